What follows belongs to an exercise in optimizing a design on an open flow for small area and a short achievable clock period; a production flow would make more cautious choices. RTL that was checked went through simulation tests only; none was proved equivalent to the original. Order is by start time. A run may have started before the one above it ended, and the first run may already hold edits. Not every run is shown, and edits may drop behaviour that the tests do not exercise. Only the layout flow was run in runs 4, 5, 7 to 18, 20, 24, 25 and 27 to 30; the RTL was not checked for function there. Power figures rest on the tool's default switching activity, not on a simulated workload.

`flow/constraint.sdc`:
```
create_clock -name core_clock -period 5.0 [get_ports {CLK}]
set_input_delay 1.0000 -clock core_clock [delete_from_list [all_inputs] [get_ports {CLK}]]
set_output_delay 1.0000 -clock core_clock [all_outputs]
set_load 0.01 [all_outputs]
```
`flow/config.mk`:
```
export PLATFORM = sky130hd
export DESIGN_NAME = inv_shift_sub_stage
export DESIGN_NICKNAME = inv_shift_sub_stage
export VERILOG_FILES = /design/flow/design.v
export SDC_FILE = /design/flow/constraint.sdc
export NUM_CORES = 4
export LEC_CHECK = 0
export CAP_MARGIN = 20
export CORE_MARGIN = 2
export CORE_UTILIZATION = 22
export PLACE_DENSITY = 0.3
export SLEW_MARGIN = 20
```
`flow/run.sh`:
```
#!/bin/bash
# synth_recipe.tcl (not shown) runs the flow's synth.tcl, then flattens the netlist and writes it again
# the make line also repeats each setting of config.mk as NAME=value (left out here)
make -C /OpenROAD-flow-scripts/flow DESIGN_CONFIG=/design/flow/config.mk WORK_HOME=/design/flow/orfs CLKGATE_MAP_FILE= SYNTH_SCRIPT=/design/flow/synth_recipe.tcl finish
```
`flow/design.v`:
```
module inv_sbox_rom (
    input  logic       CLK,
    input  logic       Read_Enable,
    input  logic [7:0] Read_Address,
    output logic [7:0] Read_Data
);
    localparam logic [0:2047] INV_SBOX = {
        128'h52096ad53036a538bf40a39e81f3d7fb,
        128'h7ce339829b2fff87348e4344c4dee9cb,
        128'h547b9432a6c2233dee4c950b42fac34e,
        128'h082ea16628d924b2765ba2496d8bd125,
        128'h72f8f66486689816d4a45ccc5d65b692,
        128'h6c704850fdedb9da5e154657a78d9d84,
        128'h90d8ab008cbcd30af7e45805b8b34506,
        128'hd02c1e8fca3f0f02c1afbd0301138a6b,
        128'h3a9111414f67dcea97f2cfcef0b4e673,
        128'h96ac7422e7ad3585e2f937e81c75df6e,
        128'h47f11a711d29c5896fb7620eaa18be1b,
        128'hfc563e4bc6d279209adbc0fe78cd5af4,
        128'h1fdda8338807c731b11210592780ec5f,
        128'h60517fa919b54a0d2de57a9f93c99cef,
        128'ha0e03b4dae2af5b0c8ebbb3c83539961,
        128'h172b047eba77d626e169146355210c7d
    };
    always_ff @(posedge CLK) begin
        if (Read_Enable) begin
            Read_Data <= INV_SBOX[{Read_Address, 3'b000} +: 8];
        end
    end
endmodule
module inv_shift_sub_stage #(
    parameter int TAG_W = 4
) (
    input  logic             CLK,
    input  logic             RST_N,
    input  logic             IN_VALID,
    output logic             IN_READY,
    input  logic [0:127]     IN,
    input  logic [TAG_W-1:0] IN_TAG,
    output logic             OUT_VALID,
    input  logic             OUT_READY,
    output logic [0:127]     OUT,
    output logic [TAG_W-1:0] OUT_TAG
);
    logic             en;
    logic [0:127]     shifted;
    logic [0:127]     rom_q;
    logic             v1;
    logic [TAG_W-1:0] tag1;
    assign en       = ~OUT_VALID | OUT_READY;
    assign IN_READY = en;
    for (genvar k = 0; k < 16; k++) begin : g_byte
        localparam int COL = k / 4;
        localparam int ROW = k % 4;
        localparam int SRC = 4 * ((COL - ROW + 4) % 4) + ROW;
        assign shifted[8*k +: 8] = IN[8*SRC +: 8];
        inv_sbox_rom u_rom (
            .CLK          (CLK),
            .Read_Enable  (en),
            .Read_Address (shifted[8*k +: 8]),
            .Read_Data    (rom_q[8*k +: 8])
        );
    end
    always_ff @(posedge CLK) begin
        if (!RST_N) begin
            v1 <= 1'b0;
        end else if (en) begin
            v1 <= IN_VALID;
        end
    end
    always_ff @(posedge CLK) begin
        if (en) begin
            tag1 <= IN_TAG;
        end
    end
    always_ff @(posedge CLK) begin
        if (!RST_N) begin
            OUT_VALID <= 1'b0;
            OUT       <= '0;
            OUT_TAG   <= '0;
        end else if (en) begin
            OUT_VALID <= v1;
            OUT       <= rom_q;
            OUT_TAG   <= tag1;
        end
    end
endmodule
```
==> results of run 1 <==
[per-stage QoR]
step / cell area, um2 / setup slack (ps) / util (%) / hold WS [ps]
5_1_grt: 68150 / 1063 / 24.67 / 479.8
3_5_place_dp: 66610 / 503.7 / 24.11 / 450.3
4_1_cts: 68140 / 1263 / 24.67 / 463.7
3_3_place_gp: 66610 / 408.3 / 24.11 / 451.7
2_1_floorplan: 61060 / 855.2 / - / 440.6
6_report: 68160 / 1112 / 24.67 / 460.3
[logic make-up after synthesis]
group / share of synthesized area [%]
xor+xnor: 0.4570
fa+ha+maj: 5.779
simple gates: 25.07
mux: 8.445
buf+inv: 8.746
compound gates: 40.62
flops: 10.89
[metal layers]
| layer | track usage (%) | part of all wire [%] | vias up | wire (um) |
|---|---|---|---|---|
| met3 | 3.447 | 8.1 | 826 | 28640 |
| met4 | 9.968 | 4.7 | 22 | 16610 |
| met5 | 0 | 0.040 | - | 141 |
| met2 | 37.45 | 45 | 4387 | 158300 |
| li1 | - | - | 33370 | - |
| met1 | 32.14 | 42 | 37420 | 149900 |
[cell usage after synthesis, drive strengths merged, types with 92 or more instances]
| master | n | area (um2) |
|---|---|---|
| buf | 452 | 2270 |
| a31oi | 237 | 1483 |
| a221oi | 92 | 805.8 |
| o31ai | 106 | 795.8 |
| clkbuf | 642 | 2410 |
| nor2b | 251 | 1570 |
| a211oi | 221 | 1659 |
| mux2i | 109 | 1091 |
| and2 | 97 | 606.8 |
| ha | 282 | 3528 |
| nor3 | 283 | 1426 |
| nand3 | 260 | 1301 |
| a311oi | 160 | 1401 |
| a21boi | 151 | 1134 |
| a21oi | 712 | 3563 |
| dfxtp | 134 | 2683 |
| nand2 | 993 | 3740 |
| o211ai | 209 | 1569 |
| inv | 155 | 581.8 |
| o311ai | 169 | 1480 |
| nand2b | 302 | 1892 |
| nor2 | 649 | 2449 |
| mux4 | 158 | 3558 |
| edfxtp | 132 | 3964 |
| o21ai | 781 | 3909 |
[flip-flops by register name, indices dropped and copies added (netlist names)]
name	count
OUT_VALID	1
v1	1
g_byte.u_rom.Read_Data	128
OUT	128
tag1	4
OUT_TAG	4
[layout make-up]
class                      count  area share, %
timing repair buffer         662          8.196
sequential                   266          9.751
clock buffer                  64          1.957
clock inverter                22         0.2900
inverter                     176         0.9803
antenna                        6        0.02203
tap                         3705          6.801
multi-input combinational   7448          72.00
[critical path, stage by stage]
cell	delay, ps
clkdlybuf4s50_1	510
buf_4	300
ha_1	570
nand2b_1	510
nand2_1	370
o21ai_0	110
mux4_2	500
nand2_1	90
o211ai_1	220
[power by group]
group	switching, uW	internal [uW]	leakage [uW]
Sequential	168	2610	0.00249
Clock	1440	1930	0.000747
Combinational	4520	2400	0.0207
[path summary, 6_finish.rpt]
kind,start,end,slack (ps),depth (start not counted)
hold reg to reg,OUT[40]$_SDFFE_PN0P_,OUT[40]$_SDFFE_PN0P_,460,2
hold / removal,OUT[40]$_SDFFE_PN0P_,OUT[40]$_SDFFE_PN0P_,460,2
setup reg to reg,OUT_VALID$_SDFFE_PN0P_,OUT[102]$_SDFFE_PN0P_,2650,5
setup / recovery,IN[54],g_byte[14].u_rom.Read_Data[6]$_DFFE_PP_,1110,9
==> flow_summary.yaml, run 1 <==
critical_path:
  crit_fanout: 20
  crit_type: "in -> reg"
  cp-start-kind: "input port"
  critPathArrivalTime_ps: 4210
  required_ps: 5330
  end_kind: "register"
sta:
  fmax_ghz: 0.2572
  relSlewSlack_pct: 32.28
  drv_slew: 0
  fin_skew_ps: 30.31
  min_period_over_period_pct: 77.76
  tightestPinTransition_ps: 1015
  setup_viol: 0
  hold_viol: 0
  fin_setup_tns_ps: 0
  fin_crit_ps: 3888
  rsz0062_at_grt: "false"
min_path:
  min_path_type: "reg -> reg"
logic_synthesis:
  synth_enable_flop_cells: 132
  ys_warn_count: 2
  syn_nets: 9402
  synth.avg_cell_area_um2: 6.796
  yosys_register_bits: 266
  synth_top_flop_cell: "dfxtp_1"
  syn-cell-area_um2: 61050
  synth_seq_area_share_pct: 10.89
  syn_inst: 8984
  ys_types: 95
  synthArstFlopShare_pct: 0
cells_and_area:
  final_cell_mix: "nand2_1, o21ai_0, a21oi_1"
  drive_gt1_share_pct: 10.29
  register_area_um2: 6646
  fin_nets: 9018
  multiInputGateArea_um2: 49080
  final_cells: 12350
  fillers: 31120
  mostFrequentLayoutCell: "nand2_1"
  area.growth.synth_to_final_pct: 11.64
power_and_ir_drop:
  power_leakage_uw: 0.02396
  p_per_area_nw_per_um2: 191.7
  vdd_drop_max_v: 0.0002483
  finalPower_uw: 13070
global_routing:
  first_global_vias: 71360
  grt_use_total_pct: 23.76
  grt_pass1_wl_mm: 514.4
  grt_max_degree: 130
  antenna_found_initial: 29
  overflow: 0
floorplan:
  start_util_pct: 22.10
  rows: 193
  io_pins: 270
  design.core.area_um2: 276300
  die_area_um2: 281800
  fp.dieW_um: 530.8
  die_y_um: 530.8
cts:
  numClockSinks: 266
  cts_root_buf: "clkbuf_16"
  numCtsBuffers: 46
  post_cts_buffers: 0
  clk_pin_slew_ps: 60
  clk_latency_ps: 680
  cts_buffer_depth: 3
  htreeDepth: 2
  cts_resized: 0
  cts_tree: "done"
  cts_hold_buffers: 0
job:
  maxCapViolations: 0
run_status:
  status: "timing/DRC/antenna clean"
routing:
  drc_errors: 0
  drt-total-wl_mm: 353.5
  ant_nets: 0
  drtIter0Drc: 10150
  viasPerCell: 6.156
  wl_per_cell_um: 28.63
  firstDrtPassIters: 7
  vias: 76030
place:
  io_buffer_count: 269
  dp_cells: 12260
  dpl.hpwl_mm: 248.8
  gp_congestion: 0.9418
==> run 2, diff against run 1 <==
==> flow/design.v (replaced) <==
module g_a21oi_1 (input logic A1, input logic A2, input logic B1, output logic Y); assign Y = (~A1&~B1) | (~A2&~B1); endmodule
module g_a31oi_1 (input logic A1, input logic A2, input logic A3, input logic B1, output logic Y); assign Y = (~A1&~B1) | (~A2&~B1) | (~A3&~B1); endmodule
module g_inv_1 (input logic A, output logic Y); assign Y = (~A); endmodule
module g_nand2_1 (input logic A, input logic B, output logic Y); assign Y = (~A) | (~B); endmodule
module g_nand3_1 (input logic A, input logic B, input logic C, output logic Y); assign Y = (~A) | (~B) | (~C); endmodule
module g_xor  (input logic a, input logic b, output logic y); assign y = a ^ b;    endmodule
module g_xnor (input logic a, input logic b, output logic y); assign y = ~(a ^ b); endmodule
module g_nand (input logic a, input logic b, output logic y); assign y = ~(a & b); endmodule
module g_ready (input logic out_valid, input logic out_ready, output logic ready);
    assign ready = ~out_valid | out_ready;
endmodule
module inv_shift_sub_stage #(
    parameter int TAG_W = 4
) (
    input  logic             CLK,
    input  logic             RST_N,
    input  logic             IN_VALID,
    output logic             IN_READY,
    input  logic [0:127]     IN,
    input  logic [TAG_W-1:0] IN_TAG,
    output logic             OUT_VALID,
    input  logic             OUT_READY,
    output logic [0:127]     OUT,
    output logic [TAG_W-1:0] OUT_TAG
);
    localparam int NEN = 16;           
    logic [NEN:0]      en;      
    logic              v1;
    logic [TAG_W-1:0]  tag1;
    logic [15:0][11:0] s1;      
    logic [15:0][11:0] s1_d;
    logic [15:0][7:0]  s2;      
    logic [15:0][7:0]  s2_d;
    g_ready u_ready (.out_valid(OUT_VALID), .out_ready(OUT_READY), .ready(IN_READY));
    for (genvar e = 0; e <= NEN; e++) begin : g_en
        g_ready u_en (.out_valid(OUT_VALID), .out_ready(OUT_READY), .ready(en[e]));
    end
    for (genvar k = 0; k < 16; k++) begin : g_byte
        localparam int COL = k / 4;
        localparam int ROW = k % 4;
        localparam int SRC = 4 * ((COL - ROW + 4) % 4) + ROW;
        logic [7:0]  x;
        logic [11:0] o1;
        logic [7:0]  r;
        logic [3:0]  t;
        logic [7:0]  y;
        assign x = IN[8*SRC +: 8];
        logic p8; g_xor u_p8 (.a(x[0]), .b(x[1]), .y(p8));
        logic p9; g_xor u_p9 (.a(x[2]), .b(x[5]), .y(p9));
        logic p10; g_xor u_p10 (.a(x[6]), .b(x[7]), .y(p10));
        logic p11; g_xor u_p11 (.a(x[2]), .b(x[3]), .y(p11));
        logic p12; g_xor u_p12 (.a(x[1]), .b(x[4]), .y(p12));
        logic p13; g_xor u_p13 (.a(x[3]), .b(x[5]), .y(p13));
        logic p14; g_xor u_p14 (.a(p8), .b(p9), .y(p14));
        logic p15; g_xor u_p15 (.a(x[0]), .b(x[4]), .y(p15));
        logic p16; g_xor u_p16 (.a(p8), .b(x[4]), .y(p16));
        logic p17; g_xor u_p17 (.a(p10), .b(p11), .y(p17));
        logic p18; g_xor u_p18 (.a(x[0]), .b(x[5]), .y(p18));
        logic p19; g_xor u_p19 (.a(p12), .b(p13), .y(p19));
        logic p20; g_xor u_p20 (.a(p13), .b(x[6]), .y(p20));
        logic p21; g_xor u_p21 (.a(p9), .b(p10), .y(p21));
        logic p22; g_xor u_p22 (.a(p14), .b(x[6]), .y(p22));
        logic p23; g_xor u_p23 (.a(x[1]), .b(x[2]), .y(p23));
        logic p24; g_xor u_p24 (.a(p8), .b(x[3]), .y(p24));
        logic p25; g_xor u_p25 (.a(p11), .b(x[1]), .y(p25));
        logic p26; g_xor u_p26 (.a(p8), .b(p11), .y(p26));
        logic p27; g_xor u_p27 (.a(p8), .b(x[5]), .y(p27));
        logic p28; g_xor u_p28 (.a(p9), .b(x[4]), .y(p28));
        logic p29; g_xor u_p29 (.a(p12), .b(x[6]), .y(p29));
        logic p30; g_xor u_p30 (.a(p8), .b(x[7]), .y(p30));
        logic p31; g_xor u_p31 (.a(p10), .b(p15), .y(p31));
        logic p32; g_xor u_p32 (.a(p16), .b(x[2]), .y(p32));
        logic p33; g_xor u_p33 (.a(p15), .b(p17), .y(p33));
        logic p34; g_xor u_p34 (.a(p12), .b(p17), .y(p34));
        logic p35; assign p35 = ~x[1];
        logic p36; g_xnor u_p36 (.a(p8), .b(p9), .y(p36));
        logic p37; g_nand u_p37 (.a(p32), .b(p31), .y(p37));
        logic p38; g_nand u_p38 (.a(p15), .b(p34), .y(p38));
        logic p39; g_nand u_p39 (.a(p23), .b(p26), .y(p39));
        logic p40; g_nand u_p40 (.a(p28), .b(p30), .y(p40));
        logic p41; g_nand u_p41 (.a(p16), .b(p21), .y(p41));
        logic p42; g_nand u_p42 (.a(p14), .b(p22), .y(p42));
        logic p43; g_nand u_p43 (.a(p27), .b(p29), .y(p43));
        logic p44; g_nand u_p44 (.a(x[1]), .b(p19), .y(p44));
        logic p45; g_nand u_p45 (.a(p18), .b(p20), .y(p45));
        logic p46; g_xor u_p46 (.a(p37), .b(p38), .y(p46));
        logic p47; g_xor u_p47 (.a(p38), .b(p39), .y(p47));
        logic p48; g_xor u_p48 (.a(p17), .b(p43), .y(p48));
        logic p49; g_xor u_p49 (.a(p25), .b(p43), .y(p49));
        logic p50; g_xor u_p50 (.a(p24), .b(p40), .y(p50));
        logic p51; g_xor u_p51 (.a(p33), .b(p40), .y(p51));
        logic p52; g_xor u_p52 (.a(p48), .b(p45), .y(p52));
        logic p53; g_xor u_p53 (.a(p49), .b(p44), .y(p53));
        logic p54; g_xor u_p54 (.a(p50), .b(p42), .y(p54));
        logic p55; g_xor u_p55 (.a(p51), .b(p41), .y(p55));
        logic p56; g_xor u_p56 (.a(p46), .b(p52), .y(p56));
        logic p57; g_xor u_p57 (.a(p47), .b(p53), .y(p57));
        logic p58; g_xor u_p58 (.a(p46), .b(p54), .y(p58));
        logic p60; g_xnor u_p60 (.a(p47), .b(p55), .y(p60));
        assign o1[0] = p20;
        assign o1[1] = p19;
        assign o1[2] = p22;
        assign o1[3] = p21;
        assign o1[4] = p18;
        assign o1[5] = p35;
        assign o1[6] = p36;
        assign o1[7] = p16;
        assign o1[8] = p56;
        assign o1[9] = p57;
        assign o1[10] = p58;
        assign o1[11] = p60;
        assign s1_d[k] = o1;
        assign r = s1[k][7:0];
        assign t = s1[k][11:8];
        logic q12; g_nand2_1 u_q12 (.A(t[0]), .B(t[1]), .Y(q12));
        logic q13; g_inv_1 u_q13 (.A(t[0]), .Y(q13));
        logic q14; g_inv_1 u_q14 (.A(t[1]), .Y(q14));
        logic q15; g_nand2_1 u_q15 (.A(q13), .B(q14), .Y(q15));
        logic q16; g_inv_1 u_q16 (.A(t[3]), .Y(q16));
        logic q17; g_nand3_1 u_q17 (.A(q16), .B(t[0]), .C(t[2]), .Y(q17));
        logic q18; g_inv_1 u_q18 (.A(t[2]), .Y(q18));
        logic q19; g_nand2_1 u_q19 (.A(q18), .B(t[3]), .Y(q19));
        logic q20; g_nand2_1 u_q20 (.A(q17), .B(q19), .Y(q20));
        logic q21; g_a31oi_1 u_q21 (.A1(t[3]), .A2(q12), .A3(q15), .B1(q20), .Y(q21));
        logic q22; g_nand2_1 u_q22 (.A(q15), .B(q12), .Y(q22));
        logic q23; g_a21oi_1 u_q23 (.A1(q16), .A2(t[1]), .B1(t[2]), .Y(q23));
        logic q24; g_a21oi_1 u_q24 (.A1(q22), .A2(t[3]), .B1(q23), .Y(q24));
        logic q25; g_nand2_1 u_q25 (.A(q16), .B(t[2]), .Y(q25));
        logic q26; g_nand3_1 u_q26 (.A(q13), .B(q14), .C(q18), .Y(q26));
        logic q27; g_nand2_1 u_q27 (.A(q26), .B(q12), .Y(q27));
        logic q28; g_a31oi_1 u_q28 (.A1(t[1]), .A2(q25), .A3(q19), .B1(q27), .Y(q28));
        logic q29; g_nand2_1 u_q29 (.A(q25), .B(q19), .Y(q29));
        logic q30; g_a21oi_1 u_q30 (.A1(q14), .A2(t[3]), .B1(q13), .Y(q30));
        logic q31; g_a21oi_1 u_q31 (.A1(q29), .A2(t[1]), .B1(q30), .Y(q31));
        logic q32; g_xor u_q32 (.a(r[5]), .b(r[7]), .y(q32));
        logic q33; g_xor u_q33 (.a(r[4]), .b(r[6]), .y(q33));
        logic q34; g_xor u_q34 (.a(r[0]), .b(r[2]), .y(q34));
        logic q35; g_xor u_q35 (.a(r[1]), .b(r[3]), .y(q35));
        logic q36; g_xor u_q36 (.a(q32), .b(q33), .y(q36));
        logic q37; g_xor u_q37 (.a(q33), .b(r[3]), .y(q37));
        logic q38; g_xor u_q38 (.a(q32), .b(r[6]), .y(q38));
        logic q39; g_xor u_q39 (.a(r[2]), .b(r[5]), .y(q39));
        logic q40; g_xor u_q40 (.a(q32), .b(q35), .y(q40));
        logic q41; g_xor u_q41 (.a(r[0]), .b(r[1]), .y(q41));
        logic q42; g_xor u_q42 (.a(r[0]), .b(r[3]), .y(q42));
        logic q43; g_xor u_q43 (.a(r[3]), .b(r[4]), .y(q43));
        logic q44; g_xor u_q44 (.a(r[5]), .b(r[6]), .y(q44));
        logic q45; g_xor u_q45 (.a(r[1]), .b(r[6]), .y(q45));
        logic q46; g_xor u_q46 (.a(r[0]), .b(r[5]), .y(q46));
        logic q47; g_xor u_q47 (.a(r[0]), .b(r[4]), .y(q47));
        logic q48; g_xor u_q48 (.a(r[2]), .b(r[3]), .y(q48));
        logic q49; g_xor u_q49 (.a(q35), .b(r[2]), .y(q49));
        logic q50; g_xor u_q50 (.a(q43), .b(r[5]), .y(q50));
        logic q51; g_xor u_q51 (.a(q33), .b(q34), .y(q51));
        logic q52; g_xor u_q52 (.a(q44), .b(q34), .y(q52));
        logic q53; g_xor u_q53 (.a(q45), .b(q39), .y(q53));
        logic q54; g_xor u_q54 (.a(q33), .b(q39), .y(q54));
        logic q55; g_xor u_q55 (.a(q47), .b(r[7]), .y(q55));
        logic q56; g_xor u_q56 (.a(q32), .b(r[0]), .y(q56));
        logic q57; g_xor u_q57 (.a(q32), .b(q41), .y(q57));
        logic q58; g_xor u_q58 (.a(q32), .b(r[4]), .y(q58));
        logic q59; g_xor u_q59 (.a(q33), .b(r[7]), .y(q59));
        logic q60; g_xor u_q60 (.a(q34), .b(r[7]), .y(q60));
        logic q61; g_xor u_q61 (.a(q34), .b(r[1]), .y(q61));
        logic q62; g_xor u_q62 (.a(q34), .b(q35), .y(q62));
        logic q63; g_xor u_q63 (.a(q37), .b(r[0]), .y(q63));
        logic q64; g_xor u_q64 (.a(q37), .b(r[5]), .y(q64));
        logic q65; g_xor u_q65 (.a(q46), .b(q37), .y(q65));
        logic q66; g_xor u_q66 (.a(q40), .b(r[2]), .y(q66));
        logic q67; g_xor u_q67 (.a(q34), .b(q40), .y(q67));
        logic q68; g_xor u_q68 (.a(q40), .b(r[4]), .y(q68));
        logic q69; g_xor u_q69 (.a(q60), .b(q37), .y(q69));
        logic q70; g_xor u_q70 (.a(q38), .b(r[1]), .y(q70));
        logic q71; g_xor u_q71 (.a(q38), .b(r[2]), .y(q71));
        logic q72; g_xor u_q72 (.a(q61), .b(q38), .y(q72));
        logic q73; g_xor u_q73 (.a(q48), .b(q38), .y(q73));
        logic q74; g_xor u_q74 (.a(q36), .b(r[0]), .y(q74));
        logic q75; g_xor u_q75 (.a(q36), .b(r[1]), .y(q75));
        logic q76; g_xor u_q76 (.a(q34), .b(q36), .y(q76));
        logic q77; g_xor u_q77 (.a(q62), .b(q36), .y(q77));
        logic q78; g_nand u_q78 (.a(q21), .b(q67), .y(q78));
        logic q79; g_nand u_q79 (.a(q24), .b(q76), .y(q79));
        logic q80; g_nand u_q80 (.a(q28), .b(q72), .y(q80));
        logic q81; g_nand u_q81 (.a(q31), .b(q65), .y(q81));
        logic q82; g_nand u_q82 (.a(q21), .b(q69), .y(q82));
        logic q83; g_nand u_q83 (.a(q24), .b(q53), .y(q83));
        logic q84; g_nand u_q84 (.a(q28), .b(q77), .y(q84));
        logic q85; g_nand u_q85 (.a(q31), .b(q51), .y(q85));
        logic q86; g_nand u_q86 (.a(q21), .b(q57), .y(q86));
        logic q87; g_nand u_q87 (.a(q24), .b(q74), .y(q87));
        logic q88; g_nand u_q88 (.a(q28), .b(q73), .y(q88));
        logic q89; g_nand u_q89 (.a(q31), .b(q54), .y(q89));
        logic q90; g_nand u_q90 (.a(q21), .b(q42), .y(q90));
        logic q91; g_nand u_q91 (.a(q24), .b(q49), .y(q91));
        logic q92; g_nand u_q92 (.a(q28), .b(r[1]), .y(q92));
        logic q93; g_nand u_q93 (.a(q31), .b(q41), .y(q93));
        logic q94; g_nand u_q94 (.a(q21), .b(q55), .y(q94));
        logic q95; g_nand u_q95 (.a(q24), .b(q70), .y(q95));
        logic q96; g_nand u_q96 (.a(q28), .b(q39), .y(q96));
        logic q97; g_nand u_q97 (.a(q31), .b(q50), .y(q97));
        logic q98; g_nand u_q98 (.a(q21), .b(q56), .y(q98));
        logic q99; g_nand u_q99 (.a(q24), .b(q75), .y(q99));
        logic q100; g_nand u_q100 (.a(q28), .b(q71), .y(q100));
        logic q101; g_nand u_q101 (.a(q31), .b(q64), .y(q101));
        logic q102; g_nand u_q102 (.a(q21), .b(q52), .y(q102));
        logic q103; g_nand u_q103 (.a(q24), .b(q68), .y(q103));
        logic q104; g_nand u_q104 (.a(q28), .b(q63), .y(q104));
        logic q105; g_nand u_q105 (.a(q31), .b(q66), .y(q105));
        logic q106; g_nand u_q106 (.a(q21), .b(q58), .y(q106));
        logic q107; g_nand u_q107 (.a(q24), .b(q59), .y(q107));
        logic q108; g_nand u_q108 (.a(q28), .b(q32), .y(q108));
        logic q109; g_nand u_q109 (.a(q31), .b(q36), .y(q109));
        logic q110; g_xor u_q110 (.a(q78), .b(q79), .y(q110));
        logic q111; g_xor u_q111 (.a(q80), .b(q81), .y(q111));
        logic q112; g_xor u_q112 (.a(q82), .b(q83), .y(q112));
        logic q113; g_xor u_q113 (.a(q84), .b(q85), .y(q113));
        logic q114; g_xor u_q114 (.a(q86), .b(q87), .y(q114));
        logic q115; g_xor u_q115 (.a(q88), .b(q89), .y(q115));
        logic q116; g_xor u_q116 (.a(q90), .b(q91), .y(q116));
        logic q117; g_xor u_q117 (.a(q92), .b(q93), .y(q117));
        logic q118; g_xor u_q118 (.a(q94), .b(q95), .y(q118));
        logic q119; g_xor u_q119 (.a(q96), .b(q97), .y(q119));
        logic q120; g_xor u_q120 (.a(q100), .b(q101), .y(q120));
        logic q121; g_xor u_q121 (.a(q98), .b(q99), .y(q121));
        logic q122; g_xor u_q122 (.a(q102), .b(q103), .y(q122));
        logic q123; g_xor u_q123 (.a(q104), .b(q105), .y(q123));
        logic q124; g_xor u_q124 (.a(q106), .b(q107), .y(q124));
        logic q125; g_xor u_q125 (.a(q108), .b(q109), .y(q125));
        logic q126; g_xor u_q126 (.a(q110), .b(q111), .y(q126));
        logic q127; g_xor u_q127 (.a(q112), .b(q113), .y(q127));
        logic q128; g_xor u_q128 (.a(q114), .b(q115), .y(q128));
        logic q129; g_xor u_q129 (.a(q116), .b(q117), .y(q129));
        logic q130; g_xor u_q130 (.a(q118), .b(q119), .y(q130));
        logic q131; g_xor u_q131 (.a(q120), .b(q121), .y(q131));
        logic q132; g_xor u_q132 (.a(q122), .b(q123), .y(q132));
        logic q133; g_xor u_q133 (.a(q124), .b(q125), .y(q133));
        assign y[0] = q126;
        assign y[1] = q127;
        assign y[2] = q128;
        assign y[3] = q129;
        assign y[4] = q130;
        assign y[5] = q131;
        assign y[6] = q132;
        assign y[7] = q133;
        assign s2_d[k]       = y;
        assign OUT[8*k +: 8] = s2[k];
    end
    always_ff @(posedge CLK) begin
        for (int k = 0; k < 16; k++) begin
            if (en[k * NEN / 16]) begin
                s1[k] <= s1_d[k];
                s2[k] <= s2_d[k];
            end
        end
        if (en[NEN]) begin
            tag1    <= IN_TAG;
            OUT_TAG <= tag1;
        end
    end
    always_ff @(posedge CLK) begin
        if (!RST_N) begin
            v1        <= 1'b0;
            OUT_VALID <= 1'b0;
        end else if (en[NEN]) begin
            v1        <= IN_VALID;
            OUT_VALID <= v1;
        end
    end
endmodule
==> flow/flow/run.sh (new file) <==
#!/bin/bash
set -euo pipefail
bash standard.sh BUFFER_PORTS_ARGS="-buffer_cell sky130_fd_sc_hd__buf_2" finish > run_make.log 2>&1
==> flow/standard.sh (new file) <==
#!/bin/bash
# synth_recipe.tcl (not shown) runs the flow's synth.tcl, then flattens the netlist and writes it again
# the make line also repeats each setting of config.mk as NAME=value (left out here)
make -C /OpenROAD-flow-scripts/flow DESIGN_CONFIG=/design/flow/config.mk WORK_HOME=/design/flow/orfs CLKGATE_MAP_FILE= SYNTH_SCRIPT=/design/flow/synth_recipe.tcl "${@:-finish}"
--- a/flow/config.mk
+++ b/flow/config.mk
@@ -7,6 +7,8 @@
 export LEC_CHECK = 0
 export CAP_MARGIN = 20
 export CORE_MARGIN = 2
-export CORE_UTILIZATION = 22
-export PLACE_DENSITY = 0.3
+export CORE_UTILIZATION = 40
+export PLACE_DENSITY = 0.55
+export SETUP_SLACK_MARGIN = 2.5
 export SLEW_MARGIN = 20
+export SYNTH_HIERARCHICAL = 1
removed: flow/run.sh
==> run 2 against run 1 <==
Still clean. Synthesized cell count fell by 65%. Register-to-register slack got worse by 20 ps. Setup slack improved by 1300 ps. First-iteration DRC count fell by 92%. Count of clock-buffer cells in the layout fell by 17. Non-clock buffer count fell by 391. Die area fell by 73%. Clock skew fell by 5.8 ps. Core utilization rose by 22 points. Global-route usage fell by 7.3 points.
==> flow_summary.yaml, run 2 <==
cts:
  clk_pin_slew_ps: 60
  cts_buffer_depth: 3
  cts_hold_buffers: 0
  numCtsBuffers: 43
  cts_tree: "done"
  htreeDepth: 2
  numClockSinks: 330
  cts_root_buf: "clkbuf_16"
  clk_latency_ps: 580
floorplan:
  fp.dieW_um: 277.4
  die_area_um2: 76940
  design.core.area_um2: 74200
  io_pins: 270
  die_y_um: 277.4
  start_util_pct: 40.29
  rows: 100
critical_path:
  required_ps: 4000
  slowest_stage: "buf_8"
  critPathMaxStageDelay_ps: 210
  crit_chain: "buf_8 > nand2b_4 > buf_2"
  crit_type: "in -> out"
  crit_family: "buffers and inverters"
  end_kind: "output port"
  cp.buffers_inverters: 2
  cp-start-kind: "input port"
  crit_fanout: 19
  critPathArrivalTime_ps: 1550
logic_synthesis:
  ys_warn_count: 7
  netlist_top_cells_area: "xor2_1, edfxtp_1, nand2_1"
  synth.avg_cell_area_um2: 9.532
  syn_nets: 3272
  yosys_register_bits: 330
  yosysMostFrequentCell: "xor2_1"
  syn-cell-area_um2: 29890
  synth_enable_flop_cells: 328
  synth_xor_area_share_pct: 52.50
  synth_common_cells: "xor2_1, nand2_1, edfxtp_1, inv_1, a21oi_2"
  synth_top_flop_cell: "edfxtp_1"
  synth_comb_area_leader: "XOR/XNOR gates"
  syn_inst: 3136
  synthArstFlopShare_pct: 0
  synth_compound_gate_area_share_pct: 2.545
  ys_types: 12
  yosysTopAreaCell: "xor2_1"
  synth_fa_ha_area_share_pct: 0
  synthSimpleGateAreaFrac_pct: 10.80
  synth_mux_area_share_pct: 0.06697
  synth_top_area_share_pct: 51.57
  synth_seq_area_share_pct: 33.08
sta:
  hold_viol: 0
  tightestPinTransition_ps: 1019
  relSlewSlack_pct: 32.09
  drv_slew: 0
  fin_crit_ps: 2554
  fin_setup_tns_ps: 0
  setup_viol: 0
  fmax_ghz: 0.3916
  fin_skew_ps: 24.52
  min_period_over_period_pct: 51.08
  rsz0062_at_grt: "true"
global_routing:
  grtUsageMet2_pct: 27.76
  grt_max_degree: 21
  first_global_vias: 19830
  overflow: 0
  use_met1_pct: 21.59
  grt_pass1_wl_mm: 104.1
  busiest_layer: "met2"
  antenna_found_initial: 10
  met3_usage_pct: 2.779
  grt_use_total_pct: 16.49
cells_and_area:
  fillers: 7178
  area.growth.synth_to_final_pct: 16.50
  mostFrequentLayoutCell: "xor2_1"
  drive_gt1_share_pct: 14.14
  fin_nets: 3588
  top_regs: "s1 x192, s2 x128"
  largest_register_ffs: 192
  final_cell_mix: "xor2_1, nand2_1, edfxtp_1"
  regMostFlops: "s1"
run_status:
  status: "timing/DRC/antenna clean"
routing:
  vias: 20230
  ant_nets: 0
  drc_errors: 0
  drtIter0Drc: 807
  firstDrtPassIters: 5
  drt-total-wl_mm: 64.35
  viasPerCell: 4.534
  wl_per_cell_um: 14.43
place:
  io_buffer_count: 269
  dpl.hpwl_mm: 47.44
  gp_congestion: 0.8298
min_path:
  min_path_type: "reg -> reg"
job:
  maxCapViolations: 0
==> run 2: cell count changes after synthesis, sizes merged, moves of 221 or more <==
cell    change
a211oi    -221
a21oi     -648
buf       -452
clkbuf    -642
ha        -282
nand2b    -284
nand3     -228
nor2      -649
nor2b     -249
nor3      -283
o21ai     -781
xor2     +1742
==> run 2: timing repair <==
item	in CTS	in global routing
gates cloned	0	0
endpoints found under the setup margin	91	89
setup buffers	1	1
resized for setup	20	65
pin swaps	0	0
==> run 2: kinds of logic after synthesis <==
group / Yosys count
AND/OR/NAND/NOR: 836
buffers and inverters: 80
XOR/XNOR: 1792
multiplexers: 2
AO/OA/AOI/OAI: 96
flip-flops: 330
==> run 2: stage by stage <==
stage          cell area (um2)  cells  hold WS, ps  utilization [%]  setup slack [ps]
5_1_grt                  34820   4460        437.7            46.93              2414
3_5_place_dp             32570   4374        405.2            43.90              1970
2_1_floorplan            30010   3136        400.3                -              2511
6_report                 34830   4461        417.8            46.94              2446
3_3_place_gp             32570   4374        403.5            43.90              1957
4_1_cts                  34260   4455        419.0            46.17              2337
==> run 2: metal layers <==
| metal | up-vias | routed length, um |
|---|---|---|
| li1 | 10500 | - |
| met1 | 9365 | 29400 |
| met2 | 256 | 30680 |
| met3 | 95 | 2469 |
| met4 | 10 | 1736 |
| met5 | - | 61 |
==> run 2: path summary, 6_finish.rpt <==
path              slack (ps)                   end               from  cells after the start
setup / recovery        2450              IN_READY          OUT_READY                      3
hold / removal           420  OUT_TAG[2]$_DFFE_PP_  tag1[2]$_DFFE_PP_                      0
setup reg to reg        2630      s2[56]$_DFFE_PP_   s1[84]$_DFFE_PP_                      6
hold reg to reg          420  OUT_TAG[2]$_DFFE_PP_  tag1[2]$_DFFE_PP_                      0
==> run 2: per-module statistics from Yosys, one instance, submodules excluded, a selection <==
| module | area (um2) | cells | times used |
|---|---|---|---|
| g_nand | 3.754 | 1 | 656 |
| g_nand3_1 | 5.005 | 1 | 32 |
| g_xnor | 8.758 | 1 | 32 |
| g_nand2_1 | 3.754 | 1 | 128 |
| g_ready | 6.256 | 1 | 18 |
| g_a31oi_1 | 6.256 | 1 | 32 |
| g_a21oi_1 | 8.758 | 1 | 64 |
| g_xor | 8.758 | 1 | 1760 |
| g_inv_1 | 3.754 | 1 | 64 |
==> run 2: final cells by class <==
class,instances,area (um2),area share [%]
Multi-Input combinational cell,2726,20480,58.82
Inverter,80,300.3,0.8623
Sequential cell,330,9893,28.41
Clock inverter,33,404.1,1.160
Tap cell,969,1212,3.481
Antenna cell,5,12.51,0.03593
Clock buffer,47,1122,3.223
Timing Repair Buffer,271,1396,4.009
Power of run 2 is not shown: the default activity estimate is doubtful for this run.
==> run 3, diff against run 2 <==
--- a/flow/config.mk
+++ b/flow/config.mk
@@ -9,6 +9,6 @@
 export CORE_MARGIN = 2
 export CORE_UTILIZATION = 40
 export PLACE_DENSITY = 0.55
-export SETUP_SLACK_MARGIN = 2.5
+export SETUP_SLACK_MARGIN = 2.7
 export SLEW_MARGIN = 20
 export SYNTH_HIERARCHICAL = 1
==> run 3 against run 2 <==
Via count grew 3.7%. Sequential share of layout area is 1.8 points lower. Fmax rose by 7.1%. Largest cell class unchanged. Register-to-register slack improved by 90 ps. Sequential cell count did not move. Cell area up 6.8%. Still clean. Global-route usage up 1.1 points.
==> flow_summary.yaml, run 3 <==
floorplan:
  io_pins: 270
  design.core.area_um2: 74200
  start_util_pct: 40.29
  die_area_um2: 76940
  rows: 100
  fp.dieW_um: 277.4
  die_y_um: 277.4
logic_synthesis:
  synth_enable_flop_cells: 328
  ys_warn_count: 7
  ys_types: 12
  synth_top_flop_cell: "edfxtp_1"
  yosys_register_bits: 330
  synth_common_cells: "xor2_1, nand2_1, edfxtp_1, inv_1, a21oi_2"
  synth_top_area_share_pct: 51.57
  synth_seq_area_share_pct: 33.08
  yosysTopAreaCell: "xor2_1"
  yosysMostFrequentCell: "xor2_1"
  syn_nets: 3272
  synth.avg_cell_area_um2: 9.532
  syn_inst: 3136
  netlist_top_cells_area: "xor2_1, edfxtp_1, nand2_1"
  syn-cell-area_um2: 29890
  synthArstFlopShare_pct: 0
place:
  dp_cells: 4375
  gp_congestion: 0.8630
  io_buffer_count: 269
  dpl.hpwl_mm: 50.75
  place_ws_ps: 2039
sta:
  rsz0062_at_grt: "true"
  setup_viol: 0
  tightestPinTransition_ps: 983.6
  fin_ws_ps: 2616
  fin_crit_ps: 2384
  fin_setup_tns_ps: 0
  hold_viol: 0
  fin_skew_ps: 16.54
  relSlewSlack_pct: 34.43
  min_period_over_period_pct: 47.68
  drv_slew: 0
  fmax_ghz: 0.4195
cts:
  cts_tree: "done"
  cts_hold_buffers: 0
  htreeDepth: 2
  clk_latency_ps: 560
  cts_buffer_depth: 3
  clk_pin_slew_ps: 50
  numCtsBuffers: 43
  cts_root_buf: "clkbuf_16"
  numClockSinks: 330
critical_path:
  crit_path_end: "IN_READY"
  rr_startpoint: "s1[13]$_DFFE_PP_"
  end_kind: "output port"
  critPathArrivalTime_ps: 1380
  required_ps: 4000
  crit_fanout: 3
  rrSetupSlack_ps: 2720
  r2r-end: "s2[14]$_DFFE_PP_"
  crit_type: "in -> out"
  crit_start: "OUT_READY"
  cp-start-kind: "input port"
  rr_worst_depth: 6
cells_and_area:
  area.growth.synth_to_final_pct: 24.41
  final_cell_mix: "xor2_1, nand2_1, edfxtp_1"
  regMostFlops: "s1"
  largest_register_ffs: 192
  fillers: 6760
  drive_gt1_share_pct: 19.45
  fin_nets: 3669
  final_cells: 4539
  top_regs: "s1 x192, s2 x128"
  mostFrequentLayoutCell: "xor2_1"
power_and_ir_drop:
  p_per_area_nw_per_um2: 680.2
  power_leakage_uw: 0.01583
  finalPower_uw: 25300
  vdd_drop_max_v: 0.0002347
global_routing:
  grt_pass1_wl_mm: 111.9
  antenna_found_initial: 13
  grt_max_degree: 21
  first_global_vias: 21390
  overflow: 0
  grt_use_total_pct: 17.62
routing:
  drc_errors: 0
  ant_nets: 0
  vias: 20970
  drt-total-wl_mm: 68.91
  drtIter0Drc: 865
  firstDrtPassIters: 5
  viasPerCell: 4.620
  wl_per_cell_um: 15.18
run_status:
  status: "timing/DRC/antenna clean"
job:
  maxCapViolations: 0
min_path:
  min_path_type: "reg -> reg"
-- run 3: cell counts after synthesis --
No cell type changed its count.
-- run 3: power by group --
group	switching, uW	internal, uW	leakage (uW)
logic	9300	6260	0.0116
registers	1120	5340	0.00348
clock network	1230	2050	0.000720
total	11600	13600	0.0158
-- run 3: cell families (layout without fill, tap and decap cells) --
logic type	count (synthesis)	after routing	share of synthesized area (%)
multiplexers	2	2	0.06697
AO/OA/AOI/OAI	96	96	2.545
flip-flops	330	330	33.08
XOR/XNOR	1792	1792	52.50
buffers and inverters	80	507	1.005
other	0	7	0
AND/OR/NAND/NOR	836	836	10.80
-- run 3: metal layers --
| layer | vias to the layer above | wire, um | global-route usage [%] |
|---|---|---|---|
| met5 | - | 60 | 0 |
| met4 | 8 | 1734 | 5.059 |
| met3 | 103 | 2212 | 2.560 |
| met2 | 292 | 35280 | 31.65 |
| met1 | 9971 | 29630 | 21.86 |
| li1 | 10600 | - | - |
-- run 3: worst max-delay path: stages --
cell and delay, ps:
buf_16 120, nand2b_4 140, buf_6 120
-- run 3: how the worst min path moves through the flow --
stage / from / to / depth (start not counted)
6_report: tag1[0]$_DFFE_PP_ / OUT_TAG[0]$_DFFE_PP_ / 0
5_1_grt: tag1[1]$_DFFE_PP_ / OUT_TAG[1]$_DFFE_PP_ / 0
2_1_floorplan: tag1[0]$_DFFE_PP_ / OUT_TAG[0]$_DFFE_PP_ / 0
4_1_cts: tag1[0]$_DFFE_PP_ / OUT_TAG[0]$_DFFE_PP_ / 0
3_3_place_gp: tag1[0]$_DFFE_PP_ / OUT_TAG[0]$_DFFE_PP_ / 0
3_5_place_dp: tag1[0]$_DFFE_PP_ / OUT_TAG[0]$_DFFE_PP_ / 0
-- run 3: layout make-up --
type	count	area, um2	share of cell area [%]
antenna	7	17.52	0.04710
multi-input combinational	2726	22230	59.77
clock inverter	26	350.3	0.9420
sequential	330	9893	26.60
tap	969	1212	3.260
inverter	80	300.3	0.8075
timing repair buffer	352	2048	5.508
clock buffer	49	1141	3.068
-- run 3: metrics by stage --
step	hold slack [ps]	utilization, %	instance area, um2
after global placement	405.6	45.29	33600
after floorplan	400.3	-	31030
after global routing	432.9	50.12	37190
after detailed placement	404.5	45.29	33600
after CTS	417.8	48.50	35980
final	416.7	50.12	37190
-- run 3: timing repair --
item,in CTS,in global routing
endpoints found under the hold margin,0,0
endpoints found under the setup margin,130,125
cloned,1,0
setup buffers,6,75
gates resized for setup,105,75
pin swaps,0,13
-- run 3: Yosys stat by module (local to each module, per instance), excerpt --
module	area, um2	flops+latches	cells	copies in the design
g_a21oi_1	8.758	0	1	64
g_a31oi_1	6.256	0	1	32
g_xor	8.758	0	1	1760
g_nand2_1	3.754	0	1	128
g_nand3_1	5.005	0	1	32
g_xnor	8.758	0	1	32
g_nand	3.754	0	1	656
inv_shift_sub_stage	9982	330	350	1
==> run 4, diff against run 3 <==
==> flow/design.v (replaced) <==
module g_a21oi_1 (input logic A1, input logic A2, input logic B1, output logic Y); assign Y = (~A1&~B1) | (~A2&~B1); endmodule
module g_a31oi_1 (input logic A1, input logic A2, input logic A3, input logic B1, output logic Y); assign Y = (~A1&~B1) | (~A2&~B1) | (~A3&~B1); endmodule
module g_inv_1 (input logic A, output logic Y); assign Y = (~A); endmodule
module g_nand2_1 (input logic A, input logic B, output logic Y); assign Y = (~A) | (~B); endmodule
module g_nor2_1 (input logic A, input logic B, output logic Y); assign Y = (~A&~B); endmodule
module g_o21a_1 (input logic A1, input logic A2, input logic B1, output logic Y); assign Y = (A1&B1) | (A2&B1); endmodule
module g_o21ai_0 (input logic A1, input logic A2, input logic B1, output logic Y); assign Y = (~A1&~A2) | (~B1); endmodule
module g_o21bai_1 (input logic A1, input logic A2, input logic B1_N, output logic Y); assign Y = (~A1&~A2) | (B1_N); endmodule
module g_o22ai_1 (input logic A1, input logic A2, input logic B1, input logic B2, output logic Y); assign Y = (~B1&~B2) | (~A1&~A2); endmodule
module g_xor  (input logic a, input logic b, output logic y); assign y = a ^ b;    endmodule
module g_xnor (input logic a, input logic b, output logic y); assign y = ~(a ^ b); endmodule
module g_nand (input logic a, input logic b, output logic y); assign y = ~(a & b); endmodule
module g_ready (input logic out_valid, input logic out_ready, output logic ready);
    assign ready = ~out_valid | out_ready;
endmodule
module inv_shift_sub_stage #(
    parameter int TAG_W = 4
) (
    input  logic             CLK,
    input  logic             RST_N,
    input  logic             IN_VALID,
    output logic             IN_READY,
    input  logic [0:127]     IN,
    input  logic [TAG_W-1:0] IN_TAG,
    output logic             OUT_VALID,
    input  logic             OUT_READY,
    output logic [0:127]     OUT,
    output logic [TAG_W-1:0] OUT_TAG
);
    localparam int NEN = 16;           
    logic [NEN:0]      en;      
    logic              v1;
    logic [TAG_W-1:0]  tag1;
    logic [15:0][11:0] s1;      
    logic [15:0][11:0] s1_d;
    logic [15:0][7:0]  s2;      
    logic [15:0][7:0]  s2_d;
    g_ready u_ready (.out_valid(OUT_VALID), .out_ready(OUT_READY), .ready(IN_READY));
    for (genvar e = 0; e <= NEN; e++) begin : g_en
        g_ready u_en (.out_valid(OUT_VALID), .out_ready(OUT_READY), .ready(en[e]));
    end
    for (genvar k = 0; k < 16; k++) begin : g_byte
        localparam int COL = k / 4;
        localparam int ROW = k % 4;
        localparam int SRC = 4 * ((COL - ROW + 4) % 4) + ROW;
        logic [7:0]  x;
        logic [11:0] o1;
        logic [7:0]  r;
        logic [3:0]  t;
        logic [7:0]  y;
        assign x = IN[8*SRC +: 8];
        logic p8; g_xor u_p8 (.a(x[0]), .b(x[1]), .y(p8));
        logic p9; g_xor u_p9 (.a(x[2]), .b(x[5]), .y(p9));
        logic p10; g_xor u_p10 (.a(x[6]), .b(x[7]), .y(p10));
        logic p11; g_xor u_p11 (.a(x[2]), .b(x[3]), .y(p11));
        logic p12; g_xor u_p12 (.a(x[1]), .b(x[4]), .y(p12));
        logic p13; g_xor u_p13 (.a(x[3]), .b(x[5]), .y(p13));
        logic p14; g_xor u_p14 (.a(p8), .b(p9), .y(p14));
        logic p15; g_xor u_p15 (.a(x[0]), .b(x[4]), .y(p15));
        logic p16; g_xor u_p16 (.a(p8), .b(x[4]), .y(p16));
        logic p17; g_xor u_p17 (.a(p10), .b(p11), .y(p17));
        logic p18; g_xor u_p18 (.a(x[0]), .b(x[5]), .y(p18));
        logic p19; g_xor u_p19 (.a(p12), .b(p13), .y(p19));
        logic p20; g_xor u_p20 (.a(p13), .b(x[6]), .y(p20));
        logic p21; g_xor u_p21 (.a(p9), .b(p10), .y(p21));
        logic p22; g_xor u_p22 (.a(p14), .b(x[6]), .y(p22));
        logic p23; g_xor u_p23 (.a(x[1]), .b(x[2]), .y(p23));
        logic p24; g_xor u_p24 (.a(p8), .b(x[3]), .y(p24));
        logic p25; g_xor u_p25 (.a(p11), .b(x[1]), .y(p25));
        logic p26; g_xor u_p26 (.a(p8), .b(p11), .y(p26));
        logic p27; g_xor u_p27 (.a(p8), .b(x[5]), .y(p27));
        logic p28; g_xor u_p28 (.a(p9), .b(x[4]), .y(p28));
        logic p29; g_xor u_p29 (.a(p12), .b(x[6]), .y(p29));
        logic p30; g_xor u_p30 (.a(p8), .b(x[7]), .y(p30));
        logic p31; g_xor u_p31 (.a(p10), .b(p15), .y(p31));
        logic p32; g_xor u_p32 (.a(p16), .b(x[2]), .y(p32));
        logic p33; g_xor u_p33 (.a(p15), .b(p17), .y(p33));
        logic p34; g_xor u_p34 (.a(p12), .b(p17), .y(p34));
        logic p35; assign p35 = ~x[1];
        logic p36; g_xnor u_p36 (.a(p8), .b(p9), .y(p36));
        logic p37; g_nand u_p37 (.a(p32), .b(p31), .y(p37));
        logic p38; g_nand u_p38 (.a(p15), .b(p34), .y(p38));
        logic p39; g_nand u_p39 (.a(p23), .b(p26), .y(p39));
        logic p40; g_nand u_p40 (.a(p28), .b(p30), .y(p40));
        logic p41; g_nand u_p41 (.a(p16), .b(p21), .y(p41));
        logic p42; g_nand u_p42 (.a(p14), .b(p22), .y(p42));
        logic p43; g_nand u_p43 (.a(p27), .b(p29), .y(p43));
        logic p44; g_nand u_p44 (.a(x[1]), .b(p19), .y(p44));
        logic p45; g_nand u_p45 (.a(p18), .b(p20), .y(p45));
        logic p46; g_xor u_p46 (.a(p37), .b(p38), .y(p46));
        logic p47; g_xor u_p47 (.a(p38), .b(p39), .y(p47));
        logic p48; g_xor u_p48 (.a(p17), .b(p43), .y(p48));
        logic p49; g_xor u_p49 (.a(p25), .b(p43), .y(p49));
        logic p50; g_xor u_p50 (.a(p24), .b(p40), .y(p50));
        logic p51; g_xor u_p51 (.a(p33), .b(p40), .y(p51));
        logic p52; g_xor u_p52 (.a(p48), .b(p45), .y(p52));
        logic p53; g_xor u_p53 (.a(p49), .b(p44), .y(p53));
        logic p54; g_xor u_p54 (.a(p50), .b(p42), .y(p54));
        logic p55; g_xor u_p55 (.a(p51), .b(p41), .y(p55));
        logic p57; g_xor u_p57 (.a(p47), .b(p53), .y(p57));
        logic p60; g_xnor u_p60 (.a(p46), .b(p52), .y(p60));
        logic p61; g_xnor u_p61 (.a(p46), .b(p54), .y(p61));
        logic p62; g_xnor u_p62 (.a(p47), .b(p55), .y(p62));
        assign o1[0] = p20;
        assign o1[1] = p19;
        assign o1[2] = p22;
        assign o1[3] = p21;
        assign o1[4] = p18;
        assign o1[5] = p35;
        assign o1[6] = p36;
        assign o1[7] = p16;
        assign o1[8] = p60;
        assign o1[9] = p57;
        assign o1[10] = p61;
        assign o1[11] = p62;
        assign s1_d[k] = o1;
        assign r = s1[k][7:0];
        assign t = s1[k][11:8];
        logic q12; g_a21oi_1 u_q12 (.A1(t[0]), .A2(t[2]), .B1(t[3]), .Y(q12));
        logic q13; g_inv_1 u_q13 (.A(t[1]), .Y(q13));
        logic q14; g_o21ai_0 u_q14 (.A1(t[0]), .A2(t[2]), .B1(q13), .Y(q14));
        logic q15; g_nor2_1 u_q15 (.A(q12), .B(q14), .Y(q15));
        logic q16; g_inv_1 u_q16 (.A(t[0]), .Y(q16));
        logic q17; g_a21oi_1 u_q17 (.A1(t[2]), .A2(t[3]), .B1(q16), .Y(q17));
        logic q18; g_nand2_1 u_q18 (.A(t[0]), .B(t[2]), .Y(q18));
        logic q19; g_inv_1 u_q19 (.A(t[3]), .Y(q19));
        logic q20; g_nand2_1 u_q20 (.A(q18), .B(q19), .Y(q20));
        logic q21; g_o21a_1 u_q21 (.A1(t[0]), .A2(t[3]), .B1(q13), .Y(q21));
        logic q22; g_a21oi_1 u_q22 (.A1(q17), .A2(q20), .B1(q21), .Y(q22));
        logic q23; g_inv_1 u_q23 (.A(t[2]), .Y(q23));
        logic q24; g_nand2_1 u_q24 (.A(q16), .B(q23), .Y(q24));
        logic q25; g_a21oi_1 u_q25 (.A1(q24), .A2(q13), .B1(q20), .Y(q25));
        logic q26; g_o21bai_1 u_q26 (.A1(q15), .A2(q22), .B1_N(q25), .Y(q26));
        logic q27; g_nor2_1 u_q27 (.A(t[1]), .B(t[3]), .Y(q27));
        logic q28; g_nor2_1 u_q28 (.A(q23), .B(q27), .Y(q28));
        logic q29; g_a21oi_1 u_q29 (.A1(t[0]), .A2(q12), .B1(q28), .Y(q29));
        logic q30; g_nand2_1 u_q30 (.A(t[2]), .B(t[3]), .Y(q30));
        logic q31; g_inv_1 u_q31 (.A(q30), .Y(q31));
        logic q32; g_a21oi_1 u_q32 (.A1(q26), .A2(q29), .B1(q31), .Y(q32));
        logic q33; g_inv_1 u_q33 (.A(q22), .Y(q33));
        logic q34; g_nor2_1 u_q34 (.A(t[0]), .B(q13), .Y(q34));
        logic q35; g_o21ai_0 u_q35 (.A1(q34), .A2(q21), .B1(q18), .Y(q35));
        logic q36; g_a21oi_1 u_q36 (.A1(q33), .A2(q35), .B1(q34), .Y(q36));
        logic q37; g_a31oi_1 u_q37 (.A1(q23), .A2(t[1]), .A3(t[3]), .B1(q16), .Y(q37));
        logic q38; g_a21oi_1 u_q38 (.A1(q16), .A2(q23), .B1(q37), .Y(q38));
        logic q39; g_nor2_1 u_q39 (.A(q27), .B(q38), .Y(q39));
        logic q40; g_nor2_1 u_q40 (.A(q15), .B(q25), .Y(q40));
        logic q41; g_nand2_1 u_q41 (.A(q39), .B(q40), .Y(q41));
        logic q42; g_o22ai_1 u_q42 (.A1(q15), .A2(q25), .B1(q27), .B2(q38), .Y(q42));
        logic q43; g_nand2_1 u_q43 (.A(q41), .B(q42), .Y(q43));
        logic q44; g_inv_1 u_q44 (.A(q40), .Y(q44));
        logic q45; g_xor u_q45 (.a(r[0]), .b(r[1]), .y(q45));
        logic q46; g_xor u_q46 (.a(r[2]), .b(r[3]), .y(q46));
        logic q47; g_xor u_q47 (.a(r[4]), .b(r[5]), .y(q47));
        logic q48; g_xor u_q48 (.a(r[6]), .b(r[7]), .y(q48));
        logic q49; g_xor u_q49 (.a(r[0]), .b(r[2]), .y(q49));
        logic q50; g_xor u_q50 (.a(r[1]), .b(r[3]), .y(q50));
        logic q51; g_xor u_q51 (.a(r[4]), .b(r[6]), .y(q51));
        logic q52; g_xor u_q52 (.a(r[5]), .b(r[7]), .y(q52));
        logic q53; g_xor u_q53 (.a(q45), .b(q46), .y(q53));
        logic q54; g_xor u_q54 (.a(q47), .b(q48), .y(q54));
        logic q55; g_nand u_q55 (.a(q53), .b(q39), .y(q55));
        logic q56; g_nand u_q56 (.a(q50), .b(q44), .y(q56));
        logic q57; g_nand u_q57 (.a(q49), .b(q43), .y(q57));
        logic q58; g_nand u_q58 (.a(q46), .b(q35), .y(q58));
        logic q59; g_nand u_q59 (.a(r[3]), .b(q33), .y(q59));
        logic q60; g_nand u_q60 (.a(r[2]), .b(q36), .y(q60));
        logic q61; g_nand u_q61 (.a(q45), .b(q29), .y(q61));
        logic q62; g_nand u_q62 (.a(r[1]), .b(q26), .y(q62));
        logic q63; g_nand u_q63 (.a(r[0]), .b(q32), .y(q63));
        logic q64; g_nand u_q64 (.a(q54), .b(q39), .y(q64));
        logic q65; g_nand u_q65 (.a(q52), .b(q44), .y(q65));
        logic q66; g_nand u_q66 (.a(q51), .b(q43), .y(q66));
        logic q67; g_nand u_q67 (.a(q48), .b(q35), .y(q67));
        logic q68; g_nand u_q68 (.a(r[7]), .b(q33), .y(q68));
        logic q69; g_nand u_q69 (.a(r[6]), .b(q36), .y(q69));
        logic q70; g_nand u_q70 (.a(q47), .b(q29), .y(q70));
        logic q71; g_nand u_q71 (.a(r[5]), .b(q26), .y(q71));
        logic q72; g_nand u_q72 (.a(r[4]), .b(q32), .y(q72));
        logic q73; g_xor u_q73 (.a(q64), .b(q66), .y(q73));
        logic q74; g_xor u_q74 (.a(q73), .b(q69), .y(q74));
        logic q75; g_xor u_q75 (.a(q59), .b(q62), .y(q75));
        logic q76; g_xor u_q76 (.a(q74), .b(q68), .y(q76));
        logic q77; g_xor u_q77 (.a(q58), .b(q61), .y(q77));
        logic q78; g_xor u_q78 (.a(q55), .b(q60), .y(q78));
        logic q79; g_xor u_q79 (.a(q70), .b(q71), .y(q79));
        logic q80; g_xor u_q80 (.a(q75), .b(q63), .y(q80));
        logic q81; g_xor u_q81 (.a(q56), .b(q65), .y(q81));
        logic q82; g_xor u_q82 (.a(q80), .b(q60), .y(q82));
        logic q83; g_xor u_q83 (.a(q61), .b(q70), .y(q83));
        logic q84; g_xor u_q84 (.a(q83), .b(q64), .y(q84));
        logic q85; g_xor u_q85 (.a(q77), .b(q62), .y(q85));
        logic q86; g_xor u_q86 (.a(q58), .b(q59), .y(q86));
        logic q87; g_xor u_q87 (.a(q55), .b(q63), .y(q87));
        logic q88; g_xor u_q88 (.a(q84), .b(q72), .y(q88));
        logic q89; g_xor u_q89 (.a(q86), .b(q79), .y(q89));
        logic q90; g_xor u_q90 (.a(q79), .b(q67), .y(q90));
        logic q91; g_xor u_q91 (.a(q71), .b(q72), .y(q91));
        logic q92; g_xor u_q92 (.a(q56), .b(q58), .y(q92));
        logic q93; g_xor u_q93 (.a(q75), .b(q77), .y(q93));
        logic q94; g_xor u_q94 (.a(q87), .b(q88), .y(q94));
        logic q95; g_xor u_q95 (.a(q89), .b(q81), .y(q95));
        logic q96; g_xor u_q96 (.a(q57), .b(q66), .y(q96));
        logic q97; g_xor u_q97 (.a(q95), .b(q96), .y(q97));
        logic q98; g_xor u_q98 (.a(q78), .b(q57), .y(q98));
        logic q99; g_xor u_q99 (.a(q85), .b(q98), .y(q99));
        logic q100; g_xor u_q100 (.a(q92), .b(q78), .y(q100));
        logic q101; g_xor u_q101 (.a(q90), .b(q82), .y(q101));
        logic q102; g_xor u_q102 (.a(q73), .b(q91), .y(q102));
        logic q103; g_xor u_q103 (.a(q93), .b(q76), .y(q103));
        logic q104; g_xor u_q104 (.a(q94), .b(q81), .y(q104));
        logic q105; g_xor u_q105 (.a(q74), .b(q101), .y(q105));
        logic q106; g_xor u_q106 (.a(q100), .b(q76), .y(q106));
        logic q107; g_xor u_q107 (.a(q76), .b(q82), .y(q107));
        assign y[0] = q106;
        assign y[1] = q104;
        assign y[2] = q103;
        assign y[3] = q99;
        assign y[4] = q105;
        assign y[5] = q107;
        assign y[6] = q97;
        assign y[7] = q102;
        assign s2_d[k]       = y;
        assign OUT[8*k +: 8] = s2[k];
    end
    always_ff @(posedge CLK) begin
        for (int k = 0; k < 16; k++) begin
            if (en[k * NEN / 16]) begin
                s1[k] <= s1_d[k];
                s2[k] <= s2_d[k];
            end
        end
        if (en[NEN]) begin
            tag1    <= IN_TAG;
            OUT_TAG <= tag1;
        end
    end
    always_ff @(posedge CLK) begin
        if (!RST_N) begin
            v1        <= 1'b0;
            OUT_VALID <= 1'b0;
        end else if (en[NEN]) begin
            v1        <= IN_VALID;
            OUT_VALID <= v1;
        end
    end
endmodule
--- a/flow/config.mk
+++ b/flow/config.mk
@@ -7,8 +7,8 @@
 export LEC_CHECK = 0
 export CAP_MARGIN = 20
 export CORE_MARGIN = 2
-export CORE_UTILIZATION = 40
-export PLACE_DENSITY = 0.55
-export SETUP_SLACK_MARGIN = 2.7
+export CORE_UTILIZATION = 22
+export PLACE_DENSITY = 0.3
+export SETUP_SLACK_MARGIN = 2.5
 export SLEW_MARGIN = 20
 export SYNTH_HIERARCHICAL = 1
==> run 4 against run 3 <==
Setup slack worse by 120 ps. Critical path depth up 8. Clock skew down 5.8 ps. Sequential cell count unchanged. Hold slack better by 4.4 ps. Fmax down 4.8%. Sequential share of layout area up 1.8 points.
==> flow_summary.yaml, run 4 <==
sta:
  drv_slew: 0
  rsz0062_at_grt: "true"
  fmax_ghz: 0.3993
  relSlewSlack_pct: 29.36
  fin_skew_ps: 10.79
  tightestPinTransition_ps: 1060
  setup_viol: 0
  fin_crit_ps: 2504
  min_period_over_period_pct: 50.08
  hold_viol: 0
  fin_setup_tns_ps: 0
floorplan:
  die_area_um2: 124500
  fp.dieW_um: 352.8
  die_y_um: 352.8
  design.core.area_um2: 120300
  rows: 127
  start_util_pct: 22.26
  io_pins: 270
critical_path:
  cp_common_cell: "xor2_2"
  end_kind: "register"
  crit_chain: "buf_6 > o21ai_1 > nor2_2 > nor2_1 > nand2_1 > nand2_2 > nand2_2 > xor2_2 > xor2_2 > xor2_2 > xor2_1"
  crit_fanout: 5
  rr_worst_depth: 11
  critPathMaxStageDelay_ps: 510
  crit_type: "reg -> reg"
  required_ps: 5330
  slowest_stage: "edfxtp_1"
  cp-start-kind: "register"
  critPathArrivalTime_ps: 2830
cts:
  clk_pin_slew_ps: 60
  htreeDepth: 2
  cts_buffer_depth: 3
  numClockSinks: 330
  cts_tree: "done"
  cts_root_buf: "clkbuf_16"
  clk_latency_ps: 600
  numCtsBuffers: 45
logic_synthesis:
  synth_top_area_share_pct: 43.45
  syn_nets: 2856
  ys_types: 16
  synth_seq_area_share_pct: 36.94
  netlist_top_cells_area: "xor2_1, edfxtp_1, nand2_1"
  synth.avg_cell_area_um2: 9.842
  synthArstFlopShare_pct: 0
  syn-cell-area_um2: 26770
  ys_warn_count: 7
  syn_inst: 2720
  yosys_register_bits: 330
  yosysTopAreaCell: "xor2_1"
  synth_common_cells: "xor2_1, nand2_1, edfxtp_1, a21oi_2, inv_1"
  synth_top_flop_cell: "edfxtp_1"
  synth_enable_flop_cells: 328
  yosysMostFrequentCell: "xor2_1"
run_status:
  status: "timing/DRC/antenna clean"
routing:
  drt-total-wl_mm: 72.26
  viasPerCell: 3.854
  wl_per_cell_um: 14.83
  firstDrtPassIters: 4
  drtIter0Drc: 590
  ant_nets: 0
  vias: 18780
  drc_errors: 0
job:
  maxCapViolations: 0
global_routing:
  grt_use_total_pct: 11.14
  first_global_vias: 19750
  grt_max_degree: 21
  antenna_found_initial: 14
  grt_pass1_wl_mm: 110.0
  overflow: 0
cells_and_area:
  final_cell_mix: "xor2_1, nand2_1, edfxtp_1"
  fillers: 12650
  fin_nets: 3362
  register_area_um2: 9893
  largest_register_ffs: 192
  mostFrequentLayoutCell: "xor2_1"
  drive_gt1_share_pct: 29.15
  regMostFlops: "s1"
  area.growth.synth_to_final_pct: 30.10
  top_regs: "s1 x192, s2 x128"
  multiInputGateArea_um2: 18020
min_path:
  min_path_type: "reg -> reg"
  min_delay_path_depth: 0
place:
  io_buffer_count: 269
  gp_congestion: 0.8279
  dpl.hpwl_mm: 56.47
## run 4: cell count changes in the layout (fill, tap and decap cells not counted), sizes merged, moves of 47 or more
cell,previous run,this run
inv,81,128
a21oi,64,128
buf,351,459
nor2,0,96
xor2,1760,1328
nand2,784,528
## run 4: final timing paths
kind	startpoint	end	slack, ps
worst max register to register	s1[94]$_DFFE_PP_	s2[58]$_DFFE_PP_	2500
worst min-delay path	tag1[3]$_DFFE_PP_	OUT_TAG[3]$_DFFE_PP_	420
worst min register to register	tag1[3]$_DFFE_PP_	OUT_TAG[3]$_DFFE_PP_	420
worst max-delay path	s1[94]$_DFFE_PP_	s2[58]$_DFFE_PP_	2500
## run 4: logic make-up after synthesis
logic type | synth area share [%]
xor+xnor | 45.54
simple gates | 9.217
flops | 36.94
compound gates | 6.431
buf+inv | 1.795
mux | 0.07478
## run 4: worst max-delay path: cells and delay by family (launching register included)
kind            cells  cell delay (ps)
xor+xnor            4              860
flops               1              510
simple gates        5              490
compound gates      1              200
buf+inv             1              170
## run 4: cell type report
cell class	instances	share of cell area, %
Clock buffer	56	3.409
Antenna cell	3	0.02155
Sequential cell	330	28.41
Multi-Input combinational cell	2262	51.73
Clock inverter	24	1.013
Inverter	128	1.394
Timing Repair Buffer	459	8.234
Tap cell	1612	5.791
## run 4: layer usage
metal | up-vias | track usage (%) | share of wire, % | wire, um
met5 | - | 0 | 0.051 | 37
met4 | 6 | 3.752 | 2.5 | 1781
met3 | 101 | 1.736 | 3.5 | 2522
met2 | 258 | 19.05 | 49 | 35100
met1 | 8774 | 14.26 | 45 | 32820
li1 | 9645 | - | - | -
## run 4: Yosys stat by module, one instance, submodules excluded, excerpt
module / flops+latches / cells
g_a21oi_1: 0 / 1
g_nand2_1: 0 / 1
g_inv_1: 0 / 1
g_xnor: 0 / 1
g_nand: 0 / 1
g_ready: 0 / 1
g_xor: 0 / 1
g_a31oi_1: 0 / 1
g_o22ai_1: 0 / 1
## run 4: timing repair
item,CTS,global route
setup buffers,77,112
hold buffers,0,0
gates resized for setup,110,259
pin swaps,60,191
setup endpoints to repair,247,79
hold endpoints to repair,0,0
## run 4: through the flow
step | util, % | hold slack [ps] | setup slack [ps] | cells | cell area (um2)
after floorplan | - | 400.3 | 2511 | 2720 | 26890
after detailed placement | 25.16 | 406.6 | 1948 | 4602 | 30260
after global routing | 28.95 | 438.4 | 2305 | 4872 | 34820
after global placement | 25.16 | 402.3 | 1972 | 4602 | 30260
after CTS | 27.41 | 421.0 | 2475 | 4759 | 32980
final | 28.95 | 421.1 | 2496 | 4874 | 34830
Power of run 4 is not shown: the default activity estimate is doubtful for this run.
==> run 5, diff against run 4 <==
--- a/flow/config.mk
+++ b/flow/config.mk
@@ -9,6 +9,6 @@
 export CORE_MARGIN = 2
 export CORE_UTILIZATION = 22
 export PLACE_DENSITY = 0.3
-export SETUP_SLACK_MARGIN = 2.5
+export SETUP_SLACK_MARGIN = 2.0
 export SLEW_MARGIN = 20
 export SYNTH_HIERARCHICAL = 1
==> run 5 against run 4 <==
Die area stayed put. Final cell count is 3.9% lower. Sequential cell count stayed put. Setup slack worse by 260 ps. Hold slack better by 7.5 ps. Sequential share of layout area is 2.8 points higher. First-iteration DRC count is 9.7% lower. Wire length is 6.7% lower.
==> flow_summary.yaml, run 5 <==
logic_synthesis:
  synth_top_flop_cell: "edfxtp_1"
  syn_nets: 2856
  syn_inst: 2720
  ys_types: 16
  synth.avg_cell_area_um2: 9.842
  synth_common_cells: "xor2_1, nand2_1, edfxtp_1, a21oi_2, inv_1"
  synthArstFlopShare_pct: 0
  synth_enable_flop_cells: 328
  netlist_top_cells_area: "xor2_1, edfxtp_1, nand2_1"
  synth_seq_area_share_pct: 36.94
  synthSimpleGateAreaFrac_pct: 9.217
  synth_compound_gate_area_share_pct: 6.431
  synth_fa_ha_area_share_pct: 0
  syn-cell-area_um2: 26770
  ys_warn_count: 7
  yosysMostFrequentCell: "xor2_1"
  synth_comb_area_leader: "XOR/XNOR gates"
  synth_mux_area_share_pct: 0.07478
  yosysTopAreaCell: "xor2_1"
  yosys_register_bits: 330
  synth_xor_area_share_pct: 45.54
  synth_top_area_share_pct: 43.45
cells_and_area:
  drive_gt1_share_pct: 15.44
  mostFrequentLayoutCell: "xor2_1"
  area.growth.synth_to_final_pct: 18.49
  regMostFlops: "s1"
  final_cells: 4684
  fin_nets: 3175
  top_regs: "s1 x192, s2 x128"
  final_cell_mix: "xor2_1, nand2_1, edfxtp_1"
  largest_register_ffs: 192
sta:
  rsz0062_at_grt: "true"
  min_period_over_period_pct: 55.24
  fin_skew_ps: 12.48
  tightestPinTransition_ps: 1035
  hold_viol: 0
  fin_crit_ps: 2762
  fin_setup_tns_ps: 0
  relSlewSlack_pct: 31.00
  drv_slew: 0
  fmax_ghz: 0.3620
  setup_viol: 0
  fin_ws_ps: 2238
critical_path:
  r2r-end: "s2[0]$_DFFE_PP_"
  crit_type: "reg -> reg"
  rr_worst_depth: 11
  cp.depth: 11
  cp.buffers_inverters: 1
  crit_chain: "inv_1 > a31oi_1 > a21oi_2 > nor2_1 > nand2_1 > nand2_1 > nand2_1 > xor2_1 > xor2_1 > xor2_1 > xor2_1"
  rrSetupSlack_ps: 2240
  crit_fanout: 7
  crit_family: "XOR/XNOR gates"
  critPathMaxStageDelay_ps: 480
  cp-start-kind: "register"
  critPathArrivalTime_ps: 3090
  cp_common_cell: "xor2_1"
  required_ps: 5330
  slowest_stage: "edfxtp_1"
  rr_startpoint: "s1[8]$_DFFE_PP_"
  end_kind: "register"
min_path:
  hold_start: "tag1[0]$_DFFE_PP_"
  min_path_type: "reg -> reg"
  min_delay_path_depth: 0
  min_to: "OUT_TAG[0]$_DFFE_PP_"
routing:
  wl_per_cell_um: 14.40
  drc_errors: 0
  wl_met1_mm: 30.26
  ant_nets: 0
  firstDrtPassIters: 5
  vias: 18030
  drtIter0Drc: 533
  top_layer: "met5"
  dr_wl_met3_mm: 3.029
  viasPerCell: 3.850
  route.met2.wl_mm: 32.62
  drt-total-wl_mm: 67.43
floorplan:
  rows: 127
  io_pins: 270
  die_y_um: 352.8
  design.core.area_um2: 120300
  fp.dieW_um: 352.8
  start_util_pct: 22.26
  die_area_um2: 124500
global_routing:
  overflow: 0
  antenna_found_initial: 12
  grt_pass1_wl_mm: 106.8
  grt_max_degree: 21
  first_global_vias: 19320
  grt_use_total_pct: 10.67
cts:
  cts_hold_buffers: 0
  clk_pin_slew_ps: 50
  clk_latency_ps: 600
  htreeDepth: 2
  cts_tree: "done"
  numCtsBuffers: 48
  cts_buffer_depth: 3
  cts_root_buf: "clkbuf_16"
  numClockSinks: 330
place:
  gp_congestion: 0.8212
  dp_cells: 4601
  place_ws_ps: 1870
  dpl.hpwl_mm: 54.96
  io_buffer_count: 269
run_status:
  status: "timing/DRC/antenna clean"
job:
  maxCapViolations: 0
[run 5: cell counts after synthesis]
Identical to the previous run, type by type.
[run 5: per-stage QoR]
step	hold WS [ps]	utilization [%]	instance area (um2)
3_5_place_dp	411.3	25.05	30140
3_3_place_gp	411.4	25.05	30140
2_1_floorplan	400.3	-	26770
5_1_grt	439.1	26.37	31720
4_1_cts	424.4	26.28	31610
6_report	428.6	26.37	31720
[run 5: Yosys stat by module, one instance, submodules excluded, a selection]
module               area (um2)  copies in the design  cells
g_o21bai_1                7.507                    16      1
g_o21ai_0                 5.005                    32      1
g_nand2_1                 3.754                    96      1
inv_shift_sub_stage        9982                     1    350
g_o21a_1                  7.507                    16      1
g_nand                    3.754                   432      1
g_nor2_1                  3.754                    96      1
g_xnor                    8.758                    64      1
[run 5: what timing repair did]
item                                    4_1_cts  5_1_grt
hold endpoints to repair                      0        0
endpoints found under the setup margin        2       25
gates resized for setup                       2       14
setup buffers                                 0        0
[run 5: cells by family (layout without fill, tap and decap cells)]
kind of cell | after synthesis | count (layout)
flops | 330 | 330
xor+xnor | 1392 | 1392
compound gates | 224 | 224
simple gates | 644 | 644
mux | 2 | 2
buf+inv | 128 | 477
other cells | 0 | 3
[run 5: worst max path at each step]
stage                startpoint  slack (ps)           endpoint
5_1_grt        s1[56]$_DFFE_PP_        1950   s2[32]$_DFFE_PP_
6_report        s1[8]$_DFFE_PP_        2240    s2[0]$_DFFE_PP_
3_3_place_gp          OUT_READY        1870           IN_READY
3_5_place_dp          OUT_READY        1870           IN_READY
4_1_cts        s1[56]$_DFFE_PP_        2060   s2[32]$_DFFE_PP_
2_1_floorplan            IN[70]        2430  s1[104]$_DFFE_PP_
[run 5: layout make-up]
class	count	area, um2
fillers	12860	88570
multi-input cells	2262	16510
flip-flops and latches	330	9893
well taps	1612	2017
repair buffers	269	1349
clock buffers	58	1260
inverters	128	480.5
clock inverters	22	207.7
diodes	3	7.507
[run 5: routing by layer]
metal  GRT usage, %  vias to the layer above
li1               -                     9346
met1          13.25                     8334
met2          18.56                      269
met3          2.284                       79
met4          2.897                        6
met5              0                        -
Power of run 5 is not shown: the default activity estimate is doubtful for this run.
==> run 6, diff against run 5 <==
==> flow/design.v: back to that of run 2 <==
--- a/flow/config.mk
+++ b/flow/config.mk
@@ -9,6 +9,6 @@
 export CORE_MARGIN = 2
 export CORE_UTILIZATION = 22
 export PLACE_DENSITY = 0.3
-export SETUP_SLACK_MARGIN = 2.0
+export SETUP_SLACK_MARGIN = 2.5
 export SLEW_MARGIN = 20
 export SYNTH_HIERARCHICAL = 1
==> run 6 against run 5 <==
Still clean. Non-clock buffer count rose by 14. Via count rose by 12%. Core utilization increased by 0.44 points. Die area grew 12%. Register-to-register slack improved by 400 ps. Final cell count up 13%. Wire length is 21% higher. Critical path type is now in -> out. Critical endpoint is now IN_READY. Largest cell class unchanged.
==> flow_summary.yaml, run 6 <==
global_routing:
  grt_use_total_pct: 11.58
  antenna_found_initial: 4
  grt_max_degree: 21
  grt_pass1_wl_mm: 127.2
  overflow: 0
  first_global_vias: 21040
critical_path:
  crit_family: "buffers and inverters"
  end_kind: "output port"
  crit_type: "in -> out"
  cp-start-kind: "input port"
  rr_startpoint: "s1[5]$_DFFE_PP_"
  crit_fanout: 7
  crit_start: "OUT_READY"
  cp.buffers_inverters: 2
  critPathMaxStageDelay_ps: 140
  crit_chain: "buf_16 > nand2b_4 > buf_2"
  critPathArrivalTime_ps: 1420
  required_ps: 4000
  slowest_stage: "nand2b_4"
cts:
  htreeDepth: 2
  clk_pin_slew_ps: 50
  numClockSinks: 330
  cts_tree: "done"
  cts_buffer_depth: 3
  numCtsBuffers: 47
  cts_root_buf: "clkbuf_16"
  clk_latency_ps: 610
  cts_hold_buffers: 0
logic_synthesis:
  netlist_top_cells_area: "xor2_1, edfxtp_1, nand2_1"
  synth_seq_area_share_pct: 33.08
  synth_common_cells: "xor2_1, nand2_1, edfxtp_1, inv_1, a21oi_2"
  yosys_register_bits: 330
  ys_types: 12
  yosysTopAreaCell: "xor2_1"
  syn_inst: 3136
  ys_warn_count: 7
  yosysMostFrequentCell: "xor2_1"
  synth_enable_flop_cells: 328
  synthArstFlopShare_pct: 0
  syn_nets: 3272
  synth.avg_cell_area_um2: 9.532
  synth_top_flop_cell: "edfxtp_1"
  synth_top_area_share_pct: 51.57
  syn-cell-area_um2: 29890
routing:
  drc_errors: 0
  wl_per_cell_um: 15.37
  drtIter0Drc: 625
  ant_nets: 0
  firstDrtPassIters: 4
  viasPerCell: 3.829
  vias: 20250
  drt-total-wl_mm: 81.30
sta:
  relSlewSlack_pct: 31.55
  tightestPinTransition_ps: 1027
  min_period_over_period_pct: 48.43
  fin_ws_ps: 2579
  fmax_ghz: 0.4130
  hold_viol: 0
  drv_slew: 0
  fin_crit_ps: 2421
  setup_viol: 0
  rsz0062_at_grt: "true"
  fin_skew_ps: 19.01
  fin_setup_tns_ps: 0
cells_and_area:
  fin_nets: 3604
  drive_gt1_share_pct: 14.89
  regMostFlops: "s1"
  largest_register_ffs: 192
  area.growth.synth_to_final_pct: 21.21
  top_regs: "s1 x192, s2 x128"
  mostFrequentLayoutCell: "xor2_1"
  final_cell_mix: "xor2_1, nand2_1, edfxtp_1"
job:
  maxCapViolations: 0
place:
  gp_congestion: 0.7449
  place_ws_ps: 1821
  io_buffer_count: 269
  dpl.hpwl_mm: 61.74
min_path:
  min_path_type: "reg -> reg"
  hold_start: "tag1[1]$_DFFE_PP_"
floorplan:
  rows: 135
  fp.dieW_um: 372.6
  die_y_um: 372.6
  start_util_pct: 22.12
  die_area_um2: 138800
  design.core.area_um2: 135100
  io_pins: 270
run_status:
  status: "timing/DRC/antenna clean"
==> run 6: changes by cell type after synthesis, sizes merged <==
cell | before | now
xor2 | 1328 | 1760
nand2 | 528 | 784
nor2 | 96 | 0
a21oi | 128 | 64
inv | 128 | 80
nand3 | 0 | 32
o21ai | 32 | 0
xnor2 | 64 | 32
a31oi | 16 | 32
o21a | 16 | 0
o21bai | 16 | 0
o22ai | 16 | 0
==> run 6: metal layers <==
| metal | global-route usage, % | share of wire [%] | up-vias |
|---|---|---|---|
| met5 | 0 | 0 | - |
| met4 | 3.091 | 2.2 | 0 |
| met3 | 1.834 | 3.0 | 82 |
| met2 | 19.66 | 48 | 225 |
| met1 | 15.18 | 47 | 9442 |
| li1 | - | - | 10510 |
==> run 6: path summary, 6_finish.rpt <==
path                                              to  slack [ps]  cells after the start
worst max-delay path                        IN_READY        2580                      3
worst min-delay path            OUT_TAG[1]$_DFFE_PP_         420                      0
worst max register to register       s2[5]$_DFFE_PP_        2640                      6
worst min register to register  OUT_TAG[1]$_DFFE_PP_         420                      0
==> run 6: cell type report <==
| cell class | instances | area, um2 |
|---|---|---|
| Fill cell | 14530 | 98890 |
| Multi-Input combinational cell | 2726 | 20670 |
| Sequential cell | 330 | 9891 |
| Tap cell | 1781 | 2228 |
| Timing Repair Buffer | 283 | 1499 |
| Clock buffer | 51 | 1234 |
| Clock inverter | 36 | 407.9 |
| Inverter | 80 | 300.3 |
| Antenna cell | 3 | 7.507 |
==> run 6: what timing repair did <==
action | 4_1_cts | 5_1_grt
setup buffers | 0 | 13
setup endpoints to repair | 114 | 78
resized for setup | 58 | 54
==> run 6: worst reg2reg max path: stages (launching register included) <==
cell and delay (ps):
edfxtp_1 610, xor2_4 360, xor2_1 530, xor2_1 190, nand2_1 80, xor2_1 180
xor2_1 160
==> run 6: per-stage QoR <==
stage          cells  util [%]  area (um2)  hold WS, ps
4_1_cts         5274     26.40       35680        423.5
3_3_place_gp    5187     24.86       33600        400.6
5_1_grt         5290     26.81       36230        425.3
6_report        5290     26.81       36230        420.4
3_5_place_dp    5187     24.86       33600        420.4
2_1_floorplan   3136         -       30010        400.3
==> run 6: kinds of logic (layout without fill, tap and decap cells) <==
group	count (synthesis)	count (layout)	synth area share, %
XOR/XNOR	1792	1792	52.50
AND/OR/NAND/NOR	836	836	10.80
flip-flops	330	330	33.08
AO/OA/AOI/OAI	96	96	2.545
buffers and inverters	80	450	1.005
multiplexers	2	2	0.06697
other	0	3	0
==> run 6: modules after synthesis, one instance, submodules excluded <==
module	copies in the design	cell area [um2]	flip-flops and latches
inv_shift_sub_stage	1	9982	330
g_a21oi_1	64	8.758	0
g_xnor	32	8.758	0
g_xor	1760	8.758	0
g_a31oi_1	32	6.256	0
g_ready	18	6.256	0
g_nand3_1	32	5.005	0
g_inv_1	64	3.754	0
g_nand	656	3.754	0
g_nand2_1	128	3.754	0
Power of run 6 is not shown: the default activity estimate is doubtful for this run.
==> run 7, diff against run 6 <==
==> flow/design.v: back to that of run 4 <==
--- a/flow/config.mk
+++ b/flow/config.mk
@@ -9,6 +9,6 @@
 export CORE_MARGIN = 2
 export CORE_UTILIZATION = 22
 export PLACE_DENSITY = 0.3
-export SETUP_SLACK_MARGIN = 2.5
+export SETUP_SLACK_MARGIN = 2.2
 export SLEW_MARGIN = 20
 export SYNTH_HIERARCHICAL = 1
==> run 7 against run 6 <==
Still clean on timing, DRC and antenna. Wire length is 16% lower. Fmax decreased by 8.5%. Final cell count decreased by 11%. Area after synthesis is 10% lower. Hold slack gained 7.7 ps. Cell area is 11% lower. Clock skew decreased by 4.2 ps. Count of clock-buffer cells in the layout up 7. Critical endpoint unchanged. Largest cell class unchanged.
==> flow_summary.yaml, run 7 <==
cells_and_area:
  largest_register_ffs: 192
  fin_nets: 3207
  area.growth.synth_to_final_pct: 20.85
  mostFrequentLayoutCell: "xor2_1"
  postLayoutCellArea_um2: 32350
  final_cell_mix: "xor2_1, nand2_1, edfxtp_1"
  final_cells: 4719
  top_regs: "s1 x192, s2 x128"
  regMostFlops: "s1"
  final_util_pct: 26.90
  drive_gt1_share_pct: 18.22
floorplan:
  fp.dieW_um: 352.8
  die_area_um2: 124500
  design.core.area_um2: 120300
  die_y_um: 352.8
  io_pins: 270
  start_util_pct: 22.26
  rows: 127
routing:
  drtIter0Drc: 535
  ant_nets: 0
  viasPerCell: 3.844
  drt-total-wl_mm: 67.89
  vias: 18140
  wl_per_cell_um: 14.39
  drc_errors: 0
  firstDrtPassIters: 5
sta:
  tightestPinTransition_ps: 1034
  relSlewSlack_pct: 31.10
  min_period_over_period_pct: 52.95
  fmax_ghz: 0.3777
  setup_viol: 0
  drv_slew: 0
  fin_crit_ps: 2648
  fin_setup_tns_ps: 0
  hold_viol: 0
  rsz0062_at_grt: "true"
  fin_skew_ps: 14.76
critical_path:
  crit_family: "flip-flops"
  crit_chain: "nand2b_1 > buf_2"
  crit_fanout: 20
  critPathMaxStageDelay_ps: 680
  crit_type: "reg -> out"
  cp-start-kind: "register"
  cp.buffers_inverters: 1
  end_kind: "output port"
  required_ps: 4000
  critPathArrivalTime_ps: 1650
  slowest_stage: "dfxtp_4"
global_routing:
  busiest_layer: "met2"
  first_global_vias: 19310
  antenna_found_initial: 12
  grt_use_total_pct: 10.67
  use_met1_pct: 13.25
  overflow: 0
  grt_max_degree: 21
  grtUsageMet2_pct: 18.57
  grt_pass1_wl_mm: 106.7
  met3_usage_pct: 2.284
logic_synthesis:
  syn_nets: 2856
  synthArstFlopShare_pct: 0
  ys_warn_count: 7
  ys_types: 16
  yosysMostFrequentCell: "xor2_1"
  synth_common_cells: "xor2_1, nand2_1, edfxtp_1, a21oi_2, inv_1"
  synth_seq_area_share_pct: 36.94
  synth_top_area_share_pct: 43.45
  yosys_register_bits: 330
  synth.avg_cell_area_um2: 9.842
  syn-cell-area_um2: 26770
  yosysTopAreaCell: "xor2_1"
  synth_enable_flop_cells: 328
  syn_inst: 2720
  netlist_top_cells_area: "xor2_1, edfxtp_1, nand2_1"
  synth_top_flop_cell: "edfxtp_1"
place:
  place_area_um2: 30140
  dpl.hpwl_mm: 54.96
  gp_congestion: 0.8212
  dp_cells: 4601
  io_buffer_count: 269
cts:
  numCtsBuffers: 48
  cts_buffer_depth: 3
  numClockSinks: 330
  htreeDepth: 2
  clk_pin_slew_ps: 50
  clk_latency_ps: 600
  cts_tree: "done"
  cts_root_buf: "clkbuf_16"
run_status:
  status: "timing/DRC/antenna clean"
job:
  maxCapViolations: 0
min_path:
  min_path_type: "reg -> reg"
-- run 7: kinds of logic (layout without fill, tap and decap cells) --
family,after synthesis,in the layout,synth area share [%]
buffers and inverters,128,509,1.795
other,0,6,0
AOI/OAI and AO/OA,224,224,6.431
xor gates and xnor gates,1392,1392,45.54
muxes,2,2,0.07478
and+or+nand+nor,644,644,9.217
DFF,330,330,36.94
-- run 7: per-layer routing --
| layer | part of all wire, % | routed length, um |
|---|---|---|
| met1 | 45 | 30360 |
| met2 | 49 | 33000 |
| met3 | 4.4 | 3012 |
| met4 | 2.2 | 1485 |
| met5 | 0.056 | 38 |
-- run 7: what timing repair did --
item / CTS / global route
pin swaps: 0 / 13
endpoints found under the setup margin: 13 / 65
hold buffers: 0 / 0
setup buffers: 0 / 32
resized for setup: 11 / 65
-- run 7: metrics by stage --
stage,setup slack (ps),hold WS (ps)
after floorplan,2427,400.3
after global placement,1870,411.4
final,2352,428.2
after global routing,2168,439.1
after detailed placement,1870,411.3
after CTS,2172,424.4
-- run 7: path summary, 6_finish.rpt --
kind,from,endpoint,slack (ps),cells after the start
worst min-delay path,tag1[3]$_DFFE_PP_,OUT_TAG[3]$_DFFE_PP_,430,0
worst max-delay path,OUT_VALID$_SDFFE_PN0P_,IN_READY,2350,2
worst min register to register,tag1[3]$_DFFE_PP_,OUT_TAG[3]$_DFFE_PP_,430,0
worst max register to register,s1[164]$_DFFE_PP_,s2[108]$_DFFE_PP_,2380,10
-- run 7: modules after synthesis (local to each module, per instance) --
module	cells inside	copies in the design	cell area, um2
g_xnor	1	64	8.758
g_nand	1	432	3.754
g_o21a_1	1	16	7.507
g_a21oi_1	1	128	8.758
g_o21bai_1	1	16	7.507
g_o21ai_0	1	32	5.005
g_xor	1	1328	8.758
g_a31oi_1	1	16	6.256
inv_shift_sub_stage	350	1	9982
g_ready	1	18	6.256
g_inv_1	1	112	3.754
g_nor2_1	1	96	3.754
g_o22ai_1	1	16	6.256
g_nand2_1	1	96	3.754
-- run 7: final cells by class --
class,instances,area (um2)
Sequential cell,330,9893
Antenna cell,6,15.01
Timing Repair Buffer,301,1593
Tap cell,1612,2017
Multi-Input combinational cell,2262,16890
Clock buffer,58,1260
Inverter,128,480.5
Clock inverter,22,207.7
Fill cell,12820,87940
Power of run 7 is not shown: the default activity estimate is doubtful for this run.
==> run 8, diff against run 7 <==
--- a/flow/config.mk
+++ b/flow/config.mk
@@ -9,6 +9,6 @@
 export CORE_MARGIN = 2
 export CORE_UTILIZATION = 22
 export PLACE_DENSITY = 0.3
-export SETUP_SLACK_MARGIN = 2.2
+export SETUP_SLACK_MARGIN = 2.35
 export SLEW_MARGIN = 20
 export SYNTH_HIERARCHICAL = 1
==> run 8 against run 7 <==
Area after synthesis stayed put. Core utilization is 0.63 points higher. Hold slack worse by 2.8 ps. Via count is 1.6% higher. Wire length is 1.6% higher. Synthesized cell count stayed put. First-iteration DRC count is 4.5% higher. Critical path depth is 1 higher. Final cell count is 1.6% higher. Non-clock buffer count is 76 higher.
==> flow_summary.yaml, run 8 <==
run_status:
  status: "timing/DRC/antenna clean"
logic_synthesis:
  synth.avg_cell_area_um2: 9.842
  syn_nets: 2856
  synth_mux_area_share_pct: 0.07478
  synth_common_cells: "xor2_1, nand2_1, edfxtp_1, a21oi_2, inv_1"
  synth_top_flop_cell: "edfxtp_1"
  synth_xor_area_share_pct: 45.54
  synthSimpleGateAreaFrac_pct: 9.217
  syn-cell-area_um2: 26770
  synth_top_area_share_pct: 43.45
  ys_types: 16
  yosys_register_bits: 330
  synthArstFlopShare_pct: 0
  yosysMostFrequentCell: "xor2_1"
  synth_fa_ha_area_share_pct: 0
  synth_comb_area_leader: "XOR/XNOR gates"
  synth_enable_flop_cells: 328
  syn_inst: 2720
  netlist_top_cells_area: "xor2_1, edfxtp_1, nand2_1"
  ys_warn_count: 7
  synth_compound_gate_area_share_pct: 6.431
  synth_seq_area_share_pct: 36.94
  yosysTopAreaCell: "xor2_1"
critical_path:
  end_kind: "output port"
  required_ps: 4000
  crit_type: "in -> out"
  crit_family: "buffers and inverters"
  crit_fanout: 18
  cp.buffers_inverters: 2
  rr_startpoint: "s1[188]$_DFFE_PP_"
  critPathMaxStageDelay_ps: 220
  slowest_stage: "buf_8"
  critPathArrivalTime_ps: 1570
  crit_start: "OUT_READY"
  crit_chain: "buf_8 > nand2b_1 > buf_2"
  cp-start-kind: "input port"
cells_and_area:
  regMostFlops: "s1"
  mostFrequentLayoutCell: "xor2_1"
  drive_gt1_share_pct: 21.59
  final_cell_mix: "xor2_1, nand2_1, edfxtp_1"
  fin_nets: 3283
  largest_register_ffs: 192
  top_regs: "s1 x192, s2 x128"
  area.growth.synth_to_final_pct: 23.67
place:
  io_buffer_count: 269
  dpl.hpwl_mm: 54.96
  gp_congestion: 0.8212
cts:
  cts_buffer_depth: 3
  clk_pin_slew_ps: 50
  cts_root_buf: "clkbuf_16"
  numCtsBuffers: 48
  clk_latency_ps: 600
  numClockSinks: 330
  cts_tree: "done"
  cts_hold_buffers: 0
  htreeDepth: 2
routing:
  vias: 18430
  ant_nets: 0
  drtIter0Drc: 559
  viasPerCell: 3.845
  firstDrtPassIters: 5
  drt-total-wl_mm: 69.00
  wl_per_cell_um: 14.40
  drc_errors: 0
sta:
  setup_viol: 0
  fin_skew_ps: 13.64
  hold_viol: 0
  rsz0062_at_grt: "false"
  relSlewSlack_pct: 30.32
  drv_slew: 0
  fin_crit_ps: 2565
  min_period_over_period_pct: 51.31
  fin_setup_tns_ps: 0
  fmax_ghz: 0.3898
  tightestPinTransition_ps: 1045
global_routing:
  grt_max_degree: 21
  antenna_found_initial: 13
  grt_use_total_pct: 10.79
  overflow: 0
  grt_pass1_wl_mm: 107.6
  first_global_vias: 19440
floorplan:
  die_y_um: 352.8
  io_pins: 270
  design.core.area_um2: 120300
  fp.dieW_um: 352.8
  start_util_pct: 22.26
  die_area_um2: 124500
  rows: 127
job:
  maxCapViolations: 0
min_path:
  min_path_type: "reg -> reg"
  hold_start: "tag1[2]$_DFFE_PP_"
[run 8: changes by cell type in the layout (fill, tap and decap cells not counted), moves of 9 or more]
cell and change:
buf_4 +74, nor2_1 -17, nor2_2 +17, nand2_1 -9, nand2_2 +9
[run 8: modules after synthesis (local to each module, per instance), excerpt]
module	cells	flops+latches	area (um2)
g_o22ai_1	1	0	6.256
g_a31oi_1	1	0	6.256
g_inv_1	1	0	3.754
g_nand	1	0	3.754
g_o21ai_0	1	0	5.005
g_o21a_1	1	0	7.507
g_o21bai_1	1	0	7.507
g_xnor	1	0	8.758
g_nor2_1	1	0	3.754
inv_shift_sub_stage	350	330	9982
g_nand2_1	1	0	3.754
[run 8: metrics by stage]
| step | std cells | util [%] | cell area (um2) | setup WS (ps) | hold slack (ps) |
|---|---|---|---|---|---|
| 2_1_floorplan | 2720 | - | 26770 | 2427 | 400.3 |
| 3_3_place_gp | 4601 | 25.05 | 30140 | 1870 | 411.4 |
| 6_report | 4793 | 27.52 | 33110 | 2435 | 425.3 |
| 3_5_place_dp | 4601 | 25.05 | 30140 | 1870 | 411.3 |
| 4_1_cts | 4703 | 26.68 | 32090 | 2284 | 424.4 |
| 5_1_grt | 4790 | 27.52 | 33100 | 2305 | 439.1 |
[run 8: timing repair]
| action | 4_1_cts | 5_1_grt |
|---|---|---|
| endpoints found under the setup margin | 59 | 65 |
| pin swaps | 12 | 62 |
| resized for setup | 46 | 76 |
| setup buffers | 22 | 86 |
[run 8: per-layer routing]
layer  share of wire, %  vias up  track usage [%]
met5              0.055        -                0
met4                2.2        6            2.966
met3                4.6       80            2.284
met2                 49      246            18.82
met1                 44     8585            13.36
li1                   -     9512                -
[run 8: cells by family (layout without fill, tap and decap cells)]
family / Yosys count / in the layout
compound gates: 224 / 224
xor+xnor: 1392 / 1392
buf+inv: 128 / 585
flops: 330 / 330
mux: 2 / 2
other cells: 0 / 4
simple gates: 644 / 644
[run 8: final timing paths]
check / to / depth (start not counted) / slack, ps
setup reg to reg: s2[124]$_DFFE_PP_ / 10 / 2500
hold reg to reg: OUT_TAG[2]$_DFFE_PP_ / 0 / 430
hold / removal: OUT_TAG[2]$_DFFE_PP_ / 0 / 430
setup / recovery: IN_READY / 3 / 2430
[run 8: cell type report]
class	count	area [um2]
clock buffer	58	1260
fill	12790	87180
multi-input combinational	2262	17050
sequential	330	9893
antenna	4	10.01
tap	1612	2017
clock inverter	22	207.7
inverter	128	480.5
timing repair buffer	377	2192
Power of run 8 is not shown: the default activity estimate is doubtful for this run.
==> run 9, diff against run 8 <==
--- a/flow/config.mk
+++ b/flow/config.mk
@@ -8,6 +8,8 @@
 export CAP_MARGIN = 20
 export CORE_MARGIN = 2
 export CORE_UTILIZATION = 22
+export CTS_BUF_LIST = sky130_fd_sc_hd__clkbuf_4 sky130_fd_sc_hd__clkbuf_8
+export CTS_CLUSTER_SIZE = 20
 export PLACE_DENSITY = 0.3
 export SETUP_SLACK_MARGIN = 2.35
 export SLEW_MARGIN = 20
==> run 9 against run 8 <==
Register-to-register slack is essentially flat. Still clean. Highest routed layer unchanged. Non-clock buffer count grew 3. Via count grew 1.1%. Critical endpoint unchanged.
==> flow_summary.yaml, run 9 <==
cells_and_area:
  drive_gt1_share_pct: 22.98
  mostFrequentLayoutCell: "xor2_1"
  multiInputGateArea_um2: 17080
  register_area_um2: 9893
  fin_nets: 3310
  regMostFlops: "s1"
  top_regs: "s1 x192, s2 x128"
  largest_register_ffs: 192
  fillers: 12830
  area.growth.synth_to_final_pct: 24.11
  final_cell_mix: "xor2_1, nand2_1, edfxtp_1"
logic_synthesis:
  netlist_top_cells_area: "xor2_1, edfxtp_1, nand2_1"
  ys_warn_count: 7
  yosysTopAreaCell: "xor2_1"
  yosysMostFrequentCell: "xor2_1"
  syn_inst: 2720
  ys_types: 16
  syn-cell-area_um2: 26770
  synth_enable_flop_cells: 328
  synth_top_area_share_pct: 43.45
  synth.avg_cell_area_um2: 9.842
  synthArstFlopShare_pct: 0
  syn_nets: 2856
  synth_seq_area_share_pct: 36.94
  yosys_register_bits: 330
  synth_common_cells: "xor2_1, nand2_1, edfxtp_1, a21oi_2, inv_1"
  synth_top_flop_cell: "edfxtp_1"
routing:
  firstDrtPassIters: 4
  ant_nets: 0
  vias: 18630
  viasPerCell: 3.848
  drc_errors: 0
  wl_per_cell_um: 14.42
  drtIter0Drc: 532
  drt-total-wl_mm: 69.80
place:
  dpl.hpwl_mm: 54.96
  io_buffer_count: 269
  gp_congestion: 0.8212
sta:
  fin_crit_ps: 2597
  hold_viol: 0
  tightestPinTransition_ps: 1037
  setup_viol: 0
  drv_slew: 0
  fin_setup_tns_ps: 0
  fin_skew_ps: 32.94
  relSlewSlack_pct: 30.89
  rsz0062_at_grt: "false"
  fmax_ghz: 0.3850
  min_period_over_period_pct: 51.95
global_routing:
  first_global_vias: 19760
  antenna_found_initial: 14
  grt_use_total_pct: 10.96
  overflow: 0
  grt_max_degree: 21
  grt_pass1_wl_mm: 108.7
cts:
  cts_root_buf: "clkbuf_8"
  numClockSinks: 330
  cts_buffer_depth: 3
  clk_latency_ps: 670
  cts_hold_buffers: 0
  clk_pin_slew_ps: 50
  htreeDepth: 3
  cts_tree: "done"
  numCtsBuffers: 72
critical_path:
  required_ps: 4000
  end_kind: "output port"
  crit_type: "in -> out"
  crit_fanout: 18
  critPathArrivalTime_ps: 1600
  cp-start-kind: "input port"
floorplan:
  design.core.area_um2: 120300
  start_util_pct: 22.26
  rows: 127
  fp.dieW_um: 352.8
  io_pins: 270
  die_area_um2: 124500
  die_y_um: 352.8
job:
  maxCapViolations: 0
run_status:
  status: "timing/DRC/antenna clean"
min_path:
  min_path_type: "reg -> reg"
-- run 9: cell counts after synthesis --
Identical to the previous run, type by type.
-- run 9: routing by layer --
layer / vias up / track usage [%] / wire [um]
met3: 105 / 2.398 / 3490
met2: 303 / 18.82 / 33710
met1: 8637 / 13.34 / 30660
met5: - / 0 / 38
li1: 9575 / - / -
met4: 6 / 4.137 / 1907
-- run 9: final cells by class --
| class | instances | share of cell area, % |
|---|---|---|
| inverter | 128 | 1.446 |
| multi-input combinational | 2262 | 51.40 |
| clock inverter | 36 | 1.190 |
| antenna | 4 | 0.03013 |
| sequential | 330 | 29.78 |
| tap | 1612 | 6.070 |
| timing repair buffer | 380 | 6.665 |
| clock buffer | 89 | 3.423 |
-- run 9: path summary, 6_finish.rpt --
| check | from | to | slack, ps | depth (start not counted) |
|---|---|---|---|---|
| hold reg to reg | tag1[2]$_DFFE_PP_ | OUT_TAG[2]$_DFFE_PP_ | 420 | 0 |
| setup reg to reg | s1[56]$_DFFE_PP_ | s2[37]$_DFFE_PP_ | 2490 | 11 |
| setup / recovery | OUT_READY | IN_READY | 2400 | 3 |
| hold / removal | tag1[2]$_DFFE_PP_ | OUT_TAG[2]$_DFFE_PP_ | 420 | 0 |
-- run 9: kinds of logic after synthesis --
kind of cell	synth area share, %
compound gates	6.431
xor+xnor	45.54
buf+inv	1.795
flops	36.94
mux	0.07478
simple gates	9.217
-- run 9: Yosys stat by module, one instance, submodules excluded, excerpt --
module               times used  cell area (um2)  flops+latches  cells
g_o21bai_1                   16            7.507              0      1
g_a21oi_1                   128            8.758              0      1
g_xor                      1328            8.758              0      1
g_xnor                       64            8.758              0      1
g_ready                      18            6.256              0      1
g_o21ai_0                    32            5.005              0      1
inv_shift_sub_stage           1             9982            330    350
g_nand                      432            3.754              0      1
g_a31oi_1                    16            6.256              0      1
g_o22ai_1                    16            6.256              0      1
g_o21a_1                     16            7.507              0      1
g_nand2_1                    96            3.754              0      1
-- run 9: worst max-delay path, cell delays in order --
cell and delay [ps]:
buf_8 230, nand2b_1 190, buf_2 140
-- run 9: timing repair --
action,in CTS,in global routing
setup endpoints to repair,60,65
pin swaps,13,64
gates resized for setup,47,81
setup buffers,28,83
-- run 9: per-stage QoR --
step,worst slack (ps),cells,instance area (um2),hold slack [ps],util (%)
after global placement,1870,4601,30140,411.4,25.05
after detailed placement,1870,4601,30140,411.3,25.05
after global routing,2315,4839,33220,436.8,27.62
after CTS,2306,4754,32210,372.1,26.78
final,2403,4841,33230,420.3,27.62
after floorplan,2427,2720,26770,400.3,-
Power of run 9 is not shown: the default activity estimate is doubtful for this run.
==> run 10, diff against run 9 <==
==> flow/config.mk (replaced) <==
export PLATFORM = sky130hd
export DESIGN_NAME = inv_shift_sub_stage
export DESIGN_NICKNAME = inv_shift_sub_stage
export VERILOG_FILES = /design/flow/design.v
export SDC_FILE = /design/flow/constraint.sdc
export NUM_CORES = 4
export LEC_CHECK = 0
export CAP_MARGIN = 20
export CORE_MARGIN = 2
export CORE_UTILIZATION = 35
export PLACE_DENSITY = 0.45
export SETUP_SLACK_MARGIN = 2.35
export SLEW_MARGIN = 20
export SYNTH_HIERARCHICAL = 1
==> run 10 against run 9 <==
Still clean on timing, DRC and antenna. Sequential cell count stayed put. Sequential share of layout area is 1.0 points higher. Die area is 37% lower. Count of clock-buffer cells in the layout is 34 lower. Largest cell class unchanged. Highest routed layer unchanged.
==> flow_summary.yaml, run 10 <==
sta:
  tightestPinTransition_ps: 1026
  drv_slew: 0
  fin_skew_ps: 13.58
  rsz0062_at_grt: "true"
  setup_viol: 0
  fin_setup_tns_ps: 0
  relSlewSlack_pct: 31.60
  fin_crit_ps: 2548
  hold_viol: 0
  min_period_over_period_pct: 50.96
  fmax_ghz: 0.3925
logic_synthesis:
  synth_xor_area_share_pct: 45.54
  syn_inst: 2720
  synth_common_cells: "xor2_1, nand2_1, edfxtp_1, a21oi_2, inv_1"
  synth_compound_gate_area_share_pct: 6.431
  synth_fa_ha_area_share_pct: 0
  synth_top_flop_cell: "edfxtp_1"
  syn-cell-area_um2: 26770
  synth_enable_flop_cells: 328
  yosysMostFrequentCell: "xor2_1"
  synth_mux_area_share_pct: 0.07478
  ys_warn_count: 7
  synth.avg_cell_area_um2: 9.842
  synth_comb_area_leader: "XOR/XNOR gates"
  yosysTopAreaCell: "xor2_1"
  synth_top_area_share_pct: 43.45
  netlist_top_cells_area: "xor2_1, edfxtp_1, nand2_1"
  yosys_register_bits: 330
  ys_types: 16
  syn_nets: 2856
  synth_seq_area_share_pct: 36.94
  synthArstFlopShare_pct: 0
  synthSimpleGateAreaFrac_pct: 9.217
critical_path:
  crit_fanout: 5
  required_ps: 5330
  cp-start-kind: "register"
  crit_type: "reg -> reg"
  end_kind: "register"
  critPathArrivalTime_ps: 2880
  rr_worst_depth: 11
cts:
  htreeDepth: 2
  numCtsBuffers: 46
  cts_tree: "done"
  clk_latency_ps: 580
  clk_pin_slew_ps: 60
  cts_buffer_depth: 3
  cts_hold_buffers: 0
  numClockSinks: 330
  cts_root_buf: "clkbuf_16"
cells_and_area:
  fillers: 7372
  register_area_um2: 9893
  mostFrequentLayoutCell: "xor2_1"
  fin_nets: 3238
  multiInputGateArea_um2: 17000
  drive_gt1_share_pct: 20.64
  regMostFlops: "s1"
  top_regs: "s1 x192, s2 x128"
  final_cell_mix: "xor2_1, nand2_1, edfxtp_1"
  largest_register_ffs: 192
  area.growth.synth_to_final_pct: 20.03
routing:
  ant_nets: 0
  firstDrtPassIters: 5
  vias: 18230
  wl_per_cell_um: 14.69
  viasPerCell: 4.424
  drtIter0Drc: 493
  drt-total-wl_mm: 60.54
  drc_errors: 0
global_routing:
  grt_use_total_pct: 14.85
  first_global_vias: 18710
  overflow: 0
  grt_pass1_wl_mm: 95.01
  grt_max_degree: 21
  antenna_found_initial: 5
min_path:
  min_path_type: "reg -> reg"
  min_delay_path_depth: 0
floorplan:
  die_y_um: 280.6
  design.core.area_um2: 75820
  start_util_pct: 35.31
  die_area_um2: 78720
  io_pins: 270
  rows: 101
  fp.dieW_um: 280.6
place:
  gp_congestion: 0.8647
  dpl.hpwl_mm: 47.94
  io_buffer_count: 269
job:
  maxCapViolations: 0
run_status:
  status: "timing/DRC/antenna clean"
run 10: stage by stage:
stage / instances / setup WS, ps / hold WS, ps / util (%) / instance area, um2
floorplan: 2720 / 2427 / 400.3 / - / 26770
global placement: 3968 / 2019 / 409.8 / 38.71 / 29350
detailed placement: 3968 / 1935 / 407.7 / 38.71 / 29350
CTS: 4061 / 2324 / 423.4 / 41.29 / 31310
global route: 4120 / 2301 / 435.2 / 42.38 / 32130
finish: 4120 / 2452 / 429.0 / 42.38 / 32130
run 10: cell families (layout without fill, tap and decap cells):
logic type | after synthesis | count (layout)
other cells | 0 | 2
simple gates | 644 | 644
xor+xnor | 1392 | 1392
flops | 330 | 330
compound gates | 224 | 224
buf+inv | 128 | 548
mux | 2 | 2
run 10: layout make-up:
class | count | area share, %
timing repair buffer | 334 | 5.740
clock buffer | 55 | 3.917
tap | 978 | 3.808
clock inverter | 31 | 1.336
multi-input combinational | 2262 | 52.90
sequential | 330 | 30.79
antenna | 2 | 0.01558
inverter | 128 | 1.495
run 10: per-module statistics from Yosys (local to each module, per instance):
module / times used / flops+latches / cells / area (um2)
g_nand2_1: 96 / 0 / 1 / 3.754
g_a31oi_1: 16 / 0 / 1 / 6.256
g_a21oi_1: 128 / 0 / 1 / 8.758
g_o22ai_1: 16 / 0 / 1 / 6.256
g_o21a_1: 16 / 0 / 1 / 7.507
g_o21ai_0: 32 / 0 / 1 / 5.005
inv_shift_sub_stage: 1 / 330 / 350 / 9982
g_nor2_1: 96 / 0 / 1 / 3.754
g_xnor: 64 / 0 / 1 / 8.758
g_ready: 18 / 0 / 1 / 6.256
g_xor: 1328 / 0 / 1 / 8.758
g_nand: 432 / 0 / 1 / 3.754
g_o21bai_1: 16 / 0 / 1 / 7.507
g_inv_1: 112 / 0 / 1 / 3.754
run 10: final timing paths:
| kind | from | endpoint | slack, ps |
|---|---|---|---|
| max | s1[178]$_DFFE_PP_ | s2[116]$_DFFE_PP_ | 2450 |
| min | tag1[0]$_DFFE_PP_ | OUT_TAG[0]$_DFFE_PP_ | 430 |
| max reg2reg | s1[178]$_DFFE_PP_ | s2[116]$_DFFE_PP_ | 2450 |
| min reg2reg | tag1[0]$_DFFE_PP_ | OUT_TAG[0]$_DFFE_PP_ | 430 |
run 10: routing by layer:
layer  wire length (um)  share of wire, %  vias up  global-route usage [%]
li1                   -                 -     9452                       -
met1              26240                43     8419                   18.07
met2              30100                50      257                   26.20
met3               2482               4.1       95                   2.865
met4               1697               2.8        2                   4.909
met5                 13             0.021        -                       0
run 10: worst max-delay path, cell delays in order, from the launching register on:
cell	delay [ps]
edfxtp_1	500
buf_4	190
nand2_1	60
nand2_1	100
a21oi_2	160
o21bai_2	170
nand2_1	150
xor2_2	230
xor2_1	190
xor2_1	250
xor2_1	200
xor2_1	90
run 10: timing repair:
action / in CTS / in global routing
gates resized for setup: 33 / 82
hold endpoints to repair: 0 / 0
setup buffers: 7 / 57
pin swaps: 5 / 29
setup endpoints to repair: 54 / 66
Power of run 10 is not shown: the default activity estimate is doubtful for this run.
==> run 11, diff against run 10 <==
--- a/flow/config.mk
+++ b/flow/config.mk
@@ -7,8 +7,8 @@
 export LEC_CHECK = 0
 export CAP_MARGIN = 20
 export CORE_MARGIN = 2
-export CORE_UTILIZATION = 35
-export PLACE_DENSITY = 0.45
+export CORE_UTILIZATION = 15
+export PLACE_DENSITY = 0.25
 export SETUP_SLACK_MARGIN = 2.35
 export SLEW_MARGIN = 20
 export SYNTH_HIERARCHICAL = 1
==> run 11 against run 10 <==
Setup slack worse by 30 ps. Register-to-register slack hardly changed. Fmax down 1.2%. Highest routed layer is now met4. Critical endpoint is now IN_READY. Core utilization shrank 23 points. Wire length rose by 29%. Non-clock buffer count grew 49. Global-route usage shrank 6.4 points. Hold slack got worse by 8.7 ps.
==> flow_summary.yaml, run 11 <==
cells_and_area:
  postLayoutCellArea_um2: 34300
  top_regs: "s1 x192, s2 x128"
  area.growth.synth_to_final_pct: 28.13
  final_cells: 5551
  final_cell_mix: "xor2_1, nand2_1, edfxtp_1"
  drive_gt1_share_pct: 22.19
  fin_nets: 3291
  fillers: 19790
  mostFrequentLayoutCell: "xor2_1"
  largest_register_ffs: 192
  regMostFlops: "s1"
global_routing:
  antenna_found_initial: 2
  overflow: 0
  first_global_vias: 19680
  grt_use_total_pct: 8.411
  grt_pass1_wl_mm: 117.7
  grt_max_degree: 21
job:
  maxCapViolations: 0
floorplan:
  die_y_um: 426.5
  start_util_pct: 15.05
  design.core.area_um2: 177800
  io_pins: 270
  fp.dieW_um: 426.5
  die_area_um2: 181900
  rows: 155
sta:
  drv_slew: 0
  fin_ws_ps: 2422
  fin_skew_ps: 14.41
  relSlewSlack_pct: 30.62
  tightestPinTransition_ps: 1041
  min_period_over_period_pct: 51.56
  fin_crit_ps: 2578
  fmax_ghz: 0.3879
  setup_viol: 0
  fin_setup_tns_ps: 0
  rsz0062_at_grt: "true"
  hold_viol: 0
critical_path:
  crit_fanout: 18
  cp-start-kind: "input port"
  required_ps: 4000
  critPathArrivalTime_ps: 1580
  rrSetupSlack_ps: 2450
  end_kind: "output port"
  crit_type: "in -> out"
routing:
  ant_nets: 0
  viasPerCell: 3.315
  firstDrtPassIters: 4
  drt-total-wl_mm: 78.10
  drtIter0Drc: 551
  wl_per_cell_um: 14.07
  drc_errors: 0
  vias: 18400
place:
  place_ws_ps: 1760
  place_area_um2: 31070
  gp_congestion: 0.7240
  dpl.hpwl_mm: 63.71
  dp_cells: 5345
  io_buffer_count: 269
cts:
  clk_pin_slew_ps: 60
  cts_tree: "done"
  numCtsBuffers: 50
  cts_root_buf: "clkbuf_16"
  htreeDepth: 2
  numClockSinks: 330
  clk_latency_ps: 630
  cts_buffer_depth: 3
  cts_hold_buffers: 0
logic_synthesis:
  ys_warn_count: 7
  synth.avg_cell_area_um2: 9.842
  syn_nets: 2856
  syn-cell-area_um2: 26770
  yosysMostFrequentCell: "xor2_1"
  synth_seq_area_share_pct: 36.94
  synthArstFlopShare_pct: 0
  synth_enable_flop_cells: 328
  yosysTopAreaCell: "xor2_1"
  netlist_top_cells_area: "xor2_1, edfxtp_1, nand2_1"
  synth_top_flop_cell: "edfxtp_1"
  syn_inst: 2720
  synth_top_area_share_pct: 43.45
  synth_common_cells: "xor2_1, nand2_1, edfxtp_1, a21oi_2, inv_1"
  yosys_register_bits: 330
  ys_types: 16
run_status:
  status: "timing/DRC/antenna clean"
min_path:
  min_path_type: "reg -> reg"
==> run 11: cell counts after synthesis <==
No cell type changed its count.
==> run 11: path summary, 6_finish.rpt <==
check | start | end | cells after the start
setup / recovery | OUT_READY | IN_READY | 3
hold / removal | tag1[1]$_DFFE_PP_ | OUT_TAG[1]$_DFFE_PP_ | 0
setup reg to reg | s1[22]$_DFFE_PP_ | s2[12]$_DFFE_PP_ | 10
hold reg to reg | tag1[1]$_DFFE_PP_ | OUT_TAG[1]$_DFFE_PP_ | 0
==> run 11: layout make-up <==
cell class,count,area (um2),share of cell area (%)
Tap cell,2355,2947,8.591
Inverter,128,480.5,1.401
Clock inverter,31,272.8,0.7952
Sequential cell,330,9893,28.84
Timing Repair Buffer,383,2216,6.460
Multi-Input combinational cell,2262,17130,49.95
Antenna cell,1,2.502,0.007296
Clock buffer,61,1356,3.954
==> run 11: timing repair <==
item	CTS	global route
pin swaps	13	73
setup endpoints to repair	65	69
gates resized for setup	58	73
hold endpoints to repair	0	0
setup buffers	15	98
cloned	0	0
==> run 11: Yosys stat by module, one instance, submodules excluded, a selection <==
module,flip-flops and latches,cell area [um2],cells inside,copies in the design
inv_shift_sub_stage,330,9982,350,1
g_xnor,0,8.758,1,64
g_xor,0,8.758,1,1328
g_o21a_1,0,7.507,1,16
g_o21bai_1,0,7.507,1,16
g_ready,0,6.256,1,18
g_o21ai_0,0,5.005,1,32
g_nand,0,3.754,1,432
g_nor2_1,0,3.754,1,96
g_inv_1,0,3.754,1,112
==> run 11: cell families (layout without fill, tap and decap cells) <==
logic type	after synthesis	in the layout	share of synthesized area, %
compound gates	224	224	6.431
simple gates	644	644	9.217
flops	330	330	36.94
buf+inv	128	603	1.795
other cells	0	1	0
xor+xnor	1392	1392	45.54
mux	2	2	0.07478
==> run 11: worst max-delay path, stage by stage <==
cell and delay [ps]:
buf_8 260, nand2b_1 160, buf_2 130
==> run 11: metrics by stage <==
step / utilization [%] / hold WS, ps
after floorplan: - / 400.3
after global placement: 17.47 / 401.1
after detailed placement: 17.47 / 408.9
after CTS: 18.65 / 422.4
after global routing: 19.29 / 427.2
final: 19.29 / 420.3
==> run 11: routing by layer <==
metal / part of all wire [%] / vias to the layer above / track usage [%] / routed length [um]
met5: 0 / - / 0 / 0
met4: 2.6 / 0 / 2.562 / 2016
met3: 3.8 / 86 / 1.660 / 2937
met2: 51 / 207 / 15.25 / 40010
met1: 42 / 8563 / 9.890 / 33140
li1: - / 9544 / - / -
Power of run 11 is not shown: the default activity estimate is doubtful for this run.
==> run 12, diff against run 11 <==
--- a/flow/config.mk
+++ b/flow/config.mk
@@ -7,8 +7,9 @@
 export LEC_CHECK = 0
 export CAP_MARGIN = 20
 export CORE_MARGIN = 2
-export CORE_UTILIZATION = 15
-export PLACE_DENSITY = 0.25
+export CORE_UTILIZATION = 22
+export PLACE_DENSITY = 0.3
 export SETUP_SLACK_MARGIN = 2.35
 export SLEW_MARGIN = 20
 export SYNTH_HIERARCHICAL = 1
+export TNS_END_PERCENT = 0
==> run 12 against run 11 <==
Via count is 0.89% lower. Non-clock buffer count is 56 lower. Wire length is 12% lower. Setup slack worse by 48 ps. Register-to-register slack worse by 50 ps. Synthesized cell count stayed put. Sequential cell count stayed put. First-iteration DRC count is 7.8% higher. Highest routed layer is now met5.
==> flow_summary.yaml, run 12 <==
sta:
  relSlewSlack_pct: 30.60
  rsz0062_at_grt: "true"
  hold_viol: 0
  setup_viol: 0
  drv_slew: 0
  fin_setup_tns_ps: 0
  fmax_ghz: 0.3808
  tightestPinTransition_ps: 1041
  fin_skew_ps: 14.02
  fin_crit_ps: 2626
  min_period_over_period_pct: 52.52
logic_synthesis:
  netlist_top_cells_area: "xor2_1, edfxtp_1, nand2_1"
  synth_common_cells: "xor2_1, nand2_1, edfxtp_1, a21oi_2, inv_1"
  ys_warn_count: 7
  synth_top_area_share_pct: 43.45
  yosysMostFrequentCell: "xor2_1"
  synth_top_flop_cell: "edfxtp_1"
  yosys_register_bits: 330
  syn-cell-area_um2: 26770
  synth_seq_area_share_pct: 36.94
  synth_enable_flop_cells: 328
  syn_inst: 2720
  synth.avg_cell_area_um2: 9.842
  ys_types: 16
  synthArstFlopShare_pct: 0
  yosysTopAreaCell: "xor2_1"
  syn_nets: 2856
routing:
  drc_errors: 0
  drt-total-wl_mm: 68.61
  drtIter0Drc: 594
  viasPerCell: 3.843
  firstDrtPassIters: 5
  wl_per_cell_um: 14.46
  vias: 18240
  ant_nets: 0
cts:
  htreeDepth: 2
  numClockSinks: 330
  clk_pin_slew_ps: 50
  numCtsBuffers: 48
  clk_latency_ps: 600
  cts_tree: "done"
  cts_root_buf: "clkbuf_16"
  cts_buffer_depth: 3
run_status:
  status: "timing/DRC/antenna clean"
floorplan:
  fp.dieW_um: 352.8
  io_pins: 270
  die_y_um: 352.8
  die_area_um2: 124500
  design.core.area_um2: 120300
  rows: 127
  start_util_pct: 22.26
critical_path:
  rr_startpoint: "s1[56]$_DFFE_PP_"
  rr_worst_depth: 13
  critPathArrivalTime_ps: 1630
  cp-start-kind: "input port"
  crit_fanout: 20
  rrSetupSlack_ps: 2400
  crit_type: "in -> out"
  end_kind: "output port"
  required_ps: 4000
  r2r-end: "s2[32]$_DFFE_PP_"
cells_and_area:
  final_util_pct: 27.13
  postLayoutCellArea_um2: 32640
  drive_gt1_share_pct: 19.60
  final_cells: 4745
  final_cell_mix: "xor2_1, nand2_1, edfxtp_1"
  fillers: 12800
  top_regs: "s1 x192, s2 x128"
  fin_nets: 3233
  regMostFlops: "s1"
  area.growth.synth_to_final_pct: 21.92
  largest_register_ffs: 192
  mostFrequentLayoutCell: "xor2_1"
min_path:
  min_to: "OUT_TAG[0]$_DFFE_PP_"
  min_delay_path_depth: 0
  hold_start: "tag1[0]$_DFFE_PP_"
  min_path_type: "reg -> reg"
place:
  gp_congestion: 0.8212
  dp_cells: 4601
  io_buffer_count: 269
  place_area_um2: 30140
  dpl.hpwl_mm: 54.96
job:
  maxCapViolations: 0
global_routing:
  grt_max_degree: 21
  antenna_found_initial: 13
  first_global_vias: 19320
  grt_pass1_wl_mm: 107.2
  overflow: 0
  grt_use_total_pct: 10.75
run 12: cell counts after synthesis:
Identical to the previous run, type by type.
run 12: metal layers:
| layer | routed length (um) | track usage (%) |
|---|---|---|
| met1 | 30070 | 13.35 |
| met2 | 33520 | 18.73 |
| met3 | 3495 | 2.284 |
| met4 | 1484 | 2.897 |
| met5 | 38 | 0 |
run 12: worst max path at each step:
| stage | from | cells past startpoint | end |
|---|---|---|---|
| 4_1_cts | s1[56]$_DFFE_PP_ | 11 | s2[37]$_DFFE_PP_ |
| 2_1_floorplan | IN[70] | 6 | s1[104]$_DFFE_PP_ |
| 3_3_place_gp | OUT_READY | 3 | IN_READY |
| 5_1_grt | s1[32]$_DFFE_PP_ | 10 | s2[20]$_DFFE_PP_ |
| 3_5_place_dp | OUT_READY | 3 | IN_READY |
| 6_report | OUT_READY | 3 | IN_READY |
run 12: through the flow:
step / setup WS [ps] / hold WS, ps
floorplan: 2427 / 400.3
global placement: 1870 / 411.4
detailed placement: 1870 / 411.3
CTS: 2251 / 424.4
global route: 2226 / 439.1
finish: 2374 / 425.5
run 12: critical path, stage by stage:
cell and delay [ps]:
buf_6 260, nand2b_1 190, buf_2 150
run 12: final cells by class:
type                    instances  area, um2  share of cell area, %
well taps                    1612       2017                  6.180
inverters                     128      480.5                  1.472
multi-input cells            2262      16970                  51.98
diodes                          6      15.01                0.04600
repair buffers                327       1800                  5.516
clock inverters                22      207.7                 0.6364
clock buffers                  58       1260                  3.860
flip-flops and latches        330       9893                  30.31
run 12: timing repair:
item                                    4_1_cts  5_1_grt
gates resized for setup                      21       77
pin swaps                                     1       27
endpoints found under the setup margin       59       65
setup buffers                                 2       56
hold endpoints to repair                      0        0
hold buffers                                  0        0
run 12: per-module statistics from Yosys (local to each module, per instance), a selection:
module / cells / area, um2 / times used
g_a21oi_1: 1 / 8.758 / 128
g_nor2_1: 1 / 3.754 / 96
inv_shift_sub_stage: 350 / 9982 / 1
g_a31oi_1: 1 / 6.256 / 16
g_inv_1: 1 / 3.754 / 112
g_o21bai_1: 1 / 7.507 / 16
g_xor: 1 / 8.758 / 1328
g_xnor: 1 / 8.758 / 64
g_o22ai_1: 1 / 6.256 / 16
g_nand2_1: 1 / 3.754 / 96
g_ready: 1 / 6.256 / 18
run 12: kinds of logic (layout without fill, tap and decap cells):
family	after synthesis	count (layout)	share of synthesized area, %
flip-flops	330	330	36.94
XOR/XNOR	1392	1392	45.54
buffers and inverters	128	535	1.795
AO/OA/AOI/OAI	224	224	6.431
AND/OR/NAND/NOR	644	644	9.217
multiplexers	2	2	0.07478
other	0	6	0
Power of run 12 is not shown: the default activity estimate is doubtful for this run.
==> run 13, diff against run 12 <==
--- a/flow/config.mk
+++ b/flow/config.mk
@@ -12,4 +12,4 @@
 export SETUP_SLACK_MARGIN = 2.35
 export SLEW_MARGIN = 20
 export SYNTH_HIERARCHICAL = 1
-export TNS_END_PERCENT = 0
+export TNS_END_PERCENT = 10
==> run 13 against run 12 <==
Die area unchanged. Setup slack got worse by 10 ps. Count of clock-buffer cells in the layout unchanged. Sequential share of layout area about the same. Hold slack about the same. Via count about the same. Final cell count unchanged. Sequential cell count unchanged. First-iteration DRC count decreased by 8.9%. Cell area about the same. Critical endpoint unchanged.
==> flow_summary.yaml, run 13 <==
sta:
  relSlewSlack_pct: 30.84
  hold_viol: 0
  fmax_ghz: 0.3793
  drv_slew: 0
  finalHoldWorstSlack_ps: 425.5
  setup_viol: 0
  fin_skew_ps: 14.58
  min_period_over_period_pct: 52.72
  fin_setup_tns_ps: 0
  tightestPinTransition_ps: 1037
  fin_crit_ps: 2636
  rsz0062_at_grt: "true"
cells_and_area:
  final_util_pct: 27.13
  fin_nets: 3233
  regMostFlops: "s1"
  top_regs: "s1 x192, s2 x128"
  final_cell_mix: "xor2_1, nand2_1, edfxtp_1"
  area.growth.synth_to_final_pct: 21.89
  largest_register_ffs: 192
  drive_gt1_share_pct: 19.48
  mostFrequentLayoutCell: "xor2_1"
place:
  gp_congestion: 0.8212
  dpl.hpwl_mm: 54.96
  io_buffer_count: 269
logic_synthesis:
  synth_common_cells: "xor2_1, nand2_1, edfxtp_1, a21oi_2, inv_1"
  synth_compound_gate_area_share_pct: 6.431
  syn-cell-area_um2: 26770
  ys_types: 16
  synth_enable_flop_cells: 328
  yosysMostFrequentCell: "xor2_1"
  syn_nets: 2856
  synth_xor_area_share_pct: 45.54
  ys_warn_count: 7
  synth_mux_area_share_pct: 0.07478
  netlist_top_cells_area: "xor2_1, edfxtp_1, nand2_1"
  synth_top_flop_cell: "edfxtp_1"
  synth_fa_ha_area_share_pct: 0
  syn_inst: 2720
  yosysTopAreaCell: "xor2_1"
  synth_comb_area_leader: "XOR/XNOR gates"
  synth_top_area_share_pct: 43.45
  synthArstFlopShare_pct: 0
  yosys_register_bits: 330
  synth_seq_area_share_pct: 36.94
  synth.avg_cell_area_um2: 9.842
  synthSimpleGateAreaFrac_pct: 9.217
floorplan:
  design.core.area_um2: 120300
  fp.dieW_um: 352.8
  start_util_pct: 22.26
  die_area_um2: 124500
  die_y_um: 352.8
  rows: 127
  io_pins: 270
critical_path:
  rr_worst_depth: 10
  r2r-end: "s2[124]$_DFFE_PP_"
  end_kind: "output port"
  rrSetupSlack_ps: 2410
  crit_type: "in -> out"
  required_ps: 4000
  critPathArrivalTime_ps: 1640
  cp-start-kind: "input port"
  rr_startpoint: "s1[190]$_DFFE_PP_"
  crit_fanout: 20
cts:
  cts_buffer_depth: 3
  cts_hold_buffers: 0
  numClockSinks: 330
  htreeDepth: 2
  clk_latency_ps: 610
  numCtsBuffers: 48
  cts_tree: "done"
  clk_pin_slew_ps: 50
  cts_root_buf: "clkbuf_16"
routing:
  viasPerCell: 3.842
  drc_errors: 0
  vias: 18230
  ant_nets: 0
  firstDrtPassIters: 5
  drt-total-wl_mm: 68.62
  wl_per_cell_um: 14.46
  drtIter0Drc: 541
job:
  maxCapViolations: 0
min_path:
  hold_start: "tag1[0]$_DFFE_PP_"
  min_to: "OUT_TAG[0]$_DFFE_PP_"
  min_path_type: "reg -> reg"
  min_delay_path_depth: 0
global_routing:
  grt_use_total_pct: 10.76
  antenna_found_initial: 13
  first_global_vias: 19380
  grt_pass1_wl_mm: 107.4
  grt_max_degree: 21
  overflow: 0
run_status:
  status: "timing/DRC/antenna clean"
## run 13: cell counts after synthesis
Identical to the previous run, type by type.
## run 13: how the worst max path moves through the flow
stage / startpoint / to / cells past startpoint
final: OUT_READY / IN_READY / 3
after global routing: s1[32]$_DFFE_PP_ / s2[20]$_DFFE_PP_ / 10
after CTS: s1[92]$_DFFE_PP_ / s2[58]$_DFFE_PP_ / 11
after detailed placement: OUT_READY / IN_READY / 3
after global placement: OUT_READY / IN_READY / 3
after floorplan: IN[70] / s1[104]$_DFFE_PP_ / 6
## run 13: layout make-up
type | count | area, um2
Tap cell | 1612 | 2017
Timing Repair Buffer | 327 | 1800
Fill cell | 12800 | 87660
Clock buffer | 58 | 1260
Inverter | 128 | 480.5
Multi-Input combinational cell | 2262 | 16960
Antenna cell | 6 | 15.01
Sequential cell | 330 | 9893
Clock inverter | 22 | 207.7
## run 13: per-module statistics from Yosys (local to each module, per instance)
module,cells,area (um2)
inv_shift_sub_stage,350,9982
g_a21oi_1,1,8.758
g_xnor,1,8.758
g_xor,1,8.758
g_o21a_1,1,7.507
g_o21bai_1,1,7.507
g_a31oi_1,1,6.256
g_o22ai_1,1,6.256
g_ready,1,6.256
g_o21ai_0,1,5.005
g_inv_1,1,3.754
g_nand,1,3.754
g_nand2_1,1,3.754
g_nor2_1,1,3.754
## run 13: metal layers
| metal | part of all wire (%) | global-route usage, % | vias up |
|---|---|---|---|
| li1 | - | - | 9414 |
| met1 | 43 | 13.34 | 8456 |
| met2 | 49 | 18.77 | 272 |
| met3 | 5.6 | 2.284 | 80 |
| met4 | 2.2 | 2.906 | 6 |
| met5 | 0.055 | 0 | - |
## run 13: logic make-up after synthesis
| group | after synthesis |
|---|---|
| flip-flops | 330 |
| XOR/XNOR | 1392 |
| multiplexers | 2 |
| AND/OR/NAND/NOR | 644 |
| buffers and inverters | 128 |
| AO/OA/AOI/OAI | 224 |
## run 13: per-stage QoR
step,worst slack [ps],cells,instance area [um2]
floorplan,2427,2720,26770
global placement,1870,4601,30140
detailed placement,1870,4601,30140
CTS,2254,4690,31830
global route,2226,4741,32620
finish,2364,4745,32630
## run 13: critical path, stage by stage
cell and delay [ps]:
buf_6 270, nand2b_1 190, buf_2 150
## run 13: timing repair
action | in CTS | in global routing
pin swaps | 3 | 20
endpoints found under the setup margin | 59 | 65
resized for setup | 23 | 71
setup buffers | 9 | 49
Power of run 13 is not shown: the default activity estimate is doubtful for this run.
==> run 14, diff against run 13 <==
--- a/flow/config.mk
+++ b/flow/config.mk
@@ -9,7 +9,7 @@
 export CORE_MARGIN = 2
 export CORE_UTILIZATION = 22
 export PLACE_DENSITY = 0.3
-export SETUP_SLACK_MARGIN = 2.35
+export SETUP_SLACK_MARGIN = 2.5
 export SLEW_MARGIN = 20
 export SYNTH_HIERARCHICAL = 1
-export TNS_END_PERCENT = 10
+export TNS_END_PERCENT = 0
==> run 14 against run 13 <==
Synthesized cell count unchanged. Hold slack got worse by 2.1 ps. Global-route usage about the same. Via count increased by 1.6%. Register-to-register slack improved by 100 ps. Cell area increased by 2.1%. Core utilization increased by 0.57 points. Wire length increased by 0.65%. Critical path depth unchanged. Highest routed layer unchanged.
==> flow_summary.yaml, run 14 <==
cts:
  numCtsBuffers: 48
  cts_tree: "done"
  cts_buffer_depth: 3
  clk_latency_ps: 610
  cts_root_buf: "clkbuf_16"
  numClockSinks: 330
  clk_pin_slew_ps: 60
  htreeDepth: 2
critical_path:
  crit_chain: "buf_8 > nand2b_4 > buf_2"
  crit_type: "in -> out"
  critPathArrivalTime_ps: 1520
  rrSetupSlack_ps: 2510
  end_kind: "output port"
  crit_fanout: 18
  slowest_stage: "nand2b_4"
  critPathMaxStageDelay_ps: 190
  required_ps: 4000
  cp-start-kind: "input port"
logic_synthesis:
  synthArstFlopShare_pct: 0
  synth_seq_area_share_pct: 36.94
  synth_enable_flop_cells: 328
  netlist_top_cells_area: "xor2_1, edfxtp_1, nand2_1"
  synth_top_area_share_pct: 43.45
  yosys_register_bits: 330
  synth.avg_cell_area_um2: 9.842
  syn-cell-area_um2: 26770
  yosysMostFrequentCell: "xor2_1"
  syn_nets: 2856
  ys_warn_count: 7
  syn_inst: 2720
  yosysTopAreaCell: "xor2_1"
  ys_types: 16
  synth_common_cells: "xor2_1, nand2_1, edfxtp_1, a21oi_2, inv_1"
  synth_top_flop_cell: "edfxtp_1"
cells_and_area:
  area.growth.synth_to_final_pct: 24.46
  largest_register_ffs: 192
  top_regs: "s1 x192, s2 x128"
  final_cell_mix: "xor2_1, nand2_1, edfxtp_1"
  drive_gt1_share_pct: 22.58
  mostFrequentLayoutCell: "xor2_1"
  fin_nets: 3281
  regMostFlops: "s1"
  final_util_pct: 27.70
floorplan:
  die_y_um: 352.8
  io_pins: 270
  design.core.area_um2: 120300
  fp.dieW_um: 352.8
  rows: 127
  die_area_um2: 124500
  start_util_pct: 22.26
sta:
  fmax_ghz: 0.3966
  min_period_over_period_pct: 50.43
  drv_slew: 0
  setup_viol: 0
  fin_ws_ps: 2479
  tightestPinTransition_ps: 1071
  finalHoldWorstSlack_ps: 423.3
  relSlewSlack_pct: 28.60
  fin_setup_tns_ps: 0
  hold_viol: 0
  rsz0062_at_grt: "true"
  fin_crit_ps: 2521
  fin_skew_ps: 13.08
routing:
  vias: 18520
  viasPerCell: 3.860
  firstDrtPassIters: 5
  drtIter0Drc: 434
  drc_errors: 0
  wl_per_cell_um: 14.39
  ant_nets: 0
  drt-total-wl_mm: 69.06
place:
  gp_congestion: 0.8241
  io_buffer_count: 269
  place_ws_ps: 1925
  dpl.hpwl_mm: 54.96
global_routing:
  antenna_found_initial: 11
  first_global_vias: 19290
  grt_max_degree: 21
  overflow: 0
  grt_pass1_wl_mm: 107.3
  grt_use_total_pct: 10.77
job:
  maxCapViolations: 0
min_path:
  min_path_type: "reg -> reg"
run_status:
  status: "timing/DRC/antenna clean"
## run 14: cell count changes in the layout (fill, tap and decap cells not counted), sizes merged
| cell | before | now |
|---|---|---|
| buf | 327 | 375 |
| diode | 6 | 2 |
| clkinv | 16 | 19 |
| clkinvlp | 2 | 5 |
| clkbuf | 58 | 60 |
| inv | 128 | 130 |
| bufinv | 4 | 3 |
## run 14: per-module statistics from Yosys (local to each module, per instance), a selection
module | cells | times used
g_ready | 1 | 18
g_xnor | 1 | 64
g_o21a_1 | 1 | 16
g_o21bai_1 | 1 | 16
g_inv_1 | 1 | 112
g_a31oi_1 | 1 | 16
g_o21ai_0 | 1 | 32
## run 14: area by class of cell
type,instances,area (um2)
Clock buffer,60,1267
Timing Repair Buffer,375,2167
Inverter,128,480.5
Tap cell,1612,2017
Multi-Input combinational cell,2262,17260
Antenna cell,2,5.005
Clock inverter,29,234.0
Sequential cell,330,9893
Fill cell,12690,86970
## run 14: path summary, 6_finish.rpt
| path | startpoint | end | depth (start not counted) |
|---|---|---|---|
| setup reg to reg | s1[128]$_DFFE_PP_ | s2[82]$_DFFE_PP_ | 11 |
| hold reg to reg | tag1[1]$_DFFE_PP_ | OUT_TAG[1]$_DFFE_PP_ | 0 |
| setup / recovery | OUT_READY | IN_READY | 3 |
| hold / removal | tag1[1]$_DFFE_PP_ | OUT_TAG[1]$_DFFE_PP_ | 0 |
## run 14: logic make-up after synthesis
group           share of synthesized area [%]
xor+xnor                                45.54
simple gates                            9.217
flops                                   36.94
compound gates                          6.431
buf+inv                                 1.795
mux                                   0.07478
## run 14: per-stage QoR
stage,instances,instance area (um2)
after floorplan,2720,26780
after global placement,4601,30140
after detailed placement,4601,30140
after CTS,4730,32320
after global routing,4796,33310
final,4798,33320
## run 14: worst max-delay path, delay by kind of cell
kind	cells	cell delay, ps
and+or+nand+nor	1	190
buffers and inverters	2	320
## run 14: layer usage
metal  track usage (%)  share of wire, %  vias up
met3             2.005               3.9      102
met1             13.53                45     8633
li1                  -                 -     9511
met5                 0             0.038        -
met4             3.120               2.4        4
met2             18.68                49      270
## run 14: repair_timing
action | 4_1_cts | 5_1_grt
gates resized for setup | 61 | 109
setup endpoints to repair | 67 | 103
setup buffers | 40 | 66
pin swaps | 19 | 88
endpoints found under the hold margin | 0 | 0
hold buffers | 0 | 0
Power of run 14 is not shown: the default activity estimate is doubtful for this run.
==> run 15, diff against run 14 <==
--- a/flow/design.v
+++ b/flow/design.v
@@ -27,7 +27,7 @@
     output logic [0:127]     OUT,
     output logic [TAG_W-1:0] OUT_TAG
 );
-    localparam int NEN = 16;           
+    localparam int NEN = 4;           
     logic [NEN:0]      en;      
     logic              v1;
     logic [TAG_W-1:0]  tag1;
--- a/flow/config.mk
+++ b/flow/config.mk
@@ -9,7 +9,6 @@
 export CORE_MARGIN = 2
 export CORE_UTILIZATION = 22
 export PLACE_DENSITY = 0.3
-export SETUP_SLACK_MARGIN = 2.5
+export SETUP_SLACK_MARGIN = 2.35
 export SLEW_MARGIN = 20
 export SYNTH_HIERARCHICAL = 1
-export TNS_END_PERCENT = 0
==> run 15 against run 14 <==
Sequential share of layout area increased by 0.46 points. First-iteration DRC count is 11% higher. Count of clock-buffer cells in the layout shrank 1. Fmax is 0.67% lower. Via count decreased by 0.84%. Die area decreased by 0.28%. Final cell count decreased by 0.54%. Global-route usage shrank 0.19 points. Clock skew rose by 15 ps. Setup slack lost 17 ps. Synthesized cell count decreased by 0.44%. Register-to-register slack lost 50 ps. Critical endpoint is now s2[60]$_DFFE_PP_. Highest routed layer unchanged.
==> flow_summary.yaml, run 15 <==
cells_and_area:
  regMostFlops: "s1"
  fin_nets: 3256
  final_cells: 4772
  top_regs: "s1 x192, s2 x128"
  mostFrequentLayoutCell: "xor2_1"
  drive_gt1_share_pct: 21.19
  area.growth.synth_to_final_pct: 22.90
  fillers: 12850
  final_cell_mix: "xor2_1, nand2_1, edfxtp_1"
  largest_register_ffs: 192
critical_path:
  crit_fanout: 5
  required_ps: 5420
  critPathArrivalTime_ps: 2960
  end_kind: "register"
  crit_type: "reg -> reg"
  cp-start-kind: "register"
floorplan:
  io_pins: 270
  start_util_pct: 22.22
  die_y_um: 352.3
  fp.dieW_um: 352.3
  design.core.area_um2: 120100
  rows: 127
  die_area_um2: 124100
sta:
  fin_ws_ps: 2462
  setup_viol: 0
  tightestPinTransition_ps: 975.0
  drv_slew: 0
  rsz0062_at_grt: "true"
  fin_skew_ps: 28.36
  min_period_over_period_pct: 50.77
  fin_setup_tns_ps: 0
  hold_viol: 0
  relSlewSlack_pct: 35.00
  finalHoldWorstSlack_ps: 419.0
  fin_crit_ps: 2538
  fmax_ghz: 0.3939
place:
  gp_congestion: 0.8291
  dpl.hpwl_mm: 54.48
  place_ws_ps: 1919
  io_buffer_count: 269
  dp_cells: 4593
global_routing:
  grt_use_total_pct: 10.57
  overflow: 0
  first_global_vias: 19580
  grt_pass1_wl_mm: 105.4
  grt_max_degree: 64
  antenna_found_initial: 15
logic_synthesis:
  yosys_register_bits: 330
  yosysTopAreaCell: "xor2_1"
  syn-cell-area_um2: 26700
  syn_inst: 2708
  synth_top_flop_cell: "edfxtp_1"
  synth_common_cells: "xor2_1, nand2_1, edfxtp_1, a21oi_2, inv_1"
  synthArstFlopShare_pct: 0
  synth_enable_flop_cells: 328
  synth_seq_area_share_pct: 37.05
  ys_warn_count: 7
  yosysMostFrequentCell: "xor2_1"
  syn_nets: 2844
  netlist_top_cells_area: "xor2_1, edfxtp_1, nand2_1"
  synth.avg_cell_area_um2: 9.858
  ys_types: 16
  synth_top_area_share_pct: 43.57
cts:
  cts_buffer_depth: 3
  htreeDepth: 2
  numCtsBuffers: 47
  cts_root_buf: "clkbuf_16"
  numClockSinks: 330
  cts_tree: "done"
  clk_pin_slew_ps: 50
  clk_latency_ps: 620
routing:
  drc_errors: 0
  ant_nets: 0
  firstDrtPassIters: 4
  wl_per_cell_um: 14.16
  drtIter0Drc: 480
  vias: 18360
  drt-total-wl_mm: 67.56
  viasPerCell: 3.848
run_status:
  status: "timing/DRC/antenna clean"
job:
  maxCapViolations: 0
min_path:
  min_path_type: "reg -> reg"
run 15: area by class of cell:
class	count	area, um2	area share (%)
Antenna cell	3	7.507	0.02288
Clock buffer	59	1242	3.787
Clock inverter	27	165.2	0.5034
Inverter	128	480.5	1.464
Multi-Input combinational cell	2250	16950	51.67
Sequential cell	330	9891	30.15
Tap cell	1612	2017	6.148
Timing Repair Buffer	363	2052	6.255
run 15: what timing repair did:
item	in CTS	in global routing
hold buffers	0	0
endpoints found under the setup margin	61	64
setup buffers	6	84
resized for setup	48	62
pin swaps	5	48
run 15: path summary, 6_finish.rpt:
kind / endpoint / cells after the start / slack [ps] / start
min: OUT_TAG[0]$_DFFE_PP_ / 0 / 420 / tag1[0]$_DFFE_PP_
min reg2reg: OUT_TAG[0]$_DFFE_PP_ / 0 / 420 / tag1[0]$_DFFE_PP_
max reg2reg: s2[60]$_DFFE_PP_ / 10 / 2460 / s1[94]$_DFFE_PP_
max: s2[60]$_DFFE_PP_ / 10 / 2460 / s1[94]$_DFFE_PP_
run 15: stage by stage:
step	utilization [%]	area, um2
3_3_place_gp	25.07	30120
6_report	27.31	32810
4_1_cts	26.55	31890
3_5_place_dp	25.07	30120
5_1_grt	27.31	32810
2_1_floorplan	-	26710
run 15: worst max-delay path, cell delays in order, from the launching register on:
cell and delay [ps]:
edfxtp_1 460, buf_4 180, a21oi_2 160, nor2_1 100, o21bai_2 190, nand2_1 160
xor2_2 240, xor2_1 200, xor2_1 240, xor2_1 200, xor2_1 220
run 15: per-module statistics from Yosys (local to each module, per instance), a selection:
module	cells	flops+latches	cell area, um2
g_xor	1	0	8.758
g_nand2_1	1	0	3.754
g_o21bai_1	1	0	7.507
g_o21ai_0	1	0	5.005
g_o21a_1	1	0	7.507
g_a31oi_1	1	0	6.256
g_inv_1	1	0	3.754
inv_shift_sub_stage	350	330	9982
g_ready	1	0	6.256
g_a21oi_1	1	0	8.758
g_nand	1	0	3.754
g_xnor	1	0	8.758
g_nor2_1	1	0	3.754
run 15: logic make-up (layout without fill, tap and decap cells):
| group | Yosys count | after routing | synth area share [%] |
|---|---|---|---|
| buffers and inverters | 128 | 577 | 1.800 |
| AO/OA/AOI/OAI | 224 | 224 | 6.449 |
| flip-flops | 330 | 330 | 37.05 |
| multiplexers | 2 | 2 | 0.07499 |
| XOR/XNOR | 1392 | 1392 | 45.67 |
| other | 0 | 3 | 0 |
| AND/OR/NAND/NOR | 632 | 632 | 8.961 |
run 15: metal layers:
metal  part of all wire (%)  wire [um]  vias up  GRT usage (%)
met1                     41      27500     8503          11.80
li1                       -          -     9451              -
met2                     51      34570      272          19.18
met4                    3.0       2009       16          3.795
met5                   0.15        104        -              0
met3                    5.0       3379      122          2.805
Power of run 15 is not shown: the default activity estimate is doubtful for this run.
==> run 16, diff against run 15 <==
--- a/flow/config.mk
+++ b/flow/config.mk
@@ -9,6 +9,7 @@
 export CORE_MARGIN = 2
 export CORE_UTILIZATION = 22
 export PLACE_DENSITY = 0.3
-export SETUP_SLACK_MARGIN = 2.35
+export SETUP_SLACK_MARGIN = 2.5
 export SLEW_MARGIN = 20
 export SYNTH_HIERARCHICAL = 1
+export TNS_END_PERCENT = 0
==> run 16 against run 15 <==
Still clean on timing, DRC and antenna. Final cell count down 0.31%. Synthesized cell count unchanged. Global-route usage grew 0.14 points. Die area stayed put. First-iteration DRC count increased by 15%. Setup slack gained 2.5 ps. Non-clock buffer count is 14 lower. Highest routed layer unchanged.
==> flow_summary.yaml, run 16 <==
sta:
  fin_skew_ps: 17.99
  fin_ws_ps: 2464
  hold_viol: 0
  relSlewSlack_pct: 33.54
  fin_setup_tns_ps: 0
  fin_crit_ps: 2536
  drv_slew: 0
  setup_viol: 0
  tightestPinTransition_ps: 996.9
  rsz0062_at_grt: "true"
  min_period_over_period_pct: 50.72
  fmax_ghz: 0.3943
cts:
  cts_hold_buffers: 0
  numClockSinks: 330
  cts_tree: "done"
  htreeDepth: 2
  clk_pin_slew_ps: 60
  cts_root_buf: "clkbuf_16"
  cts_buffer_depth: 3
  numCtsBuffers: 48
  clk_latency_ps: 610
logic_synthesis:
  syn-cell-area_um2: 26700
  yosysMostFrequentCell: "xor2_1"
  synth_common_cells: "xor2_1, nand2_1, edfxtp_1, a21oi_2, inv_1"
  synth_seq_area_share_pct: 37.05
  ys_warn_count: 7
  synth_top_area_share_pct: 43.57
  ys_types: 16
  yosys_register_bits: 330
  syn_nets: 2844
  synthArstFlopShare_pct: 0
  yosysTopAreaCell: "xor2_1"
  synth_top_flop_cell: "edfxtp_1"
  synth.avg_cell_area_um2: 9.858
  syn_inst: 2708
  synth_enable_flop_cells: 328
  netlist_top_cells_area: "xor2_1, edfxtp_1, nand2_1"
floorplan:
  die_y_um: 352.3
  rows: 127
  design.core.area_um2: 120100
  fp.dieW_um: 352.3
  die_area_um2: 124100
  start_util_pct: 22.22
  io_pins: 270
critical_path:
  crit_fanout: 6
  crit_type: "reg -> reg"
  crit_path_end: "s2[4]$_DFFE_PP_"
  r2r-end: "s2[4]$_DFFE_PP_"
  end_kind: "register"
  rr_worst_depth: 10
  crit_chain: "buf_4 > o21a_1 > a21oi_2 > o21bai_2 > a21oi_2 > nand2_1 > xor2_1 > xor2_1 > xor2_1 > xor2_2"
  cp.buffers_inverters: 1
  critPathArrivalTime_ps: 2970
  crit_family: "XOR/XNOR gates"
  critPathMaxStageDelay_ps: 470
  required_ps: 5430
  cp_common_cell: "xor2_1"
  cp-start-kind: "register"
  cp.depth: 10
  crit_start: "s1[8]$_DFFE_PP_"
  rrSetupSlack_ps: 2460
  slowest_stage: "edfxtp_1"
  rr_startpoint: "s1[8]$_DFFE_PP_"
routing:
  drc_errors: 0
  wl_per_cell_um: 14.33
  drt-total-wl_mm: 68.18
  firstDrtPassIters: 5
  viasPerCell: 3.833
  drtIter0Drc: 551
  vias: 18240
  ant_nets: 0
min_path:
  min_path_type: "reg -> reg"
  min_delay_path_depth: 0
global_routing:
  grt_max_degree: 65
  antenna_found_initial: 10
  overflow: 0
  first_global_vias: 19350
  grt_pass1_wl_mm: 107.0
  grt_use_total_pct: 10.71
place:
  dpl.hpwl_mm: 54.59
  place_ws_ps: 1889
  gp_congestion: 0.8056
  io_buffer_count: 269
cells_and_area:
  final_cell_mix: "xor2_1, nand2_1, edfxtp_1"
  drive_gt1_share_pct: 21.79
  multiInputGateArea_um2: 17050
  largest_register_ffs: 192
  fin_nets: 3243
  fillers: 12760
  area.growth.synth_to_final_pct: 23.64
  mostFrequentLayoutCell: "xor2_1"
  regMostFlops: "s1"
  register_area_um2: 9891
  top_regs: "s1 x192, s2 x128"
job:
  maxCapViolations: 0
run_status:
  status: "timing/DRC/antenna clean"
run 16: changes by cell type in the layout (fill, tap and decap cells not counted), sizes merged:
cell	delta
clkinvlp	+1
bufinv	+7
inv	+1
clkinv	-9
diode	-1
buf	-14
run 16: final cells by class:
class	count	share of cell area (%)
Clock inverter	27	0.9781
Clock buffer	59	3.920
Timing Repair Buffer	349	5.899
Antenna cell	2	0.01516
Sequential cell	330	29.97
Multi-Input combinational cell	2250	51.65
Inverter	128	1.456
Tap cell	1612	6.111
run 16: metrics by stage:
step / cells / hold WS, ps / util [%] / cell area, um2
4_1_cts: 4680 / 420.8 / 26.52 / 31860
5_1_grt: 4757 / 427.7 / 27.47 / 33010
2_1_floorplan: 2708 / 400.3 / - / 26700
3_3_place_gp: 4593 / 400.6 / 25.07 / 30120
6_report: 4757 / 416.5 / 27.47 / 33010
3_5_place_dp: 4593 / 411.9 / 25.07 / 30120
run 16: routing by layer:
metal	GRT usage, %	vias to the layer above	share of wire [%]
li1	-	9425	-
met1	12.60	8448	43
met2	19.02	238	50
met3	2.510	112	4.3
met4	3.573	12	3.0
met5	0	-	0.10
run 16: what timing repair did:
action                     CTS  global route
gates resized for setup     17           117
pin swaps                    0            80
setup endpoints to repair   66           107
setup buffers                1            75
run 16: logic make-up (layout without fill, tap and decap cells):
group	after synthesis	count (layout)	share of synthesized area, %
buffers and inverters	128	563	1.800
muxes	2	2	0.07499
other	0	2	0
DFF	330	330	37.05
and+or+nand+nor	632	632	8.961
xor gates and xnor gates	1392	1392	45.67
AOI/OAI and AO/OA	224	224	6.449
run 16: worst min-delay path by stage:
stage,startpoint,end,slack (ps)
CTS,tag1[2]$_DFFE_PP_,OUT_TAG[2]$_DFFE_PP_,420
detailed placement,tag1[0]$_DFFE_PP_,OUT_TAG[0]$_DFFE_PP_,410
floorplan,tag1[0]$_DFFE_PP_,OUT_TAG[0]$_DFFE_PP_,400
global route,tag1[0]$_DFFE_PP_,OUT_TAG[0]$_DFFE_PP_,430
global placement,tag1[3]$_DFFE_PP_,OUT_TAG[3]$_DFFE_PP_,400
finish,tag1[3]$_DFFE_PP_,OUT_TAG[3]$_DFFE_PP_,420
run 16: per-module statistics from Yosys (local to each module, per instance), excerpt:
module / flip-flops and latches / copies in the design
g_nand2_1: 0 / 96
g_o21ai_0: 0 / 32
g_nand: 0 / 432
g_inv_1: 0 / 112
g_xnor: 0 / 64
g_o21a_1: 0 / 16
g_o22ai_1: 0 / 16
g_ready: 0 / 6
g_xor: 0 / 1328
g_nor2_1: 0 / 96
g_a21oi_1: 0 / 128
inv_shift_sub_stage: 330 / 1
Power of run 16 is not shown: the default activity estimate is doubtful for this run.
==> run 17, diff against run 16 <==
--- a/flow/config.mk
+++ b/flow/config.mk
@@ -9,7 +9,7 @@
 export CORE_MARGIN = 2
 export CORE_UTILIZATION = 22
 export PLACE_DENSITY = 0.3
-export SETUP_SLACK_MARGIN = 2.5
+export SETUP_SLACK_MARGIN = 2.7
 export SLEW_MARGIN = 20
 export SYNTH_HIERARCHICAL = 1
 export TNS_END_PERCENT = 0
==> run 17 against run 16 <==
Non-clock buffer count up 50. Sequential share of layout area down 0.73 points. Register-to-register slack better by 20 ps. Synthesized cell count unchanged. Critical path depth unchanged. Setup slack better by 21 ps. Clock skew up 5.2 ps. Global-route usage up 0.23 points. Sequential cell count unchanged.
==> flow_summary.yaml, run 17 <==
critical_path:
  required_ps: 5330
  slowest_stage: "edfxtp_1"
  critPathArrivalTime_ps: 2840
  rr_worst_depth: 10
  crit_family: "XOR/XNOR gates"
  rr_startpoint: "s1[94]$_DFFE_PP_"
  crit_type: "reg -> reg"
  cp.buffers_inverters: 1
  rrSetupSlack_ps: 2490
  crit_fanout: 5
  crit_chain: "buf_4 > o21ai_1 > nor2_1 > o21bai_2 > nand2_2 > xor2_4 > xor2_1 > xor2_1 > xor2_1 > xor2_1"
  end_kind: "register"
  cp.depth: 10
  cp_common_cell: "xor2_1"
  critPathMaxStageDelay_ps: 500
  r2r-end: "s2[60]$_DFFE_PP_"
  cp-start-kind: "register"
cells_and_area:
  area.growth.synth_to_final_pct: 26.77
  final_cell_mix: "xor2_1, nand2_1, edfxtp_1"
  largest_register_ffs: 192
  mostFrequentLayoutCell: "xor2_1"
  drive_gt1_share_pct: 25.30
  register_area_um2: 9893
  regMostFlops: "s1"
  fillers: 12820
  fin_nets: 3293
  multiInputGateArea_um2: 17590
  top_regs: "s1 x192, s2 x128"
  final_cells: 4808
logic_synthesis:
  synth_common_cells: "xor2_1, nand2_1, edfxtp_1, a21oi_2, inv_1"
  synth.avg_cell_area_um2: 9.858
  ys_types: 16
  synth_top_flop_cell: "edfxtp_1"
  synth_top_area_share_pct: 43.57
  yosys_register_bits: 330
  netlist_top_cells_area: "xor2_1, edfxtp_1, nand2_1"
  syn-cell-area_um2: 26700
  syn_nets: 2844
  syn_inst: 2708
  synth_enable_flop_cells: 328
  ys_warn_count: 7
  yosysMostFrequentCell: "xor2_1"
  yosysTopAreaCell: "xor2_1"
  synthArstFlopShare_pct: 0
  synth_seq_area_share_pct: 37.05
sta:
  fin_setup_tns_ps: 0
  fin_skew_ps: 23.16
  fmax_ghz: 0.3976
  relSlewSlack_pct: 37.89
  hold_viol: 0
  fin_crit_ps: 2515
  min_period_over_period_pct: 50.30
  rsz0062_at_grt: "true"
  tightestPinTransition_ps: 931.7
  setup_viol: 0
  drv_slew: 0
floorplan:
  io_pins: 270
  rows: 127
  die_y_um: 352.3
  design.core.area_um2: 120100
  fp.dieW_um: 352.3
  start_util_pct: 22.22
  die_area_um2: 124100
global_routing:
  overflow: 0
  first_global_vias: 19960
  grt_pass1_wl_mm: 109.0
  grt_max_degree: 64
  antenna_found_initial: 12
  grt_use_total_pct: 10.94
min_path:
  hold_start: "tag1[2]$_DFFE_PP_"
  min_to: "OUT_TAG[2]$_DFFE_PP_"
  min_delay_path_depth: 0
  min_path_type: "reg -> reg"
routing:
  ant_nets: 0
  drc_errors: 0
  firstDrtPassIters: 4
  drtIter0Drc: 584
  viasPerCell: 3.859
  drt-total-wl_mm: 69.67
  wl_per_cell_um: 14.49
  vias: 18560
place:
  dpl.hpwl_mm: 55.58
  dp_cells: 4593
  io_buffer_count: 269
  gp_congestion: 0.7988
cts:
  clk_latency_ps: 610
  numCtsBuffers: 48
  cts_buffer_depth: 3
  cts_root_buf: "clkbuf_16"
  htreeDepth: 2
  cts_tree: "done"
  numClockSinks: 330
  clk_pin_slew_ps: 50
job:
  maxCapViolations: 0
run_status:
  status: "timing/DRC/antenna clean"
run 17: cell counts after synthesis:
Identical to the previous run, type by type.
run 17: per-stage QoR:
stage	setup slack, ps	hold slack [ps]	utilization [%]	cell area [um2]
6_report	2485	418.5	28.17	33840
5_1_grt	2310	429.4	28.17	33840
4_1_cts	2505	420.9	27.71	33280
3_5_place_dp	2078	412.6	25.39	30500
3_3_place_gp	2063	403.3	25.37	30470
2_1_floorplan	2533	400.3	-	27070
run 17: what timing repair did:
item,CTS,global route
setup buffers,84,42
pin swaps,57,72
setup endpoints to repair,139,125
resized for setup,117,56
hold buffers,0,0
run 17: logic make-up after synthesis:
family / Yosys count / share of synthesized area [%]
xor+xnor: 1392 / 45.67
buf+inv: 128 / 1.800
compound gates: 224 / 6.449
mux: 2 / 0.07499
flops: 330 / 37.05
simple gates: 632 / 8.961
run 17: cell type report:
class	instances	area share [%]
Antenna cell	2	0.01479
Clock buffer	61	3.819
Clock inverter	26	0.6433
Inverter	128	1.420
Multi-Input combinational cell	2250	51.98
Sequential cell	330	29.23
Tap cell	1612	5.960
Timing Repair Buffer	399	6.929
run 17: worst max-delay path by stage:
stage | slack, ps | to | start
2_1_floorplan | 2530 | s1[100]$_DFFE_PP_ | OUT_READY
3_3_place_gp | 2060 | s1[22]$_DFFE_PP_ | IN[110]
3_5_place_dp | 2080 | s1[22]$_DFFE_PP_ | IN[110]
4_1_cts | 2510 | s2[92]$_DFFE_PP_ | s1[142]$_DFFE_PP_
5_1_grt | 2310 | s2[29]$_DFFE_PP_ | s1[44]$_DFFE_PP_
6_report | 2490 | s2[60]$_DFFE_PP_ | s1[94]$_DFFE_PP_
run 17: per-layer routing:
metal / track usage, % / up-vias / wire, um
met3: 2.768 / 92 / 3382
met4: 2.863 / 14 / 1445
met1: 12.87 / 8721 / 29590
met5: 0 / - / 92
li1: - / 9472 / -
met2: 19.62 / 256 / 35160
run 17: per-module statistics from Yosys, one instance, submodules excluded, a selection:
module | times used | cells | flops+latches
g_o21ai_0 | 32 | 1 | 0
g_o22ai_1 | 16 | 1 | 0
g_ready | 6 | 1 | 0
g_a21oi_1 | 128 | 1 | 0
g_a31oi_1 | 16 | 1 | 0
g_xor | 1328 | 1 | 0
g_nand | 432 | 1 | 0
g_nand2_1 | 96 | 1 | 0
g_o21bai_1 | 16 | 1 | 0
g_inv_1 | 112 | 1 | 0
g_o21a_1 | 16 | 1 | 0
inv_shift_sub_stage | 1 | 350 | 330
run 17: worst reg2reg max path, delay by kind of cell (launching register included):
family,cells,cell delay (ps)
buf+inv,1,190
xor+xnor,5,960
flops,1,500
compound gates,2,360
simple gates,2,240
Power of run 17 is not shown: the default activity estimate is doubtful for this run.
==> run 18, diff against run 17 <==
--- a/flow/design.v
+++ b/flow/design.v
@@ -27,7 +27,7 @@
     output logic [0:127]     OUT,
     output logic [TAG_W-1:0] OUT_TAG
 );
-    localparam int NEN = 4;           
+    localparam int NEN = 2;           
     logic [NEN:0]      en;      
     logic              v1;
     logic [TAG_W-1:0]  tag1;
--- a/flow/config.mk
+++ b/flow/config.mk
@@ -9,7 +9,7 @@
 export CORE_MARGIN = 2
 export CORE_UTILIZATION = 22
 export PLACE_DENSITY = 0.3
-export SETUP_SLACK_MARGIN = 2.7
+export SETUP_SLACK_MARGIN = 2.5
 export SLEW_MARGIN = 20
 export SYNTH_HIERARCHICAL = 1
 export TNS_END_PERCENT = 0
==> run 18 against run 17 <==
Area after synthesis about the same. Count of clock-buffer cells in the layout down 4. Cell area down 1.7%. Global-route usage down 0.50 points. Critical path depth unchanged. Critical endpoint is now s2[92]$_DFFE_PP_. Largest cell class unchanged.
==> flow_summary.yaml, run 18 <==
critical_path:
  crit_type: "reg -> reg"
  end_kind: "register"
  required_ps: 5400
  crit_fanout: 5
  critPathArrivalTime_ps: 2930
  cp-start-kind: "register"
sta:
  rsz0062_at_grt: "true"
  tightestPinTransition_ps: 809.3
  relSlewSlack_pct: 45.87
  setup_viol: 0
  fin_skew_ps: 17.54
  hold_viol: 0
  fmax_ghz: 0.3954
  finalHoldWorstSlack_ps: 420.6
  fin_crit_ps: 2529
  drv_slew: 0
  min_period_over_period_pct: 50.59
  fin_setup_tns_ps: 0
global_routing:
  first_global_vias: 19140
  grt_max_degree: 86
  antenna_found_initial: 12
  busiest_layer: "met2"
  grtUsageMet2_pct: 17.48
  overflow: 0
  grt_pass1_wl_mm: 105.1
  met3_usage_pct: 2.018
  grt_use_total_pct: 10.44
  use_met1_pct: 13.65
cells_and_area:
  largest_register_ffs: 192
  top_regs: "s1 x192, s2 x128"
  area.growth.synth_to_final_pct: 24.63
  mostFrequentLayoutCell: "xor2_1"
  fin_nets: 3281
  drive_gt1_share_pct: 22.92
  regMostFlops: "s1"
  final_cell_mix: "xor2_1, nand2_1, edfxtp_1"
routing:
  ant_nets: 0
  firstDrtPassIters: 5
  drt-total-wl_mm: 66.77
  drtIter0Drc: 618
  drc_errors: 0
  viasPerCell: 3.832
  vias: 18370
  wl_per_cell_um: 13.93
logic_synthesis:
  ys_warn_count: 7
  syn_inst: 2706
  synth_enable_flop_cells: 328
  synth.avg_cell_area_um2: 9.861
  ys_types: 16
  synth_top_flop_cell: "edfxtp_1"
  netlist_top_cells_area: "xor2_1, edfxtp_1, nand2_1"
  yosysTopAreaCell: "xor2_1"
  syn-cell-area_um2: 26680
  yosys_register_bits: 330
  syn_nets: 2842
  yosysMostFrequentCell: "xor2_1"
  synth_common_cells: "xor2_1, nand2_1, edfxtp_1, a21oi_2, inv_1"
  synth_seq_area_share_pct: 37.06
  synth_top_area_share_pct: 43.59
  synthArstFlopShare_pct: 0
place:
  io_buffer_count: 269
  gp_congestion: 0.7973
  dpl.hpwl_mm: 53.47
min_path:
  min_path_type: "reg -> reg"
job:
  maxCapViolations: 0
cts:
  htreeDepth: 2
  clk_pin_slew_ps: 60
  numCtsBuffers: 45
  numClockSinks: 330
  clk_latency_ps: 590
  cts_tree: "done"
  cts_root_buf: "clkbuf_16"
  cts_buffer_depth: 3
  cts_hold_buffers: 0
floorplan:
  die_y_um: 352.3
  design.core.area_um2: 120100
  fp.dieW_um: 352.3
  start_util_pct: 22.21
  die_area_um2: 124100
  io_pins: 270
  rows: 127
run_status:
  status: "timing/DRC/antenna clean"
run 18: final timing paths:
path,startpoint,to,slack [ps],depth (start not counted)
hold / removal,tag1[2]$_DFFE_PP_,OUT_TAG[2]$_DFFE_PP_,420,0
setup reg to reg,s1[140]$_DFFE_PP_,s2[92]$_DFFE_PP_,2470,10
hold reg to reg,tag1[2]$_DFFE_PP_,OUT_TAG[2]$_DFFE_PP_,420,0
setup / recovery,s1[140]$_DFFE_PP_,s2[92]$_DFFE_PP_,2470,10
run 18: metrics by stage:
stage / util (%) / worst slack (ps) / area [um2] / cells
6_report: 27.68 / 2471 / 33250 / 4794
5_1_grt: 27.68 / 2306 / 33250 / 4794
3_5_place_dp: 25.09 / 1947 / 30140 / 4593
3_3_place_gp: 25.09 / 1963 / 30140 / 4593
4_1_cts: 26.93 / 2411 / 32360 / 4715
2_1_floorplan: - / 2427 / 26710 / 2706
run 18: worst max-delay path: stages, from the launching register on:
cell,delay (ps)
edfxtp_1,500
buf_6,170
o21a_4,200
a21oi_4,170
o21bai_4,100
nand2_4,120
xor2_4,180
xor2_2,200
xor2_2,250
xor2_1,200
xor2_1,250
run 18: logic make-up (layout without fill, tap and decap cells):
logic type      after synthesis  after routing  share of synthesized area [%]
xor+xnor                   1392           1392                          45.69
flops                       330            330                          37.06
compound gates              224            224                          6.452
other cells                   0              2                              0
simple gates                630            630                          8.919
buf+inv                     128            602                          1.801
mux                           2              2                        0.07503
run 18: what timing repair did:
| item | CTS | global route |
|---|---|---|
| setup buffers | 40 | 77 |
| endpoints found under the setup margin | 65 | 94 |
| resized for setup | 77 | 77 |
| pin swaps | 24 | 81 |
run 18: modules after synthesis (local to each module, per instance):
module	area, um2	flops+latches	cells
inv_shift_sub_stage	9982	330	350
g_a21oi_1	8.758	0	1
g_xnor	8.758	0	1
g_xor	8.758	0	1
g_o21a_1	7.507	0	1
g_o21bai_1	7.507	0	1
g_a31oi_1	6.256	0	1
g_o22ai_1	6.256	0	1
g_ready	6.256	0	1
g_o21ai_0	5.005	0	1
g_inv_1	3.754	0	1
g_nand	3.754	0	1
g_nand2_1	3.754	0	1
g_nor2_1	3.754	0	1
run 18: per-layer routing:
layer / wire, um / part of all wire [%]
met1: 31120 / 47
met2: 31690 / 47
met3: 2452 / 3.7
met4: 1486 / 2.2
met5: 8 / 0.012
run 18: layout make-up:
cell class                      instances  area (um2)
Antenna cell                            2       5.005
Clock buffer                           57        1234
Clock inverter                         25       187.7
Fill cell                           12870       86880
Inverter                              128       480.5
Multi-Input combinational cell       2248       17140
Sequential cell                       330        9889
Tap cell                             1612        2017
Timing Repair Buffer                  392        2306
Power of run 18 is not shown: the default activity estimate is doubtful for this run.
==> run 19, diff against run 18 <==
--- a/flow/design.v
+++ b/flow/design.v
@@ -27,7 +27,7 @@
     output logic [0:127]     OUT,
     output logic [TAG_W-1:0] OUT_TAG
 );
-    localparam int NEN = 2;           
+    localparam int NEN = 4;           
     logic [NEN:0]      en;      
     logic              v1;
     logic [TAG_W-1:0]  tag1;
@@ -36,8 +36,10 @@
     logic [15:0][7:0]  s2;      
     logic [15:0][7:0]  s2_d;
     g_ready u_ready (.out_valid(OUT_VALID), .out_ready(OUT_READY), .ready(IN_READY));
+    logic en_root;
+    g_ready u_en_root (.out_valid(OUT_VALID), .out_ready(OUT_READY), .ready(en_root));
     for (genvar e = 0; e <= NEN; e++) begin : g_en
-        g_ready u_en (.out_valid(OUT_VALID), .out_ready(OUT_READY), .ready(en[e]));
+        g_ready u_en (.out_valid(OUT_VALID), .out_ready(en_root), .ready(en[e]));
     end
     for (genvar k = 0; k < 16; k++) begin : g_byte
         localparam int COL = k / 4;
@@ -149,77 +151,83 @@
         logic q42; g_o22ai_1 u_q42 (.A1(q15), .A2(q25), .B1(q27), .B2(q38), .Y(q42));
         logic q43; g_nand2_1 u_q43 (.A(q41), .B(q42), .Y(q43));
         logic q44; g_inv_1 u_q44 (.A(q40), .Y(q44));
-        logic q45; g_xor u_q45 (.a(r[0]), .b(r[1]), .y(q45));
-        logic q46; g_xor u_q46 (.a(r[2]), .b(r[3]), .y(q46));
-        logic q47; g_xor u_q47 (.a(r[4]), .b(r[5]), .y(q47));
-        logic q48; g_xor u_q48 (.a(r[6]), .b(r[7]), .y(q48));
-        logic q49; g_xor u_q49 (.a(r[0]), .b(r[2]), .y(q49));
-        logic q50; g_xor u_q50 (.a(r[1]), .b(r[3]), .y(q50));
-        logic q51; g_xor u_q51 (.a(r[4]), .b(r[6]), .y(q51));
-        logic q52; g_xor u_q52 (.a(r[5]), .b(r[7]), .y(q52));
-        logic q53; g_xor u_q53 (.a(q45), .b(q46), .y(q53));
-        logic q54; g_xor u_q54 (.a(q47), .b(q48), .y(q54));
-        logic q55; g_nand u_q55 (.a(q53), .b(q39), .y(q55));
-        logic q56; g_nand u_q56 (.a(q50), .b(q44), .y(q56));
-        logic q57; g_nand u_q57 (.a(q49), .b(q43), .y(q57));
-        logic q58; g_nand u_q58 (.a(q46), .b(q35), .y(q58));
-        logic q59; g_nand u_q59 (.a(r[3]), .b(q33), .y(q59));
-        logic q60; g_nand u_q60 (.a(r[2]), .b(q36), .y(q60));
-        logic q61; g_nand u_q61 (.a(q45), .b(q29), .y(q61));
-        logic q62; g_nand u_q62 (.a(r[1]), .b(q26), .y(q62));
-        logic q63; g_nand u_q63 (.a(r[0]), .b(q32), .y(q63));
-        logic q64; g_nand u_q64 (.a(q54), .b(q39), .y(q64));
-        logic q65; g_nand u_q65 (.a(q52), .b(q44), .y(q65));
-        logic q66; g_nand u_q66 (.a(q51), .b(q43), .y(q66));
-        logic q67; g_nand u_q67 (.a(q48), .b(q35), .y(q67));
-        logic q68; g_nand u_q68 (.a(r[7]), .b(q33), .y(q68));
-        logic q69; g_nand u_q69 (.a(r[6]), .b(q36), .y(q69));
-        logic q70; g_nand u_q70 (.a(q47), .b(q29), .y(q70));
-        logic q71; g_nand u_q71 (.a(r[5]), .b(q26), .y(q71));
-        logic q72; g_nand u_q72 (.a(r[4]), .b(q32), .y(q72));
-        logic q73; g_xor u_q73 (.a(q64), .b(q66), .y(q73));
-        logic q74; g_xor u_q74 (.a(q73), .b(q69), .y(q74));
-        logic q75; g_xor u_q75 (.a(q59), .b(q62), .y(q75));
-        logic q76; g_xor u_q76 (.a(q74), .b(q68), .y(q76));
-        logic q77; g_xor u_q77 (.a(q58), .b(q61), .y(q77));
-        logic q78; g_xor u_q78 (.a(q55), .b(q60), .y(q78));
-        logic q79; g_xor u_q79 (.a(q70), .b(q71), .y(q79));
-        logic q80; g_xor u_q80 (.a(q75), .b(q63), .y(q80));
-        logic q81; g_xor u_q81 (.a(q56), .b(q65), .y(q81));
-        logic q82; g_xor u_q82 (.a(q80), .b(q60), .y(q82));
-        logic q83; g_xor u_q83 (.a(q61), .b(q70), .y(q83));
-        logic q84; g_xor u_q84 (.a(q83), .b(q64), .y(q84));
-        logic q85; g_xor u_q85 (.a(q77), .b(q62), .y(q85));
-        logic q86; g_xor u_q86 (.a(q58), .b(q59), .y(q86));
-        logic q87; g_xor u_q87 (.a(q55), .b(q63), .y(q87));
-        logic q88; g_xor u_q88 (.a(q84), .b(q72), .y(q88));
-        logic q89; g_xor u_q89 (.a(q86), .b(q79), .y(q89));
-        logic q90; g_xor u_q90 (.a(q79), .b(q67), .y(q90));
-        logic q91; g_xor u_q91 (.a(q71), .b(q72), .y(q91));
-        logic q92; g_xor u_q92 (.a(q56), .b(q58), .y(q92));
-        logic q93; g_xor u_q93 (.a(q75), .b(q77), .y(q93));
-        logic q94; g_xor u_q94 (.a(q87), .b(q88), .y(q94));
-        logic q95; g_xor u_q95 (.a(q89), .b(q81), .y(q95));
-        logic q96; g_xor u_q96 (.a(q57), .b(q66), .y(q96));
-        logic q97; g_xor u_q97 (.a(q95), .b(q96), .y(q97));
-        logic q98; g_xor u_q98 (.a(q78), .b(q57), .y(q98));
-        logic q99; g_xor u_q99 (.a(q85), .b(q98), .y(q99));
-        logic q100; g_xor u_q100 (.a(q92), .b(q78), .y(q100));
-        logic q101; g_xor u_q101 (.a(q90), .b(q82), .y(q101));
-        logic q102; g_xor u_q102 (.a(q73), .b(q91), .y(q102));
-        logic q103; g_xor u_q103 (.a(q93), .b(q76), .y(q103));
-        logic q104; g_xor u_q104 (.a(q94), .b(q81), .y(q104));
-        logic q105; g_xor u_q105 (.a(q74), .b(q101), .y(q105));
-        logic q106; g_xor u_q106 (.a(q100), .b(q76), .y(q106));
-        logic q107; g_xor u_q107 (.a(q76), .b(q82), .y(q107));
-        assign y[0] = q106;
-        assign y[1] = q104;
-        assign y[2] = q103;
-        assign y[3] = q99;
-        assign y[4] = q105;
-        assign y[5] = q107;
-        assign y[6] = q97;
-        assign y[7] = q102;
+        logic q45; g_xor u_q45 (.a(r[5]), .b(r[7]), .y(q45));
+        logic q46; g_xor u_q46 (.a(r[4]), .b(r[5]), .y(q46));
+        logic q47; g_xor u_q47 (.a(r[0]), .b(r[2]), .y(q47));
+        logic q48; g_xor u_q48 (.a(r[1]), .b(r[3]), .y(q48));
+        logic q49; g_xor u_q49 (.a(r[4]), .b(r[6]), .y(q49));
+        logic q50; g_xor u_q50 (.a(r[0]), .b(r[7]), .y(q50));
+        logic q51; g_xor u_q51 (.a(r[2]), .b(r[5]), .y(q51));
+        logic q52; g_xor u_q52 (.a(r[2]), .b(r[3]), .y(q52));
+        logic q53; g_xor u_q53 (.a(r[1]), .b(r[6]), .y(q53));
+        logic q54; g_xor u_q54 (.a(r[0]), .b(r[1]), .y(q54));
+        logic q55; g_xor u_q55 (.a(q47), .b(q48), .y(q55));
+        logic q56; g_xor u_q56 (.a(q50), .b(r[4]), .y(q56));
+        logic q57; g_xor u_q57 (.a(q45), .b(q53), .y(q57));
+        logic q58; g_xor u_q58 (.a(q46), .b(r[3]), .y(q58));
+        logic q59; g_xor u_q59 (.a(q45), .b(q49), .y(q59));
+        logic q60; g_nand u_q60 (.a(q55), .b(q39), .y(q60));
+        logic q61; g_nand u_q61 (.a(q48), .b(q44), .y(q61));
+        logic q62; g_nand u_q62 (.a(q47), .b(q43), .y(q62));
+        logic q63; g_nand u_q63 (.a(q52), .b(q35), .y(q63));
+        logic q64; g_nand u_q64 (.a(r[3]), .b(q33), .y(q64));
+        logic q65; g_nand u_q65 (.a(r[2]), .b(q36), .y(q65));
+        logic q66; g_nand u_q66 (.a(q54), .b(q29), .y(q66));
+        logic q67; g_nand u_q67 (.a(r[1]), .b(q26), .y(q67));
+        logic q68; g_nand u_q68 (.a(r[0]), .b(q32), .y(q68));
+        logic q69; g_nand u_q69 (.a(q59), .b(q39), .y(q69));
+        logic q70; g_nand u_q70 (.a(q45), .b(q44), .y(q70));
+        logic q71; g_nand u_q71 (.a(q49), .b(q43), .y(q71));
+        logic q72; g_nand u_q72 (.a(r[7]), .b(q33), .y(q72));
+        logic q73; g_nand u_q73 (.a(r[6]), .b(q36), .y(q73));
+        logic q74; g_nand u_q74 (.a(q46), .b(q29), .y(q74));
+        logic q75; g_nand u_q75 (.a(r[5]), .b(q26), .y(q75));
+        logic q76; g_nand u_q76 (.a(r[4]), .b(q32), .y(q76));
+        logic q77; g_nand u_q77 (.a(q32), .b(q56), .y(q77));
+        logic q78; g_nand u_q78 (.a(q26), .b(q57), .y(q78));
+        logic q79; g_nand u_q79 (.a(q36), .b(q51), .y(q79));
+        logic q80; g_nand u_q80 (.a(q33), .b(q58), .y(q80));
+        logic q81; g_xor u_q81 (.a(q69), .b(q71), .y(q81));
+        logic q82; g_xor u_q82 (.a(q72), .b(q73), .y(q82));
+        logic q83; g_xor u_q83 (.a(q81), .b(q82), .y(q83));
+        logic q84; g_xor u_q84 (.a(q63), .b(q64), .y(q84));
+        logic q85; g_xor u_q85 (.a(q66), .b(q67), .y(q85));
+        logic q86; g_xor u_q86 (.a(q60), .b(q63), .y(q86));
+        logic q87; g_xor u_q87 (.a(q61), .b(q70), .y(q87));
+        logic q88; g_xor u_q88 (.a(q86), .b(q65), .y(q88));
+        logic q89; g_xor u_q89 (.a(q87), .b(q74), .y(q89));
+        logic q90; g_xor u_q90 (.a(q66), .b(q69), .y(q90));
+        logic q91; g_xor u_q91 (.a(q64), .b(q67), .y(q91));
+        logic q92; g_xor u_q92 (.a(q78), .b(q80), .y(q92));
+        logic q93; g_xor u_q93 (.a(q90), .b(q68), .y(q93));
+        logic q94; g_xor u_q94 (.a(q91), .b(q65), .y(q94));
+        logic q95; g_xor u_q95 (.a(q75), .b(q76), .y(q95));
+        logic q96; g_xor u_q96 (.a(q93), .b(q60), .y(q96));
+        logic q97; g_xor u_q97 (.a(q84), .b(q75), .y(q97));
+        logic q98; g_xor u_q98 (.a(q84), .b(q85), .y(q98));
+        logic q99; g_xor u_q99 (.a(q92), .b(q79), .y(q99));
+        logic q100; g_xor u_q100 (.a(q88), .b(q61), .y(q100));
+        logic q101; g_xor u_q101 (.a(q99), .b(q77), .y(q101));
+        logic q102; g_xor u_q102 (.a(q62), .b(q71), .y(q102));
+        logic q103; g_xor u_q103 (.a(q89), .b(q76), .y(q103));
+        logic q104; g_xor u_q104 (.a(q85), .b(q88), .y(q104));
+        logic q105; g_xor u_q105 (.a(q96), .b(q103), .y(q105));
+        logic q106; g_xor u_q106 (.a(q94), .b(q68), .y(q106));
+        logic q107; g_xor u_q107 (.a(q97), .b(q102), .y(q107));
+        logic q108; g_xor u_q108 (.a(q81), .b(q95), .y(q108));
+        logic q109; g_xor u_q109 (.a(q104), .b(q62), .y(q109));
+        logic q110; g_xor u_q110 (.a(q98), .b(q83), .y(q110));
+        logic q111; g_xor u_q111 (.a(q100), .b(q83), .y(q111));
+        logic q112; g_xor u_q112 (.a(q107), .b(q89), .y(q112));
+        logic q113; g_xor u_q113 (.a(q83), .b(q106), .y(q113));
+        assign y[0] = q111;
+        assign y[1] = q105;
+        assign y[2] = q110;
+        assign y[3] = q109;
+        assign y[4] = q101;
+        assign y[5] = q113;
+        assign y[6] = q112;
+        assign y[7] = q108;
         assign s2_d[k]       = y;
         assign OUT[8*k +: 8] = s2[k];
     end
==> run 19 against run 18 <==
Still clean. Final cell count increased by 0.40%. Clock skew increased by 13 ps. Area after synthesis increased by 2.3%. First-iteration DRC count increased by 12%. Setup slack improved by 59 ps. Fmax increased by 2.4%. Hold slack got worse by 3.7 ps. Wire length increased by 3.6%. Sequential share of layout area increased by 0.52 points. Sequential cell count unchanged. Core utilization decreased by 1.2 points.
==> flow_summary.yaml, run 19 <==
routing:
  viasPerCell: 3.833
  drc_errors: 0
  wl_per_cell_um: 14.38
  vias: 18450
  drtIter0Drc: 693
  ant_nets: 0
  drt-total-wl_mm: 69.20
  firstDrtPassIters: 5
cells_and_area:
  regMostFlops: "s1"
  mostFrequentLayoutCell: "xor2_1"
  area.growth.synth_to_final_pct: 19.71
  fin_nets: 3270
  largest_register_ffs: 192
  final_cell_mix: "xor2_1, nand2_1, edfxtp_1"
  fillers: 13190
  top_regs: "s1 x192, s2 x128"
  drive_gt1_share_pct: 16.14
critical_path:
  critPathArrivalTime_ps: 2840
  end_kind: "register"
  cp-start-kind: "register"
  crit_type: "reg -> reg"
  crit_fanout: 5
  required_ps: 5370
logic_synthesis:
  netlist_top_cells_area: "xor2_1, edfxtp_1, nand2_1"
  yosysMostFrequentCell: "xor2_1"
  synth_seq_area_share_pct: 36.22
  syn-cell-area_um2: 27300
  synth_top_flop_cell: "edfxtp_1"
  syn_nets: 2941
  synth_common_cells: "xor2_1, nand2_1, edfxtp_1, a21oi_2, inv_1"
  synthArstFlopShare_pct: 0
  yosysTopAreaCell: "xor2_1"
  ys_types: 16
  yosys_register_bits: 330
  synth_top_area_share_pct: 44.14
  synth_enable_flop_cells: 328
  ys_warn_count: 7
  syn_inst: 2805
  synth.avg_cell_area_um2: 9.733
cts:
  cts_tree: "done"
  clk_pin_slew_ps: 60
  numCtsBuffers: 49
  cts_root_buf: "clkbuf_16"
  cts_buffer_depth: 3
  cts_hold_buffers: 0
  clk_latency_ps: 640
  numClockSinks: 330
  htreeDepth: 2
place:
  gp_congestion: 0.7848
  io_buffer_count: 269
  dpl.hpwl_mm: 56.81
floorplan:
  fp.dieW_um: 356.3
  rows: 129
  start_util_pct: 22.11
  die_area_um2: 126900
  die_y_um: 356.3
  io_pins: 270
  design.core.area_um2: 123500
sta:
  min_period_over_period_pct: 49.41
  hold_viol: 0
  fin_crit_ps: 2470
  fin_setup_tns_ps: 0
  setup_viol: 0
  fmax_ghz: 0.4048
  tightestPinTransition_ps: 825.5
  rsz0062_at_grt: "true"
  relSlewSlack_pct: 44.97
  fin_skew_ps: 30.97
  drv_slew: 0
min_path:
  min_path_type: "reg -> reg"
global_routing:
  first_global_vias: 19530
  grt_use_total_pct: 10.67
  antenna_found_initial: 15
  grt_pass1_wl_mm: 108.3
  overflow: 0
  grt_max_degree: 60
job:
  maxCapViolations: 0
run_status:
  status: "timing/DRC/antenna clean"
==> run 19: cell types whose count changed in the layout (fill, tap and decap cells not counted), sizes merged <==
cell	previous run	this run
buf	392	278
bufinv	2	9
clkbuf	57	56
clkinv	18	19
clkinvlp	4	3
diode	2	3
inv	129	131
nand2	528	576
nand2b	4	7
xor2	1328	1376
==> run 19: metal layers <==
metal | global-route usage [%] | vias up | part of all wire, %
met2 | 17.50 | 244 | 46
met3 | 2.885 | 103 | 5.2
met4 | 3.181 | 14 | 2.3
li1 | - | 9632 | -
met5 | 0 | - | 0.11
met1 | 13.66 | 8454 | 47
==> run 19: metrics by stage <==
stage / instances / util (%) / cell area, um2 / hold WS (ps) / worst slack [ps]
floorplan: 2805 / - / 27310 / 400.3 / 2387
global route: 4813 / 26.47 / 32690 / 426.3 / 2396
detailed placement: 4717 / 24.92 / 30770 / 405.2 / 1888
CTS: 4807 / 26.30 / 32480 / 418.8 / 2375
finish: 4813 / 26.47 / 32690 / 416.8 / 2530
global placement: 4717 / 24.92 / 30770 / 402.4 / 1907
==> run 19: area by class of cell <==
class / instances / area (um2) / area share (%)
antenna: 3 / 7.507 / 0.02297
clock buffer: 56 / 1252 / 3.832
clock inverter: 34 / 454.2 / 1.390
inverter: 128 / 480.5 / 1.470
multi-input combinational: 2347 / 17140 / 52.43
sequential: 330 / 9891 / 30.26
tap: 1637 / 2048 / 6.266
timing repair buffer: 278 / 1414 / 4.326
==> run 19: cell families (layout without fill, tap and decap cells) <==
logic type      Yosys count  count (layout)  synth area share (%)
buf+inv                 128             496                 1.760
flops                   330             330                 36.22
compound gates          224             224                 6.306
simple gates            681             681                 9.445
mux                       2               2               0.07333
other cells               0               3                     0
xor+xnor               1440            1440                 46.19
==> run 19: what timing repair did <==
item	4_1_cts	5_1_grt
gates cloned	0	0
pin swaps	0	0
setup buffers	0	3
endpoints found under the setup margin	7	55
gates resized for setup	1	25
==> run 19: path summary, 6_finish.rpt <==
path,from,end,slack (ps),depth (start not counted)
max,s1[80]$_DFFE_PP_,s2[50]$_DFFE_PP_,2530,9
min,tag1[1]$_DFFE_PP_,OUT_TAG[1]$_DFFE_PP_,420,0
max reg2reg,s1[80]$_DFFE_PP_,s2[50]$_DFFE_PP_,2530,9
min reg2reg,tag1[1]$_DFFE_PP_,OUT_TAG[1]$_DFFE_PP_,420,0
==> run 19: worst max-delay path: stages (launching register included) <==
cell	delay (ps)
edfxtp_1	460
buf_4	180
o21a_1	200
a21oi_2	140
inv_1	110
a21oi_2	190
nand2_1	90
xor2_1	320
xor2_2	340
xor2_2	160
==> run 19: per-module statistics from Yosys (local to each module, per instance), a selection <==
module,area (um2),times used,cells
g_inv_1,3.754,112,1
g_o21ai_0,5.005,32,1
g_a21oi_1,8.758,128,1
g_xnor,8.758,64,1
g_o21bai_1,7.507,16,1
g_o22ai_1,6.256,16,1
g_o21a_1,7.507,16,1
Power of run 19 is not shown: the default activity estimate is doubtful for this run.
==> run 20, diff against run 19 <==
--- a/flow/design.v
+++ b/flow/design.v
@@ -151,83 +151,77 @@
         logic q42; g_o22ai_1 u_q42 (.A1(q15), .A2(q25), .B1(q27), .B2(q38), .Y(q42));
         logic q43; g_nand2_1 u_q43 (.A(q41), .B(q42), .Y(q43));
         logic q44; g_inv_1 u_q44 (.A(q40), .Y(q44));
-        logic q45; g_xor u_q45 (.a(r[5]), .b(r[7]), .y(q45));
-        logic q46; g_xor u_q46 (.a(r[4]), .b(r[5]), .y(q46));
-        logic q47; g_xor u_q47 (.a(r[0]), .b(r[2]), .y(q47));
-        logic q48; g_xor u_q48 (.a(r[1]), .b(r[3]), .y(q48));
-        logic q49; g_xor u_q49 (.a(r[4]), .b(r[6]), .y(q49));
-        logic q50; g_xor u_q50 (.a(r[0]), .b(r[7]), .y(q50));
-        logic q51; g_xor u_q51 (.a(r[2]), .b(r[5]), .y(q51));
-        logic q52; g_xor u_q52 (.a(r[2]), .b(r[3]), .y(q52));
-        logic q53; g_xor u_q53 (.a(r[1]), .b(r[6]), .y(q53));
-        logic q54; g_xor u_q54 (.a(r[0]), .b(r[1]), .y(q54));
-        logic q55; g_xor u_q55 (.a(q47), .b(q48), .y(q55));
-        logic q56; g_xor u_q56 (.a(q50), .b(r[4]), .y(q56));
-        logic q57; g_xor u_q57 (.a(q45), .b(q53), .y(q57));
-        logic q58; g_xor u_q58 (.a(q46), .b(r[3]), .y(q58));
-        logic q59; g_xor u_q59 (.a(q45), .b(q49), .y(q59));
-        logic q60; g_nand u_q60 (.a(q55), .b(q39), .y(q60));
-        logic q61; g_nand u_q61 (.a(q48), .b(q44), .y(q61));
-        logic q62; g_nand u_q62 (.a(q47), .b(q43), .y(q62));
-        logic q63; g_nand u_q63 (.a(q52), .b(q35), .y(q63));
-        logic q64; g_nand u_q64 (.a(r[3]), .b(q33), .y(q64));
-        logic q65; g_nand u_q65 (.a(r[2]), .b(q36), .y(q65));
-        logic q66; g_nand u_q66 (.a(q54), .b(q29), .y(q66));
-        logic q67; g_nand u_q67 (.a(r[1]), .b(q26), .y(q67));
-        logic q68; g_nand u_q68 (.a(r[0]), .b(q32), .y(q68));
-        logic q69; g_nand u_q69 (.a(q59), .b(q39), .y(q69));
-        logic q70; g_nand u_q70 (.a(q45), .b(q44), .y(q70));
-        logic q71; g_nand u_q71 (.a(q49), .b(q43), .y(q71));
-        logic q72; g_nand u_q72 (.a(r[7]), .b(q33), .y(q72));
-        logic q73; g_nand u_q73 (.a(r[6]), .b(q36), .y(q73));
-        logic q74; g_nand u_q74 (.a(q46), .b(q29), .y(q74));
-        logic q75; g_nand u_q75 (.a(r[5]), .b(q26), .y(q75));
-        logic q76; g_nand u_q76 (.a(r[4]), .b(q32), .y(q76));
-        logic q77; g_nand u_q77 (.a(q32), .b(q56), .y(q77));
-        logic q78; g_nand u_q78 (.a(q26), .b(q57), .y(q78));
-        logic q79; g_nand u_q79 (.a(q36), .b(q51), .y(q79));
-        logic q80; g_nand u_q80 (.a(q33), .b(q58), .y(q80));
-        logic q81; g_xor u_q81 (.a(q69), .b(q71), .y(q81));
-        logic q82; g_xor u_q82 (.a(q72), .b(q73), .y(q82));
-        logic q83; g_xor u_q83 (.a(q81), .b(q82), .y(q83));
-        logic q84; g_xor u_q84 (.a(q63), .b(q64), .y(q84));
-        logic q85; g_xor u_q85 (.a(q66), .b(q67), .y(q85));
-        logic q86; g_xor u_q86 (.a(q60), .b(q63), .y(q86));
-        logic q87; g_xor u_q87 (.a(q61), .b(q70), .y(q87));
-        logic q88; g_xor u_q88 (.a(q86), .b(q65), .y(q88));
-        logic q89; g_xor u_q89 (.a(q87), .b(q74), .y(q89));
-        logic q90; g_xor u_q90 (.a(q66), .b(q69), .y(q90));
-        logic q91; g_xor u_q91 (.a(q64), .b(q67), .y(q91));
-        logic q92; g_xor u_q92 (.a(q78), .b(q80), .y(q92));
-        logic q93; g_xor u_q93 (.a(q90), .b(q68), .y(q93));
-        logic q94; g_xor u_q94 (.a(q91), .b(q65), .y(q94));
-        logic q95; g_xor u_q95 (.a(q75), .b(q76), .y(q95));
-        logic q96; g_xor u_q96 (.a(q93), .b(q60), .y(q96));
-        logic q97; g_xor u_q97 (.a(q84), .b(q75), .y(q97));
-        logic q98; g_xor u_q98 (.a(q84), .b(q85), .y(q98));
-        logic q99; g_xor u_q99 (.a(q92), .b(q79), .y(q99));
-        logic q100; g_xor u_q100 (.a(q88), .b(q61), .y(q100));
-        logic q101; g_xor u_q101 (.a(q99), .b(q77), .y(q101));
-        logic q102; g_xor u_q102 (.a(q62), .b(q71), .y(q102));
-        logic q103; g_xor u_q103 (.a(q89), .b(q76), .y(q103));
-        logic q104; g_xor u_q104 (.a(q85), .b(q88), .y(q104));
-        logic q105; g_xor u_q105 (.a(q96), .b(q103), .y(q105));
-        logic q106; g_xor u_q106 (.a(q94), .b(q68), .y(q106));
-        logic q107; g_xor u_q107 (.a(q97), .b(q102), .y(q107));
-        logic q108; g_xor u_q108 (.a(q81), .b(q95), .y(q108));
-        logic q109; g_xor u_q109 (.a(q104), .b(q62), .y(q109));
-        logic q110; g_xor u_q110 (.a(q98), .b(q83), .y(q110));
-        logic q111; g_xor u_q111 (.a(q100), .b(q83), .y(q111));
-        logic q112; g_xor u_q112 (.a(q107), .b(q89), .y(q112));
-        logic q113; g_xor u_q113 (.a(q83), .b(q106), .y(q113));
-        assign y[0] = q111;
-        assign y[1] = q105;
-        assign y[2] = q110;
-        assign y[3] = q109;
-        assign y[4] = q101;
-        assign y[5] = q113;
-        assign y[6] = q112;
-        assign y[7] = q108;
+        logic q45; g_xor u_q45 (.a(r[0]), .b(r[1]), .y(q45));
+        logic q46; g_xor u_q46 (.a(r[2]), .b(r[3]), .y(q46));
+        logic q47; g_xor u_q47 (.a(r[4]), .b(r[5]), .y(q47));
+        logic q48; g_xor u_q48 (.a(r[6]), .b(r[7]), .y(q48));
+        logic q49; g_xor u_q49 (.a(r[0]), .b(r[2]), .y(q49));
+        logic q50; g_xor u_q50 (.a(r[1]), .b(r[3]), .y(q50));
+        logic q51; g_xor u_q51 (.a(r[4]), .b(r[6]), .y(q51));
+        logic q52; g_xor u_q52 (.a(r[5]), .b(r[7]), .y(q52));
+        logic q53; g_xor u_q53 (.a(q45), .b(q46), .y(q53));
+        logic q54; g_xor u_q54 (.a(q47), .b(q48), .y(q54));
+        logic q55; g_nand u_q55 (.a(q53), .b(q39), .y(q55));
+        logic q56; g_nand u_q56 (.a(q50), .b(q44), .y(q56));
+        logic q57; g_nand u_q57 (.a(q49), .b(q43), .y(q57));
+        logic q58; g_nand u_q58 (.a(q46), .b(q35), .y(q58));
+        logic q59; g_nand u_q59 (.a(r[3]), .b(q33), .y(q59));
+        logic q60; g_nand u_q60 (.a(r[2]), .b(q36), .y(q60));
+        logic q61; g_nand u_q61 (.a(q45), .b(q29), .y(q61));
+        logic q62; g_nand u_q62 (.a(r[1]), .b(q26), .y(q62));
+        logic q63; g_nand u_q63 (.a(r[0]), .b(q32), .y(q63));
+        logic q64; g_nand u_q64 (.a(q54), .b(q39), .y(q64));
+        logic q65; g_nand u_q65 (.a(q52), .b(q44), .y(q65));
+        logic q66; g_nand u_q66 (.a(q51), .b(q43), .y(q66));
+        logic q67; g_nand u_q67 (.a(q48), .b(q35), .y(q67));
+        logic q68; g_nand u_q68 (.a(r[7]), .b(q33), .y(q68));
+        logic q69; g_nand u_q69 (.a(r[6]), .b(q36), .y(q69));
+        logic q70; g_nand u_q70 (.a(q47), .b(q29), .y(q70));
+        logic q71; g_nand u_q71 (.a(r[5]), .b(q26), .y(q71));
+        logic q72; g_nand u_q72 (.a(r[4]), .b(q32), .y(q72));
+        logic q73; g_xor u_q73 (.a(q64), .b(q66), .y(q73));
+        logic q74; g_xor u_q74 (.a(q73), .b(q69), .y(q74));
+        logic q75; g_xor u_q75 (.a(q59), .b(q62), .y(q75));
+        logic q76; g_xor u_q76 (.a(q74), .b(q68), .y(q76));
+        logic q77; g_xor u_q77 (.a(q58), .b(q61), .y(q77));
+        logic q78; g_xor u_q78 (.a(q55), .b(q60), .y(q78));
+        logic q79; g_xor u_q79 (.a(q70), .b(q71), .y(q79));
+        logic q80; g_xor u_q80 (.a(q75), .b(q63), .y(q80));
+        logic q81; g_xor u_q81 (.a(q56), .b(q65), .y(q81));
+        logic q82; g_xor u_q82 (.a(q80), .b(q60), .y(q82));
+        logic q83; g_xor u_q83 (.a(q61), .b(q70), .y(q83));
+        logic q84; g_xor u_q84 (.a(q83), .b(q64), .y(q84));
+        logic q85; g_xor u_q85 (.a(q77), .b(q62), .y(q85));
+        logic q86; g_xor u_q86 (.a(q58), .b(q59), .y(q86));
+        logic q87; g_xor u_q87 (.a(q55), .b(q63), .y(q87));
+        logic q88; g_xor u_q88 (.a(q84), .b(q72), .y(q88));
+        logic q89; g_xor u_q89 (.a(q86), .b(q79), .y(q89));
+        logic q90; g_xor u_q90 (.a(q79), .b(q67), .y(q90));
+        logic q91; g_xor u_q91 (.a(q71), .b(q72), .y(q91));
+        logic q92; g_xor u_q92 (.a(q56), .b(q58), .y(q92));
+        logic q93; g_xor u_q93 (.a(q75), .b(q77), .y(q93));
+        logic q94; g_xor u_q94 (.a(q87), .b(q88), .y(q94));
+        logic q95; g_xor u_q95 (.a(q89), .b(q81), .y(q95));
+        logic q96; g_xor u_q96 (.a(q57), .b(q66), .y(q96));
+        logic q97; g_xor u_q97 (.a(q95), .b(q96), .y(q97));
+        logic q98; g_xor u_q98 (.a(q78), .b(q57), .y(q98));
+        logic q99; g_xor u_q99 (.a(q85), .b(q98), .y(q99));
+        logic q100; g_xor u_q100 (.a(q92), .b(q78), .y(q100));
+        logic q101; g_xor u_q101 (.a(q90), .b(q82), .y(q101));
+        logic q102; g_xor u_q102 (.a(q73), .b(q91), .y(q102));
+        logic q103; g_xor u_q103 (.a(q93), .b(q76), .y(q103));
+        logic q104; g_xor u_q104 (.a(q94), .b(q81), .y(q104));
+        logic q105; g_xor u_q105 (.a(q74), .b(q101), .y(q105));
+        logic q106; g_xor u_q106 (.a(q100), .b(q76), .y(q106));
+        logic q107; g_xor u_q107 (.a(q76), .b(q82), .y(q107));
+        assign y[0] = q106;
+        assign y[1] = q104;
+        assign y[2] = q103;
+        assign y[3] = q99;
+        assign y[4] = q105;
+        assign y[5] = q107;
+        assign y[6] = q97;
+        assign y[7] = q102;
         assign s2_d[k]       = y;
         assign OUT[8*k +: 8] = s2[k];
     end
==> run 20 against run 19 <==
Sequential cell count did not move. Via count decreased by 1.5%. Die area is 2.2% lower. First-iteration DRC count fell by 2.6%. Non-clock buffer count up 55. Critical path depth increased by 2. Count of clock-buffer cells in the layout fell by 2. Area after synthesis fell by 2.2%. Sequential share of layout area decreased by 0.21 points. Wire length decreased by 1.3%.
==> flow_summary.yaml, run 20 <==
global_routing:
  antenna_found_initial: 20
  grt_use_total_pct: 10.81
  first_global_vias: 19270
  overflow: 0
  grt_pass1_wl_mm: 107.6
  grt_max_degree: 76
logic_synthesis:
  synthArstFlopShare_pct: 0
  ys_types: 16
  syn_nets: 2845
  yosys_register_bits: 330
  synth_comb_area_leader: "XOR/XNOR gates"
  synth_top_flop_cell: "edfxtp_1"
  synth_seq_area_share_pct: 37.04
  synth_compound_gate_area_share_pct: 6.448
  synth_fa_ha_area_share_pct: 0
  synth_xor_area_share_pct: 45.66
  synthSimpleGateAreaFrac_pct: 8.983
  yosysTopAreaCell: "xor2_1"
  syn_inst: 2709
  synth_top_area_share_pct: 43.56
  synth_enable_flop_cells: 328
  yosysMostFrequentCell: "xor2_1"
  syn-cell-area_um2: 26700
  netlist_top_cells_area: "xor2_1, edfxtp_1, nand2_1"
  synth.avg_cell_area_um2: 9.857
  synth_mux_area_share_pct: 0.07497
  synth_common_cells: "xor2_1, nand2_1, edfxtp_1, a21oi_2, inv_1"
  ys_warn_count: 7
cts:
  numCtsBuffers: 47
  cts_root_buf: "clkbuf_16"
  numClockSinks: 330
  clk_pin_slew_ps: 60
  cts_buffer_depth: 3
  cts_tree: "done"
  clk_latency_ps: 630
  htreeDepth: 2
floorplan:
  io_pins: 270
  die_y_um: 352.4
  fp.dieW_um: 352.4
  die_area_um2: 124200
  rows: 127
  start_util_pct: 22.23
  design.core.area_um2: 120100
min_path:
  min_path_type: "reg -> reg"
critical_path:
  crit_fanout: 4
  end_kind: "register"
  cp-start-kind: "register"
  critPathMaxStageDelay_ps: 450
  required_ps: 5420
  crit_chain: "buf_6 > buf_6 > a21oi_4 > nor2_4 > o21bai_4 > nand2_2 > xor2_2 > xor2_1 > xor2_1 > xor2_1 > xor2_1"
  cp_common_cell: "xor2_1"
  critPathArrivalTime_ps: 3000
  slowest_stage: "edfxtp_1"
  crit_type: "reg -> reg"
routing:
  drt-total-wl_mm: 68.28
  vias: 18170
  firstDrtPassIters: 5
  drc_errors: 0
  viasPerCell: 3.831
  wl_per_cell_um: 14.40
  ant_nets: 0
  drtIter0Drc: 675
sta:
  fin_ws_ps: 2422
  fin_crit_ps: 2578
  drv_slew: 0
  relSlewSlack_pct: 34.36
  min_period_over_period_pct: 51.56
  fin_skew_ps: 20.15
  hold_viol: 0
  setup_viol: 0
  rsz0062_at_grt: "true"
  fmax_ghz: 0.3879
  fin_setup_tns_ps: 0
  tightestPinTransition_ps: 984.6
place:
  dp_cells: 4596
  io_buffer_count: 269
  place_ws_ps: 1886
  gp_congestion: 0.8102
  dpl.hpwl_mm: 55.47
cells_and_area:
  fin_nets: 3227
  drive_gt1_share_pct: 20.81
  largest_register_ffs: 192
  area.growth.synth_to_final_pct: 23.27
  final_cell_mix: "xor2_1, nand2_1, edfxtp_1"
  regMostFlops: "s1"
  mostFrequentLayoutCell: "xor2_1"
  final_cells: 4743
  fillers: 12800
  final_util_pct: 27.40
  top_regs: "s1 x192, s2 x128"
job:
  maxCapViolations: 0
run_status:
  status: "timing/DRC/antenna clean"
## run 20: cell count changes after synthesis, sizes merged
cell	delta
xor2	-48
nand2	-48
## run 20: cell type report
| cell class | instances | area (um2) | share of cell area (%) |
|---|---|---|---|
| multi-input cells | 2251 | 17000 | 51.65 |
| flip-flops and latches | 330 | 9891 | 30.05 |
| well taps | 1612 | 2017 | 6.127 |
| repair buffers | 333 | 1847 | 5.610 |
| clock buffers | 54 | 1222 | 3.714 |
| inverters | 128 | 480.5 | 1.460 |
| clock inverters | 32 | 451.7 | 1.372 |
| diodes | 3 | 7.507 | 0.02281 |
## run 20: path summary, 6_finish.rpt
path	from	end	slack (ps)	cells after the start
max	s1[80]$_DFFE_PP_	s2[52]$_DFFE_PP_	2420	11
min	tag1[1]$_DFFE_PP_	OUT_TAG[1]$_DFFE_PP_	420	0
max reg2reg	s1[80]$_DFFE_PP_	s2[52]$_DFFE_PP_	2420	11
min reg2reg	tag1[1]$_DFFE_PP_	OUT_TAG[1]$_DFFE_PP_	420	0
## run 20: metrics by stage
| stage | cell area (um2) | hold WS, ps |
|---|---|---|
| floorplan | 26710 | 400.3 |
| global placement | 30140 | 401.2 |
| detailed placement | 30140 | 415.2 |
| CTS | 32040 | 420.4 |
| global route | 32920 | 430.8 |
| finish | 32920 | 420.8 |
## run 20: kinds of logic (layout without fill, tap and decap cells)
family                    after synthesis  after routing
xor gates and xnor gates             1392           1392
and+or+nand+nor                       633            633
DFF                                   330            330
AOI/OAI and AO/OA                     224            224
buffers and inverters                 128            547
muxes                                   2              2
other                                   0              3
## run 20: modules after synthesis, one instance, submodules excluded, a selection
| module | times used | cell area, um2 | flops+latches |
|---|---|---|---|
| g_o21a_1 | 16 | 7.507 | 0 |
| g_o21bai_1 | 16 | 7.507 | 0 |
| g_ready | 7 | 6.256 | 0 |
| g_a21oi_1 | 128 | 8.758 | 0 |
| g_xnor | 64 | 8.758 | 0 |
| g_nand2_1 | 96 | 3.754 | 0 |
| inv_shift_sub_stage | 1 | 9982 | 330 |
| g_a31oi_1 | 16 | 6.256 | 0 |
| g_nand | 432 | 3.754 | 0 |
## run 20: repair_timing
action / 4_1_cts / 5_1_grt
hold buffers: 0 / 0
pin swaps: 1 / 42
setup endpoints to repair: 114 / 100
resized for setup: 28 / 86
setup buffers: 4 / 53
## run 20: per-layer routing
layer,GRT usage (%),part of all wire (%),vias up,wire [um]
li1,-,-,9401,-
met3,3.358,5.8,99,3931
met5,0,0.26,-,176
met1,13.55,45,8391,30650
met2,17.80,47,252,31910
met4,3.034,2.4,26,1612
## run 20: worst max-delay path, delay by kind of cell (launching register included)
kind | cells | cell delay [ps]
flops | 1 | 450
simple gates | 2 | 180
buf+inv | 2 | 280
xor+xnor | 5 | 1100
compound gates | 2 | 370
Power of run 20 is not shown: the default activity estimate is doubtful for this run.
==> run 21, diff against run 20 <==
==> flow/design.v: back to that of run 19 <==
--- a/flow/config.mk
+++ b/flow/config.mk
@@ -9,7 +9,7 @@
 export CORE_MARGIN = 2
 export CORE_UTILIZATION = 22
 export PLACE_DENSITY = 0.3
-export SETUP_SLACK_MARGIN = 2.5
+export SETUP_SLACK_MARGIN = 2.6
 export SLEW_MARGIN = 20
 export SYNTH_HIERARCHICAL = 1
 export TNS_END_PERCENT = 0
==> run 21 against run 20 <==
Die area rose by 2.2%. Critical path depth decreased by 2. First-iteration DRC count decreased by 0.59%. Count of clock-buffer cells in the layout grew 2. Setup slack improved by 120 ps. Hold slack lost 1.6 ps. Wire length is 1.3% higher. Sequential share of layout area increased by 0.22 points. Register-to-register slack improved by 120 ps. Final cell count up 1.5%.
==> flow_summary.yaml, run 21 <==
cts:
  cts_buffer_depth: 3
  clk_pin_slew_ps: 60
  clk_latency_ps: 640
  cts_root_buf: "clkbuf_16"
  cts_tree: "done"
  htreeDepth: 2
  numClockSinks: 330
  numCtsBuffers: 49
  cts_hold_buffers: 0
cells_and_area:
  area.growth.synth_to_final_pct: 19.71
  drive_gt1_share_pct: 16.10
  fin_nets: 3271
  regMostFlops: "s1"
  final_cell_mix: "xor2_1, nand2_1, edfxtp_1"
  largest_register_ffs: 192
  top_regs: "s1 x192, s2 x128"
  final_cells: 4814
  mostFrequentLayoutCell: "xor2_1"
critical_path:
  cp-start-kind: "register"
  r2r-end: "s2[50]$_DFFE_PP_"
  rr_worst_depth: 9
  rr_startpoint: "s1[80]$_DFFE_PP_"
  critPathArrivalTime_ps: 2830
  rrSetupSlack_ps: 2550
  end_kind: "register"
  crit_type: "reg -> reg"
  crit_fanout: 4
  required_ps: 5370
logic_synthesis:
  netlist_top_cells_area: "xor2_1, edfxtp_1, nand2_1"
  synth_top_flop_cell: "edfxtp_1"
  synth.avg_cell_area_um2: 9.733
  synth_common_cells: "xor2_1, nand2_1, edfxtp_1, a21oi_2, inv_1"
  yosysTopAreaCell: "xor2_1"
  ys_types: 16
  synth_seq_area_share_pct: 36.22
  ys_warn_count: 7
  synthArstFlopShare_pct: 0
  synth_enable_flop_cells: 328
  syn-cell-area_um2: 27300
  synth_top_area_share_pct: 44.14
  yosys_register_bits: 330
  syn_inst: 2805
  syn_nets: 2941
  yosysMostFrequentCell: "xor2_1"
floorplan:
  rows: 129
  start_util_pct: 22.11
  io_pins: 270
  fp.dieW_um: 356.3
  die_area_um2: 126900
  die_y_um: 356.3
  design.core.area_um2: 123500
routing:
  ant_nets: 0
  wl_per_cell_um: 14.37
  drtIter0Drc: 671
  drt-total-wl_mm: 69.19
  vias: 18470
  drc_errors: 0
  viasPerCell: 3.837
  firstDrtPassIters: 5
global_routing:
  antenna_found_initial: 15
  use_met1_pct: 13.68
  grtUsageMet2_pct: 17.55
  overflow: 0
  grt_max_degree: 60
  grt_pass1_wl_mm: 108.4
  first_global_vias: 19530
  busiest_layer: "met2"
  grt_use_total_pct: 10.69
  met3_usage_pct: 2.839
place:
  dpl.hpwl_mm: 56.81
  io_buffer_count: 269
  gp_congestion: 0.7848
  dp_cells: 4717
sta:
  rsz0062_at_grt: "true"
  fin_skew_ps: 29.70
  setup_viol: 0
  drv_slew: 0
  fin_setup_tns_ps: 0
  fmax_ghz: 0.4074
  finalHoldWorstSlack_ps: 419.2
  hold_viol: 0
  min_period_over_period_pct: 49.09
  tightestPinTransition_ps: 827.3
  fin_crit_ps: 2455
  relSlewSlack_pct: 44.84
min_path:
  min_path_type: "reg -> reg"
  hold_start: "tag1[2]$_DFFE_PP_"
  min_to: "OUT_TAG[2]$_DFFE_PP_"
  min_delay_path_depth: 0
job:
  maxCapViolations: 0
run_status:
  status: "timing/DRC/antenna clean"
==> run 21: cell count changes after synthesis, sizes merged <==
cell and change:
nand2 +48, xor2 +48
==> run 21: worst max path at each step <==
| stage | from | endpoint | slack [ps] | cells past startpoint |
|---|---|---|---|---|
| 6_report | s1[80]$_DFFE_PP_ | s2[50]$_DFFE_PP_ | 2550 | 9 |
| 5_1_grt | s1[164]$_DFFE_PP_ | s2[106]$_DFFE_PP_ | 2400 | 10 |
| 4_1_cts | s1[128]$_DFFE_PP_ | s2[85]$_DFFE_PP_ | 2550 | 10 |
| 3_5_place_dp | IN[46] | s1[116]$_DFFE_PP_ | 1890 | 7 |
| 3_3_place_gp | IN[46] | s1[116]$_DFFE_PP_ | 1910 | 7 |
| 2_1_floorplan | OUT_READY | s1[0]$_DFFE_PP_ | 2390 | 2 |
==> run 21: stage by stage <==
stage / util (%) / setup WS [ps] / cell area [um2]
finish: 26.47 / 2545 / 32680
global route: 26.47 / 2396 / 32680
CTS: 26.36 / 2547 / 32540
detailed placement: 24.92 / 1888 / 30770
global placement: 24.92 / 1907 / 30770
floorplan: - / 2387 / 27310
==> run 21: repair_timing <==
action,in CTS,in global routing
resized for setup,10,14
setup buffers,0,4
endpoints found under the setup margin,40,126
pin swaps,0,1
==> run 21: kinds of logic after synthesis <==
kind of cell	synth area share (%)
multiplexers	0.07333
AND/OR/NAND/NOR	9.445
buffers and inverters	1.760
flip-flops	36.22
AO/OA/AOI/OAI	6.306
XOR/XNOR	46.19
==> run 21: area by class of cell <==
type,instances,area [um2]
Inverter,128,480.5
Multi-Input combinational cell,2347,17130
Fill cell,13190,90790
Tap cell,1637,2048
Timing Repair Buffer,279,1421
Sequential cell,330,9891
Clock buffer,56,1252
Antenna cell,3,7.507
Clock inverter,34,454.2
==> run 21: layer usage <==
layer	wire, um	vias to the layer above	share of wire (%)
met2	31760	248	46
met3	3490	104	5.0
met1	32210	8473	47
met4	1644	14	2.4
li1	-	9631	-
met5	85	-	0.12
==> run 21: critical path: stages, from the launching register on <==
cell,delay (ps)
edfxtp_1,450
buf_4,180
o21a_1,200
a21oi_2,140
inv_1,110
a21oi_2,190
nand2_1,90
xor2_1,330
xor2_2,340
xor2_2,150
==> run 21: modules after synthesis (local to each module, per instance), excerpt <==
module,cells,flip-flops and latches
inv_shift_sub_stage,350,330
g_xnor,1,0
g_a21oi_1,1,0
g_xor,1,0
g_o21a_1,1,0
g_a31oi_1,1,0
g_ready,1,0
g_o21ai_0,1,0
g_nand,1,0
g_inv_1,1,0
g_nand2_1,1,0
Power of run 21 is not shown: the default activity estimate is doubtful for this run.
==> run 22, diff against run 21 <==
--- a/flow/config.mk
+++ b/flow/config.mk
@@ -7,9 +7,11 @@
 export LEC_CHECK = 0
 export CAP_MARGIN = 20
 export CORE_MARGIN = 2
-export CORE_UTILIZATION = 22
-export PLACE_DENSITY = 0.3
-export SETUP_SLACK_MARGIN = 2.6
+export CORE_UTILIZATION = 35
+export CTS_CLUSTER_DIAMETER = 200
+export CTS_CLUSTER_SIZE = 30
+export PLACE_DENSITY = 0.45
+export SETUP_SLACK_MARGIN = 2.5
 export SLEW_MARGIN = 20
 export SYNTH_HIERARCHICAL = 1
 export TNS_END_PERCENT = 0
==> run 22 against run 21 <==
Still clean. Wire length is 15% lower. First-iteration DRC count rose by 5.5%. Register-to-register slack better by 30 ps. Die area decreased by 37%. Count of clock-buffer cells in the layout fell by 36.
==> flow_summary.yaml, run 22 <==
logic_synthesis:
  syn-cell-area_um2: 27300
  synthArstFlopShare_pct: 0
  netlist_top_cells_area: "xor2_1, edfxtp_1, nand2_1"
  yosys_register_bits: 330
  ys_types: 16
  synth_enable_flop_cells: 328
  synth_top_flop_cell: "edfxtp_1"
  synth_top_area_share_pct: 44.14
  synth.avg_cell_area_um2: 9.733
  yosysTopAreaCell: "xor2_1"
  syn_inst: 2805
  yosysMostFrequentCell: "xor2_1"
  synth_seq_area_share_pct: 36.22
  ys_warn_count: 7
  syn_nets: 2941
  synth_common_cells: "xor2_1, nand2_1, edfxtp_1, a21oi_2, inv_1"
global_routing:
  grt_pass1_wl_mm: 95.25
  grt_use_total_pct: 14.19
  overflow: 0
  grt_max_degree: 81
  first_global_vias: 18750
  antenna_found_initial: 9
routing:
  wl_per_cell_um: 14.15
  vias: 18270
  viasPerCell: 4.405
  ant_nets: 0
  drtIter0Drc: 708
  drt-total-wl_mm: 58.68
  firstDrtPassIters: 5
  drc_errors: 0
cells_and_area:
  largest_register_ffs: 192
  mostFrequentLayoutCell: "xor2_1"
  top_regs: "s1 x192, s2 x128"
  area.growth.synth_to_final_pct: 12.19
  drive_gt1_share_pct: 14.37
  postLayoutCellArea_um2: 30630
  fillers: 7746
  final_cell_mix: "xor2_1, nand2_1, edfxtp_1"
  fin_nets: 3235
  regMostFlops: "s1"
floorplan:
  design.core.area_um2: 77340
  rows: 102
  start_util_pct: 35.30
  die_area_um2: 80260
  die_y_um: 283.3
  fp.dieW_um: 283.3
  io_pins: 270
cts:
  numCtsBuffers: 14
  clk_pin_slew_ps: 120
  cts_buffer_depth: 3
  numClockSinks: 330
  htreeDepth: 1
  cts_hold_buffers: 0
  cts_tree: "done"
  clk_latency_ps: 550
  cts_root_buf: "clkbuf_16"
place:
  dpl.hpwl_mm: 47.79
  place_area_um2: 30000
  io_buffer_count: 269
  gp_congestion: 0.8672
critical_path:
  critPathArrivalTime_ps: 2740
  end_kind: "register"
  crit_fanout: 7
  crit_chain: "buf_2 > xor2_1 > xor2_1 > xor2_1 > nand2_1 > xor2_1 > xnor2_1"
  required_ps: 5310
  cp-start-kind: "input port"
  slowest_stage: "xor2_1"
  critPathMaxStageDelay_ps: 660
  cp_common_cell: "xor2_1"
  crit_type: "in -> reg"
sta:
  rsz0062_at_grt: "true"
  min_period_over_period_pct: 48.68
  fin_crit_ps: 2434
  tightestPinTransition_ps: 900.7
  fin_skew_ps: 17.49
  drv_slew: 0
  relSlewSlack_pct: 39.95
  hold_viol: 0
  fin_setup_tns_ps: 0
  finalHoldWorstSlack_ps: 434.5
  fmax_ghz: 0.4109
  setup_viol: 0
job:
  maxCapViolations: 0
run_status:
  status: "timing/DRC/antenna clean"
min_path:
  min_path_type: "reg -> reg"
run 22: area by class of cell:
class | count | area, um2 | area share [%]
repair buffers | 278 | 1446 | 4.722
clock buffers | 20 | 394.1 | 1.287
flip-flops and latches | 330 | 9891 | 32.29
diodes | 5 | 12.51 | 0.04085
well taps | 1040 | 1301 | 4.248
multi-input cells | 2347 | 17110 | 55.84
inverters | 128 | 480.5 | 1.569
run 22: routing by layer:
| layer | vias up | routed length, um | GRT usage (%) |
|---|---|---|---|
| li1 | 9504 | - | - |
| met4 | 8 | 1047 | 3.069 |
| met1 | 8506 | 26850 | 18.22 |
| met3 | 43 | 1967 | 2.085 |
| met5 | - | 59 | 0 |
| met2 | 209 | 28750 | 25.14 |
run 22: what timing repair did:
item	CTS	global route
pin swaps	0	0
gates resized for setup	1	20
setup buffers	0	5
hold endpoints to repair	0	0
setup endpoints to repair	52	76
run 22: cell families after synthesis:
family          Yosys count  synth area share [%]
xor+xnor               1440                 46.19
simple gates            681                 9.445
buf+inv                 128                 1.760
mux                       2               0.07333
compound gates          224                 6.306
flops                   330                 36.22
run 22: worst max-delay path, delay by kind of cell:
family	cells	cell delay (ps)
buf+inv	1	170
simple gates	1	80
xor+xnor	5	1490
run 22: final timing paths:
path | endpoint | startpoint | cells past startpoint | slack (ps)
worst min register to register | OUT_TAG[3]$_DFFE_PP_ | tag1[3]$_DFFE_PP_ | 0 | 430
worst min-delay path | OUT_TAG[3]$_DFFE_PP_ | tag1[3]$_DFFE_PP_ | 0 | 430
worst max register to register | s2[117]$_DFFE_PP_ | s1[178]$_DFFE_PP_ | 9 | 2580
worst max-delay path | s1[70]$_DFFE_PP_ | IN[14] | 7 | 2570
run 22: metrics by stage:
step	instances	setup WS [ps]	utilization [%]
2_1_floorplan	2805	2387	-
3_3_place_gp	4116	2057	38.78
3_5_place_dp	4116	1955	38.78
4_1_cts	4136	2447	39.30
5_1_grt	4147	2379	39.60
6_report	4148	2566	39.61
run 22: modules after synthesis, one instance, submodules excluded, a selection:
module	cell area, um2	flip-flops and latches	cells
g_xnor	8.758	0	1
g_a31oi_1	6.256	0	1
g_o21bai_1	7.507	0	1
g_a21oi_1	8.758	0	1
g_ready	6.256	0	1
g_o21a_1	7.507	0	1
g_nand	3.754	0	1
g_o21ai_0	5.005	0	1
Power of run 22 is not shown: the default activity estimate is doubtful for this run.
==> run 23, diff against run 22 <==
--- a/flow/config.mk
+++ b/flow/config.mk
@@ -8,8 +8,8 @@
 export CAP_MARGIN = 20
 export CORE_MARGIN = 2
 export CORE_UTILIZATION = 35
-export CTS_CLUSTER_DIAMETER = 200
-export CTS_CLUSTER_SIZE = 30
+export CTS_CLUSTER_DIAMETER = 150
+export CTS_CLUSTER_SIZE = 24
 export PLACE_DENSITY = 0.45
 export SETUP_SLACK_MARGIN = 2.5
 export SLEW_MARGIN = 20
==> run 23 against run 22 <==
Via count grew 0.31%. Count of clock-buffer cells in the layout grew 3. Non-clock buffer count shrank 2. Sequential share of layout area is essentially flat. Clock skew shrank 3.9 ps.
==> flow_summary.yaml, run 23 <==
place:
  place_ws_ps: 1955
  dpl.hpwl_mm: 47.79
  gp_congestion: 0.8672
  io_buffer_count: 269
critical_path:
  crit_chain: "buf_2 > xor2_1 > xor2_1 > xor2_1 > nand2_1 > xor2_1 > xnor2_1"
  cp.buffers_inverters: 1
  crit_fanout: 7
  critPathMaxStageDelay_ps: 670
  end_kind: "register"
  critPathArrivalTime_ps: 2760
  cp-start-kind: "input port"
  rr_worst_depth: 10
  crit_family: "XOR/XNOR gates"
  cp.depth: 7
  crit_type: "in -> reg"
  cp_common_cell: "xor2_1"
  slowest_stage: "xor2_1"
  required_ps: 5290
routing:
  viasPerCell: 4.416
  ant_nets: 0
  firstDrtPassIters: 6
  vias: 18330
  drtIter0Drc: 616
  drc_errors: 0
  route.met2.wl_mm: 28.46
  top_layer: "met5"
  dr_wl_met3_mm: 2.334
  wl_met1_mm: 26.97
  drt-total-wl_mm: 58.75
  wl_per_cell_um: 14.16
cells_and_area:
  drive_gt1_share_pct: 14.36
  largest_register_ffs: 192
  fin_nets: 3236
  final_cell_mix: "xor2_1, nand2_1, edfxtp_1"
  final_util_pct: 39.65
  mostFrequentLayoutCell: "xor2_1"
  area.growth.synth_to_final_pct: 12.33
  fillers: 7747
  regMostFlops: "s1"
  top_regs: "s1 x192, s2 x128"
job:
  maxCapViolations: 0
logic_synthesis:
  netlist_top_cells_area: "xor2_1, edfxtp_1, nand2_1"
  syn-cell-area_um2: 27300
  syn_nets: 2941
  synth.avg_cell_area_um2: 9.733
  yosysMostFrequentCell: "xor2_1"
  ys_warn_count: 7
  synth_top_flop_cell: "edfxtp_1"
  syn_inst: 2805
  synthArstFlopShare_pct: 0
  synth_common_cells: "xor2_1, nand2_1, edfxtp_1, a21oi_2, inv_1"
  ys_types: 16
  yosys_register_bits: 330
  yosysTopAreaCell: "xor2_1"
  synth_enable_flop_cells: 328
  synth_top_area_share_pct: 44.14
  synth_seq_area_share_pct: 36.22
min_path:
  min_path_type: "reg -> reg"
  min_delay_path_depth: 0
sta:
  rsz0062_at_grt: "true"
  fin_setup_tns_ps: 0
  fin_crit_ps: 2472
  relSlewSlack_pct: 40.05
  fin_skew_ps: 13.58
  drv_slew: 0
  fin_ws_ps: 2528
  tightestPinTransition_ps: 899.3
  fmax_ghz: 0.4045
  setup_viol: 0
  hold_viol: 0
  min_period_over_period_pct: 49.44
  finalHoldWorstSlack_ps: 419.9
cts:
  numCtsBuffers: 17
  cts_buffer_depth: 3
  clk_pin_slew_ps: 100
  htreeDepth: 1
  numClockSinks: 330
  cts_tree: "done"
  cts_root_buf: "clkbuf_16"
  clk_latency_ps: 540
floorplan:
  fp.dieW_um: 283.3
  io_pins: 270
  die_y_um: 283.3
  start_util_pct: 35.30
  design.core.area_um2: 77340
  die_area_um2: 80260
  rows: 102
run_status:
  status: "timing/DRC/antenna clean"
global_routing:
  antenna_found_initial: 8
  grt_pass1_wl_mm: 95.39
  first_global_vias: 18780
  grt_max_degree: 81
  grt_use_total_pct: 14.22
  overflow: 0
-- run 23: changes by cell type in the layout (fill, tap and decap cells not counted), sizes merged --
cell	delta
clkbuf	+3
buf	-2
clkinv	+2
diode	-1
-- run 23: worst paths after layout --
kind / from / endpoint / slack [ps]
max: IN[14] / s1[70]$_DFFE_PP_ / 2530
min: tag1[3]$_DFFE_PP_ / OUT_TAG[3]$_DFFE_PP_ / 420
max reg2reg: s1[56]$_DFFE_PP_ / s2[32]$_DFFE_PP_ / 2580
min reg2reg: tag1[3]$_DFFE_PP_ / OUT_TAG[3]$_DFFE_PP_ / 420
-- run 23: per-module statistics from Yosys, one instance, submodules excluded, excerpt --
module               cells inside  times used  area [um2]
g_a31oi_1                       1          16       6.256
g_nand                          1         480       3.754
g_ready                         1           7       6.256
inv_shift_sub_stage           350           1        9982
g_nand2_1                       1          96       3.754
g_o22ai_1                       1          16       6.256
g_o21bai_1                      1          16       7.507
g_nor2_1                        1          96       3.754
g_inv_1                         1         112       3.754
g_xnor                          1          64       8.758
g_o21a_1                        1          16       7.507
g_o21ai_0                       1          32       5.005
-- run 23: worst register-to-register path, stage by stage (launching register included) --
cell      delay (ps)
edfxtp_1         510
inv_1            150
a31oi_1          190
a21oi_2           60
nor2_1           190
nand2_1           70
nand2_1           90
nand2_1          110
xor2_2           280
xor2_2           290
xor2_1           290
-- run 23: cell families after synthesis --
kind of cell              count (synthesis)  synth area share (%)
xor gates and xnor gates               1440                 46.19
and+or+nand+nor                         681                 9.445
DFF                                     330                 36.22
AOI/OAI and AO/OA                       224                 6.306
buffers and inverters                   128                 1.760
muxes                                     2               0.07333
-- run 23: layout make-up --
type	instances	area, um2	area share [%]
Clock inverter	2	8.758	0.02856
Multi-Input combinational cell	2347	17100	55.75
Sequential cell	330	9891	32.25
Timing Repair Buffer	276	1431	4.667
Tap cell	1040	1301	4.243
Antenna cell	4	10.01	0.03264
Inverter	128	480.5	1.567
Clock buffer	23	447.9	1.461
-- run 23: what timing repair did --
| action | CTS | global route |
|---|---|---|
| resized for setup | 1 | 19 |
| hold buffers | 0 | 0 |
| setup buffers | 0 | 3 |
| setup endpoints to repair | 52 | 74 |
-- run 23: routing by layer --
layer	vias up	track usage, %
met3	56	2.238
met4	8	3.122
met1	8530	18.32
met5	-	0
li1	9509	-
met2	224	25.00
-- run 23: metrics by stage --
step / std cells / area [um2]
6_report: 4150 / 30670
3_5_place_dp: 4116 / 30000
4_1_cts: 4141 / 30450
5_1_grt: 4149 / 30670
2_1_floorplan: 2805 / 27310
3_3_place_gp: 4116 / 30000
Power of run 23 is not shown: the default activity estimate is doubtful for this run.
==> run 24, diff against run 23 <==
--- a/flow/design.v
+++ b/flow/design.v
@@ -59,7 +59,7 @@
         logic p13; g_xor u_p13 (.a(x[3]), .b(x[5]), .y(p13));
         logic p14; g_xor u_p14 (.a(p8), .b(p9), .y(p14));
         logic p15; g_xor u_p15 (.a(x[0]), .b(x[4]), .y(p15));
-        logic p16; g_xor u_p16 (.a(p8), .b(x[4]), .y(p16));
+        logic p16; g_xor u_p16 (.a(p63), .b(x[4]), .y(p16));
         logic p17; g_xor u_p17 (.a(p10), .b(p11), .y(p17));
         logic p18; g_xor u_p18 (.a(x[0]), .b(x[5]), .y(p18));
         logic p19; g_xor u_p19 (.a(p12), .b(p13), .y(p19));
@@ -69,11 +69,11 @@
         logic p23; g_xor u_p23 (.a(x[1]), .b(x[2]), .y(p23));
         logic p24; g_xor u_p24 (.a(p8), .b(x[3]), .y(p24));
         logic p25; g_xor u_p25 (.a(p11), .b(x[1]), .y(p25));
-        logic p26; g_xor u_p26 (.a(p8), .b(p11), .y(p26));
+        logic p26; g_xor u_p26 (.a(p63), .b(p11), .y(p26));
         logic p27; g_xor u_p27 (.a(p8), .b(x[5]), .y(p27));
         logic p28; g_xor u_p28 (.a(p9), .b(x[4]), .y(p28));
         logic p29; g_xor u_p29 (.a(p12), .b(x[6]), .y(p29));
-        logic p30; g_xor u_p30 (.a(p8), .b(x[7]), .y(p30));
+        logic p30; g_xor u_p30 (.a(p63), .b(x[7]), .y(p30));
         logic p31; g_xor u_p31 (.a(p10), .b(p15), .y(p31));
         logic p32; g_xor u_p32 (.a(p16), .b(x[2]), .y(p32));
         logic p33; g_xor u_p33 (.a(p15), .b(p17), .y(p33));
@@ -103,6 +103,7 @@
         logic p60; g_xnor u_p60 (.a(p46), .b(p52), .y(p60));
         logic p61; g_xnor u_p61 (.a(p46), .b(p54), .y(p61));
         logic p62; g_xnor u_p62 (.a(p47), .b(p55), .y(p62));
+        logic p63; g_xor u_p63 (.a(x[0]), .b(x[1]), .y(p63));
         assign o1[0] = p20;
         assign o1[1] = p19;
         assign o1[2] = p22;
@@ -187,47 +188,48 @@
         logic q78; g_nand u_q78 (.a(q26), .b(q57), .y(q78));
         logic q79; g_nand u_q79 (.a(q36), .b(q51), .y(q79));
         logic q80; g_nand u_q80 (.a(q33), .b(q58), .y(q80));
-        logic q81; g_xor u_q81 (.a(q69), .b(q71), .y(q81));
-        logic q82; g_xor u_q82 (.a(q72), .b(q73), .y(q82));
-        logic q83; g_xor u_q83 (.a(q81), .b(q82), .y(q83));
-        logic q84; g_xor u_q84 (.a(q63), .b(q64), .y(q84));
-        logic q85; g_xor u_q85 (.a(q66), .b(q67), .y(q85));
-        logic q86; g_xor u_q86 (.a(q60), .b(q63), .y(q86));
-        logic q87; g_xor u_q87 (.a(q61), .b(q70), .y(q87));
-        logic q88; g_xor u_q88 (.a(q86), .b(q65), .y(q88));
-        logic q89; g_xor u_q89 (.a(q87), .b(q74), .y(q89));
-        logic q90; g_xor u_q90 (.a(q66), .b(q69), .y(q90));
-        logic q91; g_xor u_q91 (.a(q64), .b(q67), .y(q91));
-        logic q92; g_xor u_q92 (.a(q78), .b(q80), .y(q92));
-        logic q93; g_xor u_q93 (.a(q90), .b(q68), .y(q93));
-        logic q94; g_xor u_q94 (.a(q91), .b(q65), .y(q94));
-        logic q95; g_xor u_q95 (.a(q75), .b(q76), .y(q95));
-        logic q96; g_xor u_q96 (.a(q93), .b(q60), .y(q96));
-        logic q97; g_xor u_q97 (.a(q84), .b(q75), .y(q97));
-        logic q98; g_xor u_q98 (.a(q84), .b(q85), .y(q98));
-        logic q99; g_xor u_q99 (.a(q92), .b(q79), .y(q99));
-        logic q100; g_xor u_q100 (.a(q88), .b(q61), .y(q100));
-        logic q101; g_xor u_q101 (.a(q99), .b(q77), .y(q101));
-        logic q102; g_xor u_q102 (.a(q62), .b(q71), .y(q102));
-        logic q103; g_xor u_q103 (.a(q89), .b(q76), .y(q103));
-        logic q104; g_xor u_q104 (.a(q85), .b(q88), .y(q104));
-        logic q105; g_xor u_q105 (.a(q96), .b(q103), .y(q105));
-        logic q106; g_xor u_q106 (.a(q94), .b(q68), .y(q106));
-        logic q107; g_xor u_q107 (.a(q97), .b(q102), .y(q107));
-        logic q108; g_xor u_q108 (.a(q81), .b(q95), .y(q108));
-        logic q109; g_xor u_q109 (.a(q104), .b(q62), .y(q109));
-        logic q110; g_xor u_q110 (.a(q98), .b(q83), .y(q110));
-        logic q111; g_xor u_q111 (.a(q100), .b(q83), .y(q111));
-        logic q112; g_xor u_q112 (.a(q107), .b(q89), .y(q112));
-        logic q113; g_xor u_q113 (.a(q83), .b(q106), .y(q113));
-        assign y[0] = q111;
-        assign y[1] = q105;
-        assign y[2] = q110;
-        assign y[3] = q109;
-        assign y[4] = q101;
-        assign y[5] = q113;
-        assign y[6] = q112;
-        assign y[7] = q108;
+        logic q81; g_xor u_q81 (.a(q69), .b(q72), .y(q81));
+        logic q82; g_xor u_q82 (.a(q81), .b(q73), .y(q82));
+        logic q83; g_xor u_q83 (.a(q82), .b(q71), .y(q83));
+        logic q84; g_xor u_q84 (.a(q66), .b(q67), .y(q84));
+        logic q85; g_xor u_q85 (.a(q60), .b(q63), .y(q85));
+        logic q86; g_xor u_q86 (.a(q63), .b(q64), .y(q86));
+        logic q87; g_xor u_q87 (.a(q85), .b(q65), .y(q87));
+        logic q88; g_xor u_q88 (.a(q61), .b(q70), .y(q88));
+        logic q89; g_xor u_q89 (.a(q69), .b(q76), .y(q89));
+        logic q90; g_xor u_q90 (.a(q66), .b(q74), .y(q90));
+        logic q91; g_xor u_q91 (.a(q78), .b(q80), .y(q91));
+        logic q92; g_xor u_q92 (.a(q74), .b(q75), .y(q92));
+        logic q93; g_xor u_q93 (.a(q90), .b(q60), .y(q93));
+        logic q94; g_xor u_q94 (.a(q84), .b(q87), .y(q94));
+        logic q95; g_xor u_q95 (.a(q88), .b(q68), .y(q95));
+        logic q96; g_xor u_q96 (.a(q64), .b(q67), .y(q96));
+        logic q97; g_xor u_q97 (.a(q84), .b(q86), .y(q97));
+        logic q98; g_xor u_q98 (.a(q96), .b(q68), .y(q98));
+        logic q99; g_xor u_q99 (.a(q87), .b(q61), .y(q99));
+        logic q100; g_xor u_q100 (.a(q92), .b(q86), .y(q100));
+        logic q101; g_xor u_q101 (.a(q91), .b(q77), .y(q101));
+        logic q102; g_xor u_q102 (.a(q99), .b(q83), .y(q102));
+        logic q103; g_xor u_q103 (.a(q98), .b(q65), .y(q103));
+        logic q104; g_xor u_q104 (.a(q100), .b(q71), .y(q104));
+        logic q105; g_xor u_q105 (.a(q88), .b(q62), .y(q105));
+        logic q106; g_xor u_q106 (.a(q89), .b(q75), .y(q106));
+        logic q107; g_xor u_q107 (.a(q93), .b(q89), .y(q107));
+        logic q108; g_xor u_q108 (.a(q101), .b(q79), .y(q108));
+        logic q109; g_xor u_q109 (.a(q97), .b(q83), .y(q109));
+        logic q110; g_xor u_q110 (.a(q94), .b(q62), .y(q110));
+        logic q111; g_xor u_q111 (.a(q106), .b(q71), .y(q111));
+        logic q112; g_xor u_q112 (.a(q83), .b(q103), .y(q112));
+        logic q113; g_xor u_q113 (.a(q95), .b(q107), .y(q113));
+        logic q114; g_xor u_q114 (.a(q104), .b(q105), .y(q114));
+        assign y[0] = q102;
+        assign y[1] = q113;
+        assign y[2] = q109;
+        assign y[3] = q110;
+        assign y[4] = q108;
+        assign y[5] = q112;
+        assign y[6] = q114;
+        assign y[7] = q111;
         assign s2_d[k]       = y;
         assign OUT[8*k +: 8] = s2[k];
     end
--- a/flow/config.mk
+++ b/flow/config.mk
@@ -8,8 +8,8 @@
 export CAP_MARGIN = 20
 export CORE_MARGIN = 2
 export CORE_UTILIZATION = 35
-export CTS_CLUSTER_DIAMETER = 150
-export CTS_CLUSTER_SIZE = 24
+export CTS_CLUSTER_DIAMETER = 200
+export CTS_CLUSTER_SIZE = 20
 export PLACE_DENSITY = 0.45
 export SETUP_SLACK_MARGIN = 2.5
 export SLEW_MARGIN = 20
==> run 24 against run 23 <==
Still clean. Count of clock-buffer cells in the layout rose by 5. Global-route usage grew 0.16 points. Setup slack improved by 4.9 ps. Via count up 0.87%. Non-clock buffer count up 4. Cell area grew 1.1%. Synthesized cell count is 1.1% higher. Wire length up 1.3%. Fmax is 0.20% higher. Final cell count increased by 0.92%. Die area up 1.0%. Area after synthesis increased by 1.0%. Critical path type is now reg -> reg. Critical endpoint is now s2[38]$_DFFE_PP_. Largest cell class unchanged.
==> flow_summary.yaml, run 24 <==
logic_synthesis:
  yosysTopAreaCell: "xor2_1"
  synth.avg_cell_area_um2: 9.722
  ys_types: 16
  syn_inst: 2837
  synth_seq_area_share_pct: 35.85
  syn_nets: 2973
  yosys_register_bits: 330
  synth_top_flop_cell: "edfxtp_1"
  ys_warn_count: 7
  synth_common_cells: "xor2_1, nand2_1, edfxtp_1, a21oi_2, inv_1"
  netlist_top_cells_area: "xor2_1, edfxtp_1, nand2_1"
  synth_top_area_share_pct: 44.71
  synth_enable_flop_cells: 328
  synthArstFlopShare_pct: 0
  yosysMostFrequentCell: "xor2_1"
  syn-cell-area_um2: 27580
critical_path:
  crit_fanout: 7
  cp_common_cell: "xor2_1"
  crit_chain: "inv_1 > a21oi_2 > a21oi_2 > o21bai_1 > nand2_1 > xor2_1 > xor2_1 > xor2_1 > xor2_1"
  required_ps: 5360
  slowest_stage: "edfxtp_1"
  critPathMaxStageDelay_ps: 480
  critPathArrivalTime_ps: 2830
  end_kind: "register"
  crit_type: "reg -> reg"
  cp-start-kind: "register"
  crit_family: "XOR/XNOR gates"
  cp.buffers_inverters: 1
routing:
  wl_per_cell_um: 14.21
  vias: 18490
  firstDrtPassIters: 5
  ant_nets: 0
  drc_errors: 0
  viasPerCell: 4.414
  drtIter0Drc: 765
  drt-total-wl_mm: 59.53
cts:
  clk_latency_ps: 560
  numClockSinks: 330
  numCtsBuffers: 20
  cts_root_buf: "clkbuf_16"
  cts_buffer_depth: 3
  htreeDepth: 1
  cts_tree: "done"
  clk_pin_slew_ps: 90
cells_and_area:
  final_cell_mix: "xor2_1, nand2_1, edfxtp_1"
  mostFrequentLayoutCell: "xor2_1"
  fin_nets: 3275
  regMostFlops: "s1"
  drive_gt1_share_pct: 14.24
  area.growth.synth_to_final_pct: 12.44
  top_regs: "s1 x192, s2 x128"
  largest_register_ffs: 192
sta:
  fin_skew_ps: 22.92
  finalHoldWorstSlack_ps: 425.2
  min_period_over_period_pct: 49.35
  fin_ws_ps: 2533
  fin_setup_tns_ps: 0
  rsz0062_at_grt: "true"
  setup_viol: 0
  drv_slew: 0
  fmax_ghz: 0.4053
  fin_crit_ps: 2467
  hold_viol: 0
  relSlewSlack_pct: 48.30
  tightestPinTransition_ps: 775.5
global_routing:
  grt_max_degree: 81
  grt_pass1_wl_mm: 97.65
  antenna_found_initial: 12
  first_global_vias: 18890
  grt_use_total_pct: 14.39
  overflow: 0
floorplan:
  fp.dieW_um: 284.7
  start_util_pct: 35.49
  die_area_um2: 81070
  io_pins: 270
  rows: 102
  die_y_um: 284.7
  design.core.area_um2: 77720
place:
  place_ws_ps: 2086
  io_buffer_count: 269
  dpl.hpwl_mm: 48.78
  gp_congestion: 0.8587
run_status:
  status: "timing/DRC/antenna clean"
job:
  maxCapViolations: 0
min_path:
  min_path_type: "reg -> reg"
## run 24: changes by cell type in the layout (fill, tap and decap cells not counted), moves of 2 or more
cell,before,now
xor2_1,1359,1399
xor2_2,17,9
buf_4,5,10
diode_2,4,2
clkbuf_16,17,21
## run 24: per-layer routing
metal  vias to the layer above  global-route usage (%)  wire [um]
met1                      8550                   19.48      28420
met5                         -                       0         87
met4                        14                   2.434        921
met2                       240                   24.12      27430
met3                        51                   2.689       2676
li1                       9632                       -          -
## run 24: cells by family after synthesis
group,Yosys count,synth area share [%]
xor gates and xnor gates,1472,46.74
and+or+nand+nor,681,9.349
DFF,330,35.85
AOI/OAI and AO/OA,224,6.242
buffers and inverters,128,1.742
muxes,2,0.07258
## run 24: cell type report
type,count,area [um2]
Antenna cell,2,5.005
Clock buffer,28,551.8
Clock inverter,1,11.26
Fill cell,7735,46710
Inverter,128,480.5
Multi-Input combinational cell,2379,17320
Sequential cell,330,9891
Tap cell,1040,1301
Timing Repair Buffer,280,1449
## run 24: path summary, 6_finish.rpt
kind	from	to	slack (ps)	depth (start not counted)
min reg2reg	tag1[3]$_DFFE_PP_	OUT_TAG[3]$_DFFE_PP_	430	0
min	tag1[3]$_DFFE_PP_	OUT_TAG[3]$_DFFE_PP_	430	0
max	s1[56]$_DFFE_PP_	s2[38]$_DFFE_PP_	2530	9
max reg2reg	s1[56]$_DFFE_PP_	s2[38]$_DFFE_PP_	2530	9
## run 24: worst register-to-register path: cells and delay by family (launching register included)
kind,cells,cell delay (ps)
and+or+nand+nor,1,190
xor gates and xnor gates,4,900
buffers and inverters,1,140
AOI/OAI and AO/OA,3,560
DFF,1,480
## run 24: stage by stage
stage	area [um2]	utilization, %	cells
6_report	31010	39.90	4188
5_1_grt	31010	39.90	4188
4_1_cts	30850	39.70	4179
3_5_place_dp	30290	38.97	4150
3_3_place_gp	30290	38.97	4150
2_1_floorplan	27590	-	2837
## run 24: Yosys stat by module, one instance, submodules excluded, a selection
module | flip-flops and latches | cells inside | area (um2) | times used
g_o21a_1 | 0 | 1 | 7.507 | 16
inv_shift_sub_stage | 330 | 350 | 9982 | 1
g_inv_1 | 0 | 1 | 3.754 | 112
g_xnor | 0 | 1 | 8.758 | 64
g_nand2_1 | 0 | 1 | 3.754 | 96
g_a21oi_1 | 0 | 1 | 8.758 | 128
g_o21bai_1 | 0 | 1 | 7.507 | 16
g_xor | 0 | 1 | 8.758 | 1408
g_o22ai_1 | 0 | 1 | 6.256 | 16
g_nor2_1 | 0 | 1 | 3.754 | 96
g_a31oi_1 | 0 | 1 | 6.256 | 16
g_nand | 0 | 1 | 3.754 | 480
## run 24: repair_timing
item                                   CTS  global route
setup buffers                            0             6
endpoints found under the hold margin    0             0
hold buffers                             0             0
gates resized for setup                  1            13
pin swaps                                0             0
gates cloned                             0             0
setup endpoints to repair                5            60
Power of run 24 is not shown: the default activity estimate is doubtful for this run.
==> run 25, diff against run 24 <==
--- a/flow/design.v
+++ b/flow/design.v
@@ -59,7 +59,7 @@
         logic p13; g_xor u_p13 (.a(x[3]), .b(x[5]), .y(p13));
         logic p14; g_xor u_p14 (.a(p8), .b(p9), .y(p14));
         logic p15; g_xor u_p15 (.a(x[0]), .b(x[4]), .y(p15));
-        logic p16; g_xor u_p16 (.a(p63), .b(x[4]), .y(p16));
+        logic p16; g_xor u_p16 (.a(p8), .b(x[4]), .y(p16));
         logic p17; g_xor u_p17 (.a(p10), .b(p11), .y(p17));
         logic p18; g_xor u_p18 (.a(x[0]), .b(x[5]), .y(p18));
         logic p19; g_xor u_p19 (.a(p12), .b(p13), .y(p19));
@@ -69,11 +69,11 @@
         logic p23; g_xor u_p23 (.a(x[1]), .b(x[2]), .y(p23));
         logic p24; g_xor u_p24 (.a(p8), .b(x[3]), .y(p24));
         logic p25; g_xor u_p25 (.a(p11), .b(x[1]), .y(p25));
-        logic p26; g_xor u_p26 (.a(p63), .b(p11), .y(p26));
+        logic p26; g_xor u_p26 (.a(p8), .b(p11), .y(p26));
         logic p27; g_xor u_p27 (.a(p8), .b(x[5]), .y(p27));
         logic p28; g_xor u_p28 (.a(p9), .b(x[4]), .y(p28));
         logic p29; g_xor u_p29 (.a(p12), .b(x[6]), .y(p29));
-        logic p30; g_xor u_p30 (.a(p63), .b(x[7]), .y(p30));
+        logic p30; g_xor u_p30 (.a(p8), .b(x[7]), .y(p30));
         logic p31; g_xor u_p31 (.a(p10), .b(p15), .y(p31));
         logic p32; g_xor u_p32 (.a(p16), .b(x[2]), .y(p32));
         logic p33; g_xor u_p33 (.a(p15), .b(p17), .y(p33));
@@ -103,7 +103,6 @@
         logic p60; g_xnor u_p60 (.a(p46), .b(p52), .y(p60));
         logic p61; g_xnor u_p61 (.a(p46), .b(p54), .y(p61));
         logic p62; g_xnor u_p62 (.a(p47), .b(p55), .y(p62));
-        logic p63; g_xor u_p63 (.a(x[0]), .b(x[1]), .y(p63));
         assign o1[0] = p20;
         assign o1[1] = p19;
         assign o1[2] = p22;
==> run 25 against run 24 <==
Critical endpoint is now s2[117]$_DFFE_PP_. Via count down 0.99%. Die area down 0.50%. Highest routed layer unchanged. Largest cell class unchanged. Wire length down 0.37%. Non-clock buffer count down 7. First-iteration DRC count down 14%. Still clean. Synthesized cell count down 0.56%. Critical path type unchanged. Global-route usage about the same.
==> flow_summary.yaml, run 25 <==
run_status:
  status: "timing/DRC/antenna clean"
critical_path:
  crit_fanout: 7
  crit_family: "XOR/XNOR gates"
  critPathArrivalTime_ps: 2800
  cp-start-kind: "register"
  r2r-end: "s2[117]$_DFFE_PP_"
  end_kind: "register"
  crit_path_end: "s2[117]$_DFFE_PP_"
  slowest_stage: "edfxtp_1"
  cp.buffers_inverters: 1
  cp.depth: 9
  cp_common_cell: "xor2_1"
  critPathMaxStageDelay_ps: 550
  rr_worst_depth: 9
  rr_startpoint: "s1[176]$_DFFE_PP_"
  crit_type: "reg -> reg"
  crit_start: "s1[176]$_DFFE_PP_"
  rrSetupSlack_ps: 2490
  required_ps: 5290
  crit_chain: "inv_1 > a31oi_1 > a21oi_2 > nor2_1 > nand2_1 > xor2_1 > xor2_1 > xor2_1 > xor2_1"
sta:
  fin_setup_tns_ps: 0
  fin_ws_ps: 2491
  drv_slew: 0
  fin_crit_ps: 2509
  fin_skew_ps: 27.12
  min_period_over_period_pct: 50.19
  tightestPinTransition_ps: 932.3
  relSlewSlack_pct: 37.85
  rsz0062_at_grt: "true"
  setup_viol: 0
  fmax_ghz: 0.3985
  hold_viol: 0
global_routing:
  grt_max_degree: 81
  overflow: 0
  first_global_vias: 18810
  grt_pass1_wl_mm: 96.41
  grt_use_total_pct: 14.36
  antenna_found_initial: 7
routing:
  top_layer: "met5"
  drt-total-wl_mm: 59.31
  wl_per_cell_um: 14.24
  route.met2.wl_mm: 27.76
  firstDrtPassIters: 5
  drtIter0Drc: 661
  ant_nets: 0
  viasPerCell: 4.394
  vias: 18300
  dr_wl_met3_mm: 3.093
  wl_met1_mm: 27.56
  drc_errors: 0
logic_synthesis:
  syn_inst: 2821
  ys_warn_count: 7
  yosys_register_bits: 330
  synthArstFlopShare_pct: 0
  synth.avg_cell_area_um2: 9.728
  syn_nets: 2957
  yosysTopAreaCell: "xor2_1"
  yosysMostFrequentCell: "xor2_1"
  synth_seq_area_share_pct: 36.04
  synth_common_cells: "xor2_1, nand2_1, edfxtp_1, a21oi_2, inv_1"
  synth_top_flop_cell: "edfxtp_1"
  syn-cell-area_um2: 27440
  synth_enable_flop_cells: 328
  synth_top_area_share_pct: 44.43
  ys_types: 16
  netlist_top_cells_area: "xor2_1, edfxtp_1, nand2_1"
cts:
  numClockSinks: 330
  clk_pin_slew_ps: 90
  htreeDepth: 1
  cts_root_buf: "clkbuf_16"
  cts_hold_buffers: 0
  cts_buffer_depth: 3
  clk_latency_ps: 570
  cts_tree: "done"
  numCtsBuffers: 20
  post_cts_buffers: 0
cells_and_area:
  final_cell_mix: "xor2_1, nand2_1, edfxtp_1"
  drive_gt1_share_pct: 13.86
  largest_register_ffs: 192
  mostFrequentLayoutCell: "xor2_1"
  fin_nets: 3252
  postLayoutCellArea_um2: 30790
  area.growth.synth_to_final_pct: 12.20
  top_regs: "s1 x192, s2 x128"
  regMostFlops: "s1"
  multiInputGateArea_um2: 17140
  register_area_um2: 9891
  fillers: 7777
floorplan:
  start_util_pct: 35.37
  rows: 102
  die_area_um2: 80660
  fp.dieW_um: 284.0
  io_pins: 270
  design.core.area_um2: 77590
  die_y_um: 284.0
job:
  maxCapViolations: 0
min_path:
  min_path_type: "reg -> reg"
place:
  dpl.hpwl_mm: 48.31
  io_buffer_count: 269
  place_ws_ps: 1961
  gp_congestion: 0.8462
  place_area_um2: 30140
run 25: cell count changes in the layout (fill, tap and decap cells not counted):
cell,before,now
clkbuf_1,7,8
nor2_2,1,0
buf_4,10,2
xor2_1,1399,1388
nor2_1,95,96
o21bai_1,13,15
buf_12,0,1
xor2_2,9,4
o21bai_2,3,1
run 25: worst min path at each step:
stage               cells after the start              start              endpoint
global route                            0  tag1[0]$_DFFE_PP_  OUT_TAG[0]$_DFFE_PP_
detailed placement                      0  tag1[2]$_DFFE_PP_  OUT_TAG[2]$_DFFE_PP_
global placement                        0  tag1[3]$_DFFE_PP_  OUT_TAG[3]$_DFFE_PP_
floorplan                               0  tag1[0]$_DFFE_PP_  OUT_TAG[0]$_DFFE_PP_
finish                                  0  tag1[1]$_DFFE_PP_  OUT_TAG[1]$_DFFE_PP_
CTS                                     0  tag1[1]$_DFFE_PP_  OUT_TAG[1]$_DFFE_PP_
run 25: per-stage QoR:
stage          cells  hold slack [ps]  utilization (%)
2_1_floorplan   2821            400.3                -
3_3_place_gp    4132            401.4            38.84
3_5_place_dp    4132            407.0            38.84
4_1_cts         4162            428.4            39.57
5_1_grt         4164            433.4            39.67
6_report        4166            429.6            39.68
run 25: cells by family after synthesis:
kind of cell,Yosys count,share of synthesized area [%]
buf+inv,128,1.751
flops,330,36.04
xor+xnor,1456,46.47
mux,2,0.07295
simple gates,681,9.397
compound gates,224,6.274
run 25: routing by layer:
layer	global-route usage [%]	vias up
met5	0	-
met4	2.592	10
met3	3.006	60
met2	24.40	245
met1	18.94	8412
li1	-	9577
run 25: repair_timing:
item / in CTS / in global routing
endpoints found under the setup margin: 6 / 92
gates resized for setup: 1 / 5
gates cloned: 0 / 0
run 25: cell type report:
cell class,instances,share of cell area [%]
inverters,128,1.560
flip-flops and latches,330,32.12
repair buffers,273,4.576
well taps,1040,4.226
multi-input cells,2363,55.66
clock buffers,29,1.804
diodes,2,0.01625
clock inverters,1,0.03657
run 25: modules after synthesis (local to each module, per instance), a selection:
module | cells inside | cell area (um2)
g_o21bai_1 | 1 | 7.507
g_nor2_1 | 1 | 3.754
g_xor | 1 | 8.758
g_xnor | 1 | 8.758
g_inv_1 | 1 | 3.754
g_o21ai_0 | 1 | 5.005
Power of run 25 is not shown: the default activity estimate is doubtful for this run.
==> run 26, diff against run 25 <==
==> flow/design.v: back to that of run 19 <==
==> run 26 against run 25 <==
Die area shrank 0.51%. Clock skew grew 11 ps. Area after synthesis shrank 0.51%. Via count grew 0.26%. Hold slack gained 1.6 ps. Cell area is essentially flat. Largest cell class unchanged. Critical endpoint is now s2[98]$_DFFE_PP_. Core utilization grew 0.13 points. Non-clock buffer count grew 5. Sequential cell count is the same. Setup slack gained 74 ps.
==> flow_summary.yaml, run 26 <==
sta:
  rsz0062_at_grt: "true"
  fin_skew_ps: 38.41
  setup_viol: 0
  hold_viol: 0
  fin_crit_ps: 2435
  min_period_over_period_pct: 48.70
  fmax_ghz: 0.4107
  drv_slew: 0
  fin_setup_tns_ps: 0
  tightestPinTransition_ps: 895.5
  relSlewSlack_pct: 40.30
cts:
  cts_tree: "done"
  clk_latency_ps: 580
  cts_root_buf: "clkbuf_16"
  clk_pin_slew_ps: 90
  cts_buffer_depth: 3
  cts_hold_buffers: 0
  htreeDepth: 1
  numClockSinks: 330
  numCtsBuffers: 20
routing:
  ant_nets: 0
  vias: 18350
  drc_errors: 0
  drt-total-wl_mm: 59.12
  firstDrtPassIters: 5
  viasPerCell: 4.416
  wl_per_cell_um: 14.22
  drtIter0Drc: 688
logic_synthesis:
  yosysMostFrequentCell: "xor2_1"
  synthArstFlopShare_pct: 0
  yosysTopAreaCell: "xor2_1"
  synth.avg_cell_area_um2: 9.733
  synth_enable_flop_cells: 328
  ys_warn_count: 7
  netlist_top_cells_area: "xor2_1, edfxtp_1, nand2_1"
  yosys_register_bits: 330
  syn_nets: 2941
  synth_top_flop_cell: "edfxtp_1"
  synth_top_area_share_pct: 44.14
  ys_types: 16
  synth_seq_area_share_pct: 36.22
  synth_common_cells: "xor2_1, nand2_1, edfxtp_1, a21oi_2, inv_1"
  syn_inst: 2805
  syn-cell-area_um2: 27300
place:
  io_buffer_count: 269
  dpl.hpwl_mm: 47.79
  gp_congestion: 0.8672
global_routing:
  grt_pass1_wl_mm: 95.79
  overflow: 0
  antenna_found_initial: 8
  first_global_vias: 18810
  grt_max_degree: 81
  grt_use_total_pct: 14.29
critical_path:
  crit_type: "reg -> reg"
  critPathArrivalTime_ps: 2730
  required_ps: 5290
  crit_fanout: 7
  end_kind: "register"
  cp-start-kind: "register"
cells_and_area:
  fin_nets: 3241
  top_regs: "s1 x192, s2 x128"
  drive_gt1_share_pct: 14.59
  mostFrequentLayoutCell: "xor2_1"
  regMostFlops: "s1"
  final_cell_mix: "xor2_1, nand2_1, edfxtp_1"
  area.growth.synth_to_final_pct: 12.78
  largest_register_ffs: 192
floorplan:
  die_y_um: 283.3
  start_util_pct: 35.30
  fp.dieW_um: 283.3
  design.core.area_um2: 77340
  die_area_um2: 80260
  io_pins: 270
  rows: 102
min_path:
  min_path_type: "reg -> reg"
job:
  maxCapViolations: 0
run_status:
  status: "timing/DRC/antenna clean"
[run 26: per-layer routing]
metal | vias up | wire length (um) | GRT usage, %
met3 | 46 | 2181 | 2.295
met4 | 8 | 1100 | 3.016
met2 | 230 | 28770 | 25.25
met1 | 8539 | 27000 | 18.31
li1 | 9529 | - | -
met5 | - | 59 | 0
[run 26: critical path: stages, from the launching register on]
cell and delay [ps]:
edfxtp_1 500, inv_1 150, a31oi_1 200, a21oi_2 60
nor2_1 220, nand2_1 80, nand2_1 90, nand2_1 100
xor2_1 360, xor2_2 260, xor2_1 120
[run 26: timing repair]
| item | CTS | global route |
|---|---|---|
| pin swaps | 0 | 0 |
| endpoints found under the setup margin | 52 | 72 |
| setup buffers | 0 | 5 |
| gates resized for setup | 1 | 21 |
[run 26: worst paths after layout]
check,start,to,slack (ps),cells past startpoint
worst min register to register,tag1[3]$_DFFE_PP_,OUT_TAG[3]$_DFFE_PP_,430,0
worst max register to register,s1[152]$_DFFE_PP_,s2[98]$_DFFE_PP_,2560,10
worst max-delay path,s1[152]$_DFFE_PP_,s2[98]$_DFFE_PP_,2560,10
worst min-delay path,tag1[3]$_DFFE_PP_,OUT_TAG[3]$_DFFE_PP_,430,0
[run 26: layout make-up]
cell class,instances,area [um2]
Inverter,128,480.5
Clock inverter,2,27.53
Fill cell,7742,46550
Clock buffer,27,526.8
Timing Repair Buffer,278,1446
Multi-Input combinational cell,2347,17110
Tap cell,1040,1301
Sequential cell,330,9891
Antenna cell,4,10.01
[run 26: kinds of logic after synthesis]
kind of cell | count (synthesis) | synth area share (%)
multiplexers | 2 | 0.07333
AND/OR/NAND/NOR | 681 | 9.445
buffers and inverters | 128 | 1.760
flip-flops | 330 | 36.22
AO/OA/AOI/OAI | 224 | 6.306
XOR/XNOR | 1440 | 46.19
[run 26: metrics by stage]
step                instance area [um2]  util (%)  setup WS [ps]  cells  hold WS, ps
floorplan                         27310         -           2387   2805        400.3
CTS                               30550     39.50           2454   4145        431.9
global placement                  30000     38.78           2057   4116        401.4
global route                      30790     39.81           2384   4155        446.6
detailed placement                30000     38.78           1955   4116        411.0
finish                            30790     39.81           2565   4156        431.2
[run 26: per-module statistics from Yosys (local to each module, per instance), excerpt]
module,flip-flops and latches,copies in the design,cells inside
g_xor,0,1376,1
g_a21oi_1,0,128,1
inv_shift_sub_stage,330,1,350
g_o22ai_1,0,16,1
g_nand2_1,0,96,1
g_nand,0,480,1
Power of run 26 is not shown: the default activity estimate is doubtful for this run.
==> run 27, diff against run 26 <==
--- a/flow/design.v
+++ b/flow/design.v
@@ -59,7 +59,7 @@
         logic p13; g_xor u_p13 (.a(x[3]), .b(x[5]), .y(p13));
         logic p14; g_xor u_p14 (.a(p8), .b(p9), .y(p14));
         logic p15; g_xor u_p15 (.a(x[0]), .b(x[4]), .y(p15));
-        logic p16; g_xor u_p16 (.a(p8), .b(x[4]), .y(p16));
+        logic p16; g_xor u_p16 (.a(p63), .b(x[4]), .y(p16));
         logic p17; g_xor u_p17 (.a(p10), .b(p11), .y(p17));
         logic p18; g_xor u_p18 (.a(x[0]), .b(x[5]), .y(p18));
         logic p19; g_xor u_p19 (.a(p12), .b(p13), .y(p19));
@@ -69,11 +69,11 @@
         logic p23; g_xor u_p23 (.a(x[1]), .b(x[2]), .y(p23));
         logic p24; g_xor u_p24 (.a(p8), .b(x[3]), .y(p24));
         logic p25; g_xor u_p25 (.a(p11), .b(x[1]), .y(p25));
-        logic p26; g_xor u_p26 (.a(p8), .b(p11), .y(p26));
+        logic p26; g_xor u_p26 (.a(p63), .b(p11), .y(p26));
         logic p27; g_xor u_p27 (.a(p8), .b(x[5]), .y(p27));
         logic p28; g_xor u_p28 (.a(p9), .b(x[4]), .y(p28));
         logic p29; g_xor u_p29 (.a(p12), .b(x[6]), .y(p29));
-        logic p30; g_xor u_p30 (.a(p8), .b(x[7]), .y(p30));
+        logic p30; g_xor u_p30 (.a(p63), .b(x[7]), .y(p30));
         logic p31; g_xor u_p31 (.a(p10), .b(p15), .y(p31));
         logic p32; g_xor u_p32 (.a(p16), .b(x[2]), .y(p32));
         logic p33; g_xor u_p33 (.a(p15), .b(p17), .y(p33));
@@ -103,6 +103,7 @@
         logic p60; g_xnor u_p60 (.a(p46), .b(p52), .y(p60));
         logic p61; g_xnor u_p61 (.a(p46), .b(p54), .y(p61));
         logic p62; g_xnor u_p62 (.a(p47), .b(p55), .y(p62));
+        logic p63; g_xor u_p63 (.a(x[0]), .b(x[1]), .y(p63));
         assign o1[0] = p20;
         assign o1[1] = p19;
         assign o1[2] = p22;
==> run 27 against run 26 <==
Largest cell class unchanged. Final cell count is 0.65% higher. Clock skew is 20 ps lower. Count of clock-buffer cells in the layout is 8 higher. Setup slack better by 9.2 ps. Sequential share of layout area is 0.25 points lower.
==> flow_summary.yaml, run 27 <==
sta:
  setup_viol: 0
  fmax_ghz: 0.4122
  relSlewSlack_pct: 35.02
  hold_viol: 0
  fin_skew_ps: 18.11
  rsz0062_at_grt: "true"
  finalHoldWorstSlack_ps: 433.0
  tightestPinTransition_ps: 974.7
  fin_setup_tns_ps: 0
  fin_crit_ps: 2426
  drv_slew: 0
  min_period_over_period_pct: 48.52
logic_synthesis:
  synth_top_area_share_pct: 44.43
  synth_top_flop_cell: "edfxtp_1"
  ys_warn_count: 7
  synthArstFlopShare_pct: 0
  ys_types: 16
  yosysMostFrequentCell: "xor2_1"
  yosysTopAreaCell: "xor2_1"
  synth_common_cells: "xor2_1, nand2_1, edfxtp_1, a21oi_2, inv_1"
  syn_inst: 2821
  synth.avg_cell_area_um2: 9.728
  synth_enable_flop_cells: 328
  yosys_register_bits: 330
  synth_seq_area_share_pct: 36.04
  syn_nets: 2957
  syn-cell-area_um2: 27440
  netlist_top_cells_area: "xor2_1, edfxtp_1, nand2_1"
routing:
  drt-total-wl_mm: 60.77
  vias: 18620
  viasPerCell: 4.451
  firstDrtPassIters: 4
  ant_nets: 0
  drc_errors: 0
  drtIter0Drc: 780
  wl_per_cell_um: 14.53
cells_and_area:
  regMostFlops: "s1"
  drive_gt1_share_pct: 14.90
  top_regs: "s1 x192, s2 x128"
  fin_nets: 3263
  area.growth.synth_to_final_pct: 13.09
  final_cell_mix: "xor2_1, nand2_1, edfxtp_1"
  postLayoutCellArea_um2: 31030
  mostFrequentLayoutCell: "xor2_1"
  largest_register_ffs: 192
job:
  maxCapViolations: 0
critical_path:
  cp_common_cell: "nand2_1"
  rr_startpoint: "s1[68]$_DFFE_PP_"
  crit_fanout: 5
  crit_chain: "buf_4 > nand2_1 > nand2_1 > a21oi_2 > inv_1 > a21oi_2 > nand2_1 > xor2_1 > xor2_1 > xor2_2"
  critPathMaxStageDelay_ps: 460
  cp-start-kind: "register"
  required_ps: 5290
  slowest_stage: "edfxtp_1"
  critPathArrivalTime_ps: 2720
  rr_worst_depth: 10
  rrSetupSlack_ps: 2570
  r2r-end: "s2[40]$_DFFE_PP_"
  end_kind: "register"
  crit_type: "reg -> reg"
floorplan:
  die_y_um: 284.0
  fp.dieW_um: 284.0
  die_area_um2: 80660
  io_pins: 270
  rows: 102
  design.core.area_um2: 77590
  start_util_pct: 35.37
global_routing:
  antenna_found_initial: 2
  grt_use_total_pct: 14.69
  grt_pass1_wl_mm: 98.47
  first_global_vias: 19090
  grt_max_degree: 81
  overflow: 0
run_status:
  status: "timing/DRC/antenna clean"
place:
  io_buffer_count: 269
  dpl.hpwl_mm: 48.71
  place_area_um2: 30140
  gp_congestion: 0.8313
cts:
  cts_buffer_depth: 3
  cts_tree: "done"
  clk_latency_ps: 570
  htreeDepth: 1
  cts_root_buf: "clkbuf_16"
  numClockSinks: 330
  clk_pin_slew_ps: 90
  numCtsBuffers: 20
min_path:
  min_delay_path_depth: 0
  min_path_type: "reg -> reg"
  min_to: "OUT_TAG[1]$_DFFE_PP_"
  hold_start: "tag1[1]$_DFFE_PP_"
## run 27: cell count changes in the layout (fill, tap and decap cells not counted), sizes merged
cell,change
xor2,+16
buf,+6
diode,-2
clkbuf,+8
clkinv,-1
## run 27: cell families after synthesis
family / count (synthesis) / share of synthesized area [%]
AO/OA/AOI/OAI: 224 / 6.274
multiplexers: 2 / 0.07295
buffers and inverters: 128 / 1.751
AND/OR/NAND/NOR: 681 / 9.397
XOR/XNOR: 1456 / 46.47
flip-flops: 330 / 36.04
## run 27: worst max path at each step
stage | cells past startpoint | endpoint | from
final | 10 | s2[40]$_DFFE_PP_ | s1[68]$_DFFE_PP_
after global routing | 10 | s2[74]$_DFFE_PP_ | s1[116]$_DFFE_PP_
after CTS | 10 | s2[0]$_DFFE_PP_ | s1[8]$_DFFE_PP_
after detailed placement | 7 | s1[32]$_DFFE_PP_ | IN[86]
after global placement | 7 | s1[32]$_DFFE_PP_ | IN[86]
after floorplan | 2 | s1[0]$_DFFE_PP_ | OUT_READY
## run 27: timing repair
item,CTS,global route
setup buffers,0,11
hold buffers,0,0
pin swaps,0,3
resized for setup,1,29
setup endpoints to repair,5,53
## run 27: modules after synthesis (local to each module, per instance), excerpt
module      copies in the design  area [um2]  flops+latches  cells inside
g_inv_1                      112       3.754              0             1
g_ready                        7       6.256              0             1
g_o21bai_1                    16       7.507              0             1
g_o21ai_0                     32       5.005              0             1
g_nor2_1                      96       3.754              0             1
g_xor                       1392       8.758              0             1
g_nand                       480       3.754              0             1
g_xnor                        64       8.758              0             1
## run 27: metal layers
layer	global-route usage [%]	share of wire [%]	up-vias
met5	0	0	-
met4	3.395	1.8	0
met3	1.969	3.6	58
met2	26.12	49	233
met1	18.82	45	8744
li1	-	-	9584
## run 27: through the flow
stage | util, % | instances | worst slack, ps
floorplan | - | 2821 | 2387
global placement | 38.85 | 4133 | 2038
detailed placement | 38.85 | 4133 | 2031
CTS | 39.61 | 4169 | 2434
global route | 39.99 | 4182 | 2401
finish | 40.00 | 4183 | 2574
## run 27: layout make-up
cell class                 count  area [um2]
antenna                        2       5.005
clock buffer                  35       578.1
clock inverter                 1       11.26
fill                        7798       46560
inverter                     128       480.5
multi-input combinational   2363       17300
sequential                   330        9891
tap                         1040        1301
timing repair buffer         284        1471
## run 27: critical path: cells and delay by family, from the launching register on
kind | cells | cell delay (ps)
AND/OR/NAND/NOR | 3 | 310
XOR/XNOR | 3 | 680
AO/OA/AOI/OAI | 2 | 410
flip-flops | 1 | 460
buffers and inverters | 2 | 280
Power of run 27 is not shown: the default activity estimate is doubtful for this run.
==> run 28, diff against run 27 <==
--- a/flow/config.mk
+++ b/flow/config.mk
@@ -11,7 +11,7 @@
 export CTS_CLUSTER_DIAMETER = 200
 export CTS_CLUSTER_SIZE = 20
 export PLACE_DENSITY = 0.45
-export SETUP_SLACK_MARGIN = 2.5
+export SETUP_SLACK_MARGIN = 2.6
 export SLEW_MARGIN = 20
 export SYNTH_HIERARCHICAL = 1
 export TNS_END_PERCENT = 0
==> run 28 against run 27 <==
Still clean. Final cell count grew 0.81%. First-iteration DRC count shrank 12%. Clock skew is essentially flat. Die area is the same. Global-route usage is essentially flat. Hold slack is essentially flat. Area after synthesis is the same. Synthesized cell count is the same. Wire length grew 0.87%. Highest routed layer unchanged.
==> flow_summary.yaml, run 28 <==
run_status:
  status: "timing/DRC/antenna clean"
logic_synthesis:
  synth_top_flop_cell: "edfxtp_1"
  synth_seq_area_share_pct: 36.04
  synth_enable_flop_cells: 328
  ys_warn_count: 7
  synth.avg_cell_area_um2: 9.728
  yosysMostFrequentCell: "xor2_1"
  syn_nets: 2957
  synthArstFlopShare_pct: 0
  yosysTopAreaCell: "xor2_1"
  syn_inst: 2821
  syn-cell-area_um2: 27440
  yosys_register_bits: 330
  synth_top_area_share_pct: 44.43
  netlist_top_cells_area: "xor2_1, edfxtp_1, nand2_1"
  ys_types: 16
  synth_common_cells: "xor2_1, nand2_1, edfxtp_1, a21oi_2, inv_1"
sta:
  hold_viol: 0
  rsz0062_at_grt: "true"
  min_period_over_period_pct: 48.22
  fin_setup_tns_ps: 0
  fin_crit_ps: 2411
  fmax_ghz: 0.4147
  relSlewSlack_pct: 34.80
  drv_slew: 0
  setup_viol: 0
  tightestPinTransition_ps: 978.0
  fin_skew_ps: 18.09
cts:
  clk_latency_ps: 570
  clk_pin_slew_ps: 90
  cts_root_buf: "clkbuf_16"
  cts_hold_buffers: 0
  cts_tree: "done"
  numCtsBuffers: 20
  cts_buffer_depth: 3
  htreeDepth: 1
  numClockSinks: 330
min_path:
  min_to: "OUT_TAG[1]$_DFFE_PP_"
  min_path_type: "reg -> reg"
  hold_start: "tag1[1]$_DFFE_PP_"
  min_delay_path_depth: 0
routing:
  route.met2.wl_mm: 30.48
  firstDrtPassIters: 4
  wl_per_cell_um: 14.53
  vias: 18710
  dr_wl_met3_mm: 2.146
  drc_errors: 0
  drtIter0Drc: 684
  top_layer: "met4"
  drt-total-wl_mm: 61.29
  wl_met1_mm: 27.61
  viasPerCell: 4.436
  ant_nets: 0
job:
  maxCapViolations: 0
floorplan:
  die_area_um2: 80660
  io_pins: 270
  die_y_um: 284.0
  fp.dieW_um: 284.0
  rows: 102
  start_util_pct: 35.37
  design.core.area_um2: 77590
critical_path:
  cp-start-kind: "input port"
  end_kind: "output port"
  crit_type: "in -> out"
  critPathArrivalTime_ps: 1410
  rr_startpoint: "s1[68]$_DFFE_PP_"
  rrSetupSlack_ps: 2610
  required_ps: 4000
  rr_worst_depth: 10
  r2r-end: "s2[40]$_DFFE_PP_"
  crit_fanout: 2
cells_and_area:
  top_regs: "s1 x192, s2 x128"
  fin_nets: 3298
  largest_register_ffs: 192
  fillers: 7783
  regMostFlops: "s1"
  final_cell_mix: "xor2_1, nand2_1, edfxtp_1"
  drive_gt1_share_pct: 17.57
  area.growth.synth_to_final_pct: 15.26
  mostFrequentLayoutCell: "xor2_1"
global_routing:
  grt_max_degree: 81
  antenna_found_initial: 2
  grt_use_total_pct: 14.71
  grt_pass1_wl_mm: 98.56
  overflow: 0
  first_global_vias: 19110
place:
  gp_congestion: 0.8313
  io_buffer_count: 269
  dpl.hpwl_mm: 48.71
-- run 28: timing repair --
| item | CTS | global route |
|---|---|---|
| gates resized for setup | 8 | 88 |
| setup endpoints to repair | 68 | 107 |
| pin swaps | 0 | 26 |
| setup buffers | 0 | 46 |
-- run 28: cell families after synthesis --
family	synth area share (%)
AND/OR/NAND/NOR	9.397
flip-flops	36.04
buffers and inverters	1.751
XOR/XNOR	46.47
multiplexers	0.07295
AO/OA/AOI/OAI	6.274
-- run 28: how the worst max path moves through the flow --
stage,from,end,slack (ps),depth (start not counted)
6_report,OUT_READY,IN_READY,2590,3
5_1_grt,s1[68]$_DFFE_PP_,s2[41]$_DFFE_PP_,2510,10
4_1_cts,s1[164]$_DFFE_PP_,s2[104]$_DFFE_PP_,2550,10
3_5_place_dp,IN[86],s1[32]$_DFFE_PP_,2030,7
3_3_place_gp,IN[86],s1[32]$_DFFE_PP_,2040,7
2_1_floorplan,OUT_READY,s1[0]$_DFFE_PP_,2390,2
-- run 28: layout make-up --
type,instances,area [um2],area share (%)
Sequential cell,330,9893,31.28
Clock buffer,35,578.1,1.827
Inverter,128,483.0,1.527
Timing Repair Buffer,319,1742,5.506
Clock inverter,1,11.26,0.03560
Antenna cell,1,2.502,0.007911
Multi-Input combinational cell,2363,17620,55.71
Tap cell,1040,1301,4.114
-- run 28: stage by stage --
stage / setup WS (ps) / cell area (um2) / utilization (%) / hold WS, ps / instances
2_1_floorplan: 2387 / 27450 / - / 400.3 / 2821
3_3_place_gp: 2038 / 30140 / 38.85 / 400.5 / 4133
3_5_place_dp: 2031 / 30140 / 38.85 / 412.8 / 4133
4_1_cts: 2546 / 30780 / 39.67 / 429.7 / 4169
5_1_grt: 2509 / 31630 / 40.77 / 438.2 / 4217
6_report: 2589 / 31630 / 40.77 / 432.5 / 4217
-- run 28: per-module statistics from Yosys (local to each module, per instance), a selection --
module / flip-flops and latches / cell area, um2
inv_shift_sub_stage: 330 / 9982
g_xor: 0 / 8.758
g_xnor: 0 / 8.758
g_o21a_1: 0 / 7.507
g_o21bai_1: 0 / 7.507
g_o22ai_1: 0 / 6.256
g_a31oi_1: 0 / 6.256
g_o21ai_0: 0 / 5.005
g_inv_1: 0 / 3.754
g_nand: 0 / 3.754
g_nor2_1: 0 / 3.754
-- run 28: worst max-delay path, stage by stage --
cell	delay [ps]
buf_2	140
nand2b_1	140
buf_2	140
-- run 28: layer usage --
layer  GRT usage [%]  vias to the layer above
met5               0                        -
met1           18.85                     8786
met4           3.395                        0
met2           26.14                      240
met3           1.969                       50
li1                -                     9629
Power of run 28 is not shown: the default activity estimate is doubtful for this run.
==> run 29, diff against run 28 <==
==> flow/design.v (replaced) <==
module g_a221oi_1 (input logic A1, input logic A2, input logic B1, input logic B2, input logic C1, output logic Y); assign Y = (~A1&~B1&~C1) | (~A1&~B2&~C1) | (~A2&~B1&~C1) | (~A2&~B2&~C1); endmodule
module g_a22oi_1 (input logic A1, input logic A2, input logic B1, input logic B2, output logic Y); assign Y = (~A1&~B1) | (~A1&~B2) | (~A2&~B1) | (~A2&~B2); endmodule
module g_inv_1 (input logic A, output logic Y); assign Y = (~A); endmodule
module g_nand2_1 (input logic A, input logic B, output logic Y); assign Y = (~A) | (~B); endmodule
module g_nor2_1 (input logic A, input logic B, output logic Y); assign Y = (~A&~B); endmodule
module g_o21ai_0 (input logic A1, input logic A2, input logic B1, output logic Y); assign Y = (~A1&~A2) | (~B1); endmodule
module g_o22ai_1 (input logic A1, input logic A2, input logic B1, input logic B2, output logic Y); assign Y = (~B1&~B2) | (~A1&~A2); endmodule
module g_xor2_1 (input logic A, input logic B, output logic Y); assign Y = (A&~B) | (~A&B); endmodule
module g_xor  (input logic a, input logic b, output logic y); assign y = a ^ b;    endmodule
module g_xnor (input logic a, input logic b, output logic y); assign y = ~(a ^ b); endmodule
module g_nand (input logic a, input logic b, output logic y); assign y = ~(a & b); endmodule
module g_ready (input logic out_valid, input logic out_ready, output logic ready);
    assign ready = ~out_valid | out_ready;
endmodule
module inv_shift_sub_stage #(
    parameter int TAG_W = 4
) (
    input  logic             CLK,
    input  logic             RST_N,
    input  logic             IN_VALID,
    output logic             IN_READY,
    input  logic [0:127]     IN,
    input  logic [TAG_W-1:0] IN_TAG,
    output logic             OUT_VALID,
    input  logic             OUT_READY,
    output logic [0:127]     OUT,
    output logic [TAG_W-1:0] OUT_TAG
);
    localparam int NEN = 4;           
    logic [NEN:0]      en;      
    logic              v1;
    logic [TAG_W-1:0]  tag1;
    logic [15:0][11:0] s1;      
    logic [15:0][11:0] s1_d;
    logic [15:0][7:0]  s2;      
    logic [15:0][7:0]  s2_d;
    g_ready u_ready (.out_valid(OUT_VALID), .out_ready(OUT_READY), .ready(IN_READY));
    logic en_root;
    g_ready u_en_root (.out_valid(OUT_VALID), .out_ready(OUT_READY), .ready(en_root));
    for (genvar e = 0; e <= NEN; e++) begin : g_en
        g_ready u_en (.out_valid(OUT_VALID), .out_ready(en_root), .ready(en[e]));
    end
    for (genvar k = 0; k < 16; k++) begin : g_byte
        localparam int COL = k / 4;
        localparam int ROW = k % 4;
        localparam int SRC = 4 * ((COL - ROW + 4) % 4) + ROW;
        logic [7:0]  x;
        logic [11:0] o1;
        logic [7:0]  r;
        logic [3:0]  t;
        logic [7:0]  y;
        assign x = IN[8*SRC +: 8];
        logic p8; g_xor u_p8 (.a(x[0]), .b(x[1]), .y(p8));
        logic p9; g_xor u_p9 (.a(x[2]), .b(x[5]), .y(p9));
        logic p10; g_xor u_p10 (.a(x[6]), .b(x[7]), .y(p10));
        logic p11; g_xor u_p11 (.a(x[2]), .b(x[3]), .y(p11));
        logic p12; g_xor u_p12 (.a(x[1]), .b(x[4]), .y(p12));
        logic p13; g_xor u_p13 (.a(x[3]), .b(x[5]), .y(p13));
        logic p14; g_xor u_p14 (.a(p8), .b(p9), .y(p14));
        logic p15; g_xor u_p15 (.a(x[0]), .b(x[4]), .y(p15));
        logic p16; g_xor u_p16 (.a(p60), .b(x[4]), .y(p16));
        logic p17; g_xor u_p17 (.a(p10), .b(p11), .y(p17));
        logic p18; g_xor u_p18 (.a(x[0]), .b(x[5]), .y(p18));
        logic p19; g_xor u_p19 (.a(p12), .b(p13), .y(p19));
        logic p20; g_xor u_p20 (.a(p13), .b(x[6]), .y(p20));
        logic p21; g_xor u_p21 (.a(p9), .b(p10), .y(p21));
        logic p22; g_xor u_p22 (.a(p14), .b(x[6]), .y(p22));
        logic p23; g_xor u_p23 (.a(x[1]), .b(x[2]), .y(p23));
        logic p24; g_xor u_p24 (.a(p8), .b(x[3]), .y(p24));
        logic p25; g_xor u_p25 (.a(p11), .b(x[1]), .y(p25));
        logic p26; g_xor u_p26 (.a(p60), .b(p11), .y(p26));
        logic p27; g_xor u_p27 (.a(p8), .b(x[5]), .y(p27));
        logic p28; g_xor u_p28 (.a(p9), .b(x[4]), .y(p28));
        logic p29; g_xor u_p29 (.a(p12), .b(x[6]), .y(p29));
        logic p30; g_xor u_p30 (.a(p60), .b(x[7]), .y(p30));
        logic p31; g_xor u_p31 (.a(p10), .b(p15), .y(p31));
        logic p32; g_xor u_p32 (.a(p16), .b(x[2]), .y(p32));
        logic p33; g_xor u_p33 (.a(p15), .b(p17), .y(p33));
        logic p34; g_xor u_p34 (.a(p12), .b(p17), .y(p34));
        logic p35; assign p35 = ~x[1];
        logic p36; g_xnor u_p36 (.a(p8), .b(p9), .y(p36));
        logic p37; g_nand u_p37 (.a(p32), .b(p31), .y(p37));
        logic p38; g_nand u_p38 (.a(p15), .b(p34), .y(p38));
        logic p39; g_nand u_p39 (.a(p23), .b(p26), .y(p39));
        logic p40; g_nand u_p40 (.a(p28), .b(p30), .y(p40));
        logic p41; g_nand u_p41 (.a(p16), .b(p21), .y(p41));
        logic p42; g_nand u_p42 (.a(p14), .b(p22), .y(p42));
        logic p43; g_nand u_p43 (.a(p27), .b(p29), .y(p43));
        logic p44; g_nand u_p44 (.a(x[1]), .b(p19), .y(p44));
        logic p45; g_nand u_p45 (.a(p18), .b(p20), .y(p45));
        logic p46; g_xor u_p46 (.a(p37), .b(p38), .y(p46));
        logic p47; g_xor u_p47 (.a(p38), .b(p39), .y(p47));
        logic p48; g_xor u_p48 (.a(p17), .b(p43), .y(p48));
        logic p49; g_xor u_p49 (.a(p25), .b(p43), .y(p49));
        logic p50; g_xor u_p50 (.a(p24), .b(p40), .y(p50));
        logic p51; g_xor u_p51 (.a(p33), .b(p40), .y(p51));
        logic p52; g_xor u_p52 (.a(p48), .b(p45), .y(p52));
        logic p53; g_xor u_p53 (.a(p49), .b(p44), .y(p53));
        logic p54; g_xor u_p54 (.a(p50), .b(p42), .y(p54));
        logic p55; g_xor u_p55 (.a(p51), .b(p41), .y(p55));
        logic p56; g_xor u_p56 (.a(p46), .b(p52), .y(p56));
        logic p57; g_xor u_p57 (.a(p47), .b(p53), .y(p57));
        logic p58; g_xor u_p58 (.a(p46), .b(p54), .y(p58));
        logic p59; g_xor u_p59 (.a(p47), .b(p55), .y(p59));
        logic p60; g_xor u_p60 (.a(x[0]), .b(x[1]), .y(p60));
        assign o1[0] = p20;
        assign o1[1] = p19;
        assign o1[2] = p22;
        assign o1[3] = p21;
        assign o1[4] = p18;
        assign o1[5] = p35;
        assign o1[6] = p36;
        assign o1[7] = p16;
        assign o1[8] = p56;
        assign o1[9] = p57;
        assign o1[10] = p58;
        assign o1[11] = p59;
        assign s1_d[k] = o1;
        assign r = s1[k][7:0];
        assign t = s1[k][11:8];
        logic q12; g_nand2_1 u_q12 (.A(t[0]), .B(t[2]), .Y(q12));
        logic q13; g_inv_1 u_q13 (.A(t[2]), .Y(q13));
        logic q14; g_nor2_1 u_q14 (.A(t[1]), .B(q13), .Y(q14));
        logic q15; g_nor2_1 u_q15 (.A(t[3]), .B(q14), .Y(q15));
        logic q16; g_xor2_1 u_q16 (.A(q12), .B(q15), .Y(q16));
        logic q17; g_nand2_1 u_q17 (.A(t[1]), .B(t[3]), .Y(q17));
        logic q18; g_inv_1 u_q18 (.A(t[1]), .Y(q18));
        logic q19; g_nor2_1 u_q19 (.A(t[0]), .B(q18), .Y(q19));
        logic q20; g_nor2_1 u_q20 (.A(t[3]), .B(q19), .Y(q20));
        logic q21; g_nand2_1 u_q21 (.A(q18), .B(t[0]), .Y(q21));
        logic q22; g_a22oi_1 u_q22 (.A1(q13), .A2(q17), .B1(q20), .B2(q21), .Y(q22));
        logic q23; g_inv_1 u_q23 (.A(t[3]), .Y(q23));
        logic q24; g_nor2_1 u_q24 (.A(t[2]), .B(q23), .Y(q24));
        logic q25; g_nand2_1 u_q25 (.A(q24), .B(q18), .Y(q25));
        logic q26; g_o21ai_0 u_q26 (.A1(t[0]), .A2(q23), .B1(t[2]), .Y(q26));
        logic q27; g_nand2_1 u_q27 (.A(q25), .B(q26), .Y(q27));
        logic q28; g_nor2_1 u_q28 (.A(t[3]), .B(q13), .Y(q28));
        logic q29; g_nor2_1 u_q29 (.A(q24), .B(q28), .Y(q29));
        logic q30; g_nand2_1 u_q30 (.A(q29), .B(q19), .Y(q30));
        logic q31; g_o21ai_0 u_q31 (.A1(t[0]), .A2(t[2]), .B1(q18), .Y(q31));
        logic q32; g_nand2_1 u_q32 (.A(q30), .B(q31), .Y(q32));
        logic q33; g_nand2_1 u_q33 (.A(q17), .B(t[0]), .Y(q33));
        logic q34; g_nand2_1 u_q34 (.A(q18), .B(q23), .Y(q34));
        logic q35; g_nand2_1 u_q35 (.A(q34), .B(q13), .Y(q35));
        logic q36; g_xor2_1 u_q36 (.A(q33), .B(q35), .Y(q36));
        logic q37; g_a22oi_1 u_q37 (.A1(t[0]), .A2(q34), .B1(q29), .B2(t[1]), .Y(q37));
        logic q38; g_nand2_1 u_q38 (.A(q12), .B(q18), .Y(q38));
        logic q39; g_o21ai_0 u_q39 (.A1(t[0]), .A2(t[2]), .B1(t[3]), .Y(q39));
        logic q40; g_xor2_1 u_q40 (.A(q38), .B(q39), .Y(q40));
        logic q41; g_o22ai_1 u_q41 (.A1(q23), .A2(q21), .B1(t[0]), .B2(q14), .Y(q41));
        logic q42; g_nor2_1 u_q42 (.A(t[1]), .B(q23), .Y(q42));
        logic q43; g_a221oi_1 u_q43 (.A1(t[0]), .A2(q13), .B1(q19), .B2(q28), .C1(q42), .Y(q43));
        logic q44; g_xor u_q44 (.a(r[5]), .b(r[7]), .y(q44));
        logic q45; g_xor u_q45 (.a(r[4]), .b(r[5]), .y(q45));
        logic q46; g_xor u_q46 (.a(r[0]), .b(r[2]), .y(q46));
        logic q47; g_xor u_q47 (.a(r[1]), .b(r[3]), .y(q47));
        logic q48; g_xor u_q48 (.a(r[4]), .b(r[6]), .y(q48));
        logic q49; g_xor u_q49 (.a(r[0]), .b(r[7]), .y(q49));
        logic q50; g_xor u_q50 (.a(r[2]), .b(r[5]), .y(q50));
        logic q51; g_xor u_q51 (.a(r[2]), .b(r[3]), .y(q51));
        logic q52; g_xor u_q52 (.a(r[1]), .b(r[6]), .y(q52));
        logic q53; g_xor u_q53 (.a(r[0]), .b(r[1]), .y(q53));
        logic q54; g_xor u_q54 (.a(q46), .b(q47), .y(q54));
        logic q55; g_xor u_q55 (.a(q49), .b(r[4]), .y(q55));
        logic q56; g_xor u_q56 (.a(q44), .b(q52), .y(q56));
        logic q57; g_xor u_q57 (.a(q45), .b(r[3]), .y(q57));
        logic q58; g_xor u_q58 (.a(q44), .b(q48), .y(q58));
        logic q59; g_nand u_q59 (.a(q54), .b(q43), .y(q59));
        logic q60; g_nand u_q60 (.a(q47), .b(q40), .y(q60));
        logic q61; g_nand u_q61 (.a(q46), .b(q36), .y(q61));
        logic q62; g_nand u_q62 (.a(q51), .b(q41), .y(q62));
        logic q63; g_nand u_q63 (.a(r[3]), .b(q37), .y(q63));
        logic q64; g_nand u_q64 (.a(r[2]), .b(q32), .y(q64));
        logic q65; g_nand u_q65 (.a(q53), .b(q27), .y(q65));
        logic q66; g_nand u_q66 (.a(r[1]), .b(q22), .y(q66));
        logic q67; g_nand u_q67 (.a(r[0]), .b(q16), .y(q67));
        logic q68; g_nand u_q68 (.a(q58), .b(q43), .y(q68));
        logic q69; g_nand u_q69 (.a(q44), .b(q40), .y(q69));
        logic q70; g_nand u_q70 (.a(q48), .b(q36), .y(q70));
        logic q71; g_nand u_q71 (.a(r[7]), .b(q37), .y(q71));
        logic q72; g_nand u_q72 (.a(r[6]), .b(q32), .y(q72));
        logic q73; g_nand u_q73 (.a(q45), .b(q27), .y(q73));
        logic q74; g_nand u_q74 (.a(r[5]), .b(q22), .y(q74));
        logic q75; g_nand u_q75 (.a(r[4]), .b(q16), .y(q75));
        logic q76; g_nand u_q76 (.a(q16), .b(q55), .y(q76));
        logic q77; g_nand u_q77 (.a(q22), .b(q56), .y(q77));
        logic q78; g_nand u_q78 (.a(q32), .b(q50), .y(q78));
        logic q79; g_nand u_q79 (.a(q37), .b(q57), .y(q79));
        logic q80; g_xor u_q80 (.a(q68), .b(q70), .y(q80));
        logic q81; g_xor u_q81 (.a(q80), .b(q72), .y(q81));
        logic q82; g_xor u_q82 (.a(q81), .b(q71), .y(q82));
        logic q83; g_xor u_q83 (.a(q60), .b(q69), .y(q83));
        logic q84; g_xor u_q84 (.a(q59), .b(q62), .y(q84));
        logic q85; g_xor u_q85 (.a(q62), .b(q63), .y(q85));
        logic q86; g_xor u_q86 (.a(q83), .b(q73), .y(q86));
        logic q87; g_xor u_q87 (.a(q84), .b(q64), .y(q87));
        logic q88; g_xor u_q88 (.a(q65), .b(q66), .y(q88));
        logic q89; g_xor u_q89 (.a(q59), .b(q68), .y(q89));
        logic q90; g_xor u_q90 (.a(q77), .b(q79), .y(q90));
        logic q91; g_xor u_q91 (.a(q89), .b(q67), .y(q91));
        logic q92; g_xor u_q92 (.a(q61), .b(q74), .y(q92));
        logic q93; g_xor u_q93 (.a(q65), .b(q75), .y(q93));
        logic q94; g_xor u_q94 (.a(q63), .b(q66), .y(q94));
        logic q95; g_xor u_q95 (.a(q94), .b(q64), .y(q95));
        logic q96; g_xor u_q96 (.a(q74), .b(q75), .y(q96));
        logic q97; g_xor u_q97 (.a(q80), .b(q96), .y(q97));
        logic q98; g_xor u_q98 (.a(q91), .b(q86), .y(q98));
        logic q99; g_xor u_q99 (.a(q92), .b(q85), .y(q99));
        logic q100; g_xor u_q100 (.a(q85), .b(q88), .y(q100));
        logic q101; g_xor u_q101 (.a(q90), .b(q78), .y(q101));
        logic q102; g_xor u_q102 (.a(q88), .b(q61), .y(q102));
        logic q103; g_xor u_q103 (.a(q86), .b(q70), .y(q103));
        logic q104; g_xor u_q104 (.a(q95), .b(q67), .y(q104));
        logic q105; g_xor u_q105 (.a(q87), .b(q60), .y(q105));
        logic q106; g_xor u_q106 (.a(q101), .b(q76), .y(q106));
        logic q107; g_xor u_q107 (.a(q102), .b(q87), .y(q107));
        logic q108; g_xor u_q108 (.a(q99), .b(q103), .y(q108));
        logic q109; g_xor u_q109 (.a(q82), .b(q105), .y(q109));
        logic q110; g_xor u_q110 (.a(q93), .b(q98), .y(q110));
        logic q111; g_xor u_q111 (.a(q82), .b(q100), .y(q111));
        logic q112; g_xor u_q112 (.a(q82), .b(q104), .y(q112));
        assign y[0] = q109;
        assign y[1] = q110;
        assign y[2] = q111;
        assign y[3] = q107;
        assign y[4] = q106;
        assign y[5] = q112;
        assign y[6] = q108;
        assign y[7] = q97;
        assign s2_d[k]       = y;
        assign OUT[8*k +: 8] = s2[k];
    end
    always_ff @(posedge CLK) begin
        for (int k = 0; k < 16; k++) begin
            if (en[k * NEN / 16]) begin
                s1[k] <= s1_d[k];
                s2[k] <= s2_d[k];
            end
        end
        if (en[NEN]) begin
            tag1    <= IN_TAG;
            OUT_TAG <= tag1;
        end
    end
    always_ff @(posedge CLK) begin
        if (!RST_N) begin
            v1        <= 1'b0;
            OUT_VALID <= 1'b0;
        end else if (en[NEN]) begin
            v1        <= IN_VALID;
            OUT_VALID <= v1;
        end
    end
endmodule
--- a/flow/config.mk
+++ b/flow/config.mk
@@ -11,7 +11,7 @@
 export CTS_CLUSTER_DIAMETER = 200
 export CTS_CLUSTER_SIZE = 20
 export PLACE_DENSITY = 0.45
-export SETUP_SLACK_MARGIN = 2.6
+export SETUP_SLACK_MARGIN = 2.5
 export SLEW_MARGIN = 20
 export SYNTH_HIERARCHICAL = 1
 export TNS_END_PERCENT = 0
==> run 29 against run 28 <==
Core utilization fell by 0.50 points. Via count fell by 1.6%. First-iteration DRC count decreased by 15%. Largest cell class unchanged. Highest routed layer is now met5.
==> flow_summary.yaml, run 29 <==
place:
  dpl.hpwl_mm: 48.01
  io_buffer_count: 269
  gp_congestion: 0.8262
  place_ws_ps: 2036
critical_path:
  crit_family: "XOR/XNOR gates"
  crit_chain: "buf_4 > a221oi_2 > nand2_1 > xor2_2 > xor2_2 > xor2_2 > buf_4 > xor2_1"
  crit_fanout: 8
  slowest_stage: "edfxtp_1"
  crit_type: "reg -> reg"
  critPathMaxStageDelay_ps: 510
  cp_common_cell: "xor2_2"
  end_kind: "register"
  cp.buffers_inverters: 2
  critPathArrivalTime_ps: 2810
  cp-start-kind: "register"
  required_ps: 5360
routing:
  wl_per_cell_um: 14.16
  firstDrtPassIters: 7
  drt-total-wl_mm: 59.12
  vias: 18410
  drtIter0Drc: 584
  ant_nets: 0
  viasPerCell: 4.408
  drc_errors: 0
cts:
  cts_buffer_depth: 3
  clk_pin_slew_ps: 90
  cts_hold_buffers: 0
  cts_root_buf: "clkbuf_16"
  cts_tree: "done"
  numCtsBuffers: 20
  clk_latency_ps: 570
  numClockSinks: 330
  htreeDepth: 1
run_status:
  status: "timing/DRC/antenna clean"
logic_synthesis:
  synth_top_flop_cell: "edfxtp_1"
  syn_inst: 2805
  netlist_top_cells_area: "xor2_1, edfxtp_1, nand2_1"
  syn_nets: 2941
  synth.avg_cell_area_um2: 9.733
  yosys_register_bits: 330
  synth_seq_area_share_pct: 36.22
  ys_warn_count: 7
  ys_types: 14
  syn-cell-area_um2: 27300
  yosysMostFrequentCell: "xor2_1"
  yosysTopAreaCell: "xor2_1"
  synthArstFlopShare_pct: 0
  synth_top_area_share_pct: 47.73
  synth_common_cells: "xor2_1, nand2_1, edfxtp_1, nor2_1, inv_1"
  synth_enable_flop_cells: 328
floorplan:
  die_y_um: 283.3
  io_pins: 270
  start_util_pct: 35.30
  rows: 102
  die_area_um2: 80260
  fp.dieW_um: 283.3
  design.core.area_um2: 77340
sta:
  tightestPinTransition_ps: 1001
  setup_viol: 0
  fin_setup_tns_ps: 0
  fin_crit_ps: 2447
  hold_viol: 0
  fmax_ghz: 0.4087
  relSlewSlack_pct: 33.25
  fin_ws_ps: 2553
  rsz0062_at_grt: "true"
  min_period_over_period_pct: 48.94
  fin_skew_ps: 22.27
  drv_slew: 0
cells_and_area:
  largest_register_ffs: 192
  top_regs: "s1 x192, s2 x128"
  regMostFlops: "s1"
  area.growth.synth_to_final_pct: 14.06
  mostFrequentLayoutCell: "xor2_1"
  fin_nets: 3264
  final_cell_mix: "xor2_1, nand2_1, edfxtp_1"
  drive_gt1_share_pct: 13.62
global_routing:
  antenna_found_initial: 2
  grt_pass1_wl_mm: 96.00
  overflow: 0
  grt_max_degree: 81
  grt_use_total_pct: 14.35
  first_global_vias: 18640
job:
  maxCapViolations: 0
min_path:
  min_path_type: "reg -> reg"
-- run 29: changes by cell type after synthesis, moves of 32 or more --
| cell | delta |
|---|---|
| xnor2_1 | -48 |
| a21oi_2 | -128 |
| a22oi_2 | +32 |
| nand2_1 | +80 |
| inv_1 | -64 |
| xor2_1 | +96 |
| nor2_1 | +32 |
-- run 29: per-layer routing --
layer	vias to the layer above	share of wire [%]	global-route usage (%)
li1	9560	-	-
met1	8548	46	18.76
met2	250	49	25.42
met3	47	3.6	1.924
met4	2	1.3	2.553
met5	-	0.020	0
-- run 29: area by class of cell --
type	instances	area, um2
Sequential cell	330	9891
Multi-Input combinational cell	2411	17520
Tap cell	1040	1301
Inverter	64	240.2
Fill cell	7605	46200
Clock inverter	1	11.26
Antenna cell	1	2.502
Timing Repair Buffer	301	1624
Clock buffer	28	551.8
-- run 29: final timing paths --
kind / startpoint / to / slack (ps) / cells after the start
max: s1[68]$_DFFE_PP_ / s2[42]$_DFFE_PP_ / 2550 / 8
min: tag1[0]$_DFFE_PP_ / OUT_TAG[0]$_DFFE_PP_ / 430 / 0
max reg2reg: s1[68]$_DFFE_PP_ / s2[42]$_DFFE_PP_ / 2550 / 8
min reg2reg: tag1[0]$_DFFE_PP_ / OUT_TAG[0]$_DFFE_PP_ / 430 / 0
-- run 29: metrics by stage --
stage / instances / area [um2] / utilization, % / hold WS, ps
after floorplan: 2805 / 27310 / - / 400.3
after CTS: 4144 / 30550 / 39.50 / 431.5
after detailed placement: 4115 / 29990 / 38.77 / 411.0
after global placement: 4115 / 29990 / 38.77 / 409.8
final: 4176 / 31140 / 40.26 / 434.8
after global routing: 4176 / 31140 / 40.26 / 432.2
-- run 29: timing repair --
| item | CTS | global route |
|---|---|---|
| resized for setup | 1 | 51 |
| pin swaps | 0 | 14 |
| setup buffers | 0 | 28 |
| setup endpoints to repair | 28 | 50 |
| hold endpoints to repair | 0 | 0 |
-- run 29: cell families (layout without fill, tap and decap cells) --
kind of cell              Yosys count  after routing  share of synthesized area [%]
AOI/OAI and AO/OA                 112            112                          3.593
buffers and inverters              64            394                         0.8799
muxes                               2              2                        0.07333
other                               0              1                              0
xor gates and xnor gates         1504           1504                          48.25
DFF                               330            330                          36.22
and+or+nand+nor                   793            793                          10.98
-- run 29: Yosys stat by module (local to each module, per instance) --
module,cells,flops+latches
g_nor2_1,1,0
g_a221oi_1,1,0
g_o21ai_0,1,0
g_o22ai_1,1,0
g_nand,1,0
g_inv_1,1,0
g_ready,1,0
g_a22oi_1,1,0
inv_shift_sub_stage,350,330
g_nand2_1,1,0
g_xor2_1,1,0
g_xnor,1,0
g_xor,1,0
Power of run 29 is not shown: the default activity estimate is doubtful for this run.
==> run 30, diff against run 29 <==
--- a/flow/config.mk
+++ b/flow/config.mk
@@ -11,7 +11,7 @@
 export CTS_CLUSTER_DIAMETER = 200
 export CTS_CLUSTER_SIZE = 20
 export PLACE_DENSITY = 0.45
-export SETUP_SLACK_MARGIN = 2.5
+export SETUP_SLACK_MARGIN = 2.6
 export SLEW_MARGIN = 20
 export SYNTH_HIERARCHICAL = 1
 export TNS_END_PERCENT = 0
==> run 30 against run 29 <==
Core utilization grew 0.58 points. Fmax is 0.84% higher. Sequential cell count unchanged. Non-clock buffer count is 44 higher. Hold slack worse by 0.72 ps. Synthesized cell count stayed put. Largest cell class unchanged. Highest routed layer unchanged.
==> flow_summary.yaml, run 30 <==
critical_path:
  end_kind: "register"
  slowest_stage: "edfxtp_1"
  critPathArrivalTime_ps: 2750
  crit_start: "s1[71]$_DFFE_PP_"
  crit_chain: "buf_4 > o21ai_1 > xor2_2 > nand2_1 > xor2_1 > xor2_1 > xor2_1 > xor2_1"
  critPathMaxStageDelay_ps: 500
  cp_common_cell: "xor2_1"
  cp-start-kind: "register"
  cp.buffers_inverters: 1
  r2r-end: "s2[46]$_DFFE_PP_"
  required_ps: 5330
  rr_startpoint: "s1[71]$_DFFE_PP_"
  crit_family: "XOR/XNOR gates"
  crit_type: "reg -> reg"
  rrSetupSlack_ps: 2570
  crit_fanout: 5
  rr_worst_depth: 8
sta:
  setup_viol: 0
  relSlewSlack_pct: 33.12
  drv_slew: 0
  fin_setup_tns_ps: 0
  fin_crit_ps: 2427
  fin_skew_ps: 28.96
  tightestPinTransition_ps: 1003
  min_period_over_period_pct: 48.53
  rsz0062_at_grt: "true"
  fmax_ghz: 0.4121
  hold_viol: 0
cts:
  clk_pin_slew_ps: 80
  cts_hold_buffers: 0
  clk_latency_ps: 580
  cts_tree: "done"
  numCtsBuffers: 20
  cts_root_buf: "clkbuf_16"
  numClockSinks: 330
  cts_buffer_depth: 3
  htreeDepth: 1
min_path:
  min_path_type: "reg -> reg"
  min_delay_path_depth: 0
  min_to: "OUT_TAG[0]$_DFFE_PP_"
  hold_start: "tag1[0]$_DFFE_PP_"
cells_and_area:
  largest_register_ffs: 192
  fillers: 7573
  top_regs: "s1 x192, s2 x128"
  mostFrequentLayoutCell: "xor2_1"
  register_area_um2: 9893
  multiInputGateArea_um2: 17630
  final_cell_mix: "xor2_1, nand2_1, edfxtp_1"
  drive_gt1_share_pct: 15.82
  regMostFlops: "s1"
  area.growth.synth_to_final_pct: 15.70
  fin_nets: 3308
global_routing:
  overflow: 0
  antenna_found_initial: 2
  first_global_vias: 18650
  grt_pass1_wl_mm: 96.03
  grt_use_total_pct: 14.36
  grt_max_degree: 81
routing:
  firstDrtPassIters: 6
  ant_nets: 0
  vias: 18520
  drc_errors: 0
  wl_per_cell_um: 14.15
  viasPerCell: 4.389
  drt-total-wl_mm: 59.71
  drtIter0Drc: 660
logic_synthesis:
  synth_seq_area_share_pct: 36.22
  synth_common_cells: "xor2_1, nand2_1, edfxtp_1, nor2_1, inv_1"
  yosys_register_bits: 330
  syn_nets: 2941
  netlist_top_cells_area: "xor2_1, edfxtp_1, nand2_1"
  yosysMostFrequentCell: "xor2_1"
  synth.avg_cell_area_um2: 9.733
  synth_top_area_share_pct: 47.73
  synth_top_flop_cell: "edfxtp_1"
  syn_inst: 2805
  synth_enable_flop_cells: 328
  syn-cell-area_um2: 27300
  ys_types: 14
  yosysTopAreaCell: "xor2_1"
  ys_warn_count: 7
  synthArstFlopShare_pct: 0
floorplan:
  die_area_um2: 80260
  start_util_pct: 35.30
  design.core.area_um2: 77340
  rows: 102
  io_pins: 270
  die_y_um: 283.3
  fp.dieW_um: 283.3
run_status:
  status: "timing/DRC/antenna clean"
place:
  dpl.hpwl_mm: 48.01
  gp_congestion: 0.8262
  io_buffer_count: 269
job:
  maxCapViolations: 0
## run 30: cell count changes in the layout (fill, tap and decap cells not counted), sizes merged
cell	before	now
buf	301	345
## run 30: per-module statistics from Yosys, one instance, submodules excluded
module | copies in the design | area, um2
g_ready | 7 | 6.256
g_xor2_1 | 48 | 8.758
g_nand2_1 | 176 | 3.754
g_xnor | 16 | 8.758
g_o22ai_1 | 16 | 6.256
g_inv_1 | 48 | 3.754
inv_shift_sub_stage | 1 | 9982
g_a221oi_1 | 16 | 15.01
g_o21ai_0 | 48 | 5.005
g_a22oi_1 | 32 | 12.51
g_nand | 480 | 3.754
g_xor | 1440 | 8.758
g_nor2_1 | 128 | 3.754
## run 30: cells by family (layout without fill, tap and decap cells)
family          Yosys count  count (layout)  share of synthesized area (%)
buf+inv                  64             438                         0.8799
compound gates          112             112                          3.593
flops                   330             330                          36.22
other cells               0               1                              0
xor+xnor               1504            1504                          48.25
simple gates            793             793                          10.98
mux                       2               2                        0.07333
## run 30: timing repair
item                                    in CTS  in global routing
resized for setup                           19                 69
setup buffers                                2                 70
endpoints found under the setup margin     301                 77
pin swaps                                    3                 33
## run 30: cell type report
class	instances	area share (%)
Clock buffer	28	1.747
Antenna cell	1	0.007922
Multi-Input combinational cell	2411	55.82
Timing Repair Buffer	345	6.187
Inverter	64	0.7605
Sequential cell	330	31.32
Clock inverter	1	0.03565
Tap cell	1040	4.119
## run 30: routing by layer
layer / global-route usage [%] / routed length (um)
met1: 18.79 / 26820
met2: 25.43 / 29650
met3: 1.924 / 2456
met4: 2.553 / 775
met5: 0 / 12
## run 30: worst max-delay path by stage
stage | cells past startpoint | endpoint | slack [ps]
final | 8 | s2[46]$_DFFE_PP_ | 2570
after global routing | 9 | s2[45]$_DFFE_PP_ | 2500
after CTS | 8 | s2[61]$_DFFE_PP_ | 2550
after detailed placement | 7 | s1[80]$_DFFE_PP_ | 2040
after global placement | 7 | s1[80]$_DFFE_PP_ | 2080
after floorplan | 2 | s1[0]$_DFFE_PP_ | 2390
## run 30: per-stage QoR
step | hold slack [ps] | instances | utilization [%] | worst slack [ps] | cell area (um2)
final | 434.0 | 4220 | 40.84 | 2573 | 31590
after global routing | 432.2 | 4220 | 40.84 | 2504 | 31590
after CTS | 431.5 | 4146 | 39.69 | 2545 | 30690
after detailed placement | 411.0 | 4115 | 38.77 | 2036 | 29990
after global placement | 409.8 | 4115 | 38.77 | 2085 | 29990
after floorplan | 400.3 | 2805 | - | 2387 | 27310
Power of run 30 is not shown: the default activity estimate is doubtful for this run.
==> run 31, diff against run 30 <==
--- a/flow/design.v
+++ b/flow/design.v
@@ -187,46 +187,47 @@
         logic q78; g_nand u_q78 (.a(q32), .b(q50), .y(q78));
         logic q79; g_nand u_q79 (.a(q37), .b(q57), .y(q79));
         logic q80; g_xor u_q80 (.a(q68), .b(q70), .y(q80));
-        logic q81; g_xor u_q81 (.a(q80), .b(q72), .y(q81));
-        logic q82; g_xor u_q82 (.a(q81), .b(q71), .y(q82));
-        logic q83; g_xor u_q83 (.a(q60), .b(q69), .y(q83));
-        logic q84; g_xor u_q84 (.a(q59), .b(q62), .y(q84));
-        logic q85; g_xor u_q85 (.a(q62), .b(q63), .y(q85));
-        logic q86; g_xor u_q86 (.a(q83), .b(q73), .y(q86));
-        logic q87; g_xor u_q87 (.a(q84), .b(q64), .y(q87));
-        logic q88; g_xor u_q88 (.a(q65), .b(q66), .y(q88));
-        logic q89; g_xor u_q89 (.a(q59), .b(q68), .y(q89));
-        logic q90; g_xor u_q90 (.a(q77), .b(q79), .y(q90));
-        logic q91; g_xor u_q91 (.a(q89), .b(q67), .y(q91));
-        logic q92; g_xor u_q92 (.a(q61), .b(q74), .y(q92));
-        logic q93; g_xor u_q93 (.a(q65), .b(q75), .y(q93));
-        logic q94; g_xor u_q94 (.a(q63), .b(q66), .y(q94));
-        logic q95; g_xor u_q95 (.a(q94), .b(q64), .y(q95));
-        logic q96; g_xor u_q96 (.a(q74), .b(q75), .y(q96));
-        logic q97; g_xor u_q97 (.a(q80), .b(q96), .y(q97));
-        logic q98; g_xor u_q98 (.a(q91), .b(q86), .y(q98));
-        logic q99; g_xor u_q99 (.a(q92), .b(q85), .y(q99));
-        logic q100; g_xor u_q100 (.a(q85), .b(q88), .y(q100));
-        logic q101; g_xor u_q101 (.a(q90), .b(q78), .y(q101));
-        logic q102; g_xor u_q102 (.a(q88), .b(q61), .y(q102));
-        logic q103; g_xor u_q103 (.a(q86), .b(q70), .y(q103));
-        logic q104; g_xor u_q104 (.a(q95), .b(q67), .y(q104));
-        logic q105; g_xor u_q105 (.a(q87), .b(q60), .y(q105));
-        logic q106; g_xor u_q106 (.a(q101), .b(q76), .y(q106));
-        logic q107; g_xor u_q107 (.a(q102), .b(q87), .y(q107));
-        logic q108; g_xor u_q108 (.a(q99), .b(q103), .y(q108));
-        logic q109; g_xor u_q109 (.a(q82), .b(q105), .y(q109));
-        logic q110; g_xor u_q110 (.a(q93), .b(q98), .y(q110));
-        logic q111; g_xor u_q111 (.a(q82), .b(q100), .y(q111));
+        logic q81; g_xor u_q81 (.a(q71), .b(q72), .y(q81));
+        logic q82; g_xor u_q82 (.a(q80), .b(q81), .y(q82));
+        logic q83; g_xor u_q83 (.a(q59), .b(q60), .y(q83));
+        logic q84; g_xor u_q84 (.a(q62), .b(q64), .y(q84));
+        logic q85; g_xor u_q85 (.a(q69), .b(q73), .y(q85));
+        logic q86; g_xor u_q86 (.a(q62), .b(q63), .y(q86));
+        logic q87; g_xor u_q87 (.a(q65), .b(q66), .y(q87));
+        logic q88; g_xor u_q88 (.a(q65), .b(q67), .y(q88));
+        logic q89; g_xor u_q89 (.a(q68), .b(q75), .y(q89));
+        logic q90; g_xor u_q90 (.a(q59), .b(q61), .y(q90));
+        logic q91; g_xor u_q91 (.a(q76), .b(q77), .y(q91));
+        logic q92; g_xor u_q92 (.a(q78), .b(q79), .y(q92));
+        logic q93; g_xor u_q93 (.a(q63), .b(q64), .y(q93));
+        logic q94; g_xor u_q94 (.a(q66), .b(q67), .y(q94));
+        logic q95; g_xor u_q95 (.a(q60), .b(q61), .y(q95));
+        logic q96; g_xor u_q96 (.a(q70), .b(q74), .y(q96));
+        logic q97; g_xor u_q97 (.a(q74), .b(q75), .y(q97));
+        logic q98; g_xor u_q98 (.a(q83), .b(q84), .y(q98));
+        logic q99; g_xor u_q99 (.a(q83), .b(q85), .y(q99));
+        logic q100; g_xor u_q100 (.a(q88), .b(q89), .y(q100));
+        logic q101; g_xor u_q101 (.a(q86), .b(q87), .y(q101));
+        logic q102; g_xor u_q102 (.a(q90), .b(q84), .y(q102));
+        logic q103; g_xor u_q103 (.a(q91), .b(q92), .y(q103));
+        logic q104; g_xor u_q104 (.a(q93), .b(q94), .y(q104));
+        logic q105; g_xor u_q105 (.a(q95), .b(q96), .y(q105));
+        logic q106; g_xor u_q106 (.a(q85), .b(q86), .y(q106));
+        logic q107; g_xor u_q107 (.a(q80), .b(q97), .y(q107));
+        logic q108; g_xor u_q108 (.a(q98), .b(q82), .y(q108));
+        logic q109; g_xor u_q109 (.a(q99), .b(q100), .y(q109));
+        logic q110; g_xor u_q110 (.a(q82), .b(q101), .y(q110));
+        logic q111; g_xor u_q111 (.a(q102), .b(q87), .y(q111));
         logic q112; g_xor u_q112 (.a(q82), .b(q104), .y(q112));
-        assign y[0] = q109;
-        assign y[1] = q110;
-        assign y[2] = q111;
-        assign y[3] = q107;
-        assign y[4] = q106;
+        logic q113; g_xor u_q113 (.a(q105), .b(q106), .y(q113));
+        assign y[0] = q108;
+        assign y[1] = q109;
+        assign y[2] = q110;
+        assign y[3] = q111;
+        assign y[4] = q103;
         assign y[5] = q112;
-        assign y[6] = q108;
-        assign y[7] = q97;
+        assign y[6] = q113;
+        assign y[7] = q107;
         assign s2_d[k]       = y;
         assign OUT[8*k +: 8] = s2[k];
     end
==> run 31 against run 30 <==
Register-to-register slack improved by 50 ps. Synthesized cell count up 0.57%. Via count fell by 0.50%. Sequential share of layout area increased by 0.81 points. Area after synthesis is 0.51% higher. Setup slack improved by 55 ps. Critical path depth is 1 lower. Sequential cell count unchanged. Clock skew rose by 12 ps. Critical path type unchanged. Critical endpoint is now s2[50]$_DFFE_PP_. Highest routed layer unchanged.
==> flow_summary.yaml, run 31 <==
critical_path:
  rr_worst_depth: 7
  rrSetupSlack_ps: 2630
  rr_startpoint: "s1[81]$_DFFE_PP_"
  critPathArrivalTime_ps: 2680
  cp-start-kind: "register"
  end_kind: "register"
  r2r-end: "s2[50]$_DFFE_PP_"
  crit_type: "reg -> reg"
  crit_fanout: 6
  required_ps: 5310
sta:
  relSlewSlack_pct: 45.77
  setup_viol: 0
  fin_crit_ps: 2372
  fmax_ghz: 0.4216
  tightestPinTransition_ps: 813.4
  fin_setup_tns_ps: 0
  rsz0062_at_grt: "true"
  hold_viol: 0
  min_period_over_period_pct: 47.44
  fin_skew_ps: 40.67
  drv_slew: 0
min_path:
  min_to: "OUT_TAG[0]$_DFFE_PP_"
  min_delay_path_depth: 0
  min_path_type: "reg -> reg"
  hold_start: "tag1[0]$_DFFE_PP_"
run_status:
  status: "timing/DRC/antenna clean"
cts:
  cts_hold_buffers: 0
  clk_pin_slew_ps: 100
  htreeDepth: 1
  cts_tree: "done"
  numClockSinks: 330
  clk_latency_ps: 580
  cts_root_buf: "clkbuf_16"
  numCtsBuffers: 20
  cts_buffer_depth: 3
routing:
  drtIter0Drc: 697
  ant_nets: 0
  drt-total-wl_mm: 59.82
  viasPerCell: 4.421
  vias: 18430
  firstDrtPassIters: 5
  wl_per_cell_um: 14.35
  drc_errors: 0
floorplan:
  rows: 102
  fp.dieW_um: 284.0
  start_util_pct: 35.37
  die_y_um: 284.0
  io_pins: 270
  die_area_um2: 80660
  design.core.area_um2: 77590
logic_synthesis:
  yosys_register_bits: 330
  syn_nets: 2957
  synth_top_area_share_pct: 48.00
  synth_enable_flop_cells: 328
  syn_inst: 2821
  yosysMostFrequentCell: "xor2_1"
  ys_warn_count: 7
  synth_top_flop_cell: "edfxtp_1"
  syn-cell-area_um2: 27440
  synth_common_cells: "xor2_1, nand2_1, edfxtp_1, nor2_1, inv_1"
  synth.avg_cell_area_um2: 9.728
  yosysTopAreaCell: "xor2_1"
  ys_types: 14
  synthArstFlopShare_pct: 0
  synth_seq_area_share_pct: 36.04
  netlist_top_cells_area: "xor2_1, edfxtp_1, nand2_1"
place:
  dp_cells: 4135
  gp_congestion: 0.8491
  dpl.hpwl_mm: 48.97
  io_buffer_count: 269
cells_and_area:
  fin_nets: 3253
  drive_gt1_share_pct: 11.42
  top_regs: "s1 x192, s2 x128"
  final_cell_mix: "xor2_1, nand2_1, edfxtp_1"
  mostFrequentLayoutCell: "xor2_1"
  final_cells: 4169
  regMostFlops: "s1"
  area.growth.synth_to_final_pct: 12.19
  largest_register_ffs: 192
global_routing:
  grt_pass1_wl_mm: 97.67
  grt_max_degree: 55
  antenna_found_initial: 6
  grt_use_total_pct: 14.59
  overflow: 0
  first_global_vias: 18680
job:
  maxCapViolations: 0
## run 31: cell types whose count changed after synthesis
cell and delta:
xor2_1 +16
## run 31: cell families after synthesis
family	count (synthesis)	synth area share, %
AOI/OAI and AO/OA	112	3.575
xor gates and xnor gates	1520	48.51
buffers and inverters	64	0.8754
DFF	330	36.04
muxes	2	0.07295
and+or+nand+nor	793	10.93
## run 31: worst max path at each step
stage | start | to | slack (ps)
5_1_grt | s1[165]$_DFFE_PP_ | s2[106]$_DFFE_PP_ | 2490
3_3_place_gp | OUT_READY | s1[148]$_DFFE_PP_ | 2130
3_5_place_dp | IN[45] | s1[116]$_DFFE_PP_ | 2110
2_1_floorplan | OUT_READY | s1[0]$_DFFE_PP_ | 2390
4_1_cts | s1[57]$_DFFE_PP_ | s2[32]$_DFFE_PP_ | 2620
6_report | s1[81]$_DFFE_PP_ | s2[50]$_DFFE_PP_ | 2630
## run 31: cell type report
type / count / area (um2)
clock inverter: 2 / 27.53
sequential: 330 / 9891
clock buffer: 28 / 530.5
timing repair buffer: 274 / 1384
inverter: 64 / 240.2
fill: 7799 / 46810
multi-input combinational: 2427 / 17400
tap: 1040 / 1301
antenna: 4 / 10.01
## run 31: Yosys stat by module (local to each module, per instance), excerpt
module               area, um2  flip-flops and latches
g_xnor                   8.758                       0
g_a221oi_1               15.01                       0
g_nand2_1                3.754                       0
inv_shift_sub_stage       9982                     330
g_nor2_1                 3.754                       0
g_xor2_1                 8.758                       0
## run 31: per-stage QoR
| stage | area, um2 | hold slack, ps | utilization, % | setup slack, ps |
|---|---|---|---|---|
| 2_1_floorplan | 27450 | 400.3 | - | 2387 |
| 3_3_place_gp | 30160 | 404.9 | 38.87 | 2134 |
| 3_5_place_dp | 30160 | 405.9 | 38.87 | 2113 |
| 4_1_cts | 30720 | 431.5 | 39.59 | 2619 |
| 5_1_grt | 30790 | 461.3 | 39.68 | 2493 |
| 6_report | 30790 | 428.2 | 39.68 | 2628 |
## run 31: routing by layer
layer	track usage (%)	up-vias	share of wire, %
met5	0	-	0.045
met4	3.171	4	2.1
met3	2.500	56	4.2
met2	24.41	309	47
met1	19.71	8475	47
li1	-	9587	-
## run 31: critical path, stage by stage, from the launching register on
cell      delay (ps)
edfxtp_1         500
inv_1            200
nor2_1           110
a221oi_2         350
nand2_1          150
xor2_1           290
xor2_1           380
xor2_1           130
## run 31: repair_timing
item / 4_1_cts / 5_1_grt
endpoints found under the setup margin: 2 / 58
pin swaps: 0 / 0
resized for setup: 1 / 8
endpoints found under the hold margin: 0 / 0
setup buffers: 0 / 0
Power of run 31 is not shown: the default activity estimate is doubtful for this run.
==> run 32, diff against run 31 <==
--- a/flow/config.mk
+++ b/flow/config.mk
@@ -11,7 +11,7 @@
 export CTS_CLUSTER_DIAMETER = 200
 export CTS_CLUSTER_SIZE = 20
 export PLACE_DENSITY = 0.45
-export SETUP_SLACK_MARGIN = 2.6
+export SETUP_SLACK_MARGIN = 2.5
 export SLEW_MARGIN = 20
 export SYNTH_HIERARCHICAL = 1
 export TNS_END_PERCENT = 0
==> run 32 against run 31 <==
Via count is essentially flat. Core utilization down 0.068 points. Synthesized cell count is the same. Count of clock-buffer cells in the layout unchanged.
==> flow_summary.yaml, run 32 <==
routing:
  drt-total-wl_mm: 59.79
  wl_per_cell_um: 14.34
  ant_nets: 0
  vias: 18420
  firstDrtPassIters: 5
  drc_errors: 0
  drtIter0Drc: 682
  viasPerCell: 4.417
critical_path:
  cp-start-kind: "register"
  required_ps: 5310
  end_kind: "register"
  critPathArrivalTime_ps: 2680
  crit_fanout: 6
  crit_type: "reg -> reg"
logic_synthesis:
  yosysMostFrequentCell: "xor2_1"
  synth_top_area_share_pct: 48.00
  syn_nets: 2957
  syn-cell-area_um2: 27440
  synth_top_flop_cell: "edfxtp_1"
  yosysTopAreaCell: "xor2_1"
  ys_warn_count: 7
  synthArstFlopShare_pct: 0
  synth_enable_flop_cells: 328
  netlist_top_cells_area: "xor2_1, edfxtp_1, nand2_1"
  synth.avg_cell_area_um2: 9.728
  syn_inst: 2821
  yosys_register_bits: 330
  synth_common_cells: "xor2_1, nand2_1, edfxtp_1, nor2_1, inv_1"
  ys_types: 14
  synth_seq_area_share_pct: 36.04
floorplan:
  start_util_pct: 35.37
  design.core.area_um2: 77590
  io_pins: 270
  fp.dieW_um: 284.0
  rows: 102
  die_y_um: 284.0
  die_area_um2: 80660
sta:
  fin_setup_tns_ps: 0
  relSlewSlack_pct: 46.15
  setup_viol: 0
  fin_crit_ps: 2374
  tightestPinTransition_ps: 807.8
  drv_slew: 0
  fmax_ghz: 0.4212
  fin_skew_ps: 41.35
  min_period_over_period_pct: 47.48
  hold_viol: 0
  rsz0062_at_grt: "true"
cells_and_area:
  top_regs: "s1 x192, s2 x128"
  final_util_pct: 39.61
  register_area_um2: 9891
  mostFrequentLayoutCell: "xor2_1"
  largest_register_ffs: 192
  multiInputGateArea_um2: 17350
  fin_nets: 3253
  area.growth.synth_to_final_pct: 12.00
  drive_gt1_share_pct: 11.20
  final_cell_mix: "xor2_1, nand2_1, edfxtp_1"
  regMostFlops: "s1"
  fillers: 7801
cts:
  numClockSinks: 330
  cts_tree: "done"
  cts_root_buf: "clkbuf_16"
  cts_hold_buffers: 0
  clk_pin_slew_ps: 100
  cts_buffer_depth: 3
  htreeDepth: 1
  clk_latency_ps: 580
  numCtsBuffers: 20
place:
  gp_congestion: 0.8491
  io_buffer_count: 269
  dpl.hpwl_mm: 48.97
global_routing:
  antenna_found_initial: 6
  first_global_vias: 18680
  grt_pass1_wl_mm: 97.67
  grt_use_total_pct: 14.59
  overflow: 0
  grt_max_degree: 55
min_path:
  min_path_type: "reg -> reg"
job:
  maxCapViolations: 0
run_status:
  status: "timing/DRC/antenna clean"
## run 32: cell types whose count changed in the layout (fill, tap and decap cells not counted)
cell | previous run | this run
xor2_1 | 1496 | 1503
xor2_2 | 8 | 1
## run 32: Yosys stat by module (local to each module, per instance)
module	flip-flops and latches	times used	cells
g_nand2_1	0	176	1
inv_shift_sub_stage	330	1	350
g_a221oi_1	0	16	1
g_o22ai_1	0	16	1
g_inv_1	0	48	1
g_xnor	0	16	1
g_a22oi_1	0	32	1
g_nor2_1	0	128	1
g_xor2_1	0	48	1
g_ready	0	7	1
g_xor	0	1456	1
g_nand	0	480	1
g_o21ai_0	0	48	1
## run 32: final cells by class
| cell class | instances | share of cell area, % |
|---|---|---|
| timing repair buffer | 274 | 4.503 |
| multi-input combinational | 2427 | 56.45 |
| tap | 1040 | 4.234 |
| clock inverter | 2 | 0.08956 |
| antenna | 4 | 0.03257 |
| inverter | 64 | 0.7816 |
| sequential | 330 | 32.18 |
| clock buffer | 28 | 1.726 |
## run 32: timing repair
| item | CTS | global route |
|---|---|---|
| resized for setup | 1 | 1 |
| endpoints found under the setup margin | 2 | 16 |
| setup buffers | 0 | 0 |
## run 32: final timing paths
| kind | startpoint | end | slack [ps] | cells past startpoint |
|---|---|---|---|---|
| worst min-delay path | tag1[0]$_DFFE_PP_ | OUT_TAG[0]$_DFFE_PP_ | 430 | 0 |
| worst max-delay path | s1[81]$_DFFE_PP_ | s2[50]$_DFFE_PP_ | 2630 | 7 |
| worst min register to register | tag1[0]$_DFFE_PP_ | OUT_TAG[0]$_DFFE_PP_ | 430 | 0 |
| worst max register to register | s1[81]$_DFFE_PP_ | s2[50]$_DFFE_PP_ | 2630 | 7 |
## run 32: cells by family (layout without fill, tap and decap cells)
group | count (synthesis) | after routing | share of synthesized area (%)
XOR/XNOR | 1520 | 1520 | 48.51
flip-flops | 330 | 330 | 36.04
AO/OA/AOI/OAI | 112 | 112 | 3.575
AND/OR/NAND/NOR | 793 | 793 | 10.93
multiplexers | 2 | 2 | 0.07295
buffers and inverters | 64 | 368 | 0.8754
other | 0 | 4 | 0
## run 32: critical path, cell delays in order, from the launching register on
cell and delay [ps]:
edfxtp_1 500, inv_1 200, nor2_1 110, a221oi_2 350, nand2_1 150, xor2_1 290
xor2_1 380, xor2_1 130
## run 32: stage by stage
stage | setup WS [ps] | cell area [um2] | instances | hold slack, ps
floorplan | 2387 | 27450 | 2821 | 400.3
global placement | 2134 | 30160 | 4135 | 404.9
detailed placement | 2113 | 30160 | 4135 | 405.9
CTS | 2619 | 30720 | 4165 | 431.5
global route | 2445 | 30730 | 4169 | 461.3
finish | 2626 | 30730 | 4169 | 428.3
## run 32: routing by layer
layer	wire length (um)	GRT usage (%)	up-vias	part of all wire, %
met5	27	0	-	0.045
met4	1223	3.171	4	2.0
met3	2404	2.500	54	4.0
met2	27940	24.41	285	47
met1	28190	19.71	8478	47
li1	-	-	9594	-
Power of run 32 is not shown: the default activity estimate is doubtful for this run.

==> separate check: timing with driven ports <==
In the flow no input, the clock included, has a driving cell. The finished layouts below were timed again as built, in two steps.
Step 1, drivers: a clkbuf_16 drives CLK and a buf_2 each remaining input, both assumed.
Step 2 adds t to the input delays and takes it off the output delays; t is the mean of the earliest and latest rising clock arrival at the registers after step 1. Input paths then give back, and output paths get back, about the clock's delay inside the block.
a / b / c = ideal ports / drivers / drivers and shift; a / b = the first two.
run | shift t [ns] | setup WS [ns] | hold slack, ns
run 1 | 0.758 | 1.112 / 1.168 / 0.411 | 0.460 / 0.460 / 0.460
run 2 | 0.633 | 2.446 / 2.393 / 2.098 | 0.418 / 0.418 / 0.418
run 3 | 0.617 | 2.616 / 2.556 / 2.163 | 0.417 / 0.417 / 0.417
run 4 | 0.659 | 2.496 / 2.496 / 2.000 | 0.421 / 0.421 / 0.421
run 5 | 0.657 | 2.238 / 2.214 / 1.907 | 0.429 / 0.429 / 0.429
run 6 | 0.674 | 2.579 / 2.518 / 2.006 | 0.420 / 0.420 / 0.420
run 7 | 0.658 | 2.352 / 2.290 / 1.908 | 0.428 / 0.428 / 0.428
run 8 | 0.657 | 2.435 / 2.381 / 1.907 | 0.425 / 0.425 / 0.425
run 9 | 0.716 | 2.403 / 2.349 / 1.907 | 0.420 / 0.420 / 0.420
run 10 | 0.627 | 2.452 / 2.436 / 1.934 | 0.429 / 0.429 / 0.429
run 11 | 0.700 | 2.422 / 2.372 / 1.879 | 0.420 / 0.420 / 0.420
run 12 | 0.657 | 2.374 / 2.333 / 1.909 | 0.425 / 0.425 / 0.425
run 13 | 0.659 | 2.364 / 2.322 / 1.908 | 0.425 / 0.425 / 0.425
run 14 | 0.672 | 2.479 / 2.430 / 1.877 | 0.423 / 0.423 / 0.423
run 15 | 0.668 | 2.462 / 2.462 / 1.915 | 0.419 / 0.419 / 0.419
run 16 | 0.669 | 2.464 / 2.464 / 1.904 | 0.417 / 0.417 / 0.417
run 17 | 0.663 | 2.485 / 2.485 / 2.006 | 0.418 / 0.418 / 0.418
run 18 | 0.655 | 2.471 / 2.471 / 1.956 | 0.421 / 0.421 / 0.421
run 19 | 0.693 | 2.530 / 2.530 / 1.933 | 0.417 / 0.417 / 0.417
run 20 | 0.678 | 2.422 / 2.422 / 1.830 | 0.421 / 0.421 / 0.421
run 21 | 0.694 | 2.545 / 2.545 / 1.933 | 0.419 / 0.419 / 0.419
run 22 | 0.598 | 2.566 / 2.571 / 1.973 | 0.435 / 0.435 / 0.435
run 23 | 0.597 | 2.528 / 2.562 / 1.965 | 0.420 / 0.420 / 0.420
run 24 | 0.613 | 2.533 / 2.533 / 2.072 | 0.425 / 0.425 / 0.425
run 25 | 0.613 | 2.491 / 2.491 / 1.965 | 0.430 / 0.430 / 0.430
run 26 | 0.620 | 2.565 / 2.565 / 1.976 | 0.431 / 0.431 / 0.431
run 27 | 0.613 | 2.574 / 2.558 / 2.025 | 0.433 / 0.433 / 0.433
run 28 | 0.613 | 2.589 / 2.566 / 2.047 | 0.433 / 0.433 / 0.433
run 29 | 0.613 | 2.553 / 2.553 / 2.017 | 0.435 / 0.435 / 0.435
run 30 | 0.617 | 2.573 / 2.573 / 2.022 | 0.434 / 0.434 / 0.434
run 31 | 0.619 | 2.628 / 2.608 / 2.087 | 0.428 / 0.428 / 0.428
run 32 | 0.620 | 2.626 / 2.608 / 2.086 | 0.428 / 0.428 / 0.428
After both steps every run listed still meets setup and hold. The setup slack of run 1, which loses most, moves by +0.056 ns with the drivers and by -0.701 ns with both steps.
